Background: an optimization exercise with open tools, aiming at small area and a short achievable clock period. Do not read the settings as production practice. RTL that was checked went through simulation tests only; none was proved equivalent to the original. The runs stand in the order in which they began. Some may have run side by side, so a run need not build on the results above it, and the first need not be the original design. The series may have gaps, and a smaller design here may also do less where the tests do not look. The RTL of runs 2, 3, 8 to 12, 14, 18, 22, 23, 25, 28 and 29 was laid out without a check of its function. No activity file was given, so power comes from the tool's default toggle rates.

==> design.v <==
`timescale 1ns/100ps
package zic_pkg;
	localparam int ZIC_ADDR_W = 16;
	localparam int ZIC_DATA_W = 32;
	localparam int ZIC_BYTE_W = 8;
	localparam int ZIC_IDX_W  = 6;
	typedef logic [ZIC_ADDR_W-1:0] zic_addr_t;
	typedef logic [ZIC_DATA_W-1:0] zic_data_t;
	typedef logic [ZIC_BYTE_W-1:0] zic_byte_t;
	typedef logic [ZIC_IDX_W-1:0]  zic_irq_idx_t;
	localparam int ZIC_OFS_W      = 2;
	localparam int ZIC_REG_STRIDE = 4;
	typedef logic [ZIC_OFS_W-1:0] zic_reg_sel_e;
	localparam zic_reg_sel_e ZIC_SEL_IP   = 2'd0;
	localparam zic_reg_sel_e ZIC_SEL_IE   = 2'd1;
	localparam zic_reg_sel_e ZIC_SEL_ATTR = 2'd2;
	localparam zic_reg_sel_e ZIC_SEL_CTL  = 2'd3;
	localparam zic_byte_t ZIC_ATTR_VAL = 8'hC0;
	localparam zic_byte_t ZIC_CTL_RST_TOP  = 8'hFF;
	localparam int        ZIC_CTL_RST_STEP = 4;
	function automatic logic [ZIC_BYTE_W-1:0] zic_ctl_reset_value(input logic [31:0] idx);
		logic [31:0] dec;
		dec = ZIC_CTL_RST_STEP * idx;
		zic_ctl_reset_value = ZIC_CTL_RST_TOP - dec[ZIC_BYTE_W-1:0];
	endfunction
endpackage
`timescale 1ns/100ps
module zic_mmr_decode #(
	parameter int                 NUM_IRQ  = 48,
	parameter zic_pkg::zic_addr_t MMR_BASE = 16'h1000
)
(
	input  zic_pkg::zic_addr_t      wr_addr_i,
	input  zic_pkg::zic_data_t      wr_data_i,
	input  logic                    wr_en_i,
	input  zic_pkg::zic_addr_t      rd_addr_i,
	input  logic                    rd_en_i,
	output logic                    wr_ip_o,
	output logic                    wr_ie_o,
	output logic                    wr_ctl_o,
	output zic_pkg::zic_irq_idx_t   wr_idx_o,
	output zic_pkg::zic_data_t      wr_data_o,
	output logic                    rd_req_o,
	output logic                    rd_oob_o,
	output zic_pkg::zic_irq_idx_t   rd_idx_o,
	output zic_pkg::zic_reg_sel_e   rd_sel_o
);
	localparam int MAP_LO = {16'd0, MMR_BASE};
	localparam int MAP_HI = {16'd0, MMR_BASE} + zic_pkg::ZIC_REG_STRIDE * NUM_IRQ;
	zic_pkg::zic_addr_t     wr_ofs;
	zic_pkg::zic_addr_t     rd_ofs;
	zic_pkg::zic_reg_sel_e  wr_sel;
	logic                   wr_hit;
	logic                   rd_hit;
	assign wr_ofs = wr_addr_i - MMR_BASE;
	assign rd_ofs = rd_addr_i - MMR_BASE;
	assign wr_hit = ({16'd0, wr_addr_i} >= MAP_LO) && ({16'd0, wr_addr_i} < MAP_HI);
	assign rd_hit = ({16'd0, rd_addr_i} >= MAP_LO) && ({16'd0, rd_addr_i} < MAP_HI);
	assign wr_sel = wr_ofs[zic_pkg::ZIC_OFS_W-1:0];
	assign wr_idx_o  = wr_ofs[zic_pkg::ZIC_OFS_W +: zic_pkg::ZIC_IDX_W];
	assign wr_data_o = wr_data_i;
	always_comb
	begin
		wr_ip_o  = 1'b0;
		wr_ie_o  = 1'b0;
		wr_ctl_o = 1'b0;
		if (wr_en_i && wr_hit)
		begin
			case (wr_sel)
				zic_pkg::ZIC_SEL_IP:  wr_ip_o  = 1'b1;
				zic_pkg::ZIC_SEL_IE:  wr_ie_o  = 1'b1;
				zic_pkg::ZIC_SEL_CTL: wr_ctl_o = 1'b1;
				default: ;
			endcase
		end
	end
	assign rd_req_o = rd_en_i && rd_hit;
	assign rd_oob_o = rd_en_i && !rd_hit;
	assign rd_idx_o = rd_ofs[zic_pkg::ZIC_OFS_W +: zic_pkg::ZIC_IDX_W];
	assign rd_sel_o = rd_ofs[zic_pkg::ZIC_OFS_W-1:0];
endmodule
`timescale 1ns/100ps
module zic_pend_en_bank #(
	parameter int NUM_IRQ = 48
)
(
	input  logic                  zic_clk,
	input  logic                  zic_rst,
	input  logic                  wdt_reset_i,
	input  logic                  wr_ip_i,
	input  logic                  wr_ie_i,
	input  zic_pkg::zic_irq_idx_t wr_idx_i,
	input  zic_pkg::zic_data_t    wr_data_i,
	input  logic [NUM_IRQ-1:0]    zic_int_pending_i,
	input  logic                  zic_int_pending_valid_i,
	input  logic [NUM_IRQ-1:0]    zic_int_enable_i,
	input  logic                  zic_int_enable_valid_i,
	output logic [NUM_IRQ-1:0]    ip_o,
	output logic [NUM_IRQ-1:0]    ie_o,
	output logic [NUM_IRQ-1:0]    zic_int_en_o
);
	logic [NUM_IRQ-1:0] ip_q;
	logic [NUM_IRQ-1:0] ie_q;
	logic [NUM_IRQ-1:0] ip_nxt;
	logic [NUM_IRQ-1:0] ie_nxt;
	always_comb
	begin
		ip_nxt = zic_int_pending_valid_i ? zic_int_pending_i : ip_q;
		if (wr_ip_i)
		begin
			ip_nxt[wr_idx_i] = wr_data_i[0];
		end
		ie_nxt = zic_int_enable_valid_i ? zic_int_enable_i : ie_q;
		if (wr_ie_i)
		begin
			ie_nxt[wr_idx_i] = wr_data_i[0];
		end
	end
	always_ff @(posedge zic_clk or negedge zic_rst)
	begin
		if (!zic_rst)
		begin
			ip_q <= '0;
			ie_q <= '0;
		end
		else if (wdt_reset_i)
		begin
			ip_q <= '0;
			ie_q <= '0;
		end
		else
		begin
			ip_q <= ip_nxt;
			ie_q <= ie_nxt;
		end
	end
	assign ip_o = ip_q;
	assign ie_o = ie_q;
	assign zic_int_en_o = ie_q;
endmodule
`timescale 1ns/100ps
module zic_level_bank #(
	parameter int NUM_IRQ = 48
)
(
	input  logic                            zic_clk,
	input  logic                            zic_rst,
	input  logic                            wdt_reset_i,
	input  logic                            wr_ctl_i,
	input  zic_pkg::zic_irq_idx_t           wr_idx_i,
	input  zic_pkg::zic_data_t              wr_data_i,
	output logic [NUM_IRQ*zic_pkg::ZIC_BYTE_W-1:0] ctl_o
);
	for (genvar g = 0; g < NUM_IRQ; g++)
	begin : g_ctl
		localparam zic_pkg::zic_byte_t RST_VAL = zic_pkg::zic_ctl_reset_value(g);
		logic               hit;
		zic_pkg::zic_byte_t ctl_q;
		assign hit = wr_ctl_i && (wr_idx_i == g[zic_pkg::ZIC_IDX_W-1:0]);
		always_ff @(posedge zic_clk or negedge zic_rst)
		begin
			if (!zic_rst)
			begin
				ctl_q <= RST_VAL;
			end
			else if (wdt_reset_i)
			begin
				ctl_q <= '0;
			end
			else if (hit)
			begin
				ctl_q <= wr_data_i[zic_pkg::ZIC_BYTE_W-1:0];
			end
		end
		assign ctl_o[g*zic_pkg::ZIC_BYTE_W +: zic_pkg::ZIC_BYTE_W] = ctl_q;
	end
endmodule
`timescale 1ns/100ps
module zic_mmr_readback #(
	parameter int NUM_IRQ = 48
)
(
	input  logic                            zic_clk,
	input  logic                            zic_rst,
	input  logic                            rd_req_i,
	input  logic                            rd_oob_i,
	input  zic_pkg::zic_irq_idx_t           rd_idx_i,
	input  zic_pkg::zic_reg_sel_e           rd_sel_i,
	input  logic [NUM_IRQ-1:0]              ip_i,
	input  logic [NUM_IRQ-1:0]              ie_i,
	input  logic [NUM_IRQ*zic_pkg::ZIC_BYTE_W-1:0] ctl_i,
	output zic_pkg::zic_data_t              zic_mmr_read_data_o,
	output logic                            zic_mmr_read_valid_o
);
	zic_pkg::zic_data_t src_word;
	zic_pkg::zic_data_t rd_word;
	logic               valid_q;
	assign src_word = {ctl_i[rd_idx_i*zic_pkg::ZIC_BYTE_W +: zic_pkg::ZIC_BYTE_W],
		zic_pkg::ZIC_ATTR_VAL, 7'd0, ie_i[rd_idx_i], 7'd0, ip_i[rd_idx_i]};
	assign rd_word = rd_req_i ? src_word : '0;
	always_ff @(posedge zic_clk or negedge zic_rst)
	begin
		if (!zic_rst)
		begin
			valid_q <= 1'b0;
		end
		else
		begin
			valid_q <= rd_req_i || rd_oob_i;
		end
	end
	always_ff @(posedge zic_clk)
	begin
		if (rd_req_i || rd_oob_i)
		begin
			zic_mmr_read_data_o <= rd_word;
		end
	end
	assign zic_mmr_read_valid_o = valid_q;
endmodule
`timescale 1ns/100ps
module zic_mmr_ctrl #(
	parameter int                 NUM_IRQ  = 48,
	parameter zic_pkg::zic_addr_t MMR_BASE = 16'h1000
)
(
	input  logic                zic_clk,
	input  logic                zic_rst,
	input  logic                wdt_reset_i,
	input  zic_pkg::zic_addr_t  zic_mmr_write_addr_i,
	input  zic_pkg::zic_data_t  zic_mmr_write_data_i,
	input  logic                zic_mmr_write_en_i,
	input  zic_pkg::zic_addr_t  zic_mmr_read_addr_i,
	input  logic                zic_mmr_read_en_i,
	input  logic [NUM_IRQ-1:0]  zic_int_pending_i,
	input  logic                zic_int_pending_valid_i,
	input  logic [NUM_IRQ-1:0]  zic_int_enable_i,
	input  logic                zic_int_enable_valid_i,
	output logic [NUM_IRQ-1:0]  zic_int_en_o,
	output zic_pkg::zic_data_t  zic_mmr_read_data_o,
	output logic                zic_mmr_read_valid_o
);
	logic                   rd_req;
	logic                   rd_oob;
	zic_pkg::zic_irq_idx_t  rd_idx;
	zic_pkg::zic_reg_sel_e  rd_sel;
	logic [NUM_IRQ-1:0]     ip;
	logic [NUM_IRQ-1:0]     ie;
	logic [NUM_IRQ*zic_pkg::ZIC_BYTE_W-1:0] ctl;
	logic                   wr_ip;
	logic                   wr_ie;
	logic                   wr_ctl;
	zic_pkg::zic_irq_idx_t  wr_idx;
	zic_pkg::zic_data_t     wr_data;
	zic_mmr_decode #(
		.NUM_IRQ  (NUM_IRQ),
		.MMR_BASE (MMR_BASE)
	) u_decode (
		.wr_addr_i (zic_mmr_write_addr_i),
		.wr_data_i (zic_mmr_write_data_i),
		.wr_en_i   (zic_mmr_write_en_i),
		.rd_addr_i (zic_mmr_read_addr_i),
		.rd_en_i   (zic_mmr_read_en_i),
		.wr_ip_o   (wr_ip),
		.wr_ie_o   (wr_ie),
		.wr_ctl_o  (wr_ctl),
		.wr_idx_o  (wr_idx),
		.wr_data_o (wr_data),
		.rd_req_o  (rd_req),
		.rd_oob_o  (rd_oob),
		.rd_idx_o  (rd_idx),
		.rd_sel_o  (rd_sel)
	);
	zic_pend_en_bank #(
		.NUM_IRQ (NUM_IRQ)
	) u_pend_en (
		.zic_clk                 (zic_clk),
		.zic_rst                 (zic_rst),
		.wdt_reset_i             (wdt_reset_i),
		.wr_ip_i                 (wr_ip),
		.wr_ie_i                 (wr_ie),
		.wr_idx_i                (wr_idx),
		.wr_data_i               (wr_data),
		.zic_int_pending_i       (zic_int_pending_i),
		.zic_int_pending_valid_i (zic_int_pending_valid_i),
		.zic_int_enable_i        (zic_int_enable_i),
		.zic_int_enable_valid_i  (zic_int_enable_valid_i),
		.ip_o                    (ip),
		.ie_o                    (ie),
		.zic_int_en_o            (zic_int_en_o)
	);
	zic_level_bank #(
		.NUM_IRQ (NUM_IRQ)
	) u_level (
		.zic_clk     (zic_clk),
		.zic_rst     (zic_rst),
		.wdt_reset_i (wdt_reset_i),
		.wr_ctl_i    (wr_ctl),
		.wr_idx_i    (wr_idx),
		.wr_data_i   (wr_data),
		.ctl_o       (ctl)
	);
	zic_mmr_readback #(
		.NUM_IRQ (NUM_IRQ)
	) u_readback (
		.zic_clk              (zic_clk),
		.zic_rst              (zic_rst),
		.rd_req_i             (rd_req),
		.rd_oob_i             (rd_oob),
		.rd_idx_i             (rd_idx),
		.rd_sel_i             (rd_sel),
		.ip_i                 (ip),
		.ie_i                 (ie),
		.ctl_i                (ctl),
		.zic_mmr_read_data_o  (zic_mmr_read_data_o),
		.zic_mmr_read_valid_o (zic_mmr_read_valid_o)
	);
endmodule
==> run.sh <==
#!/bin/bash
# synth_recipe.tcl (not shown) runs the flow's synth.tcl, then flattens the netlist and writes it again
# the make line also repeats each setting of config.mk as NAME=value (left out here)
make -C /OpenROAD-flow-scripts/flow DESIGN_CONFIG=/design/flow/config.mk WORK_HOME=/design/flow/orfs CLKGATE_MAP_FILE= SYNTH_SCRIPT=/design/flow/synth_recipe.tcl finish
==> config.mk <==
export PLATFORM = sky130hd
export DESIGN_NAME = zic_mmr_ctrl
export DESIGN_NICKNAME = zic_mmr_ctrl
export VERILOG_FILES = /design/flow/design.v
export SDC_FILE = /design/flow/constraint.sdc
export NUM_CORES = 4
export LEC_CHECK = 0
export CAP_MARGIN = 20
export CORE_MARGIN = 2
export CORE_UTILIZATION = 40
export PLACE_DENSITY = 0.6
export SLEW_MARGIN = 20
==> constraint.sdc <==
create_clock -name core_clock -period 4.0 [get_ports {zic_clk}]
set_input_delay 0.8000 -clock core_clock [delete_from_list [all_inputs] [get_ports {zic_clk}]]
set_output_delay 0.8000 -clock core_clock [all_outputs]
set_load 0.01 [all_outputs]
==> impl_metrics.ini, run 1 <==
[setup_path]
crit_path_max_fanout = 12
cp-start-kind = input port
critPathKind = input port to flip-flop
end_kind = flip-flop
arrival_ns = 3.89
required_ns = 4.53

[detailed_routing]
wire_per_inst_um = 23.60
drt_iter0_drc = 2552
firstDrtPassIters = 9
drt_wl_total_um = 88900
final_antenna_net_count = 0
via_count = 21790
drc = 0
drt-vias-per-instance = 5.786

[grt]
grt_first_pass_wirelength_um = 134600
grt_antenna_before_repair = 1
grt_pass1_vias = 21490
grt_usage_pct = 26.27
gr-usage-met2_pct = 43.11
overflow = 0
grt_max_degree = 177
met3_usage_pct = 4.734
top_usage_layer = met2
grt_use_met1_pct = 35.02

[sta]
slew_headroom_pct = 27.76
fin_tns_setup_ns = 0
skew_ns = 0.01453
worst_pin_slew_ns = 1.084
slew_viol_final = 0
rsz0062_at_grt = false
hold_violations = 0
setup_viol = 0
whs_ns = 0.2494
max_freq_mhz = 297.5
setup_ws_ns = 0.6382
period_minus_slack_ns = 3.362
finalCritPeriodShare_pct = 84.05

[pwr]
pwr-share-comb_pct = 9.5
pwr-share-clk_pct = 46.5
powerDensity_nw_per_um2 = 376.1
p_sw_mw = 2.894
ir_drop_mv = 0.3241
totalPowerFinal_mw = 11.62
p_seq_share_pct = 44.0
p_leak_nw = 11.54
p_sw_share_pct = 24.90
p_int_mw = 8.727

[clocking]
cts_htree_levels = 2
cts_setup_buffers = 0
clkSinkCount = 492
cts_resized = 0
cts_buffers = 54
path_clk_slew_ns = 0.06
clk_path_buf_depth = 3
root_buffer = clkbuf_16
ctsHoldBuffers = 0
clock_latency_ns = 0.62
cts_tree = built

[synth]
synth_fa_ha_area_share_pct = 0.1929
synth_area_leader_cell = dfstp_2
syn-cell-area_um2 = 25950
synthSimpleGateAreaFrac_pct = 18.95
yosysTopAreaCellShare_pct = 25.92
syn_inst = 2706
muxShareOfSynthArea_pct = 15.33
synth_xor_area_share_pct = 0.1350
synth_compound_area_share_pct = 12.49
avgSynthCellArea_um2 = 9.590
synth-seq-cells = 492
ys_warn_count = 4
ys_seq_area_share_pct = 48.89
synth_comb_area_leader = simple AND/OR/NAND/NOR gates
yosys-top-cells-area = dfstp_2 26%, dfrtp_1 22%, nand2_1 12%
yosys.cell_types.count = 59

[flow_run]
cap_violations = 0

[cells_and_area]
final_nets = 3035
multiInputGateArea_um2 = 12300
seq_area_um2 = 12690
drive_above_1_share_pct = 21.75
design_area_um2 = 30900
area_growth_pct = 19.07
fillCellCount = 5863
layout_common_cells = 831 x nand2_1, 393 x a21oi_1, 256 x dfstp_2
final_common_cell = nand2_1

[floorplan]
die_w_um = 258.7
initial_core_util_pct = 40.33
die_h_um = 258.7
rows = 93
dieArea_um2 = 66930
num_io_pins = 248
coreArea_um2 = 64350

[placement]
place_ws_ns = 0.1217
gp_congestion = 0.9080
dpl_cell_area_um2 = 28960
io_buffers = 201
hpwlAfterDp_um = 59620

[worst_hold_path]
min_path_type = input port to asynchronous set/reset pin

[outcome]
status = no timing/DRC/antenna violations
## cell type report
cell class | count | share of cell area [%]
flip-flops and latches | 492 | 41.06
multi-input cells | 2002 | 39.80
repair buffers | 298 | 9.277
clock buffers | 80 | 5.333
well taps | 855 | 3.462
clock inverters | 22 | 0.8544
inverters | 16 | 0.1944
diodes | 2 | 0.01620
## synthesized netlist by cell type, drive strengths merged
cell     count
mux2i      105
and2         1
or3          3
dfstp      256
xnor2        3
mux4       129
or2          3
nand4        2
nor2b        5
nor4b        2
or3b         2
or4          3
xor2         1
inv         16
a211oi       6
o22ai       15
nand2      832
nand3       65
nor3b        2
a22oi        8
a31oi        5
edfxtp      11
o31ai        5
nand2b       6
ha           4
nor3        39
o21a        18
mux2         2
o21ai      162
o211ai       1
a311oi       2
nor2       137
nand3b       4
nand4b       1
clkbuf     131
a32o         1
buf         84
or4b         1
a21oi      393
conb         1
o2bb2ai      3
dfrtp      225
nor4         7
and3         4
## worst paths after layout
kind                                      startpoint                                 end  slack [ns]  cells past startpoint
max                          zic_mmr_write_addr_i[2]                  u_pend_en.ie_q[36]        0.64                      9
min                                          zic_rst                  u_pend_en.ie_q[39]        0.25                      1
max reg2reg                u_level.g_ctl[0].ctl_q[7]  u_readback.zic_mmr_read_data_o[31]        1.53                      5
min reg2reg                u_level.g_ctl[6].ctl_q[6]           u_level.g_ctl[6].ctl_q[6]        0.46                      2
max in group asynchronous                    zic_rst          u_level.g_ctl[43].ctl_q[0]        2.60                      2
min in group core_clock    u_level.g_ctl[6].ctl_q[6]           u_level.g_ctl[6].ctl_q[6]        0.46                      2
## cell families after synthesis
| kind of cell | count (synthesis) |
|---|---|
| AND/OR/NAND/NOR | 1119 |
| buffers and inverters | 231 |
| adder cells (fa/ha/maj) | 4 |
| flip-flops | 492 |
| AO/OA/AOI/OAI | 619 |
| multiplexers | 236 |
| XOR/XNOR | 4 |
| other | 1 |
## sequential cells by signal, indices dropped and copies added (netlist names)
register	cells
u_readback.valid_q	1
u_pend_en.ip_q	48
u_level.g_ctl.ctl_q	384
u_pend_en.ie_q	48
u_readback.zic_mmr_read_data_o	11
## power by group through the flow
| stage | clock (mW) | combinational (mW) | sequential (mW) |
|---|---|---|---|
| after floorplan | 0 | 0.532 | 5.19 |
| after global placement | 0 | 1.08 | 5.19 |
| after detailed placement | 0 | 1.09 | 5.20 |
| after CTS | 5.47 | 1.10 | 5.11 |
| after global routing | 5.66 | 1.17 | 5.12 |
| final | 5.40 | 1.10 | 5.11 |
## metrics by stage
step | utilization, % | cells
after global placement | 44.97 | 3661
after CTS | 47.97 | 3764
after floorplan | - | 2725
after global routing | 48.01 | 3765
final | 48.02 | 3767
after detailed placement | 45.00 | 3662
## layer usage
metal / part of all wire, % / vias up
met3: 8.2 / 161
met4: 3.5 / 0
met1: 41 / 10970
met2: 48 / 1028
met5: 0 / -
li1: - / 9633
## worst max-delay path, cell delays in order
cell and delay [ns]:
clkdlybuf4s50_1 0.67, inv_1 0.15, ha_1 0.33, or2_2 0.32, o21ai_0 0.24, o2bb2ai_1 0.31, nand2_1 0.54, o21a_1 0.34
nor3_1 0.17
==> run 2, diff against run 1 <==
==> design.v (replaced) <==
`timescale 1ns/100ps
package zic_pkg;
	localparam int ZIC_ADDR_W = 16;
	localparam int ZIC_DATA_W = 32;
	localparam int ZIC_BYTE_W = 8;
	localparam int ZIC_IDX_W  = 6;
	typedef logic [ZIC_ADDR_W-1:0] zic_addr_t;
	typedef logic [ZIC_DATA_W-1:0] zic_data_t;
	typedef logic [ZIC_BYTE_W-1:0] zic_byte_t;
	typedef logic [ZIC_IDX_W-1:0]  zic_irq_idx_t;
	localparam int ZIC_OFS_W      = 2;
	localparam int ZIC_REG_STRIDE = 4;
	typedef logic [ZIC_OFS_W-1:0] zic_reg_sel_e;
	localparam zic_reg_sel_e ZIC_SEL_IP   = 2'd0;
	localparam zic_reg_sel_e ZIC_SEL_IE   = 2'd1;
	localparam zic_reg_sel_e ZIC_SEL_ATTR = 2'd2;
	localparam zic_reg_sel_e ZIC_SEL_CTL  = 2'd3;
	localparam zic_byte_t ZIC_ATTR_VAL = 8'hC0;
	localparam zic_byte_t ZIC_CTL_RST_TOP  = 8'hFF;
	localparam int        ZIC_CTL_RST_STEP = 4;
	function automatic logic [ZIC_BYTE_W-1:0] zic_ctl_reset_value(input logic [31:0] idx);
		logic [31:0] dec;
		dec = ZIC_CTL_RST_STEP * idx;
		zic_ctl_reset_value = ZIC_CTL_RST_TOP - dec[ZIC_BYTE_W-1:0];
	endfunction
endpackage
`timescale 1ns/100ps
module zic_mmr_decode (
	input  logic src_i,
	input  logic src_n_i,
	input  logic wdt_i,
	input  logic wdt_n_i,
	input  logic ctl_ld_n_i,    
	input  logic ctl_wr_i,      
	input  logic ip_set_i,      
	input  logic ip_wr_n_i,     
	input  logic ie_set_i,      
	input  logic ie_wr_n_i,     
	output logic ctl_ld_o,
	output logic ctl_hold_o,
	output logic ip_set_n_o,
	output logic ip_keep_n_o,
	output logic ie_set_n_o,
	output logic ie_keep_n_o
);
	assign ctl_ld_o    = !(src_n_i || ctl_ld_n_i);
	assign ctl_hold_o  = !((src_i && ctl_wr_i) || wdt_i);
	assign ip_set_n_o  = !(src_i && ip_set_i);
	assign ip_keep_n_o = !((src_n_i || ip_wr_n_i) && wdt_n_i);
	assign ie_set_n_o  = !(src_i && ie_set_i);
	assign ie_keep_n_o = !((src_n_i || ie_wr_n_i) && wdt_n_i);
endmodule
module zic_mmr_dec_src (
	input  logic a_n_i,
	input  logic b_n_i,
	input  logic c_n_i,
	output logic src_o
);
	assign src_o = !(a_n_i || b_n_i || c_n_i);
endmodule
module zic_mmr_dec_inv (
	input  logic a_i,
	output logic y_o
);
	assign y_o = !a_i;
endmodule
`timescale 1ns/100ps
module zic_pend_en_bank (
	input  logic zic_clk,
	input  logic zic_rst,
	input  logic set_n_i,
	input  logic keep_n_i,
	input  logic vld_i,
	input  logic hw_i,
	output logic q_o
);
	always_ff @(posedge zic_clk or negedge zic_rst)
	begin
		if (!zic_rst)
			q_o <= 1'b0;
		else
			q_o <= !set_n_i || (!keep_n_i && (vld_i ? hw_i : q_o));
	end
endmodule
`timescale 1ns/100ps
module zic_level_bank #(
	parameter logic RST_VAL = 1'b1
)
(
	input  logic zic_clk,
	input  logic zic_rst,
	input  logic ld_i,
	input  logic hold_i,
	input  logic d_i,
	output logic q_o
);
	always_ff @(posedge zic_clk or negedge zic_rst)
	begin
		if (!zic_rst)
			q_o <= RST_VAL;
		else
			q_o <= (ld_i & d_i) | (hold_i & q_o);
	end
endmodule
`timescale 1ns/100ps
module zic_mmr_readback #(
	parameter int NUM_IRQ = 48
)
(
	input  logic [NUM_IRQ-1:0] sel_i,
	input  logic [NUM_IRQ-1:0] d_i,
	output logic               q_o
);
	localparam int NG = NUM_IRQ / 3;
	logic [NG-1:0] grp_n;
	for (genvar g = 0; g < NG; g++)
	begin : g_grp
		zic_mmr_rb3 u_rb3 (
			.s_i   (sel_i[3*g +: 3]),
			.d_i   (d_i[3*g +: 3]),
			.y_n_o (grp_n[g])
		);
	end
	assign q_o = !(&grp_n);
endmodule
module zic_mmr_rb3 (
	input  logic [2:0] s_i,
	input  logic [2:0] d_i,
	output logic       y_n_o
);
	assign y_n_o = !(|(s_i & d_i));
endmodule
`timescale 1ns/100ps
module zic_mmr_ctrl #(
	parameter int                 NUM_IRQ  = 48,
	parameter zic_pkg::zic_addr_t MMR_BASE = 16'h1000
)
(
	input  logic                zic_clk,
	input  logic                zic_rst,
	input  logic                wdt_reset_i,
	input  zic_pkg::zic_addr_t  zic_mmr_write_addr_i,
	input  zic_pkg::zic_data_t  zic_mmr_write_data_i,
	input  logic                zic_mmr_write_en_i,
	input  zic_pkg::zic_addr_t  zic_mmr_read_addr_i,
	input  logic                zic_mmr_read_en_i,
	input  logic [NUM_IRQ-1:0]  zic_int_pending_i,
	input  logic                zic_int_pending_valid_i,
	input  logic [NUM_IRQ-1:0]  zic_int_enable_i,
	input  logic                zic_int_enable_valid_i,
	output logic [NUM_IRQ-1:0]  zic_int_en_o,
	output zic_pkg::zic_data_t  zic_mmr_read_data_o,
	output logic                zic_mmr_read_valid_o
);
	localparam int BW = zic_pkg::ZIC_BYTE_W;
	logic [15:0] wa, ra;
	assign wa = zic_mmr_write_addr_i;
	assign ra = zic_mmr_read_addr_i;
	logic wr_blk, rd_blk;
	assign wr_blk = zic_mmr_write_en_i && (wa[15:8] == MMR_BASE[15:8]);
	assign rd_blk = zic_mmr_read_en_i  && (ra[15:8] == MMR_BASE[15:8]);
	logic [3:0] wg1_n, wg2_n, rg1_n, rg2_n;
	logic [2:0] wg3_n, rg3_n;
	for (genvar i = 0; i < 4; i++)
	begin : g_pre
		assign wg1_n[i] = !(wa[3:2] == i);
		assign wg2_n[i] = !(wa[5:4] == i);
		assign rg1_n[i] = !(ra[3:2] == i);
		assign rg2_n[i] = !(ra[5:4] == i);
		if (i < 3)
		begin : g_top
			assign wg3_n[i] = !(wr_blk && wa[7:6] == i);
			assign rg3_n[i] = !(rd_blk && ra[7:6] == i);
		end
	end
	logic wdt, wdt_n;
	logic ctl_wr, ctl_ld_n, ip_wr_n, ip_set, ie_wr_n, ie_set;
	assign wdt      = wdt_reset_i;
	assign wdt_n    = !wdt_reset_i;
	assign ctl_wr   = (wa[1:0] == zic_pkg::ZIC_SEL_CTL);
	assign ctl_ld_n = !(ctl_wr && !wdt_reset_i);
	assign ip_wr_n  = !(wa[1:0] == zic_pkg::ZIC_SEL_IP);
	assign ip_set   = !ip_wr_n && zic_mmr_write_data_i[0] && !wdt_reset_i;
	assign ie_wr_n  = !(wa[1:0] == zic_pkg::ZIC_SEL_IE);
	assign ie_set   = !ie_wr_n && zic_mmr_write_data_i[0] && !wdt_reset_i;
	logic [NUM_IRQ-1:0]    ip_q, ie_q, rd_src;
	logic [NUM_IRQ*BW-1:0] ctl_q;
	for (genvar s = 0; s < NUM_IRQ; s++)
	begin : g_src
		localparam logic [BW-1:0] RST_VAL = zic_pkg::zic_ctl_reset_value(s);
		logic src, src_n;
		logic ctl_ld, ctl_hold, ip_set_n, ip_keep_n, ie_set_n, ie_keep_n;
		zic_mmr_dec_src u_wsrc (
			.a_n_i (wg1_n[s % 4]),
			.b_n_i (wg2_n[(s / 4) % 4]),
			.c_n_i (wg3_n[s / 16]),
			.src_o (src)
		);
		zic_mmr_dec_inv u_wsrc_n (
			.a_i (src),
			.y_o (src_n)
		);
		zic_mmr_dec_src u_rsrc (
			.a_n_i (rg1_n[s % 4]),
			.b_n_i (rg2_n[(s / 4) % 4]),
			.c_n_i (rg3_n[s / 16]),
			.src_o (rd_src[s])
		);
		zic_mmr_decode u_dec (
			.src_i       (src),
			.src_n_i     (src_n),
			.wdt_i       (wdt),
			.wdt_n_i     (wdt_n),
			.ctl_ld_n_i  (ctl_ld_n),
			.ctl_wr_i    (ctl_wr),
			.ip_set_i    (ip_set),
			.ip_wr_n_i   (ip_wr_n),
			.ie_set_i    (ie_set),
			.ie_wr_n_i   (ie_wr_n),
			.ctl_ld_o    (ctl_ld),
			.ctl_hold_o  (ctl_hold),
			.ip_set_n_o  (ip_set_n),
			.ip_keep_n_o (ip_keep_n),
			.ie_set_n_o  (ie_set_n),
			.ie_keep_n_o (ie_keep_n)
		);
		for (genvar b = 0; b < BW; b++)
		begin : g_ctl
			zic_level_bank #(
				.RST_VAL (RST_VAL[b])
			) u_bit (
				.zic_clk (zic_clk),
				.zic_rst (zic_rst),
				.ld_i    (ctl_ld),
				.hold_i  (ctl_hold),
				.d_i     (zic_mmr_write_data_i[b]),
				.q_o     (ctl_q[s*BW + b])
			);
		end
		zic_pend_en_bank u_ip (
			.zic_clk  (zic_clk),
			.zic_rst  (zic_rst),
			.set_n_i  (ip_set_n),
			.keep_n_i (ip_keep_n),
			.vld_i    (zic_int_pending_valid_i),
			.hw_i     (zic_int_pending_i[s]),
			.q_o      (ip_q[s])
		);
		zic_pend_en_bank u_ie (
			.zic_clk  (zic_clk),
			.zic_rst  (zic_rst),
			.set_n_i  (ie_set_n),
			.keep_n_i (ie_keep_n),
			.vld_i    (zic_int_enable_valid_i),
			.hw_i     (zic_int_enable_i[s]),
			.q_o      (ie_q[s])
		);
	end
	assign zic_int_en_o = ie_q;
	logic [BW+1:0] rd_bit;
	for (genvar b = 0; b < BW + 2; b++)
	begin : g_rd
		logic [NUM_IRQ-1:0] col;
		for (genvar s = 0; s < NUM_IRQ; s++)
		begin : g_col
			if (b < BW)
				assign col[s] = ctl_q[s*BW + b];
			else if (b == BW)
				assign col[s] = ie_q[s];
			else
				assign col[s] = ip_q[s];
		end
		zic_mmr_readback #(
			.NUM_IRQ (NUM_IRQ)
		) u_rd (
			.sel_i (rd_src),
			.d_i   (col),
			.q_o   (rd_bit[b])
		);
	end
	logic          valid_q;
	logic          hit_q;
	logic [BW+1:0] rd_q;
	always_ff @(posedge zic_clk or negedge zic_rst)
	begin
		if (!zic_rst)
			valid_q <= 1'b0;
		else
			valid_q <= zic_mmr_read_en_i;
	end
	always_ff @(posedge zic_clk)
	begin
		hit_q <= !(&rg3_n);
		rd_q  <= rd_bit;
	end
	assign zic_mmr_read_valid_o = valid_q;
	assign zic_mmr_read_data_o  = {rd_q[BW-1:0], {2{hit_q}}, 6'd0, 7'd0, rd_q[BW], 7'd0, rd_q[BW+1]};
endmodule
--- a/config.mk
+++ b/config.mk
@@ -12 +12,2 @@
 export SLEW_MARGIN = 20
+export SYNTH_HIERARCHICAL = 1
==> run 2 against run 1 <==
Clock power is 6.1% lower. Still clean on timing, DRC and antenna. Cell count is 24% lower. Cell area is 12% lower. Die area is 14% lower. Area after synthesis shrank 15%.
==> impl_metrics.ini, run 2 <==
[detailed_routing]
wl_met3_um = 6014
final_antenna_net_count = 0
wl_met2_um = 33950
drt_wl_total_um = 76870
drt-vias-per-instance = 6.403
dr.max_layer_used = met4
drc = 0
wl_met1_um = 34100
drt_iter0_drc = 2199
firstDrtPassIters = 9
via_count = 18430
wire_per_inst_um = 26.70

[clocking]
path_clk_slew_ns = 0.06
cts_resized = 0
cts_tree = built
ctsHoldBuffers = 0
cts_htree_levels = 2
clkSinkCount = 492
clk_path_buf_depth = 3
root_buffer = clkbuf_16
cts_setup_buffers = 0
cts_buffers = 53
clock_latency_ns = 0.60

[grt]
grt_pass1_vias = 18430
grt_antenna_before_repair = 0
grt_usage_pct = 26.92
grt_first_pass_wirelength_um = 117700
grt_max_degree = 108
overflow = 0

[pwr]
pwr-share-clk_pct = 46.1
p_sw_share_pct = 24.09
pwr-share-comb_pct = 7.7
p_int_mw = 8.351
p_sw_mw = 2.651
p_seq_share_pct = 46.2
powerDensity_nw_per_um2 = 402.5
ir_drop_mv = 0.3030
p_leak_nw = 10.56

[floorplan]
coreArea_um2 = 54990
die_w_um = 239.4
num_io_pins = 248
die_h_um = 239.4
dieArea_um2 = 57300
rows = 86
initial_core_util_pct = 40.30

[synth]
avgSynthCellArea_um2 = 12.50
synth_edf_count = 0
synth_area_leader_cell = dfstp_2
synth_most_common_cell = a22o_1
syn-cell-area_um2 = 22160
synth_xor_area_share_pct = 0
ys_warn_count = 10
synth-seq-cells = 492
synthTopCellsByCount = 384 x a22o_1, 256 x dfstp_2, 225 x dfrtp_1
muxShareOfSynthArea_pct = 4.336
synth_fa_ha_area_share_pct = 0
synth_comb_area_leader = compound AO/OA/AOI/OAI gates
async_flop_share_pct = 97.76
yosys-top-cells-area = dfstp_2 30%, dfrtp_1 25%, a22o_1 15%
syn_inst = 1773
synthSimpleGateAreaFrac_pct = 9.424
yosysTopAreaCellShare_pct = 30.35
yosys.cell_types.count = 27
synth_compound_area_share_pct = 27.89
ys_seq_area_share_pct = 56.76
synth_ff_type = dfstp_2

[cells_and_area]
fin_cells = 2879
area_growth_pct = 23.35
fillCellCount = 4830
final_common_cell = a22o_1
top_regs = g_src.g_ctl.u_bit.q_o x384, g_src.u_ie.q_o x48, g_src.u_ip.q_o x48
diodes = 0
drive_above_1_share_pct = 24.50
final_nets = 2253
largest_reg_flops = 384
top_register = g_src.g_ctl.u_bit.q_o
layout_common_cells = 384 x a22o_1, 256 x dfstp_2, 225 x dfrtp_1

[sta]
fin_tns_setup_ns = 0
max_freq_mhz = 325.1
setup_viol = 0
slew_headroom_pct = 33.88
rsz0062_at_grt = false
period_minus_slack_ns = 3.076
finalCritPeriodShare_pct = 76.90
hold_violations = 0
worst_pin_slew_ns = 0.9918
slew_viol_final = 0
skew_ns = 0.01518

[setup_path]
end_kind = flip-flop
reg2reg_slack_ns = 1.98
cp-endpoint = rd_q[7]
required_ns = 4.45
r2r_end = rd_q[7]
rr_worst_depth = 3
cp-start-kind = input port
startpoint = zic_mmr_read_addr_i[5]
arrival_ns = 3.53
timing.rr.start = g_src[9].g_ctl[7].u_bit.q_o
crit_path_max_fanout = 12
critPathKind = input port to flip-flop

[placement]
placed_cells = 2779
io_buffers = 201
gp_congestion = 0.9373
hpwlAfterDp_um = 52550

[flow_run]
cap_violations = 0

[outcome]
status = no timing/DRC/antenna violations

[worst_hold_path]
min_path_type = input port to asynchronous set/reset pin
-- run 2: cell types whose count changed in the layout (fill, tap and decap cells not counted), sizes merged, moves of 39 or more --
cell,previous run,this run
a22o,0,384
nand4,2,42
nand3,65,0
buf,111,72
a222oi,0,160
nor3,39,96
a21oi,393,48
mux4,129,0
nor2,137,50
nand2,832,101
-- run 2: area by class of cell --
| cell class | count | area [µm²] | share of cell area, % |
|---|---|---|---|
| clock buffers | 80 | 1560 | 5.708 |
| clock inverters | 20 | 232.7 | 0.8514 |
| inverters | 49 | 183.9 | 0.6729 |
| multi-input cells | 1229 | 9326 | 34.12 |
| flip-flops and latches | 492 | 12580 | 46.01 |
| well taps | 748 | 935.9 | 3.424 |
| repair buffers | 261 | 2517 | 9.210 |
-- run 2: metrics by stage --
step | instance area (µm²) | worst slack [ns] | power [mW] | utilization, % | hold WS, ns
floorplan | 22230 | 0.1110 | 5.433 | - | 0.4621
global placement | 25530 | 0.4030 | 6.002 | 46.43 | 0.4770
detailed placement | 25530 | 0.3710 | 6.012 | 46.43 | 0.4795
CTS | 27320 | 1.009 | 11.09 | 49.69 | 0.2105
global route | 27330 | 0.8661 | 11.38 | 49.71 | 0.2246
finish | 27330 | 0.9238 | 11.00 | 49.71 | 0.1748
-- run 2: cells by family after synthesis --
group / Yosys count
compound gates: 785
flops: 492
simple gates: 328
mux: 96
buf+inv: 71
other cells: 1
-- run 2: per-module statistics from Yosys, one instance, submodules excluded, excerpt --
| module | area, µm² | copies in the design |
|---|---|---|
| zic_mmr_ctrl | 694.4 | 1 |
| zic_mmr_dec_src | 10.01 | 96 |
| zic_mmr_dec_inv | 3.754 | 48 |
| zic_mmr_rb3 | 10.01 | 160 |
| zic_mmr_decode | 26.28 | 48 |
| zic_pend_en_bank | 40.04 | 96 |
-- run 2: worst max-delay path: stages --
cell and delay, ns:
clkdlybuf4s50_1 0.60, nand2b_1 0.14, buf_4 0.29, nor3_2 0.19
a222oi_1 0.56, nand4_1 0.36, or4_1 0.57
-- run 2: metal layers --
layer  vias up  track usage [%]
li1       7938                -
met1      9530            38.46
met2       826            40.44
met3       139            5.428
met4         0            9.924
met5         -                0
-- run 2: how the worst min path moves through the flow --
stage | start | end | slack (ns) | cells past startpoint
3_3_place_gp | g_src[27].g_ctl[3].u_bit.q_o | g_src[27].g_ctl[3].u_bit.q_o | 0.48 | 1
2_1_floorplan | g_src[12].g_ctl[4].u_bit.q_o | g_src[12].g_ctl[4].u_bit.q_o | 0.46 | 1
4_1_cts | zic_rst | g_src[3].u_ie.q_o | 0.21 | 1
5_1_grt | zic_rst | g_src[5].u_ie.q_o | 0.22 | 1
6_report | zic_rst | g_src[3].u_ie.q_o | 0.17 | 1
3_5_place_dp | g_src[14].g_ctl[3].u_bit.q_o | g_src[14].g_ctl[3].u_bit.q_o | 0.48 | 1
-- run 2: power by group through the flow --
stage	Combinational (mW)	Sequential, mW	Clock (mW)
floorplan	0.265	5.17	0
global placement	0.835	5.17	0
detailed placement	0.845	5.17	0
CTS	0.847	5.09	5.16
global route	0.913	5.09	5.38
finish	0.844	5.09	5.07
==> run 3, diff against run 2 <==
--- a/config.mk
+++ b/config.mk
@@ -11,2 +11,3 @@
 export PLACE_DENSITY = 0.6
+export SETUP_SLACK_MARGIN = 2.0
 export SLEW_MARGIN = 20
==> run 3 against run 2 <==
Combinational power rose by 21%. Sequential share of layout area fell by 4.8 points. Clock skew rose by 0.0011 ns. Routed wire length rose by 9.2%. Setup slack improved by 0.39 ns. First-iteration DRC count rose by 22%. Maximum frequency rose by 14%. Power rose by 0.43%. Clock power fell by 2%. Critical endpoint is now rd_q[0].
==> impl_metrics.ini, run 3 <==
[detailed_routing]
via_count = 19770
dr.max_layer_used = met4
final_antenna_net_count = 0
wl_met3_um = 8222
drt_wl_total_um = 83950
drc = 0
drt_iter0_drc = 2682
wl_met1_um = 35720
firstDrtPassIters = 7
drt-vias-per-instance = 6.375
wire_per_inst_um = 27.07
wl_met2_um = 36960

[floorplan]
die_h_um = 239.4
rows = 86
coreArea_um2 = 54990
dieArea_um2 = 57300
initial_core_util_pct = 40.30
num_io_pins = 248
die_w_um = 239.4

[sta]
slew_viol_final = 0
finalCritPeriodShare_pct = 67.18
hold_violations = 0
setup_viol = 0
slew_headroom_pct = 23.53
fin_tns_setup_ns = 0
worst_pin_slew_ns = 1.147
skew_ns = 0.01624
whs_ns = 0.3069
max_freq_mhz = 372.1
rsz0062_at_grt = true
period_minus_slack_ns = 2.687

[synth]
yosysTopAreaCellShare_pct = 30.35
synth_area_leader_cell = dfstp_2
syn-cell-area_um2 = 22160
synth-seq-cells = 492
yosys.cell_types.count = 27
avgSynthCellArea_um2 = 12.50
synth_most_common_cell = a22o_1
synthTopCellsByCount = 384 x a22o_1, 256 x dfstp_2, 225 x dfrtp_1
syn_inst = 1773
ys_seq_area_share_pct = 56.76
synth_edf_count = 0
yosys-top-cells-area = dfstp_2 30%, dfrtp_1 25%, a22o_1 15%
ys_warn_count = 10
async_flop_share_pct = 97.76
synth_ff_type = dfstp_2

[placement]
io_buffers = 201
gp_congestion = 0.8755
placed_cells = 2802
hpwlAfterDp_um = 53100

[outcome]
status = no timing/DRC/antenna violations

[clocking]
cts_buffers = 52
ctsHoldBuffers = 0
cts_tree = built
clk_path_buf_depth = 3
root_buffer = clkbuf_16
path_clk_slew_ns = 0.07
clkSinkCount = 492
cts_htree_levels = 2
clock_latency_ns = 0.60

[setup_path]
crit_path_max_fanout = 6
arrival_ns = 3.16
end_kind = flip-flop
required_ns = 4.47
cp-start-kind = input port
critPathKind = input port to flip-flop

[cells_and_area]
fillCellCount = 4586
fin_cells = 3101
largest_reg_flops = 384
final_common_cell = a22o_1
top_register = g_src.g_ctl.u_bit.q_o
layout_common_cells = 384 x a22o_1, 256 x dfstp_2, 224 x dfrtp_1
final_nets = 2477
area_growth_pct = 37.92
drive_above_1_share_pct = 43.58
top_regs = g_src.g_ctl.u_bit.q_o x384, g_src.u_ie.q_o x48, g_src.u_ip.q_o x48
post-route-util_pct = 55.58

[worst_hold_path]
min_path_type = input port to asynchronous set/reset pin

[flow_run]
cap_violations = 0

[grt]
grt_first_pass_wirelength_um = 123600
grt_usage_pct = 28.47
grt_antenna_before_repair = 1
grt_pass1_vias = 19190
overflow = 0
grt_max_degree = 111

[pwr]
p_leak_nw = 12.87
ir_drop_mv = 0.3408
powerDensity_nw_per_um2 = 361.5
## run 3: final cells by class
type / count / area (µm²) / share of cell area [%]
Antenna cell: 1 / 2.502 / 0.008188
Sequential cell: 492 / 12590 / 41.20
Clock inverter: 22 / 217.7 / 0.7123
Inverter: 49 / 187.7 / 0.6141
Timing Repair Buffer: 483 / 4439 / 14.52
Clock buffer: 74 / 1515 / 4.958
Multi-Input combinational cell: 1232 / 10670 / 34.92
Tap cell: 748 / 935.9 / 3.062
## run 3: path summary, 6_finish.rpt
check,endpoint,slack [ns],startpoint,cells past startpoint
hold / removal,g_src[5].g_ctl[4].u_bit.q_o,0.31,zic_rst,1
hold reg to reg,g_src[4].g_ctl[4].u_bit.q_o,0.50,g_src[4].g_ctl[4].u_bit.q_o,1
min in group core_clock,valid_q,0.31,zic_mmr_read_en_i,1
setup reg to reg,rd_q[8],1.84,g_src[9].u_ie.q_o,4
max in group asynchronous,g_src[43].g_ctl[4].u_bit.q_o,2.74,zic_rst,2
setup / recovery,rd_q[0],1.31,zic_mmr_read_en_i,9
## run 3: timing repair
item	in CTS	in global routing
pin swaps	107	153
resized for setup	563	140
endpoints found under the setup margin	551	461
setup buffers	107	89
gates cloned	3	3
## run 3: logic make-up after synthesis
kind of cell	Yosys count	share of synthesized area, %
AOI/OAI and AO/OA	785	27.89
other	1	0.01692
DFF	492	56.76
and+or+nand+nor	328	9.423
muxes	96	4.336
buffers and inverters	71	1.575
## run 3: power by group
group / leakage, nW / total, mW / switching [mW] / internal, mW
clock network: 0.860 / 4.95 / 2.06 / 2.89
logic: 6.20 / 1.02 / 0.664 / 0.358
registers: 5.81 / 5.08 / 0.0339 / 5.04
## run 3: layer usage
metal | track usage, % | up-vias
li1 | - | 8427
met1 | 41.37 | 10110
met2 | 42.82 | 1079
met3 | 5.451 | 156
met4 | 9.167 | 0
met5 | 0 | -
## run 3: Yosys stat by module, one instance, submodules excluded, a selection
module,cells,cell area [µm²],times used,flip-flops and latches
zic_mmr_ctrl,75,694.4,1,12
zic_mmr_dec_inv,1,3.754,48,0
zic_mmr_decode,6,26.28,48,0
zic_mmr_rb3,1,10.01,160,0
zic_mmr_dec_src,1,10.01,96,0
zic_pend_en_bank,3,40.04,96,1
## run 3: worst max-delay path: stages
cell,delay [ns]
buf_6,0.09
nor2b_4,0.13
nand4_1,0.21
buf_12,0.18
nor3_4,0.06
buf_4,0.16
a222oi_1,0.64
nand4_1,0.34
or4_1,0.54
## run 3: metrics by stage
stage | setup WS (ns) | power (mW) | cell area [µm²]
after CTS | 1.426 | 11.05 | 29310
after global placement | 0.2856 | 6.017 | 25970
after global routing | 1.415 | 11.40 | 30560
after floorplan | 1.151 | 5.444 | 22480
final | 1.313 | 11.05 | 30560
after detailed placement | 0.2525 | 6.029 | 25970
==> run 4, diff against run 3 <==
--- a/design.v
+++ b/design.v
@@ -111,2 +111,3 @@
 	input  logic [NUM_IRQ-1:0] d_i,
+	input  logic               blk_n_i,
 	output logic               q_o
@@ -123,3 +124,42 @@
 	end
-	assign q_o = !(&grp_n);
+	logic [3:0] or4;
+	logic [1:0] nor2;
+	for (genvar k = 0; k < 4; k++)
+	begin : g_n4
+		zic_mmr_rb_nand4 u_n4 (
+			.a_i (grp_n[4*k +: 4]),
+			.y_o (or4[k])
+		);
+	end
+	for (genvar k = 0; k < 2; k++)
+	begin : g_n2
+		zic_mmr_rb_nor2 u_n2 (
+			.a_i (or4[2*k +: 2]),
+			.y_o (nor2[k])
+		);
+	end
+	zic_mmr_rb_aoi u_out (
+		.a_i     (nor2),
+		.blk_n_i (blk_n_i),
+		.y_o     (q_o)
+	);
+endmodule
+module zic_mmr_rb_nand4 (
+	input  logic [3:0] a_i,
+	output logic       y_o
+);
+	assign y_o = !(&a_i);
+endmodule
+module zic_mmr_rb_nor2 (
+	input  logic [1:0] a_i,
+	output logic       y_o
+);
+	assign y_o = !(|a_i);
+endmodule
+module zic_mmr_rb_aoi (
+	input  logic [1:0] a_i,
+	input  logic       blk_n_i,
+	output logic       y_o
+);
+	assign y_o = !((&a_i) || blk_n_i);
 endmodule
@@ -171,4 +211,4 @@
 		begin : g_top
-			assign wg3_n[i] = !(wr_blk && wa[7:6] == i);
-			assign rg3_n[i] = !(rd_blk && ra[7:6] == i);
+			assign wg3_n[i] = !(wa[7:6] == i);
+			assign rg3_n[i] = !(ra[7:6] == i);
 		end
@@ -179,7 +219,7 @@
 	assign wdt_n    = !wdt_reset_i;
-	assign ctl_wr   = (wa[1:0] == zic_pkg::ZIC_SEL_CTL);
+	assign ctl_wr   = wr_blk && (wa[1:0] == zic_pkg::ZIC_SEL_CTL);
 	assign ctl_ld_n = !(ctl_wr && !wdt_reset_i);
-	assign ip_wr_n  = !(wa[1:0] == zic_pkg::ZIC_SEL_IP);
+	assign ip_wr_n  = !(wr_blk && wa[1:0] == zic_pkg::ZIC_SEL_IP);
 	assign ip_set   = !ip_wr_n && zic_mmr_write_data_i[0] && !wdt_reset_i;
-	assign ie_wr_n  = !(wa[1:0] == zic_pkg::ZIC_SEL_IE);
+	assign ie_wr_n  = !(wr_blk && wa[1:0] == zic_pkg::ZIC_SEL_IE);
 	assign ie_set   = !ie_wr_n && zic_mmr_write_data_i[0] && !wdt_reset_i;
@@ -260,2 +300,4 @@
 	logic [BW+1:0] rd_bit;
+	logic          rd_hit;
+	assign rd_hit = rd_blk && !(ra[7] && ra[6]);
 	for (genvar b = 0; b < BW + 2; b++)
@@ -275,5 +317,6 @@
 		) u_rd (
-			.sel_i (rd_src),
-			.d_i   (col),
-			.q_o   (rd_bit[b])
+			.sel_i   (rd_src),
+			.d_i     (col),
+			.blk_n_i (!rd_blk),
+			.q_o     (rd_bit[b])
 		);
@@ -292,3 +335,3 @@
 	begin
-		hit_q <= !(&rg3_n);
+		hit_q <= rd_hit;
 		rd_q  <= rd_bit;
==> flow/run.sh (new file) <==
#!/bin/bash
# Standard ORFS layout, with small plain buffers on the ports instead of the
# delay cell that buffer_ports picks by default.
set -e
export BUFFER_PORTS_ARGS="-buffer_cell sky130_fd_sc_hd__buf_2"
bash standard.sh > standard.log 2>&1
==> standard.sh (new file) <==
#!/bin/bash
# synth_recipe.tcl (not shown) runs the flow's synth.tcl, then flattens the netlist and writes it again
# the make line also repeats each setting of config.mk as NAME=value (left out here)
make -C /OpenROAD-flow-scripts/flow DESIGN_CONFIG=/design/flow/config.mk WORK_HOME=/design/flow/orfs CLKGATE_MAP_FILE= SYNTH_SCRIPT=/design/flow/synth_recipe.tcl "${@:-finish}"
--- a/config.mk
+++ b/config.mk
@@ -11,3 +11,2 @@
 export PLACE_DENSITY = 0.6
-export SETUP_SLACK_MARGIN = 2.0
 export SLEW_MARGIN = 20
removed: run.sh
==> run 4 against run 3 <==
Via count shrank 4.4%. Sequential share of layout area grew 6.2 points. Register-to-register slack gained 0.25 ns. Setup slack lost 0.13 ns. Routed wire length shrank 3.6%. Critical path type unchanged. Highest routed layer unchanged.
==> impl_metrics.ini, run 4 <==
[sta]
setup_viol = 0
slew_viol_final = 0
fin_tns_setup_ns = 0
finalCritPeriodShare_pct = 70.48
period_minus_slack_ns = 2.819
max_freq_mhz = 354.7
rsz0062_at_grt = false
hold_violations = 0
skew_ns = 0.01794
slew_headroom_pct = 23.32
worst_pin_slew_ns = 1.150

[detailed_routing]
drt_iter0_drc = 2589
drc = 0
via_count = 18900
drt_wl_total_um = 80930
firstDrtPassIters = 8
wire_per_inst_um = 27.99
drt-vias-per-instance = 6.536
final_antenna_net_count = 0

[placement]
hpwlAfterDp_um = 53830
gp_congestion = 0.9035
io_buffers = 201

[synth]
synth-seq-cells = 492
synth_most_common_cell = a22o_1
ys_warn_count = 10
avgSynthCellArea_um2 = 12.38
yosys-top-cells-area = dfstp_2 30%, dfrtp_1 25%, a22o_1 15%
yosysTopAreaCellShare_pct = 30.20
async_flop_share_pct = 97.76
syn-cell-area_um2 = 22270
synth_edf_count = 0
yosys.cell_types.count = 31
synth_area_leader_cell = dfstp_2
syn_inst = 1799
ys_seq_area_share_pct = 56.47
synthTopCellsByCount = 384 x a22o_1, 256 x dfstp_2, 225 x dfrtp_1
synth_ff_type = dfstp_2

[setup_path]
slowest_stage = nand2b_1
crit_buf_inv = 1
required_ns = 4.47
crit_path_max_incr_delay_ns = 0.71
arrival_ns = 3.29
cp-start-kind = input port
crit_path_max_fanout = 11
path_cells = buf_2 > nand2b_1 > nor3_2 > a222oi_1 > nand4_1 > nor2_1 > a21oi_2
path_delay_family = simple AND/OR/NAND/NOR gates
end_kind = flip-flop
critPathKind = input port to flip-flop

[cells_and_area]
top_register = g_src.g_ctl.u_bit.q_o
final_nets = 2264
top_regs = g_src.g_ctl.u_bit.q_o x384, g_src.u_ie.q_o x48, g_src.u_ip.q_o x48
largest_reg_flops = 384
final_common_cell = a22o_1
layout_common_cells = 384 x a22o_1, 256 x dfstp_2, 225 x dfrtp_1
area_growth_pct = 19.19
drive_above_1_share_pct = 33.30
post-route-util_pct = 48.19

[clocking]
ctsHoldBuffers = 0
root_buffer = clkbuf_16
cts_htree_levels = 2
cts_setup_buffers = 0
cts_resized = 0
clock_latency_ns = 0.60
clkSinkCount = 492
cts_tree = built
clk_path_buf_depth = 3
path_clk_slew_ns = 0.06
cts_buffers = 53

[pwr]
powerDensity_nw_per_um2 = 426.5
p_seq_share_pct = 45.0
p_sw_share_pct = 24.23
p_int_mw = 8.579
p_leak_nw = 10.58
p_sw_mw = 2.744
pwr-share-clk_pct = 48.1
ir_drop_mv = 0.3591
pwr-share-comb_pct = 6.9

[grt]
grt_pass1_vias = 18670
grt_antenna_before_repair = 1
grt_max_degree = 115
grt_usage_pct = 27.93
grt_first_pass_wirelength_um = 121800
overflow = 0

[outcome]
status = no timing/DRC/antenna violations

[floorplan]
dieArea_um2 = 57590
initial_core_util_pct = 40.43
num_io_pins = 248
coreArea_um2 = 55090
rows = 86
die_w_um = 240.0
die_h_um = 240.0

[flow_run]
cap_violations = 0

[worst_hold_path]
min_path_type = input port to asynchronous set/reset pin
-- run 4: changes by cell type in the layout (fill, tap and decap cells not counted), moves of 52 or more --
cell	delta
clkdlybuf4s50_1	-96
buf_6	-52
nor2_1	+69
buf_4	-157
buf_2	+120
nor3_2	+78
nor3_4	-79
-- run 4: layout make-up --
type	count	area, µm²
tap	748	935.9
timing repair buffer	246	1446
antenna	2	5.005
clock inverter	29	446.7
sequential	492	12580
multi-input combinational	1255	9463
clock buffer	70	1490
fill	5012	28540
inverter	49	183.9
-- run 4: worst paths after layout --
check | start | to | slack (ns) | depth (start not counted)
max | zic_mmr_read_addr_i[4] | rd_q[9] | 1.18 | 7
min reg2reg | g_src[8].g_ctl[5].u_bit.q_o | g_src[8].g_ctl[5].u_bit.q_o | 0.50 | 1
max reg2reg | g_src[0].u_ip.q_o | rd_q[9] | 2.09 | 4
max in group asynchronous | zic_rst | g_src[1].u_ie.q_o | 2.77 | 2
min | zic_rst | g_src[37].u_ip.q_o | 0.15 | 1
min in group core_clock | zic_mmr_read_en_i | valid_q | 0.34 | 1
-- run 4: through the flow --
| step | power [mW] | setup WS [ns] | std cells | cell area, µm² | hold slack (ns) |
|---|---|---|---|---|---|
| 6_report | 11.32 | 1.181 | 2891 | 26550 | 0.1481 |
| 5_1_grt | 11.68 | 1.164 | 2889 | 26540 | 0.1776 |
| 4_1_cts | 11.40 | 1.323 | 2889 | 26540 | 0.1656 |
| 3_5_place_dp | 5.951 | 0.6834 | 2790 | 24610 | 0.4804 |
| 3_3_place_gp | 5.936 | 0.7175 | 2790 | 24610 | 0.4775 |
| 2_1_floorplan | 5.457 | 0.3033 | 1818 | 22370 | 0.4621 |
-- run 4: kinds of logic (layout without fill, tap and decap cells) --
kind of cell    Yosys count  after routing  share of synthesized area, %
compound gates          795            795                         28.11
flops                   492            492                         56.47
simple gates            344            344                         9.521
mux                      96             96                         4.314
buf+inv                  71            394                         1.567
other cells               1             22                       0.01684
-- run 4: worst register-to-register path, cell delays in order (launching register included) --
cell	delay, ns
dfrtp_1	0.38
a222oi_1	0.53
nand4_1	0.39
nor2_1	0.34
a21oi_2	0.14
-- run 4: routing by layer --
layer	up-vias	global-route usage, %	part of all wire [%]	wire (µm)
li1	8003	-	-	-
met1	9642	40.68	44	35320
met2	1090	42.22	44	35640
met3	162	5.626	9.4	7629
met4	0	7.755	2.9	2341
met5	-	0	0	0
-- run 4: power groups by stage --
stage | Combinational (mW) | Sequential (mW) | Clock, mW
floorplan | 0.289 | 5.17 | 0
global placement | 0.763 | 5.17 | 0
detailed placement | 0.775 | 5.18 | 0
CTS | 0.776 | 5.09 | 5.53
global route | 0.843 | 5.10 | 5.74
finish | 0.780 | 5.10 | 5.45
-- run 4: per-module statistics from Yosys, one instance, submodules excluded, a selection --
module,times used,area [µm²],cells
zic_mmr_dec_inv,48,3.754,1
zic_mmr_rb_nor2,20,3.754,1
zic_pend_en_bank,96,40.04,3
zic_mmr_decode,48,26.28,6
zic_mmr_rb3,160,10.01,1
zic_mmr_rb_aoi,10,8.758,1
zic_mmr_ctrl,1,720.7,81
==> run 5, diff against run 4 <==
--- a/config.mk
+++ b/config.mk
@@ -10,3 +10,5 @@
 export CORE_UTILIZATION = 40
+export CTS_BUF_LIST = sky130_fd_sc_hd__clkbuf_4 sky130_fd_sc_hd__clkbuf_8
 export PLACE_DENSITY = 0.6
+export SETUP_SLACK_MARGIN = 1.5
 export SLEW_MARGIN = 20
==> run 5 against run 4 <==
Die area unchanged. Flip-flop and latch count unchanged. Sequential share of layout area down 0.25 points. Synthesized cell count unchanged. Highest routed layer is now met5. Non-clock buffer count up 6. Critical path depth unchanged.
==> impl_metrics.ini, run 5 <==
[synth]
muxShareOfSynthArea_pct = 4.314
synth_comb_area_leader = compound AO/OA/AOI/OAI gates
yosysTopAreaCellShare_pct = 30.20
yosys.cell_types.count = 31
yosys-top-cells-area = dfstp_2 30%, dfrtp_1 25%, a22o_1 15%
ys_warn_count = 10
synth_area_leader_cell = dfstp_2
synth_xor_area_share_pct = 0
synth_ff_type = dfstp_2
synth_most_common_cell = a22o_1
syn_inst = 1799
synthTopCellsByCount = 384 x a22o_1, 256 x dfstp_2, 225 x dfrtp_1
synth-seq-cells = 492
synthSimpleGateAreaFrac_pct = 9.521
async_flop_share_pct = 97.76
avgSynthCellArea_um2 = 12.38
synth_fa_ha_area_share_pct = 0
synth_edf_count = 0
synth_compound_area_share_pct = 28.11
ys_seq_area_share_pct = 56.47
syn-cell-area_um2 = 22270

[cells_and_area]
largest_reg_flops = 384
drive_above_1_share_pct = 35.88
final_nets = 2301
area_growth_pct = 19.82
layout_common_cells = 384 x a22o_1, 256 x dfstp_2, 225 x dfrtp_1
final_common_cell = a22o_1
top_register = g_src.g_ctl.u_bit.q_o
top_regs = g_src.g_ctl.u_bit.q_o x384, g_src.u_ie.q_o x48, g_src.u_ip.q_o x48
fillCellCount = 5071

[setup_path]
cp-start-kind = input port
startpoint = zic_mmr_read_addr_i[5]
timing.rr.start = g_src[47].u_ip.q_o
path_delay_family = simple AND/OR/NAND/NOR gates
arrival_ns = 3.10
crit_buf_inv = 1
slowest_stage = a222oi_1
end_kind = flip-flop
critPathKind = input port to flip-flop
crit_path_max_incr_delay_ns = 0.72
required_ns = 4.54
crit_path_max_fanout = 10
path_cells = buf_2 > nand2_1 > nor3_2 > a222oi_1 > nand4_1 > nor2_1 > a21oi_2

[pwr]
totalPowerFinal_mw = 11.09
pwr-share-comb_pct = 7.2
powerDensity_nw_per_um2 = 415.6
ir_drop_mv = 0.2368
p_seq_share_pct = 46.0
p_int_mw = 8.317
p_leak_nw = 10.76
pwr-share-clk_pct = 46.8
p_sw_share_pct = 25.03
p_sw_mw = 2.776

[floorplan]
rows = 86
initial_core_util_pct = 40.43
coreArea_um2 = 55090
num_io_pins = 248
die_w_um = 240.0
dieArea_um2 = 57590
die_h_um = 240.0

[grt]
grt_pass1_vias = 18870
grt_usage_pct = 28.62
overflow = 0
grt_max_degree = 107
grt_antenna_before_repair = 2
grt_first_pass_wirelength_um = 122900

[sta]
slew_headroom_pct = 26.21
finalCritPeriodShare_pct = 63.94
skew_ns = 0.02505
rsz0062_at_grt = true
slew_viol_final = 0
setup_viol = 0
max_freq_mhz = 391.0
worst_pin_slew_ns = 1.107
hold_violations = 0
fin_tns_setup_ns = 0
period_minus_slack_ns = 2.557

[clocking]
root_buffer = clkbuf_8
cts_tree = built
path_clk_slew_ns = 0.07
clock_latency_ns = 0.66
clk_path_buf_depth = 3
ctsHoldBuffers = 0
cts_setup_buffers = 0
clkSinkCount = 492
cts_buffers = 84
cts_htree_levels = 3

[flow_run]
cap_violations = 0

[placement]
gp_congestion = 0.8957
io_buffers = 201
hpwlAfterDp_um = 54220

[detailed_routing]
final_antenna_net_count = 0
firstDrtPassIters = 10
drt_wl_total_um = 82840
drt-vias-per-instance = 6.464
via_count = 19080
wire_per_inst_um = 28.06
drc = 0
drt_iter0_drc = 2764

[worst_hold_path]
min_path_type = input port to asynchronous set/reset pin

[outcome]
status = no timing/DRC/antenna violations
run 5: changes by cell type in the layout (fill, tap and decap cells not counted), moves of 5 or more:
cell | before | now
bufinv_16 | 11 | 6
clkbuf_8 | 10 | 107
clkbuf_4 | 0 | 29
nor3_4 | 0 | 5
clkbuf_1 | 7 | 0
nor3_2 | 96 | 91
clkbuf_16 | 53 | 0
run 5: final cells by class:
cell class | instances | area (µm²) | area share (%)
timing repair buffer | 252 | 1516 | 5.682
tap | 748 | 935.9 | 3.507
multi-input combinational | 1255 | 9530 | 35.71
clock inverter | 18 | 249.0 | 0.9330
sequential | 492 | 12580 | 47.13
inverter | 49 | 183.9 | 0.6892
clock buffer | 136 | 1690 | 6.334
antenna | 2 | 5.005 | 0.01875
run 5: timing repair:
action,4_1_cts,5_1_grt
setup endpoints to repair,1,16
pin swaps,0,0
resized for setup,1,13
run 5: metal layers:
layer	track usage (%)	up-vias	wire length, µm
met5	0	-	23
met4	8.884	4	2338
met3	9.472	175	9020
met2	42.35	1080	36140
met1	39.68	9750	35320
li1	-	8074	-
run 5: cells by family (layout without fill, tap and decap cells):
| logic type | after synthesis | count (layout) |
|---|---|---|
| compound gates | 795 | 795 |
| flops | 492 | 492 |
| simple gates | 344 | 344 |
| mux | 96 | 96 |
| buf+inv | 71 | 455 |
| other cells | 1 | 22 |
run 5: stage by stage:
| step | worst slack, ns | hold WS (ns) | std cells | instance area [µm²] | util [%] |
|---|---|---|---|---|---|
| after floorplan | 0.6753 | 0.4621 | 1818 | 22400 | - |
| after detailed placement | 0.7131 | 0.4786 | 2796 | 24690 | 44.82 |
| after global routing | 1.485 | 0.1981 | 2950 | 26680 | 48.43 |
| after CTS | 1.502 | 0.2027 | 2950 | 26630 | 48.34 |
| final | 1.443 | 0.1598 | 2952 | 26690 | 48.44 |
| after global placement | 0.6970 | 0.4776 | 2796 | 24690 | 44.82 |
run 5: modules after synthesis (local to each module, per instance), a selection:
| module | times used | flip-flops and latches |
|---|---|---|
| zic_mmr_ctrl | 1 | 12 |
| zic_mmr_dec_inv | 48 | 0 |
| zic_mmr_dec_src | 96 | 0 |
| zic_mmr_decode | 48 | 0 |
| zic_mmr_rb3 | 160 | 0 |
| zic_mmr_rb_aoi | 10 | 0 |
| zic_mmr_rb_nand4 | 40 | 0 |
| zic_mmr_rb_nor2 | 20 | 0 |
| zic_pend_en_bank | 96 | 1 |
run 5: power by group through the flow:
| stage | Combinational, mW | Clock, mW | Sequential [mW] |
|---|---|---|---|
| 6_report | 0.797 | 5.20 | 5.10 |
| 4_1_cts | 0.787 | 5.28 | 5.10 |
| 3_5_place_dp | 0.784 | 0 | 5.18 |
| 2_1_floorplan | 0.291 | 0 | 5.17 |
| 5_1_grt | 0.857 | 5.50 | 5.10 |
| 3_3_place_gp | 0.773 | 0 | 5.18 |
run 5: final timing paths:
kind	end	cells past startpoint	slack, ns
worst max register to register	rd_q[9]	4	1.98
worst min-delay path	g_src[13].u_ie.q_o	1	0.16
min in group core_clock	valid_q	1	0.31
worst min register to register	g_src[31].g_ctl[3].u_bit.q_o	1	0.49
max in group asynchronous	g_src[0].g_ctl[3].u_bit.q_o	2	2.74
worst max-delay path	rd_q[8]	7	1.44
==> run 6, diff against run 5 <==
==> flow/run.sh (replaced) <==
#!/bin/bash
# Standard ORFS layout (standard.sh) with:
#  - small plain buffers on the ports instead of the delay cell that
#    buffer_ports picks by default;
#  - clock tree built from clkbuf_16 sink clusters, without dummy loads.
set -e
export BUFFER_PORTS_ARGS="-buffer_cell sky130_fd_sc_hd__buf_2"
export CTS_ARGS="-sink_clustering_enable -repair_clock_nets -dont_use_dummy_load -buf_list sky130_fd_sc_hd__clkbuf_16 -sink_clustering_size 25 -sink_clustering_max_diameter 80"
bash standard.sh > standard.log 2>&1
--- a/config.mk
+++ b/config.mk
@@ -9,6 +9,5 @@
 export CORE_MARGIN = 2
-export CORE_UTILIZATION = 40
-export CTS_BUF_LIST = sky130_fd_sc_hd__clkbuf_4 sky130_fd_sc_hd__clkbuf_8
-export PLACE_DENSITY = 0.6
-export SETUP_SLACK_MARGIN = 1.5
+export CORE_UTILIZATION = 60
+export PLACE_DENSITY = 0.75
+export SETUP_SLACK_MARGIN = 1.8
 export SLEW_MARGIN = 20
==> run 6 against run 5 <==
Still clean on timing, DRC and antenna. Via count up 1.7%. Power down 22%. Core utilization up 23 points. Critical path type unchanged. Largest cell class unchanged. Largest power group is now sequential cells.
==> impl_metrics.ini, run 6 <==
[cells_and_area]
diodes = 0
drive_above_1_share_pct = 37.41
top_register = g_src.g_ctl.u_bit.q_o
final_nets = 2310
area_growth_pct = 18.00
final_common_cell = a22o_1
top_regs = g_src.g_ctl.u_bit.q_o x384, g_src.u_ie.q_o x48, g_src.u_ip.q_o x48
layout_common_cells = 384 x a22o_1, 256 x dfstp_2, 225 x dfrtp_1
largest_reg_flops = 384

[floorplan]
rows = 70
die_w_um = 196.7
num_io_pins = 248
coreArea_um2 = 36610
die_h_um = 196.7
dieArea_um2 = 38680
initial_core_util_pct = 60.84

[setup_path]
end_kind = flip-flop
critPathKind = input port to flip-flop
required_ns = 4.45
cp-start-kind = input port
timing.rr.start = g_src[18].u_ip.q_o
r2r_end = rd_q[9]
crit_path_max_fanout = 10
reg2reg_slack_ns = 2.04
rr_worst_depth = 4
arrival_ns = 2.77

[detailed_routing]
via_count = 19410
drt_iter0_drc = 3001
drc = 0
wire_per_inst_um = 29.05
drt-vias-per-instance = 7.440
drt_wl_total_um = 75790
firstDrtPassIters = 9
final_antenna_net_count = 0

[clocking]
clk_path_buf_depth = 3
clkSinkCount = 492
cts_buffers = 24
root_buffer = clkbuf_16
path_clk_slew_ns = 0.10
clock_latency_ns = 0.57
cts_tree = built
cts_htree_levels = 1

[sta]
slew_headroom_pct = 20.08
setup_viol = 0
slew_viol_final = 0
rsz0062_at_grt = true
setup_ws_ns = 1.684
skew_ns = 0.04438
max_freq_mhz = 431.8
period_minus_slack_ns = 2.316
fin_tns_setup_ns = 0
finalCritPeriodShare_pct = 57.90
worst_pin_slew_ns = 1.199
hold_violations = 0

[synth]
syn_inst = 1799
yosys-top-cells-area = dfstp_2 30%, dfrtp_1 25%, a22o_1 15%
synthTopCellsByCount = 384 x a22o_1, 256 x dfstp_2, 225 x dfrtp_1
synth_ff_type = dfstp_2
synth_most_common_cell = a22o_1
avgSynthCellArea_um2 = 12.38
synth-seq-cells = 492
yosysTopAreaCellShare_pct = 30.20
async_flop_share_pct = 97.76
ys_warn_count = 10
synth_edf_count = 0
yosys.cell_types.count = 31
synth_area_leader_cell = dfstp_2
syn-cell-area_um2 = 22270
ys_seq_area_share_pct = 56.47

[pwr]
p_leak_nw = 10.75
totalPowerFinal_mw = 8.605
ir_drop_mv = 0.3275
powerDensity_nw_per_um2 = 327.4

[grt]
grt_first_pass_wirelength_um = 112300
grt_usage_pct = 38.09
grt_antenna_before_repair = 0
grt_max_degree = 119
grt_pass1_vias = 18550
overflow = 0

[placement]
io_buffers = 201
hpwlAfterDp_um = 49170
place_ws_ns = 0.8262
gp_congestion = 0.8855

[flow_run]
cap_violations = 0

[outcome]
status = no timing/DRC/antenna violations

[worst_hold_path]
min_path_type = input port to asynchronous set/reset pin
==> run 6: cell counts after synthesis <==
No cell type changed its count.
==> run 6: critical path: stages <==
cell	delay, ns
buf_8	0.10
nand2b_4	0.23
buf_4	0.15
nor3_2	0.04
buf_6	0.16
a222oi_1	0.49
nand4_1	0.41
nor2_2	0.28
a21oi_2	0.08
==> run 6: stage by stage <==
| step | hold WS [ns] | util [%] | cell area, µm² | cells |
|---|---|---|---|---|
| finish | 0.1427 | 71.79 | 26280 | 2609 |
| global route | 0.1816 | 71.79 | 26280 | 2609 |
| CTS | 0.1796 | 69.18 | 25330 | 2561 |
| detailed placement | 0.4794 | 66.35 | 24290 | 2512 |
| global placement | 0.4775 | 66.29 | 24270 | 2511 |
| floorplan | 0.4621 | - | 22410 | 1818 |
==> run 6: final cells by class <==
type                            count  area (µm²)
Clock buffer                       24       600.6
Fill cell                        2579       10330
Inverter                           49       183.9
Multi-Input combinational cell   1259       10070
Sequential cell                   492       12580
Tap cell                          468       585.6
Timing Repair Buffer              317        2262
==> run 6: report_power, final <==
group | internal, mW | total, mW | switching (mW)
clock | 1.07 | 2.63 | 1.55
sequential | 5.04 | 5.08 | 0.0432
combinational | 0.275 | 0.895 | 0.620
total | 6.39 | 8.61 | 2.22
==> run 6: logic make-up after synthesis <==
logic type             synth area share, %
AND/OR/NAND/NOR                      9.521
other                              0.01684
buffers and inverters                1.567
multiplexers                         4.314
flip-flops                           56.47
AO/OA/AOI/OAI                        28.11
==> run 6: worst max path at each step <==
stage          slack [ns]                     start  cells past startpoint                            to
6_report             1.68    zic_mmr_read_addr_i[6]                      9                       rd_q[5]
3_5_place_dp         0.83    zic_mmr_read_addr_i[6]                      8                       rd_q[5]
3_3_place_gp         0.88    zic_mmr_read_addr_i[7]                      7                       rd_q[9]
5_1_grt              1.68    zic_mmr_read_addr_i[7]                      8                       rd_q[3]
4_1_cts              1.72    zic_mmr_read_addr_i[5]                      8                       rd_q[5]
2_1_floorplan        0.68  zic_mmr_write_addr_i[10]                      4  g_src[10].g_ctl[3].u_bit.q_o
==> run 6: per-module statistics from Yosys, one instance, submodules excluded, excerpt <==
module,times used,cell area [µm²]
zic_mmr_ctrl,1,720.7
zic_pend_en_bank,96,40.04
zic_mmr_decode,48,26.28
zic_mmr_dec_src,96,10.01
zic_mmr_rb3,160,10.01
zic_mmr_rb_aoi,10,8.758
zic_mmr_rb_nand4,40,6.256
zic_mmr_dec_inv,48,3.754
zic_mmr_rb_nor2,20,3.754
==> run 6: layer usage <==
| metal | vias to the layer above | GRT usage (%) | wire length [µm] |
|---|---|---|---|
| met3 | 199 | 10.28 | 9317 |
| li1 | 8066 | - | - |
| met4 | 0 | 13.62 | 2974 |
| met5 | - | 0 | 0 |
| met1 | 9744 | 53.00 | 29160 |
| met2 | 1401 | 58.10 | 34340 |
==> run 6: what timing repair did <==
item                       4_1_cts  5_1_grt
setup buffers                   24       44
resized for setup               53      132
cloned                           1        4
hold buffers                     0        0
pin swaps                       24       44
setup endpoints to repair      442      287
==> run 7, diff against run 6 <==
--- a/config.mk
+++ b/config.mk
@@ -11,4 +11,5 @@
 export PLACE_DENSITY = 0.75
-export SETUP_SLACK_MARGIN = 1.8
+export SETUP_SLACK_MARGIN = 2.2
 export SLEW_MARGIN = 20
 export SYNTH_HIERARCHICAL = 1
+export TNS_END_PERCENT = 0
==> run 7 against run 6 <==
Still clean on timing, DRC and antenna. Clock skew shrank 0.011 ns. Flip-flop and latch count did not move. Core utilization down 0.34 points. Power rose by 1.6%. First-iteration DRC count increased by 1.6%. Cell count shrank 0.42%. Die area stayed put. Maximum frequency increased by 1.1%. Count of clock-buffer cells in the layout is 3 higher.
==> impl_metrics.ini, run 7 <==
[setup_path]
startpoint = zic_mmr_read_addr_i[5]
arrival_ns = 2.78
end_kind = flip-flop
cp-start-kind = input port
crit_path_max_fanout = 10
required_ns = 4.49
critPathKind = input port to flip-flop
timing.rr.start = g_src[24].u_ie.q_o

[clocking]
path_clk_slew_ns = 0.10
clock_latency_ns = 0.60
cts_buffers = 27
root_buffer = clkbuf_16
clkSinkCount = 492
clk_path_buf_depth = 3
cts_htree_levels = 1
ctsHoldBuffers = 0
cts_tree = built

[cells_and_area]
top_register = g_src.g_ctl.u_bit.q_o
layout_common_cells = 384 x a22o_1, 256 x dfstp_2, 225 x dfrtp_1
design_area_um2 = 26160
largest_reg_flops = 384
fin_cells = 2598
post-route-util_pct = 71.45
final_nets = 2298
drive_above_1_share_pct = 35.60
top_regs = g_src.g_ctl.u_bit.q_o x384, g_src.u_ie.q_o x48, g_src.u_ip.q_o x48
fillCellCount = 2573
final_common_cell = a22o_1
area_growth_pct = 17.44

[sta]
period_minus_slack_ns = 2.290
slew_viol_final = 0
hold_violations = 0
worst_pin_slew_ns = 0.9843
setup_ws_ns = 1.710
fin_tns_setup_ns = 0
max_freq_mhz = 436.6
slew_headroom_pct = 34.38
whs_ns = 0.1892
finalCritPeriodShare_pct = 57.26
skew_ns = 0.03364
rsz0062_at_grt = true
setup_viol = 0

[grt]
grt_first_pass_wirelength_um = 117000
grt_usage_pct = 39.49
grt_max_degree = 104
grt_pass1_vias = 19080
overflow = 0
grt_antenna_before_repair = 2

[placement]
place_ws_ns = 0.7740
io_buffers = 201
gp_congestion = 0.9412
placed_cells = 2537
hpwlAfterDp_um = 50120
dpl_cell_area_um2 = 24430

[synth]
synth-seq-cells = 492
syn_inst = 1799
synthTopCellsByCount = 384 x a22o_1, 256 x dfstp_2, 225 x dfrtp_1
yosysTopAreaCellShare_pct = 30.20
syn-cell-area_um2 = 22270
async_flop_share_pct = 97.76
ys_seq_area_share_pct = 56.47
synth_ff_type = dfstp_2
synth_most_common_cell = a22o_1
synth_area_leader_cell = dfstp_2
ys_warn_count = 10
yosys.cell_types.count = 31
synth_edf_count = 0
yosys-top-cells-area = dfstp_2 30%, dfrtp_1 25%, a22o_1 15%
avgSynthCellArea_um2 = 12.38

[detailed_routing]
drt-vias-per-instance = 7.513
final_antenna_net_count = 0
wire_per_inst_um = 29.71
via_count = 19520
firstDrtPassIters = 9
drt_iter0_drc = 3050
drc = 0
drt_wl_total_um = 77180

[pwr]
totalPowerFinal_mw = 8.739
p_leak_nw = 10.70
ir_drop_mv = 0.3019
powerDensity_nw_per_um2 = 334.1

[floorplan]
coreArea_um2 = 36610
die_w_um = 196.7
num_io_pins = 248
initial_core_util_pct = 60.84
rows = 70
dieArea_um2 = 38680
die_h_um = 196.7

[outcome]
status = no timing/DRC/antenna violations

[flow_run]
cap_violations = 0

[worst_hold_path]
min_path_type = input port to asynchronous set/reset pin
==> run 7: layout make-up <==
| class | count | area [µm²] | share of cell area, % |
|---|---|---|---|
| sequential | 492 | 12580 | 48.08 |
| multi-input combinational | 1257 | 10030 | 38.34 |
| timing repair buffer | 304 | 2105 | 8.045 |
| clock buffer | 27 | 675.6 | 2.583 |
| tap | 468 | 585.6 | 2.238 |
| inverter | 49 | 183.9 | 0.7031 |
| antenna | 1 | 2.502 | 0.009566 |
==> run 7: modules after synthesis, one instance, submodules excluded, a selection <==
module	cells inside	flops+latches	area, µm²
zic_mmr_ctrl	81	12	720.7
zic_mmr_dec_inv	1	0	3.754
zic_mmr_dec_src	1	0	10.01
zic_mmr_decode	6	0	26.28
zic_mmr_rb3	1	0	10.01
zic_mmr_rb_aoi	1	0	8.758
zic_mmr_rb_nand4	1	0	6.256
zic_mmr_rb_nor2	1	0	3.754
zic_pend_en_bank	3	1	40.04
==> run 7: per-layer routing <==
| metal | vias to the layer above | part of all wire [%] | global-route usage (%) |
|---|---|---|---|
| met5 | - | 0.013 | 0 |
| met4 | 2 | 4.0 | 14.87 |
| met3 | 205 | 13 | 9.086 |
| met2 | 1467 | 44 | 59.90 |
| met1 | 9833 | 39 | 56.00 |
| li1 | 8013 | - | - |
==> run 7: path summary, 6_finish.rpt <==
kind,end,slack (ns),depth (start not counted)
setup / recovery,rd_q[2],1.71,9
hold / removal,valid_q,0.19,1
setup reg to reg,rd_q[8],2.10,4
hold reg to reg,g_src[42].g_ctl[5].u_bit.q_o,0.51,1
max in group asynchronous,g_src[22].g_ctl[4].u_bit.q_o,2.67,2
min in group core_clock,valid_q,0.39,1
==> run 7: where the power goes <==
part,internal [mW],switching (mW),total (mW)
sequential,5.04,0.0494,5.09
combinational,0.251,0.608,0.859
clock,1.20,1.59,2.79
==> run 7: cell families (layout without fill, tap and decap cells) <==
group	after synthesis	in the layout	synth area share, %
buffers and inverters	71	380	1.567
flip-flops	492	492	56.47
AND/OR/NAND/NOR	344	346	9.521
other	1	21	0.01684
multiplexers	96	96	4.314
AO/OA/AOI/OAI	795	795	28.11
==> run 7: timing repair <==
action	CTS	global route
cloned	2	0
endpoints found under the setup margin	551	551
gates resized for setup	123	39
setup buffers	24	7
pin swaps	33	17
==> run 7: worst max-delay path: stages <==
cell	delay, ns
buf_4	0.17
nand2b_4	0.20
buf_12	0.17
buf_12	0.13
nor3_4	0.52
a222oi_1	0.27
nand4_1	0.19
nor2_1	0.08
a21oi_2	0.23
==> run 8, diff against run 7 <==
--- a/design.v
+++ b/design.v
@@ -30,6 +30,5 @@
 	input  logic src_n_i,
-	input  logic wdt_i,
 	input  logic wdt_n_i,
-	input  logic ctl_ld_n_i,    
-	input  logic ctl_wr_i,      
+	input  logic ctl_ld_i,      
+	input  logic ctl_wr_n_i,    
 	input  logic ip_set_i,      
@@ -45,4 +44,13 @@
 );
-	assign ctl_ld_o    = !(src_n_i || ctl_ld_n_i);
-	assign ctl_hold_o  = !((src_i && ctl_wr_i) || wdt_i);
+	zic_mmr_dec_and2 u_ctl_ld (
+		.a_i (src_i),
+		.b_i (ctl_ld_i),
+		.y_o (ctl_ld_o)
+	);
+	zic_mmr_dec_o21a u_ctl_hold (
+		.a_i (src_n_i),
+		.b_i (ctl_wr_n_i),
+		.c_i (wdt_n_i),
+		.y_o (ctl_hold_o)
+	);
 	assign ip_set_n_o  = !(src_i && ip_set_i);
@@ -52,15 +60,32 @@
 endmodule
+module zic_mmr_dec_and2 (
+	input  logic a_i,
+	input  logic b_i,
+	output logic y_o
+);
+	assign y_o = a_i && b_i;
+endmodule
+module zic_mmr_dec_o21a (
+	input  logic a_i,
+	input  logic b_i,
+	input  logic c_i,
+	output logic y_o
+);
+	assign y_o = (a_i || b_i) && c_i;
+endmodule
 module zic_mmr_dec_src (
-	input  logic a_n_i,
-	input  logic b_n_i,
-	input  logic c_n_i,
+	input  logic a_i,
+	input  logic b_i,
+	input  logic c_i,
 	output logic src_o
 );
-	assign src_o = !(a_n_i || b_n_i || c_n_i);
+	assign src_o = a_i && b_i && c_i;
 endmodule
-module zic_mmr_dec_inv (
+module zic_mmr_dec_src_n (
 	input  logic a_i,
-	output logic y_o
+	input  logic b_i,
+	input  logic c_i,
+	output logic src_n_o
 );
-	assign y_o = !a_i;
+	assign src_n_o = !(a_i && b_i && c_i);
 endmodule
@@ -201,14 +226,14 @@
 	assign rd_blk = zic_mmr_read_en_i  && (ra[15:8] == MMR_BASE[15:8]);
-	logic [3:0] wg1_n, wg2_n, rg1_n, rg2_n;
-	logic [2:0] wg3_n, rg3_n;
+	logic [3:0] wg1, wg2, rg1, rg2;
+	logic [2:0] wg3, rg3;
 	for (genvar i = 0; i < 4; i++)
 	begin : g_pre
-		assign wg1_n[i] = !(wa[3:2] == i);
-		assign wg2_n[i] = !(wa[5:4] == i);
-		assign rg1_n[i] = !(ra[3:2] == i);
-		assign rg2_n[i] = !(ra[5:4] == i);
+		assign wg1[i] = (wa[3:2] == i);
+		assign wg2[i] = (wa[5:4] == i);
+		assign rg1[i] = (ra[3:2] == i);
+		assign rg2[i] = (ra[5:4] == i);
 		if (i < 3)
 		begin : g_top
-			assign wg3_n[i] = !(wa[7:6] == i);
-			assign rg3_n[i] = !(ra[7:6] == i);
+			assign wg3[i] = (wa[7:6] == i);
+			assign rg3[i] = (ra[7:6] == i);
 		end
@@ -216,3 +241,3 @@
 	logic wdt, wdt_n;
-	logic ctl_wr, ctl_ld_n, ip_wr_n, ip_set, ie_wr_n, ie_set;
+	logic ctl_wr, ctl_wr_ld, ctl_wr_n, ip_wr_n, ip_set, ie_wr_n, ie_set;
 	assign wdt      = wdt_reset_i;
@@ -220,3 +245,4 @@
 	assign ctl_wr   = wr_blk && (wa[1:0] == zic_pkg::ZIC_SEL_CTL);
-	assign ctl_ld_n = !(ctl_wr && !wdt_reset_i);
+	assign ctl_wr_ld = ctl_wr && !wdt_reset_i;
+	assign ctl_wr_n = !ctl_wr;
 	assign ip_wr_n  = !(wr_blk && wa[1:0] == zic_pkg::ZIC_SEL_IP);
@@ -233,15 +259,17 @@
 		zic_mmr_dec_src u_wsrc (
-			.a_n_i (wg1_n[s % 4]),
-			.b_n_i (wg2_n[(s / 4) % 4]),
-			.c_n_i (wg3_n[s / 16]),
+			.a_i   (wg1[s % 4]),
+			.b_i   (wg2[(s / 4) % 4]),
+			.c_i   (wg3[s / 16]),
 			.src_o (src)
 		);
-		zic_mmr_dec_inv u_wsrc_n (
-			.a_i (src),
-			.y_o (src_n)
+		zic_mmr_dec_src_n u_wsrc_n (
+			.a_i     (wg1[s % 4]),
+			.b_i     (wg2[(s / 4) % 4]),
+			.c_i     (wg3[s / 16]),
+			.src_n_o (src_n)
 		);
 		zic_mmr_dec_src u_rsrc (
-			.a_n_i (rg1_n[s % 4]),
-			.b_n_i (rg2_n[(s / 4) % 4]),
-			.c_n_i (rg3_n[s / 16]),
+			.a_i   (rg1[s % 4]),
+			.b_i   (rg2[(s / 4) % 4]),
+			.c_i   (rg3[s / 16]),
 			.src_o (rd_src[s])
@@ -251,6 +279,5 @@
 			.src_n_i     (src_n),
-			.wdt_i       (wdt),
 			.wdt_n_i     (wdt_n),
-			.ctl_ld_n_i  (ctl_ld_n),
-			.ctl_wr_i    (ctl_wr),
+			.ctl_ld_i    (ctl_wr_ld),
+			.ctl_wr_n_i  (ctl_wr_n),
 			.ip_set_i    (ip_set),
--- a/config.mk
+++ b/config.mk
@@ -11,5 +11,4 @@
 export PLACE_DENSITY = 0.75
-export SETUP_SLACK_MARGIN = 2.2
+export SETUP_SLACK_MARGIN = 1.8
 export SLEW_MARGIN = 20
 export SYNTH_HIERARCHICAL = 1
-export TNS_END_PERCENT = 0
==> run 8 against run 7 <==
Clock skew up 0.032 ns. Maximum frequency shrank 2.1%. Setup slack got worse by 0.048 ns. Cell count shrank 0.54%. Cell area up 0.17%. Power fell by 0.55%. Global-route usage is 0.87 points higher. Sequential share of layout area fell by 0.083 points. Area after synthesis decreased by 0.44%. Routed wire length up 4.5%. Largest cell class unchanged. Highest routed layer is now met4.
==> impl_metrics.ini, run 8 <==
[clocking]
cts_tree = built
clock_latency_ns = 0.59
cts_buffers = 26
cts_htree_levels = 1
path_clk_slew_ns = 0.10
clk_path_buf_depth = 3
root_buffer = clkbuf_16
clkSinkCount = 492

[sta]
finalCritPeriodShare_pct = 58.47
fin_tns_setup_ns = 0
slew_headroom_pct = 16.14
setup_ws_ns = 1.661
whs_ns = 0.1809
skew_ns = 0.06563
setup_viol = 0
rsz0062_at_grt = true
period_minus_slack_ns = 2.339
max_freq_mhz = 427.6
worst_pin_slew_ns = 1.258
hold_violations = 0
slew_viol_final = 0

[detailed_routing]
firstDrtPassIters = 8
final_antenna_net_count = 0
wire_per_inst_um = 31.21
drt-vias-per-instance = 7.588
drt_iter0_drc = 2830
drc = 0
via_count = 19610
drt_wl_total_um = 80650

[floorplan]
num_io_pins = 248
rows = 70
die_h_um = 196.2
dieArea_um2 = 38510
initial_core_util_pct = 60.72
die_w_um = 196.2
coreArea_um2 = 36520

[synth]
synth_ff_type = dfstp_2
yosys.cell_types.count = 32
syn_inst = 1794
syn-cell-area_um2 = 22180
yosys-top-cells-area = dfstp_2 30%, dfrtp_1 25%, a22o_1 15%
synth_compound_area_share_pct = 28.78
synthTopCellsByCount = 384 x a22o_1, 256 x dfstp_2, 225 x dfrtp_1
synth_comb_area_leader = compound AO/OA/AOI/OAI gates
muxShareOfSynthArea_pct = 4.333
avgSynthCellArea_um2 = 12.36
async_flop_share_pct = 97.76
synth_fa_ha_area_share_pct = 0
ys_seq_area_share_pct = 56.72
synth_area_leader_cell = dfstp_2
synth-seq-cells = 492
synth_xor_area_share_pct = 0
synthSimpleGateAreaFrac_pct = 9.372
yosysTopAreaCellShare_pct = 30.33
synth_most_common_cell = a22o_1
synth_edf_count = 0
ys_warn_count = 10

[cells_and_area]
drive_above_1_share_pct = 36.12
top_register = g_src.g_ctl.u_bit.q_o
layout_common_cells = 384 x a22o_1, 256 x dfstp_2, 225 x dfrtp_1
area_growth_pct = 18.17
largest_reg_flops = 384
final_common_cell = a22o_1
final_nets = 2284
top_regs = g_src.g_ctl.u_bit.q_o x384, g_src.u_ie.q_o x48, g_src.u_ip.q_o x48

[pwr]
p_leak_nw = 11.06
ir_drop_mv = 0.3607
powerDensity_nw_per_um2 = 331.7

[worst_hold_path]
min_path_type = input port to asynchronous set/reset pin

[outcome]
status = no timing/DRC/antenna violations

[setup_path]
arrival_ns = 2.79
cp-start-kind = input port
critPathKind = input port to flip-flop
required_ns = 4.45
end_kind = flip-flop
crit_path_max_fanout = 6

[grt]
grt_max_degree = 145
grt_usage_pct = 40.36
grt_pass1_vias = 19060
grt_antenna_before_repair = 0
grt_first_pass_wirelength_um = 118000
overflow = 0

[placement]
io_buffers = 201
hpwlAfterDp_um = 48130
gp_congestion = 0.8930
place_ws_ns = 0.6733

[flow_run]
cap_violations = 0
-- run 8: final cells by class --
type                    count  area, µm²
flip-flops and latches    492      12580
multi-input cells        1315      10430
fillers                  2580      10320
repair buffers            280       1943
clock buffers              26      650.6
well taps                 468      585.6
inverters                   2      11.26
diodes                      1      2.502
-- run 8: where the power goes --
part           switching, mW  internal, mW
registers             0.0419          5.04
logic                  0.589         0.281
clock network           1.58          1.16
total                   2.21          6.48
-- run 8: kinds of logic after synthesis --
| group | count (synthesis) |
|---|---|
| AO/OA/AOI/OAI | 795 |
| flip-flops | 492 |
| AND/OR/NAND/NOR | 386 |
| multiplexers | 96 |
| buffers and inverters | 24 |
| other | 1 |
-- run 8: per-stage QoR --
step           util, %  total power, mW  cells  area, µm²
2_1_floorplan        -            5.453   1813      22370
3_3_place_gp     66.16            5.886   2495      24160
3_5_place_dp     66.16            5.905   2495      24160
4_1_cts          69.89            8.622   2546      25520
5_1_grt          71.74            8.932   2583      26200
6_report         71.75            8.691   2584      26200
-- run 8: final timing paths --
check / cells after the start / end / from / slack [ns]
worst max-delay path: 7 / rd_q[9] / zic_mmr_read_addr_i[6] / 1.66
worst min register to register: 1 / g_src[10].g_ctl[3].u_bit.q_o / g_src[10].g_ctl[3].u_bit.q_o / 0.50
worst max register to register: 4 / rd_q[8] / g_src[45].u_ie.q_o / 2.01
worst min-delay path: 1 / g_src[37].u_ip.q_o / zic_rst / 0.18
max in group asynchronous: 2 / g_src[6].g_ctl[1].u_bit.q_o / zic_rst / 2.71
min in group core_clock: 1 / valid_q / zic_mmr_read_en_i / 0.34
-- run 8: metal layers --
| layer | share of wire, % | routed length (µm) | track usage (%) | vias up |
|---|---|---|---|---|
| met4 | 4.2 | 3407 | 13.97 | 0 |
| met5 | 0 | 0 | 0 | - |
| met3 | 14 | 11150 | 12.89 | 235 |
| li1 | - | - | - | 8102 |
| met2 | 44 | 35750 | 61.66 | 1433 |
| met1 | 38 | 30340 | 54.83 | 9838 |
-- run 8: per-module statistics from Yosys, one instance, submodules excluded, a selection --
module,cells,flip-flops and latches,area (µm²),times used
zic_mmr_rb_aoi,1,0,8.758,10
zic_mmr_decode,4,0,17.52,48
zic_mmr_dec_and2,1,0,6.256,48
zic_mmr_rb3,1,0,10.01,160
zic_mmr_rb_nand4,1,0,6.256,40
zic_mmr_dec_src_n,1,0,5.005,48
zic_mmr_rb_nor2,1,0,3.754,20
zic_mmr_dec_o21a,1,0,7.507,48
zic_mmr_ctrl,76,12,681.9,1
zic_pend_en_bank,3,1,40.04,96
zic_mmr_dec_src,1,0,6.256,96
-- run 8: what timing repair did --
| item | in CTS | in global routing |
|---|---|---|
| resized for setup | 129 | 123 |
| gates cloned | 10 | 10 |
| hold buffers | 0 | 0 |
| setup endpoints to repair | 490 | 464 |
| setup buffers | 15 | 27 |
| pin swaps | 159 | 199 |
-- run 8: worst max-delay path, stage by stage --
cell	delay [ns]
buf_12	0.13
nor2b_4	0.16
and3_4	0.21
a222oi_1	0.68
nand4_1	0.43
nor2_4	0.30
a21oi_2	0.07
==> run 9, diff against run 8 <==
--- a/config.mk
+++ b/config.mk
@@ -11,4 +11,5 @@
 export PLACE_DENSITY = 0.75
-export SETUP_SLACK_MARGIN = 1.8
+export SETUP_SLACK_MARGIN = 2.2
 export SLEW_MARGIN = 20
 export SYNTH_HIERARCHICAL = 1
+export TNS_END_PERCENT = 0
==> run 9 against run 8 <==
Still clean. Largest power group unchanged. Setup slack got worse by 0.062 ns. Global-route usage decreased by 0.65 points. Critical path type unchanged. First-iteration DRC count decreased by 1.4%. Cell area decreased by 3.6%. Routed wire length decreased by 3.5%. Clock skew decreased by 0.031 ns. Sequential power about the same. Largest cell class unchanged. Critical path depth unchanged. Synthesized cell count unchanged.
==> impl_metrics.ini, run 9 <==
[setup_path]
arrival_ns = 2.85
slowest_stage = a222oi_1
crit_cells = 7
r2r_end = rd_q[9]
cp-endpoint = rd_q[5]
critPathKind = input port to flip-flop
reg2reg_slack_ns = 1.93
rr_worst_depth = 4
crit_path_max_incr_delay_ns = 0.62
timing.rr.start = g_src[18].u_ip.q_o
crit_path_max_fanout = 8
path_delay_family = simple AND/OR/NAND/NOR gates
crit_buf_inv = 1
cp-start-kind = input port
required_ns = 4.45
startpoint = zic_mmr_read_addr_i[7]
path_cells = buf_4 > nor2b_4 > and3_1 > a222oi_1 > nand4_1 > nor2_1 > a21oi_2
end_kind = flip-flop

[clocking]
root_buffer = clkbuf_16
ctsHoldBuffers = 0
clock_latency_ns = 0.57
cts_htree_levels = 1
path_clk_slew_ns = 0.11
cts_buffers = 24
clk_path_buf_depth = 3
cts_tree = built
clkSinkCount = 492

[sta]
fin_tns_setup_ns = 0
slew_headroom_pct = 19.87
worst_pin_slew_ns = 1.202
whs_ns = 0.2075
slew_viol_final = 0
max_freq_mhz = 416.5
setup_ws_ns = 1.599
rsz0062_at_grt = true
hold_violations = 0
setup_viol = 0
period_minus_slack_ns = 2.401
finalCritPeriodShare_pct = 60.02
skew_ns = 0.03439

[grt]
grt_antenna_before_repair = 3
grt_usage_pct = 39.70
grt_pass1_vias = 18830
overflow = 0
grt_max_degree = 107
grt_first_pass_wirelength_um = 116400

[floorplan]
initial_core_util_pct = 60.72
dieArea_um2 = 38510
coreArea_um2 = 36520
rows = 70
die_w_um = 196.2
num_io_pins = 248
die_h_um = 196.2

[synth]
muxShareOfSynthArea_pct = 4.333
synth_fa_ha_area_share_pct = 0
ys_warn_count = 10
synth_comb_area_leader = compound AO/OA/AOI/OAI gates
synth_ff_type = dfstp_2
avgSynthCellArea_um2 = 12.36
syn_inst = 1794
yosysTopAreaCellShare_pct = 30.33
ys_seq_area_share_pct = 56.72
synth_compound_area_share_pct = 28.78
yosys-top-cells-area = dfstp_2 30%, dfrtp_1 25%, a22o_1 15%
synth_xor_area_share_pct = 0
synthSimpleGateAreaFrac_pct = 9.372
async_flop_share_pct = 97.76
synth_edf_count = 0
synth-seq-cells = 492
syn-cell-area_um2 = 22180
synth_most_common_cell = a22o_1
synthTopCellsByCount = 384 x a22o_1, 256 x dfstp_2, 225 x dfrtp_1
synth_area_leader_cell = dfstp_2
yosys.cell_types.count = 32

[cells_and_area]
post-route-util_pct = 69.17
final_nets = 2251
fillCellCount = 2682
final_common_cell = a22o_1
fin_cells = 2551
area_growth_pct = 13.93
seq_area_um2 = 12580
largest_reg_flops = 384
multiInputGateArea_um2 = 9935
design_area_um2 = 25260
layout_common_cells = 384 x a22o_1, 256 x dfstp_2, 225 x dfrtp_1
top_regs = g_src.g_ctl.u_bit.q_o x384, g_src.u_ie.q_o x48, g_src.u_ip.q_o x48
drive_above_1_share_pct = 31.27
top_register = g_src.g_ctl.u_bit.q_o

[detailed_routing]
wire_per_inst_um = 30.50
via_count = 19250
drt_wl_total_um = 77800
drt-vias-per-instance = 7.546
firstDrtPassIters = 9
drc = 0
drt_iter0_drc = 2790
final_antenna_net_count = 0

[placement]
io_buffers = 201
gp_congestion = 0.9184
placed_cells = 2501
dpl_cell_area_um2 = 24120
place_ws_ns = 0.6905
hpwlAfterDp_um = 47950

[pwr]
powerDensity_nw_per_um2 = 337.8
ir_drop_mv = 0.3119
totalPowerFinal_mw = 8.533
p_leak_nw = 10.72

[outcome]
status = no timing/DRC/antenna violations

[flow_run]
cap_violations = 0

[worst_hold_path]
min_path_type = input port to asynchronous set/reset pin
[run 9: cell count changes in the layout (fill, tap and decap cells not counted), moves of 5 or more]
cell	previous run	this run
and2_2	50	20
o21a_2	0	11
and2_1	1	30
buf_2	188	193
and3_1	60	78
o21a_4	48	6
buf_4	58	49
and3_2	19	11
nor2_4	9	3
buf_12	16	7
o21a_1	0	31
and3_4	20	7
[run 9: cell type report]
class / count / share of cell area [%]
tap: 468 / 2.318
inverter: 2 / 0.04457
antenna: 1 / 0.009905
multi-input combinational: 1309 / 39.32
timing repair buffer: 255 / 6.146
sequential: 492 / 49.78
clock buffer: 24 / 2.377
[run 9: logic make-up after synthesis]
group,count (synthesis)
AOI/OAI and AO/OA,795
buffers and inverters,24
DFF,492
other,1
and+or+nand+nor,386
muxes,96
[run 9: Yosys stat by module, one instance, submodules excluded, excerpt]
module | cells inside | times used | area (µm²)
zic_mmr_dec_src_n | 1 | 48 | 5.005
zic_mmr_rb3 | 1 | 160 | 10.01
zic_mmr_rb_aoi | 1 | 10 | 8.758
zic_mmr_dec_o21a | 1 | 48 | 7.507
zic_mmr_dec_src | 1 | 96 | 6.256
zic_mmr_decode | 4 | 48 | 17.52
zic_pend_en_bank | 3 | 96 | 40.04
[run 9: how the worst min path moves through the flow]
stage	from	end	slack, ns	cells past startpoint
global placement	g_src[15].g_ctl[4].u_bit.q_o	g_src[15].g_ctl[4].u_bit.q_o	0.48	1
detailed placement	g_src[30].g_ctl[6].u_bit.q_o	g_src[30].g_ctl[6].u_bit.q_o	0.48	1
global route	zic_rst	g_src[37].g_ctl[2].u_bit.q_o	0.25	1
finish	zic_rst	g_src[38].g_ctl[7].u_bit.q_o	0.21	1
floorplan	g_src[12].g_ctl[4].u_bit.q_o	g_src[12].g_ctl[4].u_bit.q_o	0.46	1
CTS	zic_rst	g_src[38].g_ctl[7].u_bit.q_o	0.23	1
[run 9: power breakdown]
part,internal [mW],switching (mW),leakage [nW],total [mW]
logic,0.233,0.567,4.63,0.800
clock network,1.07,1.57,0.296,2.65
registers,5.04,0.0466,5.80,5.09
[run 9: what timing repair did]
item,CTS,global route
setup buffers,4,8
endpoints found under the hold margin,0,0
resized for setup,96,35
pin swaps,41,20
gates cloned,9,3
setup endpoints to repair,548,551
[run 9: metal layers]
layer  vias to the layer above  track usage (%)  share of wire (%)  wire [µm]
met5                         -                0              0.014         11
met3                       187            11.05                 13      10010
met2                      1351            60.50                 44      34550
met4                         2            13.55                3.7       2879
li1                       8028                -                  -          -
met1                      9683            55.28                 39      30350
[run 9: worst reg2reg max path, delay by kind of cell, from the launching register on]
family | cells | cell delay, ns
AND/OR/NAND/NOR | 2 | 0.84
AO/OA/AOI/OAI | 2 | 0.70
flip-flops | 1 | 0.42
==> run 10, diff against run 9 <==
--- a/design.v
+++ b/design.v
@@ -91,2 +91,38 @@
 endmodule
+module zic_mmr_dec_blk (
+	input  logic [7:0] hi_i,    
+	input  logic       en_i,
+	output logic       blk_o
+);
+	logic u, v, w, p, q;
+	zic_mmr_dec_nor2 u_u (.a_i (hi_i[7]), .b_i (hi_i[6]), .y_o (u));
+	zic_mmr_dec_nor2 u_v (.a_i (hi_i[5]), .b_i (hi_i[3]), .y_o (v));
+	zic_mmr_dec_nor2 u_w (.a_i (hi_i[2]), .b_i (hi_i[1]), .y_o (w));
+	zic_mmr_dec_nand2 u_p (.a_i (hi_i[4]), .b_i (en_i), .y_o (p));
+	zic_mmr_dec_nor2 u_q (.a_i (hi_i[0]), .b_i (p), .y_o (q));
+	zic_mmr_dec_and4 u_blk (.a_i (u), .b_i (v), .c_i (w), .d_i (q), .y_o (blk_o));
+endmodule
+module zic_mmr_dec_nor2 (
+	input  logic a_i,
+	input  logic b_i,
+	output logic y_o
+);
+	assign y_o = !(a_i || b_i);
+endmodule
+module zic_mmr_dec_nand2 (
+	input  logic a_i,
+	input  logic b_i,
+	output logic y_o
+);
+	assign y_o = !(a_i && b_i);
+endmodule
+module zic_mmr_dec_and4 (
+	input  logic a_i,
+	input  logic b_i,
+	input  logic c_i,
+	input  logic d_i,
+	output logic y_o
+);
+	assign y_o = a_i && b_i && c_i && d_i;
+endmodule
 `timescale 1ns/100ps
@@ -224,4 +260,12 @@
 	logic wr_blk, rd_blk;
-	assign wr_blk = zic_mmr_write_en_i && (wa[15:8] == MMR_BASE[15:8]);
-	assign rd_blk = zic_mmr_read_en_i  && (ra[15:8] == MMR_BASE[15:8]);
+	zic_mmr_dec_blk u_wr_blk (
+		.hi_i  (wa[15:8]),
+		.en_i  (zic_mmr_write_en_i),
+		.blk_o (wr_blk)
+	);
+	zic_mmr_dec_blk u_rd_blk (
+		.hi_i  (ra[15:8]),
+		.en_i  (zic_mmr_read_en_i),
+		.blk_o (rd_blk)
+	);
 	logic [3:0] wg1, wg2, rg1, rg2;
--- a/config.mk
+++ b/config.mk
@@ -9,4 +9,4 @@
 export CORE_MARGIN = 2
-export CORE_UTILIZATION = 60
-export PLACE_DENSITY = 0.75
+export CORE_UTILIZATION = 50
+export PLACE_DENSITY = 0.7
 export SETUP_SLACK_MARGIN = 2.2
==> run 10 against run 9 <==
Non-clock buffer count shrank 9. Clock skew increased by 0.0063 ns. Maximum frequency decreased by 1.4%. Critical path type unchanged.
==> impl_metrics.ini, run 10 <==
[detailed_routing]
wire_per_inst_um = 28.69
drt_iter0_drc = 2834
drt-vias-per-instance = 7.093
via_count = 18900
final_antenna_net_count = 0
drt_wl_total_um = 76420
firstDrtPassIters = 7
drc = 0

[setup_path]
timing.rr.start = g_src[45].u_ip.q_o
slowest_stage = a222oi_1
crit_path_max_incr_delay_ns = 0.68
critPathKind = input port to flip-flop
end_kind = flip-flop
crit_path_max_fanout = 8
required_ns = 4.44
cp-start-kind = input port
path_cells = buf_8 > nor2b_4 > and3_4 > a222oi_1 > nand4_1 > nor2_2 > a21oi_2
arrival_ns = 2.87
startpoint = zic_mmr_read_addr_i[7]

[placement]
dpl_cell_area_um2 = 24230
io_buffers = 201
gp_congestion = 0.9303
hpwlAfterDp_um = 49940

[sta]
whs_ns = 0.2699
setup_viol = 0
slew_headroom_pct = 31.83
fin_tns_setup_ns = 0
hold_violations = 0
finalCritPeriodShare_pct = 60.90
max_freq_mhz = 410.5
worst_pin_slew_ns = 1.023
rsz0062_at_grt = true
skew_ns = 0.04064
period_minus_slack_ns = 2.436
slew_viol_final = 0

[grt]
grt_max_degree = 145
overflow = 0
grt_pass1_vias = 18480
grt_first_pass_wirelength_um = 114900
grt_usage_pct = 31.81
grt_antenna_before_repair = 4

[synth]
synth_area_leader_cell = dfstp_2
yosys.cell_types.count = 25
synth_ff_type = dfstp_2
synth_edf_count = 0
async_flop_share_pct = 97.76
ys_seq_area_share_pct = 56.77
yosys-top-cells-area = dfstp_2 30%, dfrtp_1 25%, a22o_1 15%
synthTopCellsByCount = 384 x a22o_1, 256 x dfstp_2, 225 x dfrtp_1
synth_most_common_cell = a22o_1
synth-seq-cells = 492
avgSynthCellArea_um2 = 12.32
yosysTopAreaCellShare_pct = 30.36
ys_warn_count = 10
syn_inst = 1798
syn-cell-area_um2 = 22150

[floorplan]
die_h_um = 214.5
dieArea_um2 = 46010
die_w_um = 214.5
coreArea_um2 = 43930
rows = 77
num_io_pins = 248
initial_core_util_pct = 50.43

[outcome]
status = no timing/DRC/antenna violations

[cells_and_area]
area_growth_pct = 13.55
design_area_um2 = 25160
final_common_cell = a22o_1
largest_reg_flops = 384
final_nets = 2240
drive_above_1_share_pct = 28.10
top_regs = g_src.g_ctl.u_bit.q_o x384, g_src.u_ie.q_o x48, g_src.u_ip.q_o x48
layout_common_cells = 384 x a22o_1, 256 x dfstp_2, 225 x dfrtp_1
top_register = g_src.g_ctl.u_bit.q_o

[clocking]
cts_buffers = 26
clk_path_buf_depth = 3
cts_htree_levels = 1
clkSinkCount = 492
root_buffer = clkbuf_16
clock_latency_ns = 0.59
cts_tree = built
path_clk_slew_ns = 0.10
ctsHoldBuffers = 0

[worst_hold_path]
min_path_type = input port to asynchronous set/reset pin

[flow_run]
cap_violations = 0

[pwr]
totalPowerFinal_mw = 8.615
p_leak_nw = 10.64
ir_drop_mv = 0.2721
powerDensity_nw_per_um2 = 342.5
[run 10: cell count changes in the layout (fill, tap and decap cells not counted), moves of 8 or more]
cell,before,now
or4_4,11,0
and2_1,30,50
nor2_1,10,26
and2_2,20,1
o21a_1,31,48
and3_2,11,3
o21a_2,11,0
[run 10: critical path: cells and delay by family]
| family | cells | cell delay (ns) |
|---|---|---|
| buffers and inverters | 1 | 0.11 |
| AND/OR/NAND/NOR | 4 | 1.19 |
| AO/OA/AOI/OAI | 2 | 0.75 |
[run 10: what timing repair did]
action                     CTS  global route
pin swaps                   16            14
setup buffers                6             0
resized for setup           46            14
setup endpoints to repair  533           551
hold endpoints to repair     0             0
cloned                       1             3
[run 10: stage by stage]
step | cells | util (%) | worst slack (ns)
2_1_floorplan | 1817 | - | 0.8946
3_3_place_gp | 2626 | 55.11 | 0.6990
3_5_place_dp | 2627 | 55.16 | 0.6628
4_1_cts | 2660 | 57.09 | 1.707
5_1_grt | 2663 | 57.26 | 1.646
6_report | 2664 | 57.27 | 1.564
[run 10: cell families after synthesis]
kind of cell           share of synthesized area (%)
buffers and inverters                         0.7794
DFF                                            56.77
AOI/OAI and AO/OA                              28.79
other                                        0.01693
and+or+nand+nor                                9.307
muxes                                          4.337
[run 10: metal layers]
layer	global-route usage, %	part of all wire [%]	vias up
met3	5.390	10	119
met5	0	0.016	-
li1	-	-	7981
met4	8.565	2.4	2
met1	47.27	42	9669
met2	48.40	45	1126
[run 10: worst paths after layout]
path / end / slack, ns / cells after the start
hold / removal: g_src[25].u_ip.q_o / 0.27 / 1
setup / recovery: rd_q[9] / 1.56 / 7
hold reg to reg: g_src[36].g_ctl[7].u_bit.q_o / 0.50 / 1
min in group core_clock: valid_q / 0.37 / 1
setup reg to reg: rd_q[9] / 1.88 / 4
max in group asynchronous: g_src[1].g_ctl[3].u_bit.q_o / 2.69 / 2
[run 10: per-module statistics from Yosys (local to each module, per instance), excerpt]
module,cells inside,area [µm²]
zic_mmr_dec_nor2,1,3.754
zic_pend_en_bank,3,40.04
zic_mmr_dec_and4,1,8.758
zic_mmr_dec_src,1,6.256
zic_mmr_ctrl,68,606.8
zic_mmr_rb_nor2,1,3.754
[run 10: final cells by class]
| class | instances | area (µm²) |
|---|---|---|
| flip-flops and latches | 492 | 12580 |
| inverters | 2 | 11.26 |
| clock buffers | 26 | 650.6 |
| diodes | 1 | 2.502 |
| repair buffers | 246 | 1485 |
| multi-input cells | 1305 | 9691 |
| fillers | 3745 | 18770 |
| well taps | 592 | 740.7 |
[run 10: where the power goes]
group | internal, mW | switching [mW] | total, mW
logic | 0.224 | 0.549 | 0.773
registers | 5.04 | 0.0489 | 5.09
clock network | 1.16 | 1.60 | 2.75
==> run 11, diff against run 10 <==
--- a/config.mk
+++ b/config.mk
@@ -9,4 +9,4 @@
 export CORE_MARGIN = 2
-export CORE_UTILIZATION = 50
-export PLACE_DENSITY = 0.7
+export CORE_UTILIZATION = 60
+export PLACE_DENSITY = 0.75
 export SETUP_SLACK_MARGIN = 2.2
==> run 11 against run 10 <==
Cell count decreased by 3.9%. Clock skew increased by 0.0051 ns. First-iteration DRC count increased by 5.3%. Clock power is 1% lower. Global-route usage grew 7.7 points. Core utilization rose by 12 points. Non-clock buffer count grew 15. Area after synthesis unchanged. Flip-flop and latch count did not move. Synthesized cell count stayed put. Count of clock-buffer cells in the layout decreased by 1. Critical path depth unchanged.
==> impl_metrics.ini, run 11 <==
[clocking]
root_buffer = clkbuf_16
cts_tree = built
cts_htree_levels = 1
clk_path_buf_depth = 3
cts_buffers = 25
path_clk_slew_ns = 0.10
clock_latency_ns = 0.59
clkSinkCount = 492
ctsHoldBuffers = 0

[grt]
grt_first_pass_wirelength_um = 116100
gr-usage-met2_pct = 59.59
top_usage_layer = met2
overflow = 0
grt_max_degree = 145
grt_antenna_before_repair = 0
grt_pass1_vias = 18660
grt_usage_pct = 39.53
grt_use_met1_pct = 57.07
met3_usage_pct = 9.060

[synth]
synth_ff_type = dfstp_2
synth_fa_ha_area_share_pct = 0
synth_edf_count = 0
synthSimpleGateAreaFrac_pct = 9.307
synth_xor_area_share_pct = 0
ys_warn_count = 10
synth_compound_area_share_pct = 28.79
async_flop_share_pct = 97.76
synth_most_common_cell = a22o_1
ys_seq_area_share_pct = 56.77
avgSynthCellArea_um2 = 12.32
yosysTopAreaCellShare_pct = 30.36
synth-seq-cells = 492
synth_area_leader_cell = dfstp_2
syn-cell-area_um2 = 22150
yosys.cell_types.count = 25
yosys-top-cells-area = dfstp_2 30%, dfrtp_1 25%, a22o_1 15%
muxShareOfSynthArea_pct = 4.337
syn_inst = 1798
synthTopCellsByCount = 384 x a22o_1, 256 x dfstp_2, 225 x dfrtp_1
synth_comb_area_leader = compound AO/OA/AOI/OAI gates

[floorplan]
num_io_pins = 248
die_w_um = 196.2
initial_core_util_pct = 60.66
rows = 70
dieArea_um2 = 38480
coreArea_um2 = 36520
die_h_um = 196.2

[cells_and_area]
final_nets = 2258
top_register = g_src.g_ctl.u_bit.q_o
top_regs = g_src.g_ctl.u_bit.q_o x384, g_src.u_ie.q_o x48, g_src.u_ip.q_o x48
largest_reg_flops = 384
fin_cells = 2559
design_area_um2 = 25250
drive_above_1_share_pct = 29.82
post-route-util_pct = 69.13
layout_common_cells = 384 x a22o_1, 256 x dfstp_2, 225 x dfrtp_1
area_growth_pct = 13.95
final_common_cell = a22o_1

[sta]
setup_viol = 0
worst_pin_slew_ns = 1.200
hold_violations = 0
slew_viol_final = 0
slew_headroom_pct = 19.99
rsz0062_at_grt = true
max_freq_mhz = 421.5
finalCritPeriodShare_pct = 59.32
period_minus_slack_ns = 2.373
skew_ns = 0.04579
fin_tns_setup_ns = 0

[placement]
placed_cells = 2503
dpl_cell_area_um2 = 24090
gp_congestion = 0.9026
hpwlAfterDp_um = 47950
io_buffers = 201

[pwr]
ir_drop_mv = 0.3046
p_leak_nw = 10.73
powerDensity_nw_per_um2 = 340.3

[outcome]
status = no timing/DRC/antenna violations

[detailed_routing]
wire_per_inst_um = 29.90
drt-vias-per-instance = 7.544
firstDrtPassIters = 9
drc = 0
final_antenna_net_count = 0
drt_wl_total_um = 76530
via_count = 19310
drt_iter0_drc = 2983

[setup_path]
reg2reg_slack_ns = 1.96
end_kind = flip-flop
cp-start-kind = input port
slowest_stage = a222oi_1
arrival_ns = 2.82
path_cells = buf_8 > and2_4 > and3_4 > a222oi_1 > nand4_1 > nor2_1 > a21oi_2
critPathKind = input port to flip-flop
required_ns = 4.45
crit_path_max_incr_delay_ns = 0.78
crit_path_max_fanout = 7

[flow_run]
cap_violations = 0

[worst_hold_path]
min_path_type = input port to asynchronous set/reset pin
==> run 11: cell counts after synthesis <==
No cell type changed its count.
==> run 11: worst max-delay path: cells and delay by family <==
| family | cells | cell delay, ns |
|---|---|---|
| AND/OR/NAND/NOR | 4 | 1.04 |
| AO/OA/AOI/OAI | 2 | 0.86 |
| buffers and inverters | 1 | 0.10 |
==> run 11: cell families (layout without fill, tap and decap cells) <==
family,after synthesis,after routing
AO/OA/AOI/OAI,795,795
buffers and inverters,24,288
flip-flops,492,492
multiplexers,96,96
other,1,22
AND/OR/NAND/NOR,390,398
==> run 11: area by class of cell <==
class / instances / area, µm²
diodes: 2 / 5.005
clock buffers: 25 / 625.6
fillers: 2678 / 11280
inverters: 2 / 11.26
multi-input cells: 1309 / 9791
flip-flops and latches: 492 / 12580
well taps: 468 / 585.6
repair buffers: 261 / 1652
==> run 11: final timing paths <==
path | from | endpoint | depth (start not counted)
max reg2reg | g_src[45].u_ie.q_o | rd_q[8] | 4
min | zic_rst | g_src[24].u_ip.q_o | 1
min in group core_clock | zic_mmr_read_en_i | valid_q | 1
min reg2reg | g_src[28].g_ctl[4].u_bit.q_o | g_src[28].g_ctl[4].u_bit.q_o | 1
max in group asynchronous | zic_rst | g_src[34].g_ctl[4].u_bit.q_o | 2
max | zic_mmr_read_addr_i[5] | rd_q[8] | 7
==> run 11: stage by stage <==
stage	setup WS (ns)	power [mW]	hold slack, ns
floorplan	0.8946	5.443	0.4620
global placement	0.6890	5.889	0.4774
detailed placement	0.6734	5.905	0.4793
CTS	1.776	8.560	0.3105
finish	1.627	8.592	0.2717
global route	1.616	8.819	0.3493
==> run 11: what timing repair did <==
action,4_1_cts,5_1_grt
setup buffers,15,4
cloned,9,0
pin swaps,43,6
gates resized for setup,97,1
endpoints found under the setup margin,551,551
==> run 11: power by group <==
group | switching (mW) | leakage [nW] | total, mW | internal (mW)
registers | 0.0468 | 5.80 | 5.09 | 5.04
clock network | 1.59 | 0.308 | 2.71 | 1.12
logic | 0.560 | 4.62 | 0.798 | 0.239
total | 2.20 | 10.7 | 8.59 | 6.39
==> run 11: Yosys stat by module (local to each module, per instance), excerpt <==
module	cell area (µm²)	copies in the design	flops+latches	cells inside
zic_mmr_decode	17.52	48	0	4
zic_mmr_dec_and4	8.758	2	0	1
zic_mmr_dec_and2	6.256	48	0	1
zic_mmr_dec_o21a	7.507	48	0	1
zic_mmr_dec_nor2	3.754	8	0	1
zic_pend_en_bank	40.04	96	1	3
zic_mmr_dec_src	6.256	96	0	1
zic_mmr_rb_aoi	8.758	10	0	1
zic_mmr_rb3	10.01	160	0	1
zic_mmr_ctrl	606.8	1	12	68
zic_mmr_rb_nor2	3.754	20	0	1
==> run 11: metal layers <==
metal  up-vias  routed length [µm]
met4         0                2622
met5         -                   0
met2      1362               33980
met3       177                9772
met1      9744               30150
li1       8023                   -
==> run 12, diff against run 11 <==
--- a/flow/run.sh
+++ b/flow/run.sh
@@ -4,3 +4,5 @@
 #    buffer_ports picks by default;
-#  - clock tree built from clkbuf_16 sink clusters, without dummy loads.
+#  - clock tree built from clkbuf_16 sink clusters, without dummy loads;
+#  - combinational cells reset to drive strength 1 after floorplan
+#    (downsize.tcl), so that timing repair sizes up only what it needs.
 set -e
@@ -8,2 +10,3 @@
 export CTS_ARGS="-sink_clustering_enable -repair_clock_nets -dont_use_dummy_load -buf_list sky130_fd_sc_hd__clkbuf_16 -sink_clustering_size 25 -sink_clustering_max_diameter 80"
+export POST_FLOORPLAN_TCL="$PWD/flow/downsize.tcl"
 bash standard.sh > standard.log 2>&1
==> flow/downsize.tcl (new file) <==
# Start every combinational cell from synthesis at its smallest drive
# strength; the timing repair later in the flow sizes up what paths need.
# Registers, tie cells and tap cells are left as they are.
set n 0
foreach inst [[ord::get_db_block] getInsts] {
  set m [[$inst getMaster] getName]
  if {![regexp {^sky130_fd_sc_hd__(\w+?)_(\d+)$} $m -> fn sz]} { continue }
  if {[regexp {^(df|sdf|edf|sedf|dl|conb|tap|fill|decap|clk)} $fn]} { continue }
  if {$sz eq "0" || $sz eq "1"} { continue }
  set target sky130_fd_sc_hd__${fn}_1
  if {[llength [get_lib_cells -quiet $target]] == 0} { continue }
  replace_cell [$inst getName] $target
  incr n
}
puts "downsize: $n cells set to drive strength 1"
==> run 12 against run 11 <==
Still clean. First-iteration DRC count fell by 4.1%. Cell area fell by 0.66%. Count of clock-buffer cells in the layout fell by 1. Routed wire length fell by 3.1%. Clock skew rose by 0.0015 ns. Global-route usage fell by 1.2 points. Largest power group unchanged. Sequential share of layout area rose by 0.33 points. Cell count fell by 0.51%.
==> impl_metrics.ini, run 12 <==
[synth]
synth-seq-cells = 492
yosys-top-cells-area = dfstp_2 30%, dfrtp_1 25%, a22o_1 15%
avgSynthCellArea_um2 = 12.32
synthTopCellsByCount = 384 x a22o_1, 256 x dfstp_2, 225 x dfrtp_1
syn_inst = 1798
yosys.cell_types.count = 25
synth_edf_count = 0
synth_ff_type = dfstp_2
async_flop_share_pct = 97.76
yosysTopAreaCellShare_pct = 30.36
synth_most_common_cell = a22o_1
ys_warn_count = 10
syn-cell-area_um2 = 22150
ys_seq_area_share_pct = 56.77
synth_area_leader_cell = dfstp_2

[pwr]
p_leak_nw = 10.63
totalPowerFinal_mw = 8.467
powerDensity_nw_per_um2 = 337.6
ir_drop_mv = 0.2634

[grt]
grt_first_pass_wirelength_um = 114100
grt_antenna_before_repair = 4
grt_pass1_vias = 18750
overflow = 0
grt_usage_pct = 38.33
grt_max_degree = 145

[placement]
io_buffers = 201
gp_congestion = 0.9349
place_ws_ns = 0.8045
hpwlAfterDp_um = 48450
dpl_cell_area_um2 = 24020

[setup_path]
cp-start-kind = input port
path_cells = buf_8 > nor2b_4 > buf_6 > and3_2 > a222oi_1 > nand4_1 > nor2_2 > a21oi_1
slowest_stage = a222oi_1
required_ns = 4.40
crit_path_max_incr_delay_ns = 0.57
startpoint = zic_mmr_read_addr_i[3]
r2r_end = rd_q[8]
timing.rr.start = g_src[18].u_ie.q_o
crit_buf_inv = 2
path_delay_family = simple AND/OR/NAND/NOR gates
end_kind = flip-flop
reg2reg_slack_ns = 2.03
crit_path_max_fanout = 10
critPathKind = input port to flip-flop
arrival_ns = 2.84
rr_worst_depth = 4

[floorplan]
rows = 70
die_w_um = 196.2
dieArea_um2 = 38480
coreArea_um2 = 36520
die_h_um = 196.2
initial_core_util_pct = 60.66
num_io_pins = 248

[clocking]
ctsHoldBuffers = 0
clk_path_buf_depth = 3
cts_buffers = 24
clock_latency_ns = 0.57
cts_tree = built
root_buffer = clkbuf_16
clkSinkCount = 492
cts_htree_levels = 1
path_clk_slew_ns = 0.09

[sta]
max_freq_mhz = 409.9
setup_viol = 0
rsz0062_at_grt = true
setup_ws_ns = 1.561
whs_ns = 0.2873
period_minus_slack_ns = 2.439
slew_viol_final = 0
finalCritPeriodShare_pct = 60.99
skew_ns = 0.04728
hold_violations = 0
fin_tns_setup_ns = 0
worst_pin_slew_ns = 1.015
slew_headroom_pct = 32.36

[outcome]
status = no timing/DRC/antenna violations

[detailed_routing]
drc = 0
drt_iter0_drc = 2862
firstDrtPassIters = 9
final_antenna_net_count = 0
via_count = 19280
wire_per_inst_um = 29.13
drt_wl_total_um = 74160
drt-vias-per-instance = 7.574

[cells_and_area]
fillCellCount = 2738
layout_common_cells = 384 x a22o_1, 256 x dfstp_2, 225 x dfrtp_1
design_area_um2 = 25080
largest_reg_flops = 384
top_register = g_src.g_ctl.u_bit.q_o
final_common_cell = a22o_1
area_growth_pct = 13.20
final_nets = 2246
drive_above_1_share_pct = 29.61
top_regs = g_src.g_ctl.u_bit.q_o x384, g_src.u_ie.q_o x48, g_src.u_ip.q_o x48

[flow_run]
cap_violations = 0

[worst_hold_path]
min_path_type = input port to asynchronous set/reset pin
run 12: cell count changes in the layout (fill, tap and decap cells not counted), sizes merged:
cell / change
and3: +1
clkbuf: -1
and2: -1
nor2b: -3
and4: -3
diode: -1
buf: -5
run 12: power breakdown:
part           switching (mW)  internal (mW)  leakage [nW]
Sequential             0.0490           5.04          5.80
Clock                    1.52           1.07         0.296
Combinational           0.557          0.227          4.53
Total                    2.13           6.34          10.6
run 12: routing by layer:
layer | vias up | GRT usage (%) | wire (µm)
met3 | 183 | 9.524 | 10240
met4 | 2 | 11.22 | 2222
li1 | 7985 | - | -
met1 | 9622 | 55.91 | 29300
met2 | 1491 | 57.28 | 32380
met5 | - | 0 | 13
run 12: repair_timing:
| action | in CTS | in global routing |
|---|---|---|
| hold endpoints to repair | 0 | 0 |
| cloned | 5 | 0 |
| endpoints found under the setup margin | 549 | 551 |
| pin swaps | 52 | 23 |
| resized for setup | 102 | 17 |
| setup buffers | 12 | 2 |
run 12: per-stage QoR:
| step | cells | utilization (%) |
|---|---|---|
| 2_1_floorplan | 1817 | - |
| 3_3_place_gp | 2502 | 65.76 |
| 3_5_place_dp | 2502 | 65.76 |
| 4_1_cts | 2543 | 68.48 |
| 5_1_grt | 2545 | 68.66 |
| 6_report | 2546 | 68.67 |
run 12: worst max-delay path by stage:
stage                                   endpoint  cells past startpoint
floorplan           g_src[10].g_ctl[3].u_bit.q_o                      4
global placement                         rd_q[4]                      7
detailed placement                       rd_q[4]                      7
CTS                                      rd_q[0]                      8
global route                             rd_q[9]                     10
finish                                   rd_q[8]                      8
run 12: per-module statistics from Yosys, one instance, submodules excluded, a selection:
module / cells / flops+latches / area [µm²]
zic_mmr_dec_o21a: 1 / 0 / 7.507
zic_mmr_rb_nor2: 1 / 0 / 3.754
zic_mmr_dec_src_n: 1 / 0 / 5.005
zic_mmr_rb3: 1 / 0 / 10.01
zic_mmr_dec_nand2: 1 / 0 / 3.754
zic_mmr_dec_nor2: 1 / 0 / 3.754
zic_mmr_dec_src: 1 / 0 / 6.256
zic_mmr_dec_and4: 1 / 0 / 8.758
zic_mmr_ctrl: 68 / 12 / 606.8
zic_mmr_rb_nand4: 1 / 0 / 6.256
run 12: area by class of cell:
| class | count | area [µm²] | area share (%) |
|---|---|---|---|
| diodes | 1 | 2.502 | 0.009978 |
| flip-flops and latches | 492 | 12580 | 50.15 |
| multi-input cells | 1303 | 9718 | 38.75 |
| well taps | 468 | 585.6 | 2.335 |
| repair buffers | 256 | 1584 | 6.316 |
| inverters | 2 | 11.26 | 0.04490 |
| clock buffers | 24 | 600.6 | 2.395 |
run 12: worst register-to-register path, cell delays in order (launching register included):
cell and delay [ns]:
dfrtp_1 0.43, a222oi_1 0.58, nand4_1 0.44, nor2_2 0.27
a21oi_1 0.09
run 12: cell families (layout without fill, tap and decap cells):
kind of cell / count (synthesis) / in the layout / share of synthesized area (%)
buffers and inverters: 24 / 282 / 0.7794
AOI/OAI and AO/OA: 795 / 795 / 28.79
DFF: 492 / 492 / 56.77
muxes: 96 / 96 / 4.337
and+or+nand+nor: 390 / 392 / 9.307
other: 1 / 21 / 0.01693
==> run 13, diff against run 12 <==
--- a/design.v
+++ b/design.v
@@ -175,30 +175,31 @@
 );
-	localparam int NG = NUM_IRQ / 3;
-	logic [NG-1:0] grp_n;
-	for (genvar g = 0; g < NG; g++)
-	begin : g_grp
-		zic_mmr_rb3 u_rb3 (
-			.s_i   (sel_i[3*g +: 3]),
-			.d_i   (d_i[3*g +: 3]),
-			.y_n_o (grp_n[g])
+	localparam int NP = NUM_IRQ / 2;    
+	localparam int NQ = NP / 4;         
+	logic [NP-1:0] pair_n;
+	logic [NQ-1:0] quad;
+	logic [NQ/2-1:0] half_n;
+	for (genvar g = 0; g < NP; g++)
+	begin : g_pair
+		zic_mmr_rb_aoi22 u_p (
+			.s_i   (sel_i[2*g +: 2]),
+			.d_i   (d_i[2*g +: 2]),
+			.y_n_o (pair_n[g])
 		);
 	end
-	logic [3:0] or4;
-	logic [1:0] nor2;
-	for (genvar k = 0; k < 4; k++)
+	for (genvar k = 0; k < NQ; k++)
 	begin : g_n4
 		zic_mmr_rb_nand4 u_n4 (
-			.a_i (grp_n[4*k +: 4]),
-			.y_o (or4[k])
+			.a_i (pair_n[4*k +: 4]),
+			.y_o (quad[k])
 		);
 	end
-	for (genvar k = 0; k < 2; k++)
+	for (genvar k = 0; k < NQ / 2; k++)
 	begin : g_n2
 		zic_mmr_rb_nor2 u_n2 (
-			.a_i (or4[2*k +: 2]),
-			.y_o (nor2[k])
+			.a_i (quad[2*k +: 2]),
+			.y_o (half_n[k])
 		);
 	end
-	zic_mmr_rb_aoi u_out (
-		.a_i     (nor2),
+	zic_mmr_rb_aoi31 u_out (
+		.a_i     (half_n),
 		.blk_n_i (blk_n_i),
@@ -207,2 +208,9 @@
 endmodule
+module zic_mmr_rb_aoi22 (
+	input  logic [1:0] s_i,
+	input  logic [1:0] d_i,
+	output logic       y_n_o
+);
+	assign y_n_o = !(|(s_i & d_i));
+endmodule
 module zic_mmr_rb_nand4 (
@@ -219,4 +227,4 @@
 endmodule
-module zic_mmr_rb_aoi (
-	input  logic [1:0] a_i,
+module zic_mmr_rb_aoi31 (
+	input  logic [2:0] a_i,
 	input  logic       blk_n_i,
@@ -226,9 +234,2 @@
 endmodule
-module zic_mmr_rb3 (
-	input  logic [2:0] s_i,
-	input  logic [2:0] d_i,
-	output logic       y_n_o
-);
-	assign y_n_o = !(|(s_i & d_i));
-endmodule
 `timescale 1ns/100ps
==> run 13 against run 12 <==
Via count is 0.78% higher. Register-to-register slack better by 0.45 ns. Clock power is 5% higher. Flip-flop and latch count stayed put. Critical path type unchanged. Largest cell class unchanged. Highest routed layer unchanged.
==> impl_metrics.ini, run 13 <==
[placement]
gp_congestion = 0.9212
io_buffers = 201
hpwlAfterDp_um = 48610
place_ws_ns = 1.064

[detailed_routing]
drt_wl_total_um = 76590
wire_per_inst_um = 28.24
via_count = 19430
drt_iter0_drc = 2372
firstDrtPassIters = 6
drt-vias-per-instance = 7.166
final_antenna_net_count = 0
drc = 0

[clocking]
cts_tree = built
path_clk_slew_ns = 0.10
clkSinkCount = 492
cts_htree_levels = 1
clk_path_buf_depth = 3
clock_latency_ns = 0.58
cts_buffers = 26
root_buffer = clkbuf_16

[synth]
ys_warn_count = 10
avgSynthCellArea_um2 = 12.42
syn-cell-area_um2 = 23690
synth_area_leader_cell = dfstp_2
syn_inst = 1908
yosysTopAreaCellShare_pct = 28.39
yosys-top-cells-area = dfstp_2 28%, dfrtp_1 24%, a22o_1 14%
async_flop_share_pct = 97.76
synth_ff_type = dfstp_2
yosys.cell_types.count = 25
synth-seq-cells = 492
synth_most_common_cell = a22o_1
synth_edf_count = 0
synthTopCellsByCount = 384 x a22o_1, 256 x dfstp_2, 240 x a22oi_2
ys_seq_area_share_pct = 53.08

[pwr]
powerDensity_nw_per_um2 = 332.8
ir_drop_mv = 0.3326
p_leak_nw = 10.85

[setup_path]
rr_worst_depth = 6
crit_path_max_fanout = 10
path_cells = buf_2 > nor2b_1 > buf_4 > and3_2 > a22oi_1 > nand4_1 > nor2_2 > a31oi_1
end_kind = flip-flop
crit_path_max_incr_delay_ns = 0.29
reg2reg_slack_ns = 2.48
required_ns = 4.44
cp-start-kind = input port
critPathKind = input port to flip-flop
slowest_stage = nor2_2
r2r_end = rd_q[8]
arrival_ns = 2.46
timing.rr.start = g_src[33].u_ie.q_o

[cells_and_area]
top_register = g_src.g_ctl.u_bit.q_o
final_nets = 2360
top_regs = g_src.g_ctl.u_bit.q_o x384, g_src.u_ie.q_o x48, g_src.u_ip.q_o x48
layout_common_cells = 384 x a22o_1, 256 x dfstp_2, 225 x dfrtp_1
final_common_cell = a22o_1
area_growth_pct = 9.241
largest_reg_flops = 384
drive_above_1_share_pct = 32.86

[worst_hold_path]
min_path_type = input port to asynchronous set/reset pin

[grt]
overflow = 0
grt_antenna_before_repair = 5
grt_max_degree = 145
grt_first_pass_wirelength_um = 115200
grt_usage_pct = 36.62
grt_pass1_vias = 18540

[outcome]
status = no timing/DRC/antenna violations

[sta]
worst_pin_slew_ns = 0.9681
hold_violations = 0
rsz0062_at_grt = true
slew_viol_final = 0
setup_ws_ns = 1.986
skew_ns = 0.04071
fin_tns_setup_ns = 0
finalCritPeriodShare_pct = 50.34
slew_headroom_pct = 35.46
max_freq_mhz = 496.6
setup_viol = 0
period_minus_slack_ns = 2.014

[floorplan]
coreArea_um2 = 38830
initial_core_util_pct = 61.02
num_io_pins = 248
die_h_um = 202.7
dieArea_um2 = 41100
rows = 72
die_w_um = 202.7

[flow_run]
cap_violations = 0
run 13: how the worst max path moves through the flow:
| stage | start | end | slack (ns) | depth (start not counted) |
|---|---|---|---|---|
| 4_1_cts | g_src[33].u_ie.q_o | zic_int_en_o[33] | 2.02 | 1 |
| 2_1_floorplan | wdt_reset_i | g_src[10].g_ctl[3].u_bit.q_o | 0.89 | 4 |
| 3_3_place_gp | zic_mmr_read_addr_i[6] | rd_q[3] | 1.04 | 7 |
| 3_5_place_dp | zic_mmr_read_addr_i[6] | rd_q[3] | 1.06 | 7 |
| 6_report | zic_mmr_read_addr_i[3] | rd_q[9] | 1.99 | 8 |
| 5_1_grt | zic_mmr_write_addr_i[12] | g_src[9].g_ctl[5].u_bit.q_o | 1.96 | 8 |
run 13: report_power, final:
part / internal (mW) / total, mW / switching [mW] / leakage [nW]
Combinational: 0.237 / 0.800 / 0.562 / 4.72
Sequential: 5.04 / 5.08 / 0.0454 / 5.80
Clock: 1.16 / 2.73 / 1.57 / 0.320
Total: 6.43 / 8.61 / 2.18 / 10.8
run 13: final cells by class:
type / count / area (µm²)
diodes: 3 / 7.507
clock buffers: 26 / 650.6
fillers: 2938 / 12940
inverters: 2 / 11.26
multi-input cells: 1414 / 10350
flip-flops and latches: 492 / 12580
well taps: 518 / 648.1
repair buffers: 257 / 1638
run 13: per-layer routing:
metal	part of all wire (%)	global-route usage, %	wire length [µm]	up-vias
met2	45	54.20	34210	1233
met1	41	53.56	31190	9806
met4	3.7	13.35	2867	2
met3	11	7.705	8312	172
met5	0.017	0	13	-
li1	-	-	-	8221
run 13: logic make-up after synthesis:
logic type,count (synthesis),synth area share [%]
muxes,96,4.056
AOI/OAI and AO/OA,875,32.73
buffers and inverters,24,0.7288
other,1,0.01583
and+or+nand+nor,420,9.389
DFF,492,53.08
run 13: metrics by stage:
| step | area [µm²] | hold WS [ns] | utilization, % | power (mW) | cells |
|---|---|---|---|---|---|
| final | 25880 | 0.2435 | 66.66 | 8.614 | 2712 |
| after global routing | 25880 | 0.3091 | 66.64 | 8.872 | 2709 |
| after CTS | 25540 | 0.2853 | 65.79 | 8.604 | 2705 |
| after detailed placement | 24490 | 0.4800 | 63.07 | 5.906 | 2665 |
| after global placement | 24490 | 0.4787 | 63.07 | 5.889 | 2665 |
| after floorplan | 23780 | 0.4820 | - | 5.462 | 1927 |
run 13: Yosys stat by module, one instance, submodules excluded, excerpt:
module	cells inside	cell area, µm²	flip-flops and latches	copies in the design
zic_mmr_ctrl	68	606.8	12	1
zic_pend_en_bank	3	40.04	1	96
zic_mmr_decode	4	17.52	0	48
zic_mmr_rb_aoi22	1	12.51	0	240
zic_mmr_dec_and4	1	8.758	0	2
zic_mmr_dec_o21a	1	7.507	0	48
zic_mmr_dec_and2	1	6.256	0	48
zic_mmr_dec_src	1	6.256	0	96
zic_mmr_rb_aoi31	1	6.256	0	10
zic_mmr_rb_nand4	1	6.256	0	60
zic_mmr_dec_src_n	1	5.005	0	48
zic_mmr_dec_nand2	1	3.754	0	2
zic_mmr_dec_nor2	1	3.754	0	8
zic_mmr_rb_nor2	1	3.754	0	30
run 13: timing repair:
action | 4_1_cts | 5_1_grt
gates resized for setup | 101 | 113
endpoints found under the setup margin | 551 | 551
setup buffers | 11 | 3
pin swaps | 9 | 18
cloned | 3 | 1
hold buffers | 0 | 0
run 13: worst max-delay path, delay by kind of cell:
| family | cells | cell delay [ns] |
|---|---|---|
| buf+inv | 2 | 0.29 |
| simple gates | 4 | 0.99 |
| compound gates | 2 | 0.36 |
==> run 14, diff against run 13 <==
--- a/design.v
+++ b/design.v
@@ -83,10 +83,2 @@
 endmodule
-module zic_mmr_dec_src_n (
-	input  logic a_i,
-	input  logic b_i,
-	input  logic c_i,
-	output logic src_n_o
-);
-	assign src_n_o = !(a_i && b_i && c_i);
-endmodule
 module zic_mmr_dec_blk (
@@ -285,13 +277,30 @@
 	end
-	logic wdt, wdt_n;
-	logic ctl_wr, ctl_wr_ld, ctl_wr_n, ip_wr_n, ip_set, ie_wr_n, ie_set;
-	assign wdt      = wdt_reset_i;
-	assign wdt_n    = !wdt_reset_i;
-	assign ctl_wr   = wr_blk && (wa[1:0] == zic_pkg::ZIC_SEL_CTL);
-	assign ctl_wr_ld = ctl_wr && !wdt_reset_i;
-	assign ctl_wr_n = !ctl_wr;
-	assign ip_wr_n  = !(wr_blk && wa[1:0] == zic_pkg::ZIC_SEL_IP);
-	assign ip_set   = !ip_wr_n && zic_mmr_write_data_i[0] && !wdt_reset_i;
-	assign ie_wr_n  = !(wr_blk && wa[1:0] == zic_pkg::ZIC_SEL_IE);
-	assign ie_set   = !ie_wr_n && zic_mmr_write_data_i[0] && !wdt_reset_i;
+	logic [15:0] wsrc, wsrc_n;
+	for (genvar j = 0; j < 16; j++)
+	begin : g_wsrc
+		zic_mmr_dec_and2 u_wsrc (
+			.a_i (wg1[j % 4]),
+			.b_i (wg2[j / 4]),
+			.y_o (wsrc[j])
+		);
+		zic_mmr_dec_nand2 u_wsrc_n (
+			.a_i (wg1[j % 4]),
+			.b_i (wg2[j / 4]),
+			.y_o (wsrc_n[j])
+		);
+	end
+	logic wdt_n;
+	assign wdt_n = !wdt_reset_i;
+	logic [2:0] ctl_wr_ld, ctl_wr_n, ip_wr_n, ip_set, ie_wr_n, ie_set;
+	for (genvar k = 0; k < 3; k++)
+	begin : g_type
+		logic grp;
+		assign grp          = wr_blk && wg3[k];
+		assign ctl_wr_n[k]  = !(grp && wa[1:0] == zic_pkg::ZIC_SEL_CTL);
+		assign ctl_wr_ld[k] = !ctl_wr_n[k] && !wdt_reset_i;
+		assign ip_wr_n[k]   = !(grp && wa[1:0] == zic_pkg::ZIC_SEL_IP);
+		assign ip_set[k]    = !ip_wr_n[k] && zic_mmr_write_data_i[0] && !wdt_reset_i;
+		assign ie_wr_n[k]   = !(grp && wa[1:0] == zic_pkg::ZIC_SEL_IE);
+		assign ie_set[k]    = !ie_wr_n[k] && zic_mmr_write_data_i[0] && !wdt_reset_i;
+	end
 	logic [NUM_IRQ-1:0]    ip_q, ie_q, rd_src;
@@ -301,16 +310,3 @@
 		localparam logic [BW-1:0] RST_VAL = zic_pkg::zic_ctl_reset_value(s);
-		logic src, src_n;
 		logic ctl_ld, ctl_hold, ip_set_n, ip_keep_n, ie_set_n, ie_keep_n;
-		zic_mmr_dec_src u_wsrc (
-			.a_i   (wg1[s % 4]),
-			.b_i   (wg2[(s / 4) % 4]),
-			.c_i   (wg3[s / 16]),
-			.src_o (src)
-		);
-		zic_mmr_dec_src_n u_wsrc_n (
-			.a_i     (wg1[s % 4]),
-			.b_i     (wg2[(s / 4) % 4]),
-			.c_i     (wg3[s / 16]),
-			.src_n_o (src_n)
-		);
 		zic_mmr_dec_src u_rsrc (
@@ -322,11 +318,11 @@
 		zic_mmr_decode u_dec (
-			.src_i       (src),
-			.src_n_i     (src_n),
+			.src_i       (wsrc[s % 16]),
+			.src_n_i     (wsrc_n[s % 16]),
 			.wdt_n_i     (wdt_n),
-			.ctl_ld_i    (ctl_wr_ld),
-			.ctl_wr_n_i  (ctl_wr_n),
-			.ip_set_i    (ip_set),
-			.ip_wr_n_i   (ip_wr_n),
-			.ie_set_i    (ie_set),
-			.ie_wr_n_i   (ie_wr_n),
+			.ctl_ld_i    (ctl_wr_ld[s / 16]),
+			.ctl_wr_n_i  (ctl_wr_n[s / 16]),
+			.ip_set_i    (ip_set[s / 16]),
+			.ip_wr_n_i   (ip_wr_n[s / 16]),
+			.ie_set_i    (ie_set[s / 16]),
+			.ie_wr_n_i   (ie_wr_n[s / 16]),
 			.ctl_ld_o    (ctl_ld),
==> run 14 against run 13 <==
Critical path type unchanged. Largest power group unchanged. Setup slack lost 0.17 ns. Global-route usage rose by 3.3 points. Flip-flop and latch count stayed put. Clock power grew 3%. Sequential power hardly changed. Via count shrank 0.17%. Critical path depth unchanged. Hold slack improved by 0.019 ns.
==> impl_metrics.ini, run 14 <==
[synth]
syn_inst = 1862
synth-seq-cells = 492
avgSynthCellArea_um2 = 12.57
synth_most_common_cell = a22o_1
synthTopCellsByCount = 384 x a22o_1, 256 x dfstp_2, 240 x a22oi_2
async_flop_share_pct = 97.76
yosysTopAreaCellShare_pct = 28.74
ys_seq_area_share_pct = 53.74
synth_edf_count = 0
yosys-top-cells-area = dfstp_2 29%, dfrtp_1 24%, a22o_1 14%
yosys.cell_types.count = 29
syn-cell-area_um2 = 23400
ys_warn_count = 10
synth_area_leader_cell = dfstp_2
synth_ff_type = dfstp_2

[cells_and_area]
design_area_um2 = 25380
final_nets = 2316
final_common_cell = a22o_1
area_growth_pct = 8.420
layout_common_cells = 384 x a22o_1, 256 x dfstp_2, 230 x a22oi_1
drive_above_1_share_pct = 30.97
top_register = g_src.g_ctl.u_bit.q_o
top_regs = g_src.g_ctl.u_bit.q_o x384, g_src.u_ie.q_o x48, g_src.u_ip.q_o x48
largest_reg_flops = 384
fin_cells = 2670

[floorplan]
num_io_pins = 248
die_w_um = 201.5
die_h_um = 201.5
coreArea_um2 = 38560
rows = 72
initial_core_util_pct = 60.70
dieArea_um2 = 40600

[grt]
grt_antenna_before_repair = 7
overflow = 0
grt_max_degree = 105
grt_first_pass_wirelength_um = 122100
grt_pass1_vias = 19230
grt_usage_pct = 39.90

[sta]
rsz0062_at_grt = true
skew_ns = 0.03010
hold_violations = 0
slew_headroom_pct = 20.21
finalCritPeriodShare_pct = 54.70
fin_tns_setup_ns = 0
slew_viol_final = 0
whs_ns = 0.2625
setup_viol = 0
worst_pin_slew_ns = 1.197
max_freq_mhz = 457.1
period_minus_slack_ns = 2.188

[setup_path]
timing.rr.start = g_src[32].u_ip.q_o
path_cells = buf_2 > nor2b_2 > buf_4 > and3_2 > a22oi_1 > nand4_1 > nor2_4 > a31oi_1
critPathKind = input port to flip-flop
rr_worst_depth = 4
crit_path_max_fanout = 10
r2r_end = rd_q[9]
crit_path_max_incr_delay_ns = 0.36
cp-start-kind = input port
required_ns = 4.47
slowest_stage = and3_2
reg2reg_slack_ns = 2.46
end_kind = flip-flop
arrival_ns = 2.66

[flow_run]
cap_violations = 0

[placement]
gp_congestion = 0.9586
hpwlAfterDp_um = 55080
placed_cells = 2636
dpl_cell_area_um2 = 24280
io_buffers = 201

[detailed_routing]
via_count = 19400
firstDrtPassIters = 8
drt_wl_total_um = 81580
drt_iter0_drc = 2554
drt-vias-per-instance = 7.266
final_antenna_net_count = 0
drc = 0
wire_per_inst_um = 30.55

[clocking]
cts_tree = built
clock_latency_ns = 0.59
cts_htree_levels = 1
path_clk_slew_ns = 0.10
clk_path_buf_depth = 3
cts_buffers = 27
clkSinkCount = 492
cts_setup_buffers = 0
root_buffer = clkbuf_16

[outcome]
status = no timing/DRC/antenna violations

[pwr]
p_leak_nw = 10.62
powerDensity_nw_per_um2 = 341.6
totalPowerFinal_mw = 8.667
ir_drop_mv = 0.3518

[worst_hold_path]
min_path_type = input port to asynchronous set/reset pin
==> run 14: cell type report <==
cell class	count	area (µm²)
antenna	5	12.51
clock buffer	27	675.6
fill	3047	13180
inverter	2	11.26
multi-input combinational	1365	9861
sequential	492	12580
tap	518	648.1
timing repair buffer	260	1585
timing repair inverter	1	5.005
==> run 14: cells by family after synthesis <==
logic type | Yosys count | synth area share, %
compound gates | 875 | 33.13
flops | 492 | 53.74
simple gates | 374 | 8.270
mux | 96 | 4.106
buf+inv | 24 | 0.7378
other cells | 1 | 0.01602
==> run 14: metrics by stage <==
stage               util (%)  setup WS (ns)
floorplan                  -          1.295
global placement       62.98         0.9716
detailed placement     62.98         0.9247
CTS                    65.71          1.991
global route           65.79          1.867
finish                 65.81          1.812
==> run 14: layer usage <==
layer  vias up  global-route usage [%]  wire length, µm
li1       7994                       -                -
met2      1354                   59.38            35780
met1      9721                   52.21            30400
met3       324                   11.24             9608
met5         -                  0.8333               86
met4         8                   23.77             5711
==> run 14: worst max-delay path by stage <==
stage                     slack, ns                      endpoint                     start
after global placement         0.97                       rd_q[7]    zic_mmr_read_addr_i[7]
after detailed placement       0.92                       rd_q[7]    zic_mmr_read_addr_i[7]
final                          1.81                       rd_q[6]    zic_mmr_read_addr_i[2]
after CTS                      1.99   g_src[5].g_ctl[4].u_bit.q_o        zic_mmr_write_en_i
after floorplan                1.30  g_src[10].g_ctl[3].u_bit.q_o               wdt_reset_i
after global routing           1.87   g_src[5].g_ctl[4].u_bit.q_o  zic_mmr_write_addr_i[14]
==> run 14: repair_timing <==
item                       CTS  global route
pin swaps                   17             4
setup endpoints to repair  551           551
hold buffers                 0             0
gates cloned                 2             0
gates resized for setup    156             8
==> run 14: modules after synthesis, one instance, submodules excluded, excerpt <==
module	copies in the design	flops+latches	cell area (µm²)	cells inside
zic_mmr_dec_src	48	0	6.256	1
zic_mmr_dec_nand2	18	0	3.754	1
zic_mmr_dec_nor2	8	0	3.754	1
zic_mmr_dec_and4	2	0	8.758	1
zic_pend_en_bank	96	1	40.04	3
zic_mmr_decode	48	0	17.52	4
zic_mmr_dec_o21a	48	0	7.507	1
zic_mmr_rb_nand4	60	0	6.256	1
zic_mmr_rb_nor2	30	0	3.754	1
zic_mmr_rb_aoi22	240	0	12.51	1
zic_mmr_dec_and2	64	0	6.256	1
==> run 14: power by group <==
part / switching [mW] / total, mW / leakage (nW) / internal [mW]
combinational: 0.561 / 0.781 / 4.49 / 0.220
clock: 1.61 / 2.80 / 0.333 / 1.20
sequential: 0.0424 / 5.08 / 5.80 / 5.04
total: 2.21 / 8.67 / 10.6 / 6.46
==> run 14: worst max-delay path: cells and delay by family <==
family          cells  cell delay (ns)
simple gates        4             0.98
compound gates      2             0.46
buf+inv             2             0.39
==> run 15, diff against run 14 <==
==> design.v: back to that of run 13 <==
--- a/flow/run.sh
+++ b/flow/run.sh
@@ -8,3 +8,3 @@
 set -e
-export BUFFER_PORTS_ARGS="-buffer_cell sky130_fd_sc_hd__buf_2"
+export BUFFER_PORTS_ARGS="-buffer_cell sky130_fd_sc_hd__buf_1"
 export CTS_ARGS="-sink_clustering_enable -repair_clock_nets -dont_use_dummy_load -buf_list sky130_fd_sc_hd__clkbuf_16 -sink_clustering_size 25 -sink_clustering_max_diameter 80"
==> run 15 against run 14 <==
Hold slack better by 0.10 ns. Die area up 1.2%. Cell area up 1.9%. Flip-flop and latch count unchanged. Routed wire length down 6.4%. Critical endpoint is now rd_q[5].
==> impl_metrics.ini, run 15 <==
[cells_and_area]
seq_area_um2 = 12580
drive_above_1_share_pct = 26.83
top_regs = g_src.g_ctl.u_bit.q_o x384, g_src.u_ie.q_o x48, g_src.u_ip.q_o x48
layout_common_cells = 384 x a22o_1, 256 x dfstp_2, 225 x dfrtp_1
multiInputGateArea_um2 = 10480
final_nets = 2379
area_growth_pct = 9.109
top_register = g_src.g_ctl.u_bit.q_o
largest_reg_flops = 384
fillCellCount = 2988
final_common_cell = a22o_1
post-route-util_pct = 66.58

[setup_path]
cp-start-kind = input port
end_kind = flip-flop
critPathKind = input port to flip-flop
required_ns = 4.43
arrival_ns = 2.48
crit_path_max_fanout = 12

[sta]
max_freq_mhz = 490.1
setup_viol = 0
slew_headroom_pct = 22.95
worst_pin_slew_ns = 1.156
finalCritPeriodShare_pct = 51.01
hold_violations = 0
rsz0062_at_grt = true
skew_ns = 0.03046
slew_viol_final = 0
setup_ws_ns = 1.959
period_minus_slack_ns = 2.041
fin_tns_setup_ns = 0

[synth]
synthTopCellsByCount = 384 x a22o_1, 256 x dfstp_2, 240 x a22oi_2
synth_area_leader_cell = dfstp_2
yosys-top-cells-area = dfstp_2 28%, dfrtp_1 24%, a22o_1 14%
ys_warn_count = 10
synth_edf_count = 0
yosysTopAreaCellShare_pct = 28.39
synth-seq-cells = 492
async_flop_share_pct = 97.76
ys_seq_area_share_pct = 53.08
yosys.cell_types.count = 25
avgSynthCellArea_um2 = 12.42
synth_ff_type = dfstp_2
syn_inst = 1908
syn-cell-area_um2 = 23690
synth_most_common_cell = a22o_1

[clocking]
clock_latency_ns = 0.58
cts_buffers = 25
clkSinkCount = 492
cts_tree = built
clk_path_buf_depth = 3
path_clk_slew_ns = 0.10
root_buffer = clkbuf_16
cts_htree_levels = 1

[grt]
grt_pass1_vias = 18910
grt_antenna_before_repair = 4
overflow = 0
grt_first_pass_wirelength_um = 115500
grt_usage_pct = 36.58
grt_max_degree = 145

[placement]
gp_congestion = 0.9219
hpwlAfterDp_um = 49270
io_buffers = 201
place_ws_ns = 1.044

[detailed_routing]
via_count = 19440
drc = 0
drt_wl_total_um = 76370
wire_per_inst_um = 27.98
drt-vias-per-instance = 7.125
firstDrtPassIters = 6
final_antenna_net_count = 0
drt_iter0_drc = 2366

[flow_run]
cap_violations = 0

[worst_hold_path]
min_path_type = input port to asynchronous set/reset pin

[floorplan]
die_h_um = 202.7
dieArea_um2 = 41100
num_io_pins = 248
initial_core_util_pct = 61.02
rows = 72
die_w_um = 202.7
coreArea_um2 = 38830

[pwr]
totalPowerFinal_mw = 8.527
ir_drop_mv = 0.4095
powerDensity_nw_per_um2 = 329.8
p_leak_nw = 10.39

[outcome]
status = no timing/DRC/antenna violations
## run 15: cell count changes after synthesis, moves of 5 or more
cell | previous run | this run
and3_1 | 48 | 96
nand3_1 | 3 | 49
nand2_1 | 121 | 99
and2_1 | 68 | 52
nor2_1 | 50 | 45
## run 15: worst max-delay path, stage by stage
cell,delay [ns]
clkbuf_2,0.14
nor2b_1,0.14
buf_4,0.22
and3_2,0.32
a22oi_1,0.25
nand4_1,0.20
nor2_4,0.23
a31oi_1,0.16
## run 15: final timing paths
path	startpoint	end	slack (ns)	cells after the start
worst min-delay path	zic_rst	g_src[13].u_ie.q_o	0.37	1
max in group asynchronous	zic_rst	g_src[22].u_ie.q_o	2.48	2
worst min register to register	g_src[20].g_ctl[4].u_bit.q_o	g_src[20].g_ctl[4].u_bit.q_o	0.50	1
worst max register to register	g_src[4].u_ie.q_o	rd_q[8]	2.52	5
worst max-delay path	zic_mmr_read_addr_i[2]	rd_q[5]	1.96	8
min in group core_clock	zic_mmr_read_en_i	valid_q	0.42	1
## run 15: area by class of cell
| class | instances | share of cell area [%] |
|---|---|---|
| Sequential cell | 492 | 48.66 |
| Multi-Input combinational cell | 1413 | 40.54 |
| Timing Repair Buffer | 278 | 5.817 |
| Tap cell | 518 | 2.507 |
| Clock buffer | 25 | 2.420 |
| Inverter | 2 | 0.04356 |
| Antenna cell | 1 | 0.009680 |
## run 15: power by group
| group | internal [mW] | switching [mW] | total, mW |
|---|---|---|---|
| Sequential | 5.04 | 0.0423 | 5.08 |
| Combinational | 0.221 | 0.566 | 0.786 |
| Clock | 1.11 | 1.54 | 2.66 |
## run 15: per-module statistics from Yosys (local to each module, per instance), excerpt
module	cells	cell area [µm²]
zic_mmr_decode	4	17.52
zic_mmr_dec_nor2	1	3.754
zic_mmr_dec_and4	1	8.758
zic_pend_en_bank	3	40.04
zic_mmr_rb_nor2	1	3.754
zic_mmr_dec_and2	1	6.256
zic_mmr_rb_aoi22	1	12.51
zic_mmr_rb_aoi31	1	6.256
zic_mmr_dec_nand2	1	3.754
zic_mmr_dec_o21a	1	7.507
zic_mmr_ctrl	68	606.8
## run 15: cells by family after synthesis
logic type | count (synthesis) | share of synthesized area (%)
AND/OR/NAND/NOR | 420 | 9.389
multiplexers | 96 | 4.056
flip-flops | 492 | 53.08
buffers and inverters | 24 | 0.7288
AO/OA/AOI/OAI | 875 | 32.73
other | 1 | 0.01583
## run 15: what timing repair did
action,4_1_cts,5_1_grt
endpoints found under the setup margin,551,551
setup buffers,16,10
pin swaps,17,30
resized for setup,156,132
hold buffers,0,0
cloned,0,3
## run 15: per-layer routing
layer | global-route usage (%) | vias up | wire [µm]
met3 | 7.737 | 164 | 8070
met4 | 12.62 | 0 | 3140
met2 | 55.22 | 1172 | 33820
met1 | 52.79 | 9852 | 31340
met5 | 0 | - | 0
li1 | - | 8256 | -
## run 15: metrics by stage
stage	area, µm²	hold WS [ns]	std cells
after global placement	24280	0.4790	2674
after global routing	25850	0.4124	2729
after CTS	25410	0.3675	2715
final	25850	0.3674	2729
after detailed placement	24280	0.4801	2674
after floorplan	23780	0.4820	1927
==> run 16, diff against run 15 <==
--- a/design.v
+++ b/design.v
@@ -83,10 +83,2 @@
 endmodule
-module zic_mmr_dec_src_n (
-	input  logic a_i,
-	input  logic b_i,
-	input  logic c_i,
-	output logic src_n_o
-);
-	assign src_n_o = !(a_i && b_i && c_i);
-endmodule
 module zic_mmr_dec_blk (
@@ -127,2 +119,39 @@
 endmodule
+module zic_mmr_dec_nand3 (
+	input  logic a_i,
+	input  logic b_i,
+	input  logic c_i,
+	output logic y_o
+);
+	assign y_o = !(a_i && b_i && c_i);
+endmodule
+module zic_mmr_dec_andn (
+	input  logic a_i,
+	input  logic b_n_i,
+	output logic y_o
+);
+	assign y_o = a_i && !b_n_i;
+endmodule
+module zic_mmr_dec_type (
+	input  logic blk_i,
+	input  logic grp_i,
+	input  logic sel_ctl_i,
+	input  logic sel_ip_i,
+	input  logic sel_ie_i,
+	input  logic wdt_n_i,
+	input  logic dw_i,           
+	output logic ctl_wr_ld_o,    
+	output logic ctl_wr_n_o,     
+	output logic ip_set_o,       
+	output logic ip_wr_n_o,      
+	output logic ie_set_o,       
+	output logic ie_wr_n_o       
+);
+	zic_mmr_dec_and4  u_ctl_ld (.a_i (blk_i), .b_i (grp_i), .c_i (sel_ctl_i), .d_i (wdt_n_i), .y_o (ctl_wr_ld_o));
+	zic_mmr_dec_nand3 u_ctl_wr (.a_i (blk_i), .b_i (grp_i), .c_i (sel_ctl_i), .y_o (ctl_wr_n_o));
+	zic_mmr_dec_and4  u_ip_set (.a_i (blk_i), .b_i (grp_i), .c_i (sel_ip_i), .d_i (dw_i), .y_o (ip_set_o));
+	zic_mmr_dec_nand3 u_ip_wr  (.a_i (blk_i), .b_i (grp_i), .c_i (sel_ip_i), .y_o (ip_wr_n_o));
+	zic_mmr_dec_and4  u_ie_set (.a_i (blk_i), .b_i (grp_i), .c_i (sel_ie_i), .d_i (dw_i), .y_o (ie_set_o));
+	zic_mmr_dec_nand3 u_ie_wr  (.a_i (blk_i), .b_i (grp_i), .c_i (sel_ie_i), .y_o (ie_wr_n_o));
+endmodule
 `timescale 1ns/100ps
@@ -285,13 +314,42 @@
 	end
-	logic wdt, wdt_n;
-	logic ctl_wr, ctl_wr_ld, ctl_wr_n, ip_wr_n, ip_set, ie_wr_n, ie_set;
-	assign wdt      = wdt_reset_i;
-	assign wdt_n    = !wdt_reset_i;
-	assign ctl_wr   = wr_blk && (wa[1:0] == zic_pkg::ZIC_SEL_CTL);
-	assign ctl_wr_ld = ctl_wr && !wdt_reset_i;
-	assign ctl_wr_n = !ctl_wr;
-	assign ip_wr_n  = !(wr_blk && wa[1:0] == zic_pkg::ZIC_SEL_IP);
-	assign ip_set   = !ip_wr_n && zic_mmr_write_data_i[0] && !wdt_reset_i;
-	assign ie_wr_n  = !(wr_blk && wa[1:0] == zic_pkg::ZIC_SEL_IE);
-	assign ie_set   = !ie_wr_n && zic_mmr_write_data_i[0] && !wdt_reset_i;
+	logic [15:0] wsrc, wsrc_n;
+	for (genvar j = 0; j < 16; j++)
+	begin : g_wsrc
+		zic_mmr_dec_and2 u_wsrc (
+			.a_i (wg1[j % 4]),
+			.b_i (wg2[j / 4]),
+			.y_o (wsrc[j])
+		);
+		zic_mmr_dec_nand2 u_wsrc_n (
+			.a_i (wg1[j % 4]),
+			.b_i (wg2[j / 4]),
+			.y_o (wsrc_n[j])
+		);
+	end
+	logic wdt_n;
+	assign wdt_n = !wdt_reset_i;
+	logic sel_ctl, sel_ip, sel_ie, dw;
+	zic_mmr_dec_and2 u_sel_ctl (.a_i (wa[1]), .b_i (wa[0]), .y_o (sel_ctl));
+	zic_mmr_dec_nor2 u_sel_ip  (.a_i (wa[1]), .b_i (wa[0]), .y_o (sel_ip));
+	zic_mmr_dec_andn u_sel_ie  (.a_i (wa[0]), .b_n_i (wa[1]), .y_o (sel_ie));
+	zic_mmr_dec_andn u_dw      (.a_i (zic_mmr_write_data_i[0]), .b_n_i (wdt_reset_i), .y_o (dw));
+	logic [2:0] ctl_wr_ld, ctl_wr_n, ip_wr_n, ip_set, ie_wr_n, ie_set;
+	for (genvar k = 0; k < 3; k++)
+	begin : g_type
+		zic_mmr_dec_type u_type (
+			.blk_i       (wr_blk),
+			.grp_i       (wg3[k]),
+			.sel_ctl_i   (sel_ctl),
+			.sel_ip_i    (sel_ip),
+			.sel_ie_i    (sel_ie),
+			.wdt_n_i     (wdt_n),
+			.dw_i        (dw),
+			.ctl_wr_ld_o (ctl_wr_ld[k]),
+			.ctl_wr_n_o  (ctl_wr_n[k]),
+			.ip_set_o    (ip_set[k]),
+			.ip_wr_n_o   (ip_wr_n[k]),
+			.ie_set_o    (ie_set[k]),
+			.ie_wr_n_o   (ie_wr_n[k])
+		);
+	end
 	logic [NUM_IRQ-1:0]    ip_q, ie_q, rd_src;
@@ -301,16 +359,3 @@
 		localparam logic [BW-1:0] RST_VAL = zic_pkg::zic_ctl_reset_value(s);
-		logic src, src_n;
 		logic ctl_ld, ctl_hold, ip_set_n, ip_keep_n, ie_set_n, ie_keep_n;
-		zic_mmr_dec_src u_wsrc (
-			.a_i   (wg1[s % 4]),
-			.b_i   (wg2[(s / 4) % 4]),
-			.c_i   (wg3[s / 16]),
-			.src_o (src)
-		);
-		zic_mmr_dec_src_n u_wsrc_n (
-			.a_i     (wg1[s % 4]),
-			.b_i     (wg2[(s / 4) % 4]),
-			.c_i     (wg3[s / 16]),
-			.src_n_o (src_n)
-		);
 		zic_mmr_dec_src u_rsrc (
@@ -322,11 +367,11 @@
 		zic_mmr_decode u_dec (
-			.src_i       (src),
-			.src_n_i     (src_n),
+			.src_i       (wsrc[s % 16]),
+			.src_n_i     (wsrc_n[s % 16]),
 			.wdt_n_i     (wdt_n),
-			.ctl_ld_i    (ctl_wr_ld),
-			.ctl_wr_n_i  (ctl_wr_n),
-			.ip_set_i    (ip_set),
-			.ip_wr_n_i   (ip_wr_n),
-			.ie_set_i    (ie_set),
-			.ie_wr_n_i   (ie_wr_n),
+			.ctl_ld_i    (ctl_wr_ld[s / 16]),
+			.ctl_wr_n_i  (ctl_wr_n[s / 16]),
+			.ip_set_i    (ip_set[s / 16]),
+			.ip_wr_n_i   (ip_wr_n[s / 16]),
+			.ie_set_i    (ie_set[s / 16]),
+			.ie_wr_n_i   (ie_wr_n[s / 16]),
 			.ctl_ld_o    (ctl_ld),
--- a/flow/run.sh
+++ b/flow/run.sh
@@ -8,3 +8,3 @@
 set -e
-export BUFFER_PORTS_ARGS="-buffer_cell sky130_fd_sc_hd__buf_1"
+export BUFFER_PORTS_ARGS="-buffer_cell sky130_fd_sc_hd__buf_2"
 export CTS_ARGS="-sink_clustering_enable -repair_clock_nets -dont_use_dummy_load -buf_list sky130_fd_sc_hd__clkbuf_16 -sink_clustering_size 25 -sink_clustering_max_diameter 80"
==> run 16 against run 15 <==
Still clean. Power increased by 1.7%. Setup slack got worse by 0.012 ns. Global-route usage increased by 3.5 points. Sequential share of layout area increased by 0.59 points. Die area decreased by 1.1%. Hold slack got worse by 0.20 ns. Via count increased by 0.48%. Area after synthesis decreased by 1.1%. Count of clock-buffer cells in the layout increased by 2. First-iteration DRC count increased by 9.0%. Register-to-register slack got worse by 0.14 ns. Cell area decreased by 1.2%. Critical endpoint is now rd_q[9]. Largest cell class unchanged.
==> impl_metrics.ini, run 16 <==
[synth]
synth_edf_count = 0
yosys.cell_types.count = 23
synth_ff_type = dfstp_2
synth_most_common_cell = a22o_1
ys_seq_area_share_pct = 53.70
synthTopCellsByCount = 384 x a22o_1, 256 x dfstp_2, 240 x a22oi_2
syn-cell-area_um2 = 23420
synth-seq-cells = 492
async_flop_share_pct = 97.76
yosysTopAreaCellShare_pct = 28.72
yosys-top-cells-area = dfstp_2 29%, dfrtp_1 24%, a22o_1 14%
syn_inst = 1858
ys_warn_count = 10
avgSynthCellArea_um2 = 12.61
synth_area_leader_cell = dfstp_2

[setup_path]
r2r_end = rd_q[8]
critPathKind = input port to flip-flop
path_delay_family = simple AND/OR/NAND/NOR gates
required_ns = 4.43
timing.rr.start = g_src[4].u_ie.q_o
path_cells = buf_2 > and2_2 > and3_2 > a22oi_1 > nand4_1 > nor2_1 > a31oi_1
crit_path_max_incr_delay_ns = 0.36
arrival_ns = 2.49
crit_buf_inv = 1
slowest_stage = and3_2
crit_path_max_fanout = 12
end_kind = flip-flop
rr_worst_depth = 5
cp-start-kind = input port
reg2reg_slack_ns = 2.38

[sta]
finalCritPeriodShare_pct = 51.32
fin_tns_setup_ns = 0
period_minus_slack_ns = 2.053
worst_pin_slew_ns = 1.046
slew_viol_final = 0
max_freq_mhz = 487.2
skew_ns = 0.03625
rsz0062_at_grt = true
slew_headroom_pct = 30.27
setup_ws_ns = 1.947
whs_ns = 0.1648
setup_viol = 0
hold_violations = 0

[grt]
grt_first_pass_wirelength_um = 122400
overflow = 0
grt_antenna_before_repair = 5
grt_usage_pct = 40.07
grt_pass1_vias = 19220
grt_max_degree = 125

[clocking]
ctsHoldBuffers = 0
path_clk_slew_ns = 0.10
clk_path_buf_depth = 3
cts_tree = built
clkSinkCount = 492
cts_htree_levels = 1
clock_latency_ns = 0.59
cts_buffers = 27
root_buffer = clkbuf_16

[placement]
gp_congestion = 0.9918
placed_cells = 2620
io_buffers = 201
hpwlAfterDp_um = 55280
place_ws_ns = 0.9097

[pwr]
pwr-share-clk_pct = 32.1
p_sw_share_pct = 25.44
p_sw_mw = 2.206
p_seq_share_pct = 58.6
powerDensity_nw_per_um2 = 339.5
ir_drop_mv = 0.3341
p_int_mw = 6.466
p_leak_nw = 10.58
pwr-share-comb_pct = 9.3

[detailed_routing]
drt-vias-per-instance = 7.326
firstDrtPassIters = 8
drt_iter0_drc = 2580
final_antenna_net_count = 0
via_count = 19540
drt_wl_total_um = 82130
drc = 0
wire_per_inst_um = 30.79

[cells_and_area]
top_regs = g_src.g_ctl.u_bit.q_o x384, g_src.u_ie.q_o x48, g_src.u_ip.q_o x48
final_nets = 2314
fillCellCount = 3023
layout_common_cells = 384 x a22o_1, 256 x dfstp_2, 224 x dfrtp_1
largest_reg_flops = 384
area_growth_pct = 9.054
fin_cells = 2667
drive_above_1_share_pct = 32.63
final_common_cell = a22o_1
top_register = g_src.g_ctl.u_bit.q_o

[worst_hold_path]
min_path_type = input port to asynchronous set/reset pin

[floorplan]
num_io_pins = 248
die_w_um = 201.6
coreArea_um2 = 38560
rows = 72
die_h_um = 201.6
dieArea_um2 = 40630
initial_core_util_pct = 60.75

[flow_run]
cap_violations = 0

[outcome]
status = no timing/DRC/antenna violations
## run 16: cell count changes after synthesis, sizes merged, moves of 2 or more
cell	delta
and4	+8
and2	+17
nand2	+15
nand3	-40
and3	-48
nand3b	-2
## run 16: worst reg2reg max path: cells and delay by family, from the launching register on
| kind | cells | cell delay [ns] |
|---|---|---|
| AOI/OAI and AO/OA | 2 | 0.37 |
| and+or+nand+nor | 2 | 0.54 |
| DFF | 1 | 0.42 |
| buffers and inverters | 1 | 0.16 |
## run 16: worst max path at each step
stage                                  start                           end  slack, ns  depth (start not counted)
CTS                 zic_mmr_write_addr_i[12]   g_src[5].g_ctl[0].u_bit.q_o       1.98                          7
finish                zic_mmr_read_addr_i[2]                       rd_q[9]       1.95                          7
global route          zic_mmr_read_addr_i[3]                       rd_q[8]       1.99                          9
detailed placement  zic_mmr_write_addr_i[12]   g_src[8].g_ctl[5].u_bit.q_o       0.91                          7
floorplan                        wdt_reset_i  g_src[17].g_ctl[2].u_bit.q_o       0.85                          4
global placement    zic_mmr_write_addr_i[12]  g_src[24].g_ctl[5].u_bit.q_o       0.97                          7
## run 16: per-module statistics from Yosys, one instance, submodules excluded, excerpt
module | times used | cells
zic_mmr_dec_and4 | 11 | 1
zic_mmr_dec_src | 48 | 1
zic_mmr_rb_nor2 | 30 | 1
zic_mmr_dec_andn | 2 | 1
zic_pend_en_bank | 96 | 3
zic_mmr_dec_and2 | 65 | 1
zic_mmr_dec_o21a | 48 | 1
zic_mmr_ctrl | 1 | 60
zic_mmr_dec_nand2 | 18 | 1
## run 16: cell type report
type	instances	area [µm²]	area share, %
Clock buffer	27	675.6	2.645
Timing Repair Buffer	262	1564	6.123
Sequential cell	492	12580	49.25
Inverter	2	11.26	0.04409
Antenna cell	4	10.01	0.03919
Multi-Input combinational cell	1361	10050	39.34
Tap cell	518	648.1	2.537
Timing Repair inverter	1	5.005	0.01959
## run 16: per-layer routing
metal | vias to the layer above | track usage (%) | part of all wire [%]
met4 | 2 | 24.68 | 7.0
met3 | 293 | 10.30 | 12
li1 | 8001 | - | -
met2 | 1479 | 58.85 | 43
met1 | 9763 | 53.54 | 38
met5 | - | 0 | 0.021
## run 16: cell families after synthesis
family / after synthesis / share of synthesized area (%)
AOI/OAI and AO/OA: 875 / 33.12
DFF: 492 / 53.70
and+or+nand+nor: 370 / 8.328
muxes: 96 / 4.103
buffers and inverters: 24 / 0.7372
other: 1 / 0.01601
## run 16: per-stage QoR
step	power (mW)	utilization, %	cell area (µm²)
floorplan	5.457	-	23630
global placement	5.888	62.77	24200
detailed placement	5.905	62.77	24200
CTS	8.645	65.22	25150
global route	8.919	66.22	25530
finish	8.672	66.25	25540
## run 16: timing repair
action | in CTS | in global routing
setup buffers | 4 | 11
pin swaps | 8 | 24
cloned | 1 | 0
gates resized for setup | 109 | 99
endpoints found under the setup margin | 551 | 551
## run 16: power groups by stage
stage / sequential, mW / combinational [mW] / clock (mW)
after floorplan: 5.18 / 0.280 / 0
after global placement: 5.17 / 0.722 / 0
after detailed placement: 5.17 / 0.737 / 0
after CTS: 5.08 / 0.754 / 2.81
after global routing: 5.09 / 0.846 / 2.98
final: 5.08 / 0.803 / 2.79
==> run 17, diff against run 16 <==
--- a/config.mk
+++ b/config.mk
@@ -11,3 +11,3 @@
 export PLACE_DENSITY = 0.75
-export SETUP_SLACK_MARGIN = 2.2
+export SETUP_SLACK_MARGIN = 2.6
 export SLEW_MARGIN = 20
==> run 17 against run 16 <==
Critical endpoint is now rd_q[2]. Still clean. Clock power barely moved. Cell area increased by 0.55%. Register-to-register slack gained 0.05 ns.
==> impl_metrics.ini, run 17 <==
[outcome]
status = no timing/DRC/antenna violations

[detailed_routing]
wire_per_inst_um = 30.66
via_count = 19530
drt_iter0_drc = 2287
drt_wl_total_um = 82200
drc = 0
drt-vias-per-instance = 7.283
firstDrtPassIters = 9
final_antenna_net_count = 0

[synth]
synthTopCellsByCount = 384 x a22o_1, 256 x dfstp_2, 240 x a22oi_2
synth_edf_count = 0
synth_most_common_cell = a22o_1
syn-cell-area_um2 = 23420
syn_inst = 1858
synth_area_leader_cell = dfstp_2
yosysTopAreaCellShare_pct = 28.72
async_flop_share_pct = 97.76
synth_ff_type = dfstp_2
yosys-top-cells-area = dfstp_2 29%, dfrtp_1 24%, a22o_1 14%
avgSynthCellArea_um2 = 12.61
ys_seq_area_share_pct = 53.70
synth-seq-cells = 492
ys_warn_count = 10
yosys.cell_types.count = 23

[placement]
dpl_cell_area_um2 = 24200
gp_congestion = 0.9918
placed_cells = 2620
hpwlAfterDp_um = 55280
io_buffers = 201

[grt]
grt_pass1_vias = 19400
grt_first_pass_wirelength_um = 122900
grt_usage_pct = 40.23
grt_max_degree = 125
overflow = 0
grt_antenna_before_repair = 4

[clocking]
cts_buffers = 27
path_clk_slew_ns = 0.10
cts_htree_levels = 1
clk_path_buf_depth = 3
clock_latency_ns = 0.59
root_buffer = clkbuf_16
cts_tree = built
clkSinkCount = 492

[setup_path]
crit_path_max_fanout = 16
crit_buf_inv = 1
path_delay_family = simple AND/OR/NAND/NOR gates
arrival_ns = 2.49
path_cells = buf_2 > and2b_4 > and3_4 > a22oi_1 > nand4_1 > nor2_2 > a31oi_1
crit_cells = 7
required_ns = 4.46
crit_path_max_incr_delay_ns = 0.39
slowest_stage = a22oi_1
critPathKind = input port to flip-flop
end_kind = flip-flop
cp-start-kind = input port
rr_worst_depth = 5

[floorplan]
die_h_um = 201.6
dieArea_um2 = 40630
coreArea_um2 = 38560
rows = 72
num_io_pins = 248
initial_core_util_pct = 60.75
die_w_um = 201.6

[cells_and_area]
fillCellCount = 3006
top_register = g_src.g_ctl.u_bit.q_o
design_area_um2 = 25680
top_regs = g_src.g_ctl.u_bit.q_o x384, g_src.u_ie.q_o x48, g_src.u_ip.q_o x48
seq_area_um2 = 12580
final_nets = 2328
layout_common_cells = 384 x a22o_1, 256 x dfstp_2, 225 x dfrtp_1
largest_reg_flops = 384
fin_cells = 2681
post-route-util_pct = 66.61
area_growth_pct = 9.658
drive_above_1_share_pct = 33.02
multiInputGateArea_um2 = 10090
final_common_cell = a22o_1

[sta]
slew_viol_final = 0
hold_violations = 0
slew_headroom_pct = 27.61
rsz0062_at_grt = true
fin_tns_setup_ns = 0
setup_viol = 0
skew_ns = 0.02991
finalCritPeriodShare_pct = 50.75
max_freq_mhz = 492.6
worst_pin_slew_ns = 1.086
period_minus_slack_ns = 2.030

[worst_hold_path]
min_path_type = input port to asynchronous set/reset pin

[pwr]
powerDensity_nw_per_um2 = 337.8
ir_drop_mv = 0.3374
p_leak_nw = 10.66

[flow_run]
cap_violations = 0
## run 17: metrics by stage
stage	worst slack, ns	power, mW	hold WS, ns
global placement	0.9747	5.888	0.4787
detailed placement	0.9097	5.905	0.4802
finish	1.970	8.677	0.1831
floorplan	0.8486	5.457	0.4818
CTS	2.032	8.664	0.1875
global route	2.000	8.929	0.2144
## run 17: layout make-up
| type | instances | share of cell area, % |
|---|---|---|
| repair buffers | 276 | 6.498 |
| repair inverters | 1 | 0.01949 |
| inverters | 2 | 0.04384 |
| clock buffers | 27 | 2.631 |
| diodes | 4 | 0.03897 |
| well taps | 518 | 2.523 |
| multi-input cells | 1361 | 39.27 |
| flip-flops and latches | 492 | 48.97 |
## run 17: per-module statistics from Yosys, one instance, submodules excluded, excerpt
module             copies in the design  cell area [µm²]
zic_mmr_dec_andn                      2            13.76
zic_mmr_rb_nor2                      30            3.754
zic_mmr_dec_o21a                     48            7.507
zic_mmr_dec_and4                     11            8.758
zic_mmr_dec_nand2                    18            3.754
zic_mmr_dec_nor2                      9            3.754
zic_mmr_dec_and2                     65            6.256
zic_pend_en_bank                     96            40.04
zic_mmr_rb_aoi22                    240            12.51
zic_mmr_dec_nand3                     9            5.005
zic_mmr_rb_aoi31                     10            6.256
zic_mmr_decode                       48            17.52
zic_mmr_ctrl                          1            554.3
## run 17: report_power, final
group	switching (mW)	leakage, nW	total [mW]	internal, mW
Sequential	0.0399	5.80	5.08	5.04
Clock	1.58	0.333	2.78	1.20
Combinational	0.581	4.52	0.818	0.237
Total	2.20	10.7	8.68	6.47
## run 17: worst paths after layout
kind | end | slack, ns | start
worst max-delay path | rd_q[2] | 1.97 | zic_mmr_read_addr_i[6]
worst min-delay path | g_src[8].g_ctl[5].u_bit.q_o | 0.18 | zic_rst
worst max register to register | rd_q[8] | 2.43 | g_src[4].u_ie.q_o
worst min register to register | g_src[43].g_ctl[2].u_bit.q_o | 0.50 | g_src[43].g_ctl[2].u_bit.q_o
max in group asynchronous | g_src[41].g_ctl[1].u_bit.q_o | 2.84 | zic_rst
min in group core_clock | valid_q | 0.34 | zic_mmr_read_en_i
## run 17: worst reg2reg max path: stages, from the launching register on
cell and delay, ns:
dfrtp_1 0.40, buf_4 0.16, a22oi_2 0.22, nand4_1 0.27
nor2_2 0.24, a31oi_1 0.15
## run 17: logic make-up (layout without fill, tap and decap cells)
group	Yosys count	in the layout	synth area share, %
DFF	492	492	53.70
buffers and inverters	24	306	0.7372
muxes	96	96	4.103
AOI/OAI and AO/OA	875	875	33.12
other	1	24	0.01601
and+or+nand+nor	370	370	8.328
## run 17: timing repair
action | 4_1_cts | 5_1_grt
setup buffers | 23 | 6
hold buffers | 0 | 0
gates cloned | 1 | 0
gates resized for setup | 132 | 80
pin swaps | 15 | 27
setup endpoints to repair | 551 | 551
## run 17: per-layer routing
| metal | up-vias | GRT usage [%] | part of all wire, % | routed length [µm] |
|---|---|---|---|---|
| li1 | 8031 | - | - | - |
| met2 | 1425 | 59.57 | 44 | 36040 |
| met1 | 9786 | 52.65 | 37 | 30550 |
| met3 | 284 | 11.45 | 12 | 10080 |
| met5 | - | 0 | 0 | 0 |
| met4 | 0 | 24.66 | 6.7 | 5526 |
==> run 18, diff against run 17 <==
--- a/design.v
+++ b/design.v
@@ -354,3 +354,3 @@
 	end
-	logic [NUM_IRQ-1:0]    ip_q, ie_q, rd_src;
+	logic [NUM_IRQ-1:0]    ip_q, ie_q, rd_src_a, rd_src_b;
 	logic [NUM_IRQ*BW-1:0] ctl_q;
@@ -360,3 +360,3 @@
 		logic ctl_ld, ctl_hold, ip_set_n, ip_keep_n, ie_set_n, ie_keep_n;
-		zic_mmr_dec_src u_rsrc (
+		zic_mmr_dec_src u_rsrc_a (
 			.a_i   (rg1[s % 4]),
@@ -364,3 +364,9 @@
 			.c_i   (rg3[s / 16]),
-			.src_o (rd_src[s])
+			.src_o (rd_src_a[s])
+		);
+		zic_mmr_dec_src u_rsrc_b (
+			.a_i   (rg1[s % 4]),
+			.b_i   (rg2[(s / 4) % 4]),
+			.c_i   (rg3[s / 16]),
+			.src_o (rd_src_b[s])
 		);
@@ -434,3 +440,3 @@
 		) u_rd (
-			.sel_i   (rd_src),
+			.sel_i   ((b < BW / 2) ? rd_src_a : rd_src_b),
 			.d_i     (col),
==> run 18 against run 17 <==
Maximum frequency shrank 2.5%. Flip-flop and latch count is the same. Clock skew rose by 0.035 ns. Still clean on timing, DRC and antenna. Critical endpoint is now rd_q[7]. Area after synthesis increased by 1.3%.
==> impl_metrics.ini, run 18 <==
[outcome]
status = no timing/DRC/antenna violations

[synth]
async_flop_share_pct = 97.76
ys_warn_count = 10
yosysTopAreaCellShare_pct = 28.35
syn_inst = 1906
syn-cell-area_um2 = 23720
synth_most_common_cell = a22o_1
synth_edf_count = 0
ys_seq_area_share_pct = 53.02
synth-seq-cells = 492
avgSynthCellArea_um2 = 12.45
yosys.cell_types.count = 23
synthTopCellsByCount = 384 x a22o_1, 256 x dfstp_2, 240 x a22oi_2
synth_ff_type = dfstp_2
yosys-top-cells-area = dfstp_2 28%, dfrtp_1 24%, a22o_1 14%
synth_area_leader_cell = dfstp_2

[pwr]
pwr-share-clk_pct = 31.3
p_seq_share_pct = 59.1
ir_drop_mv = 0.3084
totalPowerFinal_mw = 8.615
p_leak_nw = 10.87
powerDensity_nw_per_um2 = 333.4
p_sw_mw = 2.224
p_sw_share_pct = 25.81
pwr-share-comb_pct = 9.7
p_int_mw = 6.391

[sta]
slew_viol_final = 0
worst_pin_slew_ns = 0.9785
slew_headroom_pct = 34.76
fin_tns_setup_ns = 0
max_freq_mhz = 480.0
rsz0062_at_grt = true
finalCritPeriodShare_pct = 52.08
skew_ns = 0.06441
whs_ns = 0.2829
setup_viol = 0
hold_violations = 0
period_minus_slack_ns = 2.083

[floorplan]
die_w_um = 202.8
num_io_pins = 248
dieArea_um2 = 41140
coreArea_um2 = 38830
rows = 72
die_h_um = 202.8
initial_core_util_pct = 61.10

[clocking]
path_clk_slew_ns = 0.10
clkSinkCount = 492
clk_path_buf_depth = 3
clock_latency_ns = 0.59
ctsHoldBuffers = 0
root_buffer = clkbuf_16
cts_buffers = 25
cts_htree_levels = 1
cts_tree = built

[detailed_routing]
via_count = 19750
wl_met2_um = 35120
wl_met1_um = 31570
drc = 0
firstDrtPassIters = 7
drt-vias-per-instance = 7.307
drt_iter0_drc = 2439
final_antenna_net_count = 0
drt_wl_total_um = 80870
wl_met3_um = 9869
wire_per_inst_um = 29.92
dr.max_layer_used = met4

[setup_path]
end_kind = flip-flop
cp-start-kind = input port
critPathKind = input port to flip-flop
path_cells = buf_6 > nor2_2 > buf_4 > and3_4 > a22oi_2 > nand4_1 > nor2_4 > a31oi_1
rr_worst_depth = 5
r2r_end = rd_q[8]
slowest_stage = buf_4
crit_path_max_incr_delay_ns = 0.31
timing.rr.start = g_src[18].u_ie.q_o
reg2reg_slack_ns = 2.40
required_ns = 4.46
crit_path_max_fanout = 16
arrival_ns = 2.55

[cells_and_area]
area_growth_pct = 8.935
drive_above_1_share_pct = 31.58
final_common_cell = a22o_1
largest_reg_flops = 384
top_register = g_src.g_ctl.u_bit.q_o
design_area_um2 = 25840
final_nets = 2354
layout_common_cells = 384 x a22o_1, 256 x dfstp_2, 222 x dfrtp_1
diodes = 0
fillCellCount = 2972
top_regs = g_src.g_ctl.u_bit.q_o x384, g_src.u_ie.q_o x48, g_src.u_ip.q_o x48

[flow_run]
cap_violations = 0

[placement]
dpl_cell_area_um2 = 24430
hpwlAfterDp_um = 53750
gp_congestion = 0.9275
io_buffers = 201

[grt]
overflow = 0
grt_pass1_vias = 19260
grt_antenna_before_repair = 0
grt_max_degree = 115
grt_usage_pct = 38.30
grt_first_pass_wirelength_um = 119800

[worst_hold_path]
min_path_type = input port to asynchronous set/reset pin
==> run 18: changes by cell type in the layout (fill, tap and decap cells not counted), sizes merged <==
| cell | previous run | this run |
|---|---|---|
| and3 | 48 | 96 |
| buf | 276 | 252 |
| diode | 4 | 0 |
| and2b | 1 | 3 |
| clkinvlp | 2 | 1 |
| nor2b | 13 | 14 |
==> run 18: worst max-delay path by stage <==
stage | startpoint | to | slack [ns]
finish | zic_mmr_read_addr_i[7] | rd_q[7] | 1.92
global route | zic_mmr_read_addr_i[3] | rd_q[9] | 1.96
CTS | g_src[46].u_ie.q_o | zic_int_en_o[46] | 2.00
detailed placement | zic_mmr_read_addr_i[6] | rd_q[8] | 0.91
global placement | zic_mmr_read_addr_i[6] | rd_q[5] | 0.99
floorplan | wdt_reset_i | g_src[17].g_ctl[2].u_bit.q_o | 0.85
==> run 18: logic make-up (layout without fill, tap and decap cells) <==
logic type             Yosys count  count (layout)  synth area share [%]
AOI/OAI and AO/OA              875             875                 32.70
buffers and inverters           24             281                0.7279
DFF                            492             492                 53.02
muxes                           96              96                 4.051
other                            1              20               0.01581
and+or+nand+nor                418             421                 9.488
==> run 18: cell type report <==
cell class / instances / area [µm²] / share of cell area [%]
repair buffers: 254 / 1559 / 6.033
well taps: 518 / 648.1 / 2.508
inverters: 2 / 11.26 / 0.04358
flip-flops and latches: 492 / 12580 / 48.68
multi-input cells: 1412 / 10420 / 40.31
clock buffers: 25 / 625.6 / 2.421
==> run 18: timing repair <==
action                                  CTS  global route
resized for setup                       134            89
gates cloned                              3             4
pin swaps                                18            24
setup buffers                             7             2
endpoints found under the setup margin  554           842
==> run 18: Yosys stat by module, one instance, submodules excluded, a selection <==
module / flops+latches / cell area, µm²
zic_mmr_dec_src: 0 / 6.256
zic_mmr_rb_aoi31: 0 / 6.256
zic_mmr_dec_and2: 0 / 6.256
zic_mmr_dec_nand2: 0 / 3.754
zic_pend_en_bank: 1 / 40.04
zic_mmr_dec_nor2: 0 / 3.754
zic_mmr_dec_o21a: 0 / 7.507
zic_mmr_rb_nor2: 0 / 3.754
zic_mmr_dec_andn: 0 / 13.76
zic_mmr_ctrl: 12 / 554.3
zic_mmr_dec_and4: 0 / 8.758
zic_mmr_rb_aoi22: 0 / 12.51
zic_mmr_dec_nand3: 0 / 5.005
zic_mmr_rb_nand4: 0 / 6.256
zic_mmr_decode: 0 / 17.52
==> run 18: routing by layer <==
| metal | vias to the layer above | global-route usage, % |
|---|---|---|
| li1 | 8191 | - |
| met3 | 252 | 8.876 |
| met4 | 0 | 18.07 |
| met5 | - | 0 |
| met1 | 9835 | 53.91 |
| met2 | 1474 | 56.47 |
==> run 18: metrics by stage <==
| step | worst slack (ns) | utilization (%) | instances |
|---|---|---|---|
| 2_1_floorplan | 0.8486 | - | 1925 |
| 3_3_place_gp | 0.9877 | 62.93 | 2662 |
| 3_5_place_dp | 0.9105 | 62.93 | 2662 |
| 4_1_cts | 1.999 | 65.71 | 2697 |
| 5_1_grt | 1.959 | 66.56 | 2703 |
| 6_report | 1.917 | 66.56 | 2703 |
==> run 18: power groups by stage <==
stage / Combinational, mW / Clock (mW) / Sequential (mW)
after floorplan: 0.292 / 0 / 5.18
after global routing: 0.877 / 2.87 / 5.10
after global placement: 0.726 / 0 / 5.17
after detailed placement: 0.745 / 0 / 5.17
after CTS: 0.778 / 2.71 / 5.09
final: 0.832 / 2.69 / 5.09
==> run 18: worst max-delay path: cells and delay by family <==
| kind | cells | cell delay (ns) |
|---|---|---|
| AO/OA/AOI/OAI | 2 | 0.42 |
| AND/OR/NAND/NOR | 4 | 0.88 |
| buffers and inverters | 2 | 0.45 |
==> run 19, diff against run 18 <==
--- a/design.v
+++ b/design.v
@@ -354,3 +354,3 @@
 	end
-	logic [NUM_IRQ-1:0]    ip_q, ie_q, rd_src_a, rd_src_b;
+	logic [NUM_IRQ-1:0]    ip_q, ie_q, rd_src;
 	logic [NUM_IRQ*BW-1:0] ctl_q;
@@ -360,3 +360,3 @@
 		logic ctl_ld, ctl_hold, ip_set_n, ip_keep_n, ie_set_n, ie_keep_n;
-		zic_mmr_dec_src u_rsrc_a (
+		zic_mmr_dec_src u_rsrc (
 			.a_i   (rg1[s % 4]),
@@ -364,9 +364,3 @@
 			.c_i   (rg3[s / 16]),
-			.src_o (rd_src_a[s])
-		);
-		zic_mmr_dec_src u_rsrc_b (
-			.a_i   (rg1[s % 4]),
-			.b_i   (rg2[(s / 4) % 4]),
-			.c_i   (rg3[s / 16]),
-			.src_o (rd_src_b[s])
+			.src_o (rd_src[s])
 		);
@@ -440,3 +434,3 @@
 		) u_rd (
-			.sel_i   ((b < BW / 2) ? rd_src_a : rd_src_b),
+			.sel_i   (rd_src),
 			.d_i     (col),
--- a/flow/run.sh
+++ b/flow/run.sh
@@ -6,3 +6,4 @@
 #  - combinational cells reset to drive strength 1 after floorplan
-#    (downsize.tcl), so that timing repair sizes up only what it needs.
+#    (downsize.tcl), so that timing repair sizes up only what it needs;
+#  - one more worst-path setup repair after global routing (post_grt.tcl).
 set -e
@@ -11,2 +12,3 @@
 export POST_FLOORPLAN_TCL="$PWD/flow/downsize.tcl"
+export POST_GLOBAL_ROUTE_TCL="$PWD/flow/post_grt.tcl"
 bash standard.sh > standard.log 2>&1
==> flow/post_grt.tcl (new file) <==
# After global routing: one more setup repair, on the worst path only,
# with global-route parasitics, then re-legalise and re-route the nets
# it touched (as global_route.tcl does after its own repairs).
estimate_parasitics -global_routing
repair_timing -setup -setup_margin 3.0 -repair_tns 0 -max_passes 50 -verbose
global_route -start_incremental
detailed_placement
global_route -end_incremental
estimate_parasitics -global_routing
==> run 19 against run 18 <==
Sequential share of layout area is 0.21 points higher. Area after synthesis shrank 1.3%. Critical endpoint is now rd_q[2]. First-iteration DRC count shrank 4.8%. Still clean on timing, DRC and antenna. Global-route usage grew 1.9 points. Setup slack gained 0.053 ns. Clock power grew 4%. Clock skew decreased by 0.032 ns.
==> impl_metrics.ini, run 19 <==
[clocking]
clk_path_buf_depth = 3
cts_resized = 132
clkSinkCount = 492
clock_latency_ns = 0.59
cts_buffers = 27
root_buffer = clkbuf_16
cts_tree = built
cts_setup_buffers = 23
path_clk_slew_ns = 0.10
ctsHoldBuffers = 0
cts_htree_levels = 1

[grt]
grt_pass1_vias = 19400
grt_antenna_before_repair = 4
overflow = 0
grt_first_pass_wirelength_um = 122900
grt_usage_pct = 40.23
grt_max_degree = 125

[cells_and_area]
top_regs = g_src.g_ctl.u_bit.q_o x384, g_src.u_ie.q_o x48, g_src.u_ip.q_o x48
seq_area_um2 = 12580
top_register = g_src.g_ctl.u_bit.q_o
multiInputGateArea_um2 = 10090
final_nets = 2333
largest_reg_flops = 384
area_growth_pct = 9.840
final_common_cell = a22o_1
fillCellCount = 3000
layout_common_cells = 384 x a22o_1, 256 x dfstp_2, 225 x dfrtp_1
post-route-util_pct = 66.73
drive_above_1_share_pct = 33.23

[setup_path]
critPathKind = input port to flip-flop
slowest_stage = a22oi_1
r2r_end = rd_q[8]
rr_worst_depth = 5
end_kind = flip-flop
arrival_ns = 2.49
path_cells = buf_2 > and2b_4 > and3_4 > a22oi_1 > nand4_1 > nor2_2 > a31oi_1
crit_path_max_fanout = 16
crit_path_max_incr_delay_ns = 0.38
timing.rr.start = g_src[4].u_ie.q_o
cp-start-kind = input port
required_ns = 4.46
reg2reg_slack_ns = 2.44

[synth]
yosys-top-cells-area = dfstp_2 29%, dfrtp_1 24%, a22o_1 14%
synth_edf_count = 0
synth_most_common_cell = a22o_1
synth-seq-cells = 492
synth_area_leader_cell = dfstp_2
avgSynthCellArea_um2 = 12.61
async_flop_share_pct = 97.76
yosysTopAreaCellShare_pct = 28.72
ys_seq_area_share_pct = 53.70
synth_ff_type = dfstp_2
yosys.cell_types.count = 23
synthTopCellsByCount = 384 x a22o_1, 256 x dfstp_2, 240 x a22oi_2
syn_inst = 1858
syn-cell-area_um2 = 23420
ys_warn_count = 10

[detailed_routing]
drt_iter0_drc = 2322
via_count = 19550
wire_per_inst_um = 30.73
firstDrtPassIters = 8
final_antenna_net_count = 0
drt_wl_total_um = 82550
drt-vias-per-instance = 7.279
drc = 0

[placement]
gp_congestion = 0.9918
place_ws_ns = 0.9097
hpwlAfterDp_um = 55280
io_buffers = 201

[floorplan]
die_h_um = 201.6
initial_core_util_pct = 60.75
die_w_um = 201.6
dieArea_um2 = 40630
coreArea_um2 = 38560
num_io_pins = 248
rows = 72

[pwr]
pwr-share-comb_pct = 9.4
p_seq_share_pct = 58.5
powerDensity_nw_per_um2 = 337.6
ir_drop_mv = 0.3361
p_sw_share_pct = 25.43
p_leak_nw = 10.69
p_int_mw = 6.476
pwr-share-clk_pct = 32.1
totalPowerFinal_mw = 8.684
p_sw_mw = 2.209

[sta]
worst_pin_slew_ns = 1.042
period_minus_slack_ns = 2.030
setup_viol = 0
finalCritPeriodShare_pct = 50.75
setup_ws_ns = 1.970
max_freq_mhz = 492.6
slew_viol_final = 0
slew_headroom_pct = 30.51
fin_tns_setup_ns = 0
hold_violations = 0
skew_ns = 0.03204

[flow_run]
cap_violations = 0

[outcome]
status = no timing/DRC/antenna violations

[worst_hold_path]
min_path_type = input port to asynchronous set/reset pin
[run 19: cell types whose count changed in the layout (fill, tap and decap cells not counted), sizes merged]
cell,change
and2b,-2
and3,-48
buf,+29
clkinvlp,+1
diode,+4
nor2b,-1
[run 19: worst max path at each step]
stage	startpoint	endpoint	slack (ns)	depth (start not counted)
floorplan	wdt_reset_i	g_src[17].g_ctl[2].u_bit.q_o	0.85	4
finish	zic_mmr_read_addr_i[6]	rd_q[2]	1.97	7
detailed placement	zic_mmr_write_addr_i[12]	g_src[8].g_ctl[5].u_bit.q_o	0.91	7
CTS	g_src[12].u_ie.q_o	zic_int_en_o[12]	2.03	1
global placement	zic_mmr_write_addr_i[12]	g_src[24].g_ctl[5].u_bit.q_o	0.97	7
[run 19: cell families after synthesis]
group	synth area share, %
muxes	4.103
DFF	53.70
AOI/OAI and AO/OA	33.12
other	0.01601
buffers and inverters	0.7372
and+or+nand+nor	8.328
[run 19: power by group through the flow]
stage | Clock [mW] | Combinational, mW | Sequential [mW]
floorplan | 0 | 0.280 | 5.18
global placement | 0 | 0.722 | 5.17
detailed placement | 0 | 0.737 | 5.17
CTS | 2.81 | 0.779 | 5.08
finish | 2.79 | 0.820 | 5.08
[run 19: area by class of cell]
class | instances | area share, %
Antenna cell | 4 | 0.03891
Clock buffer | 27 | 2.626
Inverter | 2 | 0.04377
Multi-Input combinational cell | 1361 | 39.23
Sequential cell | 492 | 48.89
Tap cell | 518 | 2.519
Timing Repair Buffer | 281 | 6.634
Timing Repair inverter | 1 | 0.01945
[run 19: per-stage QoR]
step	instance area [µm²]	std cells	hold slack [ns]
final	25730	2686	0.1833
after CTS	25350	2671	0.1875
after detailed placement	24200	2620	0.4802
after global placement	24200	2620	0.4787
after floorplan	23630	1877	0.4818
[run 19: worst max-delay path: cells and delay by family]
family,cells,cell delay [ns]
AND/OR/NAND/NOR,4,0.97
AO/OA/AOI/OAI,2,0.54
buffers and inverters,1,0.17
[run 19: layer usage]
metal  up-vias  share of wire (%)  track usage (%)
li1       8055                  -                -
met5         -                  0                0
met3       295                 13            11.45
met4         0                6.9            24.66
met2      1461                 44            59.57
met1      9740                 37            52.65
[run 19: per-module statistics from Yosys (local to each module, per instance), excerpt]
module | flip-flops and latches | cells
zic_mmr_rb_nand4 | 0 | 1
zic_mmr_rb_aoi31 | 0 | 1
zic_mmr_dec_andn | 0 | 1
zic_mmr_dec_o21a | 0 | 1
zic_mmr_dec_and4 | 0 | 1
zic_mmr_rb_nor2 | 0 | 1
zic_mmr_dec_and2 | 0 | 1
zic_mmr_dec_nand2 | 0 | 1
zic_mmr_rb_aoi22 | 0 | 1
==> run 20, diff against run 19 <==
--- a/config.mk
+++ b/config.mk
@@ -10,2 +10,3 @@
 export CORE_UTILIZATION = 60
+export GPL_TIMING_DRIVEN = 1
 export PLACE_DENSITY = 0.75
==> run 20 against run 19 <==
Still clean on timing, DRC and antenna. First-iteration DRC count unchanged. Combinational power about the same. Routed wire length unchanged. Register-to-register slack about the same. Global-route usage unchanged. Via count unchanged. Core utilization unchanged. Area after synthesis unchanged. Die area unchanged. Critical path type unchanged. Critical endpoint unchanged. Largest cell class unchanged.
==> impl_metrics.ini, run 20 <==
[setup_path]
path_cells = buf_2 > and2b_4 > and3_4 > a22oi_1 > nand4_1 > nor2_2 > a31oi_1
crit_buf_inv = 1
arrival_ns = 2.49
crit_path_max_fanout = 16
timing.rr.start = g_src[4].u_ie.q_o
crit_path_max_incr_delay_ns = 0.38
rr_worst_depth = 5
crit_cells = 7
critPathKind = input port to flip-flop
slowest_stage = a22oi_1
required_ns = 4.46
end_kind = flip-flop
cp-endpoint = rd_q[2]
startpoint = zic_mmr_read_addr_i[6]
path_delay_family = simple AND/OR/NAND/NOR gates
r2r_end = rd_q[8]
reg2reg_slack_ns = 2.44
cp-start-kind = input port

[synth]
yosys.cell_types.count = 23
yosys-top-cells-area = dfstp_2 29%, dfrtp_1 24%, a22o_1 14%
avgSynthCellArea_um2 = 12.61
synth_most_common_cell = a22o_1
synth_ff_type = dfstp_2
synth-seq-cells = 492
syn_inst = 1858
yosysTopAreaCellShare_pct = 28.72
synth_edf_count = 0
ys_warn_count = 10
synth_area_leader_cell = dfstp_2
ys_seq_area_share_pct = 53.70
async_flop_share_pct = 97.76
syn-cell-area_um2 = 23420
synthTopCellsByCount = 384 x a22o_1, 256 x dfstp_2, 240 x a22oi_2

[floorplan]
rows = 72
die_h_um = 201.6
initial_core_util_pct = 60.75
dieArea_um2 = 40630
die_w_um = 201.6
coreArea_um2 = 38560
num_io_pins = 248

[clocking]
cts_buffers = 27
ctsHoldBuffers = 0
path_clk_slew_ns = 0.10
root_buffer = clkbuf_16
clk_path_buf_depth = 3
clkSinkCount = 492
cts_resized = 132
clock_latency_ns = 0.59
cts_setup_buffers = 23
cts_tree = built
cts_htree_levels = 1

[pwr]
p_leak_nw = 10.69
powerDensity_nw_per_um2 = 337.6
ir_drop_mv = 0.3361

[detailed_routing]
drt-vias-per-instance = 7.279
drt_wl_total_um = 82550
firstDrtPassIters = 8
drc = 0
drt_iter0_drc = 2322
final_antenna_net_count = 0
via_count = 19550
wire_per_inst_um = 30.73

[grt]
grt_usage_pct = 40.23
grt_first_pass_wirelength_um = 122900
overflow = 0
grt_pass1_vias = 19400
grt_antenna_before_repair = 4
grt_max_degree = 125

[cells_and_area]
top_register = g_src.g_ctl.u_bit.q_o
final_common_cell = a22o_1
drive_above_1_share_pct = 33.23
area_growth_pct = 9.840
largest_reg_flops = 384
layout_common_cells = 384 x a22o_1, 256 x dfstp_2, 225 x dfrtp_1
final_nets = 2333
top_regs = g_src.g_ctl.u_bit.q_o x384, g_src.u_ie.q_o x48, g_src.u_ip.q_o x48

[placement]
gp_congestion = 0.9918
place_ws_ns = 0.9097
io_buffers = 201
hpwlAfterDp_um = 55280

[sta]
setup_viol = 0
worst_pin_slew_ns = 1.042
finalCritPeriodShare_pct = 50.75
skew_ns = 0.03204
setup_ws_ns = 1.970
max_freq_mhz = 492.6
hold_violations = 0
slew_headroom_pct = 30.51
period_minus_slack_ns = 2.030
slew_viol_final = 0
fin_tns_setup_ns = 0

[flow_run]
cap_violations = 0

[worst_hold_path]
min_path_type = input port to asynchronous set/reset pin

[outcome]
status = no timing/DRC/antenna violations
## run 20: cell counts after synthesis
No cell type changed its count.
## run 20: how the worst min path moves through the flow
stage,from,end,slack (ns),depth (start not counted)
3_5_place_dp,g_src[43].g_ctl[3].u_bit.q_o,g_src[43].g_ctl[3].u_bit.q_o,0.48,1
4_1_cts,zic_rst,g_src[15].u_ip.q_o,0.19,1
3_3_place_gp,g_src[45].g_ctl[2].u_bit.q_o,g_src[45].g_ctl[2].u_bit.q_o,0.48,1
6_report,zic_rst,g_src[8].g_ctl[5].u_bit.q_o,0.18,1
2_1_floorplan,g_src[10].g_ctl[3].u_bit.q_o,g_src[10].g_ctl[3].u_bit.q_o,0.48,1
## run 20: final cells by class
type,instances,area [µm²]
antenna,4,10.01
clock buffer,27,675.6
fill,3000,12830
inverter,2,11.26
multi-input combinational,1361,10090
sequential,492,12580
tap,518,648.1
timing repair buffer,281,1707
timing repair inverter,1,5.005
## run 20: logic make-up after synthesis
kind of cell           count (synthesis)  share of synthesized area, %
other                                  1                       0.01601
multiplexers                          96                         4.103
flip-flops                           492                         53.70
AND/OR/NAND/NOR                      370                         8.328
AO/OA/AOI/OAI                        875                         33.12
buffers and inverters                 24                        0.7372
## run 20: metrics by stage
step	instances	area [µm²]	hold slack, ns	power (mW)	utilization [%]
2_1_floorplan	1877	23630	0.4818	5.457	-
3_3_place_gp	2620	24200	0.4787	5.888	62.77
3_5_place_dp	2620	24200	0.4802	5.905	62.77
4_1_cts	2671	25350	0.1875	8.664	65.75
6_report	2686	25730	0.1833	8.684	66.73
## run 20: Yosys stat by module (local to each module, per instance), excerpt
module / area (µm²) / flops+latches
zic_pend_en_bank: 40.04 / 1
zic_mmr_decode: 17.52 / 0
zic_mmr_dec_andn: 13.76 / 0
zic_mmr_rb_aoi22: 12.51 / 0
zic_mmr_dec_o21a: 7.507 / 0
zic_mmr_rb_aoi31: 6.256 / 0
zic_mmr_dec_src: 6.256 / 0
zic_mmr_dec_and2: 6.256 / 0
zic_mmr_rb_nand4: 6.256 / 0
zic_mmr_dec_nand3: 5.005 / 0
zic_mmr_dec_nor2: 3.754 / 0
zic_mmr_dec_nand2: 3.754 / 0
## run 20: report_power, final
| part | switching (mW) | internal, mW |
|---|---|---|
| Sequential | 0.0400 | 5.04 |
| Combinational | 0.582 | 0.238 |
| Clock | 1.59 | 1.20 |
## run 20: worst reg2reg max path, stage by stage, from the launching register on
cell and delay, ns:
dfrtp_1 0.40, buf_4 0.16, a22oi_2 0.22, nand4_1 0.26, nor2_2 0.25, a31oi_1 0.16
## run 20: per-layer routing
metal	routed length, µm	track usage [%]	part of all wire (%)	vias to the layer above
li1	-	-	-	8055
met4	5678	24.66	6.9	0
met3	10370	11.45	13	295
met1	30450	52.65	37	9740
met5	0	0	0	-
met2	36050	59.57	44	1461
==> run 21, diff against run 20 <==
--- a/config.mk
+++ b/config.mk
@@ -10,4 +10,3 @@
 export CORE_UTILIZATION = 60
-export GPL_TIMING_DRIVEN = 1
-export PLACE_DENSITY = 0.75
+export PLACE_DENSITY = 0.9
 export SETUP_SLACK_MARGIN = 2.6
==> run 21 against run 20 <==
Still clean. Non-clock buffer count is 9 lower. Combinational power increased by 3.5%. Sequential power is essentially flat. Critical path type unchanged. Largest cell class unchanged.
==> impl_metrics.ini, run 21 <==
[outcome]
status = no timing/DRC/antenna violations

[floorplan]
die_w_um = 201.6
die_h_um = 201.6
rows = 72
coreArea_um2 = 38560
dieArea_um2 = 40630
initial_core_util_pct = 60.75
num_io_pins = 248

[worst_hold_path]
min_path_type = input port to asynchronous set/reset pin

[sta]
slew_headroom_pct = 23.75
skew_ns = 0.03077
finalCritPeriodShare_pct = 52.30
setup_ws_ns = 1.908
hold_violations = 0
fin_tns_setup_ns = 0
period_minus_slack_ns = 2.092
max_freq_mhz = 478.0
slew_viol_final = 0
worst_pin_slew_ns = 1.144
whs_ns = 0.2154
setup_viol = 0

[clocking]
ctsHoldBuffers = 0
cts_tree = built
root_buffer = clkbuf_16
clock_latency_ns = 0.60
path_clk_slew_ns = 0.10
cts_buffers = 25
clk_path_buf_depth = 3
cts_resized = 147
cts_setup_buffers = 6
cts_htree_levels = 1
clkSinkCount = 492

[setup_path]
rr_worst_depth = 6
arrival_ns = 2.51
crit_path_max_fanout = 12
critPathKind = input port to flip-flop
r2r_end = rd_q[8]
end_kind = flip-flop
reg2reg_slack_ns = 2.37
required_ns = 4.42
cp-start-kind = input port
timing.rr.start = g_src[45].u_ie.q_o

[flow_run]
cap_violations = 0

[detailed_routing]
wire_per_inst_um = 31.75
firstDrtPassIters = 10
final_antenna_net_count = 0
drc = 0
drt_wl_total_um = 85140
via_count = 20550
drt-vias-per-instance = 7.661
drt_iter0_drc = 3176

[synth]
syn_inst = 1858
syn-cell-area_um2 = 23420
synthTopCellsByCount = 384 x a22o_1, 256 x dfstp_2, 240 x a22oi_2
async_flop_share_pct = 97.76
ys_warn_count = 10
ys_seq_area_share_pct = 53.70
synth_area_leader_cell = dfstp_2
synth_most_common_cell = a22o_1
yosys.cell_types.count = 23
yosysTopAreaCellShare_pct = 28.72
synth_edf_count = 0
yosys-top-cells-area = dfstp_2 29%, dfrtp_1 24%, a22o_1 14%
avgSynthCellArea_um2 = 12.61
synth_ff_type = dfstp_2
synth-seq-cells = 492

[placement]
gp_congestion = 0.9983
place_ws_ns = 0.8086
hpwlAfterDp_um = 54410
io_buffers = 201

[cells_and_area]
post-route-util_pct = 67.76
top_register = g_src.g_ctl.u_bit.q_o
layout_common_cells = 384 x a22o_1, 256 x dfstp_2, 223 x dfrtp_1
largest_reg_flops = 384
seq_area_um2 = 12580
drive_above_1_share_pct = 36.20
multiInputGateArea_um2 = 10590
fillCellCount = 2763
top_regs = g_src.g_ctl.u_bit.q_o x384, g_src.u_ie.q_o x48, g_src.u_ip.q_o x48
final_common_cell = a22o_1
final_nets = 2332
area_growth_pct = 11.54

[grt]
grt_first_pass_wirelength_um = 121300
grt_antenna_before_repair = 4
grt_max_degree = 142
grt_pass1_vias = 19660
grt_usage_pct = 39.39
overflow = 0

[pwr]
ir_drop_mv = 0.2660
p_leak_nw = 10.69
powerDensity_nw_per_um2 = 330.2
totalPowerFinal_mw = 8.626
-- run 21: Yosys stat by module (local to each module, per instance), a selection --
module / flip-flops and latches / copies in the design / cells
zic_mmr_ctrl: 12 / 1 / 60
zic_pend_en_bank: 1 / 96 / 3
zic_mmr_decode: 0 / 48 / 4
zic_mmr_rb_aoi22: 0 / 240 / 1
zic_mmr_rb_nand4: 0 / 60 / 1
zic_mmr_rb_aoi31: 0 / 10 / 1
-- run 21: cell type report --
class	instances	share of cell area (%)
well taps	518	2.481
inverters	2	0.04310
multi-input cells	1372	40.54
clock buffers	25	2.395
diodes	1	0.009578
flip-flops and latches	492	48.15
repair buffers	272	6.379
-- run 21: metal layers --
layer  wire [µm]  global-route usage (%)  part of all wire [%]
met5          23                       0                 0.027
met2       35510                   56.47                    42
met1       29040                   51.29                    34
met4        7165                   25.68                   8.4
met3       13400                   13.15                    16
-- run 21: worst max-delay path by stage --
stage | start | to | slack (ns) | depth (start not counted)
after floorplan | wdt_reset_i | g_src[17].g_ctl[2].u_bit.q_o | 0.85 | 4
after global placement | zic_mmr_read_addr_i[7] | rd_q[8] | 0.95 | 7
after detailed placement | zic_mmr_read_addr_i[7] | rd_q[8] | 0.81 | 7
after CTS | g_src[41].u_ie.q_o | zic_int_en_o[41] | 2.02 | 1
final | zic_mmr_read_addr_i[2] | rd_q[6] | 1.91 | 8
-- run 21: kinds of logic after synthesis --
logic type	share of synthesized area (%)
flip-flops	53.70
AND/OR/NAND/NOR	8.328
buffers and inverters	0.7372
multiplexers	4.103
other	0.01601
AO/OA/AOI/OAI	33.12
-- run 21: per-stage QoR --
stage               instance area [µm²]  std cells
finish                            26130       2682
global placement                  24160       2615
CTS                               25210       2646
detailed placement                24160       2615
floorplan                         23630       1877
-- run 21: power breakdown --
group	switching (mW)	internal [mW]	leakage [nW]
Sequential	0.0492	5.04	5.80
Combinational	0.608	0.241	4.58
Clock	1.57	1.11	0.308
-- run 21: worst max-delay path, cell delays in order --
cell and delay (ns):
buf_2 0.13, nor2b_2 0.17, buf_6 0.17, and3_4 0.25, a22oi_1 0.24, nand4_1 0.25
nor2_4 0.32, a31oi_2 0.16
==> run 22, diff against run 21 <==
--- a/design.v
+++ b/design.v
@@ -163,2 +163,3 @@
 	input  logic vld_i,
+	input  logic vld_n_i,
 	input  logic hw_i,
@@ -171,3 +172,3 @@
 		else
-			q_o <= !set_n_i || (!keep_n_i && (vld_i ? hw_i : q_o));
+			q_o <= !set_n_i || (!keep_n_i && ((vld_i && hw_i) || (vld_n_i && q_o)));
 	end
@@ -330,2 +331,5 @@
 	assign wdt_n = !wdt_reset_i;
+	logic ip_vld_n, ie_vld_n;
+	assign ip_vld_n = !zic_int_pending_valid_i;
+	assign ie_vld_n = !zic_int_enable_valid_i;
 	logic sel_ctl, sel_ip, sel_ie, dw;
@@ -402,2 +406,3 @@
 			.vld_i    (zic_int_pending_valid_i),
+			.vld_n_i  (ip_vld_n),
 			.hw_i     (zic_int_pending_i[s]),
@@ -411,2 +416,3 @@
 			.vld_i    (zic_int_enable_valid_i),
+			.vld_n_i  (ie_vld_n),
 			.hw_i     (zic_int_enable_i[s]),
--- a/config.mk
+++ b/config.mk
@@ -10,3 +10,3 @@
 export CORE_UTILIZATION = 60
-export PLACE_DENSITY = 0.9
+export PLACE_DENSITY = 0.75
 export SETUP_SLACK_MARGIN = 2.6
==> run 22 against run 21 <==
Maximum frequency is 2.4% lower. Cell count fell by 0.15%. Sequential power is essentially flat. Critical path depth is the same. Synthesized cell count rose by 0.11%. Count of clock-buffer cells in the layout stayed put. Cell area decreased by 3.2%. Clock power about the same. Global-route usage up 0.61 points. Critical endpoint is now rd_q[3]. Highest routed layer unchanged.
==> impl_metrics.ini, run 22 <==
[outcome]
status = no timing/DRC/antenna violations

[setup_path]
crit_path_max_fanout = 12
arrival_ns = 2.59
critPathKind = input port to flip-flop
end_kind = flip-flop
required_ns = 4.45
cp-start-kind = input port

[synth]
yosys-top-cells-area = dfstp_2 29%, dfrtp_1 24%, a22o_1 15%
synth_area_leader_cell = dfstp_2
avgSynthCellArea_um2 = 12.47
synth_ff_type = dfstp_2
synth_edf_count = 0
synth-seq-cells = 492
syn_inst = 1860
yosysTopAreaCellShare_pct = 29.01
syn-cell-area_um2 = 23190
async_flop_share_pct = 97.76
ys_seq_area_share_pct = 54.24
synth_most_common_cell = a22o_1
ys_warn_count = 10
yosys.cell_types.count = 23
synthTopCellsByCount = 384 x a22o_1, 256 x dfstp_2, 240 x a22oi_2

[floorplan]
coreArea_um2 = 38380
num_io_pins = 248
dieArea_um2 = 40240
die_h_um = 200.6
rows = 72
initial_core_util_pct = 60.43
die_w_um = 200.6

[pwr]
p_int_mw = 6.362
p_seq_share_pct = 59.3
ir_drop_mv = 0.2770
p_leak_nw = 10.30
p_sw_share_pct = 25.71
pwr-share-clk_pct = 31.4
p_sw_mw = 2.201
powerDensity_nw_per_um2 = 338.5
pwr-share-comb_pct = 9.3

[cells_and_area]
largest_reg_flops = 384
final_nets = 2327
area_growth_pct = 9.102
layout_common_cells = 384 x a22o_1, 313 x a22oi_1, 256 x dfstp_2
top_register = g_src.g_ctl.u_bit.q_o
top_regs = g_src.g_ctl.u_bit.q_o x384, g_src.u_ie.q_o x48, g_src.u_ip.q_o x48
final_common_cell = a22o_1
drive_above_1_share_pct = 31.65

[sta]
skew_ns = 0.03350
slew_headroom_pct = 26.83
slew_viol_final = 0
period_minus_slack_ns = 2.145
finalCritPeriodShare_pct = 53.61
worst_pin_slew_ns = 1.098
setup_ws_ns = 1.855
fin_tns_setup_ns = 0
hold_violations = 0
setup_viol = 0
max_freq_mhz = 466.3

[detailed_routing]
firstDrtPassIters = 6
via_count = 19900
wire_per_inst_um = 30.91
drt-vias-per-instance = 7.432
final_antenna_net_count = 0
drc = 0
drt_iter0_drc = 2843
drt_wl_total_um = 82790

[grt]
grt_antenna_before_repair = 2
grt_usage_pct = 40.01
overflow = 0
grt_max_degree = 133
grt_first_pass_wirelength_um = 122100
grt_pass1_vias = 19020

[worst_hold_path]
min_path_type = input port to asynchronous set/reset pin

[clocking]
cts_tree = built
ctsHoldBuffers = 0
path_clk_slew_ns = 0.10
cts_buffers = 25
clock_latency_ns = 0.58
cts_resized = 147
root_buffer = clkbuf_16
cts_htree_levels = 1
cts_setup_buffers = 3
clk_path_buf_depth = 3
clkSinkCount = 492

[placement]
place_ws_ns = 0.8237
gp_congestion = 1.069
hpwlAfterDp_um = 54230
io_buffers = 201

[flow_run]
cap_violations = 0
-- run 22: cell types whose count changed in the layout (fill, tap and decap cells not counted), sizes merged --
cell	delta
a22oi	+96
mux2i	-96
and3	-4
clkbuf	-3
and2b	-2
buf	+2
clkinv	+1
diode	+1
inv	+1
-- run 22: per-stage QoR --
step | std cells | utilization [%] | power [mW] | area [µm²] | hold slack (ns)
after global placement | 2618 | 62.31 | 5.866 | 23910 | 0.4789
after detailed placement | 2618 | 62.31 | 5.880 | 23910 | 0.4800
final | 2678 | 65.93 | 8.563 | 25300 | 0.1680
after CTS | 2651 | 65.15 | 8.521 | 25000 | 0.1844
after floorplan | 1879 | - | 5.442 | 23390 | 0.4818
-- run 22: critical path, cell delays in order --
cell	delay, ns
buf_2	0.16
nor2_1	0.05
buf_4	0.19
and3_2	0.29
a22oi_1	0.32
nand4_1	0.25
nor2_2	0.33
a31oi_1	0.17
-- run 22: worst paths after layout --
kind	startpoint	end	slack, ns	cells past startpoint
worst min-delay path	zic_rst	g_src[25].g_ctl[5].u_bit.q_o	0.17	1
min in group core_clock	zic_mmr_read_en_i	valid_q	0.39	1
max in group asynchronous	zic_rst	g_src[10].g_ctl[5].u_bit.q_o	2.73	2
worst max-delay path	zic_mmr_read_addr_i[4]	rd_q[3]	1.86	8
worst max register to register	g_src[30].g_ctl[1].u_bit.q_o	rd_q[1]	2.40	4
worst min register to register	g_src[1].g_ctl[2].u_bit.q_o	g_src[1].g_ctl[2].u_bit.q_o	0.50	1
-- run 22: area by class of cell --
cell class	count	area, µm²
fill	2995	13080
sequential	492	12580
inverter	4	18.77
antenna	2	5.005
timing repair buffer	271	1665
multi-input combinational	1366	9761
clock buffer	25	625.6
tap	518	648.1
-- run 22: power by group through the flow --
stage,Sequential (mW),Combinational [mW],Clock (mW)
final,5.07,0.798,2.69
after floorplan,5.17,0.273,0
after CTS,5.07,0.744,2.70
after global placement,5.16,0.709,0
after detailed placement,5.16,0.721,0
-- run 22: Yosys stat by module, one instance, submodules excluded, a selection --
| module | area (µm²) | cells |
|---|---|---|
| zic_mmr_rb_aoi31 | 6.256 | 1 |
| zic_mmr_dec_andn | 13.76 | 1 |
| zic_mmr_dec_nand3 | 5.005 | 1 |
| zic_mmr_dec_nor2 | 3.754 | 1 |
| zic_mmr_dec_o21a | 7.507 | 1 |
| zic_mmr_dec_src | 6.256 | 1 |
| zic_mmr_rb_nand4 | 6.256 | 1 |
-- run 22: kinds of logic (layout without fill, tap and decap cells) --
| group | Yosys count | in the layout | synth area share, % |
|---|---|---|---|
| buf+inv | 26 | 300 | 0.7769 |
| simple gates | 370 | 375 | 8.412 |
| other cells | 1 | 22 | 0.01617 |
| compound gates | 971 | 971 | 36.56 |
| flops | 492 | 492 | 54.24 |
-- run 22: per-layer routing --
layer / routed length (µm) / up-vias / global-route usage [%]
met5: 64 / - / 0
met2: 35870 / 1555 / 59.21
met4: 4838 / 3 / 19.60
met1: 30640 / 9928 / 53.52
li1: - / 8128 / -
met3: 11370 / 288 / 12.89
==> run 23, diff against run 22 <==
==> flow/post_grt.tcl (replaced) <==
# After global routing: more setup repair on the worst path, with
# global-route parasitics, in a few rounds; after each round re-legalise
# and re-route the nets it touched (as global_route.tcl does after its own
# repairs), so the next round sees the updated routes.
for {set round 0} {$round < 4} {incr round} {
  estimate_parasitics -global_routing
  repair_timing -setup -setup_margin 3.0 -repair_tns 0 -max_passes 50 -verbose
  global_route -start_incremental
  detailed_placement
  global_route -end_incremental
}
estimate_parasitics -global_routing
==> run 23 against run 22 <==
Clock power about the same. Maximum frequency unchanged. Core utilization unchanged. Die area unchanged. Sequential power about the same. Synthesized cell count unchanged. Area after synthesis unchanged. Clock skew unchanged. Critical path type unchanged. Setup slack unchanged. Routed wire length unchanged. Count of clock-buffer cells in the layout unchanged.
==> impl_metrics.ini, run 23 <==
[floorplan]
die_w_um = 200.6
rows = 72
num_io_pins = 248
dieArea_um2 = 40240
initial_core_util_pct = 60.43
die_h_um = 200.6
coreArea_um2 = 38380

[synth]
async_flop_share_pct = 97.76
muxShareOfSynthArea_pct = 0
syn-cell-area_um2 = 23190
avgSynthCellArea_um2 = 12.47
ys_seq_area_share_pct = 54.24
syn_inst = 1860
ys_warn_count = 10
synth_area_leader_cell = dfstp_2
yosys-top-cells-area = dfstp_2 29%, dfrtp_1 24%, a22o_1 15%
synth_edf_count = 0
synth_xor_area_share_pct = 0
synthSimpleGateAreaFrac_pct = 8.412
synth-seq-cells = 492
synthTopCellsByCount = 384 x a22o_1, 256 x dfstp_2, 240 x a22oi_2
synth_most_common_cell = a22o_1
synth_comb_area_leader = compound AO/OA/AOI/OAI gates
synth_compound_area_share_pct = 36.56
synth_ff_type = dfstp_2
yosysTopAreaCellShare_pct = 29.01
yosys.cell_types.count = 23
synth_fa_ha_area_share_pct = 0

[setup_path]
crit_path_max_fanout = 12
slowest_stage = nor2_2
rr_worst_depth = 4
required_ns = 4.45
startpoint = zic_mmr_read_addr_i[4]
crit_cells = 8
crit_buf_inv = 2
arrival_ns = 2.59
reg2reg_slack_ns = 2.40
end_kind = flip-flop
path_delay_family = simple AND/OR/NAND/NOR gates
cp-endpoint = rd_q[3]
timing.rr.start = g_src[30].g_ctl[1].u_bit.q_o
cp-start-kind = input port
crit_path_max_incr_delay_ns = 0.33
r2r_end = rd_q[1]
critPathKind = input port to flip-flop
path_cells = buf_2 > nor2_1 > buf_4 > and3_2 > a22oi_1 > nand4_1 > nor2_2 > a31oi_1

[detailed_routing]
drt-vias-per-instance = 7.432
drt_iter0_drc = 2843
drc = 0
final_antenna_net_count = 0
firstDrtPassIters = 6
wire_per_inst_um = 30.91
drt_wl_total_um = 82790
via_count = 19900

[clocking]
cts_setup_buffers = 3
cts_buffers = 25
cts_resized = 147
clock_latency_ns = 0.58
path_clk_slew_ns = 0.10
clkSinkCount = 492
clk_path_buf_depth = 3
root_buffer = clkbuf_16
cts_tree = built
ctsHoldBuffers = 0
cts_htree_levels = 1

[outcome]
status = no timing/DRC/antenna violations

[cells_and_area]
final_nets = 2327
area_growth_pct = 9.102
seq_area_um2 = 12580
multiInputGateArea_um2 = 9761
fillCellCount = 2995
top_regs = g_src.g_ctl.u_bit.q_o x384, g_src.u_ie.q_o x48, g_src.u_ip.q_o x48
design_area_um2 = 25300
final_common_cell = a22o_1
layout_common_cells = 384 x a22o_1, 313 x a22oi_1, 256 x dfstp_2
largest_reg_flops = 384
top_register = g_src.g_ctl.u_bit.q_o
drive_above_1_share_pct = 31.65

[pwr]
powerDensity_nw_per_um2 = 338.5
pwr-share-clk_pct = 31.4
pwr-share-comb_pct = 9.3
totalPowerFinal_mw = 8.563
p_leak_nw = 10.30
ir_drop_mv = 0.2770
p_seq_share_pct = 59.3
p_sw_share_pct = 25.71
p_sw_mw = 2.201
p_int_mw = 6.362

[sta]
period_minus_slack_ns = 2.145
finalCritPeriodShare_pct = 53.61
fin_tns_setup_ns = 0
setup_viol = 0
max_freq_mhz = 466.3
whs_ns = 0.1680
slew_headroom_pct = 26.83
worst_pin_slew_ns = 1.098
hold_violations = 0
skew_ns = 0.03350
slew_viol_final = 0

[grt]
grt_first_pass_wirelength_um = 122100
grt_usage_pct = 40.01
overflow = 0
grt_pass1_vias = 19020
grt_antenna_before_repair = 2
grt_max_degree = 133

[placement]
gp_congestion = 1.069
hpwlAfterDp_um = 54230
io_buffers = 201
dpl_cell_area_um2 = 23910

[flow_run]
cap_violations = 0

[worst_hold_path]
min_path_type = input port to asynchronous set/reset pin
[run 23: cell counts in the layout (fill, tap and decap cells not counted)]
Identical to the previous run, type by type.
[run 23: worst reg2reg max path, cell delays in order, from the launching register on]
cell	delay, ns
dfstp_2	0.38
a22oi_2	0.24
nand4_1	0.41
nor2_2	0.32
a31oi_2	0.14
[run 23: cell type report]
type                       count  share of cell area (%)
antenna                        2                 0.01978
clock buffer                  25                   2.473
inverter                       4                 0.07418
multi-input combinational   1366                   38.58
sequential                   492                   49.71
tap                          518                   2.562
timing repair buffer         271                   6.582
[run 23: cells by family (layout without fill, tap and decap cells)]
family | count (synthesis) | count (layout)
and+or+nand+nor | 370 | 375
AOI/OAI and AO/OA | 971 | 971
buffers and inverters | 26 | 300
other | 1 | 22
DFF | 492 | 492
[run 23: modules after synthesis (local to each module, per instance), excerpt]
module	cells inside	flip-flops and latches
zic_mmr_ctrl	62	12
zic_mmr_decode	4	0
zic_mmr_rb_nor2	1	0
zic_mmr_dec_and2	1	0
zic_mmr_dec_nand2	1	0
zic_mmr_rb_aoi22	1	0
zic_mmr_dec_andn	1	0
zic_mmr_dec_src	1	0
zic_mmr_rb_nand4	1	0
zic_mmr_dec_and4	1	0
zic_mmr_rb_aoi31	1	0
zic_pend_en_bank	3	1
zic_mmr_dec_nand3	1	0
zic_mmr_dec_o21a	1	0
zic_mmr_dec_nor2	1	0
[run 23: how the worst min path moves through the flow]
stage,startpoint,endpoint,slack (ns),cells after the start
CTS,zic_rst,g_src[25].g_ctl[2].u_bit.q_o,0.18,1
floorplan,g_src[10].g_ctl[3].u_bit.q_o,g_src[10].g_ctl[3].u_bit.q_o,0.48,1
finish,zic_rst,g_src[25].g_ctl[5].u_bit.q_o,0.17,1
global placement,g_src[35].g_ctl[2].u_bit.q_o,g_src[35].g_ctl[2].u_bit.q_o,0.48,1
detailed placement,g_src[38].g_ctl[3].u_bit.q_o,g_src[38].g_ctl[3].u_bit.q_o,0.48,1
[run 23: per-stage QoR]
step / std cells / util (%) / setup WS [ns]
after global placement: 2618 / 62.31 / 0.9357
after detailed placement: 2618 / 62.31 / 0.8237
after CTS: 2651 / 65.15 / 2.016
after floorplan: 1879 / - / 0.8486
final: 2678 / 65.93 / 1.855
[run 23: power by group through the flow]
| stage | logic, mW | registers, mW | clock network (mW) |
|---|---|---|---|
| after global placement | 0.709 | 5.16 | 0 |
| after floorplan | 0.273 | 5.17 | 0 |
| final | 0.798 | 5.07 | 2.69 |
| after detailed placement | 0.721 | 5.16 | 0 |
| after CTS | 0.744 | 5.07 | 2.70 |
[run 23: routing by layer]
layer  vias up  track usage, %  part of all wire [%]
li1       8128               -                     -
met1      9928           53.52                    37
met2      1555           59.21                    43
met3       288           12.89                    14
met4         3           19.60                   5.8
met5         -               0                 0.077
==> run 24, diff against run 23 <==
--- a/design.v
+++ b/design.v
@@ -163,3 +163,2 @@
 	input  logic vld_i,
-	input  logic vld_n_i,
 	input  logic hw_i,
@@ -172,3 +171,3 @@
 		else
-			q_o <= !set_n_i || (!keep_n_i && ((vld_i && hw_i) || (vld_n_i && q_o)));
+			q_o <= !set_n_i || (!keep_n_i && (vld_i ? hw_i : q_o));
 	end
@@ -331,5 +330,2 @@
 	assign wdt_n = !wdt_reset_i;
-	logic ip_vld_n, ie_vld_n;
-	assign ip_vld_n = !zic_int_pending_valid_i;
-	assign ie_vld_n = !zic_int_enable_valid_i;
 	logic sel_ctl, sel_ip, sel_ie, dw;
@@ -406,3 +402,2 @@
 			.vld_i    (zic_int_pending_valid_i),
-			.vld_n_i  (ip_vld_n),
 			.hw_i     (zic_int_pending_i[s]),
@@ -416,3 +411,2 @@
 			.vld_i    (zic_int_enable_valid_i),
-			.vld_n_i  (ie_vld_n),
 			.hw_i     (zic_int_enable_i[s]),
==> run 24 against run 23 <==
Global-route usage grew 0.22 points. Clock power grew 4%. Hold slack gained 0.015 ns. Critical path depth shrank 1. Critical path type unchanged.
==> impl_metrics.ini, run 24 <==
[setup_path]
end_kind = flip-flop
slowest_stage = a22oi_1
path_delay_family = simple AND/OR/NAND/NOR gates
cp-start-kind = input port
critPathKind = input port to flip-flop
crit_path_max_incr_delay_ns = 0.38
crit_buf_inv = 1
path_cells = buf_2 > and2b_4 > and3_4 > a22oi_1 > nand4_1 > nor2_2 > a31oi_1
crit_path_max_fanout = 16
required_ns = 4.46
arrival_ns = 2.49

[detailed_routing]
final_antenna_net_count = 0
wire_per_inst_um = 30.73
dr.max_layer_used = met4
drt_iter0_drc = 2322
drt-vias-per-instance = 7.279
wl_met3_um = 10370
wl_met1_um = 30450
via_count = 19550
wl_met2_um = 36050
firstDrtPassIters = 8
drt_wl_total_um = 82550
drc = 0

[floorplan]
die_w_um = 201.6
die_h_um = 201.6
coreArea_um2 = 38560
rows = 72
dieArea_um2 = 40630
num_io_pins = 248
initial_core_util_pct = 60.75

[cells_and_area]
top_register = g_src.g_ctl.u_bit.q_o
layout_common_cells = 384 x a22o_1, 256 x dfstp_2, 225 x dfrtp_1
top_regs = g_src.g_ctl.u_bit.q_o x384, g_src.u_ie.q_o x48, g_src.u_ip.q_o x48
final_nets = 2333
multiInputGateArea_um2 = 10090
drive_above_1_share_pct = 33.23
design_area_um2 = 25730
largest_reg_flops = 384
area_growth_pct = 9.840
seq_area_um2 = 12580
final_common_cell = a22o_1
fillCellCount = 3000

[synth]
syn_inst = 1858
ys_warn_count = 10
async_flop_share_pct = 97.76
synth_most_common_cell = a22o_1
synth-seq-cells = 492
synth_ff_type = dfstp_2
synthTopCellsByCount = 384 x a22o_1, 256 x dfstp_2, 240 x a22oi_2
yosys.cell_types.count = 23
ys_seq_area_share_pct = 53.70
synth_edf_count = 0
yosys-top-cells-area = dfstp_2 29%, dfrtp_1 24%, a22o_1 14%
synth_area_leader_cell = dfstp_2
syn-cell-area_um2 = 23420
avgSynthCellArea_um2 = 12.61
yosysTopAreaCellShare_pct = 28.72

[sta]
period_minus_slack_ns = 2.030
slew_headroom_pct = 30.51
skew_ns = 0.03204
finalCritPeriodShare_pct = 50.75
worst_pin_slew_ns = 1.042
max_freq_mhz = 492.6
whs_ns = 0.1833
fin_tns_setup_ns = 0
setup_viol = 0
hold_violations = 0
slew_viol_final = 0

[pwr]
p_leak_nw = 10.69
p_seq_share_pct = 58.5
p_int_mw = 6.476
p_sw_share_pct = 25.43
pwr-share-clk_pct = 32.1
powerDensity_nw_per_um2 = 337.6
p_sw_mw = 2.209
pwr-share-comb_pct = 9.4
ir_drop_mv = 0.3361
totalPowerFinal_mw = 8.684

[clocking]
clk_path_buf_depth = 3
clock_latency_ns = 0.59
cts_buffers = 27
cts_setup_buffers = 23
path_clk_slew_ns = 0.10
cts_resized = 132
root_buffer = clkbuf_16
cts_tree = built
cts_htree_levels = 1
clkSinkCount = 492
ctsHoldBuffers = 0

[grt]
grt_max_degree = 125
grt_first_pass_wirelength_um = 122900
overflow = 0
grt_usage_pct = 40.23
grt_pass1_vias = 19400
grt_antenna_before_repair = 4

[worst_hold_path]
min_path_type = input port to asynchronous set/reset pin

[placement]
io_buffers = 201
hpwlAfterDp_um = 55280
dpl_cell_area_um2 = 24200
gp_congestion = 0.9918

[outcome]
status = no timing/DRC/antenna violations

[flow_run]
cap_violations = 0
run 24: cell count changes in the layout (fill, tap and decap cells not counted), moves of 17 or more:
cell     before  now
a22oi_1     313  216
and2_1       58   40
and2_2        9   26
and3_2       31    8
and3_4       16   38
buf_4        55   74
mux2i_1       0   96
run 24: layout make-up:
type                       count  share of cell area (%)
antenna                        4                 0.03891
clock buffer                  27                   2.626
inverter                       2                 0.04377
multi-input combinational   1361                   39.23
sequential                   492                   48.89
tap                          518                   2.519
timing repair buffer         281                   6.634
timing repair inverter         1                 0.01945
run 24: final timing paths:
| kind | start | cells after the start | slack (ns) | end |
|---|---|---|---|---|
| min reg2reg | g_src[43].g_ctl[2].u_bit.q_o | 1 | 0.50 | g_src[43].g_ctl[2].u_bit.q_o |
| min in group core_clock | zic_mmr_read_en_i | 1 | 0.34 | valid_q |
| max reg2reg | g_src[4].u_ie.q_o | 5 | 2.44 | rd_q[8] |
| max in group asynchronous | zic_rst | 2 | 2.82 | g_src[41].g_ctl[1].u_bit.q_o |
| max | zic_mmr_read_addr_i[6] | 7 | 1.97 | rd_q[2] |
| min | zic_rst | 1 | 0.18 | g_src[8].g_ctl[5].u_bit.q_o |
run 24: metrics by stage:
step / worst slack (ns) / instances / util [%]
after floorplan: 0.8486 / 1877 / -
after global placement: 0.9747 / 2620 / 62.77
after detailed placement: 0.9097 / 2620 / 62.77
after CTS: 2.032 / 2671 / 65.75
final: 1.970 / 2686 / 66.73
run 24: routing by layer:
metal	vias to the layer above	track usage, %
met2	1461	59.57
met3	295	11.45
met4	0	24.66
li1	8055	-
met1	9740	52.65
met5	-	0
run 24: worst register-to-register path: cells and delay by family (launching register included):
kind                   cells  cell delay, ns
AO/OA/AOI/OAI              2            0.38
buffers and inverters      1            0.16
flip-flops                 1            0.40
AND/OR/NAND/NOR            2            0.51
run 24: Yosys stat by module (local to each module, per instance), a selection:
| module | cell area (µm²) | flip-flops and latches |
|---|---|---|
| zic_mmr_dec_nor2 | 3.754 | 0 |
| zic_mmr_rb_aoi22 | 12.51 | 0 |
| zic_mmr_dec_nand2 | 3.754 | 0 |
| zic_mmr_dec_and4 | 8.758 | 0 |
| zic_mmr_dec_andn | 13.76 | 0 |
| zic_mmr_dec_nand3 | 5.005 | 0 |
| zic_mmr_dec_and2 | 6.256 | 0 |
| zic_mmr_dec_src | 6.256 | 0 |
run 24: logic make-up (layout without fill, tap and decap cells):
| group | Yosys count | count (layout) | share of synthesized area (%) |
|---|---|---|---|
| flops | 492 | 492 | 53.70 |
| compound gates | 875 | 875 | 33.12 |
| mux | 96 | 96 | 4.103 |
| simple gates | 370 | 370 | 8.328 |
| other cells | 1 | 24 | 0.01601 |
| buf+inv | 24 | 311 | 0.7372 |
run 24: power groups by stage:
| stage | registers, mW | clock network (mW) | logic [mW] |
|---|---|---|---|
| floorplan | 5.18 | 0 | 0.280 |
| global placement | 5.17 | 0 | 0.722 |
| detailed placement | 5.17 | 0 | 0.737 |
| CTS | 5.08 | 2.81 | 0.779 |
| finish | 5.08 | 2.79 | 0.820 |
==> run 25, diff against run 24 <==
--- a/design.v
+++ b/design.v
@@ -163,2 +163,3 @@
 	input  logic vld_i,
+	input  logic vld_n_i,
 	input  logic hw_i,
@@ -171,3 +172,3 @@
 		else
-			q_o <= !set_n_i || (!keep_n_i && (vld_i ? hw_i : q_o));
+			q_o <= !set_n_i || (!keep_n_i && ((vld_i && hw_i) || (vld_n_i && q_o)));
 	end
@@ -330,2 +331,5 @@
 	assign wdt_n = !wdt_reset_i;
+	logic ip_vld_n, ie_vld_n;
+	assign ip_vld_n = !zic_int_pending_valid_i;
+	assign ie_vld_n = !zic_int_enable_valid_i;
 	logic sel_ctl, sel_ip, sel_ie, dw;
@@ -402,2 +406,3 @@
 			.vld_i    (zic_int_pending_valid_i),
+			.vld_n_i  (ip_vld_n),
 			.hw_i     (zic_int_pending_i[s]),
@@ -411,2 +416,3 @@
 			.vld_i    (zic_int_enable_valid_i),
+			.vld_n_i  (ie_vld_n),
 			.hw_i     (zic_int_enable_i[s]),
--- a/flow/run.sh
+++ b/flow/run.sh
@@ -8,2 +8,3 @@
 #  - one more worst-path setup repair after global routing (post_grt.tcl).
+#  - resistance-aware global routing.
 set -e
@@ -13,2 +14,3 @@
 export POST_GLOBAL_ROUTE_TCL="$PWD/flow/post_grt.tcl"
+export ENABLE_RESISTANCE_AWARE=1
 bash standard.sh > standard.log 2>&1
==> flow/post_grt.tcl (replaced) <==
# After global routing: one more setup repair, on the worst path only,
# with global-route parasitics, then re-legalise and re-route the nets
# it touched (as global_route.tcl does after its own repairs).
estimate_parasitics -global_routing
repair_timing -setup -setup_margin 3.0 -repair_tns 0 -max_passes 50 -verbose
global_route -start_incremental
detailed_placement
global_route -end_incremental
estimate_parasitics -global_routing
==> run 25 against run 24 <==
Sequential share of layout area grew 0.64 points. Core utilization shrank 0.56 points. Register-to-register slack lost 0.03 ns. Power shrank 1.3%. Hold slack lost 0.022 ns. Still clean on timing, DRC and antenna. Setup slack lost 0.13 ns. Count of clock-buffer cells in the layout shrank 2. Area after synthesis shrank 0.99%. Sequential power is essentially flat.
==> impl_metrics.ini, run 25 <==
[setup_path]
arrival_ns = 2.61
required_ns = 4.45
crit_buf_inv = 2
cp-start-kind = input port
rr_worst_depth = 4
slowest_stage = nand4_1
end_kind = flip-flop
crit_cells = 8
timing.rr.start = g_src[26].g_ctl[0].u_bit.q_o
reg2reg_slack_ns = 2.41
crit_path_max_incr_delay_ns = 0.35
r2r_end = rd_q[0]
startpoint = zic_mmr_read_addr_i[6]
path_cells = buf_8 > nor2b_4 > buf_2 > and3_2 > a22oi_2 > nand4_1 > nor2_2 > a31oi_1
path_delay_family = simple AND/OR/NAND/NOR gates
critPathKind = input port to flip-flop
crit_path_max_fanout = 10
cp-endpoint = rd_q[3]

[cells_and_area]
final_nets = 2333
top_regs = g_src.g_ctl.u_bit.q_o x384, g_src.u_ie.q_o x48, g_src.u_ip.q_o x48
design_area_um2 = 25390
area_growth_pct = 9.496
layout_common_cells = 384 x a22o_1, 313 x a22oi_1, 256 x dfstp_2
final_common_cell = a22o_1
top_register = g_src.g_ctl.u_bit.q_o
drive_above_1_share_pct = 31.89
fillCellCount = 2980
largest_reg_flops = 384

[synth]
synth_comb_area_leader = compound AO/OA/AOI/OAI gates
synth-seq-cells = 492
synth_area_leader_cell = dfstp_2
avgSynthCellArea_um2 = 12.47
ys_warn_count = 10
ys_seq_area_share_pct = 54.24
yosys-top-cells-area = dfstp_2 29%, dfrtp_1 24%, a22o_1 15%
syn-cell-area_um2 = 23190
synth_compound_area_share_pct = 36.56
syn_inst = 1860
synthTopCellsByCount = 384 x a22o_1, 256 x dfstp_2, 240 x a22oi_2
synthSimpleGateAreaFrac_pct = 8.412
synth_fa_ha_area_share_pct = 0
async_flop_share_pct = 97.76
synth_ff_type = dfstp_2
yosysTopAreaCellShare_pct = 29.01
synth_edf_count = 0
synth_xor_area_share_pct = 0
synth_most_common_cell = a22o_1
muxShareOfSynthArea_pct = 0
yosys.cell_types.count = 23

[sta]
skew_ns = 0.03282
slew_viol_final = 0
finalCritPeriodShare_pct = 53.97
period_minus_slack_ns = 2.159
worst_pin_slew_ns = 1.123
hold_violations = 0
whs_ns = 0.1611
fin_tns_setup_ns = 0
setup_viol = 0
slew_headroom_pct = 25.11
max_freq_mhz = 463.2

[detailed_routing]
firstDrtPassIters = 6
drt_wl_total_um = 83020
wl_met1_um = 30420
drt-vias-per-instance = 7.441
final_antenna_net_count = 0
wl_met2_um = 36120
dr.max_layer_used = met4
wl_met3_um = 11350
via_count = 19970
drc = 0
wire_per_inst_um = 30.93
drt_iter0_drc = 2517

[placement]
gp_congestion = 1.069
hpwlAfterDp_um = 54230
io_buffers = 201
dpl_cell_area_um2 = 23910

[grt]
grt_antenna_before_repair = 2
overflow = 0
grt_max_degree = 133
grt_first_pass_wirelength_um = 122000
grt_pass1_vias = 19030
grt_usage_pct = 39.98

[clocking]
ctsHoldBuffers = 0
root_buffer = clkbuf_16
cts_tree = built
clock_latency_ns = 0.59
cts_buffers = 25
cts_resized = 147
clk_path_buf_depth = 3
cts_htree_levels = 1
path_clk_slew_ns = 0.10
clkSinkCount = 492
cts_setup_buffers = 3

[floorplan]
die_w_um = 200.6
dieArea_um2 = 40240
coreArea_um2 = 38380
initial_core_util_pct = 60.43
num_io_pins = 248
rows = 72
die_h_um = 200.6

[worst_hold_path]
min_path_type = input port to asynchronous set/reset pin

[flow_run]
cap_violations = 0

[pwr]
ir_drop_mv = 0.2788
powerDensity_nw_per_um2 = 337.7
p_leak_nw = 10.34

[outcome]
status = no timing/DRC/antenna violations
[run 25: changes by cell type after synthesis]
cell	delta
inv_1	+2
a22oi_1	+96
mux2i_1	-96
[run 25: per-stage QoR]
| stage | worst slack, ns | cells | utilization [%] | power [mW] |
|---|---|---|---|---|
| 2_1_floorplan | 0.8486 | 1879 | - | 5.442 |
| 3_3_place_gp | 0.9357 | 2618 | 62.31 | 5.866 |
| 3_5_place_dp | 0.8237 | 2618 | 62.31 | 5.880 |
| 4_1_cts | 2.016 | 2651 | 65.15 | 8.521 |
| 6_report | 1.841 | 2684 | 66.16 | 8.576 |
[run 25: metal layers]
metal	vias to the layer above	track usage [%]
met3	324	12.66
met5	-	0
met1	9925	53.13
met4	0	19.68
li1	8135	-
met2	1588	59.69
[run 25: cell type report]
type	count	area, µm²	area share (%)
inverter	4	18.77	0.07391
sequential	492	12580	49.53
clock buffer	25	625.6	2.464
antenna	2	5.005	0.01971
timing repair buffer	277	1738	6.844
multi-input combinational	1366	9779	38.51
tap	518	648.1	2.552
[run 25: worst min-delay path by stage]
stage                                              end                          from  cells past startpoint
after floorplan           g_src[10].g_ctl[3].u_bit.q_o  g_src[10].g_ctl[3].u_bit.q_o                      1
after global placement    g_src[35].g_ctl[2].u_bit.q_o  g_src[35].g_ctl[2].u_bit.q_o                      1
after detailed placement  g_src[38].g_ctl[3].u_bit.q_o  g_src[38].g_ctl[3].u_bit.q_o                      1
after CTS                 g_src[25].g_ctl[2].u_bit.q_o                       zic_rst                      1
final                     g_src[26].g_ctl[3].u_bit.q_o                       zic_rst                      1
[run 25: where the power goes]
| group | internal [mW] | leakage (nW) | total, mW | switching, mW |
|---|---|---|---|---|
| registers | 5.03 | 5.81 | 5.07 | 0.0404 |
| logic | 0.219 | 4.22 | 0.808 | 0.589 |
| clock network | 1.12 | 0.308 | 2.69 | 1.58 |
| total | 6.37 | 10.3 | 8.58 | 2.21 |
[run 25: worst reg2reg max path, delay by kind of cell (launching register included)]
family             cells  cell delay [ns]
AOI/OAI and AO/OA      2             0.43
DFF                    1             0.38
and+or+nand+nor        2             0.64
[run 25: cell families (layout without fill, tap and decap cells)]
logic type,Yosys count,count (layout)
flops,492,492
compound gates,971,971
buf+inv,26,306
simple gates,370,375
other cells,1,22
[run 25: modules after synthesis, one instance, submodules excluded, a selection]
module,cell area [µm²],copies in the design
zic_mmr_rb_aoi22,12.51,240
zic_mmr_dec_and4,8.758,11
zic_mmr_rb_nand4,6.256,60
zic_mmr_dec_nand3,5.005,9
zic_mmr_dec_nand2,3.754,18
zic_mmr_ctrl,561.8,1
zic_mmr_dec_o21a,7.507,48
zic_mmr_dec_and2,6.256,65
zic_mmr_rb_aoi31,6.256,10
==> run 26, diff against run 25 <==
--- a/design.v
+++ b/design.v
@@ -163,3 +163,2 @@
 	input  logic vld_i,
-	input  logic vld_n_i,
 	input  logic hw_i,
@@ -172,3 +171,3 @@
 		else
-			q_o <= !set_n_i || (!keep_n_i && ((vld_i && hw_i) || (vld_n_i && q_o)));
+			q_o <= !set_n_i || (!keep_n_i && (vld_i ? hw_i : q_o));
 	end
@@ -331,5 +330,2 @@
 	assign wdt_n = !wdt_reset_i;
-	logic ip_vld_n, ie_vld_n;
-	assign ip_vld_n = !zic_int_pending_valid_i;
-	assign ie_vld_n = !zic_int_enable_valid_i;
 	logic sel_ctl, sel_ip, sel_ie, dw;
@@ -406,3 +402,2 @@
 			.vld_i    (zic_int_pending_valid_i),
-			.vld_n_i  (ip_vld_n),
 			.hw_i     (zic_int_pending_i[s]),
@@ -416,3 +411,2 @@
 			.vld_i    (zic_int_enable_valid_i),
-			.vld_n_i  (ie_vld_n),
 			.hw_i     (zic_int_enable_i[s]),
==> run 26 against run 25 <==
Maximum frequency is 7.0% higher. Via count decreased by 1.4%. Cell count rose by 0.15%. Synthesized cell count is 0.11% lower. Register-to-register slack improved by 0.02 ns. Die area grew 0.98%. Clock skew shrank 0.0026 ns. Routed wire length is 0.43% lower. Combinational power up 2%. Power up 1.4%. Non-clock buffer count grew 4.
==> impl_metrics.ini, run 26 <==
[synth]
synth_edf_count = 0
synth-seq-cells = 492
ys_seq_area_share_pct = 53.70
yosys-top-cells-area = dfstp_2 29%, dfrtp_1 24%, a22o_1 14%
synth_ff_type = dfstp_2
avgSynthCellArea_um2 = 12.61
yosysTopAreaCellShare_pct = 28.72
ys_warn_count = 10
synth_most_common_cell = a22o_1
syn_inst = 1858
yosys.cell_types.count = 23
synthTopCellsByCount = 384 x a22o_1, 256 x dfstp_2, 240 x a22oi_2
syn-cell-area_um2 = 23420
async_flop_share_pct = 97.76
synth_area_leader_cell = dfstp_2

[detailed_routing]
final_antenna_net_count = 0
wire_per_inst_um = 30.75
via_count = 19690
firstDrtPassIters = 6
drt_wl_total_um = 82670
drt_iter0_drc = 2397
drt-vias-per-instance = 7.324
drc = 0

[clocking]
cts_buffers = 27
clkSinkCount = 492
root_buffer = clkbuf_16
clock_latency_ns = 0.59
path_clk_slew_ns = 0.10
clk_path_buf_depth = 3
cts_resized = 132
cts_setup_buffers = 23
ctsHoldBuffers = 0
cts_htree_levels = 1
cts_tree = built

[placement]
hpwlAfterDp_um = 55280
placed_cells = 2620
place_ws_ns = 0.9097
gp_congestion = 0.9918
io_buffers = 201

[setup_path]
crit_path_max_fanout = 12
crit_path_max_incr_delay_ns = 0.28
slowest_stage = a22oi_2
rr_worst_depth = 5
end_kind = flip-flop
required_ns = 4.46
reg2reg_slack_ns = 2.43
cp-start-kind = input port
critPathKind = input port to flip-flop
arrival_ns = 2.48
path_cells = buf_2 > nor2b_1 > buf_4 > and3_4 > a22oi_2 > nand4_1 > nor2_4 > a31oi_1

[cells_and_area]
top_regs = g_src.g_ctl.u_bit.q_o x384, g_src.u_ie.q_o x48, g_src.u_ip.q_o x48
largest_reg_flops = 384
drive_above_1_share_pct = 34.41
fin_cells = 2688
final_nets = 2334
top_register = g_src.g_ctl.u_bit.q_o
area_growth_pct = 10.07
layout_common_cells = 384 x a22o_1, 256 x dfstp_2, 225 x dfrtp_1
final_common_cell = a22o_1

[grt]
grt_max_degree = 125
grt_antenna_before_repair = 4
overflow = 0
grt_usage_pct = 40.22
grt_first_pass_wirelength_um = 122900
grt_pass1_vias = 19400

[flow_run]
cap_violations = 0

[sta]
skew_ns = 0.03021
setup_viol = 0
whs_ns = 0.1645
period_minus_slack_ns = 2.018
slew_headroom_pct = 30.53
finalCritPeriodShare_pct = 50.45
hold_violations = 0
fin_tns_setup_ns = 0
max_freq_mhz = 495.5
worst_pin_slew_ns = 1.042
setup_ws_ns = 1.982
slew_viol_final = 0

[floorplan]
num_io_pins = 248
rows = 72
initial_core_util_pct = 60.75
die_h_um = 201.6
dieArea_um2 = 40630
coreArea_um2 = 38560
die_w_um = 201.6

[pwr]
totalPowerFinal_mw = 8.696
p_leak_nw = 10.70
powerDensity_nw_per_um2 = 337.3
ir_drop_mv = 0.3379

[worst_hold_path]
min_path_type = input port to asynchronous set/reset pin

[outcome]
status = no timing/DRC/antenna violations
-- run 26: routing by layer --
metal	track usage [%]	wire, µm	part of all wire (%)
met1	52.80	30810	37
met2	59.37	36060	44
met3	11.34	10070	12
met4	24.79	5726	6.9
met5	0	0	0
-- run 26: layout make-up --
class	count	area [µm²]
antenna	5	12.51
fill	2994	12780
sequential	492	12580
timing repair inverter	1	5.005
inverter	2	11.26
tap	518	648.1
timing repair buffer	281	1704
clock buffer	27	675.6
multi-input combinational	1362	10150
-- run 26: logic make-up (layout without fill, tap and decap cells) --
group                  count (synthesis)  in the layout  synth area share [%]
buffers and inverters                 24            311                0.7372
flip-flops                           492            492                 53.70
other                                  1             25               0.01601
AND/OR/NAND/NOR                      370            371                 8.328
AO/OA/AOI/OAI                        875            875                 33.12
multiplexers                          96             96                 4.103
-- run 26: worst max-delay path: cells and delay by family --
family | cells | cell delay [ns]
AO/OA/AOI/OAI | 2 | 0.43
buffers and inverters | 2 | 0.34
AND/OR/NAND/NOR | 4 | 0.90
-- run 26: report_power, final --
part	leakage [nW]	switching, mW	internal [mW]
Sequential	5.80	0.0399	5.04
Combinational	4.57	0.586	0.240
Clock	0.333	1.59	1.20
-- run 26: per-stage QoR --
stage | area [µm²] | util (%)
2_1_floorplan | 23630 | -
3_3_place_gp | 24200 | 62.77
3_5_place_dp | 24200 | 62.77
4_1_cts | 25350 | 65.75
6_report | 25780 | 66.86
-- run 26: worst paths after layout --
path | endpoint | start
setup / recovery | rd_q[8] | zic_mmr_read_addr_i[3]
hold / removal | g_src[13].g_ctl[2].u_bit.q_o | zic_rst
setup reg to reg | rd_q[8] | g_src[42].u_ie.q_o
hold reg to reg | g_src[36].g_ctl[7].u_bit.q_o | g_src[36].g_ctl[7].u_bit.q_o
max in group asynchronous | g_src[41].g_ctl[1].u_bit.q_o | zic_rst
min in group core_clock | valid_q | zic_mmr_read_en_i
-- run 26: Yosys stat by module, one instance, submodules excluded, a selection --
| module | area [µm²] | flip-flops and latches | copies in the design | cells inside |
|---|---|---|---|---|
| zic_mmr_decode | 17.52 | 0 | 48 | 4 |
| zic_mmr_dec_andn | 13.76 | 0 | 2 | 1 |
| zic_mmr_dec_o21a | 7.507 | 0 | 48 | 1 |
| zic_mmr_dec_src | 6.256 | 0 | 48 | 1 |
| zic_mmr_rb_aoi22 | 12.51 | 0 | 240 | 1 |
| zic_mmr_rb_nand4 | 6.256 | 0 | 60 | 1 |
| zic_mmr_dec_nand2 | 3.754 | 0 | 18 | 1 |
| zic_mmr_rb_nor2 | 3.754 | 0 | 30 | 1 |
| zic_mmr_dec_nor2 | 3.754 | 0 | 9 | 1 |
| zic_pend_en_bank | 40.04 | 1 | 96 | 3 |
| zic_mmr_dec_nand3 | 5.005 | 0 | 9 | 1 |
| zic_mmr_dec_and2 | 6.256 | 0 | 65 | 1 |
| zic_mmr_ctrl | 554.3 | 12 | 1 | 60 |
==> run 27, diff against run 26 <==
--- a/flow/run.sh
+++ b/flow/run.sh
@@ -7,4 +7,5 @@
 #    (downsize.tcl), so that timing repair sizes up only what it needs;
+#  - buf_1 port buffers on the slack-rich hardware load vector inputs
+#    (post_gp.tcl);
 #  - one more worst-path setup repair after global routing (post_grt.tcl).
-#  - resistance-aware global routing.
 set -e
@@ -13,4 +14,4 @@
 export POST_FLOORPLAN_TCL="$PWD/flow/downsize.tcl"
+export POST_GLOBAL_PLACE_TCL="$PWD/flow/post_gp.tcl"
 export POST_GLOBAL_ROUTE_TCL="$PWD/flow/post_grt.tcl"
-export ENABLE_RESISTANCE_AWARE=1
 bash standard.sh > standard.log 2>&1
==> flow/post_gp.tcl (new file) <==
# The hardware load vectors (zic_int_pending_i, zic_int_enable_i) feed one
# mux input each and have several ns of slack: give their port buffers
# the smallest plain buffer instead of buf_2.
set n 0
foreach bt [[ord::get_db_block] getBTerms] {
  if {![string match "zic_int_pending_i*" [$bt getName]] && ![string match "zic_int_enable_i*" [$bt getName]]} { continue }
  set net [$bt getNet]
  if {$net eq "NULL"} { continue }
  foreach it [$net getITerms] {
    set inst [$it getInst]
    if {[[$inst getMaster] getName] eq "sky130_fd_sc_hd__buf_2"} {
      replace_cell [$inst getName] sky130_fd_sc_hd__buf_1
      incr n
    }
  }
}
puts "post_gp: $n port buffers set to buf_1"
==> run 27 against run 26 <==
Cell count is 0.37% lower. Clock power hardly changed. Flip-flop and latch count stayed put. Sequential share of layout area is 0.34 points higher. Clock skew is 0.011 ns higher. Global-route usage hardly changed. Area after synthesis stayed put. Power is 0.60% lower. Core utilization is 0.46 points lower. Die area stayed put. Non-clock buffer count is 9 lower. Combinational power is 2% lower. Critical path type unchanged.
==> impl_metrics.ini, run 27 <==
[pwr]
p_leak_nw = 10.38
p_sw_share_pct = 25.71
pwr-share-clk_pct = 31.9
ir_drop_mv = 0.2765
p_int_mw = 6.422
totalPowerFinal_mw = 8.644
p_seq_share_pct = 58.7
pwr-share-comb_pct = 9.4
powerDensity_nw_per_um2 = 337.6
p_sw_mw = 2.223

[setup_path]
cp-endpoint = rd_q[3]
required_ns = 4.45
path_cells = buf_2 > nor2b_1 > buf_4 > and3_4 > a22oi_2 > nand4_1 > nor2_4 > a31oi_2
rr_worst_depth = 5
crit_buf_inv = 2
crit_cells = 8
reg2reg_slack_ns = 2.44
cp-start-kind = input port
crit_path_max_incr_delay_ns = 0.31
crit_path_max_fanout = 12
path_delay_family = simple AND/OR/NAND/NOR gates
critPathKind = input port to flip-flop
r2r_end = rd_q[8]
startpoint = zic_mmr_read_addr_i[3]
arrival_ns = 2.46
end_kind = flip-flop
timing.rr.start = g_src[4].u_ie.q_o
slowest_stage = nor2_4

[synth]
synth_ff_type = dfstp_2
yosys-top-cells-area = dfstp_2 29%, dfrtp_1 24%, a22o_1 14%
syn-cell-area_um2 = 23420
ys_warn_count = 10
synth_area_leader_cell = dfstp_2
ys_seq_area_share_pct = 53.70
yosysTopAreaCellShare_pct = 28.72
synthTopCellsByCount = 384 x a22o_1, 256 x dfstp_2, 240 x a22oi_2
yosys.cell_types.count = 23
synth_most_common_cell = a22o_1
async_flop_share_pct = 97.76
syn_inst = 1858
synth_edf_count = 0
synth-seq-cells = 492
avgSynthCellArea_um2 = 12.61

[grt]
grt_max_degree = 125
grt_antenna_before_repair = 2
grt_pass1_vias = 19450
grt_usage_pct = 40.19
overflow = 0
grt_first_pass_wirelength_um = 123100

[clocking]
clk_path_buf_depth = 3
cts_resized = 145
cts_htree_levels = 1
cts_buffers = 26
ctsHoldBuffers = 0
root_buffer = clkbuf_16
cts_setup_buffers = 22
clkSinkCount = 492
path_clk_slew_ns = 0.09
clock_latency_ns = 0.59
cts_tree = built

[cells_and_area]
fin_cells = 2678
top_regs = g_src.g_ctl.u_bit.q_o x384, g_src.u_ie.q_o x48, g_src.u_ip.q_o x48
largest_reg_flops = 384
top_register = g_src.g_ctl.u_bit.q_o
layout_common_cells = 384 x a22o_1, 256 x dfstp_2, 225 x dfrtp_1
final_nets = 2325
post-route-util_pct = 66.40
area_growth_pct = 9.306
design_area_um2 = 25600
drive_above_1_share_pct = 29.22
final_common_cell = a22o_1

[placement]
dpl_cell_area_um2 = 24080
io_buffers = 201
hpwlAfterDp_um = 55240
placed_cells = 2620
place_ws_ns = 0.8968

[floorplan]
coreArea_um2 = 38560
dieArea_um2 = 40630
num_io_pins = 248
die_h_um = 201.6
rows = 72
die_w_um = 201.6
initial_core_util_pct = 60.75

[sta]
fin_tns_setup_ns = 0
whs_ns = 0.1801
setup_viol = 0
finalCritPeriodShare_pct = 50.30
period_minus_slack_ns = 2.012
hold_violations = 0
setup_ws_ns = 1.988
worst_pin_slew_ns = 1.050
slew_viol_final = 0
max_freq_mhz = 497.0
slew_headroom_pct = 30.01
skew_ns = 0.04126

[outcome]
status = no timing/DRC/antenna violations

[flow_run]
cap_violations = 0

[detailed_routing]
wl_met1_um = 30960
wire_per_inst_um = 30.94
firstDrtPassIters = 8
via_count = 19680
drt_iter0_drc = 2462
final_antenna_net_count = 0
wl_met2_um = 36120
drt_wl_total_um = 82870
wl_met3_um = 9921
drt-vias-per-instance = 7.350
drc = 0
dr.max_layer_used = met4

[worst_hold_path]
min_path_type = input port to asynchronous set/reset pin
-- run 27: cell count changes in the layout (fill, tap and decap cells not counted), sizes merged --
| cell | change |
|---|---|
| and2b | +1 |
| and4 | -1 |
| nor2 | +1 |
| diode | -1 |
| clkbuf | +1 |
| buf | -11 |
-- run 27: worst reg2reg max path: stages (launching register included) --
cell and delay, ns:
dfrtp_1 0.40, buf_4 0.16, a22oi_2 0.21, nand4_1 0.27, nor2_2 0.25, a31oi_1 0.15
-- run 27: worst min-delay path by stage --
| stage | startpoint | to | slack [ns] | cells past startpoint |
|---|---|---|---|---|
| finish | zic_rst | g_src[8].g_ctl[5].u_bit.q_o | 0.18 | 1 |
| CTS | zic_rst | g_src[10].u_ie.q_o | 0.21 | 1 |
| detailed placement | g_src[43].g_ctl[3].u_bit.q_o | g_src[43].g_ctl[3].u_bit.q_o | 0.48 | 1 |
| global placement | g_src[45].g_ctl[2].u_bit.q_o | g_src[45].g_ctl[2].u_bit.q_o | 0.48 | 1 |
| floorplan | g_src[10].g_ctl[3].u_bit.q_o | g_src[10].g_ctl[3].u_bit.q_o | 0.48 | 1 |
-- run 27: cell families after synthesis --
family          Yosys count  share of synthesized area [%]
compound gates          875                          33.12
flops                   492                          53.70
simple gates            370                          8.328
mux                      96                          4.103
buf+inv                  24                         0.7372
other cells               1                        0.01601
-- run 27: final cells by class --
cell class              count  area [µm²]
well taps                 518       648.1
flip-flops and latches    492       12580
repair inverters            1       5.005
diodes                      4       10.01
clock buffers              26       650.6
repair buffers            272        1511
multi-input cells        1363       10190
fillers                  3046       12950
inverters                   2       11.26
-- run 27: routing by layer --
layer | track usage, % | up-vias
met5 | 0 | -
met1 | 53.40 | 9873
met4 | 23.24 | 0
met3 | 9.637 | 339
li1 | - | 8024
met2 | 60.60 | 1447
-- run 27: power by group through the flow --
stage	clock [mW]	sequential, mW	combinational, mW
floorplan	0	5.18	0.280
global placement	0	5.17	0.722
detailed placement	0	5.17	0.724
CTS	2.76	5.08	0.765
finish	2.76	5.08	0.810
-- run 27: Yosys stat by module (local to each module, per instance), a selection --
module | cells | flops+latches
zic_mmr_dec_o21a | 1 | 0
zic_mmr_dec_and2 | 1 | 0
zic_mmr_rb_nor2 | 1 | 0
zic_mmr_dec_nand2 | 1 | 0
zic_mmr_dec_andn | 1 | 0
zic_mmr_dec_src | 1 | 0
zic_mmr_rb_aoi22 | 1 | 0
==> run 28, diff against run 27 <==
--- a/design.v
+++ b/design.v
@@ -163,2 +163,3 @@
 	input  logic vld_i,
+	input  logic vld_n_i,
 	input  logic hw_i,
@@ -171,3 +172,3 @@
 		else
-			q_o <= !set_n_i || (!keep_n_i && (vld_i ? hw_i : q_o));
+			q_o <= !set_n_i || (!keep_n_i && ((vld_i && hw_i) || (vld_n_i && q_o)));
 	end
@@ -330,2 +331,5 @@
 	assign wdt_n = !wdt_reset_i;
+	logic ip_vld_n, ie_vld_n;
+	assign ip_vld_n = !zic_int_pending_valid_i;
+	assign ie_vld_n = !zic_int_enable_valid_i;
 	logic sel_ctl, sel_ip, sel_ie, dw;
@@ -402,2 +406,3 @@
 			.vld_i    (zic_int_pending_valid_i),
+			.vld_n_i  (ip_vld_n),
 			.hw_i     (zic_int_pending_i[s]),
@@ -411,2 +416,3 @@
 			.vld_i    (zic_int_enable_valid_i),
+			.vld_n_i  (ie_vld_n),
 			.hw_i     (zic_int_enable_i[s]),
==> run 28 against run 27 <==
Still clean on timing, DRC and antenna. Maximum frequency down 2.4%. Die area down 0.97%. Non-clock buffer count down 23. Sequential share of layout area up 1.1 points. Routed wire length down 1.2%. Critical path type unchanged.
==> impl_metrics.ini, run 28 <==
[placement]
hpwlAfterDp_um = 54150
io_buffers = 201
dpl_cell_area_um2 = 23790
place_ws_ns = 0.8479

[detailed_routing]
drt_iter0_drc = 3073
final_antenna_net_count = 0
drt_wl_total_um = 81860
drt-vias-per-instance = 7.417
firstDrtPassIters = 8
via_count = 19720
wire_per_inst_um = 30.80
drc = 0

[sta]
worst_pin_slew_ns = 1.119
setup_ws_ns = 1.938
max_freq_mhz = 484.9
finalCritPeriodShare_pct = 51.56
period_minus_slack_ns = 2.062
slew_viol_final = 0
skew_ns = 0.04231
whs_ns = 0.1836
setup_viol = 0
fin_tns_setup_ns = 0
hold_violations = 0
slew_headroom_pct = 25.42

[setup_path]
path_cells = buf_2 > nor2_1 > buf_4 > and3_4 > a22oi_1 > nand4_1 > nor2_4 > a31oi_1
slowest_stage = a22oi_1
rr_worst_depth = 5
end_kind = flip-flop
arrival_ns = 2.48
critPathKind = input port to flip-flop
required_ns = 4.42
cp-start-kind = input port
crit_path_max_incr_delay_ns = 0.30
crit_path_max_fanout = 13
crit_buf_inv = 2
path_delay_family = simple AND/OR/NAND/NOR gates
crit_cells = 8

[pwr]
ir_drop_mv = 0.2998
p_leak_nw = 9.899
totalPowerFinal_mw = 8.531
powerDensity_nw_per_um2 = 340.5

[floorplan]
die_h_um = 200.6
die_w_um = 200.6
coreArea_um2 = 38380
initial_core_util_pct = 60.43
num_io_pins = 248
dieArea_um2 = 40240
rows = 72

[clocking]
cts_buffers = 25
cts_resized = 131
clk_path_buf_depth = 3
clock_latency_ns = 0.58
cts_setup_buffers = 4
cts_tree = built
path_clk_slew_ns = 0.10
clkSinkCount = 492
cts_htree_levels = 1
ctsHoldBuffers = 0
root_buffer = clkbuf_16

[synth]
synth_ff_type = dfstp_2
synth_most_common_cell = a22o_1
synthTopCellsByCount = 384 x a22o_1, 256 x dfstp_2, 240 x a22oi_2
yosysTopAreaCellShare_pct = 29.01
syn-cell-area_um2 = 23190
synth-seq-cells = 492
avgSynthCellArea_um2 = 12.47
synth_area_leader_cell = dfstp_2
synth_edf_count = 0
syn_inst = 1860
ys_seq_area_share_pct = 54.24
yosys.cell_types.count = 23
yosys-top-cells-area = dfstp_2 29%, dfrtp_1 24%, a22o_1 15%
async_flop_share_pct = 97.76
ys_warn_count = 10

[cells_and_area]
layout_common_cells = 384 x a22o_1, 312 x a22oi_1, 256 x dfstp_2
largest_reg_flops = 384
final_common_cell = a22o_1
final_nets = 2307
design_area_um2 = 25050
top_register = g_src.g_ctl.u_bit.q_o
top_regs = g_src.g_ctl.u_bit.q_o x384, g_src.u_ie.q_o x48, g_src.u_ip.q_o x48
drive_above_1_share_pct = 27.22
area_growth_pct = 8.028

[grt]
overflow = 0
grt_usage_pct = 39.22
grt_first_pass_wirelength_um = 119500
grt_antenna_before_repair = 2
grt_max_degree = 133
grt_pass1_vias = 18720

[worst_hold_path]
min_path_type = input port to asynchronous set/reset pin

[outcome]
status = no timing/DRC/antenna violations

[flow_run]
cap_violations = 0
run 28: changes by cell type after synthesis:
cell     previous run  this run
a22oi_1             0        96
inv_1               2         4
mux2i_1            96         0
run 28: metrics by stage:
stage,instances,util [%]
global placement,2618,62.31
finish,2658,65.28
floorplan,1879,-
CTS,2647,64.58
detailed placement,2618,61.99
run 28: cells by family (layout without fill, tap and decap cells):
group	after synthesis	after routing	share of synthesized area (%)
simple gates	370	377	8.412
buf+inv	26	278	0.7769
flops	492	492	54.24
compound gates	971	971	36.56
other cells	1	22	0.01617
run 28: layer usage:
layer  vias up  wire [µm]  GRT usage [%]
li1       8078          -              -
met1      9840      30580          52.92
met2      1513      35250          57.63
met3       282      10630          12.09
met4         2       5357          19.95
met5         -         43              0
run 28: power by group:
group	internal, mW	switching (mW)	leakage [nW]
Sequential	5.03	0.0410	5.81
Clock	1.12	1.56	0.308
Combinational	0.191	0.584	3.79
Total	6.34	2.19	9.90
run 28: worst reg2reg max path, stage by stage (launching register included):
cell and delay (ns):
dfrtp_2 0.46, buf_4 0.17, a22oi_1 0.30, nand4_1 0.17, nor2_1 0.16, a31oi_2 0.13
run 28: per-module statistics from Yosys, one instance, submodules excluded, a selection:
module             cell area, µm²  flip-flops and latches  times used
zic_mmr_dec_nand3           5.005                       0           9
zic_mmr_dec_and4            8.758                       0          11
zic_mmr_rb_nand4            6.256                       0          60
zic_mmr_rb_aoi22            12.51                       0         240
zic_mmr_dec_o21a            7.507                       0          48
zic_mmr_ctrl                561.8                      12           1
zic_mmr_dec_nand2           3.754                       0          18
zic_mmr_dec_andn            13.76                       0           2
zic_mmr_dec_src             6.256                       0          48
zic_pend_en_bank            37.54                       1          96
zic_mmr_decode              17.52                       0          48
zic_mmr_rb_nor2             3.754                       0          30
zic_mmr_dec_nor2            3.754                       0           9
zic_mmr_rb_aoi31            6.256                       0          10
zic_mmr_dec_and2            6.256                       0          65
run 28: cell type report:
| class | instances | area [µm²] |
|---|---|---|
| well taps | 518 | 648.1 |
| repair buffers | 249 | 1338 |
| fillers | 3020 | 13330 |
| inverters | 4 | 18.77 |
| flip-flops and latches | 492 | 12580 |
| clock buffers | 25 | 625.6 |
| diodes | 2 | 5.005 |
| multi-input cells | 1368 | 9838 |
run 28: worst paths after layout:
check                                             start                           end  slack [ns]
min                                             zic_rst  g_src[26].g_ctl[3].u_bit.q_o        0.18
min in group core_clock               zic_mmr_read_en_i                       valid_q        0.40
max in group asynchronous                       zic_rst             g_src[5].u_ie.q_o        2.70
max reg2reg                          g_src[44].u_ie.q_o                       rd_q[8]        2.45
min reg2reg                g_src[21].g_ctl[6].u_bit.q_o  g_src[21].g_ctl[6].u_bit.q_o        0.50
max                              zic_mmr_read_addr_i[2]                       rd_q[3]        1.94
==> run 29, diff against run 28 <==
--- a/design.v
+++ b/design.v
@@ -28,7 +28,6 @@
 module zic_mmr_decode (
-	input  logic src_i,
-	input  logic src_n_i,
-	input  logic wdt_n_i,
+	input  logic src_i,         
+	input  logic src_n_i,       
 	input  logic ctl_ld_i,      
-	input  logic ctl_wr_n_i,    
+	input  logic ctl_wr_i,      
 	input  logic ip_set_i,      
@@ -44,17 +43,8 @@
 );
-	zic_mmr_dec_and2 u_ctl_ld (
-		.a_i (src_i),
-		.b_i (ctl_ld_i),
-		.y_o (ctl_ld_o)
-	);
-	zic_mmr_dec_o21a u_ctl_hold (
-		.a_i (src_n_i),
-		.b_i (ctl_wr_n_i),
-		.c_i (wdt_n_i),
-		.y_o (ctl_hold_o)
-	);
-	assign ip_set_n_o  = !(src_i && ip_set_i);
-	assign ip_keep_n_o = !((src_n_i || ip_wr_n_i) && wdt_n_i);
-	assign ie_set_n_o  = !(src_i && ie_set_i);
-	assign ie_keep_n_o = !((src_n_i || ie_wr_n_i) && wdt_n_i);
+	zic_mmr_dec_and2  u_ctl_ld   (.a_i (src_i),   .b_i (ctl_ld_i),  .y_o (ctl_ld_o));
+	zic_mmr_dec_nand2 u_ctl_hold (.a_i (src_i),   .b_i (ctl_wr_i),  .y_o (ctl_hold_o));
+	zic_mmr_dec_nand2 u_ip_set   (.a_i (src_i),   .b_i (ip_set_i),  .y_o (ip_set_n_o));
+	zic_mmr_dec_nor2  u_ip_keep  (.a_i (src_n_i), .b_i (ip_wr_n_i), .y_o (ip_keep_n_o));
+	zic_mmr_dec_nand2 u_ie_set   (.a_i (src_i),   .b_i (ie_set_i),  .y_o (ie_set_n_o));
+	zic_mmr_dec_nor2  u_ie_keep  (.a_i (src_n_i), .b_i (ie_wr_n_i), .y_o (ie_keep_n_o));
 endmodule
@@ -67,10 +57,2 @@
 endmodule
-module zic_mmr_dec_o21a (
-	input  logic a_i,
-	input  logic b_i,
-	input  logic c_i,
-	output logic y_o
-);
-	assign y_o = (a_i || b_i) && c_i;
-endmodule
 module zic_mmr_dec_src (
@@ -140,2 +122,3 @@
 	input  logic sel_ie_i,
+	input  logic wdt_i,
 	input  logic wdt_n_i,
@@ -143,3 +126,3 @@
 	output logic ctl_wr_ld_o,    
-	output logic ctl_wr_n_o,     
+	output logic ctl_wr_o,       
 	output logic ip_set_o,       
@@ -150,7 +133,41 @@
 	zic_mmr_dec_and4  u_ctl_ld (.a_i (blk_i), .b_i (grp_i), .c_i (sel_ctl_i), .d_i (wdt_n_i), .y_o (ctl_wr_ld_o));
-	zic_mmr_dec_nand3 u_ctl_wr (.a_i (blk_i), .b_i (grp_i), .c_i (sel_ctl_i), .y_o (ctl_wr_n_o));
+	zic_mmr_dec_a31o  u_ctl_wr (.a_i (blk_i), .b_i (grp_i), .c_i (sel_ctl_i), .d_i (wdt_i), .y_o (ctl_wr_o));
 	zic_mmr_dec_and4  u_ip_set (.a_i (blk_i), .b_i (grp_i), .c_i (sel_ip_i), .d_i (dw_i), .y_o (ip_set_o));
-	zic_mmr_dec_nand3 u_ip_wr  (.a_i (blk_i), .b_i (grp_i), .c_i (sel_ip_i), .y_o (ip_wr_n_o));
+	zic_mmr_dec_a31oi u_ip_wr  (.a_i (blk_i), .b_i (grp_i), .c_i (sel_ip_i), .d_i (wdt_i), .y_o (ip_wr_n_o));
 	zic_mmr_dec_and4  u_ie_set (.a_i (blk_i), .b_i (grp_i), .c_i (sel_ie_i), .d_i (dw_i), .y_o (ie_set_o));
-	zic_mmr_dec_nand3 u_ie_wr  (.a_i (blk_i), .b_i (grp_i), .c_i (sel_ie_i), .y_o (ie_wr_n_o));
+	zic_mmr_dec_a31oi u_ie_wr  (.a_i (blk_i), .b_i (grp_i), .c_i (sel_ie_i), .d_i (wdt_i), .y_o (ie_wr_n_o));
+endmodule
+module zic_mmr_dec_a31o (
+	input  logic a_i,
+	input  logic b_i,
+	input  logic c_i,
+	input  logic d_i,
+	output logic y_o
+);
+	assign y_o = (a_i && b_i && c_i) || d_i;
+endmodule
+module zic_mmr_dec_a31oi (
+	input  logic a_i,
+	input  logic b_i,
+	input  logic c_i,
+	input  logic d_i,
+	output logic y_o
+);
+	assign y_o = !((a_i && b_i && c_i) || d_i);
+endmodule
+module zic_mmr_dec_a21o (
+	input  logic a_i,
+	input  logic b_i,
+	input  logic c_i,
+	output logic y_o
+);
+	assign y_o = (a_i && b_i) || c_i;
+endmodule
+module zic_mmr_dec_a21oi (
+	input  logic a_i,
+	input  logic b_i,
+	input  logic c_i,
+	output logic y_o
+);
+	assign y_o = !((a_i && b_i) || c_i);
 endmodule
@@ -163,3 +180,2 @@
 	input  logic vld_i,
-	input  logic vld_n_i,
 	input  logic hw_i,
@@ -172,3 +188,3 @@
 		else
-			q_o <= !set_n_i || (!keep_n_i && ((vld_i && hw_i) || (vld_n_i && q_o)));
+			q_o <= !set_n_i || (!keep_n_i && (vld_i ? hw_i : q_o));
 	end
@@ -318,10 +334,12 @@
 	begin : g_wsrc
-		zic_mmr_dec_and2 u_wsrc (
+		zic_mmr_dec_a21o u_wsrc (
 			.a_i (wg1[j % 4]),
 			.b_i (wg2[j / 4]),
+			.c_i (wdt_reset_i),
 			.y_o (wsrc[j])
 		);
-		zic_mmr_dec_nand2 u_wsrc_n (
+		zic_mmr_dec_a21oi u_wsrc_n (
 			.a_i (wg1[j % 4]),
 			.b_i (wg2[j / 4]),
+			.c_i (wdt_reset_i),
 			.y_o (wsrc_n[j])
@@ -331,5 +349,2 @@
 	assign wdt_n = !wdt_reset_i;
-	logic ip_vld_n, ie_vld_n;
-	assign ip_vld_n = !zic_int_pending_valid_i;
-	assign ie_vld_n = !zic_int_enable_valid_i;
 	logic sel_ctl, sel_ip, sel_ie, dw;
@@ -339,3 +354,3 @@
 	zic_mmr_dec_andn u_dw      (.a_i (zic_mmr_write_data_i[0]), .b_n_i (wdt_reset_i), .y_o (dw));
-	logic [2:0] ctl_wr_ld, ctl_wr_n, ip_wr_n, ip_set, ie_wr_n, ie_set;
+	logic [2:0] ctl_wr_ld, ctl_wr, ip_wr_n, ip_set, ie_wr_n, ie_set;
 	for (genvar k = 0; k < 3; k++)
@@ -348,2 +363,3 @@
 			.sel_ie_i    (sel_ie),
+			.wdt_i       (wdt_reset_i),
 			.wdt_n_i     (wdt_n),
@@ -351,3 +367,3 @@
 			.ctl_wr_ld_o (ctl_wr_ld[k]),
-			.ctl_wr_n_o  (ctl_wr_n[k]),
+			.ctl_wr_o    (ctl_wr[k]),
 			.ip_set_o    (ip_set[k]),
@@ -373,5 +389,4 @@
 			.src_n_i     (wsrc_n[s % 16]),
-			.wdt_n_i     (wdt_n),
 			.ctl_ld_i    (ctl_wr_ld[s / 16]),
-			.ctl_wr_n_i  (ctl_wr_n[s / 16]),
+			.ctl_wr_i    (ctl_wr[s / 16]),
 			.ip_set_i    (ip_set[s / 16]),
@@ -406,3 +421,2 @@
 			.vld_i    (zic_int_pending_valid_i),
-			.vld_n_i  (ip_vld_n),
 			.hw_i     (zic_int_pending_i[s]),
@@ -416,3 +430,2 @@
 			.vld_i    (zic_int_enable_valid_i),
-			.vld_n_i  (ie_vld_n),
 			.hw_i     (zic_int_enable_i[s]),
==> run 29 against run 28 <==
Cell count barely moved. Hold slack improved by 0.11 ns. Routed wire length fell by 4.0%. Sequential share of layout area fell by 0.55 points. Area after synthesis rose by 0.22%. Critical path depth did not move. Highest routed layer is now met4. Clock skew fell by 0.0028 ns. Die area rose by 0.21%. Flip-flop and latch count did not move. Via count fell by 3.4%. Critical path type unchanged. Count of clock-buffer cells in the layout rose by 1.
==> impl_metrics.ini, run 29 <==
[outcome]
status = no timing/DRC/antenna violations

[synth]
yosys.cell_types.count = 24
ys_seq_area_share_pct = 54.12
async_flop_share_pct = 97.76
synth_ff_type = dfstp_2
synth_edf_count = 0
synth_area_leader_cell = dfstp_2
synth-seq-cells = 492
synthTopCellsByCount = 384 x a22o_1, 256 x dfstp_2, 240 x a22oi_2
avgSynthCellArea_um2 = 12.51
yosys-top-cells-area = dfstp_2 29%, dfrtp_1 24%, a22o_1 14%
syn_inst = 1858
syn-cell-area_um2 = 23240
yosysTopAreaCellShare_pct = 28.94
synth_most_common_cell = a22o_1
ys_warn_count = 10

[cells_and_area]
fillCellCount = 2990
top_register = g_src.g_ctl.u_bit.q_o
fin_cells = 2659
final_nets = 2310
top_regs = g_src.g_ctl.u_bit.q_o x384, g_src.u_ie.q_o x48, g_src.u_ip.q_o x48
diodes = 0
drive_above_1_share_pct = 28.91
area_growth_pct = 9.071
layout_common_cells = 384 x a22o_1, 256 x dfstp_2, 216 x dfrtp_1
post-route-util_pct = 65.90
largest_reg_flops = 384
design_area_um2 = 25350
final_common_cell = a22o_1

[grt]
grt_pass1_vias = 18520
overflow = 0
grt_antenna_before_repair = 0
grt_usage_pct = 38.31
grt_first_pass_wirelength_um = 117100
grt_max_degree = 102

[clocking]
clkSinkCount = 492
cts_tree = built
root_buffer = clkbuf_16
clock_latency_ns = 0.58
path_clk_slew_ns = 0.10
cts_setup_buffers = 9
cts_htree_levels = 1
cts_resized = 161
clk_path_buf_depth = 3
cts_buffers = 26
ctsHoldBuffers = 0

[sta]
fin_tns_setup_ns = 0
setup_viol = 0
worst_pin_slew_ns = 1.199
hold_violations = 0
skew_ns = 0.03950
slew_viol_final = 0
finalCritPeriodShare_pct = 50.28
period_minus_slack_ns = 2.011
slew_headroom_pct = 20.04
max_freq_mhz = 497.2

[detailed_routing]
wire_per_inst_um = 29.54
drt_wl_total_um = 78550
drt_iter0_drc = 2634
via_count = 19050
drc = 0
firstDrtPassIters = 7
final_antenna_net_count = 0
drt-vias-per-instance = 7.165

[pwr]
powerDensity_nw_per_um2 = 348.7
p_int_mw = 6.495
p_sw_mw = 2.345
p_seq_share_pct = 58.4
pwr-share-clk_pct = 30.8
p_leak_nw = 10.47
ir_drop_mv = 0.3039
p_sw_share_pct = 26.53
pwr-share-comb_pct = 10.8

[flow_run]
cap_violations = 0

[setup_path]
crit_buf_inv = 2
path_cells = buf_2 > nor2b_1 > buf_4 > and3_4 > a22oi_2 > nand4_1 > nor2_4 > a31oi_4
critPathKind = input port to flip-flop
slowest_stage = nor2_4
arrival_ns = 2.43
crit_path_max_incr_delay_ns = 0.32
path_delay_family = simple AND/OR/NAND/NOR gates
end_kind = flip-flop
crit_path_max_fanout = 14
cp-start-kind = input port
required_ns = 4.42

[placement]
dpl_cell_area_um2 = 23760
hpwlAfterDp_um = 53100
placed_cells = 2612
io_buffers = 201

[floorplan]
dieArea_um2 = 40320
coreArea_um2 = 38470
initial_core_util_pct = 60.42
die_w_um = 200.8
rows = 72
die_h_um = 200.8
num_io_pins = 248

[worst_hold_path]
min_path_type = input port to asynchronous set/reset pin
run 29: final cells by class:
class	instances	area [µm²]	area share (%)
sequential	492	12590	49.66
multi-input combinational	1368	10050	39.66
timing repair buffer	253	1400	5.523
clock buffer	26	650.6	2.567
tap	518	648.1	2.557
inverter	2	7.507	0.02962
run 29: power groups by stage:
stage	registers, mW	clock network [mW]	logic [mW]
after CTS	5.15	2.74	0.906
after global placement	5.24	0	0.862
final	5.16	2.72	0.958
after detailed placement	5.24	0	0.866
after floorplan	5.25	0	0.344
run 29: Yosys stat by module, one instance, submodules excluded, a selection:
module             cell area [µm²]  flops+latches  copies in the design  cells inside
zic_mmr_rb_nand4             6.256              0                    60             1
zic_mmr_dec_a31oi            6.256              0                     6             1
zic_mmr_dec_and2             6.256              0                    49             1
zic_mmr_dec_a31o             8.758              0                     3             1
zic_mmr_rb_aoi31             6.256              0                    10             1
zic_mmr_ctrl                 554.3             12                     1            60
run 29: per-stage QoR:
step	hold slack (ns)	setup WS, ns	total power, mW
global placement	0.4784	0.8838	6.097
detailed placement	0.4799	0.8771	6.106
floorplan	0.4818	2.000	5.592
finish	0.2916	1.989	8.840
CTS	0.3186	2.018	8.802
run 29: metal layers:
layer / global-route usage [%] / share of wire (%) / routed length, µm / up-vias
met4: 19.05 / 6.0 / 4684 / 0
li1: - / - / - / 7874
met3: 9.010 / 13 / 10070 / 248
met2: 54.89 / 42 / 33180 / 1448
met1: 54.96 / 39 / 30620 / 9481
met5: 0 / 0 / 0 / -
run 29: worst paths after layout:
path / start / endpoint / slack (ns) / cells after the start
worst max-delay path: zic_mmr_read_addr_i[4] / rd_q[2] / 1.99 / 8
worst min-delay path: zic_rst / g_src[8].u_ip.q_o / 0.29 / 1
worst max register to register: g_src[0].u_ie.q_o / rd_q[8] / 2.38 / 5
worst min register to register: g_src[33].g_ctl[2].u_bit.q_o / g_src[33].g_ctl[2].u_bit.q_o / 0.50 / 1
max in group asynchronous: zic_rst / g_src[43].u_ie.q_o / 2.61 / 2
min in group core_clock: zic_mmr_read_en_i / valid_q / 0.36 / 1
run 29: cells by family (layout without fill, tap and decap cells):
logic type / after synthesis / after routing / synth area share [%]
AOI/OAI and AO/OA: 772 / 772 / 31.15
DFF: 492 / 492 / 54.12
and+or+nand+nor: 473 / 480 / 9.836
muxes: 96 / 96 / 4.135
buffers and inverters: 24 / 281 / 0.7430
other: 1 / 20 / 0.01614
run 29: worst register-to-register path, cell delays in order, from the launching register on:
cell     delay (ns)
dfrtp_2        0.46
buf_4          0.17
a22oi_1        0.20
nand4_1        0.29
nor2_2         0.23
a31oi_1        0.12
==> run 30, diff against run 29 <==
--- a/design.v
+++ b/design.v
@@ -180,2 +180,3 @@
 	input  logic vld_i,
+	input  logic vld_n_i,
 	input  logic hw_i,
@@ -188,3 +189,3 @@
 		else
-			q_o <= !set_n_i || (!keep_n_i && (vld_i ? hw_i : q_o));
+			q_o <= !set_n_i || (!keep_n_i && ((vld_i && hw_i) || (vld_n_i && q_o)));
 	end
@@ -349,2 +350,5 @@
 	assign wdt_n = !wdt_reset_i;
+	logic ip_vld_n, ie_vld_n;
+	assign ip_vld_n = !zic_int_pending_valid_i;
+	assign ie_vld_n = !zic_int_enable_valid_i;
 	logic sel_ctl, sel_ip, sel_ie, dw;
@@ -421,2 +425,3 @@
 			.vld_i    (zic_int_pending_valid_i),
+			.vld_n_i  (ip_vld_n),
 			.hw_i     (zic_int_pending_i[s]),
@@ -430,2 +435,3 @@
 			.vld_i    (zic_int_enable_valid_i),
+			.vld_n_i  (ie_vld_n),
 			.hw_i     (zic_int_enable_i[s]),
==> run 30 against run 29 <==
Still clean. Sequential power barely moved. Power fell by 1.8%. Register-to-register slack improved by 0.07 ns. Cell area fell by 1.7%. Cell count fell by 0.23%. Routed wire length rose by 0.85%. Area after synthesis fell by 1.0%. Clock skew fell by 0.0072 ns. Critical endpoint is now rd_q[5]. Largest power group unchanged.
==> impl_metrics.ini, run 30 <==
[outcome]
status = no timing/DRC/antenna violations

[grt]
grt_max_degree = 115
grt_pass1_vias = 18720
overflow = 0
grt_first_pass_wirelength_um = 117700
grt_usage_pct = 39.70
grt_antenna_before_repair = 0

[sta]
finalCritPeriodShare_pct = 50.41
period_minus_slack_ns = 2.016
slew_headroom_pct = 13.29
worst_pin_slew_ns = 1.301
hold_violations = 0
skew_ns = 0.03226
fin_tns_setup_ns = 0
slew_viol_final = 0
max_freq_mhz = 495.9
setup_viol = 0
whs_ns = 0.3612

[setup_path]
critPathKind = input port to flip-flop
path_cells = buf_2 > nor2b_1 > buf_4 > and3_4 > buf_4 > a22oi_2 > nand4_1 > nor2_4 > a31oi_2
cp-start-kind = input port
crit_path_max_incr_delay_ns = 0.26
critPathMostFrequentCell = buf_4
slowest_stage = nand4_1
arrival_ns = 2.45
required_ns = 4.44
crit_path_max_fanout = 13
end_kind = flip-flop

[cells_and_area]
multiInputGateArea_um2 = 9643
seq_area_um2 = 12590
area_growth_pct = 8.250
top_regs = g_src.g_ctl.u_bit.q_o x384, g_src.u_ie.q_o x48, g_src.u_ip.q_o x48
final_common_cell = a22o_1
largest_reg_flops = 384
final_nets = 2310
layout_common_cells = 384 x a22o_1, 304 x a22oi_1, 256 x dfstp_2
fillCellCount = 2944
top_register = g_src.g_ctl.u_bit.q_o
drive_above_1_share_pct = 27.84

[synth]
yosys-top-cells-area = dfstp_2 29%, dfrtp_1 24%, a22o_1 15%
syn-cell-area_um2 = 23010
synth_edf_count = 0
synth_xor_area_share_pct = 0
muxShareOfSynthArea_pct = 0
synth_fa_ha_area_share_pct = 0
synth_comb_area_leader = compound AO/OA/AOI/OAI gates
synth_ff_type = dfstp_2
synthSimpleGateAreaFrac_pct = 9.935
async_flop_share_pct = 97.76
ys_seq_area_share_pct = 54.66
yosys.cell_types.count = 24
synthTopCellsByCount = 384 x a22o_1, 256 x dfstp_2, 240 x a22oi_2
synth_most_common_cell = a22o_1
avgSynthCellArea_um2 = 12.37
synth_area_leader_cell = dfstp_2
synth-seq-cells = 492
synth_compound_area_share_pct = 34.60
yosysTopAreaCellShare_pct = 29.23
syn_inst = 1860
ys_warn_count = 10

[floorplan]
initial_core_util_pct = 60.94
num_io_pins = 248
dieArea_um2 = 39930
die_h_um = 199.8
die_w_um = 199.8
rows = 71
coreArea_um2 = 37760

[clocking]
cts_buffers = 24
cts_tree = built
clk_path_buf_depth = 3
path_clk_slew_ns = 0.10
ctsHoldBuffers = 0
root_buffer = clkbuf_16
cts_resized = 125
clkSinkCount = 492
cts_htree_levels = 1
cts_setup_buffers = 10
clock_latency_ns = 0.57

[placement]
io_buffers = 201
hpwlAfterDp_um = 53330

[pwr]
powerDensity_nw_per_um2 = 348.5
ir_drop_mv = 0.3579
p_leak_nw = 10.13

[worst_hold_path]
min_path_type = input port to flip-flop

[detailed_routing]
final_antenna_net_count = 0
drt-vias-per-instance = 7.345
drt_wl_total_um = 79220
drt_iter0_drc = 2818
firstDrtPassIters = 6
via_count = 19490
wire_per_inst_um = 29.86
drc = 0

[flow_run]
cap_violations = 0
==> run 30: cell count changes in the layout (fill, tap and decap cells not counted), moves of 3 or more <==
cell,change
mux2i_1,-96
and3_4,-5
buf_4,+3
buf_2,+3
buf_6,-4
a22oi_1,+121
a22oi_2,-25
and4_2,+4
and4_1,-4
==> run 30: final timing paths <==
check	slack, ns	depth (start not counted)	startpoint	end
max	1.98	9	zic_mmr_read_addr_i[5]	rd_q[5]
min	0.36	1	zic_mmr_read_en_i	valid_q
max reg2reg	2.45	5	g_src[0].u_ie.q_o	rd_q[8]
min reg2reg	0.50	1	g_src[20].g_ctl[4].u_bit.q_o	g_src[20].g_ctl[4].u_bit.q_o
max in group asynchronous	2.62	2	zic_rst	g_src[33].g_ctl[6].u_bit.q_o
min in group asynchronous	0.37	1	zic_rst	valid_q
==> run 30: layout make-up <==
class,instances,area share (%)
Sequential cell,492,50.53
Multi-Input combinational cell,1364,38.72
Timing Repair Buffer,257,5.702
Tap cell,511,2.567
Clock buffer,24,2.411
Inverter,4,0.06028
Antenna cell,1,0.01005
==> run 30: modules after synthesis, one instance, submodules excluded, excerpt <==
module | copies in the design | flops+latches | cells
zic_mmr_dec_andn | 2 | 0 | 1
zic_mmr_rb_aoi22 | 240 | 0 | 1
zic_mmr_dec_and4 | 11 | 0 | 1
zic_mmr_dec_a21oi | 16 | 0 | 1
zic_mmr_dec_a21o | 16 | 0 | 1
zic_mmr_dec_nor2 | 105 | 0 | 1
==> run 30: critical path: cells and delay by family <==
| family | cells | cell delay [ns] |
|---|---|---|
| buffers and inverters | 3 | 0.49 |
| AOI/OAI and AO/OA | 2 | 0.31 |
| and+or+nand+nor | 4 | 0.84 |
==> run 30: logic make-up after synthesis <==
kind of cell,Yosys count
AO/OA/AOI/OAI,868
flip-flops,492
buffers and inverters,26
AND/OR/NAND/NOR,473
other,1
==> run 30: report_power, final <==
group | internal [mW] | leakage [nW] | switching (mW)
combinational | 0.234 | 4.08 | 0.697
sequential | 5.06 | 5.76 | 0.0719
clock | 1.07 | 0.296 | 1.54
total | 6.37 | 10.1 | 2.31
==> run 30: metrics by stage <==
step	util (%)	area (µm²)	instances	worst slack (ns)	power [mW]
3_3_place_gp	62.67	23660	2610	0.8542	6.051
2_1_floorplan	-	23290	1879	2.000	5.555
3_5_place_dp	62.36	23540	2610	0.8366	6.062
6_report	65.97	24910	2653	1.984	8.680
4_1_cts	64.97	24530	2644	2.025	8.633
==> run 30: layer usage <==
metal,vias to the layer above,part of all wire (%),GRT usage [%]
met5,-,0,0.9877
met4,0,5.8,19.89
met3,269,13,11.06
met2,1522,43,57.61
met1,9715,38,54.97
li1,7979,-,-

## what the ideal ports hide
How much do the figures lean on ideal ports? The routed layouts below were timed once more, with nothing changed but the port constraints. Step 1 assumes that a clkbuf_16 drives the clock port and a buf_2 every other input. Step 2 times the ports against the registers' clock, not the clock port: input delays grow and output delays shrink by t, the midpoint of the rising clock arrivals with the driver on. Three values: ideal ports, drivers, drivers and shift; two values: the first two.
run	t, ns	slack for setup (ns)	worst register clock-pin slew, ns
run 1	0.670	0.638 / 0.672 / 0.002	0.07 / 0.07
run 2	0.657	0.924 / 0.952 / 0.295	0.06 / 0.06
run 3	0.650	1.313 / 1.307 / 0.657	0.07 / 0.07
run 4	0.649	1.181 / 1.163 / 0.514	0.06 / 0.06
run 5	0.704	1.443 / 1.430 / 0.726	0.07 / 0.07
run 6	0.612	1.684 / 1.658 / 1.046	0.10 / 0.10
run 7	0.640	1.710 / 1.707 / 1.067	0.10 / 0.10
run 8	0.613	1.661 / 1.598 / 0.984	0.10 / 0.10
run 9	0.615	1.599 / 1.602 / 0.987	0.11 / 0.11
run 10	0.626	1.564 / 1.556 / 0.930	0.10 / 0.10
run 11	0.627	1.627 / 1.602 / 0.975	0.10 / 0.10
run 12	0.605	1.561 / 1.550 / 0.945	0.10 / 0.10
run 13	0.621	1.986 / 1.974 / 1.365	0.10 / 0.10
run 14	0.639	1.812 / 1.797 / 1.157	0.11 / 0.11
run 15	0.619	1.959 / 1.969 / 1.350	0.10 / 0.10
run 16	0.635	1.947 / 1.949 / 1.314	0.10 / 0.10
run 17	0.635	1.970 / 1.970 / 1.349	0.10 / 0.10
run 18	0.618	1.917 / 1.942 / 1.324	0.10 / 0.10
run 19	0.636	1.970 / 1.975 / 1.353	0.10 / 0.10
run 20	0.636	1.970 / 1.975 / 1.353	0.10 / 0.10
run 21	0.632	1.908 / 1.922 / 1.290	0.10 / 0.10
run 22	0.623	1.855 / 1.804 / 1.181	0.10 / 0.10
run 23	0.623	1.855 / 1.804 / 1.181	0.10 / 0.10
run 24	0.636	1.970 / 1.975 / 1.353	0.10 / 0.10
run 25	0.623	1.841 / 1.776 / 1.152	0.10 / 0.10
run 26	0.639	1.982 / 1.972 / 1.341	0.10 / 0.10
run 27	0.633	1.988 / 1.976 / 1.356	0.10 / 0.10
run 28	0.613	1.938 / 1.925 / 1.312	0.10 / 0.10
run 29	0.619	1.989 / 1.957 / 1.382	0.10 / 0.10
run 30	0.618	1.984 / 1.938 / 1.404	0.10 / 0.10
After both steps every run listed still meets setup and hold. For run 5, which loses most, drivers alone change the setup slack by -0.013 ns; drivers and shift together by -0.717 ns.
